Context: an optimization exercise on an open-source flow, tuned for small area, a short achievable clock period and few clock cycles per item. The choices shown serve that exercise and are no tape-out recipe. Only simulation tests tie the RTL to the original design; equivalence was not proved. Runs are listed by start time; runs that overlapped did not see each other's results, and the first one shown may already differ from the original design. Some runs may be left out. An edit can pass the tests and still lose a function that they never use. Power and IR drop assume default switching activity.

## design/flow/design.v

```verilog
package aluPkg;
	parameter int DataWidth = 32;
	parameter int TagWidth = 8;
	typedef enum logic [2:0] {
		opRType,
		opAdd,
		opAnd,
		opOr,
		opXor,
		opSlt,
		opLui,
		opIllegal
	} aluOpE;
	typedef enum logic [5:0] {
		fnSll     = 6'b000000,
		fnSrl     = 6'b000010,
		fnJr      = 6'b001000,
		fnLui     = 6'b001111,
		fnMul     = 6'b011000,
		fnAdd     = 6'b100000,
		fnSub     = 6'b100010,
		fnAnd     = 6'b100100,
		fnOr      = 6'b100101,
		fnXor     = 6'b100110,
		fnNor     = 6'b100111,
		fnSlt     = 6'b101010,
		fnIllegal = 6'b111111
	} aluFuncE;
	typedef struct packed {
		logic [31:0]          instr;
		logic [DataWidth-1:0] rsValue;
		logic [DataWidth-1:0] rtValue;
		logic [TagWidth-1:0]  tag;
	} instrReqS;
	typedef struct packed {
		aluOpE                aluOp;
		logic [5:0]           funct;
		logic [4:0]           shamt;
		logic [DataWidth-1:0] opA;
		logic [DataWidth-1:0] opB;
		logic [4:0]           destReg;
		logic [TagWidth-1:0]  tag;
	} decodedS;
	typedef struct packed {
		aluFuncE              aluFunc;
		logic [4:0]           shamt;
		logic [DataWidth-1:0] opA;
		logic [DataWidth-1:0] opB;
		logic [4:0]           destReg;
		logic [TagWidth-1:0]  tag;
	} ctrlS;
	typedef struct packed {
		logic [DataWidth-1:0] result;
		logic [4:0]           destReg;
		logic [TagWidth-1:0]  tag;
		logic                 illegal;
	} resultS;
endpackage
`timescale 1ns/1ps
module instrQueue #(
	parameter int QueueDepth = 4
) (
	input  logic             clk,
	input  logic             arstN,
	input  logic             inValid,
	input  aluPkg::instrReqS inReq,
	input  logic             pop,
	output aluPkg::instrReqS head,
	output logic             notEmpty,
	output logic             inCredit
);
	localparam int PtrWidth = (QueueDepth > 1) ? $clog2(QueueDepth) : 1;
	localparam int CntWidth = $clog2(QueueDepth + 1);
	localparam int ReqWidth = 32 + 2 * aluPkg::DataWidth + aluPkg::TagWidth;
	logic [ReqWidth-1:0] mem [QueueDepth];
	logic [PtrWidth-1:0] wrPtr;
	logic [PtrWidth-1:0] rdPtr;
	logic [CntWidth-1:0] count;
	assign head     = mem[rdPtr];
	assign notEmpty = (count != '0);
	always_ff @(posedge clk) begin
		if (inValid) begin
			mem[wrPtr] <= inReq;
		end
	end
	always_ff @(posedge clk or negedge arstN) begin
		if (!arstN) begin
			wrPtr    <= '0;
			rdPtr    <= '0;
			count    <= '0;
			inCredit <= 1'b0;
		end else begin
			if (inValid) begin
				wrPtr <= (wrPtr == PtrWidth'(QueueDepth - 1)) ? '0 : wrPtr + 1'b1;
			end
			if (pop) begin
				rdPtr <= (rdPtr == PtrWidth'(QueueDepth - 1)) ? '0 : rdPtr + 1'b1;
			end
			case ({inValid, pop})
				2'b10:   count <= count + 1'b1;
				2'b01:   count <= count - 1'b1;
				default: count <= count;
			endcase
			inCredit <= pop;
		end
	end
endmodule
`timescale 1ns/1ps
module issueStage #(
	parameter int OutCredits = 2
) (
	input  logic             clk,
	input  logic             arstN,
	input  aluPkg::instrReqS head,
	input  logic             notEmpty,
	input  logic             outCredit,
	output logic             pop,
	output logic             decValid,
	output aluPkg::decodedS  decoded
);
	localparam int CrdWidth = $clog2(OutCredits + 1);
	logic [CrdWidth-1:0] creditCnt;
	aluPkg::decodedS     decNext;
	logic [5:0]  opcode;
	logic [4:0]  rt;
	logic [4:0]  rd;
	logic [15:0] imm;
	assign opcode = head.instr[31:26];
	assign rt     = head.instr[20:16];
	assign rd     = head.instr[15:11];
	assign imm    = head.instr[15:0];
	assign pop = notEmpty && (creditCnt != '0);
	always_comb begin
		decNext.funct = head.instr[5:0];
		decNext.shamt = head.instr[10:6];
		decNext.opA   = head.rsValue;
		decNext.tag   = head.tag;
		decNext.opB   = head.rtValue;
		decNext.destReg = rt;
		case (opcode)
			6'b000000: begin
				decNext.aluOp   = aluPkg::opRType;
				decNext.destReg = rd;
			end
			6'b001000, 6'b100011: begin
				decNext.aluOp = aluPkg::opAdd;
				decNext.opB   = {{(aluPkg::DataWidth - 16){imm[15]}}, imm};
			end
			6'b101011: begin
				decNext.aluOp   = aluPkg::opAdd;
				decNext.opB     = {{(aluPkg::DataWidth - 16){imm[15]}}, imm};
				decNext.destReg = 5'd0;
			end
			6'b001010: begin
				decNext.aluOp = aluPkg::opSlt;
				decNext.opB   = {{(aluPkg::DataWidth - 16){imm[15]}}, imm};
			end
			6'b001100: begin
				decNext.aluOp = aluPkg::opAnd;
				decNext.opB   = {{(aluPkg::DataWidth - 16){1'b0}}, imm};
			end
			6'b001101: begin
				decNext.aluOp = aluPkg::opOr;
				decNext.opB   = {{(aluPkg::DataWidth - 16){1'b0}}, imm};
			end
			6'b001110: begin
				decNext.aluOp = aluPkg::opXor;
				decNext.opB   = {{(aluPkg::DataWidth - 16){1'b0}}, imm};
			end
			6'b001111: begin
				decNext.aluOp = aluPkg::opLui;
				decNext.opB   = aluPkg::DataWidth'({imm, 16'h0000});
			end
			default: begin
				decNext.aluOp   = aluPkg::opIllegal;
				decNext.destReg = 5'd0;
			end
		endcase
	end
	always_ff @(posedge clk or negedge arstN) begin
		if (!arstN) begin
			creditCnt <= CrdWidth'(OutCredits);
			decValid  <= 1'b0;
		end else begin
			case ({pop, outCredit})
				2'b10:   creditCnt <= creditCnt - 1'b1;
				2'b01:   creditCnt <= creditCnt + 1'b1;
				default: creditCnt <= creditCnt;
			endcase
			decValid <= pop;
		end
	end
	always_ff @(posedge clk) begin
		if (pop) begin
			decoded <= decNext;
		end
	end
endmodule
`timescale 1ns/1ps
module aluControl (
	input  logic            clk,
	input  logic            arstN,
	input  logic            decValid,
	input  aluPkg::decodedS decoded,
	output logic            ctrlValid,
	output aluPkg::ctrlS    ctrl
);
	aluPkg::aluFuncE funcNext;
	always_comb begin
		case (decoded.aluOp)
			aluPkg::opRType: begin
				case (decoded.funct)
					6'b100000: funcNext = aluPkg::fnAdd;
					6'b100010: funcNext = aluPkg::fnSub;
					6'b011000: funcNext = aluPkg::fnMul;
					6'b100100: funcNext = aluPkg::fnAnd;
					6'b100101: funcNext = aluPkg::fnOr;
					6'b100111: funcNext = aluPkg::fnNor;
					6'b100110: funcNext = aluPkg::fnXor;
					6'b000000: funcNext = aluPkg::fnSll;
					6'b000010: funcNext = aluPkg::fnSrl;
					6'b101010: funcNext = aluPkg::fnSlt;
					6'b001000: funcNext = aluPkg::fnJr;
					default:   funcNext = aluPkg::fnIllegal;
				endcase
			end
			aluPkg::opAdd: funcNext = aluPkg::fnAdd;
			aluPkg::opAnd: funcNext = aluPkg::fnAnd;
			aluPkg::opOr:  funcNext = aluPkg::fnOr;
			aluPkg::opXor: funcNext = aluPkg::fnXor;
			aluPkg::opSlt: funcNext = aluPkg::fnSlt;
			aluPkg::opLui: funcNext = aluPkg::fnLui;
			default:       funcNext = aluPkg::fnIllegal;
		endcase
	end
	always_ff @(posedge clk or negedge arstN) begin
		if (!arstN) begin
			ctrlValid <= 1'b0;
		end else begin
			ctrlValid <= decValid;
		end
	end
	always_ff @(posedge clk) begin
		if (decValid) begin
			ctrl.aluFunc <= funcNext;
			ctrl.shamt   <= decoded.shamt;
			ctrl.opA     <= decoded.opA;
			ctrl.opB     <= decoded.opB;
			ctrl.tag     <= decoded.tag;
			ctrl.destReg <= (funcNext == aluPkg::fnJr) ? 5'd0 : decoded.destReg;
		end
	end
endmodule
`timescale 1ns/1ps
module executeStage (
	input  logic           clk,
	input  logic           arstN,
	input  logic           ctrlValid,
	input  aluPkg::ctrlS   ctrl,
	output logic           outValid,
	output aluPkg::resultS outRes
);
	logic [aluPkg::DataWidth-1:0] resNext;
	logic                         illegalNext;
	logic                         sltBit;
	assign sltBit = $signed(ctrl.opA) < $signed(ctrl.opB);
	always_comb begin
		illegalNext = 1'b0;
		case (ctrl.aluFunc)
			aluPkg::fnAdd: resNext = ctrl.opA + ctrl.opB;
			aluPkg::fnSub: resNext = ctrl.opA - ctrl.opB;
			aluPkg::fnMul: resNext = ctrl.opA * ctrl.opB;
			aluPkg::fnAnd: resNext = ctrl.opA & ctrl.opB;
			aluPkg::fnOr:  resNext = ctrl.opA | ctrl.opB;
			aluPkg::fnNor: resNext = ~(ctrl.opA | ctrl.opB);
			aluPkg::fnXor: resNext = ctrl.opA ^ ctrl.opB;
			aluPkg::fnSll: resNext = ctrl.opB << ctrl.shamt;
			aluPkg::fnSrl: resNext = ctrl.opB >> ctrl.shamt;
			aluPkg::fnSlt: resNext = {{(aluPkg::DataWidth - 1){1'b0}}, sltBit};
			aluPkg::fnJr:  resNext = ctrl.opA;
			aluPkg::fnLui: resNext = ctrl.opB;
			default: begin
				resNext     = '0;
				illegalNext = 1'b1;
			end
		endcase
	end
	always_ff @(posedge clk or negedge arstN) begin
		if (!arstN) begin
			outValid <= 1'b0;
		end else begin
			outValid <= ctrlValid;
		end
	end
	always_ff @(posedge clk) begin
		if (ctrlValid) begin
			outRes.result  <= resNext;
			outRes.tag     <= ctrl.tag;
			outRes.illegal <= illegalNext;
			outRes.destReg <= illegalNext ? 5'd0 : ctrl.destReg;
		end
	end
endmodule
`timescale 1ns/1ps
module aluPipeTop (
	input  logic        clk,
	input  logic        arstN,
	input  logic        inValid,
	input  logic [31:0] inInstr,
	input  logic [31:0] inRsValue,
	input  logic [31:0] inRtValue,
	input  logic [7:0]  inTag,
	input  logic        outCredit,
	output logic        inCredit,
	output logic        outValid,
	output logic [31:0] outResult,
	output logic [4:0]  outDestReg,
	output logic [7:0]  outTag,
	output logic        outIllegal
);
	localparam int QueueDepth = 4;
	localparam int OutCredits = 2;
	aluPkg::instrReqS inReq;
	aluPkg::resultS   outRes;
	assign inReq.instr   = inInstr;
	assign inReq.rsValue = inRsValue;
	assign inReq.rtValue = inRtValue;
	assign inReq.tag     = inTag;
	assign outResult  = outRes.result;
	assign outDestReg = outRes.destReg;
	assign outTag     = outRes.tag;
	assign outIllegal = outRes.illegal;
	aluPkg::instrReqS head;
	logic             notEmpty;
	logic             pop;
	logic             decValid;
	aluPkg::decodedS  decoded;
	logic             ctrlValid;
	aluPkg::ctrlS     ctrl;
	instrQueue #(
		.QueueDepth(QueueDepth)
	) i_instrQueue (
		.clk     (clk),
		.arstN   (arstN),
		.inValid (inValid),
		.inReq   (inReq),
		.pop     (pop),
		.head    (head),
		.notEmpty(notEmpty),
		.inCredit(inCredit)
	);
	issueStage #(
		.OutCredits(OutCredits)
	) i_issueStage (
		.clk      (clk),
		.arstN    (arstN),
		.head     (head),
		.notEmpty (notEmpty),
		.outCredit(outCredit),
		.pop      (pop),
		.decValid (decValid),
		.decoded  (decoded)
	);
	aluControl i_aluControl (
		.clk      (clk),
		.arstN    (arstN),
		.decValid (decValid),
		.decoded  (decoded),
		.ctrlValid(ctrlValid),
		.ctrl     (ctrl)
	);
	executeStage i_executeStage (
		.clk      (clk),
		.arstN    (arstN),
		.ctrlValid(ctrlValid),
		.ctrl     (ctrl),
		.outValid (outValid),
		.outRes   (outRes)
	);
endmodule
```

## design/flow/run.sh

```bash
#!/bin/bash
# synth_recipe.tcl (not shown) runs the flow's synth.tcl, then flattens the netlist and writes it again
# the make line also repeats each setting of config.mk as NAME=value (left out here)
make -C /OpenROAD-flow-scripts/flow DESIGN_CONFIG=/design/flow/config.mk WORK_HOME=/design/flow/orfs CLKGATE_MAP_FILE= SYNTH_SCRIPT=/design/flow/synth_recipe.tcl finish
```

## design/flow/config.mk

```make
export PLATFORM = sky130hd
export DESIGN_NAME = aluPipeTop
export DESIGN_NICKNAME = aluPipeTop
export VERILOG_FILES = /design/flow/design.v
export SDC_FILE = /design/flow/constraint.sdc
export NUM_CORES = 4
export LEC_CHECK = 0
export CAP_MARGIN = 20
export CORE_MARGIN = 2
export CORE_UTILIZATION = 40
export SLEW_MARGIN = 20
```

## design/flow/constraint.sdc

```tcl
create_clock -name core_clock -period 8.4 [get_ports {clk}]
set_input_delay 1.6800 -clock core_clock [delete_from_list [all_inputs] [get_ports {clk}]]
set_output_delay 1.6800 -clock core_clock [all_outputs]
set_load 0.01 [all_outputs]
```

==> metrics.yaml, run 1 <==
status:
  status: "no timing/DRC/antenna violations"
cells_and_area:
  nets: 4903
  multi_input_area_mm2: 0.0243
  fin_area_mm2: 0.0521
  area_growth_pct: 13.2
  mostFrequentLayoutCells: "edfxtp_1 (621), inv_1 (473), nor2_1 (433)"
  mostFrequentLayoutCell: "edfxtp_1"
  drive_gt1_share_pct: 11.1
  fillers: 10600
  layout.cells.non_filler: 5720
  fin_util_pct: 45.6
  ff_latch_area_mm2: 0.0190
clocking:
  cts_made_buffers: 61
  cts_setup_buffers: 0
  cts_buffer_depth: 3
  insertion_delay_ps: 650
  clock_sinks: 633
  cts_tree: "built"
  cts_root_buffer: "clkbuf_16"
  clk_pin_slew_worst_paths_ps: 60
  htreeDepth: 2
yosys:
  synth_cells: 3968
  avgSynthCellArea_um2: 11.6
  yosys_warnings: 4
  ys_seq_area_share_pct: 41.2
  syn_area_mm2: 0.0460
  yosys.cell_types.count: 88
  async_flop_share_pct: 1.90
  synth-edff-count: 621
  synth_ff_type: "edfxtp_1"
  ys_ff_latch: 633
placed_design:
  dpl_cell_area_mm2: 0.0501
  io_buffers: 150
  hpwl_mm: 115
  post-place-cells: 5607
  gp_congestion: 1.06
sta:
  finalHoldViolCount: 0
  min_period_ps: 8190
  drv_slew: 0
  fmax_mhz: 122
  hold_slack_ps: 397
  skew_ps: 42.6
  worstMarginPinSlew_ps: 1160
  fin_crit_sh_pct: 97.5
  relSlewSlack_pct: 22.7
  setup_viol: 0
drt:
  vias: 33100
  viasPerCell: 5.78
  first_pass_iters: 8
  detail-route-antenna-nets: 0
  post_drt_wl_per_cell_um: 26.9
  drtIter0Drc: 3863
  drcViolationCount: 0
  wl_mm: 154
critical_path:
  critical_path.top_delay_family: "adder cells"
  path_class: "reg2reg"
  cp_common_cell: "fa_1"
  path_buf_inv: 4
  crit_required_ps: 8760
  crit_slowest_cell: "or4_4"
  end_kind: "flip-flop"
  rr_worst_depth: 24
  cpPeakStageDelay_ps: 670
  reg2reg_to: "i_executeStage.outRes[29]$_DFFE_PP_"
  arrival_ps: 8560
  path_cells: "inv_1 -> buf_4 -> nor2_1 -> fa_1 -> inv_1 -> fa_1 -> fa_1 -> fa_1 -> inv_1 -> ha_1 -> ha_1 -> fa_1 -> fa_1 -> ha_1 -> and4_1 -> o21a_1 -> o31a_1 -> o41ai_2 -> xnor2_1 -> nor2_1 -> or4_4 -> a2111oi_4 -> a21boi_2 -> o32ai_1"
  reg2reg_slack_ps: 210
  regToRegStartpoint: "i_aluControl.ctrl[16]$_DFFE_PP_"
  cp_max_fo: 8
  cp-start-kind: "flip-flop"
global_route:
  antenna_found_initial: 12
  met2_usage_pct: 39.6
  met1_usage_pct: 35.9
  grtUsageMet3_pct: 6.41
  grt_use_total_pct: 26.4
  grt_busiest_layer: "met2"
  grt_max_degree: 87
  grt_pass1_vias: 33300
  grt.overflow.total: 0
  grt_pass1_wl_mm: 226
floorplan:
  coreArea_mm2: 0.114
  die-area_mm2: 0.118
  die_w_um: 343
  initial_core_util_pct: 40.3
  pin_count: 156
  num_rows: 124
  die_h_um: 343
worst_hold_path:
  hold_start: "i_issueStage.decoded[42]$_DFFE_PP_"
  min_delay_path_depth: 0
  worstHoldPathType: "reg2reg"
  hold_end: "i_aluControl.ctrl[42]$_DFFE_PP_"
flow_run:
  max_cap_viol_count: 0
## cell usage after synthesis, types with 85 or more instances
library cell  instances  area (um^2)
mux4_2              127         2860
nor2_1              434         1630
a21oi_1             116          581
o21ai_0             178          891
inv_1               475         1780
fa_1                411         8230
clkbuf_1            154          578
xnor2_1              85          744
nand2_1             401         1510
edfxtp_1            621        18600
ha_1                226         2830
mux2i_1              85          851
## worst reg2reg max path: stages, from the launching register on
cell and delay [ps]:
edfxtp_1 510, inv_1 420, buf_4 250, nor2_1 60, fa_1 520, inv_1 70
fa_1 500, fa_1 470, fa_1 550, inv_1 40, ha_1 260, ha_1 300
fa_1 510, fa_1 450, ha_1 330, and4_1 230, o21a_1 100, o31a_1 130
o41ai_2 450, xnor2_1 250, nor2_1 180, or4_4 670, a2111oi_4 380, a21boi_2 200
o32ai_1 110
## state kept, by name, summed over array words and instances, names as in the netlist
register	count
i_instrQueue.mem	396
i_issueStage.decoded	91
i_aluControl.ctrl	88
i_aluControl.ctrlValid	1
i_issueStage.creditCnt	2
i_instrQueue.wrPtr	2
i_executeStage.outRes	46
i_instrQueue.rdPtr	2
i_issueStage.decValid	1
i_instrQueue.count	3
i_executeStage.outValid	1
## per-layer routing
metal / vias up / share of wire (%)
met2: 1784 / 44
met4: 20 / 5.8
met5: - / 0.096
met1: 16700 / 40
li1: 14100 / -
met3: 427 / 11
## cells by family after synthesis
| group | share of synthesized area, % |
|---|---|
| adder cells (fa/ha/maj) | 24.0 |
| XOR/XNOR | 2.10 |
| flip-flops | 41.2 |
| multiplexers | 8.19 |
| AO/OA/AOI/OAI | 9.15 |
| AND/OR/NAND/NOR | 9.29 |
| buffers and inverters | 6.01 |
## worst max path at each step
stage / startpoint / to / cells after the start
2_1_floorplan: i_aluControl.ctrl[16]$_DFFE_PP_ / i_executeStage.outRes[44]$_DFFE_PP_ / 28
3_3_place_gp: i_aluControl.ctrl[16]$_DFFE_PP_ / i_executeStage.outRes[29]$_DFFE_PP_ / 24
3_5_place_dp: i_aluControl.ctrl[16]$_DFFE_PP_ / i_executeStage.outRes[29]$_DFFE_PP_ / 24
4_1_cts: i_aluControl.ctrl[16]$_DFFE_PP_ / i_executeStage.outRes[29]$_DFFE_PP_ / 24
5_1_grt: i_aluControl.ctrl[17]$_DFFE_PP_ / i_executeStage.outRes[44]$_DFFE_PP_ / 27
6_report: i_aluControl.ctrl[16]$_DFFE_PP_ / i_executeStage.outRes[29]$_DFFE_PP_ / 24
## through the flow
stage	setup TNS, ps	setup slack [ps]
after floorplan	0	954
after global placement	0	393
after detailed placement	0	322
after CTS	0	301
after global routing	-0.414	-0.414
final	0	207
## what timing repair did
| item | in CTS | in global routing |
|---|---|---|
| endpoints found under the hold margin | 0 | 0 |
| hold buffers | 0 | 0 |
| endpoints found under the setup margin | 0 | 1 |
| gates resized for setup | 0 | 1 |
## final cells by class
type                            instances  share of cell area (%)
Tap cell                             1512                    3.63
Antenna cell                            3                  0.0144
Multi-Input combinational cell       2615                    46.7
Timing Repair Buffer                  348                    5.92
Inverter                              499                    3.61
Clock inverter                         35                   0.625
Sequential cell                       633                    36.4
Clock buffer                           75                    3.07
Testbench counts, summed over its fixed seeds: cycles 20,008, items 8,000.
Power of run 1 is left out: the tool's default activity adds up to more than one toggle a clock period on the data nets, which glitch-free logic cannot reach.
==> run 2, diff against run 1 <==
==> design/flow/design.v (replaced) <==
package aluPkg;
	parameter int DataWidth = 32;
	parameter int TagWidth = 8;
endpackage
`timescale 1ns/1ps
module mulStage1 (
	input  logic [31:0] a,
	input  logic [31:0] b,
	input  logic        en,
	output logic [287:0] rows
);
	logic p0;
	logic p1;
	logic p2;
	logic p3;
	logic p4;
	logic p5;
	logic p6;
	logic p7;
	logic p8;
	logic p9;
	logic p10;
	logic p11;
	logic p12;
	logic p13;
	logic p14;
	logic p15;
	logic p16;
	logic p17;
	logic p18;
	logic p19;
	logic p20;
	logic p21;
	logic p22;
	logic p23;
	logic p24;
	logic p25;
	logic p26;
	logic p27;
	logic p28;
	logic p29;
	logic p30;
	logic p31;
	logic p32;
	logic p33;
	logic p34;
	logic p35;
	logic p36;
	logic p37;
	logic p38;
	logic p39;
	logic p40;
	logic p41;
	logic p42;
	logic p43;
	logic p44;
	logic p45;
	logic p46;
	logic p47;
	logic p48;
	logic p49;
	logic p50;
	logic p51;
	logic p52;
	logic p53;
	logic p54;
	logic p55;
	logic p56;
	logic p57;
	logic p58;
	logic p59;
	logic p60;
	logic p61;
	logic p62;
	logic p63;
	logic p64;
	logic p65;
	logic p66;
	logic p67;
	logic p68;
	logic p69;
	logic p70;
	logic p71;
	logic p72;
	logic p73;
	logic p74;
	logic p75;
	logic p76;
	logic p77;
	logic p78;
	logic p79;
	logic p80;
	logic p81;
	logic p82;
	logic p83;
	logic p84;
	logic p85;
	logic p86;
	logic p87;
	logic p88;
	logic p89;
	logic p90;
	logic p91;
	logic p92;
	logic p93;
	logic p94;
	logic p95;
	logic p96;
	logic p97;
	logic p98;
	logic p99;
	logic p100;
	logic p101;
	logic p102;
	logic p103;
	logic p104;
	logic p105;
	logic p106;
	logic p107;
	logic p108;
	logic p109;
	logic p110;
	logic p111;
	logic p112;
	logic p113;
	logic p114;
	logic p115;
	logic p116;
	logic p117;
	logic p118;
	logic p119;
	logic p120;
	logic p121;
	logic p122;
	logic p123;
	logic p124;
	logic p125;
	logic p126;
	logic p127;
	logic p128;
	logic p129;
	logic p130;
	logic p131;
	logic p132;
	logic p133;
	logic p134;
	logic p135;
	logic p136;
	logic p137;
	logic p138;
	logic p139;
	logic p140;
	logic p141;
	logic p142;
	logic p143;
	logic p144;
	logic p145;
	logic p146;
	logic p147;
	logic p148;
	logic p149;
	logic p150;
	logic p151;
	logic p152;
	logic p153;
	logic p154;
	logic p155;
	logic p156;
	logic p157;
	logic p158;
	logic p159;
	logic p160;
	logic p161;
	logic p162;
	logic p163;
	logic p164;
	logic p165;
	logic p166;
	logic p167;
	logic p168;
	logic p169;
	logic p170;
	logic p171;
	logic p172;
	logic p173;
	logic p174;
	logic p175;
	logic p176;
	logic p177;
	logic p178;
	logic p179;
	logic p180;
	logic p181;
	logic p182;
	logic p183;
	logic p184;
	logic p185;
	logic p186;
	logic p187;
	logic p188;
	logic p189;
	logic p190;
	logic p191;
	logic p192;
	logic p193;
	logic p194;
	logic p195;
	logic p196;
	logic p197;
	logic p198;
	logic p199;
	logic p200;
	logic p201;
	logic p202;
	logic p203;
	logic p204;
	logic p205;
	logic p206;
	logic p207;
	logic p208;
	logic p209;
	logic p210;
	logic p211;
	logic p212;
	logic p213;
	logic p214;
	logic p215;
	logic p216;
	logic p217;
	logic p218;
	logic p219;
	logic p220;
	logic p221;
	logic p222;
	logic p223;
	logic p224;
	logic p225;
	logic p226;
	logic p227;
	logic p228;
	logic p229;
	logic p230;
	logic p231;
	logic p232;
	logic p233;
	logic p234;
	logic p235;
	logic p236;
	logic p237;
	logic p238;
	logic p239;
	logic p240;
	logic p241;
	logic p242;
	logic p243;
	logic p244;
	logic p245;
	logic p246;
	logic p247;
	logic p248;
	logic p249;
	logic p250;
	logic p251;
	logic p252;
	logic p253;
	logic p254;
	logic p255;
	logic p256;
	logic p257;
	logic p258;
	logic p259;
	logic p260;
	logic p261;
	logic p262;
	logic p263;
	logic p264;
	logic p265;
	logic p266;
	logic p267;
	logic p268;
	logic p269;
	logic p270;
	logic p271;
	logic p272;
	logic p273;
	logic p274;
	logic p275;
	logic p276;
	logic p277;
	logic p278;
	logic p279;
	logic p280;
	logic p281;
	logic p282;
	logic p283;
	logic p284;
	logic p285;
	logic p286;
	logic p287;
	logic p288;
	logic p289;
	logic p290;
	logic p291;
	logic p292;
	logic p293;
	logic p294;
	logic p295;
	logic p296;
	logic p297;
	logic p298;
	logic p299;
	logic p300;
	logic p301;
	logic p302;
	logic p303;
	logic p304;
	logic p305;
	logic p306;
	logic p307;
	logic p308;
	logic p309;
	logic p310;
	logic p311;
	logic p312;
	logic p313;
	logic p314;
	logic p315;
	logic p316;
	logic p317;
	logic p318;
	logic p319;
	logic p320;
	logic p321;
	logic p322;
	logic p323;
	logic p324;
	logic p325;
	logic p326;
	logic p327;
	logic p328;
	logic p329;
	logic p330;
	logic p331;
	logic p332;
	logic p333;
	logic p334;
	logic p335;
	logic p336;
	logic p337;
	logic p338;
	logic p339;
	logic p340;
	logic p341;
	logic p342;
	logic p343;
	logic p344;
	logic p345;
	logic p346;
	logic p347;
	logic p348;
	logic p349;
	logic p350;
	logic p351;
	logic p352;
	logic p353;
	logic p354;
	logic p355;
	logic p356;
	logic p357;
	logic p358;
	logic p359;
	logic p360;
	logic p361;
	logic p362;
	logic p363;
	logic p364;
	logic p365;
	logic p366;
	logic p367;
	logic p368;
	logic p369;
	logic p370;
	logic p371;
	logic p372;
	logic p373;
	logic p374;
	logic p375;
	logic p376;
	logic p377;
	logic p378;
	logic p379;
	logic p380;
	logic p381;
	logic p382;
	logic p383;
	logic p384;
	logic p385;
	logic p386;
	logic p387;
	logic p388;
	logic p389;
	logic p390;
	logic p391;
	logic p392;
	logic p393;
	logic p394;
	logic p395;
	logic p396;
	logic p397;
	logic p398;
	logic p399;
	logic p400;
	logic p401;
	logic p402;
	logic p403;
	logic p404;
	logic p405;
	logic p406;
	logic p407;
	logic p408;
	logic p409;
	logic p410;
	logic p411;
	logic p412;
	logic p413;
	logic p414;
	logic p415;
	logic p416;
	logic p417;
	logic p418;
	logic p419;
	logic p420;
	logic p421;
	logic p422;
	logic p423;
	logic p424;
	logic p425;
	logic p426;
	logic p427;
	logic p428;
	logic p429;
	logic p430;
	logic p431;
	logic p432;
	logic p433;
	logic p434;
	logic p435;
	logic p436;
	logic p437;
	logic p438;
	logic p439;
	logic p440;
	logic p441;
	logic p442;
	logic p443;
	logic p444;
	logic p445;
	logic p446;
	logic p447;
	logic p448;
	logic p449;
	logic p450;
	logic p451;
	logic p452;
	logic p453;
	logic p454;
	logic p455;
	assign p0 = en & (b[0] ^ 1'b0);
	assign p1 = en & ((b[1] & ~b[0] & ~1'b0) | (~b[1] & b[0] & 1'b0));
	assign p2 = en & b[1];
	assign p3 = ((p0 & a[0]) | (p1 & 1'b0)) ^ p2;
	assign p4 = ((p0 & a[1]) | (p1 & a[0])) ^ p2;
	assign p5 = ((p0 & a[2]) | (p1 & a[1])) ^ p2;
	assign p6 = ((p0 & a[3]) | (p1 & a[2])) ^ p2;
	assign p7 = ((p0 & a[4]) | (p1 & a[3])) ^ p2;
	assign p8 = ((p0 & a[5]) | (p1 & a[4])) ^ p2;
	assign p9 = ((p0 & a[6]) | (p1 & a[5])) ^ p2;
	assign p10 = ((p0 & a[7]) | (p1 & a[6])) ^ p2;
	assign p11 = ((p0 & a[8]) | (p1 & a[7])) ^ p2;
	assign p12 = ((p0 & a[9]) | (p1 & a[8])) ^ p2;
	assign p13 = ((p0 & a[10]) | (p1 & a[9])) ^ p2;
	assign p14 = ((p0 & a[11]) | (p1 & a[10])) ^ p2;
	assign p15 = ((p0 & a[12]) | (p1 & a[11])) ^ p2;
	assign p16 = ((p0 & a[13]) | (p1 & a[12])) ^ p2;
	assign p17 = ((p0 & a[14]) | (p1 & a[13])) ^ p2;
	assign p18 = ((p0 & a[15]) | (p1 & a[14])) ^ p2;
	assign p19 = ((p0 & a[16]) | (p1 & a[15])) ^ p2;
	assign p20 = ((p0 & a[17]) | (p1 & a[16])) ^ p2;
	assign p21 = ((p0 & a[18]) | (p1 & a[17])) ^ p2;
	assign p22 = ((p0 & a[19]) | (p1 & a[18])) ^ p2;
	assign p23 = ((p0 & a[20]) | (p1 & a[19])) ^ p2;
	assign p24 = ((p0 & a[21]) | (p1 & a[20])) ^ p2;
	assign p25 = ((p0 & a[22]) | (p1 & a[21])) ^ p2;
	assign p26 = ((p0 & a[23]) | (p1 & a[22])) ^ p2;
	assign p27 = ((p0 & a[24]) | (p1 & a[23])) ^ p2;
	assign p28 = ((p0 & a[25]) | (p1 & a[24])) ^ p2;
	assign p29 = ((p0 & a[26]) | (p1 & a[25])) ^ p2;
	assign p30 = ((p0 & a[27]) | (p1 & a[26])) ^ p2;
	assign p31 = ((p0 & a[28]) | (p1 & a[27])) ^ p2;
	assign p32 = ((p0 & a[29]) | (p1 & a[28])) ^ p2;
	assign p33 = ((p0 & a[30]) | (p1 & a[29])) ^ p2;
	assign p34 = ((p0 & a[31]) | (p1 & a[30])) ^ p2;
	assign p35 = en & (b[2] ^ b[1]);
	assign p36 = en & ((b[3] & ~b[2] & ~b[1]) | (~b[3] & b[2] & b[1]));
	assign p37 = en & b[3];
	assign p38 = ((p35 & a[0]) | (p36 & 1'b0)) ^ p37;
	assign p39 = ((p35 & a[1]) | (p36 & a[0])) ^ p37;
	assign p40 = ((p35 & a[2]) | (p36 & a[1])) ^ p37;
	assign p41 = ((p35 & a[3]) | (p36 & a[2])) ^ p37;
	assign p42 = ((p35 & a[4]) | (p36 & a[3])) ^ p37;
	assign p43 = ((p35 & a[5]) | (p36 & a[4])) ^ p37;
	assign p44 = ((p35 & a[6]) | (p36 & a[5])) ^ p37;
	assign p45 = ((p35 & a[7]) | (p36 & a[6])) ^ p37;
	assign p46 = ((p35 & a[8]) | (p36 & a[7])) ^ p37;
	assign p47 = ((p35 & a[9]) | (p36 & a[8])) ^ p37;
	assign p48 = ((p35 & a[10]) | (p36 & a[9])) ^ p37;
	assign p49 = ((p35 & a[11]) | (p36 & a[10])) ^ p37;
	assign p50 = ((p35 & a[12]) | (p36 & a[11])) ^ p37;
	assign p51 = ((p35 & a[13]) | (p36 & a[12])) ^ p37;
	assign p52 = ((p35 & a[14]) | (p36 & a[13])) ^ p37;
	assign p53 = ((p35 & a[15]) | (p36 & a[14])) ^ p37;
	assign p54 = ((p35 & a[16]) | (p36 & a[15])) ^ p37;
	assign p55 = ((p35 & a[17]) | (p36 & a[16])) ^ p37;
	assign p56 = ((p35 & a[18]) | (p36 & a[17])) ^ p37;
	assign p57 = ((p35 & a[19]) | (p36 & a[18])) ^ p37;
	assign p58 = ((p35 & a[20]) | (p36 & a[19])) ^ p37;
	assign p59 = ((p35 & a[21]) | (p36 & a[20])) ^ p37;
	assign p60 = ((p35 & a[22]) | (p36 & a[21])) ^ p37;
	assign p61 = ((p35 & a[23]) | (p36 & a[22])) ^ p37;
	assign p62 = ((p35 & a[24]) | (p36 & a[23])) ^ p37;
	assign p63 = ((p35 & a[25]) | (p36 & a[24])) ^ p37;
	assign p64 = ((p35 & a[26]) | (p36 & a[25])) ^ p37;
	assign p65 = ((p35 & a[27]) | (p36 & a[26])) ^ p37;
	assign p66 = ((p35 & a[28]) | (p36 & a[27])) ^ p37;
	assign p67 = ((p35 & a[29]) | (p36 & a[28])) ^ p37;
	assign p68 = en & (b[4] ^ b[3]);
	assign p69 = en & ((b[5] & ~b[4] & ~b[3]) | (~b[5] & b[4] & b[3]));
	assign p70 = en & b[5];
	assign p71 = ((p68 & a[0]) | (p69 & 1'b0)) ^ p70;
	assign p72 = ((p68 & a[1]) | (p69 & a[0])) ^ p70;
	assign p73 = ((p68 & a[2]) | (p69 & a[1])) ^ p70;
	assign p74 = ((p68 & a[3]) | (p69 & a[2])) ^ p70;
	assign p75 = ((p68 & a[4]) | (p69 & a[3])) ^ p70;
	assign p76 = ((p68 & a[5]) | (p69 & a[4])) ^ p70;
	assign p77 = ((p68 & a[6]) | (p69 & a[5])) ^ p70;
	assign p78 = ((p68 & a[7]) | (p69 & a[6])) ^ p70;
	assign p79 = ((p68 & a[8]) | (p69 & a[7])) ^ p70;
	assign p80 = ((p68 & a[9]) | (p69 & a[8])) ^ p70;
	assign p81 = ((p68 & a[10]) | (p69 & a[9])) ^ p70;
	assign p82 = ((p68 & a[11]) | (p69 & a[10])) ^ p70;
	assign p83 = ((p68 & a[12]) | (p69 & a[11])) ^ p70;
	assign p84 = ((p68 & a[13]) | (p69 & a[12])) ^ p70;
	assign p85 = ((p68 & a[14]) | (p69 & a[13])) ^ p70;
	assign p86 = ((p68 & a[15]) | (p69 & a[14])) ^ p70;
	assign p87 = ((p68 & a[16]) | (p69 & a[15])) ^ p70;
	assign p88 = ((p68 & a[17]) | (p69 & a[16])) ^ p70;
	assign p89 = ((p68 & a[18]) | (p69 & a[17])) ^ p70;
	assign p90 = ((p68 & a[19]) | (p69 & a[18])) ^ p70;
	assign p91 = ((p68 & a[20]) | (p69 & a[19])) ^ p70;
	assign p92 = ((p68 & a[21]) | (p69 & a[20])) ^ p70;
	assign p93 = ((p68 & a[22]) | (p69 & a[21])) ^ p70;
	assign p94 = ((p68 & a[23]) | (p69 & a[22])) ^ p70;
	assign p95 = ((p68 & a[24]) | (p69 & a[23])) ^ p70;
	assign p96 = ((p68 & a[25]) | (p69 & a[24])) ^ p70;
	assign p97 = ((p68 & a[26]) | (p69 & a[25])) ^ p70;
	assign p98 = ((p68 & a[27]) | (p69 & a[26])) ^ p70;
	assign p99 = en & (b[6] ^ b[5]);
	assign p100 = en & ((b[7] & ~b[6] & ~b[5]) | (~b[7] & b[6] & b[5]));
	assign p101 = en & b[7];
	assign p102 = ((p99 & a[0]) | (p100 & 1'b0)) ^ p101;
	assign p103 = ((p99 & a[1]) | (p100 & a[0])) ^ p101;
	assign p104 = ((p99 & a[2]) | (p100 & a[1])) ^ p101;
	assign p105 = ((p99 & a[3]) | (p100 & a[2])) ^ p101;
	assign p106 = ((p99 & a[4]) | (p100 & a[3])) ^ p101;
	assign p107 = ((p99 & a[5]) | (p100 & a[4])) ^ p101;
	assign p108 = ((p99 & a[6]) | (p100 & a[5])) ^ p101;
	assign p109 = ((p99 & a[7]) | (p100 & a[6])) ^ p101;
	assign p110 = ((p99 & a[8]) | (p100 & a[7])) ^ p101;
	assign p111 = ((p99 & a[9]) | (p100 & a[8])) ^ p101;
	assign p112 = ((p99 & a[10]) | (p100 & a[9])) ^ p101;
	assign p113 = ((p99 & a[11]) | (p100 & a[10])) ^ p101;
	assign p114 = ((p99 & a[12]) | (p100 & a[11])) ^ p101;
	assign p115 = ((p99 & a[13]) | (p100 & a[12])) ^ p101;
	assign p116 = ((p99 & a[14]) | (p100 & a[13])) ^ p101;
	assign p117 = ((p99 & a[15]) | (p100 & a[14])) ^ p101;
	assign p118 = ((p99 & a[16]) | (p100 & a[15])) ^ p101;
	assign p119 = ((p99 & a[17]) | (p100 & a[16])) ^ p101;
	assign p120 = ((p99 & a[18]) | (p100 & a[17])) ^ p101;
	assign p121 = ((p99 & a[19]) | (p100 & a[18])) ^ p101;
	assign p122 = ((p99 & a[20]) | (p100 & a[19])) ^ p101;
	assign p123 = ((p99 & a[21]) | (p100 & a[20])) ^ p101;
	assign p124 = ((p99 & a[22]) | (p100 & a[21])) ^ p101;
	assign p125 = ((p99 & a[23]) | (p100 & a[22])) ^ p101;
	assign p126 = ((p99 & a[24]) | (p100 & a[23])) ^ p101;
	assign p127 = ((p99 & a[25]) | (p100 & a[24])) ^ p101;
	assign p128 = en & (b[8] ^ b[7]);
	assign p129 = en & ((b[9] & ~b[8] & ~b[7]) | (~b[9] & b[8] & b[7]));
	assign p130 = en & b[9];
	assign p131 = ((p128 & a[0]) | (p129 & 1'b0)) ^ p130;
	assign p132 = ((p128 & a[1]) | (p129 & a[0])) ^ p130;
	assign p133 = ((p128 & a[2]) | (p129 & a[1])) ^ p130;
	assign p134 = ((p128 & a[3]) | (p129 & a[2])) ^ p130;
	assign p135 = ((p128 & a[4]) | (p129 & a[3])) ^ p130;
	assign p136 = ((p128 & a[5]) | (p129 & a[4])) ^ p130;
	assign p137 = ((p128 & a[6]) | (p129 & a[5])) ^ p130;
	assign p138 = ((p128 & a[7]) | (p129 & a[6])) ^ p130;
	assign p139 = ((p128 & a[8]) | (p129 & a[7])) ^ p130;
	assign p140 = ((p128 & a[9]) | (p129 & a[8])) ^ p130;
	assign p141 = ((p128 & a[10]) | (p129 & a[9])) ^ p130;
	assign p142 = ((p128 & a[11]) | (p129 & a[10])) ^ p130;
	assign p143 = ((p128 & a[12]) | (p129 & a[11])) ^ p130;
	assign p144 = ((p128 & a[13]) | (p129 & a[12])) ^ p130;
	assign p145 = ((p128 & a[14]) | (p129 & a[13])) ^ p130;
	assign p146 = ((p128 & a[15]) | (p129 & a[14])) ^ p130;
	assign p147 = ((p128 & a[16]) | (p129 & a[15])) ^ p130;
	assign p148 = ((p128 & a[17]) | (p129 & a[16])) ^ p130;
	assign p149 = ((p128 & a[18]) | (p129 & a[17])) ^ p130;
	assign p150 = ((p128 & a[19]) | (p129 & a[18])) ^ p130;
	assign p151 = ((p128 & a[20]) | (p129 & a[19])) ^ p130;
	assign p152 = ((p128 & a[21]) | (p129 & a[20])) ^ p130;
	assign p153 = ((p128 & a[22]) | (p129 & a[21])) ^ p130;
	assign p154 = ((p128 & a[23]) | (p129 & a[22])) ^ p130;
	assign p155 = en & (b[10] ^ b[9]);
	assign p156 = en & ((b[11] & ~b[10] & ~b[9]) | (~b[11] & b[10] & b[9]));
	assign p157 = en & b[11];
	assign p158 = ((p155 & a[0]) | (p156 & 1'b0)) ^ p157;
	assign p159 = ((p155 & a[1]) | (p156 & a[0])) ^ p157;
	assign p160 = ((p155 & a[2]) | (p156 & a[1])) ^ p157;
	assign p161 = ((p155 & a[3]) | (p156 & a[2])) ^ p157;
	assign p162 = ((p155 & a[4]) | (p156 & a[3])) ^ p157;
	assign p163 = ((p155 & a[5]) | (p156 & a[4])) ^ p157;
	assign p164 = ((p155 & a[6]) | (p156 & a[5])) ^ p157;
	assign p165 = ((p155 & a[7]) | (p156 & a[6])) ^ p157;
	assign p166 = ((p155 & a[8]) | (p156 & a[7])) ^ p157;
	assign p167 = ((p155 & a[9]) | (p156 & a[8])) ^ p157;
	assign p168 = ((p155 & a[10]) | (p156 & a[9])) ^ p157;
	assign p169 = ((p155 & a[11]) | (p156 & a[10])) ^ p157;
	assign p170 = ((p155 & a[12]) | (p156 & a[11])) ^ p157;
	assign p171 = ((p155 & a[13]) | (p156 & a[12])) ^ p157;
	assign p172 = ((p155 & a[14]) | (p156 & a[13])) ^ p157;
	assign p173 = ((p155 & a[15]) | (p156 & a[14])) ^ p157;
	assign p174 = ((p155 & a[16]) | (p156 & a[15])) ^ p157;
	assign p175 = ((p155 & a[17]) | (p156 & a[16])) ^ p157;
	assign p176 = ((p155 & a[18]) | (p156 & a[17])) ^ p157;
	assign p177 = ((p155 & a[19]) | (p156 & a[18])) ^ p157;
	assign p178 = ((p155 & a[20]) | (p156 & a[19])) ^ p157;
	assign p179 = ((p155 & a[21]) | (p156 & a[20])) ^ p157;
	assign p180 = en & (b[12] ^ b[11]);
	assign p181 = en & ((b[13] & ~b[12] & ~b[11]) | (~b[13] & b[12] & b[11]));
	assign p182 = en & b[13];
	assign p183 = ((p180 & a[0]) | (p181 & 1'b0)) ^ p182;
	assign p184 = ((p180 & a[1]) | (p181 & a[0])) ^ p182;
	assign p185 = ((p180 & a[2]) | (p181 & a[1])) ^ p182;
	assign p186 = ((p180 & a[3]) | (p181 & a[2])) ^ p182;
	assign p187 = ((p180 & a[4]) | (p181 & a[3])) ^ p182;
	assign p188 = ((p180 & a[5]) | (p181 & a[4])) ^ p182;
	assign p189 = ((p180 & a[6]) | (p181 & a[5])) ^ p182;
	assign p190 = ((p180 & a[7]) | (p181 & a[6])) ^ p182;
	assign p191 = ((p180 & a[8]) | (p181 & a[7])) ^ p182;
	assign p192 = ((p180 & a[9]) | (p181 & a[8])) ^ p182;
	assign p193 = ((p180 & a[10]) | (p181 & a[9])) ^ p182;
	assign p194 = ((p180 & a[11]) | (p181 & a[10])) ^ p182;
	assign p195 = ((p180 & a[12]) | (p181 & a[11])) ^ p182;
	assign p196 = ((p180 & a[13]) | (p181 & a[12])) ^ p182;
	assign p197 = ((p180 & a[14]) | (p181 & a[13])) ^ p182;
	assign p198 = ((p180 & a[15]) | (p181 & a[14])) ^ p182;
	assign p199 = ((p180 & a[16]) | (p181 & a[15])) ^ p182;
	assign p200 = ((p180 & a[17]) | (p181 & a[16])) ^ p182;
	assign p201 = ((p180 & a[18]) | (p181 & a[17])) ^ p182;
	assign p202 = ((p180 & a[19]) | (p181 & a[18])) ^ p182;
	assign p203 = en & (b[14] ^ b[13]);
	assign p204 = en & ((b[15] & ~b[14] & ~b[13]) | (~b[15] & b[14] & b[13]));
	assign p205 = en & b[15];
	assign p206 = ((p203 & a[0]) | (p204 & 1'b0)) ^ p205;
	assign p207 = ((p203 & a[1]) | (p204 & a[0])) ^ p205;
	assign p208 = ((p203 & a[2]) | (p204 & a[1])) ^ p205;
	assign p209 = ((p203 & a[3]) | (p204 & a[2])) ^ p205;
	assign p210 = ((p203 & a[4]) | (p204 & a[3])) ^ p205;
	assign p211 = ((p203 & a[5]) | (p204 & a[4])) ^ p205;
	assign p212 = ((p203 & a[6]) | (p204 & a[5])) ^ p205;
	assign p213 = ((p203 & a[7]) | (p204 & a[6])) ^ p205;
	assign p214 = ((p203 & a[8]) | (p204 & a[7])) ^ p205;
	assign p215 = ((p203 & a[9]) | (p204 & a[8])) ^ p205;
	assign p216 = ((p203 & a[10]) | (p204 & a[9])) ^ p205;
	assign p217 = ((p203 & a[11]) | (p204 & a[10])) ^ p205;
	assign p218 = ((p203 & a[12]) | (p204 & a[11])) ^ p205;
	assign p219 = ((p203 & a[13]) | (p204 & a[12])) ^ p205;
	assign p220 = ((p203 & a[14]) | (p204 & a[13])) ^ p205;
	assign p221 = ((p203 & a[15]) | (p204 & a[14])) ^ p205;
	assign p222 = ((p203 & a[16]) | (p204 & a[15])) ^ p205;
	assign p223 = ((p203 & a[17]) | (p204 & a[16])) ^ p205;
	assign p224 = en & (b[16] ^ b[15]);
	assign p225 = en & ((b[17] & ~b[16] & ~b[15]) | (~b[17] & b[16] & b[15]));
	assign p226 = en & b[17];
	assign p227 = ((p224 & a[0]) | (p225 & 1'b0)) ^ p226;
	assign p228 = ((p224 & a[1]) | (p225 & a[0])) ^ p226;
	assign p229 = ((p224 & a[2]) | (p225 & a[1])) ^ p226;
	assign p230 = ((p224 & a[3]) | (p225 & a[2])) ^ p226;
	assign p231 = ((p224 & a[4]) | (p225 & a[3])) ^ p226;
	assign p232 = ((p224 & a[5]) | (p225 & a[4])) ^ p226;
	assign p233 = ((p224 & a[6]) | (p225 & a[5])) ^ p226;
	assign p234 = ((p224 & a[7]) | (p225 & a[6])) ^ p226;
	assign p235 = ((p224 & a[8]) | (p225 & a[7])) ^ p226;
	assign p236 = ((p224 & a[9]) | (p225 & a[8])) ^ p226;
	assign p237 = ((p224 & a[10]) | (p225 & a[9])) ^ p226;
	assign p238 = ((p224 & a[11]) | (p225 & a[10])) ^ p226;
	assign p239 = ((p224 & a[12]) | (p225 & a[11])) ^ p226;
	assign p240 = ((p224 & a[13]) | (p225 & a[12])) ^ p226;
	assign p241 = ((p224 & a[14]) | (p225 & a[13])) ^ p226;
	assign p242 = ((p224 & a[15]) | (p225 & a[14])) ^ p226;
	assign p243 = en & (b[18] ^ b[17]);
	assign p244 = en & ((b[19] & ~b[18] & ~b[17]) | (~b[19] & b[18] & b[17]));
	assign p245 = en & b[19];
	assign p246 = ((p243 & a[0]) | (p244 & 1'b0)) ^ p245;
	assign p247 = ((p243 & a[1]) | (p244 & a[0])) ^ p245;
	assign p248 = ((p243 & a[2]) | (p244 & a[1])) ^ p245;
	assign p249 = ((p243 & a[3]) | (p244 & a[2])) ^ p245;
	assign p250 = ((p243 & a[4]) | (p244 & a[3])) ^ p245;
	assign p251 = ((p243 & a[5]) | (p244 & a[4])) ^ p245;
	assign p252 = ((p243 & a[6]) | (p244 & a[5])) ^ p245;
	assign p253 = ((p243 & a[7]) | (p244 & a[6])) ^ p245;
	assign p254 = ((p243 & a[8]) | (p244 & a[7])) ^ p245;
	assign p255 = ((p243 & a[9]) | (p244 & a[8])) ^ p245;
	assign p256 = ((p243 & a[10]) | (p244 & a[9])) ^ p245;
	assign p257 = ((p243 & a[11]) | (p244 & a[10])) ^ p245;
	assign p258 = ((p243 & a[12]) | (p244 & a[11])) ^ p245;
	assign p259 = ((p243 & a[13]) | (p244 & a[12])) ^ p245;
	assign p260 = en & (b[20] ^ b[19]);
	assign p261 = en & ((b[21] & ~b[20] & ~b[19]) | (~b[21] & b[20] & b[19]));
	assign p262 = en & b[21];
	assign p263 = ((p260 & a[0]) | (p261 & 1'b0)) ^ p262;
	assign p264 = ((p260 & a[1]) | (p261 & a[0])) ^ p262;
	assign p265 = ((p260 & a[2]) | (p261 & a[1])) ^ p262;
	assign p266 = ((p260 & a[3]) | (p261 & a[2])) ^ p262;
	assign p267 = ((p260 & a[4]) | (p261 & a[3])) ^ p262;
	assign p268 = ((p260 & a[5]) | (p261 & a[4])) ^ p262;
	assign p269 = ((p260 & a[6]) | (p261 & a[5])) ^ p262;
	assign p270 = ((p260 & a[7]) | (p261 & a[6])) ^ p262;
	assign p271 = ((p260 & a[8]) | (p261 & a[7])) ^ p262;
	assign p272 = ((p260 & a[9]) | (p261 & a[8])) ^ p262;
	assign p273 = ((p260 & a[10]) | (p261 & a[9])) ^ p262;
	assign p274 = ((p260 & a[11]) | (p261 & a[10])) ^ p262;
	assign p275 = en & (b[22] ^ b[21]);
	assign p276 = en & ((b[23] & ~b[22] & ~b[21]) | (~b[23] & b[22] & b[21]));
	assign p277 = en & b[23];
	assign p278 = ((p275 & a[0]) | (p276 & 1'b0)) ^ p277;
	assign p279 = ((p275 & a[1]) | (p276 & a[0])) ^ p277;
	assign p280 = ((p275 & a[2]) | (p276 & a[1])) ^ p277;
	assign p281 = ((p275 & a[3]) | (p276 & a[2])) ^ p277;
	assign p282 = ((p275 & a[4]) | (p276 & a[3])) ^ p277;
	assign p283 = ((p275 & a[5]) | (p276 & a[4])) ^ p277;
	assign p284 = ((p275 & a[6]) | (p276 & a[5])) ^ p277;
	assign p285 = ((p275 & a[7]) | (p276 & a[6])) ^ p277;
	assign p286 = ((p275 & a[8]) | (p276 & a[7])) ^ p277;
	assign p287 = ((p275 & a[9]) | (p276 & a[8])) ^ p277;
	assign p288 = en & (b[24] ^ b[23]);
	assign p289 = en & ((b[25] & ~b[24] & ~b[23]) | (~b[25] & b[24] & b[23]));
	assign p290 = en & b[25];
	assign p291 = ((p288 & a[0]) | (p289 & 1'b0)) ^ p290;
	assign p292 = ((p288 & a[1]) | (p289 & a[0])) ^ p290;
	assign p293 = ((p288 & a[2]) | (p289 & a[1])) ^ p290;
	assign p294 = ((p288 & a[3]) | (p289 & a[2])) ^ p290;
	assign p295 = ((p288 & a[4]) | (p289 & a[3])) ^ p290;
	assign p296 = ((p288 & a[5]) | (p289 & a[4])) ^ p290;
	assign p297 = ((p288 & a[6]) | (p289 & a[5])) ^ p290;
	assign p298 = ((p288 & a[7]) | (p289 & a[6])) ^ p290;
	assign p299 = en & (b[26] ^ b[25]);
	assign p300 = en & ((b[27] & ~b[26] & ~b[25]) | (~b[27] & b[26] & b[25]));
	assign p301 = en & b[27];
	assign p302 = ((p299 & a[0]) | (p300 & 1'b0)) ^ p301;
	assign p303 = ((p299 & a[1]) | (p300 & a[0])) ^ p301;
	assign p304 = ((p299 & a[2]) | (p300 & a[1])) ^ p301;
	assign p305 = ((p299 & a[3]) | (p300 & a[2])) ^ p301;
	assign p306 = ((p299 & a[4]) | (p300 & a[3])) ^ p301;
	assign p307 = ((p299 & a[5]) | (p300 & a[4])) ^ p301;
	assign p308 = en & (b[28] ^ b[27]);
	assign p309 = en & ((b[29] & ~b[28] & ~b[27]) | (~b[29] & b[28] & b[27]));
	assign p310 = en & b[29];
	assign p311 = ((p308 & a[0]) | (p309 & 1'b0)) ^ p310;
	assign p312 = ((p308 & a[1]) | (p309 & a[0])) ^ p310;
	assign p313 = ((p308 & a[2]) | (p309 & a[1])) ^ p310;
	assign p314 = ((p308 & a[3]) | (p309 & a[2])) ^ p310;
	assign p315 = en & (b[30] ^ b[29]);
	assign p316 = en & ((b[31] & ~b[30] & ~b[29]) | (~b[31] & b[30] & b[29]));
	assign p317 = en & b[31];
	assign p318 = ((p315 & a[0]) | (p316 & 1'b0)) ^ p317;
	assign p319 = ((p315 & a[1]) | (p316 & a[0])) ^ p317;
	assign p320 = p27 ^ p60;
	assign p321 = p27 & p60;
	assign p322 = p28 ^ p61;
	assign p323 = p28 & p61;
	assign p324 = p29 ^ p62 ^ p93;
	assign p325 = (p29 & p62) | (p29 & p93) | (p62 & p93);
	assign p326 = p122 ^ p149;
	assign p327 = p122 & p149;
	assign p328 = p30 ^ p63 ^ p94;
	assign p329 = (p30 & p63) | (p30 & p94) | (p63 & p94);
	assign p330 = p123 ^ p150;
	assign p331 = p123 & p150;
	assign p332 = p31 ^ p64 ^ p95;
	assign p333 = (p31 & p64) | (p31 & p95) | (p64 & p95);
	assign p334 = p124 ^ p151 ^ p176;
	assign p335 = (p124 & p151) | (p124 & p176) | (p151 & p176);
	assign p336 = p199 ^ p220;
	assign p337 = p199 & p220;
	assign p338 = p32 ^ p65 ^ p96;
	assign p339 = (p32 & p65) | (p32 & p96) | (p65 & p96);
	assign p340 = p125 ^ p152 ^ p177;
	assign p341 = (p125 & p152) | (p125 & p177) | (p152 & p177);
	assign p342 = p200 ^ p221;
	assign p343 = p200 & p221;
	assign p344 = p33 ^ p66 ^ p97;
	assign p345 = (p33 & p66) | (p33 & p97) | (p66 & p97);
	assign p346 = p126 ^ p153 ^ p178;
	assign p347 = (p126 & p153) | (p126 & p178) | (p153 & p178);
	assign p348 = p201 ^ p222 ^ p241;
	assign p349 = (p201 & p222) | (p201 & p241) | (p222 & p241);
	assign p350 = p258 ^ p273;
	assign p351 = p258 & p273;
	assign p352 = p34 ^ p67 ^ p98;
	assign p353 = p127 ^ p154 ^ p179;
	assign p354 = p202 ^ p223 ^ p242;
	assign p355 = p259 ^ p274;
	assign p356 = p19 ^ p52;
	assign p357 = p19 & p52;
	assign p358 = p20 ^ p53;
	assign p359 = p20 & p53;
	assign p360 = p21 ^ p54 ^ p85;
	assign p361 = (p21 & p54) | (p21 & p85) | (p54 & p85);
	assign p362 = p114 ^ p141;
	assign p363 = p114 & p141;
	assign p364 = p22 ^ p55 ^ p86;
	assign p365 = (p22 & p55) | (p22 & p86) | (p55 & p86);
	assign p366 = p115 ^ p142;
	assign p367 = p115 & p142;
	assign p368 = p23 ^ p56 ^ p87;
	assign p369 = (p23 & p56) | (p23 & p87) | (p56 & p87);
	assign p370 = p116 ^ p143 ^ p168;
	assign p371 = (p116 & p143) | (p116 & p168) | (p143 & p168);
	assign p372 = p191 ^ p212;
	assign p373 = p191 & p212;
	assign p374 = p24 ^ p57 ^ p88;
	assign p375 = (p24 & p57) | (p24 & p88) | (p57 & p88);
	assign p376 = p117 ^ p144 ^ p169;
	assign p377 = (p117 & p144) | (p117 & p169) | (p144 & p169);
	assign p378 = p192 ^ p213;
	assign p379 = p192 & p213;
	assign p380 = p25 ^ p58 ^ p89;
	assign p381 = (p25 & p58) | (p25 & p89) | (p58 & p89);
	assign p382 = p118 ^ p145 ^ p170;
	assign p383 = (p118 & p145) | (p118 & p170) | (p145 & p170);
	assign p384 = p193 ^ p214 ^ p233;
	assign p385 = (p193 & p214) | (p193 & p233) | (p214 & p233);
	assign p386 = p250 ^ p265;
	assign p387 = p250 & p265;
	assign p388 = p26 ^ p59 ^ p90;
	assign p389 = (p26 & p59) | (p26 & p90) | (p59 & p90);
	assign p390 = p119 ^ p146 ^ p171;
	assign p391 = (p119 & p146) | (p119 & p171) | (p146 & p171);
	assign p392 = p194 ^ p215 ^ p234;
	assign p393 = (p194 & p215) | (p194 & p234) | (p215 & p234);
	assign p394 = p251 ^ p266;
	assign p395 = p251 & p266;
	assign p396 = p320 ^ p91 ^ p120;
	assign p397 = (p320 & p91) | (p320 & p120) | (p91 & p120);
	assign p398 = p147 ^ p172 ^ p195;
	assign p399 = (p147 & p172) | (p147 & p195) | (p172 & p195);
	assign p400 = p216 ^ p235 ^ p252;
	assign p401 = (p216 & p235) | (p216 & p252) | (p235 & p252);
	assign p402 = p267 ^ p280 ^ p291;
	assign p403 = (p267 & p280) | (p267 & p291) | (p280 & p291);
	assign p404 = p322 ^ p92 ^ p121;
	assign p405 = (p322 & p92) | (p322 & p121) | (p92 & p121);
	assign p406 = p148 ^ p173 ^ p196;
	assign p407 = (p148 & p173) | (p148 & p196) | (p173 & p196);
	assign p408 = p217 ^ p236 ^ p253;
	assign p409 = (p217 & p236) | (p217 & p253) | (p236 & p253);
	assign p410 = p268 ^ p281 ^ p292;
	assign p411 = (p268 & p281) | (p268 & p292) | (p281 & p292);
	assign p412 = p324 ^ p326 ^ p174;
	assign p413 = (p324 & p326) | (p324 & p174) | (p326 & p174);
	assign p414 = p197 ^ p218 ^ p237;
	assign p415 = (p197 & p218) | (p197 & p237) | (p218 & p237);
	assign p416 = p254 ^ p269 ^ p282;
	assign p417 = (p254 & p269) | (p254 & p282) | (p269 & p282);
	assign p418 = p293 ^ p302 ^ p301;
	assign p419 = (p293 & p302) | (p293 & p301) | (p302 & p301);
	assign p420 = p328 ^ p330 ^ p175;
	assign p421 = (p328 & p330) | (p328 & p175) | (p330 & p175);
	assign p422 = p198 ^ p219 ^ p238;
	assign p423 = (p198 & p219) | (p198 & p238) | (p219 & p238);
	assign p424 = p255 ^ p270 ^ p283;
	assign p425 = (p255 & p270) | (p255 & p283) | (p270 & p283);
	assign p426 = p294 ^ p303 ^ p325;
	assign p427 = (p294 & p303) | (p294 & p325) | (p303 & p325);
	assign p428 = p332 ^ p334 ^ p336;
	assign p429 = (p332 & p334) | (p332 & p336) | (p334 & p336);
	assign p430 = p239 ^ p256 ^ p271;
	assign p431 = (p239 & p256) | (p239 & p271) | (p256 & p271);
	assign p432 = p284 ^ p295 ^ p304;
	assign p433 = (p284 & p295) | (p284 & p304) | (p295 & p304);
	assign p434 = p311 ^ p310 ^ p329;
	assign p435 = (p311 & p310) | (p311 & p329) | (p310 & p329);
	assign p436 = p338 ^ p340 ^ p342;
	assign p437 = (p338 & p340) | (p338 & p342) | (p340 & p342);
	assign p438 = p240 ^ p257 ^ p272;
	assign p439 = (p240 & p257) | (p240 & p272) | (p257 & p272);
	assign p440 = p285 ^ p296 ^ p305;
	assign p441 = (p285 & p296) | (p285 & p305) | (p296 & p305);
	assign p442 = p312 ^ p333 ^ p335;
	assign p443 = (p312 & p333) | (p312 & p335) | (p333 & p335);
	assign p444 = p344 ^ p346 ^ p348;
	assign p445 = (p344 & p346) | (p344 & p348) | (p346 & p348);
	assign p446 = p350 ^ p286 ^ p297;
	assign p447 = (p350 & p286) | (p350 & p297) | (p286 & p297);
	assign p448 = p306 ^ p313 ^ p318;
	assign p449 = (p306 & p313) | (p306 & p318) | (p313 & p318);
	assign p450 = p317 ^ p339 ^ p341;
	assign p451 = (p317 & p339) | (p317 & p341) | (p339 & p341);
	assign p452 = p352 ^ p353 ^ p354;
	assign p453 = p355 ^ p287 ^ p298;
	assign p454 = p307 ^ p314 ^ p319;
	assign p455 = p345 ^ p347 ^ p349;
	assign rows[0] = p3;
	assign rows[1] = p4;
	assign rows[2] = p5;
	assign rows[3] = p6;
	assign rows[4] = p7;
	assign rows[5] = p8;
	assign rows[6] = p9;
	assign rows[7] = p10;
	assign rows[8] = p11;
	assign rows[9] = p12;
	assign rows[10] = p13;
	assign rows[11] = p14;
	assign rows[12] = p15;
	assign rows[13] = p16;
	assign rows[14] = p17;
	assign rows[15] = p18;
	assign rows[16] = p356;
	assign rows[17] = p358;
	assign rows[18] = p360;
	assign rows[19] = p364;
	assign rows[20] = p368;
	assign rows[21] = p374;
	assign rows[22] = p380;
	assign rows[23] = p388;
	assign rows[24] = p396;
	assign rows[25] = p404;
	assign rows[26] = p412;
	assign rows[27] = p420;
	assign rows[28] = p428;
	assign rows[29] = p436;
	assign rows[30] = p444;
	assign rows[31] = p452;
	assign rows[32] = p2;
	assign rows[33] = 1'b0;
	assign rows[34] = p38;
	assign rows[35] = p39;
	assign rows[36] = p40;
	assign rows[37] = p41;
	assign rows[38] = p42;
	assign rows[39] = p43;
	assign rows[40] = p44;
	assign rows[41] = p45;
	assign rows[42] = p46;
	assign rows[43] = p47;
	assign rows[44] = p48;
	assign rows[45] = p49;
	assign rows[46] = p50;
	assign rows[47] = p51;
	assign rows[48] = p83;
	assign rows[49] = p84;
	assign rows[50] = p362;
	assign rows[51] = p366;
	assign rows[52] = p370;
	assign rows[53] = p376;
	assign rows[54] = p382;
	assign rows[55] = p390;
	assign rows[56] = p398;
	assign rows[57] = p406;
	assign rows[58] = p414;
	assign rows[59] = p422;
	assign rows[60] = p430;
	assign rows[61] = p438;
	assign rows[62] = p446;
	assign rows[63] = p453;
	assign rows[64] = 1'b0;
	assign rows[65] = 1'b0;
	assign rows[66] = p37;
	assign rows[67] = 1'b0;
	assign rows[68] = p71;
	assign rows[69] = p72;
	assign rows[70] = p73;
	assign rows[71] = p74;
	assign rows[72] = p75;
	assign rows[73] = p76;
	assign rows[74] = p77;
	assign rows[75] = p78;
	assign rows[76] = p79;
	assign rows[77] = p80;
	assign rows[78] = p81;
	assign rows[79] = p82;
	assign rows[80] = p112;
	assign rows[81] = p113;
	assign rows[82] = p166;
	assign rows[83] = p167;
	assign rows[84] = p372;
	assign rows[85] = p378;
	assign rows[86] = p384;
	assign rows[87] = p392;
	assign rows[88] = p400;
	assign rows[89] = p408;
	assign rows[90] = p416;
	assign rows[91] = p424;
	assign rows[92] = p432;
	assign rows[93] = p440;
	assign rows[94] = p448;
	assign rows[95] = p454;
	assign rows[96] = 1'b0;
	assign rows[97] = 1'b0;
	assign rows[98] = 1'b0;
	assign rows[99] = 1'b0;
	assign rows[100] = p70;
	assign rows[101] = 1'b0;
	assign rows[102] = p102;
	assign rows[103] = p103;
	assign rows[104] = p104;
	assign rows[105] = p105;
	assign rows[106] = p106;
	assign rows[107] = p107;
	assign rows[108] = p108;
	assign rows[109] = p109;
	assign rows[110] = p110;
	assign rows[111] = p111;
	assign rows[112] = p139;
	assign rows[113] = p140;
	assign rows[114] = p189;
	assign rows[115] = p190;
	assign rows[116] = p231;
	assign rows[117] = p232;
	assign rows[118] = p386;
	assign rows[119] = p394;
	assign rows[120] = p402;
	assign rows[121] = p410;
	assign rows[122] = p418;
	assign rows[123] = p426;
	assign rows[124] = p434;
	assign rows[125] = p442;
	assign rows[126] = p450;
	assign rows[127] = p455;
	assign rows[128] = 1'b0;
	assign rows[129] = 1'b0;
	assign rows[130] = 1'b0;
	assign rows[131] = 1'b0;
	assign rows[132] = 1'b0;
	assign rows[133] = 1'b0;
	assign rows[134] = p101;
	assign rows[135] = 1'b0;
	assign rows[136] = p131;
	assign rows[137] = p132;
	assign rows[138] = p133;
	assign rows[139] = p134;
	assign rows[140] = p135;
	assign rows[141] = p136;
	assign rows[142] = p137;
	assign rows[143] = p138;
	assign rows[144] = p164;
	assign rows[145] = p165;
	assign rows[146] = p210;
	assign rows[147] = p211;
	assign rows[148] = p248;
	assign rows[149] = p249;
	assign rows[150] = p278;
	assign rows[151] = p279;
	assign rows[152] = p290;
	assign rows[153] = p321;
	assign rows[154] = p323;
	assign rows[155] = p327;
	assign rows[156] = p331;
	assign rows[157] = p337;
	assign rows[158] = p343;
	assign rows[159] = p351;
	assign rows[160] = 1'b0;
	assign rows[161] = 1'b0;
	assign rows[162] = 1'b0;
	assign rows[163] = 1'b0;
	assign rows[164] = 1'b0;
	assign rows[165] = 1'b0;
	assign rows[166] = 1'b0;
	assign rows[167] = 1'b0;
	assign rows[168] = p130;
	assign rows[169] = 1'b0;
	assign rows[170] = p158;
	assign rows[171] = p159;
	assign rows[172] = p160;
	assign rows[173] = p161;
	assign rows[174] = p162;
	assign rows[175] = p163;
	assign rows[176] = p187;
	assign rows[177] = p188;
	assign rows[178] = p229;
	assign rows[179] = p230;
	assign rows[180] = p263;
	assign rows[181] = p264;
	assign rows[182] = p277;
	assign rows[183] = p381;
	assign rows[184] = p389;
	assign rows[185] = p397;
	assign rows[186] = p405;
	assign rows[187] = p413;
	assign rows[188] = p421;
	assign rows[189] = p429;
	assign rows[190] = p437;
	assign rows[191] = p445;
	assign rows[192] = 1'b0;
	assign rows[193] = 1'b0;
	assign rows[194] = 1'b0;
	assign rows[195] = 1'b0;
	assign rows[196] = 1'b0;
	assign rows[197] = 1'b0;
	assign rows[198] = 1'b0;
	assign rows[199] = 1'b0;
	assign rows[200] = 1'b0;
	assign rows[201] = 1'b0;
	assign rows[202] = p157;
	assign rows[203] = 1'b0;
	assign rows[204] = p183;
	assign rows[205] = p184;
	assign rows[206] = p185;
	assign rows[207] = p186;
	assign rows[208] = p208;
	assign rows[209] = p209;
	assign rows[210] = p246;
	assign rows[211] = p247;
	assign rows[212] = p262;
	assign rows[213] = p369;
	assign rows[214] = p375;
	assign rows[215] = p383;
	assign rows[216] = p391;
	assign rows[217] = p399;
	assign rows[218] = p407;
	assign rows[219] = p415;
	assign rows[220] = p423;
	assign rows[221] = p431;
	assign rows[222] = p439;
	assign rows[223] = p447;
	assign rows[224] = 1'b0;
	assign rows[225] = 1'b0;
	assign rows[226] = 1'b0;
	assign rows[227] = 1'b0;
	assign rows[228] = 1'b0;
	assign rows[229] = 1'b0;
	assign rows[230] = 1'b0;
	assign rows[231] = 1'b0;
	assign rows[232] = 1'b0;
	assign rows[233] = 1'b0;
	assign rows[234] = 1'b0;
	assign rows[235] = 1'b0;
	assign rows[236] = p182;
	assign rows[237] = 1'b0;
	assign rows[238] = p206;
	assign rows[239] = p207;
	assign rows[240] = p227;
	assign rows[241] = p228;
	assign rows[242] = p245;
	assign rows[243] = p361;
	assign rows[244] = p365;
	assign rows[245] = p371;
	assign rows[246] = p377;
	assign rows[247] = p385;
	assign rows[248] = p393;
	assign rows[249] = p401;
	assign rows[250] = p409;
	assign rows[251] = p417;
	assign rows[252] = p425;
	assign rows[253] = p433;
	assign rows[254] = p441;
	assign rows[255] = p449;
	assign rows[256] = 1'b0;
	assign rows[257] = 1'b0;
	assign rows[258] = 1'b0;
	assign rows[259] = 1'b0;
	assign rows[260] = 1'b0;
	assign rows[261] = 1'b0;
	assign rows[262] = 1'b0;
	assign rows[263] = 1'b0;
	assign rows[264] = 1'b0;
	assign rows[265] = 1'b0;
	assign rows[266] = 1'b0;
	assign rows[267] = 1'b0;
	assign rows[268] = 1'b0;
	assign rows[269] = 1'b0;
	assign rows[270] = p205;
	assign rows[271] = 1'b0;
	assign rows[272] = p226;
	assign rows[273] = p357;
	assign rows[274] = p359;
	assign rows[275] = p363;
	assign rows[276] = p367;
	assign rows[277] = p373;
	assign rows[278] = p379;
	assign rows[279] = p387;
	assign rows[280] = p395;
	assign rows[281] = p403;
	assign rows[282] = p411;
	assign rows[283] = p419;
	assign rows[284] = p427;
	assign rows[285] = p435;
	assign rows[286] = p443;
	assign rows[287] = p451;
endmodule
module mulStage2 (
	input  logic [287:0] rows,
	output logic [31:0] s,
	output logic [31:0] c
);
	logic q0;
	logic q1;
	logic q2;
	logic q3;
	logic q4;
	logic q5;
	logic q6;
	logic q7;
	logic q8;
	logic q9;
	logic q10;
	logic q11;
	logic q12;
	logic q13;
	logic q14;
	logic q15;
	logic q16;
	logic q17;
	logic q18;
	logic q19;
	logic q20;
	logic q21;
	logic q22;
	logic q23;
	logic q24;
	logic q25;
	logic q26;
	logic q27;
	logic q28;
	logic q29;
	logic q30;
	logic q31;
	logic q32;
	logic q33;
	logic q34;
	logic q35;
	logic q36;
	logic q37;
	logic q38;
	logic q39;
	logic q40;
	logic q41;
	logic q42;
	logic q43;
	logic q44;
	logic q45;
	logic q46;
	logic q47;
	logic q48;
	logic q49;
	logic q50;
	logic q51;
	logic q52;
	logic q53;
	logic q54;
	logic q55;
	logic q56;
	logic q57;
	logic q58;
	logic q59;
	logic q60;
	logic q61;
	logic q62;
	logic q63;
	logic q64;
	logic q65;
	logic q66;
	logic q67;
	logic q68;
	logic q69;
	logic q70;
	logic q71;
	logic q72;
	logic q73;
	logic q74;
	logic q75;
	logic q76;
	logic q77;
	logic q78;
	logic q79;
	logic q80;
	logic q81;
	logic q82;
	logic q83;
	logic q84;
	logic q85;
	logic q86;
	logic q87;
	logic q88;
	logic q89;
	logic q90;
	logic q91;
	logic q92;
	logic q93;
	logic q94;
	logic q95;
	logic q96;
	logic q97;
	logic q98;
	logic q99;
	logic q100;
	logic q101;
	logic q102;
	logic q103;
	logic q104;
	logic q105;
	logic q106;
	logic q107;
	logic q108;
	logic q109;
	logic q110;
	logic q111;
	logic q112;
	logic q113;
	logic q114;
	logic q115;
	logic q116;
	logic q117;
	logic q118;
	logic q119;
	logic q120;
	logic q121;
	logic q122;
	logic q123;
	logic q124;
	logic q125;
	logic q126;
	logic q127;
	logic q128;
	logic q129;
	logic q130;
	logic q131;
	logic q132;
	logic q133;
	logic q134;
	logic q135;
	logic q136;
	logic q137;
	logic q138;
	logic q139;
	logic q140;
	logic q141;
	logic q142;
	logic q143;
	logic q144;
	logic q145;
	logic q146;
	logic q147;
	logic q148;
	logic q149;
	logic q150;
	logic q151;
	logic q152;
	logic q153;
	logic q154;
	logic q155;
	logic q156;
	logic q157;
	logic q158;
	logic q159;
	logic q160;
	logic q161;
	logic q162;
	logic q163;
	logic q164;
	logic q165;
	logic q166;
	logic q167;
	logic q168;
	logic q169;
	logic q170;
	logic q171;
	logic q172;
	logic q173;
	logic q174;
	logic q175;
	logic q176;
	logic q177;
	logic q178;
	logic q179;
	logic q180;
	logic q181;
	logic q182;
	logic q183;
	logic q184;
	logic q185;
	logic q186;
	logic q187;
	logic q188;
	logic q189;
	logic q190;
	logic q191;
	logic q192;
	logic q193;
	logic q194;
	logic q195;
	logic q196;
	logic q197;
	logic q198;
	logic q199;
	logic q200;
	logic q201;
	logic q202;
	logic q203;
	logic q204;
	logic q205;
	logic q206;
	logic q207;
	logic q208;
	logic q209;
	logic q210;
	logic q211;
	logic q212;
	logic q213;
	logic q214;
	logic q215;
	logic q216;
	logic q217;
	logic q218;
	logic q219;
	logic q220;
	logic q221;
	logic q222;
	logic q223;
	logic q224;
	logic q225;
	logic q226;
	logic q227;
	logic q228;
	logic q229;
	logic q230;
	logic q231;
	logic q232;
	logic q233;
	logic q234;
	logic q235;
	logic q236;
	logic q237;
	logic q238;
	logic q239;
	logic q240;
	logic q241;
	logic q242;
	logic q243;
	logic q244;
	logic q245;
	logic q246;
	logic q247;
	logic q248;
	logic q249;
	logic q250;
	logic q251;
	logic q252;
	logic q253;
	logic q254;
	logic q255;
	logic q256;
	logic q257;
	logic q258;
	logic q259;
	logic q260;
	logic q261;
	logic q262;
	logic q263;
	logic q264;
	logic q265;
	logic q266;
	logic q267;
	logic q268;
	logic q269;
	logic q270;
	logic q271;
	logic q272;
	logic q273;
	logic q274;
	logic q275;
	logic q276;
	logic q277;
	logic q278;
	logic q279;
	logic q280;
	logic q281;
	logic q282;
	logic q283;
	logic q284;
	logic q285;
	logic q286;
	logic q287;
	logic q288;
	logic q289;
	logic q290;
	logic q291;
	logic q292;
	logic q293;
	logic q294;
	logic q295;
	logic q296;
	logic q297;
	logic q298;
	logic q299;
	logic q300;
	logic q301;
	logic q302;
	logic q303;
	logic q304;
	logic q305;
	logic q306;
	logic q307;
	logic q308;
	logic q309;
	logic q310;
	logic q311;
	logic q312;
	logic q313;
	logic q314;
	logic q315;
	logic q316;
	logic q317;
	logic q318;
	logic q319;
	logic q320;
	logic q321;
	logic q322;
	logic q323;
	logic q324;
	logic q325;
	logic q326;
	logic q327;
	logic q328;
	logic q329;
	logic q330;
	logic q331;
	logic q332;
	logic q333;
	logic q334;
	logic q335;
	logic q336;
	logic q337;
	logic q338;
	logic q339;
	logic q340;
	logic q341;
	logic q342;
	logic q343;
	logic q344;
	logic q345;
	logic q346;
	logic q347;
	logic q348;
	logic q349;
	logic q350;
	logic q351;
	logic q352;
	logic q353;
	logic q354;
	logic q355;
	logic q356;
	logic q357;
	logic q358;
	logic q359;
	logic q360;
	logic q361;
	logic q362;
	logic q363;
	logic q364;
	logic q365;
	logic q366;
	logic q367;
	logic q368;
	logic q369;
	logic q370;
	logic q371;
	logic q372;
	logic q373;
	logic q374;
	logic q375;
	logic q376;
	logic q377;
	logic q378;
	logic q379;
	logic q380;
	logic q381;
	logic q382;
	logic q383;
	logic q384;
	logic q385;
	logic q386;
	logic q387;
	logic q388;
	logic q389;
	logic q390;
	logic q391;
	logic q392;
	logic q393;
	logic q394;
	logic q395;
	logic q396;
	logic q397;
	logic q398;
	logic q399;
	logic q400;
	logic q401;
	logic q402;
	logic q403;
	logic q404;
	logic q405;
	logic q406;
	logic q407;
	logic q408;
	logic q409;
	logic q410;
	logic q411;
	logic q412;
	logic q413;
	logic q414;
	logic q415;
	logic q416;
	logic q417;
	logic q418;
	logic q419;
	logic q420;
	logic q421;
	logic q422;
	logic q423;
	logic q424;
	logic q425;
	logic q426;
	logic q427;
	logic q428;
	logic q429;
	logic q430;
	logic q431;
	logic q432;
	logic q433;
	logic q434;
	logic q435;
	logic q436;
	assign q0 = rows[0] ^ rows[32] ^ rows[64];
	assign q1 = (rows[0] & rows[32]) | (rows[0] & rows[64]) | (rows[32] & rows[64]);
	assign q2 = rows[96] ^ rows[128];
	assign q3 = rows[96] & rows[128];
	assign q4 = rows[1] ^ rows[33] ^ rows[65];
	assign q5 = (rows[1] & rows[33]) | (rows[1] & rows[65]) | (rows[33] & rows[65]);
	assign q6 = rows[97] ^ rows[129] ^ rows[161];
	assign q7 = (rows[97] & rows[129]) | (rows[97] & rows[161]) | (rows[129] & rows[161]);
	assign q8 = rows[193] ^ rows[225];
	assign q9 = rows[193] & rows[225];
	assign q10 = rows[2] ^ rows[34] ^ rows[66];
	assign q11 = (rows[2] & rows[34]) | (rows[2] & rows[66]) | (rows[34] & rows[66]);
	assign q12 = rows[98] ^ rows[130] ^ rows[162];
	assign q13 = (rows[98] & rows[130]) | (rows[98] & rows[162]) | (rows[130] & rows[162]);
	assign q14 = rows[194] ^ rows[226] ^ rows[258];
	assign q15 = (rows[194] & rows[226]) | (rows[194] & rows[258]) | (rows[226] & rows[258]);
	assign q16 = rows[3] ^ rows[35] ^ rows[67];
	assign q17 = (rows[3] & rows[35]) | (rows[3] & rows[67]) | (rows[35] & rows[67]);
	assign q18 = rows[99] ^ rows[131] ^ rows[163];
	assign q19 = (rows[99] & rows[131]) | (rows[99] & rows[163]) | (rows[131] & rows[163]);
	assign q20 = rows[195] ^ rows[227] ^ rows[259];
	assign q21 = (rows[195] & rows[227]) | (rows[195] & rows[259]) | (rows[227] & rows[259]);
	assign q22 = rows[4] ^ rows[36] ^ rows[68];
	assign q23 = (rows[4] & rows[36]) | (rows[4] & rows[68]) | (rows[36] & rows[68]);
	assign q24 = rows[100] ^ rows[132] ^ rows[164];
	assign q25 = (rows[100] & rows[132]) | (rows[100] & rows[164]) | (rows[132] & rows[164]);
	assign q26 = rows[196] ^ rows[228] ^ rows[260];
	assign q27 = (rows[196] & rows[228]) | (rows[196] & rows[260]) | (rows[228] & rows[260]);
	assign q28 = rows[5] ^ rows[37] ^ rows[69];
	assign q29 = (rows[5] & rows[37]) | (rows[5] & rows[69]) | (rows[37] & rows[69]);
	assign q30 = rows[101] ^ rows[133] ^ rows[165];
	assign q31 = (rows[101] & rows[133]) | (rows[101] & rows[165]) | (rows[133] & rows[165]);
	assign q32 = rows[197] ^ rows[229] ^ rows[261];
	assign q33 = (rows[197] & rows[229]) | (rows[197] & rows[261]) | (rows[229] & rows[261]);
	assign q34 = rows[6] ^ rows[38] ^ rows[70];
	assign q35 = (rows[6] & rows[38]) | (rows[6] & rows[70]) | (rows[38] & rows[70]);
	assign q36 = rows[102] ^ rows[134] ^ rows[166];
	assign q37 = (rows[102] & rows[134]) | (rows[102] & rows[166]) | (rows[134] & rows[166]);
	assign q38 = rows[198] ^ rows[230] ^ rows[262];
	assign q39 = (rows[198] & rows[230]) | (rows[198] & rows[262]) | (rows[230] & rows[262]);
	assign q40 = rows[7] ^ rows[39] ^ rows[71];
	assign q41 = (rows[7] & rows[39]) | (rows[7] & rows[71]) | (rows[39] & rows[71]);
	assign q42 = rows[103] ^ rows[135] ^ rows[167];
	assign q43 = (rows[103] & rows[135]) | (rows[103] & rows[167]) | (rows[135] & rows[167]);
	assign q44 = rows[199] ^ rows[231] ^ rows[263];
	assign q45 = (rows[199] & rows[231]) | (rows[199] & rows[263]) | (rows[231] & rows[263]);
	assign q46 = rows[8] ^ rows[40] ^ rows[72];
	assign q47 = (rows[8] & rows[40]) | (rows[8] & rows[72]) | (rows[40] & rows[72]);
	assign q48 = rows[104] ^ rows[136] ^ rows[168];
	assign q49 = (rows[104] & rows[136]) | (rows[104] & rows[168]) | (rows[136] & rows[168]);
	assign q50 = rows[200] ^ rows[232] ^ rows[264];
	assign q51 = (rows[200] & rows[232]) | (rows[200] & rows[264]) | (rows[232] & rows[264]);
	assign q52 = rows[9] ^ rows[41] ^ rows[73];
	assign q53 = (rows[9] & rows[41]) | (rows[9] & rows[73]) | (rows[41] & rows[73]);
	assign q54 = rows[105] ^ rows[137] ^ rows[169];
	assign q55 = (rows[105] & rows[137]) | (rows[105] & rows[169]) | (rows[137] & rows[169]);
	assign q56 = rows[201] ^ rows[233] ^ rows[265];
	assign q57 = (rows[201] & rows[233]) | (rows[201] & rows[265]) | (rows[233] & rows[265]);
	assign q58 = rows[10] ^ rows[42] ^ rows[74];
	assign q59 = (rows[10] & rows[42]) | (rows[10] & rows[74]) | (rows[42] & rows[74]);
	assign q60 = rows[106] ^ rows[138] ^ rows[170];
	assign q61 = (rows[106] & rows[138]) | (rows[106] & rows[170]) | (rows[138] & rows[170]);
	assign q62 = rows[202] ^ rows[234] ^ rows[266];
	assign q63 = (rows[202] & rows[234]) | (rows[202] & rows[266]) | (rows[234] & rows[266]);
	assign q64 = rows[11] ^ rows[43] ^ rows[75];
	assign q65 = (rows[11] & rows[43]) | (rows[11] & rows[75]) | (rows[43] & rows[75]);
	assign q66 = rows[107] ^ rows[139] ^ rows[171];
	assign q67 = (rows[107] & rows[139]) | (rows[107] & rows[171]) | (rows[139] & rows[171]);
	assign q68 = rows[203] ^ rows[235] ^ rows[267];
	assign q69 = (rows[203] & rows[235]) | (rows[203] & rows[267]) | (rows[235] & rows[267]);
	assign q70 = rows[12] ^ rows[44] ^ rows[76];
	assign q71 = (rows[12] & rows[44]) | (rows[12] & rows[76]) | (rows[44] & rows[76]);
	assign q72 = rows[108] ^ rows[140] ^ rows[172];
	assign q73 = (rows[108] & rows[140]) | (rows[108] & rows[172]) | (rows[140] & rows[172]);
	assign q74 = rows[204] ^ rows[236] ^ rows[268];
	assign q75 = (rows[204] & rows[236]) | (rows[204] & rows[268]) | (rows[236] & rows[268]);
	assign q76 = rows[13] ^ rows[45] ^ rows[77];
	assign q77 = (rows[13] & rows[45]) | (rows[13] & rows[77]) | (rows[45] & rows[77]);
	assign q78 = rows[109] ^ rows[141] ^ rows[173];
	assign q79 = (rows[109] & rows[141]) | (rows[109] & rows[173]) | (rows[141] & rows[173]);
	assign q80 = rows[205] ^ rows[237] ^ rows[269];
	assign q81 = (rows[205] & rows[237]) | (rows[205] & rows[269]) | (rows[237] & rows[269]);
	assign q82 = rows[14] ^ rows[46] ^ rows[78];
	assign q83 = (rows[14] & rows[46]) | (rows[14] & rows[78]) | (rows[46] & rows[78]);
	assign q84 = rows[110] ^ rows[142] ^ rows[174];
	assign q85 = (rows[110] & rows[142]) | (rows[110] & rows[174]) | (rows[142] & rows[174]);
	assign q86 = rows[206] ^ rows[238] ^ rows[270];
	assign q87 = (rows[206] & rows[238]) | (rows[206] & rows[270]) | (rows[238] & rows[270]);
	assign q88 = rows[15] ^ rows[47] ^ rows[79];
	assign q89 = (rows[15] & rows[47]) | (rows[15] & rows[79]) | (rows[47] & rows[79]);
	assign q90 = rows[111] ^ rows[143] ^ rows[175];
	assign q91 = (rows[111] & rows[143]) | (rows[111] & rows[175]) | (rows[143] & rows[175]);
	assign q92 = rows[207] ^ rows[239] ^ rows[271];
	assign q93 = (rows[207] & rows[239]) | (rows[207] & rows[271]) | (rows[239] & rows[271]);
	assign q94 = rows[16] ^ rows[48] ^ rows[80];
	assign q95 = (rows[16] & rows[48]) | (rows[16] & rows[80]) | (rows[48] & rows[80]);
	assign q96 = rows[112] ^ rows[144] ^ rows[176];
	assign q97 = (rows[112] & rows[144]) | (rows[112] & rows[176]) | (rows[144] & rows[176]);
	assign q98 = rows[208] ^ rows[240] ^ rows[272];
	assign q99 = (rows[208] & rows[240]) | (rows[208] & rows[272]) | (rows[240] & rows[272]);
	assign q100 = rows[17] ^ rows[49] ^ rows[81];
	assign q101 = (rows[17] & rows[49]) | (rows[17] & rows[81]) | (rows[49] & rows[81]);
	assign q102 = rows[113] ^ rows[145] ^ rows[177];
	assign q103 = (rows[113] & rows[145]) | (rows[113] & rows[177]) | (rows[145] & rows[177]);
	assign q104 = rows[209] ^ rows[241] ^ rows[273];
	assign q105 = (rows[209] & rows[241]) | (rows[209] & rows[273]) | (rows[241] & rows[273]);
	assign q106 = rows[18] ^ rows[50] ^ rows[82];
	assign q107 = (rows[18] & rows[50]) | (rows[18] & rows[82]) | (rows[50] & rows[82]);
	assign q108 = rows[114] ^ rows[146] ^ rows[178];
	assign q109 = (rows[114] & rows[146]) | (rows[114] & rows[178]) | (rows[146] & rows[178]);
	assign q110 = rows[210] ^ rows[242] ^ rows[274];
	assign q111 = (rows[210] & rows[242]) | (rows[210] & rows[274]) | (rows[242] & rows[274]);
	assign q112 = rows[19] ^ rows[51] ^ rows[83];
	assign q113 = (rows[19] & rows[51]) | (rows[19] & rows[83]) | (rows[51] & rows[83]);
	assign q114 = rows[115] ^ rows[147] ^ rows[179];
	assign q115 = (rows[115] & rows[147]) | (rows[115] & rows[179]) | (rows[147] & rows[179]);
	assign q116 = rows[211] ^ rows[243] ^ rows[275];
	assign q117 = (rows[211] & rows[243]) | (rows[211] & rows[275]) | (rows[243] & rows[275]);
	assign q118 = rows[20] ^ rows[52] ^ rows[84];
	assign q119 = (rows[20] & rows[52]) | (rows[20] & rows[84]) | (rows[52] & rows[84]);
	assign q120 = rows[116] ^ rows[148] ^ rows[180];
	assign q121 = (rows[116] & rows[148]) | (rows[116] & rows[180]) | (rows[148] & rows[180]);
	assign q122 = rows[212] ^ rows[244] ^ rows[276];
	assign q123 = (rows[212] & rows[244]) | (rows[212] & rows[276]) | (rows[244] & rows[276]);
	assign q124 = rows[21] ^ rows[53] ^ rows[85];
	assign q125 = (rows[21] & rows[53]) | (rows[21] & rows[85]) | (rows[53] & rows[85]);
	assign q126 = rows[117] ^ rows[149] ^ rows[181];
	assign q127 = (rows[117] & rows[149]) | (rows[117] & rows[181]) | (rows[149] & rows[181]);
	assign q128 = rows[213] ^ rows[245] ^ rows[277];
	assign q129 = (rows[213] & rows[245]) | (rows[213] & rows[277]) | (rows[245] & rows[277]);
	assign q130 = rows[22] ^ rows[54] ^ rows[86];
	assign q131 = (rows[22] & rows[54]) | (rows[22] & rows[86]) | (rows[54] & rows[86]);
	assign q132 = rows[118] ^ rows[150] ^ rows[182];
	assign q133 = (rows[118] & rows[150]) | (rows[118] & rows[182]) | (rows[150] & rows[182]);
	assign q134 = rows[214] ^ rows[246] ^ rows[278];
	assign q135 = (rows[214] & rows[246]) | (rows[214] & rows[278]) | (rows[246] & rows[278]);
	assign q136 = rows[23] ^ rows[55] ^ rows[87];
	assign q137 = (rows[23] & rows[55]) | (rows[23] & rows[87]) | (rows[55] & rows[87]);
	assign q138 = rows[119] ^ rows[151] ^ rows[183];
	assign q139 = (rows[119] & rows[151]) | (rows[119] & rows[183]) | (rows[151] & rows[183]);
	assign q140 = rows[215] ^ rows[247] ^ rows[279];
	assign q141 = (rows[215] & rows[247]) | (rows[215] & rows[279]) | (rows[247] & rows[279]);
	assign q142 = rows[24] ^ rows[56] ^ rows[88];
	assign q143 = (rows[24] & rows[56]) | (rows[24] & rows[88]) | (rows[56] & rows[88]);
	assign q144 = rows[120] ^ rows[152] ^ rows[184];
	assign q145 = (rows[120] & rows[152]) | (rows[120] & rows[184]) | (rows[152] & rows[184]);
	assign q146 = rows[216] ^ rows[248] ^ rows[280];
	assign q147 = (rows[216] & rows[248]) | (rows[216] & rows[280]) | (rows[248] & rows[280]);
	assign q148 = rows[25] ^ rows[57] ^ rows[89];
	assign q149 = (rows[25] & rows[57]) | (rows[25] & rows[89]) | (rows[57] & rows[89]);
	assign q150 = rows[121] ^ rows[153] ^ rows[185];
	assign q151 = (rows[121] & rows[153]) | (rows[121] & rows[185]) | (rows[153] & rows[185]);
	assign q152 = rows[217] ^ rows[249] ^ rows[281];
	assign q153 = (rows[217] & rows[249]) | (rows[217] & rows[281]) | (rows[249] & rows[281]);
	assign q154 = rows[26] ^ rows[58] ^ rows[90];
	assign q155 = (rows[26] & rows[58]) | (rows[26] & rows[90]) | (rows[58] & rows[90]);
	assign q156 = rows[122] ^ rows[154] ^ rows[186];
	assign q157 = (rows[122] & rows[154]) | (rows[122] & rows[186]) | (rows[154] & rows[186]);
	assign q158 = rows[218] ^ rows[250] ^ rows[282];
	assign q159 = (rows[218] & rows[250]) | (rows[218] & rows[282]) | (rows[250] & rows[282]);
	assign q160 = rows[27] ^ rows[59] ^ rows[91];
	assign q161 = (rows[27] & rows[59]) | (rows[27] & rows[91]) | (rows[59] & rows[91]);
	assign q162 = rows[123] ^ rows[155] ^ rows[187];
	assign q163 = (rows[123] & rows[155]) | (rows[123] & rows[187]) | (rows[155] & rows[187]);
	assign q164 = rows[219] ^ rows[251] ^ rows[283];
	assign q165 = (rows[219] & rows[251]) | (rows[219] & rows[283]) | (rows[251] & rows[283]);
	assign q166 = rows[28] ^ rows[60] ^ rows[92];
	assign q167 = (rows[28] & rows[60]) | (rows[28] & rows[92]) | (rows[60] & rows[92]);
	assign q168 = rows[124] ^ rows[156] ^ rows[188];
	assign q169 = (rows[124] & rows[156]) | (rows[124] & rows[188]) | (rows[156] & rows[188]);
	assign q170 = rows[220] ^ rows[252] ^ rows[284];
	assign q171 = (rows[220] & rows[252]) | (rows[220] & rows[284]) | (rows[252] & rows[284]);
	assign q172 = rows[29] ^ rows[61] ^ rows[93];
	assign q173 = (rows[29] & rows[61]) | (rows[29] & rows[93]) | (rows[61] & rows[93]);
	assign q174 = rows[125] ^ rows[157] ^ rows[189];
	assign q175 = (rows[125] & rows[157]) | (rows[125] & rows[189]) | (rows[157] & rows[189]);
	assign q176 = rows[221] ^ rows[253] ^ rows[285];
	assign q177 = (rows[221] & rows[253]) | (rows[221] & rows[285]) | (rows[253] & rows[285]);
	assign q178 = rows[30] ^ rows[62] ^ rows[94];
	assign q179 = (rows[30] & rows[62]) | (rows[30] & rows[94]) | (rows[62] & rows[94]);
	assign q180 = rows[126] ^ rows[158] ^ rows[190];
	assign q181 = (rows[126] & rows[158]) | (rows[126] & rows[190]) | (rows[158] & rows[190]);
	assign q182 = rows[222] ^ rows[254] ^ rows[286];
	assign q183 = (rows[222] & rows[254]) | (rows[222] & rows[286]) | (rows[254] & rows[286]);
	assign q184 = rows[31] ^ rows[63] ^ rows[95];
	assign q185 = rows[127] ^ rows[159] ^ rows[191];
	assign q186 = rows[223] ^ rows[255] ^ rows[287];
	assign q187 = q0 ^ q2 ^ rows[160];
	assign q188 = (q0 & q2) | (q0 & rows[160]) | (q2 & rows[160]);
	assign q189 = q4 ^ q6 ^ q8;
	assign q190 = (q4 & q6) | (q4 & q8) | (q6 & q8);
	assign q191 = rows[257] ^ q1;
	assign q192 = rows[257] & q1;
	assign q193 = q10 ^ q12 ^ q14;
	assign q194 = (q10 & q12) | (q10 & q14) | (q12 & q14);
	assign q195 = q5 ^ q7 ^ q9;
	assign q196 = (q5 & q7) | (q5 & q9) | (q7 & q9);
	assign q197 = q16 ^ q18 ^ q20;
	assign q198 = (q16 & q18) | (q16 & q20) | (q18 & q20);
	assign q199 = q11 ^ q13 ^ q15;
	assign q200 = (q11 & q13) | (q11 & q15) | (q13 & q15);
	assign q201 = q22 ^ q24 ^ q26;
	assign q202 = (q22 & q24) | (q22 & q26) | (q24 & q26);
	assign q203 = q17 ^ q19 ^ q21;
	assign q204 = (q17 & q19) | (q17 & q21) | (q19 & q21);
	assign q205 = q28 ^ q30 ^ q32;
	assign q206 = (q28 & q30) | (q28 & q32) | (q30 & q32);
	assign q207 = q23 ^ q25 ^ q27;
	assign q208 = (q23 & q25) | (q23 & q27) | (q25 & q27);
	assign q209 = q34 ^ q36 ^ q38;
	assign q210 = (q34 & q36) | (q34 & q38) | (q36 & q38);
	assign q211 = q29 ^ q31 ^ q33;
	assign q212 = (q29 & q31) | (q29 & q33) | (q31 & q33);
	assign q213 = q40 ^ q42 ^ q44;
	assign q214 = (q40 & q42) | (q40 & q44) | (q42 & q44);
	assign q215 = q35 ^ q37 ^ q39;
	assign q216 = (q35 & q37) | (q35 & q39) | (q37 & q39);
	assign q217 = q46 ^ q48 ^ q50;
	assign q218 = (q46 & q48) | (q46 & q50) | (q48 & q50);
	assign q219 = q41 ^ q43 ^ q45;
	assign q220 = (q41 & q43) | (q41 & q45) | (q43 & q45);
	assign q221 = q52 ^ q54 ^ q56;
	assign q222 = (q52 & q54) | (q52 & q56) | (q54 & q56);
	assign q223 = q47 ^ q49 ^ q51;
	assign q224 = (q47 & q49) | (q47 & q51) | (q49 & q51);
	assign q225 = q58 ^ q60 ^ q62;
	assign q226 = (q58 & q60) | (q58 & q62) | (q60 & q62);
	assign q227 = q53 ^ q55 ^ q57;
	assign q228 = (q53 & q55) | (q53 & q57) | (q55 & q57);
	assign q229 = q64 ^ q66 ^ q68;
	assign q230 = (q64 & q66) | (q64 & q68) | (q66 & q68);
	assign q231 = q59 ^ q61 ^ q63;
	assign q232 = (q59 & q61) | (q59 & q63) | (q61 & q63);
	assign q233 = q70 ^ q72 ^ q74;
	assign q234 = (q70 & q72) | (q70 & q74) | (q72 & q74);
	assign q235 = q65 ^ q67 ^ q69;
	assign q236 = (q65 & q67) | (q65 & q69) | (q67 & q69);
	assign q237 = q76 ^ q78 ^ q80;
	assign q238 = (q76 & q78) | (q76 & q80) | (q78 & q80);
	assign q239 = q71 ^ q73 ^ q75;
	assign q240 = (q71 & q73) | (q71 & q75) | (q73 & q75);
	assign q241 = q82 ^ q84 ^ q86;
	assign q242 = (q82 & q84) | (q82 & q86) | (q84 & q86);
	assign q243 = q77 ^ q79 ^ q81;
	assign q244 = (q77 & q79) | (q77 & q81) | (q79 & q81);
	assign q245 = q88 ^ q90 ^ q92;
	assign q246 = (q88 & q90) | (q88 & q92) | (q90 & q92);
	assign q247 = q83 ^ q85 ^ q87;
	assign q248 = (q83 & q85) | (q83 & q87) | (q85 & q87);
	assign q249 = q94 ^ q96 ^ q98;
	assign q250 = (q94 & q96) | (q94 & q98) | (q96 & q98);
	assign q251 = q89 ^ q91 ^ q93;
	assign q252 = (q89 & q91) | (q89 & q93) | (q91 & q93);
	assign q253 = q100 ^ q102 ^ q104;
	assign q254 = (q100 & q102) | (q100 & q104) | (q102 & q104);
	assign q255 = q95 ^ q97 ^ q99;
	assign q256 = (q95 & q97) | (q95 & q99) | (q97 & q99);
	assign q257 = q106 ^ q108 ^ q110;
	assign q258 = (q106 & q108) | (q106 & q110) | (q108 & q110);
	assign q259 = q101 ^ q103 ^ q105;
	assign q260 = (q101 & q103) | (q101 & q105) | (q103 & q105);
	assign q261 = q112 ^ q114 ^ q116;
	assign q262 = (q112 & q114) | (q112 & q116) | (q114 & q116);
	assign q263 = q107 ^ q109 ^ q111;
	assign q264 = (q107 & q109) | (q107 & q111) | (q109 & q111);
	assign q265 = q118 ^ q120 ^ q122;
	assign q266 = (q118 & q120) | (q118 & q122) | (q120 & q122);
	assign q267 = q113 ^ q115 ^ q117;
	assign q268 = (q113 & q115) | (q113 & q117) | (q115 & q117);
	assign q269 = q124 ^ q126 ^ q128;
	assign q270 = (q124 & q126) | (q124 & q128) | (q126 & q128);
	assign q271 = q119 ^ q121 ^ q123;
	assign q272 = (q119 & q121) | (q119 & q123) | (q121 & q123);
	assign q273 = q130 ^ q132 ^ q134;
	assign q274 = (q130 & q132) | (q130 & q134) | (q132 & q134);
	assign q275 = q125 ^ q127 ^ q129;
	assign q276 = (q125 & q127) | (q125 & q129) | (q127 & q129);
	assign q277 = q136 ^ q138 ^ q140;
	assign q278 = (q136 & q138) | (q136 & q140) | (q138 & q140);
	assign q279 = q131 ^ q133 ^ q135;
	assign q280 = (q131 & q133) | (q131 & q135) | (q133 & q135);
	assign q281 = q142 ^ q144 ^ q146;
	assign q282 = (q142 & q144) | (q142 & q146) | (q144 & q146);
	assign q283 = q137 ^ q139 ^ q141;
	assign q284 = (q137 & q139) | (q137 & q141) | (q139 & q141);
	assign q285 = q148 ^ q150 ^ q152;
	assign q286 = (q148 & q150) | (q148 & q152) | (q150 & q152);
	assign q287 = q143 ^ q145 ^ q147;
	assign q288 = (q143 & q145) | (q143 & q147) | (q145 & q147);
	assign q289 = q154 ^ q156 ^ q158;
	assign q290 = (q154 & q156) | (q154 & q158) | (q156 & q158);
	assign q291 = q149 ^ q151 ^ q153;
	assign q292 = (q149 & q151) | (q149 & q153) | (q151 & q153);
	assign q293 = q160 ^ q162 ^ q164;
	assign q294 = (q160 & q162) | (q160 & q164) | (q162 & q164);
	assign q295 = q155 ^ q157 ^ q159;
	assign q296 = (q155 & q157) | (q155 & q159) | (q157 & q159);
	assign q297 = q166 ^ q168 ^ q170;
	assign q298 = (q166 & q168) | (q166 & q170) | (q168 & q170);
	assign q299 = q161 ^ q163 ^ q165;
	assign q300 = (q161 & q163) | (q161 & q165) | (q163 & q165);
	assign q301 = q172 ^ q174 ^ q176;
	assign q302 = (q172 & q174) | (q172 & q176) | (q174 & q176);
	assign q303 = q167 ^ q169 ^ q171;
	assign q304 = (q167 & q169) | (q167 & q171) | (q169 & q171);
	assign q305 = q178 ^ q180 ^ q182;
	assign q306 = (q178 & q180) | (q178 & q182) | (q180 & q182);
	assign q307 = q173 ^ q175 ^ q177;
	assign q308 = (q173 & q175) | (q173 & q177) | (q175 & q177);
	assign q309 = q184 ^ q185 ^ q186;
	assign q310 = q179 ^ q181 ^ q183;
	assign q311 = q187 ^ rows[192];
	assign q312 = q187 & rows[192];
	assign q313 = q189 ^ q191 ^ q3;
	assign q314 = (q189 & q191) | (q189 & q3) | (q191 & q3);
	assign q315 = q193 ^ q195 ^ q190;
	assign q316 = (q193 & q195) | (q193 & q190) | (q195 & q190);
	assign q317 = q197 ^ q199 ^ q194;
	assign q318 = (q197 & q199) | (q197 & q194) | (q199 & q194);
	assign q319 = q201 ^ q203 ^ q198;
	assign q320 = (q201 & q203) | (q201 & q198) | (q203 & q198);
	assign q321 = q205 ^ q207 ^ q202;
	assign q322 = (q205 & q207) | (q205 & q202) | (q207 & q202);
	assign q323 = q209 ^ q211 ^ q206;
	assign q324 = (q209 & q211) | (q209 & q206) | (q211 & q206);
	assign q325 = q213 ^ q215 ^ q210;
	assign q326 = (q213 & q215) | (q213 & q210) | (q215 & q210);
	assign q327 = q217 ^ q219 ^ q214;
	assign q328 = (q217 & q219) | (q217 & q214) | (q219 & q214);
	assign q329 = q221 ^ q223 ^ q218;
	assign q330 = (q221 & q223) | (q221 & q218) | (q223 & q218);
	assign q331 = q225 ^ q227 ^ q222;
	assign q332 = (q225 & q227) | (q225 & q222) | (q227 & q222);
	assign q333 = q229 ^ q231 ^ q226;
	assign q334 = (q229 & q231) | (q229 & q226) | (q231 & q226);
	assign q335 = q233 ^ q235 ^ q230;
	assign q336 = (q233 & q235) | (q233 & q230) | (q235 & q230);
	assign q337 = q237 ^ q239 ^ q234;
	assign q338 = (q237 & q239) | (q237 & q234) | (q239 & q234);
	assign q339 = q241 ^ q243 ^ q238;
	assign q340 = (q241 & q243) | (q241 & q238) | (q243 & q238);
	assign q341 = q245 ^ q247 ^ q242;
	assign q342 = (q245 & q247) | (q245 & q242) | (q247 & q242);
	assign q343 = q249 ^ q251 ^ q246;
	assign q344 = (q249 & q251) | (q249 & q246) | (q251 & q246);
	assign q345 = q253 ^ q255 ^ q250;
	assign q346 = (q253 & q255) | (q253 & q250) | (q255 & q250);
	assign q347 = q257 ^ q259 ^ q254;
	assign q348 = (q257 & q259) | (q257 & q254) | (q259 & q254);
	assign q349 = q261 ^ q263 ^ q258;
	assign q350 = (q261 & q263) | (q261 & q258) | (q263 & q258);
	assign q351 = q265 ^ q267 ^ q262;
	assign q352 = (q265 & q267) | (q265 & q262) | (q267 & q262);
	assign q353 = q269 ^ q271 ^ q266;
	assign q354 = (q269 & q271) | (q269 & q266) | (q271 & q266);
	assign q355 = q273 ^ q275 ^ q270;
	assign q356 = (q273 & q275) | (q273 & q270) | (q275 & q270);
	assign q357 = q277 ^ q279 ^ q274;
	assign q358 = (q277 & q279) | (q277 & q274) | (q279 & q274);
	assign q359 = q281 ^ q283 ^ q278;
	assign q360 = (q281 & q283) | (q281 & q278) | (q283 & q278);
	assign q361 = q285 ^ q287 ^ q282;
	assign q362 = (q285 & q287) | (q285 & q282) | (q287 & q282);
	assign q363 = q289 ^ q291 ^ q286;
	assign q364 = (q289 & q291) | (q289 & q286) | (q291 & q286);
	assign q365 = q293 ^ q295 ^ q290;
	assign q366 = (q293 & q295) | (q293 & q290) | (q295 & q290);
	assign q367 = q297 ^ q299 ^ q294;
	assign q368 = (q297 & q299) | (q297 & q294) | (q299 & q294);
	assign q369 = q301 ^ q303 ^ q298;
	assign q370 = (q301 & q303) | (q301 & q298) | (q303 & q298);
	assign q371 = q305 ^ q307 ^ q302;
	assign q372 = (q305 & q307) | (q305 & q302) | (q307 & q302);
	assign q373 = q309 ^ q310 ^ q306;
	assign q374 = q311 ^ rows[224];
	assign q375 = q311 & rows[224];
	assign q376 = q313 ^ q188 ^ q312;
	assign q377 = (q313 & q188) | (q313 & q312) | (q188 & q312);
	assign q378 = q315 ^ q192 ^ q314;
	assign q379 = (q315 & q192) | (q315 & q314) | (q192 & q314);
	assign q380 = q317 ^ q196 ^ q316;
	assign q381 = (q317 & q196) | (q317 & q316) | (q196 & q316);
	assign q382 = q319 ^ q200 ^ q318;
	assign q383 = (q319 & q200) | (q319 & q318) | (q200 & q318);
	assign q384 = q321 ^ q204 ^ q320;
	assign q385 = (q321 & q204) | (q321 & q320) | (q204 & q320);
	assign q386 = q323 ^ q208 ^ q322;
	assign q387 = (q323 & q208) | (q323 & q322) | (q208 & q322);
	assign q388 = q325 ^ q212 ^ q324;
	assign q389 = (q325 & q212) | (q325 & q324) | (q212 & q324);
	assign q390 = q327 ^ q216 ^ q326;
	assign q391 = (q327 & q216) | (q327 & q326) | (q216 & q326);
	assign q392 = q329 ^ q220 ^ q328;
	assign q393 = (q329 & q220) | (q329 & q328) | (q220 & q328);
	assign q394 = q331 ^ q224 ^ q330;
	assign q395 = (q331 & q224) | (q331 & q330) | (q224 & q330);
	assign q396 = q333 ^ q228 ^ q332;
	assign q397 = (q333 & q228) | (q333 & q332) | (q228 & q332);
	assign q398 = q335 ^ q232 ^ q334;
	assign q399 = (q335 & q232) | (q335 & q334) | (q232 & q334);
	assign q400 = q337 ^ q236 ^ q336;
	assign q401 = (q337 & q236) | (q337 & q336) | (q236 & q336);
	assign q402 = q339 ^ q240 ^ q338;
	assign q403 = (q339 & q240) | (q339 & q338) | (q240 & q338);
	assign q404 = q341 ^ q244 ^ q340;
	assign q405 = (q341 & q244) | (q341 & q340) | (q244 & q340);
	assign q406 = q343 ^ q248 ^ q342;
	assign q407 = (q343 & q248) | (q343 & q342) | (q248 & q342);
	assign q408 = q345 ^ q252 ^ q344;
	assign q409 = (q345 & q252) | (q345 & q344) | (q252 & q344);
	assign q410 = q347 ^ q256 ^ q346;
	assign q411 = (q347 & q256) | (q347 & q346) | (q256 & q346);
	assign q412 = q349 ^ q260 ^ q348;
	assign q413 = (q349 & q260) | (q349 & q348) | (q260 & q348);
	assign q414 = q351 ^ q264 ^ q350;
	assign q415 = (q351 & q264) | (q351 & q350) | (q264 & q350);
	assign q416 = q353 ^ q268 ^ q352;
	assign q417 = (q353 & q268) | (q353 & q352) | (q268 & q352);
	assign q418 = q355 ^ q272 ^ q354;
	assign q419 = (q355 & q272) | (q355 & q354) | (q272 & q354);
	assign q420 = q357 ^ q276 ^ q356;
	assign q421 = (q357 & q276) | (q357 & q356) | (q276 & q356);
	assign q422 = q359 ^ q280 ^ q358;
	assign q423 = (q359 & q280) | (q359 & q358) | (q280 & q358);
	assign q424 = q361 ^ q284 ^ q360;
	assign q425 = (q361 & q284) | (q361 & q360) | (q284 & q360);
	assign q426 = q363 ^ q288 ^ q362;
	assign q427 = (q363 & q288) | (q363 & q362) | (q288 & q362);
	assign q428 = q365 ^ q292 ^ q364;
	assign q429 = (q365 & q292) | (q365 & q364) | (q292 & q364);
	assign q430 = q367 ^ q296 ^ q366;
	assign q431 = (q367 & q296) | (q367 & q366) | (q296 & q366);
	assign q432 = q369 ^ q300 ^ q368;
	assign q433 = (q369 & q300) | (q369 & q368) | (q300 & q368);
	assign q434 = q371 ^ q304 ^ q370;
	assign q435 = (q371 & q304) | (q371 & q370) | (q304 & q370);
	assign q436 = q373 ^ q308 ^ q372;
	assign s[0] = q374;
	assign c[0] = rows[256];
	assign s[1] = q376;
	assign c[1] = q375;
	assign s[2] = q378;
	assign c[2] = q377;
	assign s[3] = q380;
	assign c[3] = q379;
	assign s[4] = q382;
	assign c[4] = q381;
	assign s[5] = q384;
	assign c[5] = q383;
	assign s[6] = q386;
	assign c[6] = q385;
	assign s[7] = q388;
	assign c[7] = q387;
	assign s[8] = q390;
	assign c[8] = q389;
	assign s[9] = q392;
	assign c[9] = q391;
	assign s[10] = q394;
	assign c[10] = q393;
	assign s[11] = q396;
	assign c[11] = q395;
	assign s[12] = q398;
	assign c[12] = q397;
	assign s[13] = q400;
	assign c[13] = q399;
	assign s[14] = q402;
	assign c[14] = q401;
	assign s[15] = q404;
	assign c[15] = q403;
	assign s[16] = q406;
	assign c[16] = q405;
	assign s[17] = q408;
	assign c[17] = q407;
	assign s[18] = q410;
	assign c[18] = q409;
	assign s[19] = q412;
	assign c[19] = q411;
	assign s[20] = q414;
	assign c[20] = q413;
	assign s[21] = q416;
	assign c[21] = q415;
	assign s[22] = q418;
	assign c[22] = q417;
	assign s[23] = q420;
	assign c[23] = q419;
	assign s[24] = q422;
	assign c[24] = q421;
	assign s[25] = q424;
	assign c[25] = q423;
	assign s[26] = q426;
	assign c[26] = q425;
	assign s[27] = q428;
	assign c[27] = q427;
	assign s[28] = q430;
	assign c[28] = q429;
	assign s[29] = q432;
	assign c[29] = q431;
	assign s[30] = q434;
	assign c[30] = q433;
	assign s[31] = q436;
	assign c[31] = q435;
endmodule
`timescale 1ns/1ps
module aluPipeTop (
	input  logic        clk,
	input  logic        arstN,
	input  logic        inValid,
	input  logic [31:0] inInstr,
	input  logic [31:0] inRsValue,
	input  logic [31:0] inRtValue,
	input  logic [7:0]  inTag,
	input  logic        outCredit,
	output logic        inCredit,
	output logic        outValid,
	output logic [31:0] outResult,
	output logic [4:0]  outDestReg,
	output logic [7:0]  outTag,
	output logic        outIllegal
);
	localparam int Rows = 9;
	logic [5:0]  op;
	logic [5:0]  funct;
	logic [15:0] imm;
	assign op    = inInstr[31:26];
	assign funct = inInstr[5:0];
	assign imm   = inInstr[15:0];
	typedef struct packed {
		logic mul;    
		logic rev;    
		logic add;    
		logic sub;
		logic andf;
		logic orf;
		logic xorf;
		logic norf;
		logic slt;
		logic passA;  
		logic passB;  
	} selS;
	selS         dSel;
	logic [31:0] dA;
	logic [31:0] dB;
	logic [31:0] rtRev;
	logic [4:0]  dDest;
	logic        dIllegal;
	always_comb begin
		for (int i = 0; i < 32; i++) rtRev[i] = inRtValue[31 - i];
	end
	always_comb begin
		dSel     = '0;
		dA       = inRsValue;
		dB       = inRtValue;
		dDest    = inInstr[20:16];
		dIllegal = 1'b0;
		case (op)
			6'h00: begin
				dDest = inInstr[15:11];
				case (funct)
					6'h20: dSel.add = 1'b1;
					6'h22: begin dSel.add = 1'b1; dSel.sub = 1'b1; end
					6'h18: dSel.mul = 1'b1;
					6'h24: dSel.andf = 1'b1;
					6'h25: dSel.orf = 1'b1;
					6'h27: dSel.norf = 1'b1;
					6'h26: dSel.xorf = 1'b1;
					6'h00: begin
						dSel.mul = 1'b1;
						dA = 32'd1 << inInstr[10:6];
					end
					6'h02: begin
						dSel.mul = 1'b1;
						dSel.rev = 1'b1;
						dA = 32'd1 << inInstr[10:6];
						dB = rtRev;
					end
					6'h2a: dSel.slt = 1'b1;
					6'h08: begin dSel.passA = 1'b1; dDest = 5'd0; end
					default: begin dIllegal = 1'b1; dDest = 5'd0; end
				endcase
			end
			6'h08, 6'h23: begin
				dSel.add = 1'b1;
				dB = {{16{imm[15]}}, imm};
			end
			6'h2b: begin
				dSel.add = 1'b1;
				dB = {{16{imm[15]}}, imm};
				dDest = 5'd0;
			end
			6'h0a: begin
				dSel.slt = 1'b1;
				dB = {{16{imm[15]}}, imm};
			end
			6'h0c: begin
				dSel.andf = 1'b1;
				dB = {16'h0000, imm};
			end
			6'h0d: begin
				dSel.orf = 1'b1;
				dB = {16'h0000, imm};
			end
			6'h0e: begin
				dSel.xorf = 1'b1;
				dB = {16'h0000, imm};
			end
			6'h0f: begin
				dSel.passB = 1'b1;
				dB = {imm, 16'h0000};
			end
			default: begin
				dIllegal = 1'b1;
				dDest = 5'd0;
			end
		endcase
	end
	logic        v1;
	selS         sel1;
	logic [31:0] a1;
	logic [31:0] b1;
	logic [13:0] meta1;
	always_ff @(posedge clk or negedge arstN) begin
		if (!arstN) v1 <= 1'b0;
		else        v1 <= inValid;
	end
	always_ff @(posedge clk) begin
		sel1 <= dSel;
		a1   <= dA;
		b1   <= dB;
		meta1 <= {dDest, inTag, dIllegal};
	end
	logic [Rows*32-1:0] mRows;
	mulStage1 i_mul1 (
		.a   (a1),
		.b   (b1),
		.en  (sel1.mul),
		.rows(mRows)
	);
	logic [31:0] res1;
	always_comb begin
		res1 = '0;
		if (sel1.andf)  res1 = res1 | (a1 & b1);
		if (sel1.orf)   res1 = res1 | (a1 | b1);
		if (sel1.xorf)  res1 = res1 | (a1 ^ b1);
		if (sel1.norf)  res1 = res1 | ~(a1 | b1);
		if (sel1.slt)   res1 = res1 | {31'd0, $signed(a1) < $signed(b1)};
		if (sel1.passA) res1 = res1 | a1;
		if (sel1.passB) res1 = res1 | b1;
		if (sel1.add)   res1 = res1 | a1;
	end
	logic [Rows*32-1:0] aluRows;
	logic [Rows*32-1:0] rowsNext;
	always_comb begin
		aluRows         = '0;
		aluRows[31:0]   = res1;
		aluRows[63:32]  = sel1.add ? (b1 ^ {32{sel1.sub}}) : 32'd0;
		aluRows[64]     = sel1.sub;
		rowsNext        = mRows | aluRows;
	end
	logic               v2;
	logic [Rows*32-1:0] rows2;
	logic               rev2;
	logic [13:0]        meta2;
	always_ff @(posedge clk or negedge arstN) begin
		if (!arstN) v2 <= 1'b0;
		else        v2 <= v1;
	end
	always_ff @(posedge clk) begin
		rows2 <= rowsNext;
		rev2  <= sel1.rev;
		meta2 <= meta1;
	end
	logic [31:0] sumRow;
	logic [31:0] carryRow;
	mulStage2 i_mul2 (
		.rows(rows2),
		.s   (sumRow),
		.c   (carryRow)
	);
	logic        v3;
	logic        r3Hold;
	logic [31:0] s3;
	logic [31:0] c3;
	logic        rev3;
	logic [13:0] meta3;
	always_ff @(posedge clk or negedge arstN) begin
		if (!arstN) v3 <= 1'b0;
		else        v3 <= v2 || r3Hold;
	end
	always_ff @(posedge clk) begin
		if (!r3Hold) begin
			s3    <= sumRow;
			c3    <= carryRow;
			rev3  <= rev2;
			meta3 <= meta2;
		end
	end
	logic [31:0] total3;
	logic [31:0] result3;
	logic [45:0] rec3;
	assign total3 = s3 + c3;
	always_comb begin
		for (int i = 0; i < 32; i++) result3[i] = rev3 ? total3[31 - i] : total3[i];
	end
	assign rec3 = {result3, meta3};
	logic [45:0] head;
	logic        hv;
	logic [45:0] ring [3];
	logic [1:0]  rRd;
	logic [1:0]  rWr;
	logic [1:0]  rCnt;
	logic [1:0]  crd;
	logic        sendR;
	logic [2:0]  owed;
	logic        adv;
	logic        retR;
	assign outValid = sendR;
	assign inCredit = retR;
	assign {outResult, outDestReg, outTag, outIllegal} = head;
	logic        headFree;
	logic        takeRing;
	logic        newToHead;
	logic        newToRing;
	logic        hvNext;
	logic [1:0]  crdNext;
	logic        sendNext;
	logic [2:0]  owedNext;
	logic        advNext;
	always_comb begin
		headFree  = !hv || sendR;
		takeRing  = headFree && (rCnt != 2'd0);
		newToHead = headFree && (rCnt == 2'd0) && v3;
		newToRing = v3 && !newToHead && ((rCnt != 2'd3) || takeRing);
		r3Hold    = v3 && !newToHead && !newToRing;
		hvNext    = (hv && !sendR) || takeRing || newToHead;
		crdNext   = crd - {1'b0, sendR} + {1'b0, outCredit};
		sendNext  = hvNext && (crdNext != 2'd0);
		owedNext  = owed + {2'd0, inValid} - {2'd0, retR};
		advNext   = adv ^ (retR != sendR);
	end
	always_ff @(posedge clk) begin
		if (takeRing)       head <= ring[rRd];
		else if (newToHead) head <= rec3;
		if (newToRing)      ring[rWr] <= rec3;
	end
	always_ff @(posedge clk or negedge arstN) begin
		if (!arstN) begin
			hv    <= 1'b0;
			rRd   <= '0;
			rWr   <= '0;
			rCnt  <= '0;
			crd   <= 2'd2;
			sendR <= 1'b0;
			owed  <= '0;
			adv   <= 1'b0;
			retR  <= 1'b0;
		end else begin
			hv    <= hvNext;
			if (takeRing)  rRd <= (rRd == 2'd2) ? 2'd0 : rRd + 1'b1;
			if (newToRing) rWr <= (rWr == 2'd2) ? 2'd0 : rWr + 1'b1;
			rCnt  <= rCnt + {1'b0, newToRing} - {1'b0, takeRing};
			crd   <= crdNext;
			sendR <= sendNext;
			owed  <= owedNext;
			adv   <= advNext;
			retR  <= (owedNext != 3'd0) && (sendNext || !advNext);
		end
	end
endmodule
==> design/flow/flow/run.sh (new file) <==
#!/bin/bash
set -euo pipefail
bash standard.sh SETUP_SLACK_MARGIN=5.6 "BUFFER_PORTS_ARGS=-buffer_cell sky130_fd_sc_hd__buf_4" finish > standard.log 2>&1
==> design/flow/standard.sh (new file) <==
#!/bin/bash
# synth_recipe.tcl (not shown) runs the flow's synth.tcl, then flattens the netlist and writes it again
# the make line also repeats each setting of config.mk as NAME=value (left out here)
make -C /OpenROAD-flow-scripts/flow DESIGN_CONFIG=/design/flow/config.mk WORK_HOME=/design/flow/orfs CLKGATE_MAP_FILE= SYNTH_SCRIPT=/design/flow/synth_recipe.tcl "${@:-finish}"
--- a/design/flow/config.mk
+++ b/design/flow/config.mk
@@ -5,7 +5,10 @@
 export SDC_FILE = /design/flow/constraint.sdc
 export NUM_CORES = 4
 export LEC_CHECK = 0
+export ABC_AREA = 1
 export CAP_MARGIN = 20
 export CORE_MARGIN = 2
-export CORE_UTILIZATION = 40
+export CORE_UTILIZATION = 50
+export SETUP_SLACK_MARGIN = 5
 export SLEW_MARGIN = 20
+export TNS_END_PERCENT = 0
removed: design/flow/run.sh
==> run 2 against run 1 <==
Effect of this change: still clean on timing, DRC and antenna; sequential share of layout area increased by 0.40 points; worst setup slack improved by 5200 ps; count of clock-buffer cells in the layout increased by 14; via count decreased by 17%; die area decreased by 38%; non-clock buffer count decreased by 108; largest cell class unchanged.
==> metrics.yaml, run 2 <==
worst_hold_path:
  hold_end: "meta2[4]$_DFF_P_"
  hold_start: "meta1[4]$_DFF_P_"
  min_delay_path_depth: 0
  worstHoldPathType: "reg2reg"
drt:
  first_pass_iters: 6
  viasPerCell: 5.79
  detail-route-antenna-nets: 0
  drtIter0Drc: 2270
  wl_mm: 112
  drcViolationCount: 0
  post_drt_wl_per_cell_um: 23.5
  vias: 27500
critical_path:
  cp-start-kind: "flip-flop"
  worstSetupPathDepth: 10
  crit_slowest_cell: "dfxtp_1"
  rr_worst_depth: 10
  reg2reg_slack_ps: 5380
  cp_max_fo: 18
  arrival_ps: 3450
  regToRegStartpoint: "a1[16]$_DFF_P_"
  critical_path.top_delay_family: "simple AND/OR/NAND/NOR gates"
  cp_common_cell: "nand2_1"
  reg2reg_to: "rows2[0]$_DFF_P_"
  crit_required_ps: 8830
  path_buf_inv: 2
  cpPeakStageDelay_ps: 530
  path_class: "reg2reg"
  path_cells: "clkinvlp_4 -> ha_1 -> inv_1 -> nand4_1 -> nor3_1 -> nand2_1 -> nand2_1 -> nand2_1 -> nand3_1 -> nand2_1"
  end_kind: "flip-flop"
sta:
  rsz0062_at_grt: "true"
  tns_ps: 0
  worstMarginPinSlew_ps: 1110
  finalHoldViolCount: 0
  min_period_ps: 3020
  relSlewSlack_pct: 25.9
  fmax_mhz: 331
  setup_viol: 0
  skew_ps: 35.1
  drv_slew: 0
  fin_crit_sh_pct: 35.9
yosys:
  synth-edff-count: 260
  avgSynthCellArea_um2: 9.69
  synth_commonest_cells: "nand2_1 (550), inv_1 (395), dfxtp_1 (330), edfxtp_1 (260), o22ai_1 (224)"
  synth_top_area_cell: "edfxtp_1"
  synth_area_leaders: "edfxtp_1 (22%), dfxtp_1 (19%), fa_1 (11%)"
  yosys.cell_types.count: 59
  syn_area_mm2: 0.0352
  async_flop_share_pct: 2.96
  ys_ff_latch: 608
  synth_ff_type: "dfxtp_1"
  yosys_warnings: 1
  yosysMostFrequentCell: "nand2_1"
  synth_cells: 3633
  yosysTopAreaCellShare_pct: 22.2
  ys_seq_area_share_pct: 42.2
status:
  status: "no timing/DRC/antenna violations"
floorplan:
  die_h_um: 269
  pin_count: 156
  num_rows: 97
  die-area_mm2: 0.0726
  die_w_um: 269
  initial_core_util_pct: 50.4
  coreArea_mm2: 0.0699
clocking:
  cts_made_buffers: 66
  cts_root_buffer: "clkbuf_16"
  holdBufCountCts: 0
  htreeDepth: 3
  cts_tree: "built"
  clock_sinks: 608
  insertion_delay_ps: 640
  cts_buffer_depth: 3
  clk_pin_slew_worst_paths_ps: 60
cells_and_area:
  drive_gt1_share_pct: 13.6
  largest_register_ffs: 226
  area_growth_pct: 14.9
  reg_top3: "rows2 x226, ring x138, head x46"
  mostFrequentLayoutCell: "nand2_1"
  fillers: 6073
  multi_input_area_mm2: 0.0183
  regMostFlops: "rows2"
  nets: 4262
  mostFrequentLayoutCells: "nand2_1 (540), inv_1 (384), dfxtp_1 (313)"
  ff_latch_area_mm2: 0.0149
  layout.cells.non_filler: 4743
  fin_util_pct: 57.9
global_route:
  grt_use_total_pct: 30.3
  antenna_found_initial: 2
  grt_pass1_wl_mm: 168
  grt_pass1_vias: 27400
  grt.overflow.total: 0
  grt_max_degree: 68
power_and_ir_drop:
  p_leak_nw: 18.8
  power_density_mw_per_mm2: 224
  vdd.ir_drop.worst_mv: 0.374
flow_run:
  max_cap_viol_count: 0
placed_design:
  io_buffers: 150
  post-place-cells: 4572
  gp_congestion: 0.969
  hpwl_mm: 79.9
run 2: cell types whose count changed in the layout (fill, tap and decap cells not counted), moves of 56 or more:
cell	before	now
clkdlybuf4s50_1	150	0
dfxtp_1	0	313
edfxtp_1	621	260
fa_1	411	200
inv_1	473	384
mux2i_1	85	0
mux4_2	127	0
nand2_1	401	540
nand3_1	36	213
nor2_1	433	134
o21ai_0	178	114
o22ai_1	18	209
xnor2_1	85	29
xor2_1	25	218
run 2: what timing repair did:
action / 4_1_cts / 5_1_grt
setup buffers: 24 / 15
cloned: 8 / 1
resized for setup: 128 / 50
pin swaps: 17 / 18
hold endpoints to repair: 0 / 0
setup endpoints to repair: 223 / 173
run 2: where the power goes:
part	switching [W]	internal, W	total (W)
clock	0.00123	0.00179	0.00303
combinational	0.00141	0.000688	0.00210
sequential	0.000215	0.00372	0.00394
run 2: worst max path at each step:
stage                        startpoint  slack, ps           endpoint
floorplan               sendR$_DFF_PN0_       4570   c3[10]$_DFFE_PN_
global placement    sel1[10]$_SDFF_PN0_       3980  rows2[27]$_DFF_P_
detailed placement  sel1[10]$_SDFF_PN0_       3980  rows2[27]$_DFF_P_
CTS                      a1[16]$_DFF_P_       5440  rows2[30]$_DFF_P_
global route        sel1[10]$_SDFF_PN0_       5350  rows2[30]$_DFF_P_
finish                   a1[16]$_DFF_P_       5380   rows2[0]$_DFF_P_
run 2: worst reg2reg max path: stages (launching register included):
cell        delay, ps
dfxtp_1           530
clkinvlp_4        530
ha_1              490
inv_1              90
nand4_1           100
nor3_1            390
nand2_1           230
nand2_1           100
nand2_1            50
nand3_1           120
nand2_1           210
run 2: stage by stage:
stage	setup WS [ps]	hold WS, ps	instance area, um^2	total power, W
final	5380	326	40500	0.00906
after global routing	5350	330	40500	0.00951
after CTS	5440	327	40100	0.00914
after detailed placement	3980	313	37100	0.00609
after global placement	3980	310	37100	0.00603
after floorplan	4570	310	35200	0.00523
run 2: logic make-up (layout without fill, tap and decap cells):
| family | Yosys count | after routing | share of synthesized area, % |
|---|---|---|---|
| other cells | 0 | 1 | 0 |
| fa+ha+maj | 404 | 404 | 18.6 |
| flops | 608 | 608 | 42.2 |
| compound gates | 697 | 697 | 13.0 |
| mux | 4 | 4 | 0.128 |
| xor+xnor | 251 | 251 | 6.24 |
| simple gates | 1032 | 1034 | 12.7 |
| buf+inv | 637 | 804 | 7.13 |
run 2: layout make-up:
cell class | instances | share of cell area [%]
clock buffer | 89 | 4.50
timing repair inverter | 5 | 0.0897
multi-input combinational | 2390 | 45.2
tap | 940 | 2.91
inverter | 439 | 4.58
sequential | 608 | 36.8
clock inverter | 31 | 1.12
antenna | 1 | 0.00618
timing repair buffer | 240 | 4.74
run 2: per-layer routing:
metal | global-route usage (%) | vias up | wire length (um)
met5 | 0 | - | 0
met4 | 15.1 | 0 | 6000
met3 | 4.12 | 286 | 7490
met2 | 51.4 | 1249 | 53100
met1 | 38.2 | 13300 | 44900
li1 | - | 12600 | -
Testbench counts for the RTL of run 2, summed over its fixed seeds: cycles 8,032, items 8,000.
==> run 3, diff against run 2 <==
==> design/flow/flow/run.sh (replaced) <==
#!/bin/bash
# The standard layout with these changes to how it is made:
#  - synthesis skips Yosys's early generic ABC pass (SYNTH_ARGS=-noabc), so the
#    multiplier's carry-save tree keeps its structure into full-adder mapping;
#    everything else in synthesis is the standard flow's (synth_recipe.tcl, same settings);
#  - every flip-flop then takes the instance name that the standard
#    synthesis (run here too, in ref/) gives the flip-flop driving the same
#    net, so the registers pair with the standard synthesis by name and cell
#    type (flow/rename_regs.py, which fails the flow if any does not pair);
#  - the port buffers are buf_4 cells instead of the default pick.
# The clock period, constraints, floorplan, power grid and CTS are the standard flow's.
set -euo pipefail
W=$PWD
RES=$W/orfs/results/$FLOW_PLATFORM/aluPipeTop/base
REF=$W/ref/results/$FLOW_PLATFORM/aluPipeTop/base
bash standard.sh WORK_HOME=$W/ref synth > ref_synth.log 2>&1
bash standard.sh SYNTH_ARGS=-noabc $RES/1_2_yosys.v > own_synth.log 2>&1
cp $RES/1_2_yosys.v own_synth_before_rename.v
python3 flow/rename_regs.py $REF/1_2_yosys.v $RES/1_2_yosys.v > rename_regs.log 2>&1
bash standard.sh SYNTH_ARGS=-noabc SETUP_SLACK_MARGIN=5.6 "BUFFER_PORTS_ARGS=-buffer_cell sky130_fd_sc_hd__buf_4" finish > standard.log 2>&1
==> design/flow/flow/rename_regs.py (new file) <==
#!/usr/bin/env python3
"""Give every flip-flop of a netlist the instance name the standard synthesis
gave the flip-flop that drives the same net.

usage: rename_regs.py REFERENCE.v NETLIST.v   (NETLIST.v is rewritten)
Both are flat gate-level Verilog from ORFS's synthesis of the same RTL. A
flip-flop is paired by the net on its Q pin; a pair whose cell types differ, or
a flip-flop left without a partner, is reported and makes the script fail.
"""
import re
import sys

INST = re.compile(r"^(\s*)(sky130_fd_sc_hd__\w+)\s+(\\\S+\s|\w+)\s*\(\s*$")
QPIN = re.compile(r"^\s*\.Q\((.*)\)\s*,?\s*$")
FF = re.compile(r"sky130_fd_sc_hd__(dfxtp|dfrtp|dfstp|dfrbp|dfsbp|edfxtp|dfbbp|dfxbp|sdf|sedf|dfrtn|edfxbp)")


def flops(lines):
    """[(line index of the instance, cell, name, q net)]"""
    out = []
    i = 0
    while i < len(lines):
        m = INST.match(lines[i])
        if m and FF.match(m.group(2)):
            j = i + 1
            q = None
            while j < len(lines) and not lines[j].strip().startswith(");"):
                mq = QPIN.match(lines[j])
                if mq:
                    q = mq.group(1).strip()
                j += 1
            out.append((i, m.group(2), m.group(3).strip(), q))
            i = j
        else:
            i += 1
    return out


def main():
    ref_lines = open(sys.argv[1]).read().split("\n")
    lines = open(sys.argv[2]).read().split("\n")
    ref = {q: (cell, name) for _, cell, name, q in flops(ref_lines)}
    mine = flops(lines)
    names = set()
    for l in lines:
        m = INST.match(l)
        if m:
            names.add(m.group(3).strip())
    bad = 0
    renamed = 0
    # second chance for a flip-flop whose Q net took another name: the
    # register name in front of the "$" of both instance names
    base = lambda n: n.split("$")[0] if n.startswith("\\") and "$" in n else None
    for idx, cell, name, q in mine:
        if q in ref:
            rcell, rname = ref.pop(q)
        else:
            hit = [k for k, (c, n) in ref.items() if base(n) is not None and base(n) == base(name)]
            if len(hit) != 1:
                print(f"no partner for {name} ({cell}, Q {q})")
                bad += 1
                continue
            rcell, rname = ref.pop(hit[0])
        if rcell != cell:
            print(f"cell differs for {name}: {cell} here, {rcell} in the reference")
            bad += 1
        if rname != name:
            if rname in names:
                print(f"name {rname} already taken, {name} left as is")
                bad += 1
                continue
            m = INST.match(lines[idx])
            esc = rname + " " if rname.startswith("\\") else rname
            lines[idx] = f"{m.group(1)}{cell} {esc} ("
            names.discard(name)
            names.add(rname)
            renamed += 1
    for q, (rcell, rname) in ref.items():
        print(f"reference flip-flop {rname} ({rcell}, Q {q}) has no partner")
        bad += 1
    print(f"{len(mine)} flip-flops, {renamed} renamed, {bad} problems")
    open(sys.argv[2], "w").write("\n".join(lines))
    sys.exit(1 if bad else 0)


main()
==> run 3 against run 2 <==
Effect of this change: still clean on timing, DRC and antenna; synthesized area fell by 2.2%; worst setup slack got worse by 7.3 ps; critical path depth fell by 2; first-iteration DRC count is 15% higher; clock power rose by 4%; worst hold slack lost 4.4 ps; synthesized cell count shrank 5.5%; clock skew fell by 5.4 ps; combinational power grew 19%; global-route usage increased by 0.55 points.
==> metrics.yaml, run 3 <==
power_and_ir_drop:
  swShare_pct: 32.7
  p_sw_w: 0.00318
  p_int_w: 0.00655
  power_density_mw_per_mm2: 246
  vdd.ir_drop.worst_mv: 0.262
  clkPwrFrac_pct: 32.4
  seq_power_share_pct: 42.0
  pwr-share-comb_pct: 25.6
  p_leak_nw: 18.5
global_route:
  antenna_found_initial: 3
  grt_use_total_pct: 30.9
  grt.overflow.total: 0
  grt_pass1_wl_mm: 165
  grt_pass1_vias: 26800
  grt_max_degree: 78
cells_and_area:
  nets: 4025
  multi_input_area_mm2: 0.0183
  mostFrequentLayoutCells: "nand2_1 (524), dfxtp_1 (305), edfxtp_1 (260)"
  largest_register_ffs: 226
  ff_latch_area_mm2: 0.0149
  layout.cells.non_filler: 4470
  fin_area_mm2: 0.0395
  mostFrequentLayoutCell: "nand2_1"
  drive_gt1_share_pct: 14.9
  fillers: 5837
  area_growth_pct: 14.7
  regMostFlops: "rows2"
  reg_top3: "rows2 x226, ring x138, head x46"
sta:
  setup_viol: 0
  worstMarginPinSlew_ps: 1110
  fin_crit_sh_pct: 36.0
  relSlewSlack_pct: 26.0
  drv_slew: 0
  min_period_ps: 3030
  rsz0062_at_grt: "true"
  fmax_mhz: 331
  finalHoldViolCount: 0
  skew_ps: 29.7
  tns_ps: 0
floorplan:
  die_w_um: 266
  num_rows: 96
  die_h_um: 266
  pin_count: 156
  coreArea_mm2: 0.0683
  die-area_mm2: 0.0710
  initial_core_util_pct: 50.4
yosys:
  synth_commonest_cells: "nand2_1 (541), dfxtp_1 (330), edfxtp_1 (260), xor2_1 (244), o22ai_1 (235)"
  yosys.cell_types.count: 63
  synth-edff-count: 260
  synth_ff_type: "dfxtp_1"
  yosys_warnings: 1
  yosysTopAreaCellShare_pct: 22.7
  yosysMostFrequentCell: "nand2_1"
  avgSynthCellArea_um2: 10.0
  synth_cells: 3434
  syn_area_mm2: 0.0344
  async_flop_share_pct: 2.96
  ys_ff_latch: 608
  synth_area_leaders: "edfxtp_1 (23%), dfxtp_1 (19%), fa_1 (12%)"
  synth_top_area_cell: "edfxtp_1"
  ys_seq_area_share_pct: 43.2
clocking:
  cts_buffer_depth: 3
  clock_sinks: 608
  cts_root_buffer: "clkbuf_16"
  htreeDepth: 3
  cts_tree: "built"
  cts_made_buffers: 69
  insertion_delay_ps: 630
  clk_pin_slew_worst_paths_ps: 70
drt:
  vias: 26800
  drcViolationCount: 0
  wl_mm: 110
  first_pass_iters: 7
  drtIter0Drc: 2618
  post_drt_wl_per_cell_um: 24.6
  viasPerCell: 5.99
  detail-route-antenna-nets: 0
critical_path:
  path_class: "reg2reg"
  cp_max_fo: 6
  cp-start-kind: "flip-flop"
  crit_required_ps: 8870
  arrival_ps: 3500
  end_kind: "flip-flop"
flow_run:
  max_cap_viol_count: 0
placed_design:
  dpl_cell_area_mm2: 0.0361
  gp_congestion: 0.983
  io_buffers: 150
  post-place-cells: 4306
  hpwl_mm: 76.9
worst_hold_path:
  worstHoldPathType: "reg2reg"
status:
  status: "no timing/DRC/antenna violations"
## run 3: cell types whose count changed after synthesis, moves of 17 or more
cell,previous run,this run
a21oi_1,124,166
a22oi_1,36,15
ha_1,204,183
inv_1,395,188
nand3_1,214,197
nor2_1,140,112
o211ai_1,22,39
o21ai_0,117,146
xor2_1,222,244
## run 3: worst max-delay path, cell delays in order (launching register included)
cell	delay [ps]
dfxtp_1	660
clkinvlp_4	320
buf_4	200
o22ai_2	160
xor2_1	240
fa_1	490
fa_1	510
a21oi_1	140
o2111ai_1	150
## run 3: power by group through the flow
stage                     Combinational [W]  Clock (W)  Sequential (W)
after floorplan                     0.00148          0         0.00412
after global placement              0.00241          0         0.00413
after detailed placement            0.00247          0         0.00415
after CTS                           0.00251    0.00321         0.00409
after global routing                0.00276    0.00333         0.00413
final                               0.00249    0.00315         0.00409
## run 3: layout make-up
type | count | area share (%)
inverters | 225 | 2.40
diodes | 1 | 0.00634
flip-flops and latches | 608 | 37.8
repair inverters | 1 | 0.0222
clock inverters | 35 | 1.18
repair buffers | 225 | 4.62
well taps | 882 | 2.79
multi-input cells | 2402 | 46.3
clock buffers | 91 | 4.92
## run 3: kinds of logic after synthesis
| group | synth area share [%] |
|---|---|
| and+or+nand+nor | 12.3 |
| adders and majority gates | 18.4 |
| xor gates and xnor gates | 6.99 |
| buffers and inverters | 5.08 |
| muxes | 0.131 |
| AOI/OAI and AO/OA | 13.9 |
| DFF | 43.2 |
## run 3: what timing repair did
action	4_1_cts	5_1_grt
setup buffers	12	17
endpoints found under the setup margin	307	274
resized for setup	114	46
hold buffers	0	0
pin swaps	16	13
cloned	7	1
## run 3: metal layers
layer	vias to the layer above	wire, um	track usage (%)
met5	-	18	0
met4	2	7060	18.3
met3	345	8750	6.70
met2	1283	50600	49.8
met1	12900	43600	38.3
li1	12200	-	-
## run 3: per-stage QoR
step / setup WS [ps] / total power [W] / hold slack [ps] / utilization [%]
floorplan: 5350 / 0.00560 / 310 / -
global placement: 4060 / 0.00654 / 315 / 52.9
detailed placement: 4070 / 0.00662 / 312 / 52.9
CTS: 5480 / 0.00980 / 326 / 57.3
global route: 5380 / 0.0102 / 331 / 57.8
finish: 5370 / 0.00973 / 321 / 57.8
## run 3: worst paths after layout
kind                              startpoint            endpoint  slack, ps  cells past startpoint
min                        meta1[10]$_DFF_P_   meta2[10]$_DFF_P_        320                      0
min in group asynchronous              arstN  rWr[1]$_DFFE_PN0P_        920                      1
min reg2reg                meta1[10]$_DFF_P_   meta2[10]$_DFF_P_        320                      0
max reg2reg                   a1[21]$_DFF_P_   rows2[30]$_DFF_P_       5370                      8
max in group asynchronous              arstN    crd[1]$_DFF_PN1_       7220                      1
max                           a1[21]$_DFF_P_   rows2[30]$_DFF_P_       5370                      8
==> run 4, diff against run 3 <==
--- a/design/flow/design.v
+++ b/design/flow/design.v
@@ -861,65 +861,65 @@
 	assign p393 = (p194 & p215) | (p194 & p234) | (p215 & p234);
 	assign p394 = p251 ^ p266;
 	assign p395 = p251 & p266;
-	assign p396 = p320 ^ p91 ^ p120;
-	assign p397 = (p320 & p91) | (p320 & p120) | (p91 & p120);
-	assign p398 = p147 ^ p172 ^ p195;
-	assign p399 = (p147 & p172) | (p147 & p195) | (p172 & p195);
-	assign p400 = p216 ^ p235 ^ p252;
-	assign p401 = (p216 & p235) | (p216 & p252) | (p235 & p252);
-	assign p402 = p267 ^ p280 ^ p291;
-	assign p403 = (p267 & p280) | (p267 & p291) | (p280 & p291);
-	assign p404 = p322 ^ p92 ^ p121;
-	assign p405 = (p322 & p92) | (p322 & p121) | (p92 & p121);
-	assign p406 = p148 ^ p173 ^ p196;
-	assign p407 = (p148 & p173) | (p148 & p196) | (p173 & p196);
-	assign p408 = p217 ^ p236 ^ p253;
-	assign p409 = (p217 & p236) | (p217 & p253) | (p236 & p253);
-	assign p410 = p268 ^ p281 ^ p292;
-	assign p411 = (p268 & p281) | (p268 & p292) | (p281 & p292);
-	assign p412 = p324 ^ p326 ^ p174;
-	assign p413 = (p324 & p326) | (p324 & p174) | (p326 & p174);
-	assign p414 = p197 ^ p218 ^ p237;
-	assign p415 = (p197 & p218) | (p197 & p237) | (p218 & p237);
-	assign p416 = p254 ^ p269 ^ p282;
-	assign p417 = (p254 & p269) | (p254 & p282) | (p269 & p282);
-	assign p418 = p293 ^ p302 ^ p301;
-	assign p419 = (p293 & p302) | (p293 & p301) | (p302 & p301);
-	assign p420 = p328 ^ p330 ^ p175;
-	assign p421 = (p328 & p330) | (p328 & p175) | (p330 & p175);
-	assign p422 = p198 ^ p219 ^ p238;
-	assign p423 = (p198 & p219) | (p198 & p238) | (p219 & p238);
-	assign p424 = p255 ^ p270 ^ p283;
-	assign p425 = (p255 & p270) | (p255 & p283) | (p270 & p283);
-	assign p426 = p294 ^ p303 ^ p325;
-	assign p427 = (p294 & p303) | (p294 & p325) | (p303 & p325);
-	assign p428 = p332 ^ p334 ^ p336;
-	assign p429 = (p332 & p334) | (p332 & p336) | (p334 & p336);
-	assign p430 = p239 ^ p256 ^ p271;
-	assign p431 = (p239 & p256) | (p239 & p271) | (p256 & p271);
-	assign p432 = p284 ^ p295 ^ p304;
-	assign p433 = (p284 & p295) | (p284 & p304) | (p295 & p304);
-	assign p434 = p311 ^ p310 ^ p329;
-	assign p435 = (p311 & p310) | (p311 & p329) | (p310 & p329);
-	assign p436 = p338 ^ p340 ^ p342;
-	assign p437 = (p338 & p340) | (p338 & p342) | (p340 & p342);
-	assign p438 = p240 ^ p257 ^ p272;
-	assign p439 = (p240 & p257) | (p240 & p272) | (p257 & p272);
-	assign p440 = p285 ^ p296 ^ p305;
-	assign p441 = (p285 & p296) | (p285 & p305) | (p296 & p305);
-	assign p442 = p312 ^ p333 ^ p335;
-	assign p443 = (p312 & p333) | (p312 & p335) | (p333 & p335);
-	assign p444 = p344 ^ p346 ^ p348;
-	assign p445 = (p344 & p346) | (p344 & p348) | (p346 & p348);
-	assign p446 = p350 ^ p286 ^ p297;
-	assign p447 = (p350 & p286) | (p350 & p297) | (p286 & p297);
-	assign p448 = p306 ^ p313 ^ p318;
-	assign p449 = (p306 & p313) | (p306 & p318) | (p313 & p318);
-	assign p450 = p317 ^ p339 ^ p341;
-	assign p451 = (p317 & p339) | (p317 & p341) | (p339 & p341);
-	assign p452 = p352 ^ p353 ^ p354;
-	assign p453 = p355 ^ p287 ^ p298;
-	assign p454 = p307 ^ p314 ^ p319;
+	assign p396 = p91 ^ p120 ^ p147;
+	assign p397 = (p91 & p120) | (p91 & p147) | (p120 & p147);
+	assign p398 = p172 ^ p195 ^ p216;
+	assign p399 = (p172 & p195) | (p172 & p216) | (p195 & p216);
+	assign p400 = p235 ^ p252 ^ p267;
+	assign p401 = (p235 & p252) | (p235 & p267) | (p252 & p267);
+	assign p402 = p280 ^ p291 ^ p290;
+	assign p403 = (p280 & p291) | (p280 & p290) | (p291 & p290);
+	assign p404 = p92 ^ p121 ^ p148;
+	assign p405 = (p92 & p121) | (p92 & p148) | (p121 & p148);
+	assign p406 = p173 ^ p196 ^ p217;
+	assign p407 = (p173 & p196) | (p173 & p217) | (p196 & p217);
+	assign p408 = p236 ^ p253 ^ p268;
+	assign p409 = (p236 & p253) | (p236 & p268) | (p253 & p268);
+	assign p410 = p281 ^ p292 ^ p322;
+	assign p411 = (p281 & p292) | (p281 & p322) | (p292 & p322);
+	assign p412 = p174 ^ p197 ^ p218;
+	assign p413 = (p174 & p197) | (p174 & p218) | (p197 & p218);
+	assign p414 = p237 ^ p254 ^ p269;
+	assign p415 = (p237 & p254) | (p237 & p269) | (p254 & p269);
+	assign p416 = p282 ^ p293 ^ p302;
+	assign p417 = (p282 & p293) | (p282 & p302) | (p293 & p302);
+	assign p418 = p301 ^ p324 ^ p326;
+	assign p419 = (p301 & p324) | (p301 & p326) | (p324 & p326);
+	assign p420 = p175 ^ p198 ^ p219;
+	assign p421 = (p175 & p198) | (p175 & p219) | (p198 & p219);
+	assign p422 = p238 ^ p255 ^ p270;
+	assign p423 = (p238 & p255) | (p238 & p270) | (p255 & p270);
+	assign p424 = p283 ^ p294 ^ p303;
+	assign p425 = (p283 & p294) | (p283 & p303) | (p294 & p303);
+	assign p426 = p328 ^ p330 ^ p325;
+	assign p427 = (p328 & p330) | (p328 & p325) | (p330 & p325);
+	assign p428 = p239 ^ p256 ^ p271;
+	assign p429 = (p239 & p256) | (p239 & p271) | (p256 & p271);
+	assign p430 = p284 ^ p295 ^ p304;
+	assign p431 = (p284 & p295) | (p284 & p304) | (p295 & p304);
+	assign p432 = p311 ^ p310 ^ p332;
+	assign p433 = (p311 & p310) | (p311 & p332) | (p310 & p332);
+	assign p434 = p334 ^ p336 ^ p329;
+	assign p435 = (p334 & p336) | (p334 & p329) | (p336 & p329);
+	assign p436 = p240 ^ p257 ^ p272;
+	assign p437 = (p240 & p257) | (p240 & p272) | (p257 & p272);
+	assign p438 = p285 ^ p296 ^ p305;
+	assign p439 = (p285 & p296) | (p285 & p305) | (p296 & p305);
+	assign p440 = p312 ^ p338 ^ p340;
+	assign p441 = (p312 & p338) | (p312 & p340) | (p338 & p340);
+	assign p442 = p342 ^ p333 ^ p335;
+	assign p443 = (p342 & p333) | (p342 & p335) | (p333 & p335);
+	assign p444 = p286 ^ p297 ^ p306;
+	assign p445 = (p286 & p297) | (p286 & p306) | (p297 & p306);
+	assign p446 = p313 ^ p318 ^ p317;
+	assign p447 = (p313 & p318) | (p313 & p317) | (p318 & p317);
+	assign p448 = p344 ^ p346 ^ p348;
+	assign p449 = (p344 & p346) | (p344 & p348) | (p346 & p348);
+	assign p450 = p350 ^ p339 ^ p341;
+	assign p451 = (p350 & p339) | (p350 & p341) | (p339 & p341);
+	assign p452 = p287 ^ p298 ^ p307;
+	assign p453 = p314 ^ p319 ^ p352;
+	assign p454 = p353 ^ p354 ^ p355;
 	assign p455 = p345 ^ p347 ^ p349;
 	assign rows[0] = p3;
 	assign rows[1] = p4;
@@ -937,14 +937,14 @@
 	assign rows[13] = p16;
 	assign rows[14] = p17;
 	assign rows[15] = p18;
-	assign rows[16] = p356;
-	assign rows[17] = p358;
-	assign rows[18] = p360;
-	assign rows[19] = p364;
-	assign rows[20] = p368;
-	assign rows[21] = p374;
-	assign rows[22] = p380;
-	assign rows[23] = p388;
+	assign rows[16] = p83;
+	assign rows[17] = p84;
+	assign rows[18] = p166;
+	assign rows[19] = p167;
+	assign rows[20] = p231;
+	assign rows[21] = p232;
+	assign rows[22] = p278;
+	assign rows[23] = p279;
 	assign rows[24] = p396;
 	assign rows[25] = p404;
 	assign rows[26] = p412;
@@ -969,14 +969,14 @@
 	assign rows[45] = p49;
 	assign rows[46] = p50;
 	assign rows[47] = p51;
-	assign rows[48] = p83;
-	assign rows[49] = p84;
-	assign rows[50] = p362;
-	assign rows[51] = p366;
-	assign rows[52] = p370;
-	assign rows[53] = p376;
-	assign rows[54] = p382;
-	assign rows[55] = p390;
+	assign rows[48] = p112;
+	assign rows[49] = p113;
+	assign rows[50] = p189;
+	assign rows[51] = p190;
+	assign rows[52] = p248;
+	assign rows[53] = p249;
+	assign rows[54] = p277;
+	assign rows[55] = p388;
 	assign rows[56] = p398;
 	assign rows[57] = p406;
 	assign rows[58] = p414;
@@ -984,7 +984,7 @@
 	assign rows[60] = p430;
 	assign rows[61] = p438;
 	assign rows[62] = p446;
-	assign rows[63] = p453;
+	assign rows[63] = p351;
 	assign rows[64] = 1'b0;
 	assign rows[65] = 1'b0;
 	assign rows[66] = p37;
@@ -1001,22 +1001,22 @@
 	assign rows[77] = p80;
 	assign rows[78] = p81;
 	assign rows[79] = p82;
-	assign rows[80] = p112;
-	assign rows[81] = p113;
-	assign rows[82] = p166;
-	assign rows[83] = p167;
-	assign rows[84] = p372;
-	assign rows[85] = p378;
-	assign rows[86] = p384;
-	assign rows[87] = p392;
+	assign rows[80] = p139;
+	assign rows[81] = p140;
+	assign rows[82] = p210;
+	assign rows[83] = p211;
+	assign rows[84] = p263;
+	assign rows[85] = p264;
+	assign rows[86] = p380;
+	assign rows[87] = p390;
 	assign rows[88] = p400;
 	assign rows[89] = p408;
 	assign rows[90] = p416;
 	assign rows[91] = p424;
-	assign rows[92] = p432;
-	assign rows[93] = p440;
-	assign rows[94] = p448;
-	assign rows[95] = p454;
+	assign rows[92] = p331;
+	assign rows[93] = p337;
+	assign rows[94] = p343;
+	assign rows[95] = p445;
 	assign rows[96] = 1'b0;
 	assign rows[97] = 1'b0;
 	assign rows[98] = 1'b0;
@@ -1033,22 +1033,22 @@
 	assign rows[109] = p109;
 	assign rows[110] = p110;
 	assign rows[111] = p111;
-	assign rows[112] = p139;
-	assign rows[113] = p140;
-	assign rows[114] = p189;
-	assign rows[115] = p190;
-	assign rows[116] = p231;
-	assign rows[117] = p232;
-	assign rows[118] = p386;
-	assign rows[119] = p394;
+	assign rows[112] = p164;
+	assign rows[113] = p165;
+	assign rows[114] = p229;
+	assign rows[115] = p230;
+	assign rows[116] = p262;
+	assign rows[117] = p374;
+	assign rows[118] = p382;
+	assign rows[119] = p392;
 	assign rows[120] = p402;
-	assign rows[121] = p410;
-	assign rows[122] = p418;
-	assign rows[123] = p426;
-	assign rows[124] = p434;
-	assign rows[125] = p442;
-	assign rows[126] = p450;
-	assign rows[127] = p455;
+	assign rows[121] = p321;
+	assign rows[122] = p323;
+	assign rows[123] = p327;
+	assign rows[124] = p421;
+	assign rows[125] = p429;
+	assign rows[126] = p437;
+	assign rows[127] = p447;
 	assign rows[128] = 1'b0;
 	assign rows[129] = 1'b0;
 	assign rows[130] = 1'b0;
@@ -1065,22 +1065,22 @@
 	assign rows[141] = p136;
 	assign rows[142] = p137;
 	assign rows[143] = p138;
-	assign rows[144] = p164;
-	assign rows[145] = p165;
-	assign rows[146] = p210;
-	assign rows[147] = p211;
-	assign rows[148] = p248;
-	assign rows[149] = p249;
-	assign rows[150] = p278;
-	assign rows[151] = p279;
-	assign rows[152] = p290;
-	assign rows[153] = p321;
-	assign rows[154] = p323;
-	assign rows[155] = p327;
-	assign rows[156] = p331;
-	assign rows[157] = p337;
-	assign rows[158] = p343;
-	assign rows[159] = p351;
+	assign rows[144] = p187;
+	assign rows[145] = p188;
+	assign rows[146] = p246;
+	assign rows[147] = p247;
+	assign rows[148] = p368;
+	assign rows[149] = p376;
+	assign rows[150] = p384;
+	assign rows[151] = p394;
+	assign rows[152] = p320;
+	assign rows[153] = p397;
+	assign rows[154] = p405;
+	assign rows[155] = p413;
+	assign rows[156] = p423;
+	assign rows[157] = p431;
+	assign rows[158] = p439;
+	assign rows[159] = p453;
 	assign rows[160] = 1'b0;
 	assign rows[161] = 1'b0;
 	assign rows[162] = 1'b0;
@@ -1097,22 +1097,22 @@
 	assign rows[173] = p161;
 	assign rows[174] = p162;
 	assign rows[175] = p163;
-	assign rows[176] = p187;
-	assign rows[177] = p188;
-	assign rows[178] = p229;
-	assign rows[179] = p230;
-	assign rows[180] = p263;
-	assign rows[181] = p264;
-	assign rows[182] = p277;
+	assign rows[176] = p208;
+	assign rows[177] = p209;
+	assign rows[178] = p245;
+	assign rows[179] = p364;
+	assign rows[180] = p370;
+	assign rows[181] = p378;
+	assign rows[182] = p386;
 	assign rows[183] = p381;
 	assign rows[184] = p389;
-	assign rows[185] = p397;
-	assign rows[186] = p405;
-	assign rows[187] = p413;
-	assign rows[188] = p421;
-	assign rows[189] = p429;
-	assign rows[190] = p437;
-	assign rows[191] = p445;
+	assign rows[185] = p399;
+	assign rows[186] = p407;
+	assign rows[187] = p415;
+	assign rows[188] = p425;
+	assign rows[189] = p440;
+	assign rows[190] = p448;
+	assign rows[191] = p454;
 	assign rows[192] = 1'b0;
 	assign rows[193] = 1'b0;
 	assign rows[194] = 1'b0;
@@ -1129,22 +1129,22 @@
 	assign rows[205] = p184;
 	assign rows[206] = p185;
 	assign rows[207] = p186;
-	assign rows[208] = p208;
-	assign rows[209] = p209;
-	assign rows[210] = p246;
-	assign rows[211] = p247;
-	assign rows[212] = p262;
+	assign rows[208] = p227;
+	assign rows[209] = p228;
+	assign rows[210] = p360;
+	assign rows[211] = p366;
+	assign rows[212] = p372;
 	assign rows[213] = p369;
 	assign rows[214] = p375;
 	assign rows[215] = p383;
 	assign rows[216] = p391;
-	assign rows[217] = p399;
-	assign rows[218] = p407;
-	assign rows[219] = p415;
-	assign rows[220] = p423;
-	assign rows[221] = p431;
-	assign rows[222] = p439;
-	assign rows[223] = p447;
+	assign rows[217] = p401;
+	assign rows[218] = p409;
+	assign rows[219] = p417;
+	assign rows[220] = p432;
+	assign rows[221] = p442;
+	assign rows[222] = p450;
+	assign rows[223] = p455;
 	assign rows[224] = 1'b0;
 	assign rows[225] = 1'b0;
 	assign rows[226] = 1'b0;
@@ -1161,19 +1161,19 @@
 	assign rows[237] = 1'b0;
 	assign rows[238] = p206;
 	assign rows[239] = p207;
-	assign rows[240] = p227;
-	assign rows[241] = p228;
-	assign rows[242] = p245;
+	assign rows[240] = p226;
+	assign rows[241] = p358;
+	assign rows[242] = p362;
 	assign rows[243] = p361;
 	assign rows[244] = p365;
 	assign rows[245] = p371;
 	assign rows[246] = p377;
 	assign rows[247] = p385;
 	assign rows[248] = p393;
-	assign rows[249] = p401;
-	assign rows[250] = p409;
-	assign rows[251] = p417;
-	assign rows[252] = p425;
+	assign rows[249] = p403;
+	assign rows[250] = p418;
+	assign rows[251] = p426;
+	assign rows[252] = p434;
 	assign rows[253] = p433;
 	assign rows[254] = p441;
 	assign rows[255] = p449;
@@ -1193,7 +1193,7 @@
 	assign rows[269] = 1'b0;
 	assign rows[270] = p205;
 	assign rows[271] = 1'b0;
-	assign rows[272] = p226;
+	assign rows[272] = p356;
 	assign rows[273] = p357;
 	assign rows[274] = p359;
 	assign rows[275] = p363;
@@ -1202,7 +1202,7 @@
 	assign rows[278] = p379;
 	assign rows[279] = p387;
 	assign rows[280] = p395;
-	assign rows[281] = p403;
+	assign rows[281] = p410;
 	assign rows[282] = p411;
 	assign rows[283] = p419;
 	assign rows[284] = p427;
@@ -1839,12 +1839,12 @@
 	assign q184 = rows[31] ^ rows[63] ^ rows[95];
 	assign q185 = rows[127] ^ rows[159] ^ rows[191];
 	assign q186 = rows[223] ^ rows[255] ^ rows[287];
-	assign q187 = q0 ^ q2 ^ rows[160];
-	assign q188 = (q0 & q2) | (q0 & rows[160]) | (q2 & rows[160]);
-	assign q189 = q4 ^ q6 ^ q8;
-	assign q190 = (q4 & q6) | (q4 & q8) | (q6 & q8);
-	assign q191 = rows[257] ^ q1;
-	assign q192 = rows[257] & q1;
+	assign q187 = rows[160] ^ rows[192] ^ rows[224];
+	assign q188 = (rows[160] & rows[192]) | (rows[160] & rows[224]) | (rows[192] & rows[224]);
+	assign q189 = rows[257] ^ q4 ^ q6;
+	assign q190 = (rows[257] & q4) | (rows[257] & q6) | (q4 & q6);
+	assign q191 = q8 ^ q1;
+	assign q192 = q8 & q1;
 	assign q193 = q10 ^ q12 ^ q14;
 	assign q194 = (q10 & q12) | (q10 & q14) | (q12 & q14);
 	assign q195 = q5 ^ q7 ^ q9;
@@ -1963,10 +1963,10 @@
 	assign q308 = (q173 & q175) | (q173 & q177) | (q175 & q177);
 	assign q309 = q184 ^ q185 ^ q186;
 	assign q310 = q179 ^ q181 ^ q183;
-	assign q311 = q187 ^ rows[192];
-	assign q312 = q187 & rows[192];
-	assign q313 = q189 ^ q191 ^ q3;
-	assign q314 = (q189 & q191) | (q189 & q3) | (q191 & q3);
+	assign q311 = rows[256] ^ q187;
+	assign q312 = rows[256] & q187;
+	assign q313 = q3 ^ q188 ^ q189;
+	assign q314 = (q3 & q188) | (q3 & q189) | (q188 & q189);
 	assign q315 = q193 ^ q195 ^ q190;
 	assign q316 = (q193 & q195) | (q193 & q190) | (q195 & q190);
 	assign q317 = q197 ^ q199 ^ q194;
@@ -2026,71 +2026,71 @@
 	assign q371 = q305 ^ q307 ^ q302;
 	assign q372 = (q305 & q307) | (q305 & q302) | (q307 & q302);
 	assign q373 = q309 ^ q310 ^ q306;
-	assign q374 = q311 ^ rows[224];
-	assign q375 = q311 & rows[224];
-	assign q376 = q313 ^ q188 ^ q312;
-	assign q377 = (q313 & q188) | (q313 & q312) | (q188 & q312);
-	assign q378 = q315 ^ q192 ^ q314;
-	assign q379 = (q315 & q192) | (q315 & q314) | (q192 & q314);
-	assign q380 = q317 ^ q196 ^ q316;
-	assign q381 = (q317 & q196) | (q317 & q316) | (q196 & q316);
-	assign q382 = q319 ^ q200 ^ q318;
-	assign q383 = (q319 & q200) | (q319 & q318) | (q200 & q318);
-	assign q384 = q321 ^ q204 ^ q320;
-	assign q385 = (q321 & q204) | (q321 & q320) | (q204 & q320);
-	assign q386 = q323 ^ q208 ^ q322;
-	assign q387 = (q323 & q208) | (q323 & q322) | (q208 & q322);
-	assign q388 = q325 ^ q212 ^ q324;
-	assign q389 = (q325 & q212) | (q325 & q324) | (q212 & q324);
-	assign q390 = q327 ^ q216 ^ q326;
-	assign q391 = (q327 & q216) | (q327 & q326) | (q216 & q326);
-	assign q392 = q329 ^ q220 ^ q328;
-	assign q393 = (q329 & q220) | (q329 & q328) | (q220 & q328);
-	assign q394 = q331 ^ q224 ^ q330;
-	assign q395 = (q331 & q224) | (q331 & q330) | (q224 & q330);
-	assign q396 = q333 ^ q228 ^ q332;
-	assign q397 = (q333 & q228) | (q333 & q332) | (q228 & q332);
-	assign q398 = q335 ^ q232 ^ q334;
-	assign q399 = (q335 & q232) | (q335 & q334) | (q232 & q334);
-	assign q400 = q337 ^ q236 ^ q336;
-	assign q401 = (q337 & q236) | (q337 & q336) | (q236 & q336);
-	assign q402 = q339 ^ q240 ^ q338;
-	assign q403 = (q339 & q240) | (q339 & q338) | (q240 & q338);
-	assign q404 = q341 ^ q244 ^ q340;
-	assign q405 = (q341 & q244) | (q341 & q340) | (q244 & q340);
-	assign q406 = q343 ^ q248 ^ q342;
-	assign q407 = (q343 & q248) | (q343 & q342) | (q248 & q342);
-	assign q408 = q345 ^ q252 ^ q344;
-	assign q409 = (q345 & q252) | (q345 & q344) | (q252 & q344);
-	assign q410 = q347 ^ q256 ^ q346;
-	assign q411 = (q347 & q256) | (q347 & q346) | (q256 & q346);
-	assign q412 = q349 ^ q260 ^ q348;
-	assign q413 = (q349 & q260) | (q349 & q348) | (q260 & q348);
-	assign q414 = q351 ^ q264 ^ q350;
-	assign q415 = (q351 & q264) | (q351 & q350) | (q264 & q350);
-	assign q416 = q353 ^ q268 ^ q352;
-	assign q417 = (q353 & q268) | (q353 & q352) | (q268 & q352);
-	assign q418 = q355 ^ q272 ^ q354;
-	assign q419 = (q355 & q272) | (q355 & q354) | (q272 & q354);
-	assign q420 = q357 ^ q276 ^ q356;
-	assign q421 = (q357 & q276) | (q357 & q356) | (q276 & q356);
-	assign q422 = q359 ^ q280 ^ q358;
-	assign q423 = (q359 & q280) | (q359 & q358) | (q280 & q358);
-	assign q424 = q361 ^ q284 ^ q360;
-	assign q425 = (q361 & q284) | (q361 & q360) | (q284 & q360);
-	assign q426 = q363 ^ q288 ^ q362;
-	assign q427 = (q363 & q288) | (q363 & q362) | (q288 & q362);
-	assign q428 = q365 ^ q292 ^ q364;
-	assign q429 = (q365 & q292) | (q365 & q364) | (q292 & q364);
-	assign q430 = q367 ^ q296 ^ q366;
-	assign q431 = (q367 & q296) | (q367 & q366) | (q296 & q366);
-	assign q432 = q369 ^ q300 ^ q368;
-	assign q433 = (q369 & q300) | (q369 & q368) | (q300 & q368);
-	assign q434 = q371 ^ q304 ^ q370;
-	assign q435 = (q371 & q304) | (q371 & q370) | (q304 & q370);
-	assign q436 = q373 ^ q308 ^ q372;
+	assign q374 = q0 ^ q2;
+	assign q375 = q0 & q2;
+	assign q376 = q191 ^ q312 ^ q313;
+	assign q377 = (q191 & q312) | (q191 & q313) | (q312 & q313);
+	assign q378 = q192 ^ q315 ^ q314;
+	assign q379 = (q192 & q315) | (q192 & q314) | (q315 & q314);
+	assign q380 = q196 ^ q317 ^ q316;
+	assign q381 = (q196 & q317) | (q196 & q316) | (q317 & q316);
+	assign q382 = q200 ^ q319 ^ q318;
+	assign q383 = (q200 & q319) | (q200 & q318) | (q319 & q318);
+	assign q384 = q204 ^ q321 ^ q320;
+	assign q385 = (q204 & q321) | (q204 & q320) | (q321 & q320);
+	assign q386 = q208 ^ q323 ^ q322;
+	assign q387 = (q208 & q323) | (q208 & q322) | (q323 & q322);
+	assign q388 = q212 ^ q325 ^ q324;
+	assign q389 = (q212 & q325) | (q212 & q324) | (q325 & q324);
+	assign q390 = q216 ^ q327 ^ q326;
+	assign q391 = (q216 & q327) | (q216 & q326) | (q327 & q326);
+	assign q392 = q220 ^ q329 ^ q328;
+	assign q393 = (q220 & q329) | (q220 & q328) | (q329 & q328);
+	assign q394 = q224 ^ q331 ^ q330;
+	assign q395 = (q224 & q331) | (q224 & q330) | (q331 & q330);
+	assign q396 = q228 ^ q333 ^ q332;
+	assign q397 = (q228 & q333) | (q228 & q332) | (q333 & q332);
+	assign q398 = q232 ^ q335 ^ q334;
+	assign q399 = (q232 & q335) | (q232 & q334) | (q335 & q334);
+	assign q400 = q236 ^ q337 ^ q336;
+	assign q401 = (q236 & q337) | (q236 & q336) | (q337 & q336);
+	assign q402 = q240 ^ q339 ^ q338;
+	assign q403 = (q240 & q339) | (q240 & q338) | (q339 & q338);
+	assign q404 = q244 ^ q341 ^ q340;
+	assign q405 = (q244 & q341) | (q244 & q340) | (q341 & q340);
+	assign q406 = q248 ^ q343 ^ q342;
+	assign q407 = (q248 & q343) | (q248 & q342) | (q343 & q342);
+	assign q408 = q252 ^ q345 ^ q344;
+	assign q409 = (q252 & q345) | (q252 & q344) | (q345 & q344);
+	assign q410 = q256 ^ q347 ^ q346;
+	assign q411 = (q256 & q347) | (q256 & q346) | (q347 & q346);
+	assign q412 = q260 ^ q349 ^ q348;
+	assign q413 = (q260 & q349) | (q260 & q348) | (q349 & q348);
+	assign q414 = q264 ^ q351 ^ q350;
+	assign q415 = (q264 & q351) | (q264 & q350) | (q351 & q350);
+	assign q416 = q268 ^ q353 ^ q352;
+	assign q417 = (q268 & q353) | (q268 & q352) | (q353 & q352);
+	assign q418 = q272 ^ q355 ^ q354;
+	assign q419 = (q272 & q355) | (q272 & q354) | (q355 & q354);
+	assign q420 = q276 ^ q357 ^ q356;
+	assign q421 = (q276 & q357) | (q276 & q356) | (q357 & q356);
+	assign q422 = q280 ^ q359 ^ q358;
+	assign q423 = (q280 & q359) | (q280 & q358) | (q359 & q358);
+	assign q424 = q284 ^ q361 ^ q360;
+	assign q425 = (q284 & q361) | (q284 & q360) | (q361 & q360);
+	assign q426 = q288 ^ q363 ^ q362;
+	assign q427 = (q288 & q363) | (q288 & q362) | (q363 & q362);
+	assign q428 = q292 ^ q365 ^ q364;
+	assign q429 = (q292 & q365) | (q292 & q364) | (q365 & q364);
+	assign q430 = q296 ^ q367 ^ q366;
+	assign q431 = (q296 & q367) | (q296 & q366) | (q367 & q366);
+	assign q432 = q300 ^ q369 ^ q368;
+	assign q433 = (q300 & q369) | (q300 & q368) | (q369 & q368);
+	assign q434 = q304 ^ q371 ^ q370;
+	assign q435 = (q304 & q371) | (q304 & q370) | (q371 & q370);
+	assign q436 = q308 ^ q373 ^ q372;
 	assign s[0] = q374;
-	assign c[0] = rows[256];
+	assign c[0] = q311;
 	assign s[1] = q376;
 	assign c[1] = q375;
 	assign s[2] = q378;
==> run 4 against run 3 <==
Effect of this change: still clean; total power is 1.3% lower; register-to-register slack improved by 50 ps; synthesized cell count rose by 1.7%; via count rose by 2.0%; cell area down 1.3%; global-route usage rose by 1.5 points; critical endpoint is now rows2[1]$_DFF_P_; largest cell class unchanged.
==> metrics.yaml, run 4 <==
cells_and_area:
  fillers: 5871
  multi_input_area_mm2: 0.0180
  mostFrequentLayoutCells: "nand2_1 (621), dfxtp_1 (309), edfxtp_1 (260)"
  layout.cells.non_filler: 4522
  ff_latch_area_mm2: 0.0149
  nets: 4079
  largest_register_ffs: 226
  n_antenna_cell: 0
  mostFrequentLayoutCell: "nand2_1"
  regMostFlops: "rows2"
  area_growth_pct: 13.5
  reg_top3: "rows2 x226, ring x138, head x46"
  drive_gt1_share_pct: 12.6
global_route:
  grt_pass1_vias: 27400
  grt_max_degree: 78
  antenna_found_initial: 5
  grt_use_total_pct: 32.4
  grt.overflow.total: 0
  grt_pass1_wl_mm: 170
yosys:
  synth_ff_type: "dfxtp_1"
  synth_commonest_cells: "nand2_1 (632), dfxtp_1 (330), edfxtp_1 (260), o22ai_1 (242), xor2_1 (227)"
  ys_ff_latch: 608
  ys_seq_area_share_pct: 43.3
  yosys.cell_types.count: 52
  async_flop_share_pct: 2.96
  avgSynthCellArea_um2: 9.84
  synth_area_leaders: "edfxtp_1 (23%), dfxtp_1 (19%), fa_1 (12%)"
  syn_area_mm2: 0.0344
  synth-edff-count: 260
  yosysTopAreaCellShare_pct: 22.7
  yosys_warnings: 1
  synth_top_area_cell: "edfxtp_1"
  yosysMostFrequentCell: "nand2_1"
  synth_cells: 3491
critical_path:
  reg2reg_slack_ps: 5430
  crit_slowest_cell: "clkinv_1"
  critical_path.top_delay_family: "buffers and inverters"
  cpPeakStageDelay_ps: 1070
  crit_required_ps: 8840
  path_class: "reg2reg"
  arrival_ps: 3420
  cp-start-kind: "flip-flop"
  cp_max_fo: 18
  path_cells: "clkinv_1 -> a21oi_1 -> a2111oi_0 -> o311ai_0"
  regToRegStartpoint: "sel1[1]$_SDFF_PN0_"
  end_kind: "flip-flop"
  reg2reg_to: "rows2[1]$_DFF_P_"
  path_buf_inv: 1
  rr_worst_depth: 4
  startpoint: "sel1[1]$_SDFF_PN0_"
floorplan:
  coreArea_mm2: 0.0683
  die-area_mm2: 0.0708
  die_h_um: 266
  pin_count: 156
  die_w_um: 266
  initial_core_util_pct: 50.3
  num_rows: 96
placed_design:
  io_buffers: 150
  post-place-cells: 4384
  hpwl_mm: 80.8
  gp_congestion: 0.993
sta:
  min_period_ps: 2970
  rsz0062_at_grt: "true"
  worstMarginPinSlew_ps: 1100
  skew_ps: 24.1
  fin_crit_sh_pct: 35.4
  drv_slew: 0
  tns_ps: 0
  relSlewSlack_pct: 26.4
  finalHoldViolCount: 0
  fmax_mhz: 336
  setup_viol: 0
clocking:
  htreeDepth: 3
  insertion_delay_ps: 630
  cts_root_buffer: "clkbuf_16"
  clk_pin_slew_worst_paths_ps: 60
  clock_sinks: 608
  cts_made_buffers: 68
  cts_buffer_depth: 3
  holdBufCountCts: 0
  cts_tree: "built"
worst_hold_path:
  hold_start: "meta1[4]$_DFF_P_"
  min_delay_path_depth: 0
  worstHoldPathType: "reg2reg"
  hold_end: "meta2[4]$_DFF_P_"
drt:
  vias: 27300
  wl_mm: 115
  drcViolationCount: 0
  post_drt_wl_per_cell_um: 25.5
  first_pass_iters: 6
  detail-route-antenna-nets: 0
  drtIter0Drc: 2981
  viasPerCell: 6.03
status:
  status: "no timing/DRC/antenna violations"
power_and_ir_drop:
  p_leak_nw: 18.5
  vdd.ir_drop.worst_mv: 0.266
  power_density_mw_per_mm2: 246
flow_run:
  max_cap_viol_count: 0
[run 4: cell types whose count changed after synthesis, sizes merged, moves of 10 or more]
cell,previous run,this run
o211ai,40,58
xor2,245,227
o41ai,29,4
o31ai,2,37
nand3,199,223
a221oi,27,17
a22oi,20,0
o21ai,158,118
nand2,551,634
[run 4: cell type report]
class | instances | area share [%]
clock buffers | 90 | 5.05
inverters | 227 | 2.27
clock inverters | 34 | 1.01
repair buffers | 224 | 4.52
flip-flops and latches | 608 | 38.2
well taps | 882 | 2.83
multi-input cells | 2455 | 46.1
repair inverters | 2 | 0.0385
[run 4: per-layer routing]
metal  vias up  track usage, %  wire length [um]
li1      12300               -                 -
met1     13200            40.8             45700
met2      1370            53.0             53800
met3       356            6.63              9060
met4         8            16.7              6570
met5         -               0               122
[run 4: logic make-up after synthesis]
logic type                 share of synthesized area (%)
DFF                                                 43.3
AOI/OAI and AO/OA                                   13.2
adders and majority gates                           18.4
and+or+nand+nor                                     13.6
xor gates and xnor gates                            6.50
buffers and inverters                               5.05
[run 4: stage by stage]
stage / utilization [%] / power (W) / cell area [um^2] / worst slack [ps] / hold slack (ps)
after floorplan: - / 0.00562 / 34400 / 5340 / 310
after global placement: 53.0 / 0.00653 / 36200 / 4370 / 310
after detailed placement: 53.0 / 0.00662 / 36200 / 4420 / 312
after CTS: 56.6 / 0.00968 / 38700 / 5440 / 321
after global routing: 57.0 / 0.0101 / 39000 / 5460 / 334
final: 57.0 / 0.00960 / 39000 / 5430 / 326
[run 4: worst max path at each step]
stage	end	cells after the start
global placement	b1[1]$_DFF_P_	6
finish	rows2[1]$_DFF_P_	4
global route	outResult[1]	1
CTS	rows2[190]$_DFF_P_	6
floorplan	head[0]$_DFFE_PP_	2
detailed placement	b1[1]$_DFF_P_	6
[run 4: worst reg2reg max path: stages, from the launching register on]
cell	delay, ps
dfxtp_1	1050
clkinv_1	1070
a21oi_1	380
a2111oi_0	100
o311ai_0	200
[run 4: report_power, final]
group          total, W  switching, W  internal [W]
sequential      0.00407      0.000219       0.00385
combinational   0.00248       0.00166      0.000812
clock           0.00305       0.00128       0.00178
total           0.00960       0.00316       0.00644
[run 4: what timing repair did]
action / 4_1_cts / 5_1_grt
setup buffers: 1 / 8
cloned: 1 / 4
endpoints found under the hold margin: 0 / 0
endpoints found under the setup margin: 184 / 196
gates resized for setup: 28 / 48
pin swaps: 1 / 5
Testbench counts for the RTL of run 4, summed over its fixed seeds: cycles 8,032, items 8,000.
==> run 5, diff against run 4 <==
--- a/design/flow/config.mk
+++ b/design/flow/config.mk
@@ -9,6 +9,8 @@
 export CAP_MARGIN = 20
 export CORE_MARGIN = 2
 export CORE_UTILIZATION = 50
+export CTS_CLUSTER_DIAMETER = 100
+export CTS_CLUSTER_SIZE = 25
 export SETUP_SLACK_MARGIN = 5
 export SLEW_MARGIN = 20
 export TNS_END_PERCENT = 0
==> run 5 against run 4 <==
Effect of this change: worst hold slack better by 9.9 ps; still clean on timing, DRC and antenna; count of clock-buffer cells in the layout is 47 lower; sequential power hardly changed; worst setup slack better by 7.5 ps; first-iteration DRC count is 4.7% lower; core utilization is 2.1 points lower; global-route usage is 0.54 points lower; cell area is 3.6% lower; sequential share of layout area is 1.4 points higher.
==> metrics.yaml, run 5 <==
drt:
  viasPerCell: 6.04
  drcViolationCount: 0
  vias: 26900
  drtIter0Drc: 2840
  first_pass_iters: 5
  wl_mm: 114
  detail-route-antenna-nets: 0
  post_drt_wl_per_cell_um: 25.6
flow_run:
  max_cap_viol_count: 0
sta:
  relSlewSlack_pct: 27.0
  worstMarginPinSlew_ps: 1090
  fmax_mhz: 337
  worst_slack_ps: 5430
  finalHoldViolCount: 0
  drv_slew: 0
  fin_crit_sh_pct: 35.3
  tns_ps: 0
  setup_viol: 0
  min_period_ps: 2970
  rsz0062_at_grt: "true"
  skew_ps: 46.6
global_route:
  met1_usage_pct: 41.0
  antenna_found_initial: 5
  grtUsageMet3_pct: 5.17
  grt_use_total_pct: 31.9
  met2_usage_pct: 53.0
  grt_max_degree: 78
  grt_busiest_layer: "met2"
  grt.overflow.total: 0
  grt_pass1_vias: 26900
  grt_pass1_wl_mm: 169
floorplan:
  die_h_um: 266
  coreArea_mm2: 0.0683
  pin_count: 156
  die-area_mm2: 0.0708
  die_w_um: 266
  num_rows: 96
  initial_core_util_pct: 50.3
placed_design:
  preCtsSetupSlack_ps: 4420
  io_buffers: 150
  dpl_cell_area_mm2: 0.0362
  hpwl_mm: 80.8
  gp_congestion: 0.993
yosys:
  synth-edff-count: 260
  avgSynthCellArea_um2: 9.84
  ys_seq_area_share_pct: 43.3
  synth_top_area_cell: "edfxtp_1"
  ys_ff_latch: 608
  yosys_warnings: 1
  synth_cells: 3491
  yosysTopAreaCellShare_pct: 22.7
  async_flop_share_pct: 2.96
  syn_area_mm2: 0.0344
  synth_ff_type: "dfxtp_1"
  synth_area_leaders: "edfxtp_1 (23%), dfxtp_1 (19%), fa_1 (12%)"
  synth_commonest_cells: "nand2_1 (632), dfxtp_1 (330), edfxtp_1 (260), o22ai_1 (242), xor2_1 (227)"
  yosys.cell_types.count: 52
  yosysMostFrequentCell: "nand2_1"
cells_and_area:
  mostFrequentLayoutCell: "nand2_1"
  mostFrequentLayoutCells: "nand2_1 (621), dfxtp_1 (314), edfxtp_1 (260)"
  largest_register_ffs: 226
  nets: 4041
  fillers: 5980
  regMostFlops: "rows2"
  drive_gt1_share_pct: 10.6
  reg_top3: "rows2 x226, ring x138, head x46"
  fin_util_pct: 55.0
  area_growth_pct: 9.35
  fin_area_mm2: 0.0376
critical_path:
  crit_slowest_cell: "dfxtp_1"
  end_kind: "flip-flop"
  arrival_ps: 3430
  cp-start-kind: "flip-flop"
  path_buf_inv: 1
  path_cells: "clkinv_1 -> a21oi_1 -> a2111oi_0 -> o311ai_0"
  path_class: "reg2reg"
  critical_path.top_delay_family: "flip-flops"
  cpPeakStageDelay_ps: 1060
  crit_required_ps: 8860
  cp_max_fo: 18
power_and_ir_drop:
  power_density_mw_per_mm2: 222
  fin_total_pwr_w: 0.00833
  vdd.ir_drop.worst_mv: 0.271
  p_leak_nw: 17.8
clocking:
  cts_made_buffers: 31
  cts_root_buffer: "clkbuf_16"
  insertion_delay_ps: 650
  clock_sinks: 608
  cts_buffer_depth: 3
  cts_tree: "built"
  clk_pin_slew_worst_paths_ps: 100
  htreeDepth: 1
  holdBufCountCts: 0
worst_hold_path:
  worstHoldPathType: "reg2reg"
status:
  status: "no timing/DRC/antenna violations"
[run 5: changes by cell type in the layout (fill, tap and decap cells not counted), moves of 3 or more]
cell,before,now
clkbuf_1,7,10
dfxtp_2,20,15
clkbuf_8,12,0
clkinvlp_4,14,7
dfxtp_1,309,314
clkinv_2,13,1
clkbuf_16,73,33
clkinv_16,3,0
clkinv_1,22,19
[run 5: where the power goes]
group / total [W] / leakage (nW) / internal, W / switching [W]
combinational: 0.00248 / 11.8 / 0.000813 / 0.00167
sequential: 0.00406 / 5.55 / 0.00384 / 0.000219
clock: 0.00179 / 0.492 / 0.000791 / 0.000997
[run 5: area by class of cell]
cell class | count | area, um^2 | area share, %
inverter | 227 | 881 | 2.34
sequential | 608 | 14900 | 39.6
antenna | 1 | 2.50 | 0.00666
multi-input combinational | 2455 | 17900 | 47.8
clock buffer | 43 | 843 | 2.24
clock inverter | 10 | 169 | 0.450
timing repair buffer | 223 | 1730 | 4.61
tap | 882 | 1100 | 2.94
timing repair inverter | 2 | 12.5 | 0.0333
[run 5: repair_timing]
item | 4_1_cts | 5_1_grt
setup buffers | 0 | 9
resized for setup | 25 | 40
setup endpoints to repair | 182 | 202
cloned | 1 | 3
pin swaps | 1 | 7
[run 5: final timing paths]
check | startpoint | endpoint | slack [ps] | depth (start not counted)
worst min register to register | meta1[11]$_DFF_P_ | meta2[11]$_DFF_P_ | 340 | 0
worst min-delay path | meta1[11]$_DFF_P_ | meta2[11]$_DFF_P_ | 340 | 0
max in group asynchronous | arstN | crd[1]$_DFF_PN1_ | 7200 | 1
worst max register to register | sel1[1]$_SDFF_PN0_ | rows2[1]$_DFF_P_ | 5430 | 4
worst max-delay path | sel1[1]$_SDFF_PN0_ | rows2[1]$_DFF_P_ | 5430 | 4
min in group asynchronous | arstN | rRd[1]$_DFFE_PN0P_ | 910 | 1
[run 5: kinds of logic after synthesis]
family                     after synthesis  synth area share (%)
AOI/OAI and AO/OA                      724                  13.2
xor gates and xnor gates               255                  6.50
buffers and inverters                  429                  5.05
DFF                                    608                  43.3
and+or+nand+nor                       1090                  13.6
adders and majority gates              385                  18.4
[run 5: layer usage]
metal,up-vias,routed length [um]
met5,-,65
met4,6,6110
met3,321,8650
met2,1318,53400
met1,13000,45700
li1,12200,-
[run 5: metrics by stage]
stage | hold WS (ps) | std cells
2_1_floorplan | 310 | 3491
3_3_place_gp | 310 | 4384
3_5_place_dp | 312 | 4384
4_1_cts | 336 | 4438
5_1_grt | 344 | 4450
6_report | 336 | 4451
==> run 6, diff against run 5 <==
==> design/flow/design.v (replaced) <==
package aluPkg;
	parameter int DataWidth = 32;
	parameter int TagWidth = 8;
endpackage
`timescale 1ns/1ps
module mulStage1 (
	input  logic [31:0] a,
	input  logic [31:0] b,
	input  logic        en,
	output logic [255:0] rows
);
	logic p0;
	logic p1;
	logic p2;
	logic p3;
	logic p4;
	logic p5;
	logic p6;
	logic p7;
	logic p8;
	logic p9;
	logic p10;
	logic p11;
	logic p12;
	logic p13;
	logic p14;
	logic p15;
	logic p16;
	logic p17;
	logic p18;
	logic p19;
	logic p20;
	logic p21;
	logic p22;
	logic p23;
	logic p24;
	logic p25;
	logic p26;
	logic p27;
	logic p28;
	logic p29;
	logic p30;
	logic p31;
	logic p32;
	logic p33;
	logic p34;
	logic p35;
	logic p36;
	logic p37;
	logic p38;
	logic p39;
	logic p40;
	logic p41;
	logic p42;
	logic p43;
	logic p44;
	logic p45;
	logic p46;
	logic p47;
	logic p48;
	logic p49;
	logic p50;
	logic p51;
	logic p52;
	logic p53;
	logic p54;
	logic p55;
	logic p56;
	logic p57;
	logic p58;
	logic p59;
	logic p60;
	logic p61;
	logic p62;
	logic p63;
	logic p64;
	logic p65;
	logic p66;
	logic p67;
	logic p68;
	logic p69;
	logic p70;
	logic p71;
	logic p72;
	logic p73;
	logic p74;
	logic p75;
	logic p76;
	logic p77;
	logic p78;
	logic p79;
	logic p80;
	logic p81;
	logic p82;
	logic p83;
	logic p84;
	logic p85;
	logic p86;
	logic p87;
	logic p88;
	logic p89;
	logic p90;
	logic p91;
	logic p92;
	logic p93;
	logic p94;
	logic p95;
	logic p96;
	logic p97;
	logic p98;
	logic p99;
	logic p100;
	logic p101;
	logic p102;
	logic p103;
	logic p104;
	logic p105;
	logic p106;
	logic p107;
	logic p108;
	logic p109;
	logic p110;
	logic p111;
	logic p112;
	logic p113;
	logic p114;
	logic p115;
	logic p116;
	logic p117;
	logic p118;
	logic p119;
	logic p120;
	logic p121;
	logic p122;
	logic p123;
	logic p124;
	logic p125;
	logic p126;
	logic p127;
	logic p128;
	logic p129;
	logic p130;
	logic p131;
	logic p132;
	logic p133;
	logic p134;
	logic p135;
	logic p136;
	logic p137;
	logic p138;
	logic p139;
	logic p140;
	logic p141;
	logic p142;
	logic p143;
	logic p144;
	logic p145;
	logic p146;
	logic p147;
	logic p148;
	logic p149;
	logic p150;
	logic p151;
	logic p152;
	logic p153;
	logic p154;
	logic p155;
	logic p156;
	logic p157;
	logic p158;
	logic p159;
	logic p160;
	logic p161;
	logic p162;
	logic p163;
	logic p164;
	logic p165;
	logic p166;
	logic p167;
	logic p168;
	logic p169;
	logic p170;
	logic p171;
	logic p172;
	logic p173;
	logic p174;
	logic p175;
	logic p176;
	logic p177;
	logic p178;
	logic p179;
	logic p180;
	logic p181;
	logic p182;
	logic p183;
	logic p184;
	logic p185;
	logic p186;
	logic p187;
	logic p188;
	logic p189;
	logic p190;
	logic p191;
	logic p192;
	logic p193;
	logic p194;
	logic p195;
	logic p196;
	logic p197;
	logic p198;
	logic p199;
	logic p200;
	logic p201;
	logic p202;
	logic p203;
	logic p204;
	logic p205;
	logic p206;
	logic p207;
	logic p208;
	logic p209;
	logic p210;
	logic p211;
	logic p212;
	logic p213;
	logic p214;
	logic p215;
	logic p216;
	logic p217;
	logic p218;
	logic p219;
	logic p220;
	logic p221;
	logic p222;
	logic p223;
	logic p224;
	logic p225;
	logic p226;
	logic p227;
	logic p228;
	logic p229;
	logic p230;
	logic p231;
	logic p232;
	logic p233;
	logic p234;
	logic p235;
	logic p236;
	logic p237;
	logic p238;
	logic p239;
	logic p240;
	logic p241;
	logic p242;
	logic p243;
	logic p244;
	logic p245;
	logic p246;
	logic p247;
	logic p248;
	logic p249;
	logic p250;
	logic p251;
	logic p252;
	logic p253;
	logic p254;
	logic p255;
	logic p256;
	logic p257;
	logic p258;
	logic p259;
	logic p260;
	logic p261;
	logic p262;
	logic p263;
	logic p264;
	logic p265;
	logic p266;
	logic p267;
	logic p268;
	logic p269;
	logic p270;
	logic p271;
	logic p272;
	logic p273;
	logic p274;
	logic p275;
	logic p276;
	logic p277;
	logic p278;
	logic p279;
	logic p280;
	logic p281;
	logic p282;
	logic p283;
	logic p284;
	logic p285;
	logic p286;
	logic p287;
	logic p288;
	logic p289;
	logic p290;
	logic p291;
	logic p292;
	logic p293;
	logic p294;
	logic p295;
	logic p296;
	logic p297;
	logic p298;
	logic p299;
	logic p300;
	logic p301;
	logic p302;
	logic p303;
	logic p304;
	logic p305;
	logic p306;
	logic p307;
	logic p308;
	logic p309;
	logic p310;
	logic p311;
	logic p312;
	logic p313;
	logic p314;
	logic p315;
	logic p316;
	logic p317;
	logic p318;
	logic p319;
	logic p320;
	logic p321;
	logic p322;
	logic p323;
	logic p324;
	logic p325;
	logic p326;
	logic p327;
	logic p328;
	logic p329;
	logic p330;
	logic p331;
	logic p332;
	logic p333;
	logic p334;
	logic p335;
	logic p336;
	logic p337;
	logic p338;
	logic p339;
	logic p340;
	logic p341;
	logic p342;
	logic p343;
	logic p344;
	logic p345;
	logic p346;
	logic p347;
	logic p348;
	logic p349;
	logic p350;
	logic p351;
	logic p352;
	logic p353;
	logic p354;
	logic p355;
	logic p356;
	logic p357;
	logic p358;
	logic p359;
	logic p360;
	logic p361;
	logic p362;
	logic p363;
	logic p364;
	logic p365;
	logic p366;
	logic p367;
	logic p368;
	logic p369;
	logic p370;
	logic p371;
	logic p372;
	logic p373;
	logic p374;
	logic p375;
	logic p376;
	logic p377;
	logic p378;
	logic p379;
	logic p380;
	logic p381;
	logic p382;
	logic p383;
	logic p384;
	logic p385;
	logic p386;
	logic p387;
	logic p388;
	logic p389;
	logic p390;
	logic p391;
	logic p392;
	logic p393;
	logic p394;
	logic p395;
	logic p396;
	logic p397;
	logic p398;
	logic p399;
	logic p400;
	logic p401;
	logic p402;
	logic p403;
	logic p404;
	logic p405;
	logic p406;
	logic p407;
	logic p408;
	logic p409;
	logic p410;
	logic p411;
	logic p412;
	logic p413;
	logic p414;
	logic p415;
	logic p416;
	logic p417;
	logic p418;
	logic p419;
	logic p420;
	logic p421;
	logic p422;
	logic p423;
	logic p424;
	logic p425;
	logic p426;
	logic p427;
	logic p428;
	logic p429;
	logic p430;
	logic p431;
	logic p432;
	logic p433;
	logic p434;
	logic p435;
	logic p436;
	logic p437;
	logic p438;
	logic p439;
	logic p440;
	logic p441;
	logic p442;
	logic p443;
	logic p444;
	logic p445;
	logic p446;
	logic p447;
	logic p448;
	logic p449;
	logic p450;
	logic p451;
	logic p452;
	logic p453;
	logic p454;
	logic p455;
	logic p456;
	logic p457;
	logic p458;
	logic p459;
	logic p460;
	logic p461;
	logic p462;
	logic p463;
	logic p464;
	logic p465;
	logic p466;
	logic p467;
	logic p468;
	logic p469;
	logic p470;
	logic p471;
	logic p472;
	logic p473;
	logic p474;
	logic p475;
	logic p476;
	logic p477;
	logic p478;
	logic p479;
	logic p480;
	logic p481;
	logic p482;
	logic p483;
	logic p484;
	logic p485;
	logic p486;
	logic p487;
	logic p488;
	logic p489;
	logic p490;
	assign p0 = en & (b[0] ^ 1'b0);
	assign p1 = en & ((b[1] & ~b[0] & ~1'b0) | (~b[1] & b[0] & 1'b0));
	assign p2 = en & b[1];
	assign p3 = ((p0 & a[0]) | (p1 & 1'b0)) ^ p2;
	assign p4 = ((p0 & a[1]) | (p1 & a[0])) ^ p2;
	assign p5 = ((p0 & a[2]) | (p1 & a[1])) ^ p2;
	assign p6 = ((p0 & a[3]) | (p1 & a[2])) ^ p2;
	assign p7 = ((p0 & a[4]) | (p1 & a[3])) ^ p2;
	assign p8 = ((p0 & a[5]) | (p1 & a[4])) ^ p2;
	assign p9 = ((p0 & a[6]) | (p1 & a[5])) ^ p2;
	assign p10 = ((p0 & a[7]) | (p1 & a[6])) ^ p2;
	assign p11 = ((p0 & a[8]) | (p1 & a[7])) ^ p2;
	assign p12 = ((p0 & a[9]) | (p1 & a[8])) ^ p2;
	assign p13 = ((p0 & a[10]) | (p1 & a[9])) ^ p2;
	assign p14 = ((p0 & a[11]) | (p1 & a[10])) ^ p2;
	assign p15 = ((p0 & a[12]) | (p1 & a[11])) ^ p2;
	assign p16 = ((p0 & a[13]) | (p1 & a[12])) ^ p2;
	assign p17 = ((p0 & a[14]) | (p1 & a[13])) ^ p2;
	assign p18 = ((p0 & a[15]) | (p1 & a[14])) ^ p2;
	assign p19 = ((p0 & a[16]) | (p1 & a[15])) ^ p2;
	assign p20 = ((p0 & a[17]) | (p1 & a[16])) ^ p2;
	assign p21 = ((p0 & a[18]) | (p1 & a[17])) ^ p2;
	assign p22 = ((p0 & a[19]) | (p1 & a[18])) ^ p2;
	assign p23 = ((p0 & a[20]) | (p1 & a[19])) ^ p2;
	assign p24 = ((p0 & a[21]) | (p1 & a[20])) ^ p2;
	assign p25 = ((p0 & a[22]) | (p1 & a[21])) ^ p2;
	assign p26 = ((p0 & a[23]) | (p1 & a[22])) ^ p2;
	assign p27 = ((p0 & a[24]) | (p1 & a[23])) ^ p2;
	assign p28 = ((p0 & a[25]) | (p1 & a[24])) ^ p2;
	assign p29 = ((p0 & a[26]) | (p1 & a[25])) ^ p2;
	assign p30 = ((p0 & a[27]) | (p1 & a[26])) ^ p2;
	assign p31 = ((p0 & a[28]) | (p1 & a[27])) ^ p2;
	assign p32 = ((p0 & a[29]) | (p1 & a[28])) ^ p2;
	assign p33 = ((p0 & a[30]) | (p1 & a[29])) ^ p2;
	assign p34 = ((p0 & a[31]) | (p1 & a[30])) ^ p2;
	assign p35 = en & (b[2] ^ b[1]);
	assign p36 = en & ((b[3] & ~b[2] & ~b[1]) | (~b[3] & b[2] & b[1]));
	assign p37 = en & b[3];
	assign p38 = ((p35 & a[0]) | (p36 & 1'b0)) ^ p37;
	assign p39 = ((p35 & a[1]) | (p36 & a[0])) ^ p37;
	assign p40 = ((p35 & a[2]) | (p36 & a[1])) ^ p37;
	assign p41 = ((p35 & a[3]) | (p36 & a[2])) ^ p37;
	assign p42 = ((p35 & a[4]) | (p36 & a[3])) ^ p37;
	assign p43 = ((p35 & a[5]) | (p36 & a[4])) ^ p37;
	assign p44 = ((p35 & a[6]) | (p36 & a[5])) ^ p37;
	assign p45 = ((p35 & a[7]) | (p36 & a[6])) ^ p37;
	assign p46 = ((p35 & a[8]) | (p36 & a[7])) ^ p37;
	assign p47 = ((p35 & a[9]) | (p36 & a[8])) ^ p37;
	assign p48 = ((p35 & a[10]) | (p36 & a[9])) ^ p37;
	assign p49 = ((p35 & a[11]) | (p36 & a[10])) ^ p37;
	assign p50 = ((p35 & a[12]) | (p36 & a[11])) ^ p37;
	assign p51 = ((p35 & a[13]) | (p36 & a[12])) ^ p37;
	assign p52 = ((p35 & a[14]) | (p36 & a[13])) ^ p37;
	assign p53 = ((p35 & a[15]) | (p36 & a[14])) ^ p37;
	assign p54 = ((p35 & a[16]) | (p36 & a[15])) ^ p37;
	assign p55 = ((p35 & a[17]) | (p36 & a[16])) ^ p37;
	assign p56 = ((p35 & a[18]) | (p36 & a[17])) ^ p37;
	assign p57 = ((p35 & a[19]) | (p36 & a[18])) ^ p37;
	assign p58 = ((p35 & a[20]) | (p36 & a[19])) ^ p37;
	assign p59 = ((p35 & a[21]) | (p36 & a[20])) ^ p37;
	assign p60 = ((p35 & a[22]) | (p36 & a[21])) ^ p37;
	assign p61 = ((p35 & a[23]) | (p36 & a[22])) ^ p37;
	assign p62 = ((p35 & a[24]) | (p36 & a[23])) ^ p37;
	assign p63 = ((p35 & a[25]) | (p36 & a[24])) ^ p37;
	assign p64 = ((p35 & a[26]) | (p36 & a[25])) ^ p37;
	assign p65 = ((p35 & a[27]) | (p36 & a[26])) ^ p37;
	assign p66 = ((p35 & a[28]) | (p36 & a[27])) ^ p37;
	assign p67 = ((p35 & a[29]) | (p36 & a[28])) ^ p37;
	assign p68 = en & (b[4] ^ b[3]);
	assign p69 = en & ((b[5] & ~b[4] & ~b[3]) | (~b[5] & b[4] & b[3]));
	assign p70 = en & b[5];
	assign p71 = ((p68 & a[0]) | (p69 & 1'b0)) ^ p70;
	assign p72 = ((p68 & a[1]) | (p69 & a[0])) ^ p70;
	assign p73 = ((p68 & a[2]) | (p69 & a[1])) ^ p70;
	assign p74 = ((p68 & a[3]) | (p69 & a[2])) ^ p70;
	assign p75 = ((p68 & a[4]) | (p69 & a[3])) ^ p70;
	assign p76 = ((p68 & a[5]) | (p69 & a[4])) ^ p70;
	assign p77 = ((p68 & a[6]) | (p69 & a[5])) ^ p70;
	assign p78 = ((p68 & a[7]) | (p69 & a[6])) ^ p70;
	assign p79 = ((p68 & a[8]) | (p69 & a[7])) ^ p70;
	assign p80 = ((p68 & a[9]) | (p69 & a[8])) ^ p70;
	assign p81 = ((p68 & a[10]) | (p69 & a[9])) ^ p70;
	assign p82 = ((p68 & a[11]) | (p69 & a[10])) ^ p70;
	assign p83 = ((p68 & a[12]) | (p69 & a[11])) ^ p70;
	assign p84 = ((p68 & a[13]) | (p69 & a[12])) ^ p70;
	assign p85 = ((p68 & a[14]) | (p69 & a[13])) ^ p70;
	assign p86 = ((p68 & a[15]) | (p69 & a[14])) ^ p70;
	assign p87 = ((p68 & a[16]) | (p69 & a[15])) ^ p70;
	assign p88 = ((p68 & a[17]) | (p69 & a[16])) ^ p70;
	assign p89 = ((p68 & a[18]) | (p69 & a[17])) ^ p70;
	assign p90 = ((p68 & a[19]) | (p69 & a[18])) ^ p70;
	assign p91 = ((p68 & a[20]) | (p69 & a[19])) ^ p70;
	assign p92 = ((p68 & a[21]) | (p69 & a[20])) ^ p70;
	assign p93 = ((p68 & a[22]) | (p69 & a[21])) ^ p70;
	assign p94 = ((p68 & a[23]) | (p69 & a[22])) ^ p70;
	assign p95 = ((p68 & a[24]) | (p69 & a[23])) ^ p70;
	assign p96 = ((p68 & a[25]) | (p69 & a[24])) ^ p70;
	assign p97 = ((p68 & a[26]) | (p69 & a[25])) ^ p70;
	assign p98 = ((p68 & a[27]) | (p69 & a[26])) ^ p70;
	assign p99 = en & (b[6] ^ b[5]);
	assign p100 = en & ((b[7] & ~b[6] & ~b[5]) | (~b[7] & b[6] & b[5]));
	assign p101 = en & b[7];
	assign p102 = ((p99 & a[0]) | (p100 & 1'b0)) ^ p101;
	assign p103 = ((p99 & a[1]) | (p100 & a[0])) ^ p101;
	assign p104 = ((p99 & a[2]) | (p100 & a[1])) ^ p101;
	assign p105 = ((p99 & a[3]) | (p100 & a[2])) ^ p101;
	assign p106 = ((p99 & a[4]) | (p100 & a[3])) ^ p101;
	assign p107 = ((p99 & a[5]) | (p100 & a[4])) ^ p101;
	assign p108 = ((p99 & a[6]) | (p100 & a[5])) ^ p101;
	assign p109 = ((p99 & a[7]) | (p100 & a[6])) ^ p101;
	assign p110 = ((p99 & a[8]) | (p100 & a[7])) ^ p101;
	assign p111 = ((p99 & a[9]) | (p100 & a[8])) ^ p101;
	assign p112 = ((p99 & a[10]) | (p100 & a[9])) ^ p101;
	assign p113 = ((p99 & a[11]) | (p100 & a[10])) ^ p101;
	assign p114 = ((p99 & a[12]) | (p100 & a[11])) ^ p101;
	assign p115 = ((p99 & a[13]) | (p100 & a[12])) ^ p101;
	assign p116 = ((p99 & a[14]) | (p100 & a[13])) ^ p101;
	assign p117 = ((p99 & a[15]) | (p100 & a[14])) ^ p101;
	assign p118 = ((p99 & a[16]) | (p100 & a[15])) ^ p101;
	assign p119 = ((p99 & a[17]) | (p100 & a[16])) ^ p101;
	assign p120 = ((p99 & a[18]) | (p100 & a[17])) ^ p101;
	assign p121 = ((p99 & a[19]) | (p100 & a[18])) ^ p101;
	assign p122 = ((p99 & a[20]) | (p100 & a[19])) ^ p101;
	assign p123 = ((p99 & a[21]) | (p100 & a[20])) ^ p101;
	assign p124 = ((p99 & a[22]) | (p100 & a[21])) ^ p101;
	assign p125 = ((p99 & a[23]) | (p100 & a[22])) ^ p101;
	assign p126 = ((p99 & a[24]) | (p100 & a[23])) ^ p101;
	assign p127 = ((p99 & a[25]) | (p100 & a[24])) ^ p101;
	assign p128 = en & (b[8] ^ b[7]);
	assign p129 = en & ((b[9] & ~b[8] & ~b[7]) | (~b[9] & b[8] & b[7]));
	assign p130 = en & b[9];
	assign p131 = ((p128 & a[0]) | (p129 & 1'b0)) ^ p130;
	assign p132 = ((p128 & a[1]) | (p129 & a[0])) ^ p130;
	assign p133 = ((p128 & a[2]) | (p129 & a[1])) ^ p130;
	assign p134 = ((p128 & a[3]) | (p129 & a[2])) ^ p130;
	assign p135 = ((p128 & a[4]) | (p129 & a[3])) ^ p130;
	assign p136 = ((p128 & a[5]) | (p129 & a[4])) ^ p130;
	assign p137 = ((p128 & a[6]) | (p129 & a[5])) ^ p130;
	assign p138 = ((p128 & a[7]) | (p129 & a[6])) ^ p130;
	assign p139 = ((p128 & a[8]) | (p129 & a[7])) ^ p130;
	assign p140 = ((p128 & a[9]) | (p129 & a[8])) ^ p130;
	assign p141 = ((p128 & a[10]) | (p129 & a[9])) ^ p130;
	assign p142 = ((p128 & a[11]) | (p129 & a[10])) ^ p130;
	assign p143 = ((p128 & a[12]) | (p129 & a[11])) ^ p130;
	assign p144 = ((p128 & a[13]) | (p129 & a[12])) ^ p130;
	assign p145 = ((p128 & a[14]) | (p129 & a[13])) ^ p130;
	assign p146 = ((p128 & a[15]) | (p129 & a[14])) ^ p130;
	assign p147 = ((p128 & a[16]) | (p129 & a[15])) ^ p130;
	assign p148 = ((p128 & a[17]) | (p129 & a[16])) ^ p130;
	assign p149 = ((p128 & a[18]) | (p129 & a[17])) ^ p130;
	assign p150 = ((p128 & a[19]) | (p129 & a[18])) ^ p130;
	assign p151 = ((p128 & a[20]) | (p129 & a[19])) ^ p130;
	assign p152 = ((p128 & a[21]) | (p129 & a[20])) ^ p130;
	assign p153 = ((p128 & a[22]) | (p129 & a[21])) ^ p130;
	assign p154 = ((p128 & a[23]) | (p129 & a[22])) ^ p130;
	assign p155 = en & (b[10] ^ b[9]);
	assign p156 = en & ((b[11] & ~b[10] & ~b[9]) | (~b[11] & b[10] & b[9]));
	assign p157 = en & b[11];
	assign p158 = ((p155 & a[0]) | (p156 & 1'b0)) ^ p157;
	assign p159 = ((p155 & a[1]) | (p156 & a[0])) ^ p157;
	assign p160 = ((p155 & a[2]) | (p156 & a[1])) ^ p157;
	assign p161 = ((p155 & a[3]) | (p156 & a[2])) ^ p157;
	assign p162 = ((p155 & a[4]) | (p156 & a[3])) ^ p157;
	assign p163 = ((p155 & a[5]) | (p156 & a[4])) ^ p157;
	assign p164 = ((p155 & a[6]) | (p156 & a[5])) ^ p157;
	assign p165 = ((p155 & a[7]) | (p156 & a[6])) ^ p157;
	assign p166 = ((p155 & a[8]) | (p156 & a[7])) ^ p157;
	assign p167 = ((p155 & a[9]) | (p156 & a[8])) ^ p157;
	assign p168 = ((p155 & a[10]) | (p156 & a[9])) ^ p157;
	assign p169 = ((p155 & a[11]) | (p156 & a[10])) ^ p157;
	assign p170 = ((p155 & a[12]) | (p156 & a[11])) ^ p157;
	assign p171 = ((p155 & a[13]) | (p156 & a[12])) ^ p157;
	assign p172 = ((p155 & a[14]) | (p156 & a[13])) ^ p157;
	assign p173 = ((p155 & a[15]) | (p156 & a[14])) ^ p157;
	assign p174 = ((p155 & a[16]) | (p156 & a[15])) ^ p157;
	assign p175 = ((p155 & a[17]) | (p156 & a[16])) ^ p157;
	assign p176 = ((p155 & a[18]) | (p156 & a[17])) ^ p157;
	assign p177 = ((p155 & a[19]) | (p156 & a[18])) ^ p157;
	assign p178 = ((p155 & a[20]) | (p156 & a[19])) ^ p157;
	assign p179 = ((p155 & a[21]) | (p156 & a[20])) ^ p157;
	assign p180 = en & (b[12] ^ b[11]);
	assign p181 = en & ((b[13] & ~b[12] & ~b[11]) | (~b[13] & b[12] & b[11]));
	assign p182 = en & b[13];
	assign p183 = ((p180 & a[0]) | (p181 & 1'b0)) ^ p182;
	assign p184 = ((p180 & a[1]) | (p181 & a[0])) ^ p182;
	assign p185 = ((p180 & a[2]) | (p181 & a[1])) ^ p182;
	assign p186 = ((p180 & a[3]) | (p181 & a[2])) ^ p182;
	assign p187 = ((p180 & a[4]) | (p181 & a[3])) ^ p182;
	assign p188 = ((p180 & a[5]) | (p181 & a[4])) ^ p182;
	assign p189 = ((p180 & a[6]) | (p181 & a[5])) ^ p182;
	assign p190 = ((p180 & a[7]) | (p181 & a[6])) ^ p182;
	assign p191 = ((p180 & a[8]) | (p181 & a[7])) ^ p182;
	assign p192 = ((p180 & a[9]) | (p181 & a[8])) ^ p182;
	assign p193 = ((p180 & a[10]) | (p181 & a[9])) ^ p182;
	assign p194 = ((p180 & a[11]) | (p181 & a[10])) ^ p182;
	assign p195 = ((p180 & a[12]) | (p181 & a[11])) ^ p182;
	assign p196 = ((p180 & a[13]) | (p181 & a[12])) ^ p182;
	assign p197 = ((p180 & a[14]) | (p181 & a[13])) ^ p182;
	assign p198 = ((p180 & a[15]) | (p181 & a[14])) ^ p182;
	assign p199 = ((p180 & a[16]) | (p181 & a[15])) ^ p182;
	assign p200 = ((p180 & a[17]) | (p181 & a[16])) ^ p182;
	assign p201 = ((p180 & a[18]) | (p181 & a[17])) ^ p182;
	assign p202 = ((p180 & a[19]) | (p181 & a[18])) ^ p182;
	assign p203 = en & (b[14] ^ b[13]);
	assign p204 = en & ((b[15] & ~b[14] & ~b[13]) | (~b[15] & b[14] & b[13]));
	assign p205 = en & b[15];
	assign p206 = ((p203 & a[0]) | (p204 & 1'b0)) ^ p205;
	assign p207 = ((p203 & a[1]) | (p204 & a[0])) ^ p205;
	assign p208 = ((p203 & a[2]) | (p204 & a[1])) ^ p205;
	assign p209 = ((p203 & a[3]) | (p204 & a[2])) ^ p205;
	assign p210 = ((p203 & a[4]) | (p204 & a[3])) ^ p205;
	assign p211 = ((p203 & a[5]) | (p204 & a[4])) ^ p205;
	assign p212 = ((p203 & a[6]) | (p204 & a[5])) ^ p205;
	assign p213 = ((p203 & a[7]) | (p204 & a[6])) ^ p205;
	assign p214 = ((p203 & a[8]) | (p204 & a[7])) ^ p205;
	assign p215 = ((p203 & a[9]) | (p204 & a[8])) ^ p205;
	assign p216 = ((p203 & a[10]) | (p204 & a[9])) ^ p205;
	assign p217 = ((p203 & a[11]) | (p204 & a[10])) ^ p205;
	assign p218 = ((p203 & a[12]) | (p204 & a[11])) ^ p205;
	assign p219 = ((p203 & a[13]) | (p204 & a[12])) ^ p205;
	assign p220 = ((p203 & a[14]) | (p204 & a[13])) ^ p205;
	assign p221 = ((p203 & a[15]) | (p204 & a[14])) ^ p205;
	assign p222 = ((p203 & a[16]) | (p204 & a[15])) ^ p205;
	assign p223 = ((p203 & a[17]) | (p204 & a[16])) ^ p205;
	assign p224 = en & (b[16] ^ b[15]);
	assign p225 = en & ((b[17] & ~b[16] & ~b[15]) | (~b[17] & b[16] & b[15]));
	assign p226 = en & b[17];
	assign p227 = ((p224 & a[0]) | (p225 & 1'b0)) ^ p226;
	assign p228 = ((p224 & a[1]) | (p225 & a[0])) ^ p226;
	assign p229 = ((p224 & a[2]) | (p225 & a[1])) ^ p226;
	assign p230 = ((p224 & a[3]) | (p225 & a[2])) ^ p226;
	assign p231 = ((p224 & a[4]) | (p225 & a[3])) ^ p226;
	assign p232 = ((p224 & a[5]) | (p225 & a[4])) ^ p226;
	assign p233 = ((p224 & a[6]) | (p225 & a[5])) ^ p226;
	assign p234 = ((p224 & a[7]) | (p225 & a[6])) ^ p226;
	assign p235 = ((p224 & a[8]) | (p225 & a[7])) ^ p226;
	assign p236 = ((p224 & a[9]) | (p225 & a[8])) ^ p226;
	assign p237 = ((p224 & a[10]) | (p225 & a[9])) ^ p226;
	assign p238 = ((p224 & a[11]) | (p225 & a[10])) ^ p226;
	assign p239 = ((p224 & a[12]) | (p225 & a[11])) ^ p226;
	assign p240 = ((p224 & a[13]) | (p225 & a[12])) ^ p226;
	assign p241 = ((p224 & a[14]) | (p225 & a[13])) ^ p226;
	assign p242 = ((p224 & a[15]) | (p225 & a[14])) ^ p226;
	assign p243 = en & (b[18] ^ b[17]);
	assign p244 = en & ((b[19] & ~b[18] & ~b[17]) | (~b[19] & b[18] & b[17]));
	assign p245 = en & b[19];
	assign p246 = ((p243 & a[0]) | (p244 & 1'b0)) ^ p245;
	assign p247 = ((p243 & a[1]) | (p244 & a[0])) ^ p245;
	assign p248 = ((p243 & a[2]) | (p244 & a[1])) ^ p245;
	assign p249 = ((p243 & a[3]) | (p244 & a[2])) ^ p245;
	assign p250 = ((p243 & a[4]) | (p244 & a[3])) ^ p245;
	assign p251 = ((p243 & a[5]) | (p244 & a[4])) ^ p245;
	assign p252 = ((p243 & a[6]) | (p244 & a[5])) ^ p245;
	assign p253 = ((p243 & a[7]) | (p244 & a[6])) ^ p245;
	assign p254 = ((p243 & a[8]) | (p244 & a[7])) ^ p245;
	assign p255 = ((p243 & a[9]) | (p244 & a[8])) ^ p245;
	assign p256 = ((p243 & a[10]) | (p244 & a[9])) ^ p245;
	assign p257 = ((p243 & a[11]) | (p244 & a[10])) ^ p245;
	assign p258 = ((p243 & a[12]) | (p244 & a[11])) ^ p245;
	assign p259 = ((p243 & a[13]) | (p244 & a[12])) ^ p245;
	assign p260 = en & (b[20] ^ b[19]);
	assign p261 = en & ((b[21] & ~b[20] & ~b[19]) | (~b[21] & b[20] & b[19]));
	assign p262 = en & b[21];
	assign p263 = ((p260 & a[0]) | (p261 & 1'b0)) ^ p262;
	assign p264 = ((p260 & a[1]) | (p261 & a[0])) ^ p262;
	assign p265 = ((p260 & a[2]) | (p261 & a[1])) ^ p262;
	assign p266 = ((p260 & a[3]) | (p261 & a[2])) ^ p262;
	assign p267 = ((p260 & a[4]) | (p261 & a[3])) ^ p262;
	assign p268 = ((p260 & a[5]) | (p261 & a[4])) ^ p262;
	assign p269 = ((p260 & a[6]) | (p261 & a[5])) ^ p262;
	assign p270 = ((p260 & a[7]) | (p261 & a[6])) ^ p262;
	assign p271 = ((p260 & a[8]) | (p261 & a[7])) ^ p262;
	assign p272 = ((p260 & a[9]) | (p261 & a[8])) ^ p262;
	assign p273 = ((p260 & a[10]) | (p261 & a[9])) ^ p262;
	assign p274 = ((p260 & a[11]) | (p261 & a[10])) ^ p262;
	assign p275 = en & (b[22] ^ b[21]);
	assign p276 = en & ((b[23] & ~b[22] & ~b[21]) | (~b[23] & b[22] & b[21]));
	assign p277 = en & b[23];
	assign p278 = ((p275 & a[0]) | (p276 & 1'b0)) ^ p277;
	assign p279 = ((p275 & a[1]) | (p276 & a[0])) ^ p277;
	assign p280 = ((p275 & a[2]) | (p276 & a[1])) ^ p277;
	assign p281 = ((p275 & a[3]) | (p276 & a[2])) ^ p277;
	assign p282 = ((p275 & a[4]) | (p276 & a[3])) ^ p277;
	assign p283 = ((p275 & a[5]) | (p276 & a[4])) ^ p277;
	assign p284 = ((p275 & a[6]) | (p276 & a[5])) ^ p277;
	assign p285 = ((p275 & a[7]) | (p276 & a[6])) ^ p277;
	assign p286 = ((p275 & a[8]) | (p276 & a[7])) ^ p277;
	assign p287 = ((p275 & a[9]) | (p276 & a[8])) ^ p277;
	assign p288 = en & (b[24] ^ b[23]);
	assign p289 = en & ((b[25] & ~b[24] & ~b[23]) | (~b[25] & b[24] & b[23]));
	assign p290 = en & b[25];
	assign p291 = ((p288 & a[0]) | (p289 & 1'b0)) ^ p290;
	assign p292 = ((p288 & a[1]) | (p289 & a[0])) ^ p290;
	assign p293 = ((p288 & a[2]) | (p289 & a[1])) ^ p290;
	assign p294 = ((p288 & a[3]) | (p289 & a[2])) ^ p290;
	assign p295 = ((p288 & a[4]) | (p289 & a[3])) ^ p290;
	assign p296 = ((p288 & a[5]) | (p289 & a[4])) ^ p290;
	assign p297 = ((p288 & a[6]) | (p289 & a[5])) ^ p290;
	assign p298 = ((p288 & a[7]) | (p289 & a[6])) ^ p290;
	assign p299 = en & (b[26] ^ b[25]);
	assign p300 = en & ((b[27] & ~b[26] & ~b[25]) | (~b[27] & b[26] & b[25]));
	assign p301 = en & b[27];
	assign p302 = ((p299 & a[0]) | (p300 & 1'b0)) ^ p301;
	assign p303 = ((p299 & a[1]) | (p300 & a[0])) ^ p301;
	assign p304 = ((p299 & a[2]) | (p300 & a[1])) ^ p301;
	assign p305 = ((p299 & a[3]) | (p300 & a[2])) ^ p301;
	assign p306 = ((p299 & a[4]) | (p300 & a[3])) ^ p301;
	assign p307 = ((p299 & a[5]) | (p300 & a[4])) ^ p301;
	assign p308 = en & (b[28] ^ b[27]);
	assign p309 = en & ((b[29] & ~b[28] & ~b[27]) | (~b[29] & b[28] & b[27]));
	assign p310 = en & b[29];
	assign p311 = ((p308 & a[0]) | (p309 & 1'b0)) ^ p310;
	assign p312 = ((p308 & a[1]) | (p309 & a[0])) ^ p310;
	assign p313 = ((p308 & a[2]) | (p309 & a[1])) ^ p310;
	assign p314 = ((p308 & a[3]) | (p309 & a[2])) ^ p310;
	assign p315 = en & (b[30] ^ b[29]);
	assign p316 = en & ((b[31] & ~b[30] & ~b[29]) | (~b[31] & b[30] & b[29]));
	assign p317 = en & b[31];
	assign p318 = ((p315 & a[0]) | (p316 & 1'b0)) ^ p317;
	assign p319 = ((p315 & a[1]) | (p316 & a[0])) ^ p317;
	assign p320 = p25 ^ p58;
	assign p321 = p25 & p58;
	assign p322 = p26 ^ p59;
	assign p323 = p26 & p59;
	assign p324 = p27 ^ p60 ^ p91;
	assign p325 = (p27 & p60) | (p27 & p91) | (p60 & p91);
	assign p326 = p120 ^ p147;
	assign p327 = p120 & p147;
	assign p328 = p28 ^ p61 ^ p92;
	assign p329 = (p28 & p61) | (p28 & p92) | (p61 & p92);
	assign p330 = p121 ^ p148;
	assign p331 = p121 & p148;
	assign p332 = p29 ^ p62 ^ p93;
	assign p333 = (p29 & p62) | (p29 & p93) | (p62 & p93);
	assign p334 = p122 ^ p149 ^ p174;
	assign p335 = (p122 & p149) | (p122 & p174) | (p149 & p174);
	assign p336 = p197 ^ p218;
	assign p337 = p197 & p218;
	assign p338 = p30 ^ p63 ^ p94;
	assign p339 = (p30 & p63) | (p30 & p94) | (p63 & p94);
	assign p340 = p123 ^ p150 ^ p175;
	assign p341 = (p123 & p150) | (p123 & p175) | (p150 & p175);
	assign p342 = p198 ^ p219;
	assign p343 = p198 & p219;
	assign p344 = p31 ^ p64 ^ p95;
	assign p345 = (p31 & p64) | (p31 & p95) | (p64 & p95);
	assign p346 = p124 ^ p151 ^ p176;
	assign p347 = (p124 & p151) | (p124 & p176) | (p151 & p176);
	assign p348 = p199 ^ p220 ^ p239;
	assign p349 = (p199 & p220) | (p199 & p239) | (p220 & p239);
	assign p350 = p256 ^ p271;
	assign p351 = p256 & p271;
	assign p352 = p32 ^ p65 ^ p96;
	assign p353 = (p32 & p65) | (p32 & p96) | (p65 & p96);
	assign p354 = p125 ^ p152 ^ p177;
	assign p355 = (p125 & p152) | (p125 & p177) | (p152 & p177);
	assign p356 = p200 ^ p221 ^ p240;
	assign p357 = (p200 & p221) | (p200 & p240) | (p221 & p240);
	assign p358 = p257 ^ p272;
	assign p359 = p257 & p272;
	assign p360 = p33 ^ p66 ^ p97;
	assign p361 = (p33 & p66) | (p33 & p97) | (p66 & p97);
	assign p362 = p126 ^ p153 ^ p178;
	assign p363 = (p126 & p153) | (p126 & p178) | (p153 & p178);
	assign p364 = p201 ^ p222 ^ p241;
	assign p365 = (p201 & p222) | (p201 & p241) | (p222 & p241);
	assign p366 = p258 ^ p273 ^ p286;
	assign p367 = (p258 & p273) | (p258 & p286) | (p273 & p286);
	assign p368 = p297 ^ p306;
	assign p369 = p297 & p306;
	assign p370 = p34 ^ p67 ^ p98;
	assign p371 = p127 ^ p154 ^ p179;
	assign p372 = p202 ^ p223 ^ p242;
	assign p373 = p259 ^ p274 ^ p287;
	assign p374 = p298 ^ p307;
	assign p375 = p17 ^ p50;
	assign p376 = p17 & p50;
	assign p377 = p18 ^ p51;
	assign p378 = p18 & p51;
	assign p379 = p19 ^ p52 ^ p83;
	assign p380 = (p19 & p52) | (p19 & p83) | (p52 & p83);
	assign p381 = p112 ^ p139;
	assign p382 = p112 & p139;
	assign p383 = p20 ^ p53 ^ p84;
	assign p384 = (p20 & p53) | (p20 & p84) | (p53 & p84);
	assign p385 = p113 ^ p140;
	assign p386 = p113 & p140;
	assign p387 = p21 ^ p54 ^ p85;
	assign p388 = (p21 & p54) | (p21 & p85) | (p54 & p85);
	assign p389 = p114 ^ p141 ^ p166;
	assign p390 = (p114 & p141) | (p114 & p166) | (p141 & p166);
	assign p391 = p189 ^ p210;
	assign p392 = p189 & p210;
	assign p393 = p22 ^ p55 ^ p86;
	assign p394 = (p22 & p55) | (p22 & p86) | (p55 & p86);
	assign p395 = p115 ^ p142 ^ p167;
	assign p396 = (p115 & p142) | (p115 & p167) | (p142 & p167);
	assign p397 = p190 ^ p211;
	assign p398 = p190 & p211;
	assign p399 = p23 ^ p56 ^ p87;
	assign p400 = (p23 & p56) | (p23 & p87) | (p56 & p87);
	assign p401 = p116 ^ p143 ^ p168;
	assign p402 = (p116 & p143) | (p116 & p168) | (p143 & p168);
	assign p403 = p191 ^ p212 ^ p231;
	assign p404 = (p191 & p212) | (p191 & p231) | (p212 & p231);
	assign p405 = p248 ^ p263;
	assign p406 = p248 & p263;
	assign p407 = p24 ^ p57 ^ p88;
	assign p408 = (p24 & p57) | (p24 & p88) | (p57 & p88);
	assign p409 = p117 ^ p144 ^ p169;
	assign p410 = (p117 & p144) | (p117 & p169) | (p144 & p169);
	assign p411 = p192 ^ p213 ^ p232;
	assign p412 = (p192 & p213) | (p192 & p232) | (p213 & p232);
	assign p413 = p249 ^ p264;
	assign p414 = p249 & p264;
	assign p415 = p89 ^ p118 ^ p145;
	assign p416 = (p89 & p118) | (p89 & p145) | (p118 & p145);
	assign p417 = p170 ^ p193 ^ p214;
	assign p418 = (p170 & p193) | (p170 & p214) | (p193 & p214);
	assign p419 = p233 ^ p250 ^ p265;
	assign p420 = (p233 & p250) | (p233 & p265) | (p250 & p265);
	assign p421 = p278 ^ p277 ^ p320;
	assign p422 = (p278 & p277) | (p278 & p320) | (p277 & p320);
	assign p423 = p90 ^ p119 ^ p146;
	assign p424 = (p90 & p119) | (p90 & p146) | (p119 & p146);
	assign p425 = p171 ^ p194 ^ p215;
	assign p426 = (p171 & p194) | (p171 & p215) | (p194 & p215);
	assign p427 = p234 ^ p251 ^ p266;
	assign p428 = (p234 & p251) | (p234 & p266) | (p251 & p266);
	assign p429 = p279 ^ p322 ^ p321;
	assign p430 = (p279 & p322) | (p279 & p321) | (p322 & p321);
	assign p431 = p172 ^ p195 ^ p216;
	assign p432 = (p172 & p195) | (p172 & p216) | (p195 & p216);
	assign p433 = p235 ^ p252 ^ p267;
	assign p434 = (p235 & p252) | (p235 & p267) | (p252 & p267);
	assign p435 = p280 ^ p291 ^ p290;
	assign p436 = (p280 & p291) | (p280 & p290) | (p291 & p290);
	assign p437 = p324 ^ p326 ^ p323;
	assign p438 = (p324 & p326) | (p324 & p323) | (p326 & p323);
	assign p439 = p173 ^ p196 ^ p217;
	assign p440 = (p173 & p196) | (p173 & p217) | (p196 & p217);
	assign p441 = p236 ^ p253 ^ p268;
	assign p442 = (p236 & p253) | (p236 & p268) | (p253 & p268);
	assign p443 = p281 ^ p292 ^ p328;
	assign p444 = (p281 & p292) | (p281 & p328) | (p292 & p328);
	assign p445 = p330 ^ p325 ^ p327;
	assign p446 = (p330 & p325) | (p330 & p327) | (p325 & p327);
	assign p447 = p237 ^ p254 ^ p269;
	assign p448 = (p237 & p254) | (p237 & p269) | (p254 & p269);
	assign p449 = p282 ^ p293 ^ p302;
	assign p450 = (p282 & p293) | (p282 & p302) | (p293 & p302);
	assign p451 = p301 ^ p332 ^ p334;
	assign p452 = (p301 & p332) | (p301 & p334) | (p332 & p334);
	assign p453 = p336 ^ p329 ^ p331;
	assign p454 = (p336 & p329) | (p336 & p331) | (p329 & p331);
	assign p455 = p238 ^ p255 ^ p270;
	assign p456 = (p238 & p255) | (p238 & p270) | (p255 & p270);
	assign p457 = p283 ^ p294 ^ p303;
	assign p458 = (p283 & p294) | (p283 & p303) | (p294 & p303);
	assign p459 = p338 ^ p340 ^ p342;
	assign p460 = (p338 & p340) | (p338 & p342) | (p340 & p342);
	assign p461 = p333 ^ p335 ^ p337;
	assign p462 = (p333 & p335) | (p333 & p337) | (p335 & p337);
	assign p463 = p284 ^ p295 ^ p304;
	assign p464 = (p284 & p295) | (p284 & p304) | (p295 & p304);
	assign p465 = p311 ^ p310 ^ p344;
	assign p466 = (p311 & p310) | (p311 & p344) | (p310 & p344);
	assign p467 = p346 ^ p348 ^ p350;
	assign p468 = (p346 & p348) | (p346 & p350) | (p348 & p350);
	assign p469 = p339 ^ p341 ^ p343;
	assign p470 = (p339 & p341) | (p339 & p343) | (p341 & p343);
	assign p471 = p285 ^ p296 ^ p305;
	assign p472 = (p285 & p296) | (p285 & p305) | (p296 & p305);
	assign p473 = p312 ^ p352 ^ p354;
	assign p474 = (p312 & p352) | (p312 & p354) | (p352 & p354);
	assign p475 = p356 ^ p358 ^ p345;
	assign p476 = (p356 & p358) | (p356 & p345) | (p358 & p345);
	assign p477 = p347 ^ p349 ^ p351;
	assign p478 = (p347 & p349) | (p347 & p351) | (p349 & p351);
	assign p479 = p313 ^ p318 ^ p317;
	assign p480 = (p313 & p318) | (p313 & p317) | (p318 & p317);
	assign p481 = p360 ^ p362 ^ p364;
	assign p482 = (p360 & p362) | (p360 & p364) | (p362 & p364);
	assign p483 = p366 ^ p368 ^ p353;
	assign p484 = (p366 & p368) | (p366 & p353) | (p368 & p353);
	assign p485 = p355 ^ p357 ^ p359;
	assign p486 = (p355 & p357) | (p355 & p359) | (p357 & p359);
	assign p487 = p314 ^ p319 ^ p370;
	assign p488 = p371 ^ p372 ^ p373;
	assign p489 = p374 ^ p361 ^ p363;
	assign p490 = p365 ^ p367 ^ p369;
	assign rows[0] = p3;
	assign rows[1] = p4;
	assign rows[2] = p5;
	assign rows[3] = p6;
	assign rows[4] = p7;
	assign rows[5] = p8;
	assign rows[6] = p9;
	assign rows[7] = p10;
	assign rows[8] = p11;
	assign rows[9] = p12;
	assign rows[10] = p13;
	assign rows[11] = p14;
	assign rows[12] = p15;
	assign rows[13] = p16;
	assign rows[14] = p81;
	assign rows[15] = p82;
	assign rows[16] = p164;
	assign rows[17] = p165;
	assign rows[18] = p229;
	assign rows[19] = p230;
	assign rows[20] = p262;
	assign rows[21] = p407;
	assign rows[22] = p415;
	assign rows[23] = p423;
	assign rows[24] = p431;
	assign rows[25] = p439;
	assign rows[26] = p447;
	assign rows[27] = p455;
	assign rows[28] = p463;
	assign rows[29] = p471;
	assign rows[30] = p479;
	assign rows[31] = p480;
	assign rows[32] = p2;
	assign rows[33] = 1'b0;
	assign rows[34] = p38;
	assign rows[35] = p39;
	assign rows[36] = p40;
	assign rows[37] = p41;
	assign rows[38] = p42;
	assign rows[39] = p43;
	assign rows[40] = p44;
	assign rows[41] = p45;
	assign rows[42] = p46;
	assign rows[43] = p47;
	assign rows[44] = p48;
	assign rows[45] = p49;
	assign rows[46] = p110;
	assign rows[47] = p111;
	assign rows[48] = p187;
	assign rows[49] = p188;
	assign rows[50] = p246;
	assign rows[51] = p247;
	assign rows[52] = p399;
	assign rows[53] = p409;
	assign rows[54] = p417;
	assign rows[55] = p425;
	assign rows[56] = p433;
	assign rows[57] = p441;
	assign rows[58] = p449;
	assign rows[59] = p457;
	assign rows[60] = p456;
	assign rows[61] = p464;
	assign rows[62] = p472;
	assign rows[63] = p487;
	assign rows[64] = 1'b0;
	assign rows[65] = 1'b0;
	assign rows[66] = p37;
	assign rows[67] = 1'b0;
	assign rows[68] = p71;
	assign rows[69] = p72;
	assign rows[70] = p73;
	assign rows[71] = p74;
	assign rows[72] = p75;
	assign rows[73] = p76;
	assign rows[74] = p77;
	assign rows[75] = p78;
	assign rows[76] = p79;
	assign rows[77] = p80;
	assign rows[78] = p137;
	assign rows[79] = p138;
	assign rows[80] = p208;
	assign rows[81] = p209;
	assign rows[82] = p245;
	assign rows[83] = p393;
	assign rows[84] = p401;
	assign rows[85] = p411;
	assign rows[86] = p419;
	assign rows[87] = p427;
	assign rows[88] = p435;
	assign rows[89] = p432;
	assign rows[90] = p440;
	assign rows[91] = p448;
	assign rows[92] = p458;
	assign rows[93] = p473;
	assign rows[94] = p481;
	assign rows[95] = p488;
	assign rows[96] = 1'b0;
	assign rows[97] = 1'b0;
	assign rows[98] = 1'b0;
	assign rows[99] = 1'b0;
	assign rows[100] = p70;
	assign rows[101] = 1'b0;
	assign rows[102] = p102;
	assign rows[103] = p103;
	assign rows[104] = p104;
	assign rows[105] = p105;
	assign rows[106] = p106;
	assign rows[107] = p107;
	assign rows[108] = p108;
	assign rows[109] = p109;
	assign rows[110] = p162;
	assign rows[111] = p163;
	assign rows[112] = p227;
	assign rows[113] = p228;
	assign rows[114] = p387;
	assign rows[115] = p395;
	assign rows[116] = p403;
	assign rows[117] = p413;
	assign rows[118] = p408;
	assign rows[119] = p416;
	assign rows[120] = p424;
	assign rows[121] = p434;
	assign rows[122] = p442;
	assign rows[123] = p450;
	assign rows[124] = p465;
	assign rows[125] = p475;
	assign rows[126] = p483;
	assign rows[127] = p489;
	assign rows[128] = 1'b0;
	assign rows[129] = 1'b0;
	assign rows[130] = 1'b0;
	assign rows[131] = 1'b0;
	assign rows[132] = 1'b0;
	assign rows[133] = 1'b0;
	assign rows[134] = p101;
	assign rows[135] = 1'b0;
	assign rows[136] = p131;
	assign rows[137] = p132;
	assign rows[138] = p133;
	assign rows[139] = p134;
	assign rows[140] = p135;
	assign rows[141] = p136;
	assign rows[142] = p185;
	assign rows[143] = p186;
	assign rows[144] = p226;
	assign rows[145] = p383;
	assign rows[146] = p389;
	assign rows[147] = p397;
	assign rows[148] = p405;
	assign rows[149] = p400;
	assign rows[150] = p410;
	assign rows[151] = p418;
	assign rows[152] = p426;
	assign rows[153] = p436;
	assign rows[154] = p451;
	assign rows[155] = p459;
	assign rows[156] = p467;
	assign rows[157] = p477;
	assign rows[158] = p485;
	assign rows[159] = p490;
	assign rows[160] = 1'b0;
	assign rows[161] = 1'b0;
	assign rows[162] = 1'b0;
	assign rows[163] = 1'b0;
	assign rows[164] = 1'b0;
	assign rows[165] = 1'b0;
	assign rows[166] = 1'b0;
	assign rows[167] = 1'b0;
	assign rows[168] = p130;
	assign rows[169] = 1'b0;
	assign rows[170] = p158;
	assign rows[171] = p159;
	assign rows[172] = p160;
	assign rows[173] = p161;
	assign rows[174] = p206;
	assign rows[175] = p207;
	assign rows[176] = p379;
	assign rows[177] = p385;
	assign rows[178] = p391;
	assign rows[179] = p388;
	assign rows[180] = p394;
	assign rows[181] = p402;
	assign rows[182] = p412;
	assign rows[183] = p420;
	assign rows[184] = p428;
	assign rows[185] = p443;
	assign rows[186] = p453;
	assign rows[187] = p461;
	assign rows[188] = p469;
	assign rows[189] = p466;
	assign rows[190] = p474;
	assign rows[191] = p482;
	assign rows[192] = 1'b0;
	assign rows[193] = 1'b0;
	assign rows[194] = 1'b0;
	assign rows[195] = 1'b0;
	assign rows[196] = 1'b0;
	assign rows[197] = 1'b0;
	assign rows[198] = 1'b0;
	assign rows[199] = 1'b0;
	assign rows[200] = 1'b0;
	assign rows[201] = 1'b0;
	assign rows[202] = p157;
	assign rows[203] = 1'b0;
	assign rows[204] = p183;
	assign rows[205] = p184;
	assign rows[206] = p205;
	assign rows[207] = p377;
	assign rows[208] = p381;
	assign rows[209] = p380;
	assign rows[210] = p384;
	assign rows[211] = p390;
	assign rows[212] = p396;
	assign rows[213] = p404;
	assign rows[214] = p414;
	assign rows[215] = p429;
	assign rows[216] = p437;
	assign rows[217] = p445;
	assign rows[218] = p444;
	assign rows[219] = p452;
	assign rows[220] = p460;
	assign rows[221] = p468;
	assign rows[222] = p476;
	assign rows[223] = p484;
	assign rows[224] = 1'b0;
	assign rows[225] = 1'b0;
	assign rows[226] = 1'b0;
	assign rows[227] = 1'b0;
	assign rows[228] = 1'b0;
	assign rows[229] = 1'b0;
	assign rows[230] = 1'b0;
	assign rows[231] = 1'b0;
	assign rows[232] = 1'b0;
	assign rows[233] = 1'b0;
	assign rows[234] = 1'b0;
	assign rows[235] = 1'b0;
	assign rows[236] = p182;
	assign rows[237] = 1'b0;
	assign rows[238] = p375;
	assign rows[239] = p376;
	assign rows[240] = p378;
	assign rows[241] = p382;
	assign rows[242] = p386;
	assign rows[243] = p392;
	assign rows[244] = p398;
	assign rows[245] = p406;
	assign rows[246] = p421;
	assign rows[247] = p422;
	assign rows[248] = p430;
	assign rows[249] = p438;
	assign rows[250] = p446;
	assign rows[251] = p454;
	assign rows[252] = p462;
	assign rows[253] = p470;
	assign rows[254] = p478;
	assign rows[255] = p486;
endmodule
module mulStage2 (
	input  logic [255:0] rows,
	output logic [31:0] s,
	output logic [31:0] c
);
	logic q0;
	logic q1;
	logic q2;
	logic q3;
	logic q4;
	logic q5;
	logic q6;
	logic q7;
	logic q8;
	logic q9;
	logic q10;
	logic q11;
	logic q12;
	logic q13;
	logic q14;
	logic q15;
	logic q16;
	logic q17;
	logic q18;
	logic q19;
	logic q20;
	logic q21;
	logic q22;
	logic q23;
	logic q24;
	logic q25;
	logic q26;
	logic q27;
	logic q28;
	logic q29;
	logic q30;
	logic q31;
	logic q32;
	logic q33;
	logic q34;
	logic q35;
	logic q36;
	logic q37;
	logic q38;
	logic q39;
	logic q40;
	logic q41;
	logic q42;
	logic q43;
	logic q44;
	logic q45;
	logic q46;
	logic q47;
	logic q48;
	logic q49;
	logic q50;
	logic q51;
	logic q52;
	logic q53;
	logic q54;
	logic q55;
	logic q56;
	logic q57;
	logic q58;
	logic q59;
	logic q60;
	logic q61;
	logic q62;
	logic q63;
	logic q64;
	logic q65;
	logic q66;
	logic q67;
	logic q68;
	logic q69;
	logic q70;
	logic q71;
	logic q72;
	logic q73;
	logic q74;
	logic q75;
	logic q76;
	logic q77;
	logic q78;
	logic q79;
	logic q80;
	logic q81;
	logic q82;
	logic q83;
	logic q84;
	logic q85;
	logic q86;
	logic q87;
	logic q88;
	logic q89;
	logic q90;
	logic q91;
	logic q92;
	logic q93;
	logic q94;
	logic q95;
	logic q96;
	logic q97;
	logic q98;
	logic q99;
	logic q100;
	logic q101;
	logic q102;
	logic q103;
	logic q104;
	logic q105;
	logic q106;
	logic q107;
	logic q108;
	logic q109;
	logic q110;
	logic q111;
	logic q112;
	logic q113;
	logic q114;
	logic q115;
	logic q116;
	logic q117;
	logic q118;
	logic q119;
	logic q120;
	logic q121;
	logic q122;
	logic q123;
	logic q124;
	logic q125;
	logic q126;
	logic q127;
	logic q128;
	logic q129;
	logic q130;
	logic q131;
	logic q132;
	logic q133;
	logic q134;
	logic q135;
	logic q136;
	logic q137;
	logic q138;
	logic q139;
	logic q140;
	logic q141;
	logic q142;
	logic q143;
	logic q144;
	logic q145;
	logic q146;
	logic q147;
	logic q148;
	logic q149;
	logic q150;
	logic q151;
	logic q152;
	logic q153;
	logic q154;
	logic q155;
	logic q156;
	logic q157;
	logic q158;
	logic q159;
	logic q160;
	logic q161;
	logic q162;
	logic q163;
	logic q164;
	logic q165;
	logic q166;
	logic q167;
	logic q168;
	logic q169;
	logic q170;
	logic q171;
	logic q172;
	logic q173;
	logic q174;
	logic q175;
	logic q176;
	logic q177;
	logic q178;
	logic q179;
	logic q180;
	logic q181;
	logic q182;
	logic q183;
	logic q184;
	logic q185;
	logic q186;
	logic q187;
	logic q188;
	logic q189;
	logic q190;
	logic q191;
	logic q192;
	logic q193;
	logic q194;
	logic q195;
	logic q196;
	logic q197;
	logic q198;
	logic q199;
	logic q200;
	logic q201;
	logic q202;
	logic q203;
	logic q204;
	logic q205;
	logic q206;
	logic q207;
	logic q208;
	logic q209;
	logic q210;
	logic q211;
	logic q212;
	logic q213;
	logic q214;
	logic q215;
	logic q216;
	logic q217;
	logic q218;
	logic q219;
	logic q220;
	logic q221;
	logic q222;
	logic q223;
	logic q224;
	logic q225;
	logic q226;
	logic q227;
	logic q228;
	logic q229;
	logic q230;
	logic q231;
	logic q232;
	logic q233;
	logic q234;
	logic q235;
	logic q236;
	logic q237;
	logic q238;
	logic q239;
	logic q240;
	logic q241;
	logic q242;
	logic q243;
	logic q244;
	logic q245;
	logic q246;
	logic q247;
	logic q248;
	logic q249;
	logic q250;
	logic q251;
	logic q252;
	logic q253;
	logic q254;
	logic q255;
	logic q256;
	logic q257;
	logic q258;
	logic q259;
	logic q260;
	logic q261;
	logic q262;
	logic q263;
	logic q264;
	logic q265;
	logic q266;
	logic q267;
	logic q268;
	logic q269;
	logic q270;
	logic q271;
	logic q272;
	logic q273;
	logic q274;
	logic q275;
	logic q276;
	logic q277;
	logic q278;
	logic q279;
	logic q280;
	logic q281;
	logic q282;
	logic q283;
	logic q284;
	logic q285;
	logic q286;
	logic q287;
	logic q288;
	logic q289;
	logic q290;
	logic q291;
	logic q292;
	logic q293;
	logic q294;
	logic q295;
	logic q296;
	logic q297;
	logic q298;
	logic q299;
	logic q300;
	logic q301;
	logic q302;
	logic q303;
	logic q304;
	logic q305;
	logic q306;
	logic q307;
	logic q308;
	logic q309;
	logic q310;
	logic q311;
	logic q312;
	logic q313;
	logic q314;
	logic q315;
	logic q316;
	logic q317;
	logic q318;
	logic q319;
	logic q320;
	logic q321;
	logic q322;
	logic q323;
	logic q324;
	logic q325;
	logic q326;
	logic q327;
	logic q328;
	logic q329;
	logic q330;
	logic q331;
	logic q332;
	logic q333;
	logic q334;
	logic q335;
	logic q336;
	logic q337;
	logic q338;
	logic q339;
	logic q340;
	logic q341;
	logic q342;
	logic q343;
	logic q344;
	logic q345;
	logic q346;
	logic q347;
	logic q348;
	logic q349;
	logic q350;
	logic q351;
	logic q352;
	logic q353;
	logic q354;
	logic q355;
	logic q356;
	logic q357;
	logic q358;
	logic q359;
	logic q360;
	logic q361;
	logic q362;
	logic q363;
	logic q364;
	logic q365;
	logic q366;
	logic q367;
	logic q368;
	logic q369;
	logic q370;
	logic q371;
	logic q372;
	logic q373;
	assign q0 = rows[0] ^ rows[32] ^ rows[64];
	assign q1 = (rows[0] & rows[32]) | (rows[0] & rows[64]) | (rows[32] & rows[64]);
	assign q2 = rows[1] ^ rows[33] ^ rows[65];
	assign q3 = (rows[1] & rows[33]) | (rows[1] & rows[65]) | (rows[33] & rows[65]);
	assign q4 = rows[97] ^ rows[129];
	assign q5 = rows[97] & rows[129];
	assign q6 = rows[2] ^ rows[34] ^ rows[66];
	assign q7 = (rows[2] & rows[34]) | (rows[2] & rows[66]) | (rows[34] & rows[66]);
	assign q8 = rows[98] ^ rows[130] ^ rows[162];
	assign q9 = (rows[98] & rows[130]) | (rows[98] & rows[162]) | (rows[130] & rows[162]);
	assign q10 = rows[3] ^ rows[35] ^ rows[67];
	assign q11 = (rows[3] & rows[35]) | (rows[3] & rows[67]) | (rows[35] & rows[67]);
	assign q12 = rows[99] ^ rows[131] ^ rows[163];
	assign q13 = (rows[99] & rows[131]) | (rows[99] & rows[163]) | (rows[131] & rows[163]);
	assign q14 = rows[4] ^ rows[36] ^ rows[68];
	assign q15 = (rows[4] & rows[36]) | (rows[4] & rows[68]) | (rows[36] & rows[68]);
	assign q16 = rows[100] ^ rows[132] ^ rows[164];
	assign q17 = (rows[100] & rows[132]) | (rows[100] & rows[164]) | (rows[132] & rows[164]);
	assign q18 = rows[5] ^ rows[37] ^ rows[69];
	assign q19 = (rows[5] & rows[37]) | (rows[5] & rows[69]) | (rows[37] & rows[69]);
	assign q20 = rows[101] ^ rows[133] ^ rows[165];
	assign q21 = (rows[101] & rows[133]) | (rows[101] & rows[165]) | (rows[133] & rows[165]);
	assign q22 = rows[6] ^ rows[38] ^ rows[70];
	assign q23 = (rows[6] & rows[38]) | (rows[6] & rows[70]) | (rows[38] & rows[70]);
	assign q24 = rows[102] ^ rows[134] ^ rows[166];
	assign q25 = (rows[102] & rows[134]) | (rows[102] & rows[166]) | (rows[134] & rows[166]);
	assign q26 = rows[7] ^ rows[39] ^ rows[71];
	assign q27 = (rows[7] & rows[39]) | (rows[7] & rows[71]) | (rows[39] & rows[71]);
	assign q28 = rows[103] ^ rows[135] ^ rows[167];
	assign q29 = (rows[103] & rows[135]) | (rows[103] & rows[167]) | (rows[135] & rows[167]);
	assign q30 = rows[8] ^ rows[40] ^ rows[72];
	assign q31 = (rows[8] & rows[40]) | (rows[8] & rows[72]) | (rows[40] & rows[72]);
	assign q32 = rows[104] ^ rows[136] ^ rows[168];
	assign q33 = (rows[104] & rows[136]) | (rows[104] & rows[168]) | (rows[136] & rows[168]);
	assign q34 = rows[9] ^ rows[41] ^ rows[73];
	assign q35 = (rows[9] & rows[41]) | (rows[9] & rows[73]) | (rows[41] & rows[73]);
	assign q36 = rows[105] ^ rows[137] ^ rows[169];
	assign q37 = (rows[105] & rows[137]) | (rows[105] & rows[169]) | (rows[137] & rows[169]);
	assign q38 = rows[10] ^ rows[42] ^ rows[74];
	assign q39 = (rows[10] & rows[42]) | (rows[10] & rows[74]) | (rows[42] & rows[74]);
	assign q40 = rows[106] ^ rows[138] ^ rows[170];
	assign q41 = (rows[106] & rows[138]) | (rows[106] & rows[170]) | (rows[138] & rows[170]);
	assign q42 = rows[11] ^ rows[43] ^ rows[75];
	assign q43 = (rows[11] & rows[43]) | (rows[11] & rows[75]) | (rows[43] & rows[75]);
	assign q44 = rows[107] ^ rows[139] ^ rows[171];
	assign q45 = (rows[107] & rows[139]) | (rows[107] & rows[171]) | (rows[139] & rows[171]);
	assign q46 = rows[12] ^ rows[44] ^ rows[76];
	assign q47 = (rows[12] & rows[44]) | (rows[12] & rows[76]) | (rows[44] & rows[76]);
	assign q48 = rows[108] ^ rows[140] ^ rows[172];
	assign q49 = (rows[108] & rows[140]) | (rows[108] & rows[172]) | (rows[140] & rows[172]);
	assign q50 = rows[13] ^ rows[45] ^ rows[77];
	assign q51 = (rows[13] & rows[45]) | (rows[13] & rows[77]) | (rows[45] & rows[77]);
	assign q52 = rows[109] ^ rows[141] ^ rows[173];
	assign q53 = (rows[109] & rows[141]) | (rows[109] & rows[173]) | (rows[141] & rows[173]);
	assign q54 = rows[14] ^ rows[46] ^ rows[78];
	assign q55 = (rows[14] & rows[46]) | (rows[14] & rows[78]) | (rows[46] & rows[78]);
	assign q56 = rows[110] ^ rows[142] ^ rows[174];
	assign q57 = (rows[110] & rows[142]) | (rows[110] & rows[174]) | (rows[142] & rows[174]);
	assign q58 = rows[15] ^ rows[47] ^ rows[79];
	assign q59 = (rows[15] & rows[47]) | (rows[15] & rows[79]) | (rows[47] & rows[79]);
	assign q60 = rows[111] ^ rows[143] ^ rows[175];
	assign q61 = (rows[111] & rows[143]) | (rows[111] & rows[175]) | (rows[143] & rows[175]);
	assign q62 = rows[16] ^ rows[48] ^ rows[80];
	assign q63 = (rows[16] & rows[48]) | (rows[16] & rows[80]) | (rows[48] & rows[80]);
	assign q64 = rows[112] ^ rows[144] ^ rows[176];
	assign q65 = (rows[112] & rows[144]) | (rows[112] & rows[176]) | (rows[144] & rows[176]);
	assign q66 = rows[17] ^ rows[49] ^ rows[81];
	assign q67 = (rows[17] & rows[49]) | (rows[17] & rows[81]) | (rows[49] & rows[81]);
	assign q68 = rows[113] ^ rows[145] ^ rows[177];
	assign q69 = (rows[113] & rows[145]) | (rows[113] & rows[177]) | (rows[145] & rows[177]);
	assign q70 = rows[18] ^ rows[50] ^ rows[82];
	assign q71 = (rows[18] & rows[50]) | (rows[18] & rows[82]) | (rows[50] & rows[82]);
	assign q72 = rows[114] ^ rows[146] ^ rows[178];
	assign q73 = (rows[114] & rows[146]) | (rows[114] & rows[178]) | (rows[146] & rows[178]);
	assign q74 = rows[19] ^ rows[51] ^ rows[83];
	assign q75 = (rows[19] & rows[51]) | (rows[19] & rows[83]) | (rows[51] & rows[83]);
	assign q76 = rows[115] ^ rows[147] ^ rows[179];
	assign q77 = (rows[115] & rows[147]) | (rows[115] & rows[179]) | (rows[147] & rows[179]);
	assign q78 = rows[20] ^ rows[52] ^ rows[84];
	assign q79 = (rows[20] & rows[52]) | (rows[20] & rows[84]) | (rows[52] & rows[84]);
	assign q80 = rows[116] ^ rows[148] ^ rows[180];
	assign q81 = (rows[116] & rows[148]) | (rows[116] & rows[180]) | (rows[148] & rows[180]);
	assign q82 = rows[21] ^ rows[53] ^ rows[85];
	assign q83 = (rows[21] & rows[53]) | (rows[21] & rows[85]) | (rows[53] & rows[85]);
	assign q84 = rows[117] ^ rows[149] ^ rows[181];
	assign q85 = (rows[117] & rows[149]) | (rows[117] & rows[181]) | (rows[149] & rows[181]);
	assign q86 = rows[22] ^ rows[54] ^ rows[86];
	assign q87 = (rows[22] & rows[54]) | (rows[22] & rows[86]) | (rows[54] & rows[86]);
	assign q88 = rows[118] ^ rows[150] ^ rows[182];
	assign q89 = (rows[118] & rows[150]) | (rows[118] & rows[182]) | (rows[150] & rows[182]);
	assign q90 = rows[23] ^ rows[55] ^ rows[87];
	assign q91 = (rows[23] & rows[55]) | (rows[23] & rows[87]) | (rows[55] & rows[87]);
	assign q92 = rows[119] ^ rows[151] ^ rows[183];
	assign q93 = (rows[119] & rows[151]) | (rows[119] & rows[183]) | (rows[151] & rows[183]);
	assign q94 = rows[24] ^ rows[56] ^ rows[88];
	assign q95 = (rows[24] & rows[56]) | (rows[24] & rows[88]) | (rows[56] & rows[88]);
	assign q96 = rows[120] ^ rows[152] ^ rows[184];
	assign q97 = (rows[120] & rows[152]) | (rows[120] & rows[184]) | (rows[152] & rows[184]);
	assign q98 = rows[25] ^ rows[57] ^ rows[89];
	assign q99 = (rows[25] & rows[57]) | (rows[25] & rows[89]) | (rows[57] & rows[89]);
	assign q100 = rows[121] ^ rows[153] ^ rows[185];
	assign q101 = (rows[121] & rows[153]) | (rows[121] & rows[185]) | (rows[153] & rows[185]);
	assign q102 = rows[26] ^ rows[58] ^ rows[90];
	assign q103 = (rows[26] & rows[58]) | (rows[26] & rows[90]) | (rows[58] & rows[90]);
	assign q104 = rows[122] ^ rows[154] ^ rows[186];
	assign q105 = (rows[122] & rows[154]) | (rows[122] & rows[186]) | (rows[154] & rows[186]);
	assign q106 = rows[27] ^ rows[59] ^ rows[91];
	assign q107 = (rows[27] & rows[59]) | (rows[27] & rows[91]) | (rows[59] & rows[91]);
	assign q108 = rows[123] ^ rows[155] ^ rows[187];
	assign q109 = (rows[123] & rows[155]) | (rows[123] & rows[187]) | (rows[155] & rows[187]);
	assign q110 = rows[28] ^ rows[60] ^ rows[92];
	assign q111 = (rows[28] & rows[60]) | (rows[28] & rows[92]) | (rows[60] & rows[92]);
	assign q112 = rows[124] ^ rows[156] ^ rows[188];
	assign q113 = (rows[124] & rows[156]) | (rows[124] & rows[188]) | (rows[156] & rows[188]);
	assign q114 = rows[29] ^ rows[61] ^ rows[93];
	assign q115 = (rows[29] & rows[61]) | (rows[29] & rows[93]) | (rows[61] & rows[93]);
	assign q116 = rows[125] ^ rows[157] ^ rows[189];
	assign q117 = (rows[125] & rows[157]) | (rows[125] & rows[189]) | (rows[157] & rows[189]);
	assign q118 = rows[30] ^ rows[62] ^ rows[94];
	assign q119 = (rows[30] & rows[62]) | (rows[30] & rows[94]) | (rows[62] & rows[94]);
	assign q120 = rows[126] ^ rows[158] ^ rows[190];
	assign q121 = (rows[126] & rows[158]) | (rows[126] & rows[190]) | (rows[158] & rows[190]);
	assign q122 = rows[31] ^ rows[63] ^ rows[95];
	assign q123 = rows[127] ^ rows[159] ^ rows[191];
	assign q124 = rows[96] ^ rows[128] ^ rows[160];
	assign q125 = (rows[96] & rows[128]) | (rows[96] & rows[160]) | (rows[128] & rows[160]);
	assign q126 = rows[161] ^ rows[193] ^ rows[225];
	assign q127 = (rows[161] & rows[193]) | (rows[161] & rows[225]) | (rows[193] & rows[225]);
	assign q128 = q2 ^ q4;
	assign q129 = q2 & q4;
	assign q130 = rows[194] ^ rows[226] ^ q6;
	assign q131 = (rows[194] & rows[226]) | (rows[194] & q6) | (rows[226] & q6);
	assign q132 = q8 ^ q3 ^ q5;
	assign q133 = (q8 & q3) | (q8 & q5) | (q3 & q5);
	assign q134 = rows[195] ^ rows[227] ^ q10;
	assign q135 = (rows[195] & rows[227]) | (rows[195] & q10) | (rows[227] & q10);
	assign q136 = q12 ^ q7 ^ q9;
	assign q137 = (q12 & q7) | (q12 & q9) | (q7 & q9);
	assign q138 = rows[196] ^ rows[228] ^ q14;
	assign q139 = (rows[196] & rows[228]) | (rows[196] & q14) | (rows[228] & q14);
	assign q140 = q16 ^ q11 ^ q13;
	assign q141 = (q16 & q11) | (q16 & q13) | (q11 & q13);
	assign q142 = rows[197] ^ rows[229] ^ q18;
	assign q143 = (rows[197] & rows[229]) | (rows[197] & q18) | (rows[229] & q18);
	assign q144 = q20 ^ q15 ^ q17;
	assign q145 = (q20 & q15) | (q20 & q17) | (q15 & q17);
	assign q146 = rows[198] ^ rows[230] ^ q22;
	assign q147 = (rows[198] & rows[230]) | (rows[198] & q22) | (rows[230] & q22);
	assign q148 = q24 ^ q19 ^ q21;
	assign q149 = (q24 & q19) | (q24 & q21) | (q19 & q21);
	assign q150 = rows[199] ^ rows[231] ^ q26;
	assign q151 = (rows[199] & rows[231]) | (rows[199] & q26) | (rows[231] & q26);
	assign q152 = q28 ^ q23 ^ q25;
	assign q153 = (q28 & q23) | (q28 & q25) | (q23 & q25);
	assign q154 = rows[200] ^ rows[232] ^ q30;
	assign q155 = (rows[200] & rows[232]) | (rows[200] & q30) | (rows[232] & q30);
	assign q156 = q32 ^ q27 ^ q29;
	assign q157 = (q32 & q27) | (q32 & q29) | (q27 & q29);
	assign q158 = rows[201] ^ rows[233] ^ q34;
	assign q159 = (rows[201] & rows[233]) | (rows[201] & q34) | (rows[233] & q34);
	assign q160 = q36 ^ q31 ^ q33;
	assign q161 = (q36 & q31) | (q36 & q33) | (q31 & q33);
	assign q162 = rows[202] ^ rows[234] ^ q38;
	assign q163 = (rows[202] & rows[234]) | (rows[202] & q38) | (rows[234] & q38);
	assign q164 = q40 ^ q35 ^ q37;
	assign q165 = (q40 & q35) | (q40 & q37) | (q35 & q37);
	assign q166 = rows[203] ^ rows[235] ^ q42;
	assign q167 = (rows[203] & rows[235]) | (rows[203] & q42) | (rows[235] & q42);
	assign q168 = q44 ^ q39 ^ q41;
	assign q169 = (q44 & q39) | (q44 & q41) | (q39 & q41);
	assign q170 = rows[204] ^ rows[236] ^ q46;
	assign q171 = (rows[204] & rows[236]) | (rows[204] & q46) | (rows[236] & q46);
	assign q172 = q48 ^ q43 ^ q45;
	assign q173 = (q48 & q43) | (q48 & q45) | (q43 & q45);
	assign q174 = rows[205] ^ rows[237] ^ q50;
	assign q175 = (rows[205] & rows[237]) | (rows[205] & q50) | (rows[237] & q50);
	assign q176 = q52 ^ q47 ^ q49;
	assign q177 = (q52 & q47) | (q52 & q49) | (q47 & q49);
	assign q178 = rows[206] ^ rows[238] ^ q54;
	assign q179 = (rows[206] & rows[238]) | (rows[206] & q54) | (rows[238] & q54);
	assign q180 = q56 ^ q51 ^ q53;
	assign q181 = (q56 & q51) | (q56 & q53) | (q51 & q53);
	assign q182 = rows[207] ^ rows[239] ^ q58;
	assign q183 = (rows[207] & rows[239]) | (rows[207] & q58) | (rows[239] & q58);
	assign q184 = q60 ^ q55 ^ q57;
	assign q185 = (q60 & q55) | (q60 & q57) | (q55 & q57);
	assign q186 = rows[208] ^ rows[240] ^ q62;
	assign q187 = (rows[208] & rows[240]) | (rows[208] & q62) | (rows[240] & q62);
	assign q188 = q64 ^ q59 ^ q61;
	assign q189 = (q64 & q59) | (q64 & q61) | (q59 & q61);
	assign q190 = rows[209] ^ rows[241] ^ q66;
	assign q191 = (rows[209] & rows[241]) | (rows[209] & q66) | (rows[241] & q66);
	assign q192 = q68 ^ q63 ^ q65;
	assign q193 = (q68 & q63) | (q68 & q65) | (q63 & q65);
	assign q194 = rows[210] ^ rows[242] ^ q70;
	assign q195 = (rows[210] & rows[242]) | (rows[210] & q70) | (rows[242] & q70);
	assign q196 = q72 ^ q67 ^ q69;
	assign q197 = (q72 & q67) | (q72 & q69) | (q67 & q69);
	assign q198 = rows[211] ^ rows[243] ^ q74;
	assign q199 = (rows[211] & rows[243]) | (rows[211] & q74) | (rows[243] & q74);
	assign q200 = q76 ^ q71 ^ q73;
	assign q201 = (q76 & q71) | (q76 & q73) | (q71 & q73);
	assign q202 = rows[212] ^ rows[244] ^ q78;
	assign q203 = (rows[212] & rows[244]) | (rows[212] & q78) | (rows[244] & q78);
	assign q204 = q80 ^ q75 ^ q77;
	assign q205 = (q80 & q75) | (q80 & q77) | (q75 & q77);
	assign q206 = rows[213] ^ rows[245] ^ q82;
	assign q207 = (rows[213] & rows[245]) | (rows[213] & q82) | (rows[245] & q82);
	assign q208 = q84 ^ q79 ^ q81;
	assign q209 = (q84 & q79) | (q84 & q81) | (q79 & q81);
	assign q210 = rows[214] ^ rows[246] ^ q86;
	assign q211 = (rows[214] & rows[246]) | (rows[214] & q86) | (rows[246] & q86);
	assign q212 = q88 ^ q83 ^ q85;
	assign q213 = (q88 & q83) | (q88 & q85) | (q83 & q85);
	assign q214 = rows[215] ^ rows[247] ^ q90;
	assign q215 = (rows[215] & rows[247]) | (rows[215] & q90) | (rows[247] & q90);
	assign q216 = q92 ^ q87 ^ q89;
	assign q217 = (q92 & q87) | (q92 & q89) | (q87 & q89);
	assign q218 = rows[216] ^ rows[248] ^ q94;
	assign q219 = (rows[216] & rows[248]) | (rows[216] & q94) | (rows[248] & q94);
	assign q220 = q96 ^ q91 ^ q93;
	assign q221 = (q96 & q91) | (q96 & q93) | (q91 & q93);
	assign q222 = rows[217] ^ rows[249] ^ q98;
	assign q223 = (rows[217] & rows[249]) | (rows[217] & q98) | (rows[249] & q98);
	assign q224 = q100 ^ q95 ^ q97;
	assign q225 = (q100 & q95) | (q100 & q97) | (q95 & q97);
	assign q226 = rows[218] ^ rows[250] ^ q102;
	assign q227 = (rows[218] & rows[250]) | (rows[218] & q102) | (rows[250] & q102);
	assign q228 = q104 ^ q99 ^ q101;
	assign q229 = (q104 & q99) | (q104 & q101) | (q99 & q101);
	assign q230 = rows[219] ^ rows[251] ^ q106;
	assign q231 = (rows[219] & rows[251]) | (rows[219] & q106) | (rows[251] & q106);
	assign q232 = q108 ^ q103 ^ q105;
	assign q233 = (q108 & q103) | (q108 & q105) | (q103 & q105);
	assign q234 = rows[220] ^ rows[252] ^ q110;
	assign q235 = (rows[220] & rows[252]) | (rows[220] & q110) | (rows[252] & q110);
	assign q236 = q112 ^ q107 ^ q109;
	assign q237 = (q112 & q107) | (q112 & q109) | (q107 & q109);
	assign q238 = rows[221] ^ rows[253] ^ q114;
	assign q239 = (rows[221] & rows[253]) | (rows[221] & q114) | (rows[253] & q114);
	assign q240 = q116 ^ q111 ^ q113;
	assign q241 = (q116 & q111) | (q116 & q113) | (q111 & q113);
	assign q242 = rows[222] ^ rows[254] ^ q118;
	assign q243 = (rows[222] & rows[254]) | (rows[222] & q118) | (rows[254] & q118);
	assign q244 = q120 ^ q115 ^ q117;
	assign q245 = (q120 & q115) | (q120 & q117) | (q115 & q117);
	assign q246 = rows[223] ^ rows[255] ^ q122;
	assign q247 = q123 ^ q119 ^ q121;
	assign q248 = rows[192] ^ rows[224];
	assign q249 = rows[192] & rows[224];
	assign q250 = q126 ^ q1 ^ q125;
	assign q251 = (q126 & q1) | (q126 & q125) | (q1 & q125);
	assign q252 = q127 ^ q130 ^ q132;
	assign q253 = (q127 & q130) | (q127 & q132) | (q130 & q132);
	assign q254 = q134 ^ q136 ^ q131;
	assign q255 = (q134 & q136) | (q134 & q131) | (q136 & q131);
	assign q256 = q138 ^ q140 ^ q135;
	assign q257 = (q138 & q140) | (q138 & q135) | (q140 & q135);
	assign q258 = q142 ^ q144 ^ q139;
	assign q259 = (q142 & q144) | (q142 & q139) | (q144 & q139);
	assign q260 = q146 ^ q148 ^ q143;
	assign q261 = (q146 & q148) | (q146 & q143) | (q148 & q143);
	assign q262 = q150 ^ q152 ^ q147;
	assign q263 = (q150 & q152) | (q150 & q147) | (q152 & q147);
	assign q264 = q154 ^ q156 ^ q151;
	assign q265 = (q154 & q156) | (q154 & q151) | (q156 & q151);
	assign q266 = q158 ^ q160 ^ q155;
	assign q267 = (q158 & q160) | (q158 & q155) | (q160 & q155);
	assign q268 = q162 ^ q164 ^ q159;
	assign q269 = (q162 & q164) | (q162 & q159) | (q164 & q159);
	assign q270 = q166 ^ q168 ^ q163;
	assign q271 = (q166 & q168) | (q166 & q163) | (q168 & q163);
	assign q272 = q170 ^ q172 ^ q167;
	assign q273 = (q170 & q172) | (q170 & q167) | (q172 & q167);
	assign q274 = q174 ^ q176 ^ q171;
	assign q275 = (q174 & q176) | (q174 & q171) | (q176 & q171);
	assign q276 = q178 ^ q180 ^ q175;
	assign q277 = (q178 & q180) | (q178 & q175) | (q180 & q175);
	assign q278 = q182 ^ q184 ^ q179;
	assign q279 = (q182 & q184) | (q182 & q179) | (q184 & q179);
	assign q280 = q186 ^ q188 ^ q183;
	assign q281 = (q186 & q188) | (q186 & q183) | (q188 & q183);
	assign q282 = q190 ^ q192 ^ q187;
	assign q283 = (q190 & q192) | (q190 & q187) | (q192 & q187);
	assign q284 = q194 ^ q196 ^ q191;
	assign q285 = (q194 & q196) | (q194 & q191) | (q196 & q191);
	assign q286 = q198 ^ q200 ^ q195;
	assign q287 = (q198 & q200) | (q198 & q195) | (q200 & q195);
	assign q288 = q202 ^ q204 ^ q199;
	assign q289 = (q202 & q204) | (q202 & q199) | (q204 & q199);
	assign q290 = q206 ^ q208 ^ q203;
	assign q291 = (q206 & q208) | (q206 & q203) | (q208 & q203);
	assign q292 = q210 ^ q212 ^ q207;
	assign q293 = (q210 & q212) | (q210 & q207) | (q212 & q207);
	assign q294 = q214 ^ q216 ^ q211;
	assign q295 = (q214 & q216) | (q214 & q211) | (q216 & q211);
	assign q296 = q218 ^ q220 ^ q215;
	assign q297 = (q218 & q220) | (q218 & q215) | (q220 & q215);
	assign q298 = q222 ^ q224 ^ q219;
	assign q299 = (q222 & q224) | (q222 & q219) | (q224 & q219);
	assign q300 = q226 ^ q228 ^ q223;
	assign q301 = (q226 & q228) | (q226 & q223) | (q228 & q223);
	assign q302 = q230 ^ q232 ^ q227;
	assign q303 = (q230 & q232) | (q230 & q227) | (q232 & q227);
	assign q304 = q234 ^ q236 ^ q231;
	assign q305 = (q234 & q236) | (q234 & q231) | (q236 & q231);
	assign q306 = q238 ^ q240 ^ q235;
	assign q307 = (q238 & q240) | (q238 & q235) | (q240 & q235);
	assign q308 = q242 ^ q244 ^ q239;
	assign q309 = (q242 & q244) | (q242 & q239) | (q244 & q239);
	assign q310 = q246 ^ q247 ^ q243;
	assign q311 = q248 ^ q124;
	assign q312 = q248 & q124;
	assign q313 = q249 ^ q250 ^ q128;
	assign q314 = (q249 & q250) | (q249 & q128) | (q250 & q128);
	assign q315 = q129 ^ q251 ^ q252;
	assign q316 = (q129 & q251) | (q129 & q252) | (q251 & q252);
	assign q317 = q133 ^ q254 ^ q253;
	assign q318 = (q133 & q254) | (q133 & q253) | (q254 & q253);
	assign q319 = q137 ^ q256 ^ q255;
	assign q320 = (q137 & q256) | (q137 & q255) | (q256 & q255);
	assign q321 = q141 ^ q258 ^ q257;
	assign q322 = (q141 & q258) | (q141 & q257) | (q258 & q257);
	assign q323 = q145 ^ q260 ^ q259;
	assign q324 = (q145 & q260) | (q145 & q259) | (q260 & q259);
	assign q325 = q149 ^ q262 ^ q261;
	assign q326 = (q149 & q262) | (q149 & q261) | (q262 & q261);
	assign q327 = q153 ^ q264 ^ q263;
	assign q328 = (q153 & q264) | (q153 & q263) | (q264 & q263);
	assign q329 = q157 ^ q266 ^ q265;
	assign q330 = (q157 & q266) | (q157 & q265) | (q266 & q265);
	assign q331 = q161 ^ q268 ^ q267;
	assign q332 = (q161 & q268) | (q161 & q267) | (q268 & q267);
	assign q333 = q165 ^ q270 ^ q269;
	assign q334 = (q165 & q270) | (q165 & q269) | (q270 & q269);
	assign q335 = q169 ^ q272 ^ q271;
	assign q336 = (q169 & q272) | (q169 & q271) | (q272 & q271);
	assign q337 = q173 ^ q274 ^ q273;
	assign q338 = (q173 & q274) | (q173 & q273) | (q274 & q273);
	assign q339 = q177 ^ q276 ^ q275;
	assign q340 = (q177 & q276) | (q177 & q275) | (q276 & q275);
	assign q341 = q181 ^ q278 ^ q277;
	assign q342 = (q181 & q278) | (q181 & q277) | (q278 & q277);
	assign q343 = q185 ^ q280 ^ q279;
	assign q344 = (q185 & q280) | (q185 & q279) | (q280 & q279);
	assign q345 = q189 ^ q282 ^ q281;
	assign q346 = (q189 & q282) | (q189 & q281) | (q282 & q281);
	assign q347 = q193 ^ q284 ^ q283;
	assign q348 = (q193 & q284) | (q193 & q283) | (q284 & q283);
	assign q349 = q197 ^ q286 ^ q285;
	assign q350 = (q197 & q286) | (q197 & q285) | (q286 & q285);
	assign q351 = q201 ^ q288 ^ q287;
	assign q352 = (q201 & q288) | (q201 & q287) | (q288 & q287);
	assign q353 = q205 ^ q290 ^ q289;
	assign q354 = (q205 & q290) | (q205 & q289) | (q290 & q289);
	assign q355 = q209 ^ q292 ^ q291;
	assign q356 = (q209 & q292) | (q209 & q291) | (q292 & q291);
	assign q357 = q213 ^ q294 ^ q293;
	assign q358 = (q213 & q294) | (q213 & q293) | (q294 & q293);
	assign q359 = q217 ^ q296 ^ q295;
	assign q360 = (q217 & q296) | (q217 & q295) | (q296 & q295);
	assign q361 = q221 ^ q298 ^ q297;
	assign q362 = (q221 & q298) | (q221 & q297) | (q298 & q297);
	assign q363 = q225 ^ q300 ^ q299;
	assign q364 = (q225 & q300) | (q225 & q299) | (q300 & q299);
	assign q365 = q229 ^ q302 ^ q301;
	assign q366 = (q229 & q302) | (q229 & q301) | (q302 & q301);
	assign q367 = q233 ^ q304 ^ q303;
	assign q368 = (q233 & q304) | (q233 & q303) | (q304 & q303);
	assign q369 = q237 ^ q306 ^ q305;
	assign q370 = (q237 & q306) | (q237 & q305) | (q306 & q305);
	assign q371 = q241 ^ q308 ^ q307;
	assign q372 = (q241 & q308) | (q241 & q307) | (q308 & q307);
	assign q373 = q245 ^ q310 ^ q309;
	assign s[0] = q311;
	assign c[0] = q0;
	assign s[1] = q313;
	assign c[1] = q312;
	assign s[2] = q315;
	assign c[2] = q314;
	assign s[3] = q317;
	assign c[3] = q316;
	assign s[4] = q319;
	assign c[4] = q318;
	assign s[5] = q321;
	assign c[5] = q320;
	assign s[6] = q323;
	assign c[6] = q322;
	assign s[7] = q325;
	assign c[7] = q324;
	assign s[8] = q327;
	assign c[8] = q326;
	assign s[9] = q329;
	assign c[9] = q328;
	assign s[10] = q331;
	assign c[10] = q330;
	assign s[11] = q333;
	assign c[11] = q332;
	assign s[12] = q335;
	assign c[12] = q334;
	assign s[13] = q337;
	assign c[13] = q336;
	assign s[14] = q339;
	assign c[14] = q338;
	assign s[15] = q341;
	assign c[15] = q340;
	assign s[16] = q343;
	assign c[16] = q342;
	assign s[17] = q345;
	assign c[17] = q344;
	assign s[18] = q347;
	assign c[18] = q346;
	assign s[19] = q349;
	assign c[19] = q348;
	assign s[20] = q351;
	assign c[20] = q350;
	assign s[21] = q353;
	assign c[21] = q352;
	assign s[22] = q355;
	assign c[22] = q354;
	assign s[23] = q357;
	assign c[23] = q356;
	assign s[24] = q359;
	assign c[24] = q358;
	assign s[25] = q361;
	assign c[25] = q360;
	assign s[26] = q363;
	assign c[26] = q362;
	assign s[27] = q365;
	assign c[27] = q364;
	assign s[28] = q367;
	assign c[28] = q366;
	assign s[29] = q369;
	assign c[29] = q368;
	assign s[30] = q371;
	assign c[30] = q370;
	assign s[31] = q373;
	assign c[31] = q372;
endmodule
`timescale 1ns/1ps
module aluPipeTop (
	input  logic        clk,
	input  logic        arstN,
	input  logic        inValid,
	input  logic [31:0] inInstr,
	input  logic [31:0] inRsValue,
	input  logic [31:0] inRtValue,
	input  logic [7:0]  inTag,
	input  logic        outCredit,
	output logic        inCredit,
	output logic        outValid,
	output logic [31:0] outResult,
	output logic [4:0]  outDestReg,
	output logic [7:0]  outTag,
	output logic        outIllegal
);
	localparam int Rows = 8;
	logic [5:0]  op;
	logic [5:0]  funct;
	logic [15:0] imm;
	assign op    = inInstr[31:26];
	assign funct = inInstr[5:0];
	assign imm   = inInstr[15:0];
	typedef struct packed {
		logic mul;    
		logic rev;    
		logic add;    
		logic sub;
		logic andf;
		logic orf;
		logic xorf;
		logic norf;
		logic slt;    
		logic passA;  
		logic passB;  
	} selS;
	selS         dSel;
	logic [31:0] dA;
	logic [31:0] dB;
	logic [31:0] rtRev;
	logic [4:0]  dDest;
	logic        dIllegal;
	always_comb begin
		for (int i = 0; i < 32; i++) rtRev[i] = inRtValue[31 - i];
	end
	always_comb begin
		dSel     = '0;
		dA       = inRsValue;
		dB       = inRtValue;
		dDest    = inInstr[20:16];
		dIllegal = 1'b0;
		case (op)
			6'h00: begin
				dDest = inInstr[15:11];
				case (funct)
					6'h20: dSel.add = 1'b1;
					6'h22: begin dSel.add = 1'b1; dSel.sub = 1'b1; end
					6'h18: dSel.mul = 1'b1;
					6'h24: dSel.andf = 1'b1;
					6'h25: dSel.orf = 1'b1;
					6'h27: dSel.norf = 1'b1;
					6'h26: dSel.xorf = 1'b1;
					6'h00: begin
						dSel.mul = 1'b1;
						dA = 32'd1 << inInstr[10:6];
					end
					6'h02: begin
						dSel.mul = 1'b1;
						dSel.rev = 1'b1;
						dA = 32'd1 << inInstr[10:6];
						dB = rtRev;
					end
					6'h2a: begin
						dSel.slt = 1'b1;
						dSel.add = 1'b1;
						dSel.sub = 1'b1;
					end
					6'h08: begin dSel.passA = 1'b1; dDest = 5'd0; end
					default: begin dIllegal = 1'b1; dDest = 5'd0; end
				endcase
			end
			6'h08, 6'h23: begin
				dSel.add = 1'b1;
				dB = {{16{imm[15]}}, imm};
			end
			6'h2b: begin
				dSel.add = 1'b1;
				dB = {{16{imm[15]}}, imm};
				dDest = 5'd0;
			end
			6'h0a: begin
				dSel.slt = 1'b1;
				dSel.add = 1'b1;
				dSel.sub = 1'b1;
				dB = {{16{imm[15]}}, imm};
			end
			6'h0c: begin
				dSel.andf = 1'b1;
				dB = {16'h0000, imm};
			end
			6'h0d: begin
				dSel.orf = 1'b1;
				dB = {16'h0000, imm};
			end
			6'h0e: begin
				dSel.xorf = 1'b1;
				dB = {16'h0000, imm};
			end
			6'h0f: begin
				dSel.passB = 1'b1;
				dB = {imm, 16'h0000};
			end
			default: begin
				dIllegal = 1'b1;
				dDest = 5'd0;
			end
		endcase
	end
	logic        v1;
	selS         sel1;
	logic [31:0] a1;
	logic [31:0] b1;
	logic [13:0] meta1;
	always_ff @(posedge clk or negedge arstN) begin
		if (!arstN) v1 <= 1'b0;
		else        v1 <= inValid;
	end
	always_ff @(posedge clk) begin
		sel1 <= dSel;
		a1   <= dA;
		b1   <= dB;
		meta1 <= {dDest, inTag, dIllegal};
	end
	logic [Rows*32-1:0] mRows;
	mulStage1 i_mul1 (
		.a   (a1),
		.b   (b1),
		.en  (sel1.mul),
		.rows(mRows)
	);
	logic [31:0] res1;
	always_comb begin
		res1 = '0;
		if (sel1.andf)  res1 = res1 | (a1 & b1);
		if (sel1.orf)   res1 = res1 | (a1 | b1);
		if (sel1.xorf)  res1 = res1 | (a1 ^ b1);
		if (sel1.norf)  res1 = res1 | ~(a1 | b1);
		if (sel1.passA) res1 = res1 | a1;
		if (sel1.passB) res1 = res1 | b1;
		if (sel1.add)   res1 = res1 | a1;
	end
	logic [Rows*32-1:0] aluRows;
	logic [Rows*32-1:0] rowsNext;
	always_comb begin
		aluRows         = '0;
		aluRows[31:0]   = res1;
		aluRows[63:32]  = sel1.add ? (b1 ^ {32{sel1.sub}}) : 32'd0;
		aluRows[64]     = sel1.sub;
		rowsNext        = mRows | aluRows;
	end
	logic               v2;
	logic [Rows*32-1:0] rows2;
	logic               rev2;
	logic [2:0]         slt2;
	logic [13:0]        meta2;
	always_ff @(posedge clk or negedge arstN) begin
		if (!arstN) v2 <= 1'b0;
		else        v2 <= v1;
	end
	always_ff @(posedge clk) begin
		rows2 <= rowsNext;
		rev2  <= sel1.rev;
		slt2  <= {sel1.slt, a1[31] ^ b1[31], a1[31]};
		meta2 <= meta1;
	end
	logic [31:0] sumRow;
	logic [31:0] carryRow;
	mulStage2 i_mul2 (
		.rows(rows2),
		.s   (sumRow),
		.c   (carryRow)
	);
	logic        v3;
	logic        r3Hold;
	logic [31:0] s3;
	logic [31:0] c3;
	logic        rev3;
	logic [2:0]  slt3;
	logic [13:0] meta3;
	always_ff @(posedge clk or negedge arstN) begin
		if (!arstN) v3 <= 1'b0;
		else        v3 <= v2 || r3Hold;
	end
	always_ff @(posedge clk) begin
		if (!r3Hold) begin
			s3    <= sumRow;
			c3    <= carryRow;
			rev3  <= rev2;
			slt3  <= slt2;
			meta3 <= meta2;
		end
	end
	logic [31:0] total3;
	logic [31:0] result3;
	logic [45:0] rec3;
	assign total3 = s3 + c3;
	always_comb begin
		for (int i = 0; i < 32; i++) result3[i] = (rev3 ? total3[31 - i] : total3[i]) && !slt3[2];
		if (slt3[2]) result3[0] = slt3[1] ? slt3[0] : total3[31];
	end
	assign rec3 = {result3, meta3};
	logic [45:0] head;
	logic        hv;
	logic [45:0] ring [3];
	logic [1:0]  rRd;
	logic [1:0]  rWr;
	logic [1:0]  rCnt;
	logic [1:0]  crd;
	logic        sendR;
	logic [2:0]  owed;
	logic        adv;
	logic        retR;
	assign outValid = sendR;
	assign inCredit = retR;
	assign {outResult, outDestReg, outTag, outIllegal} = head;
	logic        headFree;
	logic        takeRing;
	logic        newToHead;
	logic        newToRing;
	logic        hvNext;
	logic [1:0]  crdNext;
	logic        sendNext;
	logic [2:0]  owedNext;
	logic        advNext;
	always_comb begin
		headFree  = !hv || sendR;
		takeRing  = headFree && (rCnt != 2'd0);
		newToHead = headFree && (rCnt == 2'd0) && v3;
		newToRing = v3 && !newToHead && ((rCnt != 2'd3) || takeRing);
		r3Hold    = v3 && !newToHead && !newToRing;
		hvNext    = (hv && !sendR) || takeRing || newToHead;
		crdNext   = crd - {1'b0, sendR} + {1'b0, outCredit};
		sendNext  = hvNext && (crdNext != 2'd0);
		owedNext  = owed + {2'd0, inValid} - {2'd0, retR};
		advNext   = adv ^ (retR != sendR);
	end
	always_ff @(posedge clk) begin
		if (takeRing)       head <= ring[rRd];
		else if (newToHead) head <= rec3;
		if (newToRing)      ring[rWr] <= rec3;
	end
	always_ff @(posedge clk or negedge arstN) begin
		if (!arstN) begin
			hv    <= 1'b0;
			rRd   <= '0;
			rWr   <= '0;
			rCnt  <= '0;
			crd   <= 2'd2;
			sendR <= 1'b0;
			owed  <= '0;
			adv   <= 1'b0;
			retR  <= 1'b0;
		end else begin
			hv    <= hvNext;
			if (takeRing)  rRd <= (rRd == 2'd2) ? 2'd0 : rRd + 1'b1;
			if (newToRing) rWr <= (rWr == 2'd2) ? 2'd0 : rWr + 1'b1;
			rCnt  <= rCnt + {1'b0, newToRing} - {1'b0, takeRing};
			crd   <= crdNext;
			sendR <= sendNext;
			owed  <= owedNext;
			adv   <= advNext;
			retR  <= (owedNext != 3'd0) && (sendNext || !advNext);
		end
	end
endmodule
--- a/design/flow/flow/rename_regs.py
+++ b/design/flow/flow/rename_regs.py
@@ -51,16 +51,47 @@
     # second chance for a flip-flop whose Q net took another name: the
     # register name in front of the "$" of both instance names
     base = lambda n: n.split("$")[0] if n.startswith("\\") and "$" in n else None
+    # flip-flops whose D pin a net drives, by net
+    def d_loads(fl, lns):
+        loads = {}
+        for idx, cell, name, q in fl:
+            j = idx + 1
+            while j < len(lns) and not lns[j].strip().startswith(");"):
+                md = re.match(r"^\s*\.D\((.*)\)\s*,?\s*$", lns[j])
+                if md:
+                    loads.setdefault(md.group(1).strip(), []).append(name)
+                j += 1
+        return loads
+    left = []
+    pairs = []
     for idx, cell, name, q in mine:
         if q in ref:
-            rcell, rname = ref.pop(q)
+            pairs.append((idx, cell, name, ref.pop(q)))
+            continue
+        hit = [k for k, (c, n) in ref.items() if base(n) is not None and base(n) == base(name)]
+        if len(hit) == 1:
+            pairs.append((idx, cell, name, ref.pop(hit[0])))
         else:
-            hit = [k for k, (c, n) in ref.items() if base(n) is not None and base(n) == base(name)]
-            if len(hit) != 1:
-                print(f"no partner for {name} ({cell}, Q {q})")
-                bad += 1
-                continue
-            rcell, rname = ref.pop(hit[0])
+            left.append((idx, cell, name, q))
+    # third chance: the flip-flops that the Q net feeds (by their reference
+    # names) must be the same on both sides, and only one candidate may fit
+    if left:
+        ref_loads = d_loads(flops(ref_lines), ref_lines)
+        my_loads = d_loads(mine, lines)
+        new_name = {name: rname for _, _, name, (_, rname) in pairs}
+        still = []
+        for idx, cell, name, q in left:
+            sig = sorted(new_name.get(n, n) for n in my_loads.get(q, []))
+            hit = [k for k, (c, n) in ref.items() if c == cell and sig and sorted(ref_loads.get(k, [])) == sig]
+            if len(hit) == 1:
+                pairs.append((idx, cell, name, ref.pop(hit[0])))
+            else:
+                still.append((idx, cell, name, q))
+        left = still
+    for idx, cell, name, q in left:
+        print(f"no partner for {name} ({cell}, Q {q})")
+        bad += 1
+    for idx, cell, name, (rcell, rname) in pairs:
         if rcell != cell:
             print(f"cell differs for {name}: {cell} here, {rcell} in the reference")
             bad += 1
==> run 6 against run 5 <==
Effect of this change: synthesized area down 2.0%; core utilization down 0.19 points; count of clock-buffer cells in the layout up 1; worst hold slack worse by 0.75 ps; largest power group unchanged; highest routed layer is now met4.
==> metrics.yaml, run 6 <==
yosys:
  ys_seq_area_share_pct: 43.6
  synth-edff-count: 263
  avgSynthCellArea_um2: 9.89
  synth_ff_type: "dfxtp_1"
  async_flop_share_pct: 3.02
  ys_ff_latch: 597
  yosys.cell_types.count: 66
  syn_area_mm2: 0.0337
  yosys_warnings: 1
  yosysMostFrequentCell: "nand2_1"
  synth_area_leaders: "edfxtp_1 (23%), dfxtp_1 (19%), fa_1 (12%)"
  yosysTopAreaCellShare_pct: 23.4
  synth_commonest_cells: "nand2_1 (579), dfxtp_1 (316), edfxtp_1 (263), inv_1 (261), o22ai_1 (234)"
  synth_cells: 3404
  synth_top_area_cell: "edfxtp_1"
sta:
  finalHoldViolCount: 0
  worstMarginPinSlew_ps: 1170
  skew_ps: 30.7
  drv_slew: 0
  min_period_ps: 2980
  relSlewSlack_pct: 22.1
  rsz0062_at_grt: "true"
  fmax_mhz: 335
  fin_crit_sh_pct: 35.5
  tns_ps: 0
  setup_viol: 0
floorplan:
  coreArea_mm2: 0.0669
  num_rows: 95
  die_w_um: 264
  die-area_mm2: 0.0695
  pin_count: 156
  die_h_um: 264
  initial_core_util_pct: 50.3
power_and_ir_drop:
  fin_total_pwr_w: 0.00774
  vdd.ir_drop.worst_mv: 0.209
  p_leak_nw: 17.5
  power_density_mw_per_mm2: 211
clocking:
  clock_sinks: 597
  cts_buffer_depth: 3
  cts_tree: "built"
  clk_pin_slew_worst_paths_ps: 100
  htreeDepth: 1
  holdBufCountCts: 0
  cts_made_buffers: 29
  cts_root_buffer: "clkbuf_16"
  insertion_delay_ps: 630
placed_design:
  io_buffers: 150
  hpwl_mm: 76.6
  gp_congestion: 1.00
  post-place-cells: 4271
worst_hold_path:
  min_delay_path_depth: 0
  worstHoldPathType: "reg2reg"
drt:
  detail-route-antenna-nets: 0
  drcViolationCount: 0
  first_pass_iters: 8
  wl_mm: 108
  post_drt_wl_per_cell_um: 24.9
  drtIter0Drc: 2579
  viasPerCell: 5.98
  vias: 25900
cells_and_area:
  reg_top3: "rows2 x209, ring x138, head x46"
  ff_latch_area_mm2: 0.0147
  area_growth_pct: 8.86
  layout.cells.non_filler: 4329
  largest_register_ffs: 209
  mostFrequentLayoutCell: "nand2_1"
  fin_util_pct: 54.8
  drive_gt1_share_pct: 10.9
  fillers: 5918
  regMostFlops: "rows2"
  nets: 3894
  multi_input_area_mm2: 0.0172
  mostFrequentLayoutCells: "nand2_1 (569), dfxtp_1 (297), edfxtp_1 (263)"
critical_path:
  path_class: "reg2reg"
  cp_max_fo: 8
  cp-start-kind: "flip-flop"
  crit_required_ps: 8900
  rr_worst_depth: 7
  arrival_ps: 3480
  end_kind: "flip-flop"
global_route:
  grt_pass1_wl_mm: 161
  grt_pass1_vias: 26000
  antenna_found_initial: 3
  grt.overflow.total: 0
  grt_max_degree: 81
  grt_use_total_pct: 30.6
status:
  status: "no timing/DRC/antenna violations"
flow_run:
  max_cap_viol_count: 0
==> run 6: routing by layer <==
metal  global-route usage (%)  share of wire, %
met2                     50.3                46
met5                        0                 0
met4                     17.0               6.3
met1                     38.9                40
met3                     4.43               7.0
==> run 6: cell families after synthesis <==
kind of cell,share of synthesized area (%)
and+or+nand+nor,12.2
AOI/OAI and AO/OA,13.9
DFF,43.6
buffers and inverters,5.96
adders and majority gates,17.5
xor gates and xnor gates,6.68
muxes,0.134
==> run 6: power by group <==
part | total, W | internal (W) | switching (W)
sequential | 0.00390 | 0.00369 | 0.000215
clock | 0.00165 | 0.000717 | 0.000929
combinational | 0.00220 | 0.000706 | 0.00149
total | 0.00774 | 0.00511 | 0.00264
==> run 6: worst paths after layout <==
path                                   from            endpoint  slack, ps
max                          b1[22]$_DFF_P_  rows2[126]$_DFF_P_       5420
min                        meta1[6]$_DFF_P_    meta2[6]$_DFF_P_        340
max reg2reg                  b1[22]$_DFF_P_  rows2[126]$_DFF_P_       5420
min reg2reg                meta1[6]$_DFF_P_    meta2[6]$_DFF_P_        340
max in group asynchronous             arstN    crd[1]$_DFF_PN1_       7230
min in group asynchronous             arstN  rWr[1]$_DFFE_PN0P_        900
==> run 6: cell type report <==
| cell class | instances | area share [%] |
|---|---|---|
| clock inverter | 6 | 0.246 |
| tap | 873 | 2.98 |
| timing repair buffer | 203 | 4.46 |
| antenna | 1 | 0.00683 |
| multi-input combinational | 2313 | 46.9 |
| sequential | 597 | 40.1 |
| inverter | 292 | 3.08 |
| clock buffer | 44 | 2.22 |
==> run 6: worst max-delay path, stage by stage (launching register included) <==
cell and delay [ps]:
dfxtp_1 760, nor2_1 80, a21oi_1 180, nand2_1 330
o22ai_1 300, xor2_1 120, fa_1 640, fa_1 440
==> run 6: stage by stage <==
step | hold WS (ps) | cell area [um^2] | worst slack [ps]
2_1_floorplan | 310 | 33700 | 4870
3_3_place_gp | 314 | 35400 | 4290
3_5_place_dp | 312 | 35400 | 4240
4_1_cts | 336 | 36500 | 5380
5_1_grt | 344 | 36700 | 5390
6_report | 336 | 36700 | 5420
==> run 6: timing repair <==
action,in CTS,in global routing
endpoints found under the setup margin,226,337
setup buffers,2,2
pin swaps,2,0
cloned,1,2
resized for setup,27,46
Testbench counts for the RTL of run 6, summed over its fixed seeds: cycles 8,032, items 8,000.
==> run 7, diff against run 6 <==
--- a/design/flow/flow/run.sh
+++ b/design/flow/flow/run.sh
@@ -7,7 +7,9 @@
 #    synthesis (run here too, in ref/) gives the flip-flop driving the same
 #    net, so the registers pair with the standard synthesis by name and cell
 #    type (flow/rename_regs.py, which fails the flow if any does not pair);
-#  - the port buffers are buf_4 cells instead of the default pick.
+#  - the port buffers are buf_4 cells instead of the default pick;
+#  - the buffers ABC put in are taken out at floorplan (REMOVE_ABC_BUFFERS=1);
+#    placement's repair_design buffers what needs it.
 # The clock period, constraints, floorplan, power grid and CTS are the standard flow's.
 set -euo pipefail
 W=$PWD
@@ -17,4 +19,4 @@
 bash standard.sh SYNTH_ARGS=-noabc $RES/1_2_yosys.v > own_synth.log 2>&1
 cp $RES/1_2_yosys.v own_synth_before_rename.v
 python3 flow/rename_regs.py $REF/1_2_yosys.v $RES/1_2_yosys.v > rename_regs.log 2>&1
-bash standard.sh SYNTH_ARGS=-noabc SETUP_SLACK_MARGIN=5.6 "BUFFER_PORTS_ARGS=-buffer_cell sky130_fd_sc_hd__buf_4" finish > standard.log 2>&1
+bash standard.sh SYNTH_ARGS=-noabc SETUP_SLACK_MARGIN=5.6 "BUFFER_PORTS_ARGS=-buffer_cell sky130_fd_sc_hd__buf_4" REMOVE_ABC_BUFFERS=1 finish > standard.log 2>&1
==> run 7 against run 6 <==
Effect of this change: still clean on timing, DRC and antenna; sequential power barely moved; cell area barely moved; flip-flop and latch count did not move; via count rose by 1.3%; synthesized area did not move; final cell count rose by 0.16%; fmax rose by 0.40%; largest cell class unchanged.
==> metrics.yaml, run 7 <==
status:
  status: "no timing/DRC/antenna violations"
clocking:
  clk_pin_slew_worst_paths_ps: 100
  cts_buffer_depth: 3
  cts_root_buffer: "clkbuf_16"
  cts_made_buffers: 30
  htreeDepth: 1
  clock_sinks: 597
  insertion_delay_ps: 630
  cts_tree: "built"
  holdBufCountCts: 0
drt:
  post_drt_wl_per_cell_um: 24.2
  first_pass_iters: 6
  drcViolationCount: 0
  drtIter0Drc: 2401
  detail-route-antenna-nets: 0
  viasPerCell: 6.05
  vias: 26200
  wl_mm: 105
global_route:
  grt.overflow.total: 0
  grt_pass1_wl_mm: 159
  grt_max_degree: 71
  antenna_found_initial: 2
  grt_use_total_pct: 29.9
  grt_pass1_vias: 26400
critical_path:
  arrival_ps: 3470
  crit_required_ps: 8900
  end_kind: "flip-flop"
  cp_max_fo: 33
  path_class: "reg2reg"
  cp-start-kind: "flip-flop"
power_and_ir_drop:
  vdd.ir_drop.worst_mv: 0.277
  power_density_mw_per_mm2: 211
  p_leak_nw: 17.5
  fin_total_pwr_w: 0.00774
cells_and_area:
  nets: 3899
  fin_area_mm2: 0.0367
  fillers: 5924
  mostFrequentLayoutCell: "nand2_1"
  area_growth_pct: 8.89
  layout.cells.non_filler: 4336
  regMostFlops: "rows2"
  mostFrequentLayoutCells: "nand2_1 (573), dfxtp_1 (307), edfxtp_1 (263)"
  largest_register_ffs: 209
  drive_gt1_share_pct: 10.5
  fin_util_pct: 54.8
  reg_top3: "rows2 x209, ring x138, head x46"
sta:
  relSlewSlack_pct: 36.2
  rsz0062_at_grt: "true"
  min_period_ps: 2970
  finalHoldViolCount: 0
  fmax_mhz: 337
  fin_crit_sh_pct: 35.4
  tns_ps: 0
  worstMarginPinSlew_ps: 955
  setup_viol: 0
  drv_slew: 0
  skew_ps: 43.5
floorplan:
  pin_count: 156
  coreArea_mm2: 0.0669
  initial_core_util_pct: 50.3
  num_rows: 95
  die_w_um: 264
  die-area_mm2: 0.0695
  die_h_um: 264
yosys:
  synth_top_area_cell: "edfxtp_1"
  synth_area_leaders: "edfxtp_1 (23%), dfxtp_1 (19%), fa_1 (12%)"
  yosys_warnings: 1
  syn_area_mm2: 0.0337
  ys_ff_latch: 597
  avgSynthCellArea_um2: 9.89
  yosys.cell_types.count: 66
  synth_commonest_cells: "nand2_1 (579), dfxtp_1 (316), edfxtp_1 (263), inv_1 (261), o22ai_1 (234)"
  async_flop_share_pct: 3.02
  synth-edff-count: 263
  ys_seq_area_share_pct: 43.6
  yosysTopAreaCellShare_pct: 23.4
  yosysMostFrequentCell: "nand2_1"
  synth_cells: 3404
  synth_ff_type: "dfxtp_1"
placed_design:
  dpl_cell_area_mm2: 0.0355
  gp_congestion: 0.946
  io_buffers: 150
  post-place-cells: 4278
  hpwl_mm: 74.5
worst_hold_path:
  worstHoldPathType: "reg2reg"
flow_run:
  max_cap_viol_count: 0
-- run 7: per-stage QoR --
step | hold slack, ps | worst slack, ps
final | 334 | 5430
after global routing | 346 | 5360
after CTS | 335 | 5450
after detailed placement | 313 | 4260
after global placement | 312 | 4310
after floorplan | 310 | 2860
-- run 7: final cells by class --
class | count | area (um^2) | share of cell area, %
antenna | 1 | 2.50 | 0.00682
clock buffer | 46 | 842 | 2.30
clock inverter | 7 | 140 | 0.382
inverter | 292 | 1110 | 3.04
multi-input combinational | 2314 | 17200 | 46.8
sequential | 597 | 14700 | 40.0
tap | 873 | 1090 | 2.98
timing repair buffer | 206 | 1610 | 4.40
-- run 7: logic make-up (layout without fill, tap and decap cells) --
group                    Yosys count  in the layout  share of synthesized area, %
adder cells (fa/ha/maj)          350            350                          17.5
XOR/XNOR                         257            257                          6.68
multiplexers                       4              4                         0.134
flip-flops                       597            597                          43.6
other                              0              1                             0
buffers and inverters            495            551                          5.96
AO/OA/AOI/OAI                    734            734                          13.9
AND/OR/NAND/NOR                  967            969                          12.2
-- run 7: critical path: stages (launching register included) --
cell     delay, ps
dfxtp_2        420
buf_12         200
nand2_1        250
inv_2          120
buf_4          540
xor2_1         260
fa_1           490
fa_1           490
-- run 7: worst paths after layout --
kind | start | depth (start not counted) | slack, ps | to
min in group asynchronous | arstN | 1 | 900 | adv$_DFF_PN0_
min | meta1[1]$_DFF_P_ | 0 | 330 | meta2[1]$_DFF_P_
max reg2reg | sel1[10]$_SDFF_PN0_ | 7 | 5430 | rows2[124]$_DFF_P_
max | sel1[10]$_SDFF_PN0_ | 7 | 5430 | rows2[124]$_DFF_P_
min reg2reg | meta1[1]$_DFF_P_ | 0 | 330 | meta2[1]$_DFF_P_
max in group asynchronous | arstN | 1 | 7230 | crd[1]$_DFF_PN1_
-- run 7: repair_timing --
action                     CTS  global route
pin swaps                    3             1
setup endpoints to repair  194           156
gates cloned                 2             1
resized for setup           25            23
setup buffers                1             0
-- run 7: per-layer routing --
layer / global-route usage [%] / wire [um] / vias to the layer above
met5: 0 / 27 / -
met4: 15.6 / 6590 / 4
met3: 5.92 / 9690 / 416
met2: 48.4 / 47700 / 1455
met1: 37.9 / 41000 / 12500
li1: - / - / 11800
-- run 7: report_power, final --
part | leakage (nW) | internal (W) | switching (W)
registers | 5.48 | 0.00368 | 0.000201
clock network | 0.467 | 0.000776 | 0.000947
logic | 11.6 | 0.000706 | 0.00143

port drivers added, routing unchanged:
No port has a modelled driver above. Below, the same layouts with a new extraction and two added sets of constraints. Step 1 sets driving cells, clkbuf_16 on the clock port and buf_2 on the other inputs (assumed; they add their load-dependent delay and slew). Step 2, shift: input delay + t, output delay - t, t = (earliest + latest rising clock arrival at the registers) / 2. This alone moves slack from input paths to output paths. a / b / c = no drivers / after step 1 / after step 2; a / b = the first two.
run | t, ns | setup slack, ns | worst setup path at the end | slew at the worst register clock pin (ns) | worst slew at a driven data input, ns
run 1 | 0.701 | 0.207 / 0.207 / 0.207 | register to register | 0.07 / 0.07 | 0.09
run 2 | 0.691 | 5.382 / 5.382 / 4.927 | input to register | 0.07 / 0.07 | 0.04
run 3 | 0.675 | 5.375 / 5.375 / 4.874 | input to register | 0.07 / 0.07 | 0.06
run 4 | 0.685 | 5.427 / 5.423 / 4.922 | input to register | 0.06 / 0.06 | 0.07
run 5 | 0.696 | 5.435 / 5.406 / 4.935 | input to register | 0.10 / 0.10 | 0.06
run 6 | 0.675 | 5.418 / 5.388 / 4.860 | input to register | 0.10 / 0.10 | 0.05
run 7 | 0.677 | 5.430 / 5.417 / 4.838 | input to register | 0.10 / 0.10 | 0.06
After both steps every run listed still meets setup and hold. The setup slack of run 7, which loses most, moves by -0.013 ns with the drivers and by -0.592 ns with both steps.
